Background: an optimization exercise with open tools, aiming at small area and a short achievable clock period. Do not read the settings as production practice. At most, simulation tests tie the RTL to the original design; equivalence was not proved. The runs stand in the order in which they began. Some may have run side by side, so a run need not build on the results above it, and the first need not be the original design. Some runs may be left out. An edit can pass the tests and still lose a function that they never use. No functional check of the RTL was part of runs 4, 6, 10, 12, 24, 25, 27 and 32.

==> design/flow/design.v <==
`default_nettype none
package barrett_pkg;
  localparam int unsigned MOD_W  = 16;          
  localparam int unsigned X_W    = 2 * MOD_W;   
  localparam int unsigned PROD_W = 2 * X_W;     
  localparam int unsigned HALF_W = X_W / 2;     
  localparam int unsigned K_W    = 5;           
  localparam int unsigned TAG_W  = 4;
  localparam int unsigned MUL_LAT    = 3;
  localparam int unsigned X_DLY      = 2 * MUL_LAT + 1;   
  localparam int unsigned VT_DLY     = 2 * MUL_LAT + 2;   
  localparam int unsigned REDUCE_LAT = 2 * MUL_LAT + 4;
  localparam int unsigned CFG_WR_W = MOD_W + X_W;   
  localparam int unsigned RED_IN_W = X_W + TAG_W;   
  localparam int unsigned RED_OUT_W = MOD_W + TAG_W;   
endpackage
`default_nettype wire
`default_nettype none
module pipe_mult (
  input  logic                           clk_i,
  input  logic                           rst_ni,
  input  logic [barrett_pkg::X_W-1:0]    a_i,
  input  logic [barrett_pkg::X_W-1:0]    b_i,
  output logic [barrett_pkg::PROD_W-1:0] p_o
);
  localparam int unsigned X_W    = barrett_pkg::X_W;
  localparam int unsigned PROD_W = barrett_pkg::PROD_W;
  localparam int unsigned HALF_W = barrett_pkg::HALF_W;
  logic [X_W-1:0] a_q;
  logic [X_W-1:0] b_q;
  logic [X_W-1:0] pp_ll_q;   
  logic [X_W-1:0] pp_lh_q;   
  logic [X_W-1:0] pp_hl_q;   
  logic [X_W-1:0] pp_hh_q;   
  always_ff @(posedge clk_i or negedge rst_ni) begin
    if (!rst_ni) begin
      a_q <= '0;
      b_q <= '0;
    end else begin
      a_q <= a_i;
      b_q <= b_i;
    end
  end
  always_ff @(posedge clk_i or negedge rst_ni) begin
    if (!rst_ni) begin
      pp_ll_q <= '0;
      pp_lh_q <= '0;
      pp_hl_q <= '0;
      pp_hh_q <= '0;
    end else begin
      pp_ll_q <= X_W'(a_q[HALF_W-1:0]) * X_W'(b_q[HALF_W-1:0]);
      pp_lh_q <= X_W'(a_q[HALF_W-1:0]) * X_W'(b_q[X_W-1:HALF_W]);
      pp_hl_q <= X_W'(a_q[X_W-1:HALF_W]) * X_W'(b_q[HALF_W-1:0]);
      pp_hh_q <= X_W'(a_q[X_W-1:HALF_W]) * X_W'(b_q[X_W-1:HALF_W]);
    end
  end
  always_ff @(posedge clk_i or negedge rst_ni) begin
    if (!rst_ni) begin
      p_o <= '0;
    end else begin
      p_o <= {pp_hh_q, pp_ll_q}
           + (PROD_W'(pp_lh_q) << HALF_W)    
           + (PROD_W'(pp_hl_q) << HALF_W);
    end
  end
endmodule
`default_nettype wire
`default_nettype none
module delay_line #(
  parameter int unsigned W     = 1,
  parameter int unsigned DEPTH = 2
) (
  input  logic         clk_i,
  input  logic         rst_ni,
  input  logic [W-1:0] d_i,
  output logic [W-1:0] d_o
);
  logic [W*DEPTH-1:0] stage_q;
  always_ff @(posedge clk_i or negedge rst_ni) begin
    if (!rst_ni) begin
      stage_q <= '0;
    end else begin
      stage_q <= {stage_q[W*(DEPTH-1)-1:0], d_i};   
    end
  end
  assign d_o = stage_q[W*DEPTH-1 -: W];
endmodule
`default_nettype wire
`default_nettype none
module barrett_cfg (
  input  logic                               clk_i,
  input  logic                               rst_ni,
  input  logic                               cfg_we_i,
  input  logic [barrett_pkg::MOD_W-1:0]      q_i,
  input  logic [barrett_pkg::X_W-1:0]        mu_i,
  output logic [barrett_pkg::MOD_W-1:0]      q_o,
  output logic [barrett_pkg::X_W-1:0]        mu_o,
  output logic [barrett_pkg::K_W-1:0]        k_o,
  output logic                               cfg_we_o
);
  localparam int unsigned MOD_W = barrett_pkg::MOD_W;
  localparam int unsigned K_W   = barrett_pkg::K_W;
  logic [K_W-1:0] k_calc;
  always_comb begin
    k_calc = '0;
    for (int i = 0; i < MOD_W; i++) begin
      if (q_i[i]) begin
        k_calc = K_W'(i + 1);   
      end
    end
  end
  always_ff @(posedge clk_i or negedge rst_ni) begin
    if (!rst_ni) begin
      q_o      <= '0;
      mu_o     <= '0;
      k_o      <= '0;
      cfg_we_o <= 1'b0;
    end else begin
      cfg_we_o <= cfg_we_i;   
      if (cfg_we_i) begin
        q_o  <= q_i;
        mu_o <= mu_i;
        k_o  <= k_calc;
      end
    end
  end
endmodule
`default_nettype wire
`default_nettype none
module barrett_reduce (
  input  logic                               clk_i,
  input  logic                               rst_ni,
  input  logic [barrett_pkg::MOD_W-1:0]      q_i,
  input  logic [barrett_pkg::X_W-1:0]        mu_i,
  input  logic [barrett_pkg::K_W-1:0]        k_i,
  input  logic                               cfg_we_i,
  input  logic                               in_valid_i,
  input  logic [barrett_pkg::X_W-1:0]        x_i,
  input  logic [barrett_pkg::TAG_W-1:0]      tag_i,
  output logic                               out_valid_o,
  output logic [barrett_pkg::MOD_W-1:0]      r_o,
  output logic [barrett_pkg::TAG_W-1:0]      tag_o
);
  localparam int unsigned MOD_W  = barrett_pkg::MOD_W;
  localparam int unsigned X_W    = barrett_pkg::X_W;
  localparam int unsigned PROD_W = barrett_pkg::PROD_W;
  localparam int unsigned K_W    = barrett_pkg::K_W;
  localparam int unsigned TAG_W  = barrett_pkg::TAG_W;
  localparam int unsigned X_DLY  = barrett_pkg::X_DLY;
  localparam int unsigned VT_DLY = barrett_pkg::VT_DLY;
  logic              in_valid_q;
  logic [X_W-1:0]    x_q;
  logic [TAG_W-1:0]  tag_q;
  logic [TAG_W:0]    vt_in;    
  logic [TAG_W:0]    vt_dly;
  logic [X_W-1:0]    x_dly;
  logic [PROD_W-1:0] xmu;
  logic [X_W-1:0]    qhat_q;
  logic [PROD_W-1:0] qhq;
  logic [X_W-1:0]    r_q;
  logic [X_W-1:0]    r_one;
  logic [X_W-1:0]    r_two;
  logic [X_W-1:0]    q_ext;
  logic [K_W:0]      shamt;
  assign q_ext = X_W'(q_i);
  assign shamt = {k_i, 1'b0};   
  assign vt_in = {in_valid_q, tag_q};
  always_ff @(posedge clk_i or negedge rst_ni) begin
    if (!rst_ni) begin
      in_valid_q <= 1'b0;
    end else begin
      in_valid_q <= in_valid_i;
    end
  end
  always_ff @(posedge clk_i) begin
    x_q   <= x_i;
    tag_q <= tag_i;
  end
  pipe_mult mult_xmu_i (
    .clk_i  (clk_i),
    .rst_ni (rst_ni),
    .a_i    (x_q),
    .b_i    (mu_i),
    .p_o    (xmu)
  );
  always_ff @(posedge clk_i) begin
    qhat_q <= X_W'(xmu >> shamt);   
  end
  pipe_mult mult_qhq_i (
    .clk_i  (clk_i),
    .rst_ni (rst_ni),
    .a_i    (qhat_q),
    .b_i    (q_ext),
    .p_o    (qhq)
  );
  delay_line #(
    .W     (X_W),
    .DEPTH (X_DLY)
  ) x_dly_i (
    .clk_i  (clk_i),
    .rst_ni (rst_ni),
    .d_i    (x_q),
    .d_o    (x_dly)
  );
  delay_line #(
    .W     (TAG_W + 1),
    .DEPTH (VT_DLY)
  ) vt_dly_i (
    .clk_i  (clk_i),
    .rst_ni (rst_ni),
    .d_i    (vt_in),
    .d_o    (vt_dly)
  );
  always_ff @(posedge clk_i) begin
    r_q <= x_dly - qhq[X_W-1:0];   
  end
  assign r_one = (r_q >= q_ext) ? r_q - q_ext : r_q;
  assign r_two = (r_one >= q_ext) ? r_one - q_ext : r_one;
  always_ff @(posedge clk_i or negedge rst_ni) begin
    if (!rst_ni) begin
      out_valid_o <= 1'b0;
      r_o         <= '0;
      tag_o       <= '0;
    end else begin
      out_valid_o <= vt_dly[TAG_W];
      if (vt_dly[TAG_W]) begin
        r_o   <= r_two[MOD_W-1:0];
        tag_o <= vt_dly[TAG_W-1:0];
      end
    end
  end
endmodule
`default_nettype wire
`default_nettype none
module barrett_top (
  input  logic        clk_i,
  input  logic        rst_ni,
  input  logic        cfg_we_i,
  input  logic [47:0] cfg_i,         
  input  logic        in_valid_i,
  input  logic [35:0] in_i,          
  output logic        out_valid_o,
  output logic [19:0] out_o          
);
  localparam int unsigned MOD_W = barrett_pkg::MOD_W;
  localparam int unsigned X_W   = barrett_pkg::X_W;
  localparam int unsigned K_W   = barrett_pkg::K_W;
  localparam int unsigned TAG_W = barrett_pkg::TAG_W;
  logic [MOD_W-1:0] cfg_q;
  logic [X_W-1:0]   cfg_mu;
  logic [K_W-1:0]   cfg_k;
  logic             cfg_upd;   
  barrett_cfg barrett_cfg_i (
    .clk_i    (clk_i),
    .rst_ni   (rst_ni),
    .cfg_we_i (cfg_we_i),
    .q_i      (cfg_i[X_W +: MOD_W]),
    .mu_i     (cfg_i[X_W-1:0]),
    .q_o      (cfg_q),
    .mu_o     (cfg_mu),
    .k_o      (cfg_k),
    .cfg_we_o (cfg_upd)
  );
  barrett_reduce barrett_reduce_i (
    .clk_i       (clk_i),
    .rst_ni      (rst_ni),
    .q_i         (cfg_q),
    .mu_i        (cfg_mu),
    .k_i         (cfg_k),
    .cfg_we_i    (cfg_upd),
    .in_valid_i  (in_valid_i),
    .x_i         (in_i[TAG_W +: X_W]),
    .tag_i       (in_i[TAG_W-1:0]),
    .out_valid_o (out_valid_o),
    .r_o         (out_o[TAG_W +: MOD_W]),
    .tag_o       (out_o[TAG_W-1:0])
  );
endmodule
`default_nettype wire
==> design/flow/run.sh <==
#!/bin/bash
# synth_recipe.tcl (not shown) runs the flow's synth.tcl, then flattens the netlist and writes it again
# the make line also repeats each setting of config.mk as NAME=value (left out here)
make -C /OpenROAD-flow-scripts/flow DESIGN_CONFIG=/design/flow/config.mk WORK_HOME=/design/flow/orfs CLKGATE_MAP_FILE= SYNTH_SCRIPT=/design/flow/synth_recipe.tcl finish
==> design/flow/config.mk <==
export PLATFORM = sky130hd
export DESIGN_NAME = barrett_top
export DESIGN_NICKNAME = barrett_top
export VERILOG_FILES = /design/flow/design.v
export SDC_FILE = /design/flow/constraint.sdc
export NUM_CORES = 4
export LEC_CHECK = 0
export CAP_MARGIN = 20
export CORE_MARGIN = 2
export CORE_UTILIZATION = 40
export SLEW_MARGIN = 20
==> design/flow/constraint.sdc <==
create_clock -name core_clock -period 7.0 [get_ports {clk_i}]
set_input_delay 1.4000 -clock core_clock [delete_from_list [all_inputs] [get_ports {clk_i}]]
set_output_delay 1.4000 -clock core_clock [all_outputs]
set_load 0.01 [all_outputs]
==> results.cfg, run 1 <==
[run_status]
run_status = no timing/DRC/antenna violations

[route]
drt-total-wl_um = 196000
drtPass1Iterations = 6
vias = 51300
drtAntennaViolNets = 0
drc = 0
first_iter_violations = 2994
via_per_inst = 5.01
wl_per_cell_um = 19.2

[critical_path]
cp-endpoint = barrett_reduce_i.mult_xmu_i.pp_ll_q[30]
crit_buf_inv = 4
worst_r2r_endpoint = barrett_reduce_i.mult_xmu_i.pp_ll_q[30]
crit_required_ns = 7.60
critPathTopFamily = adder cells
r2r_start = barrett_reduce_i.mult_xmu_i.a_q[5]
startpoint = barrett_reduce_i.mult_xmu_i.a_q[5]
slowest_delay_ns = 0.65
cpMaxStageDelayCell = dfrtp_2
worstPathCellList = buf_4 -> nand2_1 -> fa_1 -> inv_1 -> fa_1 -> ha_1 -> inv_1 -> fa_1 -> fa_1 -> inv_1 -> fa_1 -> ha_1 -> o21a_1 -> nor2_1 -> a31oi_1 -> a211oi_1 -> or4b_1 -> a31o_2 -> o21ai_1 -> or4_1 -> a31oi_1 -> xnor2_1
worstPathArrival_ns = 7.32
critPathMaxFanout = 17
path_class = reg -> reg
cp-end-kind = register
cp-start-kind = register
crit_top_cell = fa_1
r2r_setup_slack_ns = 0.28
timing.critical_path.depth = 22
r2r_cells = 22

[clocking]
cts_root_buffer = clkbuf_16
cts_buffers = 88
post_cts_buffers = 0
cts_buffer_depth = 3
worst_skew_pair.late_latency_ns = 0.73
ctsHtreeMaxLevel = 3
cts.sinks = 790
cts_tree = built
clk_pin_slew_ns = 0.07

[final_layout]
final_common_cell = inv_1
drive_gt1_share_pct = 6.27
nNetsFinal = 9517
regArea_sq_um = 19300
final_cell_mix = 1395 x inv_1, 1087 x fa_1, 985 x nand2_1
fillers = 17900
multi_input_area_sq_um = 49700
area_growth_pct = 10.3

[logic_synthesis]
syn_inst = 7587
async_flop_share_pct = 87.3
synth.yosys.seq_area_share_pct = 25.6
synth_cell_type_count = 83
ys_ff_latch = 790
ys_warn_count = 5
synth_ff_type = dfrtp_1
syn-cell-area_sq_um = 75400
synth_nets = 9441
synth_edf_count = 0
syn_avg_cell_area_sq_um = 9.93

[timing]
rsz0062_at_grt = no
layout_min_cycle_time_ns = 6.72
fmax_mhz = 149
setup_viol = 0
period_share_pct = 96.0
hold_viol = 0
slew_headroom_pct = 29.1
slew_violations = 0
fin_setup_tns_ns = 0
worstMarginPinSlew_ns = 1.06
clock-skew-final_ns = 0.0501

[placement]
portBuffers = 108
place_congestion = 0.904
dp_hpwl_um = 158000

[die]
die_area_sq_um = 192000
io-pin-count = 109
rows = 159
core-area_sq_um = 187000
start_util_pct = 40.2
die_y_um = 438
die_w_um = 438

[global_route]
grt_first_pass_wirelength_um = 312000
grt_max_degree = 166
grt_busiest_layer = met2
use_met2_pct = 35.8
gr-total-overflow = 0
grtUsageMet1_pct = 27.1
grt_pass1_vias = 54900
grt_use_total_pct = 20.9
use_met3_pct = 3.16
antenna_found_initial = 14

[run]
maxCapViolCount = 0

[worst_hold_path]
min_path_type = reg -> reg
metrics by stage:
| stage | utilization [%] | cell area, sq um | setup WS, ns | cells | hold WS, ns |
|---|---|---|---|---|---|
| 3_5_place_dp | 42.7 | 80000 | 0.0949 | 10100 | 0.320 |
| 6_report | 44.4 | 83200 | 0.281 | 10200 | 0.317 |
| 4_1_cts | 44.4 | 83100 | 0.0455 | 10200 | 0.320 |
| 5_1_grt | 44.4 | 83200 | 0.000129 | 10200 | 0.327 |
| 2_1_floorplan | - | 75400 | 0.638 | 7587 | 0.316 |
| 3_3_place_gp | 42.7 | 80000 | 0.180 | 10100 | 0.318 |
registers in the layout, indices dropped and copies added (netlist names), 16 cells and up:
register	cells
barrett_cfg_i.mu_o	32
barrett_reduce_i.mult_qhq_i.b_q	16
barrett_reduce_i.vt_dly_i.stage_q	40
barrett_reduce_i.r_o	16
barrett_reduce_i.mult_xmu_i.pp_hh_q	32
barrett_reduce_i.mult_qhq_i.p_o	32
barrett_reduce_i.mult_qhq_i.pp_hl_q	16
barrett_reduce_i.mult_xmu_i.pp_hl_q	32
barrett_reduce_i.mult_xmu_i.pp_ll_q	32
barrett_reduce_i.r_q	32
barrett_reduce_i.mult_xmu_i.p_o	64
barrett_cfg_i.q_o	16
barrett_reduce_i.x_q	32
barrett_reduce_i.mult_xmu_i.b_q	32
barrett_reduce_i.qhat_q	32
barrett_reduce_i.x_dly_i.stage_q	193
barrett_reduce_i.mult_xmu_i.pp_lh_q	32
barrett_reduce_i.mult_qhq_i.pp_ll_q	32
barrett_reduce_i.mult_qhq_i.a_q	32
barrett_reduce_i.mult_xmu_i.a_q	31
Yosys cell counts, types with 5 or more instances:
cell / n / area (sq um)
a31o_2: 12 / 105
a31oi_1: 18 / 113
and2_1: 638 / 3990
o21ai_0: 160 / 801
buf_1: 13 / 48.8
mux2i_1: 66 / 661
a41oi_1: 5 / 43.8
o21a_1: 51 / 383
nor3_1: 59 / 295
dfxtp_1: 100 / 2000
or2_2: 8 / 50.1
nand4_1: 17 / 106
clkbuf_1: 298 / 1120
o21bai_1: 38 / 285
and4_1: 10 / 87.6
and3_1: 14 / 87.6
mux2_2: 74 / 833
xnor2_1: 207 / 1810
fa_1: 1087 / 21800
o31ai_1: 7 / 52.6
nand2b_1: 34 / 213
ha_1: 679 / 8500
a21oi_1: 230 / 1150
a221oi_1: 5 / 43.8
o211ai_1: 14 / 105
o22ai_1: 25 / 156
nor2b_1: 33 / 206
nor2_1: 230 / 863
or3_1: 13 / 81.3
a21o_1: 84 / 631
o221ai_1: 8 / 70.1
o311ai_0: 5 / 43.8
inv_1: 1397 / 5240
a21boi_0: 8 / 60.1
a211o_1: 9 / 78.8
dfrtp_1: 690 / 17300
xor2_1: 74 / 648
nand2_1: 985 / 3700
nor3b_1: 6 / 45.0
a211oi_1: 30 / 225
mux4_2: 18 / 405
nand3_1: 42 / 210
nor4_1: 13 / 81.3
o41ai_1: 7 / 61.3
worst min path at each step:
stage                     slack [ns]                        start                                    to  depth (start not counted)
after global routing            0.33  barrett_reduce_i.qhat_q[26]   barrett_reduce_i.mult_qhq_i.a_q[26]                          0
after CTS                       0.32    barrett_reduce_i.tag_q[0]  barrett_reduce_i.vt_dly_i.stage_q[0]                          0
final                           0.32    barrett_reduce_i.tag_q[0]  barrett_reduce_i.vt_dly_i.stage_q[0]                          0
after global placement          0.32   barrett_reduce_i.qhat_q[4]    barrett_reduce_i.mult_qhq_i.a_q[4]                          0
after floorplan                 0.32   barrett_reduce_i.qhat_q[0]    barrett_reduce_i.mult_qhq_i.a_q[0]                          0
after detailed placement        0.32  barrett_reduce_i.qhat_q[24]   barrett_reduce_i.mult_qhq_i.a_q[24]                          0
cell families after synthesis:
logic type                 count (synthesis)  share of synthesized area [%]
buffers and inverters                   1712                           8.55
DFF                                      790                           25.6
and+or+nand+nor                         2116                           13.5
xor gates and xnor gates                 281                           3.27
AOI/OAI and AO/OA                        763                           6.47
adders and majority gates               1766                           40.1
muxes                                    159                           2.54
cell type report:
type	count	share of cell area, %
antenna	3	0.00903
timing repair buffer	300	3.28
inverter	1398	6.31
sequential	790	23.2
clock buffer	117	2.97
tap	2495	3.75
multi-input combinational	5085	59.7
clock inverter	46	0.776
metal layers:
layer,part of all wire (%),vias up,routed length [um]
li1,-,23500,-
met1,42,26200,82900
met2,49,1262,96500
met3,5.1,330,10100
met4,3.4,6,6610
met5,0.018,-,36
what timing repair did:
item	4_1_cts	5_1_grt
hold buffers	0	0
endpoints found under the setup margin	0	10
resized for setup	0	9
Power of run 1 is not shown: default switching activity piles up to over one toggle a cycle in this logic, so the estimate is an artifact.
==> run 2: too many edits to list; what changed since run 1 <==
design/flow/design.v: 279 -> 4713 lines; modules unchanged: 0
  pipe_mult: edited, 48 -> 7 lines
  delay_line: edited, 19 -> 14 lines
  barrett_cfg: edited, 38 -> 60 lines
  barrett_reduce: edited, 103 -> 4558 lines, shown in part
  barrett_top: edited, 44 -> 47 lines
==> module pipe_mult as of run 2 <==
module pipe_mult (
  input  logic [16:0] a_i,
  input  logic [16:0] b_i,
  output logic [33:0] p_o
);
  assign p_o = 34'(a_i) * 34'(b_i);
endmodule
==> module delay_line as of run 2 <==
module delay_line #(
  parameter int unsigned W     = 1,
  parameter int unsigned DEPTH = 2
) (
  input  logic         clk_i,
  input  logic [W-1:0] d_i,
  output logic [W-1:0] d_o
);
  logic [W*DEPTH-1:0] stage_q;
  always_ff @(posedge clk_i) begin
    stage_q <= {stage_q[W*(DEPTH-1)-1:0], d_i};
  end
  assign d_o = stage_q[W*DEPTH-1 -: W];
endmodule
==> module barrett_cfg as of run 2 <==
module barrett_cfg (
  input  logic        clk_i,
  input  logic        cfg_we_i,
  input  logic [15:0] q_i,
  input  logic [31:0] mu_i,
  output logic [3:0]  s_o,
  output logic [15:0] q_o,
  output logic [8:0]  m1_one_o,
  output logic [8:0]  m1_two_o,
  output logic [7:0]  m1_neg_o,
  output logic [8:0]  m2_one_o,
  output logic [7:0]  m2_two_o,
  output logic [7:0]  m2_neg_o
);
  logic [3:0]  s_calc;
  logic [18:0] mb;    
  logic [18:0] qb;    
  logic [8:0]  m1_one, m1_two, m1_neg, m2_one, m2_two, m2_neg;
  logic       z8, z4h, z4l;
  logic [3:0] t;    
  logic [7:0] u;    
  assign z8  = ~|q_i[15:8];
  assign z4h = ~|q_i[15:12];
  assign z4l = ~|q_i[7:4];
  always_comb begin
    for (int i = 0; i < 4; i++) t[i] = ~|q_i[4*i+3 -: 2];
    for (int i = 0; i < 8; i++) u[i] = ~q_i[2*i+1];
  end
  assign s_calc[3] = z8;
  assign s_calc[2] = z8 ? z4l : z4h;
  assign s_calc[1] = z8 ? (z4l ? t[0] : t[1]) : (z4h ? t[2] : t[3]);
  assign s_calc[0] = z8 ? (z4l ? (t[0] ? u[0] : u[1]) : (t[1] ? u[2] : u[3]))
                        : (z4h ? (t[2] ? u[4] : u[5]) : (t[3] ? u[6] : u[7]));
  assign mb = {1'b0, (mu_i[17] ? 17'h1ffff : mu_i[16:0]), 1'b0};
  assign qb = {2'b00, q_i, 1'b0};
  always_comb begin
    for (int i = 0; i < 9; i++) begin
      m1_one[i] = mb[2*i+1] ^ mb[2*i];
      m1_two[i] = (mb[2*i+2] & ~mb[2*i+1] & ~mb[2*i])
                | (~mb[2*i+2] & mb[2*i+1] & mb[2*i]);
      m1_neg[i] = mb[2*i+2];
      m2_one[i] = qb[2*i+1] ^ qb[2*i];
      m2_two[i] = (qb[2*i+2] & ~qb[2*i+1] & ~qb[2*i])
                | (~qb[2*i+2] & qb[2*i+1] & qb[2*i]);
      m2_neg[i] = ~qb[2*i+2];   
    end
  end
  always_ff @(posedge clk_i) begin
    if (cfg_we_i) begin
      s_o      <= s_calc;
      q_o      <= q_i;
      m1_one_o <= m1_one;
      m1_two_o <= m1_two;
      m1_neg_o <= m1_neg[7:0];
      m2_one_o <= m2_one;
      m2_two_o <= m2_two[7:0];
      m2_neg_o <= m2_neg[7:0];
    end
  end
endmodule
==> module barrett_reduce, changes in run 2, first 45 of 4655 lines <==
@@ -1,103 +1,4558 @@
 module barrett_reduce (
-  input  logic                               clk_i,
-  input  logic                               rst_ni,
-  input  logic [barrett_pkg::MOD_W-1:0]      q_i,
-  input  logic [barrett_pkg::X_W-1:0]        mu_i,
-  input  logic [barrett_pkg::K_W-1:0]        k_i,
-  input  logic                               cfg_we_i,
-  input  logic                               in_valid_i,
-  input  logic [barrett_pkg::X_W-1:0]        x_i,
-  input  logic [barrett_pkg::TAG_W-1:0]      tag_i,
-  output logic                               out_valid_o,
-  output logic [barrett_pkg::MOD_W-1:0]      r_o,
-  output logic [barrett_pkg::TAG_W-1:0]      tag_o
+  input  logic        clk_i,
+  input  logic        rst_ni,
+  input  logic [3:0]  s_i,
+  input  logic [15:0] q_i,
+  input  logic [8:0]  m1_one_i,
+  input  logic [8:0]  m1_two_i,
+  input  logic [7:0]  m1_neg_i,
+  input  logic [8:0]  m2_one_i,
+  input  logic [7:0]  m2_two_i,
+  input  logic [7:0]  m2_neg_i,
+  input  logic        in_valid_i,
+  input  logic [31:0] x_i,
+  input  logic [3:0]  tag_i,
+  output logic        out_valid_o,
+  output logic [15:0] r_o,
+  output logic [3:0]  tag_o
 );
-  localparam int unsigned MOD_W  = barrett_pkg::MOD_W;
-  localparam int unsigned X_W    = barrett_pkg::X_W;
-  localparam int unsigned PROD_W = barrett_pkg::PROD_W;
-  localparam int unsigned K_W    = barrett_pkg::K_W;
-  localparam int unsigned TAG_W  = barrett_pkg::TAG_W;
-  localparam int unsigned X_DLY  = barrett_pkg::X_DLY;
-  localparam int unsigned VT_DLY = barrett_pkg::VT_DLY;
-  logic              in_valid_q;
-  logic [X_W-1:0]    x_q;
-  logic [TAG_W-1:0]  tag_q;
-  logic [TAG_W:0]    vt_in;    
-  logic [TAG_W:0]    vt_dly;
-  logic [X_W-1:0]    x_dly;
-  logic [PROD_W-1:0] xmu;
==> module barrett_top as of run 2 <==
module barrett_top (
  input  logic        clk_i,
  input  logic        rst_ni,
  input  logic        cfg_we_i,
  input  logic [47:0] cfg_i,         
  input  logic        in_valid_i,
  input  logic [35:0] in_i,          
  output logic        out_valid_o,
  output logic [19:0] out_o          
);
  logic [3:0]  cfg_s;
  logic [15:0] cfg_q;
  logic [8:0]  m1_one, m1_two, m2_one;
  logic [7:0]  m1_neg, m2_two, m2_neg;
  barrett_cfg barrett_cfg_i (
    .clk_i    (clk_i),
    .cfg_we_i (cfg_we_i),
    .q_i      (cfg_i[47:32]),
    .mu_i     (cfg_i[31:0]),
    .s_o      (cfg_s),
    .q_o      (cfg_q),
    .m1_one_o (m1_one),
    .m1_two_o (m1_two),
    .m1_neg_o (m1_neg),
    .m2_one_o (m2_one),
    .m2_two_o (m2_two),
    .m2_neg_o (m2_neg)
  );
  barrett_reduce barrett_reduce_i (
    .clk_i       (clk_i),
    .rst_ni      (rst_ni),
    .s_i         (cfg_s),
    .q_i         (cfg_q),
    .m1_one_i    (m1_one),
    .m1_two_i    (m1_two),
    .m1_neg_i    (m1_neg),
    .m2_one_i    (m2_one),
    .m2_two_i    (m2_two),
    .m2_neg_i    (m2_neg),
    .in_valid_i  (in_valid_i),
    .x_i         (in_i[35:4]),
    .tag_i       (in_i[3:0]),
    .out_valid_o (out_valid_o),
    .r_o         (out_o[19:4]),
    .tag_o       (out_o[3:0])
  );
endmodule
--- a/design/flow/config.mk
+++ b/design/flow/config.mk
@@ -8,4 +8,5 @@
 export CAP_MARGIN = 20
 export CORE_MARGIN = 2
 export CORE_UTILIZATION = 40
+export SETUP_SLACK_MARGIN = 4.4
 export SLEW_MARGIN = 20
==> results.cfg, run 2 <==
[route]
drc = 0
drtPass1Iterations = 6
vias = 14700
first_iter_violations = 1128
via_per_inst = 5.28
drtAntennaViolNets = 0
drt-total-wl_um = 53200
wl_per_cell_um = 19.2

[logic_synthesis]
syn-cell-area_sq_um = 20100
synth_top_cell_by_area = dfxtp_1
synth_top_area_share_pct = 25.8
async_flop_share_pct = 1.80
ys_ff_latch = 334
synth_cell_type_count = 67
synth_edf_count = 69
ys_warn_count = 2
synth_most_common_cell = dfxtp_1
synthTopCellsByArea = dfxtp_1 26%, fa_1 16%, edfxtp_1 10%, xnor2_1 7.2%, a22oi_1 6.3%
syn_avg_cell_area_sq_um = 10.6
synth.yosys.seq_area_share_pct = 36.9
synth_nets = 2229
synth_ff_type = dfxtp_1
yosys-top-cells-count = 259 x dfxtp_1, 169 x a22oi_1, 169 x inv_1
syn_inst = 1891

[timing]
layout_min_cycle_time_ns = 3.01
slew_headroom_pct = 33.6
clock-skew-final_ns = 0.0255
slew_violations = 0
fin_hold_ws_ns = 0.323
fin_setup_tns_ns = 0
hold_viol = 0
rsz0062_at_grt = yes
worstMarginPinSlew_ns = 0.996
setup_viol = 0
setup_ws_ns = 3.99
period_share_pct = 43.0
fmax_mhz = 333

[run]
maxCapViolCount = 0

[clocking]
cts_buffer_depth = 3
clk_pin_slew_ns = 0.06
cts_root_buffer = clkbuf_16
ctsHtreeMaxLevel = 2
cts.sinks = 334
cts_tree = built
cts_hold_buf = 0
cts_buffers = 38
worst_skew_pair.late_latency_ns = 0.57

[die]
rows = 82
die_y_um = 228
die_w_um = 228
die_area_sq_um = 52000
start_util_pct = 40.3
io-pin-count = 109
core-area_sq_um = 49900

[final_layout]
area_growth_pct = 27.3
final_common_cell = dfxtp_1
regArea_sq_um = 7470
final_cell_mix = 231 x dfxtp_1, 161 x xnor2_1, 144 x inv_1
reg_top3 = barrett_cfg_i.q_o x16, barrett_reduce_i.r_o x16
insertedDiodeCount = 0
final_util_pct = 51.3
multi_input_area_sq_um = 12800
nNetsFinal = 2411
fillers = 4442
drive_gt1_share_pct = 24.2

[global_route]
grt_first_pass_wirelength_um = 82900
grtUsageMet1_pct = 26.4
antenna_found_initial = 0
gr-total-overflow = 0
grt_use_total_pct = 20.1
grt_busiest_layer = met2
grt_max_degree = 70
use_met2_pct = 33.0
grt_pass1_vias = 14900
use_met3_pct = 2.80

[worst_hold_path]
min_path_type = reg -> reg
holdPathEnd = barrett_reduce_i.s4_cols_1636_q
hp-start = barrett_reduce_i.s3_xl_1135_q
whs_path_depth = 0

[placement]
portBuffers = 94
pre_cts_slack_ns = 3.30
place_congestion = 0.866
dp_hpwl_um = 35300

[critical_path]
r2r_setup_slack_ns = 3.99
crit_required_ns = 7.44
critPathMaxFanout = 3
cp-start-kind = register
cp-end-kind = register
worst_r2r_endpoint = barrett_reduce_i.s5_r_1878_q
r2r_start = barrett_reduce_i.s4_cols_1622_q
path_class = reg -> reg
worstPathArrival_ns = 3.45
r2r_cells = 12

[run_status]
run_status = no timing/DRC/antenna violations
run 2: cell types whose count changed in the layout (fill, tap and decap cells not counted), sizes merged, moves of 159 or more:
cell | previous run | this run
a21oi | 233 | 60
dfxtp | 100 | 259
inv | 1404 | 177
and2 | 638 | 12
nand2 | 985 | 68
dfrtp | 690 | 6
fa | 1087 | 156
ha | 679 | 94
a22oi | 2 | 169
run 2: worst max-delay path, stage by stage (launching register included):
cell and delay [ns]:
dfxtp_2 0.32, fa_1 0.58, ha_4 0.22, o21a_1 0.12, o21a_1 0.21, o211ai_1 0.18, buf_4 0.17, a311oi_4 0.10
o31ai_2 0.24, nand2b_1 0.10, a21o_1 0.18, fa_2 0.33, xnor2_1 0.13
run 2: worst max path at each step:
stage | from | to | slack [ns] | cells after the start
2_1_floorplan | barrett_reduce_i.s4_cols_1633_q | barrett_reduce_i.s5_r_1878_q | 4.03 | 12
3_3_place_gp | barrett_cfg_i.q_o[0] | barrett_reduce_i.r_o[10] | 3.31 | 11
3_5_place_dp | barrett_cfg_i.q_o[0] | barrett_reduce_i.r_o[10] | 3.30 | 11
4_1_cts | barrett_reduce_i.s4_cols_1633_q | barrett_reduce_i.s5_r_1878_q | 3.94 | 13
5_1_grt | barrett_reduce_i.s4_cols_1633_q | barrett_reduce_i.s5_r_1878_q | 3.84 | 13
6_report | barrett_reduce_i.s4_cols_1622_q | barrett_reduce_i.s5_r_1878_q | 3.99 | 12
run 2: repair_timing:
action / CTS / global route
pin swaps: 75 / 94
setup buffers: 109 / 42
endpoints found under the hold margin: 0 / 0
gates cloned: 6 / 0
setup endpoints to repair: 108 / 75
resized for setup: 193 / 156
run 2: logic make-up (layout without fill, tap and decap cells):
group           Yosys count  after routing  share of synthesized area, %
fa+ha+maj               250            250                          21.4
compound gates          407            407                          14.2
mux                      44             45                          2.86
simple gates            287            288                          7.00
buf+inv                 293            502                          5.54
xor+xnor                276            276                          12.0
flops                   334            334                          36.9
run 2: final cells by class:
class,instances,area share (%)
Clock buffer,52,4.32
Sequential cell,334,29.2
Timing Repair Buffer,260,9.93
Tap cell,672,3.29
Inverter,173,2.56
Multi-Input combinational cell,1266,50.0
Clock inverter,17,0.676
run 2: metal layers:
layer | wire length, um | share of wire, % | vias to the layer above
met4 | 2430 | 4.6 | 0
met2 | 25200 | 47 | 543
li1 | - | - | 6835
met1 | 22700 | 43 | 7116
met3 | 3010 | 5.7 | 156
met5 | 0 | 0 | -
run 2: metrics by stage:
stage | std cells | cell area, sq um
6_report | 2774 | 25600
2_1_floorplan | 1891 | 20200
5_1_grt | 2774 | 25600
3_5_place_dp | 2547 | 21500
3_3_place_gp | 2547 | 21500
4_1_cts | 2731 | 24500
Power of run 2 is not shown: the default activity estimate is doubtful for this run.
==> run 3: changes to the inputs <==
--- a/design/flow/config.mk
+++ b/design/flow/config.mk
@@ -8,5 +8,5 @@
 export CAP_MARGIN = 20
 export CORE_MARGIN = 2
 export CORE_UTILIZATION = 40
-export SETUP_SLACK_MARGIN = 4.4
+export SETUP_SLACK_MARGIN = 4.0
 export SLEW_MARGIN = 20
==> results.cfg, run 3 <==
[placement]
portBuffers = 94
placed_cells = 2547
dp_hpwl_um = 35500
place_congestion = 0.840

[clocking]
cts_buffer_depth = 3
cts.sinks = 334
cts_tree = built
ctsHtreeMaxLevel = 2
clk_pin_slew_ns = 0.06
cts_buffers = 38
worst_skew_pair.late_latency_ns = 0.58
cts_hold_buf = 0
cts_root_buffer = clkbuf_16

[route]
drc = 0
drtAntennaViolNets = 0
via_per_inst = 5.32
first_iter_violations = 1020
drtPass1Iterations = 5
drt-total-wl_um = 49400
wl_per_cell_um = 18.6
vias = 14200

[global_route]
grt_use_total_pct = 18.9
antenna_found_initial = 0
grt_pass1_vias = 14400
use_met3_pct = 2.89
grtUsageMet1_pct = 25.1
use_met2_pct = 31.3
grt_busiest_layer = met2
gr-total-overflow = 0
grt_first_pass_wirelength_um = 78500
grt_max_degree = 70

[final_layout]
nNetsFinal = 2299
fillers = 4549
drive_gt1_share_pct = 11.8
reg_top3 = barrett_cfg_i.q_o x16, barrett_reduce_i.r_o x16
area_growth_pct = 18.4
final_cells = 2662
final_cell_mix = 250 x dfxtp_1, 168 x a22oi_1, 165 x inv_1, 165 x xnor2_1, 154 x fa_1
insertedDiodeCount = 0
final_common_cell = dfxtp_1

[logic_synthesis]
synth_most_common_cell = dfxtp_1
synth_nets = 2229
syn-cell-area_sq_um = 20100
ys_ff_latch = 334
synth_edf_count = 69
ys_warn_count = 2
async_flop_share_pct = 1.80
synth.yosys.seq_area_share_pct = 36.9
syn_inst = 1891
synthTopCellsByArea = dfxtp_1 26%, fa_1 16%, edfxtp_1 10%, xnor2_1 7.2%, a22oi_1 6.3%
syn_avg_cell_area_sq_um = 10.6
yosys-top-cells-count = 259 x dfxtp_1, 169 x a22oi_1, 169 x inv_1
synth_top_cell_by_area = dfxtp_1
synth_ff_type = dfxtp_1
synth_cell_type_count = 67
synth_top_area_share_pct = 25.8

[run_status]
run_status = no timing/DRC/antenna violations

[die]
start_util_pct = 40.3
rows = 82
die_y_um = 228
io-pin-count = 109
die_w_um = 228
die_area_sq_um = 52000
core-area_sq_um = 49900

[timing]
slew_headroom_pct = 4.93
worstMarginPinSlew_ns = 1.41
period_share_pct = 43.6
hold_viol = 0
rsz0062_at_grt = yes
clock-skew-final_ns = 0.0462
fmax_mhz = 328
fin_setup_tns_ns = 0
setup_viol = 0
slew_violations = 0
layout_min_cycle_time_ns = 3.05

[worst_hold_path]
min_path_type = reg -> reg
hp-start = barrett_reduce_i.s2_xl_800_q

[critical_path]
worstPathArrival_ns = 3.49
crit_required_ns = 7.44
cp-start-kind = register
r2r_start = barrett_reduce_i.s4_cols_1633_q
path_class = reg -> reg
critPathMaxFanout = 3
startpoint = barrett_reduce_i.s4_cols_1633_q
cp-end-kind = register

[run]
maxCapViolCount = 0
run 3: changes by cell type in the layout (fill, tap and decap cells not counted), sizes merged, moves of 4 or more:
cell,before,now
buf,167,56
clkdlybuf4s50,70,93
dlygate4sd2,20,0
clkbuf,52,58
clkinv,10,6
run 3: timing repair:
item	4_1_cts	5_1_grt
pin swaps	30	36
setup buffers	23	21
gates cloned	2	0
resized for setup	54	61
endpoints found under the setup margin	35	57
run 3: area by class of cell:
cell class | instances | area [sq um] | share of cell area [%]
clock buffer | 58 | 1140 | 4.79
sequential | 334 | 7420 | 31.2
multi-input combinational | 1265 | 12100 | 50.8
clock inverter | 11 | 170 | 0.716
tap | 672 | 841 | 3.54
timing repair buffer | 149 | 1480 | 6.25
inverter | 173 | 649 | 2.73
run 3: logic make-up (layout without fill, tap and decap cells):
family | Yosys count | after routing | synth area share [%]
flops | 334 | 334 | 36.9
xor+xnor | 276 | 276 | 12.0
fa+ha+maj | 250 | 250 | 21.4
simple gates | 287 | 288 | 7.00
buf+inv | 293 | 391 | 5.54
mux | 44 | 44 | 2.86
compound gates | 407 | 407 | 14.2
run 3: worst paths after layout:
path / slack (ns) / end / depth (start not counted)
min in group asynchronous: 1.10 / barrett_reduce_i.v_q[1] / 1
hold / removal: 0.32 / barrett_reduce_i.s3_xl_1144_q / 0
hold reg to reg: 0.32 / barrett_reduce_i.s3_xl_1144_q / 0
max in group asynchronous: 5.69 / barrett_reduce_i.v_q[4] / 1
setup / recovery: 3.95 / barrett_reduce_i.s5_r_1878_q / 13
setup reg to reg: 3.95 / barrett_reduce_i.s5_r_1878_q / 13
run 3: stage by stage:
step / setup WS, ns / utilization, % / area, sq um / hold slack (ns)
3_5_place_dp: 3.05 / 43.0 / 21500 / 0.312
5_1_grt: 3.79 / 47.7 / 23800 / 0.326
4_1_cts: 3.92 / 46.6 / 23200 / 0.318
3_3_place_gp: 3.02 / 43.0 / 21500 / 0.311
6_report: 3.95 / 47.7 / 23800 / 0.316
2_1_floorplan: 3.99 / - / 20100 / 0.310
run 3: worst max-delay path, stage by stage (launching register included):
cell      delay [ns]
dfxtp_2         0.32
inv_2           0.05
fa_1            0.52
inv_1           0.04
ha_2            0.17
or3_4           0.37
o211ai_1        0.18
buf_4           0.17
a311oi_4        0.10
o31ai_2         0.24
nand2b_1        0.11
a21o_1          0.18
fa_2            0.34
xnor2_1         0.14
run 3: routing by layer:
metal / part of all wire (%) / up-vias
met1: 44 / 6987
met4: 2.6 / 0
met3: 5.9 / 97
met2: 48 / 464
li1: - / 6610
met5: 0 / -
Power of run 3 is not shown: the default activity estimate is doubtful for this run.
--- run 4: outline of the changes from run 3 ---
design/flow/design.v: 4713 -> 4663 lines; modules unchanged: 4
  barrett_reduce: edited, 4558 -> 4508 lines, shown in part
==> module barrett_reduce, changes in run 4, first 105 of 4395 lines <==
@@ -992,673 +992,672 @@
   logic x_1093;
   logic x_1094;
   logic x_1095;
-  logic n_1096;
-  logic a_1097;
-  logic n_1098;
-  logic a_1099;
-  logic n_1100;
-  logic a_1101;
-  logic n_1102;
-  logic a_1103;
-  logic n_1104;
-  logic a_1105;
-  logic n_1106;
-  logic a_1107;
-  logic n_1108;
-  logic a_1109;
-  logic n_1110;
-  logic a_1111;
-  logic n_1112;
-  logic a_1113;
-  logic n_1114;
-  logic a_1115;
-  logic n_1116;
-  logic a_1117;
-  logic n_1118;
-  logic a_1119;
-  logic n_1120;
-  logic a_1121;
-  logic n_1122;
-  logic a_1123;
-  logic n_1124;
-  logic a_1125;
-  logic n_1126;
-  logic a_1127;
+  logic a_1135;
+  logic x_1136;
+  logic a_1137;
+  logic a_1138;
+  logic o_1139;
+  logic x_1140;
+  logic a_1141;
+  logic a_1142;
+  logic o_1143;
+  logic x_1144;
+  logic a_1145;
+  logic a_1146;
+  logic o_1147;
+  logic x_1148;
+  logic a_1149;
+  logic a_1150;
+  logic o_1151;
+  logic x_1152;
+  logic a_1153;
+  logic a_1154;
+  logic o_1155;
+  logic x_1156;
+  logic a_1157;
+  logic a_1158;
+  logic o_1159;
+  logic x_1160;
+  logic a_1161;
+  logic a_1162;
+  logic o_1163;
+  logic x_1164;
+  logic a_1165;
   logic a_1166;
-  logic x_1167;
-  logic a_1168;
+  logic o_1167;
+  logic x_1168;
   logic a_1169;
-  logic o_1170;
-  logic x_1171;
-  logic a_1172;
+  logic a_1170;
+  logic o_1171;
+  logic x_1172;
   logic a_1173;
-  logic o_1174;
-  logic x_1175;
-  logic a_1176;
+  logic a_1174;
+  logic o_1175;
+  logic x_1176;
   logic a_1177;
-  logic o_1178;
-  logic x_1179;
-  logic a_1180;
+  logic a_1178;
+  logic o_1179;
+  logic x_1180;
   logic a_1181;
-  logic o_1182;
-  logic x_1183;
-  logic a_1184;
+  logic a_1182;
+  logic o_1183;
+  logic x_1184;
   logic a_1185;
-  logic o_1186;
-  logic x_1187;
-  logic a_1188;
+  logic a_1186;
==> results.cfg, run 4 <==
[run_status]
run_status = no timing/DRC/antenna violations

[final_layout]
final_cell_mix = 252 x dfxtp_1, 234 x inv_1, 172 x xnor2_1
area_growth_pct = 16.1
final_common_cell = dfxtp_1
reg_top3 = barrett_cfg_i.q_o x16, barrett_reduce_i.r_o x16
drive_gt1_share_pct = 10.5
final_util_pct = 47.0
final_cells = 2665
insertedDiodeCount = 0
nNetsFinal = 2302

[placement]
pre_cts_slack_ns = 3.23
dp_hpwl_um = 34900
portBuffers = 94
place_congestion = 0.865
placed_cells = 2563

[logic_synthesis]
synth_comb_area_leader = adder cells
synth_top_area_share_pct = 25.7
synthAdderAreaFrac_pct = 21.2
syn-cell-area_sq_um = 20300
synth_compound_area_share_pct = 14.0
syn_inst = 1900
async_flop_share_pct = 1.79
synth_cell_type_count = 83
synth.yosys.seq_area_share_pct = 36.6
ys_ff_latch = 335
synth_edf_count = 69
synth_nets = 2238
yosys-top-cells-count = 260 x dfxtp_1, 238 x inv_1, 172 x xnor2_1
syn_avg_cell_area_sq_um = 10.7
synth_mux_area_share_pct = 3.24
synth_simple_gate_area_share_pct = 5.87
synthXorXnorAreaFrac_pct = 12.4
synth_ff_type = dfxtp_1
synth_top_cell_by_area = dfxtp_1
synthTopCellsByArea = dfxtp_1 26%, fa_1 15%, edfxtp_1 10%, xnor2_1 7.4%, a22oi_1 6.3%
ys_warn_count = 2
synth_most_common_cell = dfxtp_1

[clocking]
cts_buffers = 39
cts_buffer_depth = 3
ctsHtreeMaxLevel = 2
cts_root_buffer = clkbuf_16
clk_pin_slew_ns = 0.06
cts_hold_buf = 0
worst_skew_pair.late_latency_ns = 0.58
cts_tree = built
cts.sinks = 335

[worst_hold_path]
min_path_type = reg -> reg

[die]
rows = 82
start_util_pct = 40.5
die_area_sq_um = 52500
die_y_um = 229
io-pin-count = 109
die_w_um = 229
core-area_sq_um = 50100

[critical_path]
path_class = reg -> reg
critPathMaxFanout = 4
worstPathArrival_ns = 3.58
cp-start-kind = register
crit_required_ns = 7.43
cp-end-kind = register

[timing]
setup_ws_ns = 3.85
setup_viol = 0
hold_viol = 0
period_share_pct = 45.0
slew_violations = 0
layout_min_cycle_time_ns = 3.15
fin_setup_tns_ns = 0
worstMarginPinSlew_ns = 1.05
clock-skew-final_ns = 0.0381
slew_headroom_pct = 30.3
fmax_mhz = 317
rsz0062_at_grt = yes

[global_route]
gr-total-overflow = 0
grt_first_pass_wirelength_um = 75500
grt_pass1_vias = 13800
grt_use_total_pct = 18.0
antenna_found_initial = 0
grt_max_degree = 70

[route]
first_iter_violations = 1004
drc = 0
drtAntennaViolNets = 0
wl_per_cell_um = 17.6
via_per_inst = 5.15
drtPass1Iterations = 5
vias = 13700
drt-total-wl_um = 47000

[run]
maxCapViolCount = 0
[run 4: area by class of cell]
type	count	area, sq um
clock buffers	53	1110
clock inverters	17	213
fillers	4657	26500
inverters	240	901
multi-input cells	1211	11700
flip-flops and latches	335	7440
well taps	672	841
repair buffers	137	1340
[run 4: path summary, 6_finish.rpt]
path	start	end	slack (ns)	depth (start not counted)
max reg2reg	barrett_reduce_i.s4_cols_1606_q	barrett_reduce_i.s5_r_1853_q	3.85	14
min	barrett_reduce_i.s4_tag_1588_q	barrett_reduce_i.s5_tag_1834_q	0.32	0
min reg2reg	barrett_reduce_i.s4_tag_1588_q	barrett_reduce_i.s5_tag_1834_q	0.32	0
max in group asynchronous	rst_ni	barrett_reduce_i.v_q[5]	5.69	1
min in group asynchronous	rst_ni	barrett_reduce_i.v_q[4]	1.09	1
max	barrett_reduce_i.s4_cols_1606_q	barrett_reduce_i.s5_r_1853_q	3.85	14
[run 4: kinds of logic (layout without fill, tap and decap cells)]
| group | count (synthesis) | count (layout) |
|---|---|---|
| multiplexers | 55 | 55 |
| AND/OR/NAND/NOR | 238 | 238 |
| flip-flops | 335 | 335 |
| XOR/XNOR | 282 | 282 |
| adder cells (fa/ha/maj) | 250 | 250 |
| AO/OA/AOI/OAI | 386 | 386 |
| buffers and inverters | 354 | 447 |
[run 4: metrics by stage]
step,hold WS [ns],instance area (sq um)
CTS,0.326,23200
global route,0.324,23500
finish,0.323,23500
floorplan,0.310,20300
detailed placement,0.312,21700
global placement,0.310,21700
[run 4: repair_timing]
action / in CTS / in global routing
setup buffers: 16 / 16
gates resized for setup: 15 / 33
setup endpoints to repair: 29 / 38
pin swaps: 8 / 17
[run 4: metal layers]
layer  up-vias  track usage, %  wire (um)
met2       456            29.4      22000
met5         -               0          0
met3        85            2.85       2840
li1       6526               -          -
met1      6655            24.1      20800
met4         0            6.29       1350
[run 4: critical path, cell delays in order (launching register included)]
cell,delay [ns]
dfxtp_2,0.32
inv_2,0.04
fa_1,0.55
inv_2,0.05
ha_4,0.24
a21oi_4,0.18
o21ai_2,0.07
a311oi_2,0.17
buf_4,0.17
o21ai_4,0.07
a2111oi_4,0.38
o41ai_4,0.10
a21o_1,0.20
fa_2,0.33
xnor2_1,0.13
Power of run 4 is not shown: the default activity estimate is doubtful for this run.
==> run 5: changes to the inputs <==
==> design/flow/design.v: back to that of run 2 <==
--- a/design/flow/config.mk
+++ b/design/flow/config.mk
@@ -7,6 +7,6 @@
 export LEC_CHECK = 0
 export CAP_MARGIN = 20
 export CORE_MARGIN = 2
-export CORE_UTILIZATION = 40
+export CORE_UTILIZATION = 65
 export SETUP_SLACK_MARGIN = 4.0
 export SLEW_MARGIN = 20
==> results.cfg, run 5 <==
[logic_synthesis]
synth_top_area_share_pct = 25.8
synth_compound_area_share_pct = 14.2
synth.yosys.seq_area_share_pct = 36.9
synth_top_cell_by_area = dfxtp_1
yosys-top-cells-count = 259 x dfxtp_1, 169 x a22oi_1, 169 x inv_1
synthTopCellsByArea = dfxtp_1 26%, fa_1 16%, edfxtp_1 10%, xnor2_1 7.2%, a22oi_1 6.3%
synth_cell_type_count = 67
ys_ff_latch = 334
synth_comb_area_leader = adder cells
async_flop_share_pct = 1.80
synth_nets = 2229
synthAdderAreaFrac_pct = 21.4
syn_inst = 1891
synth_ff_type = dfxtp_1
synth_simple_gate_area_share_pct = 7.00
synthXorXnorAreaFrac_pct = 12.0
synth_mux_area_share_pct = 2.86
synth_most_common_cell = dfxtp_1
ys_warn_count = 2
syn-cell-area_sq_um = 20100
synth_edf_count = 69
syn_avg_cell_area_sq_um = 10.6

[global_route]
antenna_found_initial = 0
grt_first_pass_wirelength_um = 77600
grt_use_total_pct = 30.2
gr-total-overflow = 0
grt_pass1_vias = 14800
grt_max_degree = 70

[placement]
placed_cells = 2272
portBuffers = 94
place_congestion = 0.896
dp_hpwl_um = 35000

[critical_path]
path_class = reg -> reg
r2r_cells = 11
worstPathArrival_ns = 3.60
critPathMaxFanout = 3
cp-end-kind = register
worst_r2r_endpoint = barrett_reduce_i.s5_r_1877_q
cp-start-kind = register
crit_required_ns = 7.49
cp-endpoint = barrett_reduce_i.s5_r_1877_q
r2r_setup_slack_ns = 3.89
r2r_start = barrett_reduce_i.s4_cols_1624_q
startpoint = barrett_reduce_i.s4_cols_1624_q

[timing]
hold_viol = 0
slew_violations = 0
layout_min_cycle_time_ns = 3.11
fmax_mhz = 322
slew_headroom_pct = 29.4
rsz0062_at_grt = yes
setup_viol = 0
worstMarginPinSlew_ns = 1.06
clock-skew-final_ns = 0.0203
period_share_pct = 44.4
fin_setup_tns_ns = 0

[clocking]
cts.sinks = 334
cts_root_buffer = clkbuf_16
cts_tree = built
cts_buffer_depth = 3
cts_hold_buf = 0
cts_buffers = 37
clk_pin_slew_ns = 0.06
ctsHtreeMaxLevel = 2
worst_skew_pair.late_latency_ns = 0.55

[route]
drtAntennaViolNets = 0
via_per_inst = 6.00
drtPass1Iterations = 8
drt-total-wl_um = 48700
drc = 0
wl_per_cell_um = 20.5
vias = 14300
first_iter_violations = 1133

[final_layout]
insertedDiodeCount = 0
final_cells = 2374
reg_top3 = barrett_cfg_i.q_o x16, barrett_reduce_i.r_o x16
nNetsFinal = 2289
final_common_cell = dfxtp_1
area_growth_pct = 15.4
final_cell_mix = 250 x dfxtp_1, 169 x a22oi_1, 167 x inv_1
drive_gt1_share_pct = 11.0

[die]
core-area_sq_um = 30500
io-pin-count = 109
die_area_sq_um = 32300
die_y_um = 180
rows = 64
die_w_um = 180
start_util_pct = 65.8

[run_status]
run_status = no timing/DRC/antenna violations

[run]
maxCapViolCount = 0

[worst_hold_path]
min_path_type = reg -> reg
## run 5: cell types whose count changed in the layout (fill, tap and decap cells not counted), sizes merged, moves of 9 or more
cell   delta
a31oi    +13
nor2     +28
nand2     -9
inv      -70
xnor2     -9
mux2i    -14
## run 5: layer usage
metal	global-route usage, %	up-vias	part of all wire (%)
li1	-	6581	-
met1	36.0	6915	38
met2	54.8	621	51
met3	3.81	135	6.5
met4	12.8	0	4.4
met5	0	-	0
## run 5: how the worst min path moves through the flow
stage	from	endpoint	slack (ns)	cells past startpoint
final	barrett_reduce_i.s3_xl_1128_q	barrett_reduce_i.s4_cols_1616_q	0.32	0
after global routing	barrett_reduce_i.s2_xl_784_q	barrett_reduce_i.s3_xl_1128_q	0.33	0
after CTS	barrett_reduce_i.s3_xl_1128_q	barrett_reduce_i.s4_cols_1616_q	0.33	0
after detailed placement	barrett_reduce_i.s1_tag_19_q	barrett_reduce_i.s2_tag_802_q	0.31	0
after global placement	barrett_reduce_i.s4_tag_1612_q	barrett_reduce_i.s5_tag_1858_q	0.31	0
after floorplan	barrett_reduce_i.s1_tag_19_q	barrett_reduce_i.s2_tag_802_q	0.31	0
## run 5: critical path, cell delays in order, from the launching register on
cell      delay (ns)
dfxtp_2         0.33
fa_1            0.58
ha_4            0.22
o21a_1          0.13
o21a_1          0.23
o211ai_1        0.18
buf_4           0.17
a311oi_4        0.12
o31ai_4         0.25
nand2b_1        0.13
a21o_1          0.19
fa_2            0.51
## run 5: cell families (layout without fill, tap and decap cells)
logic type / count (synthesis) / in the layout
adders and majority gates: 250 / 250
and+or+nand+nor: 287 / 288
AOI/OAI and AO/OA: 407 / 407
xor gates and xnor gates: 276 / 276
DFF: 334 / 334
buffers and inverters: 293 / 379
muxes: 44 / 44
## run 5: metrics by stage
stage | cell area [sq um] | worst slack [ns] | hold slack [ns] | utilization [%]
after global placement | 21100 | 2.96 | 0.310 | 69.2
final | 23200 | 3.89 | 0.321 | 75.9
after floorplan | 20100 | 3.99 | 0.310 | -
after detailed placement | 21100 | 2.85 | 0.312 | 69.2
after global routing | 23200 | 3.79 | 0.327 | 75.9
after CTS | 22800 | 3.89 | 0.326 | 74.8
## run 5: final cells by class
cell class	instances	area, sq um
tap	396	495
clock buffer	49	1070
sequential	334	7420
fill	2072	7350
clock inverter	17	223
inverter	173	649
timing repair buffer	140	1360
multi-input combinational	1265	11900
## run 5: what timing repair did
item                                    4_1_cts  5_1_grt
pin swaps                                    15       25
cloned                                        3        0
gates resized for setup                      39       47
setup buffers                                19       14
endpoints found under the setup margin       35       44
Power of run 5 is not shown: the default activity estimate is doubtful for this run.
==> run 6: changes to the inputs <==
==> design/flow/design.v: back to that of run 4 <==
==> results.cfg, run 6 <==
[run]
maxCapViolCount = 0

[timing]
slew_violations = 0
period_share_pct = 44.8
fmax_mhz = 319
hold_viol = 0
worstMarginPinSlew_ns = 1.05
fin_hold_ws_ns = 0.322
fin_setup_tns_ns = 0
slew_headroom_pct = 30.0
layout_min_cycle_time_ns = 3.13
rsz0062_at_grt = yes
clock-skew-final_ns = 0.0197
setup_viol = 0

[die]
start_util_pct = 66.1
core-area_sq_um = 30700
rows = 64
die_y_um = 181
die_area_sq_um = 32600
io-pin-count = 109
die_w_um = 181

[critical_path]
slowest_delay_ns = 0.54
cp-end-kind = register
startpoint = barrett_reduce_i.s4_cols_1608_q
worst_r2r_endpoint = barrett_reduce_i.s5_r_1853_q
path_class = reg -> reg
critPathTopFamily = compound AO/OA/AOI/OAI gates
r2r_setup_slack_ns = 3.87
timing.critical_path.depth = 14
crit_required_ns = 7.41
cp-start-kind = register
worstPathArrival_ns = 3.55
cp-endpoint = barrett_reduce_i.s5_r_1853_q
worstPathCellList = inv_2 -> fa_1 -> inv_2 -> ha_4 -> a21oi_2 -> o21ai_1 -> a311oi_2 -> buf_4 -> o21ai_4 -> a2111oi_4 -> o41ai_2 -> a21o_1 -> fa_2 -> xnor2_1
crit_top_cell = inv_2
crit_buf_inv = 3
r2r_start = barrett_reduce_i.s4_cols_1608_q
critPathMaxFanout = 4
r2r_cells = 14
cpMaxStageDelayCell = fa_1

[route]
drc = 0
wl_per_cell_um = 19.5
drtPass1Iterations = 7
drt-total-wl_um = 46500
vias = 14000
first_iter_violations = 987
via_per_inst = 5.87
drtAntennaViolNets = 0

[clocking]
cts_buffer_depth = 3
worst_skew_pair.late_latency_ns = 0.52
ctsHtreeMaxLevel = 2
cts_buffers = 37
cts_tree = built
clk_pin_slew_ns = 0.06
cts_root_buffer = clkbuf_16
cts.sinks = 335

[logic_synthesis]
synth_cell_type_count = 83
synth_edf_count = 69
syn_avg_cell_area_sq_um = 10.7
synth_most_common_cell = dfxtp_1
ys_ff_latch = 335
syn-cell-area_sq_um = 20300
async_flop_share_pct = 1.79
syn_inst = 1900
yosys-top-cells-count = 260 x dfxtp_1, 238 x inv_1, 172 x xnor2_1
synth_top_cell_by_area = dfxtp_1
ys_warn_count = 2
synth_ff_type = dfxtp_1
synth_top_area_share_pct = 25.7
synth_nets = 2238
synth.yosys.seq_area_share_pct = 36.6
synthTopCellsByArea = dfxtp_1 26%, fa_1 15%, edfxtp_1 10%, xnor2_1 7.4%, a22oi_1 6.3%

[run_status]
run_status = no timing/DRC/antenna violations

[final_layout]
final_common_cell = dfxtp_1
area_growth_pct = 13.7
final_cell_mix = 253 x dfxtp_1, 236 x inv_1, 172 x xnor2_1
final_util_pct = 75.2
insertedDiodeCount = 0
fillers = 2142
drive_gt1_share_pct = 9.71
nNetsFinal = 2297
reg_top3 = barrett_cfg_i.q_o x16, barrett_reduce_i.r_o x16

[global_route]
antenna_found_initial = 0
grt_use_total_pct = 28.3
grt_max_degree = 70
grt_pass1_vias = 14200
gr-total-overflow = 0
grt_first_pass_wirelength_um = 73800

[placement]
dp_hpwl_um = 34500
portBuffers = 94
place_congestion = 0.866

[worst_hold_path]
min_path_type = reg -> reg
run 6: cell type report:
cell class / count / area, sq um / area share (%)
flip-flops and latches: 335 / 7440 / 32.3
inverters: 240 / 901 / 3.91
clock inverters: 20 / 234 / 1.01
well taps: 396 / 495 / 2.15
repair buffers: 134 / 1290 / 5.61
clock buffers: 47 / 1030 / 4.49
multi-input cells: 1211 / 11700 / 50.6
run 6: routing by layer:
layer	global-route usage, %	routed length [um]	up-vias
met5	0	0	-
met3	4.79	2990	111
met4	12.2	1940	0
met2	48.7	22800	511
li1	-	-	6513
met1	35.3	18700	6844
run 6: timing repair:
action	4_1_cts	5_1_grt
setup endpoints to repair	23	42
hold buffers	0	0
hold endpoints to repair	0	0
setup buffers	9	22
resized for setup	9	22
pin swaps	8	12
run 6: metrics by stage:
stage          instance area [sq um]  setup WS [ns]  std cells
3_5_place_dp                   21400           3.27       2285
2_1_floorplan                  20300           3.98       1900
4_1_cts                        22700           3.76       2361
6_report                       23100           3.87       2383
5_1_grt                        23100           3.70       2383
3_3_place_gp                   21400           3.38       2285
run 6: cells by family after synthesis:
group	synth area share (%)
AO/OA/AOI/OAI	14.0
buffers and inverters	6.65
flip-flops	36.6
XOR/XNOR	12.4
adder cells (fa/ha/maj)	21.2
AND/OR/NAND/NOR	5.87
multiplexers	3.24
run 6: how the worst min path moves through the flow:
stage,startpoint,to,cells after the start
floorplan,barrett_reduce_i.s1_tag_19_q,barrett_reduce_i.s2_tag_802_q,0
global placement,barrett_reduce_i.s3_tag_1114_q,barrett_reduce_i.s4_tag_1586_q,0
detailed placement,barrett_reduce_i.s2_xl_792_q,barrett_reduce_i.s3_xl_1104_q,0
CTS,barrett_reduce_i.s2_xl_790_q,barrett_reduce_i.s3_xl_1102_q,0
global route,barrett_reduce_i.s3_tag_1115_q,barrett_reduce_i.s4_tag_1587_q,0
finish,barrett_reduce_i.s4_tag_1589_q,barrett_reduce_i.s5_tag_1835_q,0
Power of run 6 is not shown: the default activity estimate is doubtful for this run.
==> run 7: changes to the inputs <==
--- a/design/flow/design.v
+++ b/design/flow/design.v
@@ -58,7 +58,7 @@
   logic [3:0]  s_calc;
   logic [18:0] mb;    
   logic [18:0] qb;    
-  logic [8:0]  m1_one, m1_two, m1_neg, m2_one, m2_two, m2_neg;
+  logic [8:0]  m1_one, m1_two, m1_neg, m2_one, m2_two;
   logic       z8, z4h, z4l;
   logic [3:0] t;    
   logic [7:0] u;    
@@ -85,7 +85,6 @@
       m2_one[i] = qb[2*i+1] ^ qb[2*i];
       m2_two[i] = (qb[2*i+2] & ~qb[2*i+1] & ~qb[2*i])
                 | (~qb[2*i+2] & qb[2*i+1] & qb[2*i]);
-      m2_neg[i] = ~qb[2*i+2];   
     end
   end
   always_ff @(posedge clk_i) begin
@@ -97,9 +96,11 @@
       m1_neg_o <= m1_neg[7:0];
       m2_one_o <= m2_one;
       m2_two_o <= m2_two[7:0];
-      m2_neg_o <= m2_neg[7:0];
     end
   end
+  always_comb begin
+    for (int i = 0; i < 8; i++) m2_neg_o[i] = ~q_o[2*i+1];
+  end
 endmodule
 `default_nettype wire
 `default_nettype none
==> results.cfg, run 7 <==
[run_status]
run_status = no timing/DRC/antenna violations

[logic_synthesis]
ys_warn_count = 2
synth_edf_count = 61
syn_inst = 1856
synth_nets = 2194
synth_top_cell_by_area = dfxtp_1
synth_top_area_share_pct = 26.3
syn_avg_cell_area_sq_um = 10.7
synthTopCellsByArea = dfxtp_1 26%, fa_1 16%, edfxtp_1 9.3%, xnor2_1 9.1%, a22oi_1 6.4%
synth.yosys.seq_area_share_pct = 36.4
synth_ff_type = dfxtp_1
async_flop_share_pct = 1.83
yosys-top-cells-count = 260 x dfxtp_1, 220 x inv_1, 205 x xnor2_1
synth_cell_type_count = 74
syn-cell-area_sq_um = 19800
ys_ff_latch = 327
synth_most_common_cell = dfxtp_1

[die]
start_util_pct = 66.3
io-pin-count = 109
core-area_sq_um = 29800
die_area_sq_um = 31800
rows = 63
die_w_um = 178
die_y_um = 178

[critical_path]
crit_required_ns = 7.44
path_class = reg -> reg
worst_r2r_endpoint = barrett_reduce_i.r_o[1]
r2r_start = barrett_cfg_i.q_o[0]
cp-start-kind = register
cp-end-kind = register
r2r_cells = 13
startpoint = barrett_cfg_i.q_o[0]
worstPathArrival_ns = 3.47
r2r_setup_slack_ns = 3.97
critPathMaxFanout = 7

[final_layout]
drive_gt1_share_pct = 11.6
fillers = 2058
reg_top3 = barrett_cfg_i.q_o x16, barrett_reduce_i.r_o x16
area_growth_pct = 15.3
insertedDiodeCount = 0
final_cell_mix = 249 x dfxtp_1, 218 x inv_1, 205 x xnor2_1
final_common_cell = dfxtp_1
nNetsFinal = 2274

[clocking]
cts.sinks = 327
ctsHtreeMaxLevel = 2
clk_pin_slew_ns = 0.06
cts_hold_buf = 0
cts_buffers = 36
worst_skew_pair.late_latency_ns = 0.52
cts_tree = built
cts_root_buffer = clkbuf_16
cts_buffer_depth = 3

[placement]
place_congestion = 0.929
portBuffers = 94
dp_hpwl_um = 33900

[timing]
setup_viol = 0
rsz0062_at_grt = yes
hold_viol = 0
period_share_pct = 43.3
slew_headroom_pct = 44.3
layout_min_cycle_time_ns = 3.03
slew_violations = 0
clock-skew-final_ns = 0.00978
worstMarginPinSlew_ns = 0.835
fin_setup_tns_ns = 0
fmax_mhz = 330

[global_route]
antenna_found_initial = 0
gr-total-overflow = 0
grtUsageMet1_pct = 38.4
grt_max_degree = 62
grt_use_total_pct = 29.6
grt_first_pass_wirelength_um = 72900
use_met2_pct = 49.9
grt_busiest_layer = met2
use_met3_pct = 4.62
grt_pass1_vias = 13900

[worst_hold_path]
holdPathEnd = barrett_reduce_i.s4_tag_1588_q
hp-start = barrett_reduce_i.s3_tag_1116_q
whs_path_depth = 0
min_path_type = reg -> reg

[route]
via_per_inst = 5.87
drc = 0
vias = 13800
drt-total-wl_um = 47300
first_iter_violations = 945
drtAntennaViolNets = 0
wl_per_cell_um = 20.1
drtPass1Iterations = 5

[run]
maxCapViolCount = 0
-- run 7: cell count changes after synthesis, moves of 8 or more --
cell	delta
nand3_1	-12
edfxtp_1	-8
xor2_1	-35
inv_1	-18
xnor2_1	+33
mux2_2	+12
mux2i_1	+8
-- run 7: metrics by stage --
stage	setup slack, ns	cell area [sq um]	instances	utilization (%)	hold WS [ns]
finish	3.97	22800	2354	76.5	0.326
global route	3.92	22800	2354	76.5	0.330
CTS	3.98	22300	2328	75.0	0.325
detailed placement	2.81	20800	2240	69.9	0.312
global placement	2.95	20800	2240	69.9	0.310
floorplan	3.97	19800	1856	-	0.310
-- run 7: layer usage --
layer  wire length (um)  share of wire [%]
met5                  0                  0
met1              19100                 40
met4               1920                4.1
met3               3610                7.6
met2              22700                 48
-- run 7: worst max path at each step --
stage / end / slack, ns / cells past startpoint
finish: barrett_reduce_i.r_o[1] / 3.97 / 13
global route: barrett_reduce_i.r_o[1] / 3.92 / 13
CTS: barrett_reduce_i.r_o[2] / 3.98 / 10
detailed placement: barrett_reduce_i.r_o[2] / 2.81 / 10
global placement: barrett_reduce_i.r_o[2] / 2.95 / 10
floorplan: barrett_reduce_i.r_o[2] / 3.97 / 12
-- run 7: cell type report --
type                            instances  area (sq um)  share of cell area (%)
Multi-Input combinational cell       1192         11500                    50.6
Sequential cell                       327          7200                    31.6
Timing Repair Buffer                  151          1480                    6.51
Clock buffer                           48          1030                    4.50
Inverter                              228           870                    3.82
Tap cell                              390           488                    2.14
Clock inverter                         18           188                   0.824
-- run 7: critical path, cell delays in order (launching register included) --
cell and delay (ns):
edfxtp_1 0.45, buf_12 0.16, ha_4 0.15, fa_2 0.40, nor2b_2 0.14, o31a_1 0.22, o21ba_4 0.20, a21oi_4 0.08
o21ai_4 0.22, xor2_4 0.19, buf_12 0.15, buf_6 0.10, mux2_2 0.33, mux2i_1 0.15
-- run 7: logic make-up after synthesis --
family	Yosys count	synth area share, %
AOI/OAI and AO/OA	361	12.9
xor gates and xnor gates	280	12.5
adders and majority gates	250	21.7
buffers and inverters	337	6.56
DFF	327	36.4
muxes	73	4.15
and+or+nand+nor	228	5.72
-- run 7: repair_timing --
item,4_1_cts,5_1_grt
gates cloned,0,1
setup buffers,22,25
pin swaps,10,17
setup endpoints to repair,44,42
resized for setup,29,42
Power of run 7 is not shown: the default activity estimate is doubtful for this run.
==> run 8: changes to the inputs <==
--- a/design/flow/config.mk
+++ b/design/flow/config.mk
@@ -8,5 +8,7 @@
 export CAP_MARGIN = 20
 export CORE_MARGIN = 2
 export CORE_UTILIZATION = 65
+export CTS_BUF_LIST = sky130_fd_sc_hd__clkbuf_4
+export CTS_CLUSTER_SIZE = 40
 export SETUP_SLACK_MARGIN = 4.0
 export SLEW_MARGIN = 20
==> results.cfg, run 8 <==
[clocking]
ctsHtreeMaxLevel = 3
clk_pin_slew_ns = 0.08
worst_skew_pair.late_latency_ns = 0.74
cts_root_buffer = clkbuf_4
cts_hold_buf = 0
cts_buffers = 82
cts_buffer_depth = 3
cts.sinks = 327
cts_tree = built

[global_route]
grt_pass1_vias = 14300
grt_first_pass_wirelength_um = 73000
use_met3_pct = 6.61
antenna_found_initial = 1
gr-total-overflow = 0
grt_max_degree = 62
use_met2_pct = 49.2
grt_use_total_pct = 29.8
grtUsageMet1_pct = 37.3
grt_busiest_layer = met2

[critical_path]
critPathMaxFanout = 8
startpoint = barrett_cfg_i.q_o[0]
r2r_cells = 12
worstPathArrival_ns = 3.61
crit_required_ns = 7.64
path_class = reg -> reg
r2r_start = barrett_cfg_i.q_o[0]
cp-start-kind = register
cp-end-kind = register

[final_layout]
final_cell_mix = 251 x dfxtp_1, 217 x inv_1, 205 x xnor2_1
post-route-cell-area_sq_um = 22600
reg_top3 = barrett_cfg_i.q_o x16, barrett_reduce_i.r_o x16
area_growth_pct = 14.4
nNetsFinal = 2320
drive_gt1_share_pct = 14.3
final_common_cell = dfxtp_1

[route]
drc = 0
vias = 14100
drtAntennaViolNets = 0
first_iter_violations = 981
wl_per_cell_um = 19.4
via_per_inst = 5.81
drt-total-wl_um = 47200
drtPass1Iterations = 5

[logic_synthesis]
synth_edf_count = 61
syn_avg_cell_area_sq_um = 10.7
yosys-top-cells-count = 260 x dfxtp_1, 220 x inv_1, 205 x xnor2_1
syn-cell-area_sq_um = 19800
syn_inst = 1856
async_flop_share_pct = 1.83
synth_ff_type = dfxtp_1
synth_most_common_cell = dfxtp_1
ys_ff_latch = 327
synth_nets = 2194
synthTopCellsByArea = dfxtp_1 26%, fa_1 16%, edfxtp_1 9.3%, xnor2_1 9.1%, a22oi_1 6.4%
synth_top_area_share_pct = 26.3
synth.yosys.seq_area_share_pct = 36.4
synth_cell_type_count = 74
synth_top_cell_by_area = dfxtp_1
ys_warn_count = 2

[timing]
layout_min_cycle_time_ns = 2.97
period_share_pct = 42.4
fmax_mhz = 337
setup_viol = 0
slew_headroom_pct = 44.7
slew_violations = 0
hold_viol = 0
rsz0062_at_grt = yes
worstMarginPinSlew_ns = 0.830
fin_setup_tns_ns = 0
setup_ws_ns = 4.03
clock-skew-final_ns = 0.0569

[die]
core-area_sq_um = 29800
die_area_sq_um = 31800
rows = 63
start_util_pct = 66.3
die_w_um = 178
die_y_um = 178
io-pin-count = 109

[run]
maxCapViolCount = 0

[run_status]
run_status = no timing/DRC/antenna violations

[worst_hold_path]
min_path_type = reg -> reg
whs_path_depth = 0
hp-start = barrett_reduce_i.s3_xl_1098_q

[placement]
post_dp_cell_area_sq_um = 20800
place_congestion = 0.929
dp_hpwl_um = 33900
pre_cts_slack_ns = 2.81
portBuffers = 94
[run 8: logic make-up after synthesis]
| kind of cell | share of synthesized area [%] |
|---|---|
| xor gates and xnor gates | 12.5 |
| and+or+nand+nor | 5.72 |
| buffers and inverters | 6.56 |
| muxes | 4.15 |
| AOI/OAI and AO/OA | 12.9 |
| DFF | 36.4 |
| adders and majority gates | 21.7 |
[run 8: worst paths after layout]
| check | to | slack, ns |
|---|---|---|
| setup / recovery | barrett_reduce_i.r_o[2] | 4.03 |
| hold / removal | barrett_reduce_i.s4_cols_1596_q | 0.32 |
| setup reg to reg | barrett_reduce_i.r_o[2] | 4.03 |
| hold reg to reg | barrett_reduce_i.s4_cols_1596_q | 0.32 |
| max in group asynchronous | barrett_reduce_i.v_q[4] | 5.91 |
| min in group asynchronous | barrett_reduce_i.v_q[1] | 0.88 |
[run 8: through the flow]
stage	hold WS (ns)	cells	utilization [%]
floorplan	0.310	1856	-
global placement	0.310	2240	69.9
detailed placement	0.312	2240	69.9
CTS	0.310	2410	74.6
global route	0.325	2436	75.9
finish	0.316	2436	75.9
[run 8: repair_timing]
item,CTS,global route
gates resized for setup,47,34
setup buffers,23,24
hold endpoints to repair,0,0
gates cloned,0,1
setup endpoints to repair,65,41
pin swaps,11,16
[run 8: cell type report]
| class | instances | area, sq um |
|---|---|---|
| fill | 2141 | 7180 |
| clock buffer | 119 | 893 |
| antenna | 1 | 2.50 |
| inverter | 228 | 865 |
| sequential | 327 | 7200 |
| multi-input combinational | 1192 | 11500 |
| clock inverter | 28 | 208 |
| tap | 390 | 488 |
| timing repair buffer | 151 | 1440 |
[run 8: routing by layer]
metal / wire length [um] / up-vias
met5: 0 / -
li1: - / 6528
met4: 1990 / 0
met2: 22500 / 607
met1: 19200 / 6870
met3: 3440 / 143
[run 8: worst max-delay path: stages, from the launching register on]
cell and delay [ns]:
edfxtp_1 0.43, buf_12 0.16, ha_4 0.15, fa_2 0.41, nor2b_2 0.14, o31a_1 0.19
o21ba_4 0.20, a21oi_4 0.08, o21ai_4 0.21, xor2_4 0.18, buf_12 0.15, mux2_4 0.29
mux2_2 0.26
Power of run 8 is not shown: the default activity estimate is doubtful for this run.
==> run 9: changes to the inputs <==
==> design/flow/flow/run.sh (new file) <==
#!/bin/bash
# The standard layout, with plain buf_1 cells (not clkdlybuf4s50_1) as the
# port buffers that ORFS inserts before global placement. make's full output
# goes to standard.log; each ORFS step also keeps its own log under orfs/logs.
set -euo pipefail
export BUFFER_PORTS_ARGS="-buffer_cell sky130_fd_sc_hd__buf_1"
bash standard.sh > standard.log 2>&1
==> design/flow/standard.sh (new file) <==
#!/bin/bash
# synth_recipe.tcl (not shown) runs the flow's synth.tcl, then flattens the netlist and writes it again
# the make line also repeats each setting of config.mk as NAME=value (left out here)
make -C /OpenROAD-flow-scripts/flow DESIGN_CONFIG=/design/flow/config.mk WORK_HOME=/design/flow/orfs CLKGATE_MAP_FILE= SYNTH_SCRIPT=/design/flow/synth_recipe.tcl "${@:-finish}"
--- a/design/flow/config.mk
+++ b/design/flow/config.mk
@@ -8,7 +8,7 @@
 export CAP_MARGIN = 20
 export CORE_MARGIN = 2
 export CORE_UTILIZATION = 65
-export CTS_BUF_LIST = sky130_fd_sc_hd__clkbuf_4
+export CTS_BUF_LIST = sky130_fd_sc_hd__clkbuf_8
 export CTS_CLUSTER_SIZE = 40
 export SETUP_SLACK_MARGIN = 4.0
 export SLEW_MARGIN = 20
removed: design/flow/run.sh
==> results.cfg, run 9 <==
[worst_hold_path]
hp-start = barrett_reduce_i.s3_xl_1101_q
whs_path_depth = 0
holdPathEnd = barrett_reduce_i.s4_cols_1605_q
min_path_type = reg -> reg

[run]
maxCapViolCount = 0

[final_layout]
multi_input_area_sq_um = 11500
final_cell_mix = 252 x dfxtp_1, 233 x inv_1, 204 x xnor2_1
area_growth_pct = 12.4
final_common_cell = dfxtp_1
nNetsFinal = 2292
fillers = 2139
final_util_pct = 74.6
post-route-cell-area_sq_um = 22200
reg_top3 = barrett_cfg_i.q_o x16, barrett_reduce_i.r_o x16
regArea_sq_um = 7200
insertedDiodeCount = 0
drive_gt1_share_pct = 12.5
final_cells = 2390

[critical_path]
worstPathArrival_ns = 3.51
r2r_cells = 12
critPathMaxFanout = 5
r2r_setup_slack_ns = 3.98
cp-start-kind = register
r2r_start = barrett_cfg_i.q_o[0]
worst_r2r_endpoint = barrett_reduce_i.r_o[2]
path_class = reg -> reg
cp-end-kind = register
crit_required_ns = 7.48

[logic_synthesis]
synth_edf_count = 61
synth_most_common_cell = dfxtp_1
synth_top_cell_by_area = dfxtp_1
syn_inst = 1856
synth_top_area_share_pct = 26.3
synthTopCellsByArea = dfxtp_1 26%, fa_1 16%, edfxtp_1 9.3%, xnor2_1 9.1%, a22oi_1 6.4%
synth_ff_type = dfxtp_1
async_flop_share_pct = 1.83
ys_ff_latch = 327
syn-cell-area_sq_um = 19800
synth_cell_type_count = 74
yosys-top-cells-count = 260 x dfxtp_1, 220 x inv_1, 205 x xnor2_1
synth_nets = 2194
ys_warn_count = 2
syn_avg_cell_area_sq_um = 10.7
synth.yosys.seq_area_share_pct = 36.4

[timing]
clock-skew-final_ns = 0.0258
setup_viol = 0
rsz0062_at_grt = yes
layout_min_cycle_time_ns = 3.02
slew_violations = 0
worstMarginPinSlew_ns = 0.867
fin_setup_tns_ns = 0
fmax_mhz = 331
hold_viol = 0
slew_headroom_pct = 42.1
period_share_pct = 43.2

[global_route]
grt_pass1_vias = 13600
gr-total-overflow = 0
antenna_found_initial = 0
grt_first_pass_wirelength_um = 71600
grt_use_total_pct = 29.1
grt_max_degree = 62

[placement]
placed_cells = 2240
dp_hpwl_um = 33400
portBuffers = 94
post_dp_cell_area_sq_um = 20200
place_congestion = 0.898

[die]
die_area_sq_um = 31800
start_util_pct = 66.3
die_w_um = 178
die_y_um = 178
io-pin-count = 109
rows = 63
core-area_sq_um = 29800

[clocking]
cts.sinks = 327
cts_tree = built
cts_root_buffer = clkbuf_8
ctsHtreeMaxLevel = 2
worst_skew_pair.late_latency_ns = 0.60
cts_hold_buf = 0
cts_buffers = 54
clk_pin_slew_ns = 0.06
cts_buffer_depth = 3

[route]
wl_per_cell_um = 19.2
via_per_inst = 5.79
drt-total-wl_um = 46000
drtPass1Iterations = 5
vias = 13800
drc = 0
first_iter_violations = 1100
drtAntennaViolNets = 0

[run_status]
run_status = no timing/DRC/antenna violations
==> run 9: stage by stage <==
| stage | setup slack (ns) | hold WS, ns |
|---|---|---|
| floorplan | 3.97 | 0.310 |
| global placement | 2.91 | 0.310 |
| global route | 3.91 | 0.331 |
| detailed placement | 2.91 | 0.312 |
| CTS | 3.94 | 0.325 |
| finish | 3.98 | 0.325 |
==> run 9: what timing repair did <==
action                                  4_1_cts  5_1_grt
pin swaps                                     9       13
cloned                                        0        2
setup buffers                                17       29
endpoints found under the setup margin       43       41
resized for setup                            27       39
==> run 9: worst max path at each step <==
stage                                         from                       endpoint
floorplan                     barrett_cfg_i.q_o[3]        barrett_reduce_i.r_o[2]
global placement              barrett_cfg_i.q_o[9]        barrett_reduce_i.r_o[2]
detailed placement            barrett_cfg_i.q_o[9]        barrett_reduce_i.r_o[2]
CTS                           barrett_cfg_i.q_o[0]        barrett_reduce_i.r_o[2]
global route        barrett_reduce_i.s2_cols_811_q  barrett_reduce_i.s3_qh_1128_q
finish                        barrett_cfg_i.q_o[0]        barrett_reduce_i.r_o[2]
==> run 9: cells by family after synthesis <==
| group | Yosys count | synth area share, % |
|---|---|---|
| AO/OA/AOI/OAI | 361 | 12.9 |
| adder cells (fa/ha/maj) | 250 | 21.7 |
| flip-flops | 327 | 36.4 |
| buffers and inverters | 337 | 6.56 |
| multiplexers | 73 | 4.15 |
| AND/OR/NAND/NOR | 228 | 5.72 |
| XOR/XNOR | 280 | 12.5 |
==> run 9: layer usage <==
metal	vias to the layer above	share of wire [%]	track usage, %	wire, um
li1	6426	-	-	-
met1	6765	42	39.0	19400
met2	536	47	47.1	21600
met3	109	7.6	6.10	3490
met4	0	3.2	10.1	1470
met5	-	0	0	0
==> run 9: critical path, cell delays in order, from the launching register on <==
cell      delay (ns)
edfxtp_1        0.44
buf_12          0.16
ha_4            0.15
fa_2            0.36
nor2b_2         0.15
o31a_1          0.24
o21ba_4         0.21
a21oi_4         0.07
o21ai_4         0.21
xor2_4          0.22
buf_12          0.15
mux2_4          0.29
mux2_4          0.27
==> run 9: area by class of cell <==
type	instances	area share, %
multi-input combinational	1192	51.8
sequential	327	32.4
clock buffer	70	4.34
timing repair buffer	151	4.06
inverter	228	3.90
tap	390	2.20
clock inverter	32	1.31
Power of run 9 is not shown: the default activity estimate is doubtful for this run.
==> run 10: too many edits to list; what changed since run 9 <==
design/flow/design.v: 4664 -> 5336 lines; modules unchanged: 4
  barrett_reduce: edited, 4508 -> 5180 lines, shown in part
==> module barrett_reduce, changes in run 10, first 105 of 4979 lines <==
@@ -972,159 +972,159 @@
   logic a_1073;
   logic o_1074;
   logic a_1075;
-  logic x_1076;
-  logic x_1077;
-  logic x_1078;
-  logic x_1079;
-  logic x_1080;
-  logic x_1081;
-  logic x_1082;
-  logic x_1083;
-  logic x_1084;
-  logic x_1085;
-  logic x_1086;
-  logic x_1087;
-  logic x_1088;
-  logic x_1089;
-  logic x_1090;
-  logic x_1091;
-  logic x_1092;
-  logic x_1093;
-  logic x_1094;
-  logic x_1095;
+  logic a_1076;
+  logic o_1077;
+  logic a_1078;
+  logic a_1079;
+  logic o_1080;
+  logic a_1081;
+  logic a_1082;
+  logic o_1083;
+  logic a_1084;
+  logic a_1085;
+  logic o_1086;
+  logic a_1087;
+  logic a_1088;
+  logic o_1089;
+  logic a_1090;
+  logic a_1091;
+  logic o_1092;
+  logic a_1093;
+  logic a_1094;
+  logic o_1095;
+  logic a_1096;
+  logic a_1097;
+  logic o_1098;
+  logic a_1099;
+  logic a_1100;
+  logic o_1101;
+  logic a_1102;
+  logic a_1103;
+  logic o_1104;
+  logic a_1105;
+  logic a_1106;
+  logic o_1107;
+  logic a_1108;
+  logic a_1109;
+  logic o_1110;
+  logic a_1111;
+  logic a_1112;
+  logic o_1113;
+  logic a_1114;
+  logic a_1115;
+  logic o_1116;
+  logic a_1117;
+  logic a_1118;
+  logic o_1119;
+  logic a_1120;
+  logic a_1121;
+  logic o_1122;
+  logic a_1123;
+  logic a_1124;
+  logic o_1125;
+  logic a_1126;
+  logic a_1127;
+  logic o_1128;
+  logic a_1129;
+  logic a_1130;
+  logic o_1131;
+  logic a_1132;
+  logic a_1133;
+  logic o_1134;
   logic a_1135;
-  logic x_1136;
-  logic a_1137;
+  logic a_1136;
+  logic o_1137;
   logic a_1138;
-  logic o_1139;
-  logic x_1140;
+  logic a_1139;
+  logic o_1140;
   logic a_1141;
   logic a_1142;
   logic o_1143;
-  logic x_1144;
+  logic a_1144;
   logic a_1145;
-  logic a_1146;
-  logic o_1147;
-  logic x_1148;
-  logic a_1149;
+  logic o_1146;
+  logic a_1147;
removed: design/flow/flow/run.sh
removed: design/flow/standard.sh
==> design/flow/run.sh (new file) <==
#!/bin/bash
# synth_recipe.tcl (not shown) runs the flow's synth.tcl, then flattens the netlist and writes it again
# the make line also repeats each setting of config.mk as NAME=value (left out here)
make -C /OpenROAD-flow-scripts/flow DESIGN_CONFIG=/design/flow/config.mk WORK_HOME=/design/flow/orfs CLKGATE_MAP_FILE= SYNTH_SCRIPT=/design/flow/synth_recipe.tcl finish
==> results.cfg, run 10 <==
[run_status]
run_status = no timing/DRC/antenna violations

[die]
start_util_pct = 66.0
core-area_sq_um = 30500
die_w_um = 180
die_area_sq_um = 32400
die_y_um = 180
rows = 64
io-pin-count = 109

[global_route]
gr-total-overflow = 0
antenna_found_initial = 0
grt_pass1_vias = 14800
grt_use_total_pct = 29.4
grt_first_pass_wirelength_um = 76300
grt_max_degree = 62

[clocking]
cts_tree = built
ctsHtreeMaxLevel = 2
cts_buffer_depth = 3
cts_hold_buf = 0
cts_buffers = 52
cts.sinks = 327
clk_pin_slew_ns = 0.06
worst_skew_pair.late_latency_ns = 0.62
cts_root_buffer = clkbuf_8

[final_layout]
regArea_sq_um = 7190
final_cells = 2465
insertedDiodeCount = 0
reg_top3 = barrett_cfg_i.q_o x16, barrett_reduce_i.r_o x16
fillers = 2203
area_growth_pct = 12.2
drive_gt1_share_pct = 8.84
multi_input_area_sq_um = 11900
nNetsFinal = 2355
final_common_cell = dfxtp_1
final_cell_mix = 255 x dfxtp_1, 206 x xnor2_1, 199 x inv_1

[timing]
setup_viol = 0
rsz0062_at_grt = yes
hold_viol = 0
period_share_pct = 42.4
fmax_mhz = 337
clock-skew-final_ns = 0.0342
worstMarginPinSlew_ns = 0.998
layout_min_cycle_time_ns = 2.97
slew_headroom_pct = 33.4
slew_violations = 0
fin_setup_tns_ns = 0
fin_hold_ws_ns = 0.320

[logic_synthesis]
synthTopCellsByArea = dfxtp_1 26%, fa_1 14%, edfxtp_1 9.1%, xnor2_1 9.0%, a22oi_1 6.3%
synth_ff_type = dfxtp_1
ys_ff_latch = 327
ys_warn_count = 2
synth_top_area_share_pct = 25.9
syn_inst = 1951
synth_nets = 2280
syn-cell-area_sq_um = 20100
async_flop_share_pct = 1.83
synth_most_common_cell = dfxtp_1
yosys-top-cells-count = 260 x dfxtp_1, 206 x xnor2_1, 185 x inv_1
synth.yosys.seq_area_share_pct = 35.7
synth_cell_type_count = 85
synth_top_cell_by_area = dfxtp_1
syn_avg_cell_area_sq_um = 10.3
synth_edf_count = 61

[route]
wl_per_cell_um = 19.5
first_iter_violations = 1148
via_per_inst = 5.93
drt-total-wl_um = 48000
drtPass1Iterations = 6
drc = 0
vias = 14600
drtAntennaViolNets = 0

[critical_path]
crit_required_ns = 7.31
critPathMaxFanout = 8
path_class = in -> reg
cp-start-kind = input port
worstPathArrival_ns = 3.28
cp-end-kind = register

[worst_hold_path]
min_path_type = reg -> reg

[run]
maxCapViolCount = 0

[placement]
dp_hpwl_um = 36000
placed_cells = 2336
portBuffers = 94
place_congestion = 0.922
run 10: changes by cell type after synthesis, sizes merged, moves of 10 or more:
cell   previous run  this run
nand2            76        98
nor2             54        70
nand4             5        16
o21ai            33        61
mux2             18         8
fa              156       143
inv             225       190
mux2i            50        30
run 10: timing repair:
| action | in CTS | in global routing |
|---|---|---|
| setup buffers | 10 | 21 |
| pin swaps | 0 | 2 |
| gates cloned | 1 | 0 |
| endpoints found under the hold margin | 0 | 0 |
| endpoints found under the setup margin | 29 | 34 |
| gates resized for setup | 12 | 19 |
run 10: cell families (layout without fill, tap and decap cells):
family	count (synthesis)	count (layout)	share of synthesized area (%)
DFF	327	327	35.7
buffers and inverters	305	422	5.84
AOI/OAI and AO/OA	446	446	15.6
and+or+nand+nor	307	307	7.65
adders and majority gates	241	241	20.3
muxes	43	44	2.58
xor gates and xnor gates	282	282	12.3
run 10: cell type report:
cell class | count | area share, %
Sequential cell | 327 | 31.9
Timing Repair Buffer | 132 | 5.59
Clock inverter | 40 | 0.998
Multi-Input combinational cell | 1320 | 52.6
Clock buffer | 57 | 3.48
Tap cell | 396 | 2.19
Inverter | 193 | 3.26
run 10: per-layer routing:
layer / share of wire (%) / GRT usage (%) / up-vias / wire [um]
met5: 0 / 0 / - / 0
met4: 3.6 / 12.5 / 0 / 1730
li1: - / - / 6864 / -
met1: 40 / 35.3 / 7081 / 19100
met3: 5.6 / 3.95 / 118 / 2690
met2: 51 / 53.1 / 559 / 24600
run 10: through the flow:
| stage | setup slack [ns] | utilization, % | cell area (sq um) |
|---|---|---|---|
| finish | 4.03 | 74.0 | 22600 |
| global route | 3.92 | 74.0 | 22600 |
| CTS | 4.00 | 73.2 | 22300 |
| detailed placement | 3.26 | 69.4 | 21200 |
| global placement | 3.32 | 69.4 | 21200 |
| floorplan | 4.08 | - | 20100 |
run 10: final timing paths:
path	from	end	slack, ns	cells past startpoint
hold reg to reg	barrett_reduce_i.s2_xl_791_q	barrett_reduce_i.s3_xl_1199_q	0.32	0
min in group asynchronous	rst_ni	barrett_reduce_i.v_q[3]	1.02	1
setup / recovery	cfg_i[45]	barrett_cfg_i.s_o[2]	4.03	4
hold / removal	barrett_reduce_i.s2_xl_791_q	barrett_reduce_i.s3_xl_1199_q	0.32	0
setup reg to reg	barrett_reduce_i.s1_xt_34_q	barrett_reduce_i.s2_cols_810_q	4.08	6
max in group asynchronous	rst_ni	barrett_reduce_i.v_q[2]	5.78	1
run 10: critical path: stages:
cell and delay (ns):
clkdlybuf4s50_1 0.56, or4_1 0.70, nor4b_4 0.38, a21oi_1 0.24
Power of run 10 is not shown: the default activity estimate is doubtful for this run.
==> run 11: too many edits to list; what changed since run 10 <==
design/flow/design.v: 5336 -> 4666 lines; modules unchanged: 3
  barrett_cfg: edited, 61 -> 63 lines
  barrett_reduce: edited, 5180 -> 4508 lines, shown in part
==> module barrett_cfg, changes in run 11 <==
@@ -32,7 +32,7 @@
   assign s_calc[0] = z8 ? (z4l ? (t[0] ? u[0] : u[1]) : (t[1] ? u[2] : u[3]))
                         : (z4h ? (t[2] ? u[4] : u[5]) : (t[3] ? u[6] : u[7]));
   assign mb = {1'b0, (mu_i[17] ? 17'h1ffff : mu_i[16:0]), 1'b0};
-  assign qb = {2'b00, q_i, 1'b0};
+  assign qb = {2'b00, q_o, 1'b0};
   always_comb begin
     for (int i = 0; i < 9; i++) begin
       m1_one[i] = mb[2*i+1] ^ mb[2*i];
@@ -51,9 +51,11 @@
       m1_one_o <= m1_one;
       m1_two_o <= m1_two;
       m1_neg_o <= m1_neg[7:0];
-      m2_one_o <= m2_one;
-      m2_two_o <= m2_two[7:0];
     end
+  end
+  always_ff @(posedge clk_i) begin
+    m2_one_o <= m2_one;
+    m2_two_o <= m2_two[7:0];
   end
   always_comb begin
     for (int i = 0; i < 8; i++) m2_neg_o[i] = ~q_o[2*i+1];
==> module barrett_reduce, changes in run 11, first 105 of 4979 lines <==
@@ -972,159 +972,159 @@
   logic a_1073;
   logic o_1074;
   logic a_1075;
-  logic a_1076;
-  logic o_1077;
-  logic a_1078;
-  logic a_1079;
-  logic o_1080;
-  logic a_1081;
-  logic a_1082;
-  logic o_1083;
-  logic a_1084;
-  logic a_1085;
-  logic o_1086;
-  logic a_1087;
-  logic a_1088;
-  logic o_1089;
-  logic a_1090;
-  logic a_1091;
-  logic o_1092;
-  logic a_1093;
-  logic a_1094;
-  logic o_1095;
-  logic a_1096;
-  logic a_1097;
-  logic o_1098;
-  logic a_1099;
-  logic a_1100;
-  logic o_1101;
-  logic a_1102;
-  logic a_1103;
-  logic o_1104;
-  logic a_1105;
-  logic a_1106;
-  logic o_1107;
-  logic a_1108;
-  logic a_1109;
-  logic o_1110;
-  logic a_1111;
-  logic a_1112;
-  logic o_1113;
-  logic a_1114;
-  logic a_1115;
-  logic o_1116;
-  logic a_1117;
-  logic a_1118;
-  logic o_1119;
-  logic a_1120;
-  logic a_1121;
-  logic o_1122;
-  logic a_1123;
-  logic a_1124;
-  logic o_1125;
-  logic a_1126;
-  logic a_1127;
-  logic o_1128;
-  logic a_1129;
-  logic a_1130;
-  logic o_1131;
-  logic a_1132;
-  logic a_1133;
-  logic o_1134;
+  logic x_1076;
+  logic x_1077;
+  logic x_1078;
+  logic x_1079;
+  logic x_1080;
+  logic x_1081;
+  logic x_1082;
+  logic x_1083;
+  logic x_1084;
+  logic x_1085;
+  logic x_1086;
+  logic x_1087;
+  logic x_1088;
+  logic x_1089;
+  logic x_1090;
+  logic x_1091;
+  logic x_1092;
+  logic x_1093;
+  logic x_1094;
+  logic x_1095;
   logic a_1135;
-  logic a_1136;
-  logic o_1137;
+  logic x_1136;
+  logic a_1137;
   logic a_1138;
-  logic a_1139;
-  logic o_1140;
+  logic o_1139;
+  logic x_1140;
   logic a_1141;
   logic a_1142;
   logic o_1143;
-  logic a_1144;
+  logic x_1144;
   logic a_1145;
-  logic o_1146;
-  logic a_1147;
-  logic a_1148;
-  logic o_1149;
+  logic a_1146;
+  logic o_1147;
==> results.cfg, run 11 <==
[final_layout]
reg_top3 = barrett_cfg_i.q_o x16, barrett_reduce_i.r_o x16
drive_gt1_share_pct = 13.1
final_cell_mix = 262 x dfxtp_1, 240 x inv_1, 205 x xnor2_1
final_common_cell = dfxtp_1
area_growth_pct = 15.6
nNetsFinal = 2307
final_cells = 2404
final_util_pct = 76.6

[timing]
rsz0062_at_grt = yes
period_share_pct = 43.0
layout_min_cycle_time_ns = 3.01
fin_hold_ws_ns = 0.324
fmax_mhz = 333
setup_viol = 0
clock-skew-final_ns = 0.0408
slew_headroom_pct = 38.9
fin_setup_tns_ns = 0
worstMarginPinSlew_ns = 0.916
slew_violations = 0
hold_viol = 0

[route]
drtPass1Iterations = 8
drt-total-wl_um = 47300
drc = 0
vias = 13900
wl_per_cell_um = 19.7
drtAntennaViolNets = 0
via_per_inst = 5.79
first_iter_violations = 1204

[critical_path]
crit_required_ns = 7.45
worstPathArrival_ns = 3.46
critPathMaxFanout = 3
cp-start-kind = register
path_class = reg -> reg
cp-end-kind = register

[die]
start_util_pct = 66.2
die_area_sq_um = 31800
die_y_um = 178
io-pin-count = 109
core-area_sq_um = 29800
rows = 63
die_w_um = 178

[logic_synthesis]
async_flop_share_pct = 1.82
synth.yosys.seq_area_share_pct = 35.9
synth_top_area_share_pct = 28.1
ys_warn_count = 2
syn-cell-area_sq_um = 19700
synth_most_common_cell = dfxtp_1
ys_ff_latch = 329
syn_inst = 1868
synth_top_cell_by_area = dfxtp_1
syn_avg_cell_area_sq_um = 10.6
yosys-top-cells-count = 277 x dfxtp_1, 229 x inv_1, 205 x xnor2_1
synth_ff_type = dfxtp_1
synth_edf_count = 46
synthTopCellsByArea = dfxtp_1 28%, fa_1 16%, xnor2_1 9.1%, edfxtp_1 7.0%, a22oi_1 6.4%
synth_nets = 2206
synth_cell_type_count = 75

[global_route]
grtUsageMet1_pct = 43.2
grt_pass1_vias = 13700
gr-total-overflow = 0
antenna_found_initial = 0
grt_busiest_layer = met2
grt_use_total_pct = 30.1
use_met2_pct = 46.4
grt_first_pass_wirelength_um = 73800
use_met3_pct = 6.14
grt_max_degree = 47

[clocking]
ctsHtreeMaxLevel = 2
cts.sinks = 329
clk_pin_slew_ns = 0.06
cts_buffer_depth = 3
cts_root_buffer = clkbuf_8
cts_tree = built
cts_hold_buf = 0
cts_buffers = 54
worst_skew_pair.late_latency_ns = 0.61

[worst_hold_path]
min_path_type = reg -> reg

[placement]
dp_hpwl_um = 34200
place_congestion = 0.953
portBuffers = 94
placed_cells = 2249

[run]
maxCapViolCount = 0

[run_status]
run_status = no timing/DRC/antenna violations
## run 11: cell type report
type / instances / area [sq um]
multi-input cells: 1193 / 11700
flip-flops and latches: 329 / 7100
fillers: 1985 / 6970
repair buffers: 156 / 1430
inverters: 235 / 917
clock buffers: 61 / 840
well taps: 390 / 488
clock inverters: 39 / 352
diodes: 1 / 2.50
## run 11: critical path, cell delays in order, from the launching register on
cell	delay, ns
dfxtp_2	0.32
inv_2	0.03
fa_1	0.54
inv_2	0.05
ha_4	0.26
nand3_4	0.08
a221oi_4	0.39
a31oi_4	0.16
o31ai_4	0.31
a311o_1	0.31
fa_1	0.44
## run 11: kinds of logic after synthesis
kind of cell,share of synthesized area [%]
AND/OR/NAND/NOR,5.34
multiplexers,4.34
XOR/XNOR,12.4
buffers and inverters,6.71
adder cells (fa/ha/maj),21.8
flip-flops,35.9
AO/OA/AOI/OAI,13.6
## run 11: repair_timing
item / 4_1_cts / 5_1_grt
gates resized for setup: 41 / 49
setup buffers: 29 / 24
endpoints found under the setup margin: 48 / 42
gates cloned: 1 / 0
pin swaps: 11 / 24
## run 11: metrics by stage
step | setup WS (ns) | instance area [sq um]
finish | 3.99 | 22800
global route | 3.87 | 22800
CTS | 3.96 | 22400
detailed placement | 2.91 | 20800
global placement | 2.99 | 20800
floorplan | 4.00 | 19800
## run 11: final timing paths
path | endpoint | cells past startpoint | slack, ns | start
worst max-delay path | barrett_reduce_i.s3_qh_1130_q | 10 | 3.99 | barrett_reduce_i.s2_cols_809_q
min in group asynchronous | barrett_reduce_i.v_q[1] | 1 | 1.05 | rst_ni
worst min-delay path | barrett_reduce_i.s3_xl_1098_q | 0 | 0.32 | barrett_reduce_i.s2_xl_786_q
worst min register to register | barrett_reduce_i.s3_xl_1098_q | 0 | 0.32 | barrett_reduce_i.s2_xl_786_q
max in group asynchronous | barrett_reduce_i.v_q[0] | 1 | 5.74 | rst_ni
worst max register to register | barrett_reduce_i.s3_qh_1130_q | 10 | 3.99 | barrett_reduce_i.s2_cols_809_q
## run 11: layer usage
layer	part of all wire, %	routed length, um	up-vias
li1	-	-	6481
met1	45	21300	6733
met2	45	21100	612
met3	7.9	3750	83
met4	2.2	1060	0
met5	0	0	-
Power of run 11 is not shown: the default activity estimate is doubtful for this run.
==> run 12: changes to the inputs <==
--- a/design/flow/design.v
+++ b/design/flow/design.v
@@ -2953,207 +2953,207 @@
   assign o_620 = a_618 | a_619;
   assign a_621 = m1_two_i[8] & s1_xt_40_q;
   assign fs_622 = x_95 ^ x_154 ^ x_215;
-  assign fc_623 = (x_95 & x_154) | (x_215 & (x_95 ^ x_154));
+  assign fc_623 = (x_95 ^ x_154) ? x_215 : x_95;
   assign hs_624 = x_278 ^ x_343;
   assign hc_625 = x_278 & x_343;
   assign fs_626 = x_96 ^ x_155 ^ x_216;
-  assign fc_627 = (x_96 & x_155) | (x_216 & (x_96 ^ x_155));
+  assign fc_627 = (x_96 ^ x_155) ? x_216 : x_96;
   assign fs_628 = x_279 ^ x_344 ^ x_411;
-  assign fc_629 = (x_279 & x_344) | (x_411 & (x_279 ^ x_344));
+  assign fc_629 = (x_279 ^ x_344) ? x_411 : x_279;
   assign fs_630 = x_97 ^ x_156 ^ x_217;
-  assign fc_631 = (x_97 & x_156) | (x_217 & (x_97 ^ x_156));
+  assign fc_631 = (x_97 ^ x_156) ? x_217 : x_97;
   assign fs_632 = x_280 ^ x_345 ^ x_412;
-  assign fc_633 = (x_280 & x_345) | (x_412 & (x_280 ^ x_345));
+  assign fc_633 = (x_280 ^ x_345) ? x_412 : x_280;
   assign hs_634 = x_481 ^ x_552;
   assign hc_635 = x_481 & x_552;
   assign fs_636 = x_98 ^ x_157 ^ x_218;
-  assign fc_637 = (x_98 & x_157) | (x_218 & (x_98 ^ x_157));
+  assign fc_637 = (x_98 ^ x_157) ? x_218 : x_98;
   assign fs_638 = x_281 ^ x_346 ^ x_413;
-  assign fc_639 = (x_281 & x_346) | (x_413 & (x_281 ^ x_346));
+  assign fc_639 = (x_281 ^ x_346) ? x_413 : x_281;
   assign fs_640 = x_482 ^ x_553 ^ o_572;
-  assign fc_641 = (x_482 & x_553) | (o_572 & (x_482 ^ x_553));
+  assign fc_641 = (x_482 ^ x_553) ? o_572 : x_482;
   assign fs_642 = x_99 ^ x_158 ^ x_219;
-  assign fc_643 = (x_99 & x_158) | (x_219 & (x_99 ^ x_158));
+  assign fc_643 = (x_99 ^ x_158) ? x_219 : x_99;
   assign fs_644 = x_282 ^ x_347 ^ x_414;
-  assign fc_645 = (x_282 & x_347) | (x_414 & (x_282 ^ x_347));
+  assign fc_645 = (x_282 ^ x_347) ? x_414 : x_282;
   assign fs_646 = x_483 ^ x_554 ^ o_575;
-  assign fc_647 = (x_483 & x_554) | (o_575 & (x_483 ^ x_554));
+  assign fc_647 = (x_483 ^ x_554) ? o_575 : x_483;
   assign fs_648 = x_159 ^ x_220 ^ x_283;
-  assign fc_649 = (x_159 & x_220) | (x_283 & (x_159 ^ x_220));
+  assign fc_649 = (x_159 ^ x_220) ? x_283 : x_159;
   assign fs_650 = x_348 ^ x_415 ^ x_484;
-  assign fc_651 = (x_348 & x_415) | (x_484 & (x_348 ^ x_415));
+  assign fc_651 = (x_348 ^ x_415) ? x_484 : x_348;
   assign fs_652 = x_555 ^ o_578 ^ m1_neg_i[0];
-  assign fc_653 = (x_555 & o_578) | (m1_neg_i[0] & (x_555 ^ o_578));
+  assign fc_653 = (x_555 ^ o_578) ? m1_neg_i[0] : x_555;
   assign fs_654 = x_160 ^ x_221 ^ x_284;
-  assign fc_655 = (x_160 & x_221) | (x_284 & (x_160 ^ x_221));
+  assign fc_655 = (x_160 ^ x_221) ? x_284 : x_160;
   assign fs_656 = x_349 ^ x_416 ^ x_485;
-  assign fc_657 = (x_349 & x_416) | (x_485 & (x_349 ^ x_416));
+  assign fc_657 = (x_349 ^ x_416) ? x_485 : x_349;
   assign fs_658 = x_556 ^ o_581 ^ m1_neg_i[0];
-  assign fc_659 = (x_556 & o_581) | (m1_neg_i[0] & (x_556 ^ o_581));
+  assign fc_659 = (x_556 ^ o_581) ? m1_neg_i[0] : x_556;
   assign fs_660 = n_153 ^ x_222 ^ x_285;
-  assign fc_661 = (n_153 & x_222) | (x_285 & (n_153 ^ x_222));
+  assign fc_661 = (n_153 ^ x_222) ? x_285 : n_153;
   assign fs_662 = x_350 ^ x_417 ^ x_486;
-  assign fc_663 = (x_350 & x_417) | (x_486 & (x_350 ^ x_417));
+  assign fc_663 = (x_350 ^ x_417) ? x_486 : x_350;
   assign fs_664 = x_557 ^ o_584 ^ n_94;
-  assign fc_665 = (x_557 & o_584) | (n_94 & (x_557 ^ o_584));
+  assign fc_665 = (x_557 ^ o_584) ? n_94 : x_557;
   assign x_666 = x_223 ^ x_286;
   assign n_667 = ~x_666;
   assign o_668 = x_223 | x_286;
   assign fs_669 = x_351 ^ x_418 ^ x_487;
-  assign fc_670 = (x_351 & x_418) | (x_487 & (x_351 ^ x_418));
+  assign fc_670 = (x_351 ^ x_418) ? x_487 : x_351;
   assign hs_671 = x_558 ^ o_587;
   assign hc_672 = x_558 & o_587;
   assign fs_673 = n_214 ^ x_287 ^ x_352;
-  assign fc_674 = (n_214 & x_287) | (x_352 & (n_214 ^ x_287));
+  assign fc_674 = (n_214 ^ x_287) ? x_352 : n_214;
   assign fs_675 = x_419 ^ x_488 ^ x_559;
-  assign fc_676 = (x_419 & x_488) | (x_559 & (x_419 ^ x_488));
+  assign fc_676 = (x_419 ^ x_488) ? x_559 : x_419;
   assign x_677 = x_288 ^ x_353;
   assign n_678 = ~x_677;
   assign o_679 = x_288 | x_353;
   assign hs_680 = x_420 ^ x_489;
   assign hc_681 = x_420 & x_489;
   assign fs_682 = n_277 ^ x_354 ^ x_421;
-  assign fc_683 = (n_277 & x_354) | (x_421 & (n_277 ^ x_354));
+  assign fc_683 = (n_277 ^ x_354) ? x_421 : n_277;
   assign n_684 = ~x_355;
   assign fs_685 = fs_622 ^ hs_624 ^ x_410;
-  assign fc_686 = (fs_622 & hs_624) | (x_410 & (fs_622 ^ hs_624));
+  assign fc_686 = (fs_622 ^ hs_624) ? x_410 : fs_622;
   assign fs_687 = fc_623 ^ hc_625 ^ fs_626;
-  assign fc_688 = (fc_623 & hc_625) | (fs_626 & (fc_623 ^ hc_625));
+  assign fc_688 = (fc_623 ^ hc_625) ? fs_626 : fc_623;
   assign hs_689 = fs_628 ^ x_480;
   assign hc_690 = fs_628 & x_480;
   assign fs_691 = fc_627 ^ fc_629 ^ fs_630;
-  assign fc_692 = (fc_627 & fc_629) | (fs_630 & (fc_627 ^ fc_629));
+  assign fc_692 = (fc_627 ^ fc_629) ? fs_630 : fc_627;
   assign fs_693 = fs_632 ^ hs_634 ^ a_569;
-  assign fc_694 = (fs_632 & hs_634) | (a_569 & (fs_632 ^ hs_634));
+  assign fc_694 = (fs_632 ^ hs_634) ? a_569 : fs_632;
   assign fs_695 = fc_631 ^ fc_633 ^ hc_635;
-  assign fc_696 = (fc_631 & fc_633) | (hc_635 & (fc_631 ^ fc_633));
+  assign fc_696 = (fc_631 ^ fc_633) ? hc_635 : fc_631;
   assign fs_697 = fs_636 ^ fs_638 ^ fs_640;
-  assign fc_698 = (fs_636 & fs_638) | (fs_640 & (fs_636 ^ fs_638));
+  assign fc_698 = (fs_636 ^ fs_638) ? fs_640 : fs_636;
   assign fs_699 = fc_637 ^ fc_639 ^ fc_641;
-  assign fc_700 = (fc_637 & fc_639) | (fc_641 & (fc_637 ^ fc_639));
+  assign fc_700 = (fc_637 ^ fc_639) ? fc_641 : fc_637;
   assign fs_701 = fs_642 ^ fs_644 ^ fs_646;
-  assign fc_702 = (fs_642 & fs_644) | (fs_646 & (fs_642 ^ fs_644));
+  assign fc_702 = (fs_642 ^ fs_644) ? fs_646 : fs_642;
   assign fs_703 = fc_643 ^ fc_645 ^ fc_647;
-  assign fc_704 = (fc_643 & fc_645) | (fc_647 & (fc_643 ^ fc_645));
+  assign fc_704 = (fc_643 ^ fc_645) ? fc_647 : fc_643;
   assign fs_705 = fs_648 ^ fs_650 ^ fs_652;
-  assign fc_706 = (fs_648 & fs_650) | (fs_652 & (fs_648 ^ fs_650));
+  assign fc_706 = (fs_648 ^ fs_650) ? fs_652 : fs_648;
   assign fs_707 = fc_649 ^ fc_651 ^ fc_653;
-  assign fc_708 = (fc_649 & fc_651) | (fc_653 & (fc_649 ^ fc_651));
+  assign fc_708 = (fc_649 ^ fc_651) ? fc_653 : fc_649;
   assign fs_709 = fs_654 ^ fs_656 ^ fs_658;
-  assign fc_710 = (fs_654 & fs_656) | (fs_658 & (fs_654 ^ fs_656));
+  assign fc_710 = (fs_654 ^ fs_656) ? fs_658 : fs_654;
   assign fs_711 = fc_655 ^ fc_657 ^ fc_659;
-  assign fc_712 = (fc_655 & fc_657) | (fc_659 & (fc_655 ^ fc_657));
+  assign fc_712 = (fc_655 ^ fc_657) ? fc_659 : fc_655;
   assign fs_713 = fs_660 ^ fs_662 ^ fs_664;
-  assign fc_714 = (fs_660 & fs_662) | (fs_664 & (fs_660 ^ fs_662));
+  assign fc_714 = (fs_660 ^ fs_662) ? fs_664 : fs_660;
   assign fs_715 = fc_661 ^ fc_663 ^ fc_665;
-  assign fc_716 = (fc_661 & fc_663) | (fc_665 & (fc_661 ^ fc_663));
+  assign fc_716 = (fc_661 ^ fc_663) ? fc_665 : fc_661;
   assign fs_717 = n_667 ^ fs_669 ^ hs_671;
-  assign fc_718 = (n_667 & fs_669) | (hs_671 & (n_667 ^ fs_669));
+  assign fc_718 = (n_667 ^ fs_669) ? hs_671 : n_667;
   assign fs_719 = o_668 ^ fc_670 ^ hc_672;
-  assign fc_720 = (o_668 & fc_670) | (hc_672 & (o_668 ^ fc_670));
+  assign fc_720 = (o_668 ^ fc_670) ? hc_672 : o_668;
   assign fs_721 = fs_673 ^ fs_675 ^ o_590;
-  assign fc_722 = (fs_673 & fs_675) | (o_590 & (fs_673 ^ fs_675));
+  assign fc_722 = (fs_673 ^ fs_675) ? o_590 : fs_673;
   assign fs_723 = fc_674 ^ fc_676 ^ n_678;
-  assign fc_724 = (fc_674 & fc_676) | (n_678 & (fc_674 ^ fc_676));
+  assign fc_724 = (fc_674 ^ fc_676) ? n_678 : fc_674;
   assign fs_725 = hs_680 ^ x_560 ^ o_593;
-  assign fc_726 = (hs_680 & x_560) | (o_593 & (hs_680 ^ x_560));
+  assign fc_726 = (hs_680 ^ x_560) ? o_593 : hs_680;
   assign fs_727 = o_679 ^ hc_681 ^ fs_682;
-  assign fc_728 = (o_679 & hc_681) | (fs_682 & (o_679 ^ hc_681));
+  assign fc_728 = (o_679 ^ hc_681) ? fs_682 : o_679;
   assign fs_729 = x_490 ^ x_561 ^ o_596;
-  assign fc_730 = (x_490 & x_561) | (o_596 & (x_490 ^ x_561));
+  assign fc_730 = (x_490 ^ x_561) ? o_596 : x_490;
   assign fs_731 = fc_683 ^ n_684 ^ x_422;
-  assign fc_732 = (fc_683 & n_684) | (x_422 & (fc_683 ^ n_684));
+  assign fc_732 = (fc_683 ^ n_684) ? x_422 : fc_683;
   assign fs_733 = x_491 ^ x_562 ^ o_599;
-  assign fc_734 = (x_491 & x_562) | (o_599 & (x_491 ^ x_562));
+  assign fc_734 = (x_491 ^ x_562) ? o_599 : x_491;
   assign fs_735 = x_355 ^ n_342 ^ x_423;
-  assign fc_736 = (x_355 & n_342) | (x_423 & (x_355 ^ n_342));
+  assign fc_736 = (x_355 ^ n_342) ? x_423 : x_355;
   assign fs_737 = x_492 ^ x_563 ^ o_602;
-  assign fc_738 = (x_492 & x_563) | (o_602 & (x_492 ^ x_563));
+  assign fc_738 = (x_492 ^ x_563) ? o_602 : x_492;
   assign x_739 = x_424 ^ x_493;
   assign n_740 = ~x_739;
   assign o_741 = x_424 | x_493;
   assign hs_742 = x_564 ^ o_605;
   assign hc_743 = x_564 & o_605;
   assign fs_744 = n_409 ^ x_494 ^ x_565;
-  assign fc_745 = (n_409 & x_494) | (x_565 & (n_409 ^ x_494));
+  assign fc_745 = (n_409 ^ x_494) ? x_565 : n_409;
   assign n_746 = ~x_495;
   assign hs_747 = fs_685 ^ x_479;
   assign hc_748 = fs_685 & x_479;
   assign fs_749 = fc_686 ^ fs_687 ^ hs_689;
-  assign fc_750 = (fc_686 & fs_687) | (hs_689 & (fc_686 ^ fs_687));
+  assign fc_750 = (fc_686 ^ fs_687) ? hs_689 : fc_686;
   assign fs_751 = fc_688 ^ hc_690 ^ fs_691;
-  assign fc_752 = (fc_688 & hc_690) | (fs_691 & (fc_688 ^ hc_690));
+  assign fc_752 = (fc_688 ^ hc_690) ? fs_691 : fc_688;
   assign fs_753 = fc_692 ^ fc_694 ^ fs_695;
-  assign fc_754 = (fc_692 & fc_694) | (fs_695 & (fc_692 ^ fc_694));
+  assign fc_754 = (fc_692 ^ fc_694) ? fs_695 : fc_692;
   assign fs_755 = fc_696 ^ fc_698 ^ fs_699;
-  assign fc_756 = (fc_696 & fc_698) | (fs_699 & (fc_696 ^ fc_698));
+  assign fc_756 = (fc_696 ^ fc_698) ? fs_699 : fc_696;
   assign fs_757 = fc_700 ^ fc_702 ^ fs_703;
-  assign fc_758 = (fc_700 & fc_702) | (fs_703 & (fc_700 ^ fc_702));
+  assign fc_758 = (fc_700 ^ fc_702) ? fs_703 : fc_700;
   assign fs_759 = fc_704 ^ fc_706 ^ fs_707;
-  assign fc_760 = (fc_704 & fc_706) | (fs_707 & (fc_704 ^ fc_706));
+  assign fc_760 = (fc_704 ^ fc_706) ? fs_707 : fc_704;
   assign fs_761 = fc_708 ^ fc_710 ^ fs_711;
-  assign fc_762 = (fc_708 & fc_710) | (fs_711 & (fc_708 ^ fc_710));
+  assign fc_762 = (fc_708 ^ fc_710) ? fs_711 : fc_708;
   assign fs_763 = fc_712 ^ fc_714 ^ fs_715;
-  assign fc_764 = (fc_712 & fc_714) | (fs_715 & (fc_712 ^ fc_714));
+  assign fc_764 = (fc_712 ^ fc_714) ? fs_715 : fc_712;
   assign fs_765 = fc_716 ^ fc_718 ^ fs_719;
-  assign fc_766 = (fc_716 & fc_718) | (fs_719 & (fc_716 ^ fc_718));
+  assign fc_766 = (fc_716 ^ fc_718) ? fs_719 : fc_716;
   assign fs_767 = fc_720 ^ fc_722 ^ fs_723;
-  assign fc_768 = (fc_720 & fc_722) | (fs_723 & (fc_720 ^ fc_722));
+  assign fc_768 = (fc_720 ^ fc_722) ? fs_723 : fc_720;
   assign fs_769 = fc_724 ^ fc_726 ^ fs_727;
-  assign fc_770 = (fc_724 & fc_726) | (fs_727 & (fc_724 ^ fc_726));
+  assign fc_770 = (fc_724 ^ fc_726) ? fs_727 : fc_724;
   assign fs_771 = fc_728 ^ fc_730 ^ fs_731;
-  assign fc_772 = (fc_728 & fc_730) | (fs_731 & (fc_728 ^ fc_730));
+  assign fc_772 = (fc_728 ^ fc_730) ? fs_731 : fc_728;
   assign fs_773 = fc_732 ^ fc_734 ^ fs_735;
-  assign fc_774 = (fc_732 & fc_734) | (fs_735 & (fc_732 ^ fc_734));
+  assign fc_774 = (fc_732 ^ fc_734) ? fs_735 : fc_732;
   assign fs_775 = fc_736 ^ fc_738 ^ n_740;
-  assign fc_776 = (fc_736 & fc_738) | (n_740 & (fc_736 ^ fc_738));
+  assign fc_776 = (fc_736 ^ fc_738) ? n_740 : fc_736;
   assign fs_777 = o_741 ^ hc_743 ^ fs_744;
-  assign fc_778 = (o_741 & hc_743) | (fs_744 & (o_741 ^ hc_743));
+  assign fc_778 = (o_741 ^ hc_743) ? fs_744 : o_741;
   assign fs_779 = fc_745 ^ n_746 ^ x_566;
-  assign fc_780 = (fc_745 & n_746) | (x_566 & (fc_745 ^ n_746));
+  assign fc_780 = (fc_745 ^ n_746) ? x_566 : fc_745;
   assign fs_781 = x_495 ^ n_478 ^ x_567;
-  assign fc_782 = (x_495 & n_478) | (x_567 & (x_495 ^ n_478));
+  assign fc_782 = (x_495 ^ n_478) ? x_567 : x_495;
   assign n_783 = ~x_568;
   assign hs_867 = s2_cols_806_q ^ s2_cols_807_q;
   assign hc_868 = s2_cols_806_q & s2_cols_807_q;
   assign fs_869 = s2_cols_809_q ^ s2_cols_810_q ^ s2_cols_811_q;
-  assign fc_870 = (s2_cols_809_q & s2_cols_810_q) | (s2_cols_811_q & (s2_cols_809_q ^ s2_cols_810_q));
+  assign fc_870 = (s2_cols_809_q ^ s2_cols_810_q) ? s2_cols_811_q : s2_cols_809_q;
   assign fs_871 = s2_cols_812_q ^ s2_cols_813_q ^ s2_cols_814_q;
-  assign fc_872 = (s2_cols_812_q & s2_cols_813_q) | (s2_cols_814_q & (s2_cols_812_q ^ s2_cols_813_q));
+  assign fc_872 = (s2_cols_812_q ^ s2_cols_813_q) ? s2_cols_814_q : s2_cols_812_q;
   assign fs_873 = s2_cols_815_q ^ s2_cols_816_q ^ s2_cols_817_q;
-  assign fc_874 = (s2_cols_815_q & s2_cols_816_q) | (s2_cols_817_q & (s2_cols_815_q ^ s2_cols_816_q));
+  assign fc_874 = (s2_cols_815_q ^ s2_cols_816_q) ? s2_cols_817_q : s2_cols_815_q;
   assign fs_875 = s2_cols_818_q ^ s2_cols_819_q ^ s2_cols_820_q;
-  assign fc_876 = (s2_cols_818_q & s2_cols_819_q) | (s2_cols_820_q & (s2_cols_818_q ^ s2_cols_819_q));
+  assign fc_876 = (s2_cols_818_q ^ s2_cols_819_q) ? s2_cols_820_q : s2_cols_818_q;
   assign fs_877 = s2_cols_821_q ^ s2_cols_822_q ^ s2_cols_823_q;
-  assign fc_878 = (s2_cols_821_q & s2_cols_822_q) | (s2_cols_823_q & (s2_cols_821_q ^ s2_cols_822_q));
+  assign fc_878 = (s2_cols_821_q ^ s2_cols_822_q) ? s2_cols_823_q : s2_cols_821_q;
   assign fs_879 = s2_cols_824_q ^ s2_cols_825_q ^ s2_cols_826_q;
-  assign fc_880 = (s2_cols_824_q & s2_cols_825_q) | (s2_cols_826_q & (s2_cols_824_q ^ s2_cols_825_q));
+  assign fc_880 = (s2_cols_824_q ^ s2_cols_825_q) ? s2_cols_826_q : s2_cols_824_q;
   assign fs_881 = s2_cols_827_q ^ s2_cols_828_q ^ s2_cols_829_q;
-  assign fc_882 = (s2_cols_827_q & s2_cols_828_q) | (s2_cols_829_q & (s2_cols_827_q ^ s2_cols_828_q));
+  assign fc_882 = (s2_cols_827_q ^ s2_cols_828_q) ? s2_cols_829_q : s2_cols_827_q;
   assign fs_883 = s2_cols_830_q ^ s2_cols_831_q ^ s2_cols_832_q;
-  assign fc_884 = (s2_cols_830_q & s2_cols_831_q) | (s2_cols_832_q & (s2_cols_830_q ^ s2_cols_831_q));
+  assign fc_884 = (s2_cols_830_q ^ s2_cols_831_q) ? s2_cols_832_q : s2_cols_830_q;
   assign fs_885 = s2_cols_833_q ^ s2_cols_834_q ^ s2_cols_835_q;
-  assign fc_886 = (s2_cols_833_q & s2_cols_834_q) | (s2_cols_835_q & (s2_cols_833_q ^ s2_cols_834_q));
+  assign fc_886 = (s2_cols_833_q ^ s2_cols_834_q) ? s2_cols_835_q : s2_cols_833_q;
   assign fs_887 = s2_cols_836_q ^ s2_cols_837_q ^ s2_cols_838_q;
-  assign fc_888 = (s2_cols_836_q & s2_cols_837_q) | (s2_cols_838_q & (s2_cols_836_q ^ s2_cols_837_q));
+  assign fc_888 = (s2_cols_836_q ^ s2_cols_837_q) ? s2_cols_838_q : s2_cols_836_q;
   assign fs_889 = s2_cols_839_q ^ s2_cols_840_q ^ s2_cols_841_q;
-  assign fc_890 = (s2_cols_839_q & s2_cols_840_q) | (s2_cols_841_q & (s2_cols_839_q ^ s2_cols_840_q));
+  assign fc_890 = (s2_cols_839_q ^ s2_cols_840_q) ? s2_cols_841_q : s2_cols_839_q;
   assign fs_891 = s2_cols_842_q ^ s2_cols_843_q ^ s2_cols_844_q;
-  assign fc_892 = (s2_cols_842_q & s2_cols_843_q) | (s2_cols_844_q & (s2_cols_842_q ^ s2_cols_843_q));
+  assign fc_892 = (s2_cols_842_q ^ s2_cols_843_q) ? s2_cols_844_q : s2_cols_842_q;
   assign fs_893 = s2_cols_845_q ^ s2_cols_846_q ^ s2_cols_847_q;
-  assign fc_894 = (s2_cols_845_q & s2_cols_846_q) | (s2_cols_847_q & (s2_cols_845_q ^ s2_cols_846_q));
+  assign fc_894 = (s2_cols_845_q ^ s2_cols_846_q) ? s2_cols_847_q : s2_cols_845_q;
   assign fs_895 = s2_cols_848_q ^ s2_cols_849_q ^ s2_cols_850_q;
-  assign fc_896 = (s2_cols_848_q & s2_cols_849_q) | (s2_cols_850_q & (s2_cols_848_q ^ s2_cols_849_q));
+  assign fc_896 = (s2_cols_848_q ^ s2_cols_849_q) ? s2_cols_850_q : s2_cols_848_q;
   assign fs_897 = s2_cols_851_q ^ s2_cols_852_q ^ s2_cols_853_q;
-  assign fc_898 = (s2_cols_851_q & s2_cols_852_q) | (s2_cols_853_q & (s2_cols_851_q ^ s2_cols_852_q));
+  assign fc_898 = (s2_cols_851_q ^ s2_cols_852_q) ? s2_cols_853_q : s2_cols_851_q;
   assign fs_899 = s2_cols_854_q ^ s2_cols_855_q ^ s2_cols_856_q;
-  assign fc_900 = (s2_cols_854_q & s2_cols_855_q) | (s2_cols_856_q & (s2_cols_854_q ^ s2_cols_855_q));
+  assign fc_900 = (s2_cols_854_q ^ s2_cols_855_q) ? s2_cols_856_q : s2_cols_854_q;
   assign fs_901 = s2_cols_857_q ^ s2_cols_858_q ^ s2_cols_859_q;
-  assign fc_902 = (s2_cols_857_q & s2_cols_858_q) | (s2_cols_859_q & (s2_cols_857_q ^ s2_cols_858_q));
+  assign fc_902 = (s2_cols_857_q ^ s2_cols_858_q) ? s2_cols_859_q : s2_cols_857_q;
   assign fs_903 = s2_cols_860_q ^ s2_cols_861_q ^ s2_cols_862_q;
-  assign fc_904 = (s2_cols_860_q & s2_cols_861_q) | (s2_cols_862_q & (s2_cols_860_q ^ s2_cols_861_q));
+  assign fc_904 = (s2_cols_860_q ^ s2_cols_861_q) ? s2_cols_862_q : s2_cols_860_q;
   assign fs_905 = s2_cols_863_q ^ s2_cols_864_q ^ s2_cols_865_q;
-  assign fc_906 = (s2_cols_863_q & s2_cols_864_q) | (s2_cols_865_q & (s2_cols_863_q ^ s2_cols_864_q));
+  assign fc_906 = (s2_cols_863_q ^ s2_cols_864_q) ? s2_cols_865_q : s2_cols_863_q;
   assign n_907 = ~s2_cols_866_q;
   assign x_908 = hs_867 ^ s2_cols_808_q;
   assign x_909 = hc_868 ^ fs_869;
@@ -3689,143 +3689,143 @@
   assign hs_1478 = x_1176 ^ x_1238;
   assign hc_1479 = x_1176 & x_1238;
   assign fs_1480 = x_1180 ^ x_1242 ^ x_1296;
-  assign fc_1481 = (x_1180 & x_1242) | (x_1296 & (x_1180 ^ x_1242));
+  assign fc_1481 = (x_1180 ^ x_1242) ? x_1296 : x_1180;
   assign fs_1482 = x_1184 ^ x_1246 ^ x_1300;
-  assign fc_1483 = (x_1184 & x_1246) | (x_1300 & (x_1184 ^ x_1246));
+  assign fc_1483 = (x_1184 ^ x_1246) ? x_1300 : x_1184;
   assign hs_1484 = x_1346 ^ x_1384;
   assign hc_1485 = x_1346 & x_1384;
   assign fs_1486 = x_1188 ^ x_1250 ^ x_1304;
-  assign fc_1487 = (x_1188 & x_1250) | (x_1304 & (x_1188 ^ x_1250));
+  assign fc_1487 = (x_1188 ^ x_1250) ? x_1304 : x_1188;
   assign fs_1488 = x_1350 ^ x_1388 ^ x_1418;
-  assign fc_1489 = (x_1350 & x_1388) | (x_1418 & (x_1350 ^ x_1388));
+  assign fc_1489 = (x_1350 ^ x_1388) ? x_1418 : x_1350;
   assign fs_1490 = x_1192 ^ x_1254 ^ x_1308;
-  assign fc_1491 = (x_1192 & x_1254) | (x_1308 & (x_1192 ^ x_1254));
+  assign fc_1491 = (x_1192 ^ x_1254) ? x_1308 : x_1192;
   assign fs_1492 = x_1354 ^ x_1392 ^ x_1422;
-  assign fc_1493 = (x_1354 & x_1392) | (x_1422 & (x_1354 ^ x_1392));
+  assign fc_1493 = (x_1354 ^ x_1392) ? x_1422 : x_1354;
   assign hs_1494 = x_1444 ^ x_1458;
   assign hc_1495 = x_1444 & x_1458;
   assign fs_1496 = x_1196 ^ x_1258 ^ x_1312;
-  assign fc_1497 = (x_1196 & x_1258) | (x_1312 & (x_1196 ^ x_1258));
+  assign fc_1497 = (x_1196 ^ x_1258) ? x_1312 : x_1196;
   assign fs_1498 = x_1358 ^ x_1396 ^ x_1426;
-  assign fc_1499 = (x_1358 & x_1396) | (x_1426 & (x_1358 ^ x_1396));
+  assign fc_1499 = (x_1358 ^ x_1396) ? x_1426 : x_1358;
   assign fs_1500 = x_1448 ^ x_1462 ^ s3_xl_1111_q;
-  assign fc_1501 = (x_1448 & x_1462) | (s3_xl_1111_q & (x_1448 ^ x_1462));
+  assign fc_1501 = (x_1448 ^ x_1462) ? s3_xl_1111_q : x_1448;
   assign fs_1502 = x_1200 ^ x_1262 ^ x_1316;
-  assign fc_1503 = (x_1200 & x_1262) | (x_1316 & (x_1200 ^ x_1262));
+  assign fc_1503 = (x_1200 ^ x_1262) ? x_1316 : x_1200;
   assign fs_1504 = x_1362 ^ x_1400 ^ x_1430;
-  assign fc_1505 = (x_1362 & x_1400) | (x_1430 & (x_1362 ^ x_1400));
+  assign fc_1505 = (x_1362 ^ x_1400) ? x_1430 : x_1362;
   assign fs_1506 = x_1452 ^ x_1466 ^ hs_1474;
-  assign fc_1507 = (x_1452 & x_1466) | (hs_1474 & (x_1452 ^ x_1466));
+  assign fc_1507 = (x_1452 ^ x_1466) ? hs_1474 : x_1452;
   assign fs_1508 = x_1204 ^ x_1266 ^ x_1320;
-  assign fc_1509 = (x_1204 & x_1266) | (x_1320 & (x_1204 ^ x_1266));
+  assign fc_1509 = (x_1204 ^ x_1266) ? x_1320 : x_1204;
   assign fs_1510 = x_1366 ^ x_1404 ^ x_1434;
-  assign fc_1511 = (x_1366 & x_1404) | (x_1434 & (x_1366 ^ x_1404));
+  assign fc_1511 = (x_1366 ^ x_1404) ? x_1434 : x_1366;
   assign fs_1512 = x_1456 ^ x_1470 ^ x_1477;
-  assign fc_1513 = (x_1456 & x_1470) | (x_1477 & (x_1456 ^ x_1470));
+  assign fc_1513 = (x_1456 ^ x_1470) ? x_1477 : x_1456;
   assign hs_1514 = x_1160 ^ x_1222;
   assign hc_1515 = x_1160 & x_1222;
   assign fs_1516 = x_1164 ^ x_1226 ^ x_1280;
-  assign fc_1517 = (x_1164 & x_1226) | (x_1280 & (x_1164 ^ x_1226));
+  assign fc_1517 = (x_1164 ^ x_1226) ? x_1280 : x_1164;
   assign fs_1518 = x_1168 ^ x_1230 ^ x_1284;
-  assign fc_1519 = (x_1168 & x_1230) | (x_1284 & (x_1168 ^ x_1230));
+  assign fc_1519 = (x_1168 ^ x_1230) ? x_1284 : x_1168;
   assign hs_1520 = x_1330 ^ x_1368;
   assign hc_1521 = x_1330 & x_1368;
   assign fs_1522 = x_1172 ^ x_1234 ^ x_1288;
-  assign fc_1523 = (x_1172 & x_1234) | (x_1288 & (x_1172 ^ x_1234));
+  assign fc_1523 = (x_1172 ^ x_1234) ? x_1288 : x_1172;
   assign fs_1524 = x_1334 ^ x_1372 ^ s3_xl_1105_q;
-  assign fc_1525 = (x_1334 & x_1372) | (s3_xl_1105_q & (x_1334 ^ x_1372));
+  assign fc_1525 = (x_1334 ^ x_1372) ? s3_xl_1105_q : x_1334;
   assign fs_1526 = hs_1478 ^ x_1292 ^ x_1338;
-  assign fc_1527 = (hs_1478 & x_1292) | (x_1338 & (hs_1478 ^ x_1292));
+  assign fc_1527 = (hs_1478 ^ x_1292) ? x_1338 : hs_1478;
   assign fs_1528 = x_1376 ^ x_1406 ^ s3_xl_1106_q;
-  assign fc_1529 = (x_1376 & x_1406) | (s3_xl_1106_q & (x_1376 ^ x_1406));
+  assign fc_1529 = (x_1376 ^ x_1406) ? s3_xl_1106_q : x_1376;
   assign fs_1530 = hc_1479 ^ fs_1480 ^ x_1342;
-  assign fc_1531 = (hc_1479 & fs_1480) | (x_1342 & (hc_1479 ^ fs_1480));
+  assign fc_1531 = (hc_1479 ^ fs_1480) ? x_1342 : hc_1479;
   assign fs_1532 = x_1380 ^ x_1410 ^ s3_xl_1107_q;
-  assign fc_1533 = (x_1380 & x_1410) | (s3_xl_1107_q & (x_1380 ^ x_1410));
+  assign fc_1533 = (x_1380 ^ x_1410) ? s3_xl_1107_q : x_1380;
   assign fs_1534 = fc_1481 ^ fs_1482 ^ hs_1484;
-  assign fc_1535 = (fc_1481 & fs_1482) | (hs_1484 & (fc_1481 ^ fs_1482));
+  assign fc_1535 = (fc_1481 ^ fs_1482) ? hs_1484 : fc_1481;
   assign fs_1536 = x_1414 ^ x_1436 ^ s3_xl_1108_q;
-  assign fc_1537 = (x_1414 & x_1436) | (s3_xl_1108_q & (x_1414 ^ x_1436));
+  assign fc_1537 = (x_1414 ^ x_1436) ? s3_xl_1108_q : x_1414;
   assign fs_1538 = fc_1483 ^ hc_1485 ^ fs_1486;
-  assign fc_1539 = (fc_1483 & hc_1485) | (fs_1486 & (fc_1483 ^ hc_1485));
+  assign fc_1539 = (fc_1483 ^ hc_1485) ? fs_1486 : fc_1483;
   assign fs_1540 = fs_1488 ^ x_1440 ^ s3_xl_1109_q;
-  assign fc_1541 = (fs_1488 & x_1440) | (s3_xl_1109_q & (fs_1488 ^ x_1440));
+  assign fc_1541 = (fs_1488 ^ x_1440) ? s3_xl_1109_q : fs_1488;
   assign fs_1542 = fc_1487 ^ fc_1489 ^ fs_1490;
-  assign fc_1543 = (fc_1487 & fc_1489) | (fs_1490 & (fc_1487 ^ fc_1489));
+  assign fc_1543 = (fc_1487 ^ fc_1489) ? fs_1490 : fc_1487;
   assign fs_1544 = fs_1492 ^ hs_1494 ^ s3_xl_1110_q;
-  assign fc_1545 = (fs_1492 & hs_1494) | (s3_xl_1110_q & (fs_1492 ^ hs_1494));
+  assign fc_1545 = (fs_1492 ^ hs_1494) ? s3_xl_1110_q : fs_1492;
   assign fs_1546 = fc_1491 ^ fc_1493 ^ hc_1495;
-  assign fc_1547 = (fc_1491 & fc_1493) | (hc_1495 & (fc_1491 ^ fc_1493));
+  assign fc_1547 = (fc_1491 ^ fc_1493) ? hc_1495 : fc_1491;
   assign fs_1548 = fs_1496 ^ fs_1498 ^ fs_1500;
-  assign fc_1549 = (fs_1496 & fs_1498) | (fs_1500 & (fs_1496 ^ fs_1498));
+  assign fc_1549 = (fs_1496 ^ fs_1498) ? fs_1500 : fs_1496;
   assign fs_1550 = fc_1497 ^ fc_1499 ^ fc_1501;
-  assign fc_1551 = (fc_1497 & fc_1499) | (fc_1501 & (fc_1497 ^ fc_1499));
+  assign fc_1551 = (fc_1497 ^ fc_1499) ? fc_1501 : fc_1497;
   assign fs_1552 = fs_1502 ^ fs_1504 ^ fs_1506;
-  assign fc_1553 = (fs_1502 & fs_1504) | (fs_1506 & (fs_1502 ^ fs_1504));
+  assign fc_1553 = (fs_1502 ^ fs_1504) ? fs_1506 : fs_1502;
   assign fs_1554 = fc_1503 ^ fc_1505 ^ fc_1507;
-  assign fc_1555 = (fc_1503 & fc_1505) | (fc_1507 & (fc_1503 ^ fc_1505));
+  assign fc_1555 = (fc_1503 ^ fc_1505) ? fc_1507 : fc_1503;
   assign fs_1556 = fs_1508 ^ fs_1510 ^ fs_1512;
-  assign fc_1557 = (fs_1508 & fs_1510) | (fs_1512 & (fs_1508 ^ fs_1510));
+  assign fc_1557 = (fs_1508 ^ fs_1510) ? fs_1512 : fs_1508;
   assign hs_1558 = x_1152 ^ x_1214;
   assign hc_1559 = x_1152 & x_1214;
   assign fs_1560 = x_1156 ^ x_1218 ^ x_1272;
-  assign fc_1561 = (x_1156 & x_1218) | (x_1272 & (x_1156 ^ x_1218));
+  assign fc_1561 = (x_1156 ^ x_1218) ? x_1272 : x_1156;
   assign fs_1562 = hs_1514 ^ x_1276 ^ x_1322;
-  assign fc_1563 = (hs_1514 & x_1276) | (x_1322 & (hs_1514 ^ x_1276));
+  assign fc_1563 = (hs_1514 ^ x_1276) ? x_1322 : hs_1514;
   assign fs_1564 = hc_1515 ^ fs_1516 ^ x_1326;
-  assign fc_1565 = (hc_1515 & fs_1516) | (x_1326 & (hc_1515 ^ fs_1516));
+  assign fc_1565 = (hc_1515 ^ fs_1516) ? x_1326 : hc_1515;
   assign fs_1566 = fc_1517 ^ fs_1518 ^ hs_1520;
-  assign fc_1567 = (fc_1517 & fs_1518) | (hs_1520 & (fc_1517 ^ fs_1518));
+  assign fc_1567 = (fc_1517 ^ fs_1518) ? hs_1520 : fc_1517;
   assign fs_1568 = fc_1519 ^ hc_1521 ^ fs_1522;
-  assign fc_1569 = (fc_1519 & hc_1521) | (fs_1522 & (fc_1519 ^ hc_1521));
+  assign fc_1569 = (fc_1519 ^ hc_1521) ? fs_1522 : fc_1519;
   assign fs_1570 = fc_1523 ^ fc_1525 ^ fs_1526;
-  assign fc_1571 = (fc_1523 & fc_1525) | (fs_1526 & (fc_1523 ^ fc_1525));
+  assign fc_1571 = (fc_1523 ^ fc_1525) ? fs_1526 : fc_1523;
   assign fs_1572 = fc_1527 ^ fc_1529 ^ fs_1530;
-  assign fc_1573 = (fc_1527 & fc_1529) | (fs_1530 & (fc_1527 ^ fc_1529));
+  assign fc_1573 = (fc_1527 ^ fc_1529) ? fs_1530 : fc_1527;
   assign fs_1574 = fc_1531 ^ fc_1533 ^ fs_1534;
-  assign fc_1575 = (fc_1531 & fc_1533) | (fs_1534 & (fc_1531 ^ fc_1533));
+  assign fc_1575 = (fc_1531 ^ fc_1533) ? fs_1534 : fc_1531;
   assign fs_1576 = fc_1535 ^ fc_1537 ^ fs_1538;
-  assign fc_1577 = (fc_1535 & fc_1537) | (fs_1538 & (fc_1535 ^ fc_1537));
+  assign fc_1577 = (fc_1535 ^ fc_1537) ? fs_1538 : fc_1535;
   assign fs_1578 = fc_1539 ^ fc_1541 ^ fs_1542;
-  assign fc_1579 = (fc_1539 & fc_1541) | (fs_1542 & (fc_1539 ^ fc_1541));
+  assign fc_1579 = (fc_1539 ^ fc_1541) ? fs_1542 : fc_1539;
   assign fs_1580 = fc_1543 ^ fc_1545 ^ fs_1546;
-  assign fc_1581 = (fc_1543 & fc_1545) | (fs_1546 & (fc_1543 ^ fc_1545));
+  assign fc_1581 = (fc_1543 ^ fc_1545) ? fs_1546 : fc_1543;
   assign fs_1582 = fc_1547 ^ fc_1549 ^ fs_1550;
-  assign fc_1583 = (fc_1547 & fc_1549) | (fs_1550 & (fc_1547 ^ fc_1549));
+  assign fc_1583 = (fc_1547 ^ fc_1549) ? fs_1550 : fc_1547;
   assign fs_1584 = fc_1551 ^ fc_1553 ^ fs_1554;
-  assign fc_1585 = (fc_1551 & fc_1553) | (fs_1554 & (fc_1551 ^ fc_1553));
+  assign fc_1585 = (fc_1551 ^ fc_1553) ? fs_1554 : fc_1551;
   assign hs_1642 = s4_cols_1594_q ^ s4_cols_1595_q;
   assign hc_1643 = s4_cols_1594_q & s4_cols_1595_q;
   assign fs_1644 = s4_cols_1597_q ^ s4_cols_1598_q ^ s4_cols_1599_q;
-  assign fc_1645 = (s4_cols_1597_q & s4_cols_1598_q) | (s4_cols_1599_q & (s4_cols_1597_q ^ s4_cols_1598_q));
+  assign fc_1645 = (s4_cols_1597_q ^ s4_cols_1598_q) ? s4_cols_1599_q : s4_cols_1597_q;
   assign fs_1646 = s4_cols_1600_q ^ s4_cols_1601_q ^ s4_cols_1602_q;
-  assign fc_1647 = (s4_cols_1600_q & s4_cols_1601_q) | (s4_cols_1602_q & (s4_cols_1600_q ^ s4_cols_1601_q));
+  assign fc_1647 = (s4_cols_1600_q ^ s4_cols_1601_q) ? s4_cols_1602_q : s4_cols_1600_q;
   assign fs_1648 = s4_cols_1603_q ^ s4_cols_1604_q ^ s4_cols_1605_q;
-  assign fc_1649 = (s4_cols_1603_q & s4_cols_1604_q) | (s4_cols_1605_q & (s4_cols_1603_q ^ s4_cols_1604_q));
+  assign fc_1649 = (s4_cols_1603_q ^ s4_cols_1604_q) ? s4_cols_1605_q : s4_cols_1603_q;
   assign fs_1650 = s4_cols_1606_q ^ s4_cols_1607_q ^ s4_cols_1608_q;
-  assign fc_1651 = (s4_cols_1606_q & s4_cols_1607_q) | (s4_cols_1608_q & (s4_cols_1606_q ^ s4_cols_1607_q));
+  assign fc_1651 = (s4_cols_1606_q ^ s4_cols_1607_q) ? s4_cols_1608_q : s4_cols_1606_q;
   assign fs_1652 = s4_cols_1609_q ^ s4_cols_1610_q ^ s4_cols_1611_q;
-  assign fc_1653 = (s4_cols_1609_q & s4_cols_1610_q) | (s4_cols_1611_q & (s4_cols_1609_q ^ s4_cols_1610_q));
+  assign fc_1653 = (s4_cols_1609_q ^ s4_cols_1610_q) ? s4_cols_1611_q : s4_cols_1609_q;
   assign fs_1654 = s4_cols_1612_q ^ s4_cols_1613_q ^ s4_cols_1614_q;
-  assign fc_1655 = (s4_cols_1612_q & s4_cols_1613_q) | (s4_cols_1614_q & (s4_cols_1612_q ^ s4_cols_1613_q));
+  assign fc_1655 = (s4_cols_1612_q ^ s4_cols_1613_q) ? s4_cols_1614_q : s4_cols_1612_q;
   assign fs_1656 = s4_cols_1615_q ^ s4_cols_1616_q ^ s4_cols_1617_q;
-  assign fc_1657 = (s4_cols_1615_q & s4_cols_1616_q) | (s4_cols_1617_q & (s4_cols_1615_q ^ s4_cols_1616_q));
+  assign fc_1657 = (s4_cols_1615_q ^ s4_cols_1616_q) ? s4_cols_1617_q : s4_cols_1615_q;
   assign fs_1658 = s4_cols_1618_q ^ s4_cols_1619_q ^ s4_cols_1620_q;
-  assign fc_1659 = (s4_cols_1618_q & s4_cols_1619_q) | (s4_cols_1620_q & (s4_cols_1618_q ^ s4_cols_1619_q));
+  assign fc_1659 = (s4_cols_1618_q ^ s4_cols_1619_q) ? s4_cols_1620_q : s4_cols_1618_q;
   assign fs_1660 = s4_cols_1621_q ^ s4_cols_1622_q ^ s4_cols_1623_q;
-  assign fc_1661 = (s4_cols_1621_q & s4_cols_1622_q) | (s4_cols_1623_q & (s4_cols_1621_q ^ s4_cols_1622_q));
+  assign fc_1661 = (s4_cols_1621_q ^ s4_cols_1622_q) ? s4_cols_1623_q : s4_cols_1621_q;
   assign fs_1662 = s4_cols_1624_q ^ s4_cols_1625_q ^ s4_cols_1626_q;
-  assign fc_1663 = (s4_cols_1624_q & s4_cols_1625_q) | (s4_cols_1626_q & (s4_cols_1624_q ^ s4_cols_1625_q));
+  assign fc_1663 = (s4_cols_1624_q ^ s4_cols_1625_q) ? s4_cols_1626_q : s4_cols_1624_q;
   assign fs_1664 = s4_cols_1627_q ^ s4_cols_1628_q ^ s4_cols_1629_q;
-  assign fc_1665 = (s4_cols_1627_q & s4_cols_1628_q) | (s4_cols_1629_q & (s4_cols_1627_q ^ s4_cols_1628_q));
+  assign fc_1665 = (s4_cols_1627_q ^ s4_cols_1628_q) ? s4_cols_1629_q : s4_cols_1627_q;
   assign fs_1666 = s4_cols_1630_q ^ s4_cols_1631_q ^ s4_cols_1632_q;
-  assign fc_1667 = (s4_cols_1630_q & s4_cols_1631_q) | (s4_cols_1632_q & (s4_cols_1630_q ^ s4_cols_1631_q));
+  assign fc_1667 = (s4_cols_1630_q ^ s4_cols_1631_q) ? s4_cols_1632_q : s4_cols_1630_q;
   assign fs_1668 = s4_cols_1633_q ^ s4_cols_1634_q ^ s4_cols_1635_q;
-  assign fc_1669 = (s4_cols_1633_q & s4_cols_1634_q) | (s4_cols_1635_q & (s4_cols_1633_q ^ s4_cols_1634_q));
+  assign fc_1669 = (s4_cols_1633_q ^ s4_cols_1634_q) ? s4_cols_1635_q : s4_cols_1633_q;
   assign fs_1670 = s4_cols_1636_q ^ s4_cols_1637_q ^ s4_cols_1638_q;
-  assign fc_1671 = (s4_cols_1636_q & s4_cols_1637_q) | (s4_cols_1638_q & (s4_cols_1636_q ^ s4_cols_1637_q));
+  assign fc_1671 = (s4_cols_1636_q ^ s4_cols_1637_q) ? s4_cols_1638_q : s4_cols_1636_q;
   assign fs_1672 = s4_cols_1639_q ^ s4_cols_1640_q ^ s4_cols_1641_q;
-  assign fc_1673 = (s4_cols_1639_q & s4_cols_1640_q) | (s4_cols_1641_q & (s4_cols_1639_q ^ s4_cols_1640_q));
+  assign fc_1673 = (s4_cols_1639_q ^ s4_cols_1640_q) ? s4_cols_1641_q : s4_cols_1639_q;
   assign x_1674 = s4_cols_1590_q ^ s4_cols_1591_q;
   assign x_1675 = s4_cols_1592_q ^ s4_cols_1593_q;
   assign x_1676 = hs_1642 ^ s4_cols_1596_q;
==> results.cfg, run 12 <==
[run_status]
run_status = no timing/DRC/antenna violations

[critical_path]
cp-end-kind = register
r2r_setup_slack_ns = 3.94
crit_required_ns = 7.48
worstPathCellList = ha_4 -> inv_2 -> fa_2 -> nor2b_4 -> o21a_1 -> o21ai_4 -> a211oi_4 -> o311ai_2 -> a21boi_2 -> o31a_1 -> nor2_2 -> fa_2 -> xor2_1 -> xnor2_1 -> xnor2_1
path_class = reg -> reg
worst_r2r_endpoint = barrett_reduce_i.s5_r_1853_q
slowest_delay_ns = 0.38
cpMaxStageDelayCell = fa_2
critPathTopFamily = compound AO/OA/AOI/OAI gates
r2r_start = barrett_reduce_i.s4_cols_1591_q
cp-start-kind = register
r2r_cells = 15
crit_buf_inv = 1
worstPathArrival_ns = 3.54
critPathMaxFanout = 3

[die]
die_y_um = 181
die_w_um = 181
die_area_sq_um = 32800
core-area_sq_um = 30700
start_util_pct = 66.3
io-pin-count = 109
rows = 64

[logic_synthesis]
synth_top_cell_by_area = dfxtp_1
synth.yosys.seq_area_share_pct = 34.7
synth_cell_type_count = 82
synthTopCellsByArea = dfxtp_1 27%, xnor2_1 20%, edfxtp_1 6.8%, a22oi_1 6.1%, ha_1 5.8%
synthXorXnorAreaFrac_pct = 23.9
ys_ff_latch = 329
synth_ff_type = dfxtp_1
async_flop_share_pct = 1.82
synth_simple_gate_area_share_pct = 7.14
synth_top_area_share_pct = 27.2
synth_compound_area_share_pct = 15.6
synthAdderAreaFrac_pct = 12.5
ys_warn_count = 2
yosys-top-cells-count = 468 x xnor2_1, 277 x dfxtp_1, 167 x a22oi_1
synth_comb_area_leader = XOR/XNOR gates
syn-cell-area_sq_um = 20400
synth_most_common_cell = xnor2_1
synth_nets = 2287
syn_avg_cell_area_sq_um = 9.76
syn_inst = 2090
synth_mux_area_share_pct = 2.30
synth_edf_count = 46

[worst_hold_path]
holdPathEnd = barrett_reduce_i.s3_xl_1101_q
min_path_type = reg -> reg
hp-start = barrett_reduce_i.s2_xl_789_q
whs_path_depth = 0

[route]
first_iter_violations = 1001
drt-total-wl_um = 50000
wl_per_cell_um = 19.3
via_per_inst = 5.96
drc = 0
vias = 15500
drtAntennaViolNets = 0
drtPass1Iterations = 5

[clocking]
cts.sinks = 329
cts_buffers = 51
clk_pin_slew_ns = 0.07
ctsHtreeMaxLevel = 2
cts_buffer_depth = 3
worst_skew_pair.late_latency_ns = 0.61
cts_root_buffer = clkbuf_8
cts_tree = built

[global_route]
antenna_found_initial = 0
grt_pass1_vias = 15100
gr-total-overflow = 0
grt_max_degree = 47
grt_use_total_pct = 30.0
grt_first_pass_wirelength_um = 79000

[placement]
place_congestion = 0.901
dp_hpwl_um = 36500
post_dp_cell_area_sq_um = 21400
portBuffers = 94

[final_layout]
insertedDiodeCount = 0
reg_top3 = barrett_cfg_i.q_o x16, barrett_reduce_i.r_o x16
nNetsFinal = 2358
area_growth_pct = 13.7
final_util_pct = 75.5
post-route-cell-area_sq_um = 23200
final_cell_mix = 462 x xnor2_1, 264 x dfxtp_1, 167 x a22oi_1
drive_gt1_share_pct = 10.8
final_common_cell = xnor2_1

[run]
maxCapViolCount = 0

[timing]
fmax_mhz = 327
slew_headroom_pct = 26.1
period_share_pct = 43.7
setup_viol = 0
fin_setup_tns_ns = 0
worstMarginPinSlew_ns = 1.11
rsz0062_at_grt = yes
layout_min_cycle_time_ns = 3.06
clock-skew-final_ns = 0.0407
slew_violations = 0
hold_viol = 0
## run 12: cell types whose count changed after synthesis, moves of 9 or more
| cell | previous run | this run |
|---|---|---|
| a21o_1 | 9 | 20 |
| a21oi_1 | 60 | 69 |
| buf_2 | 4 | 45 |
| clkbuf_1 | 89 | 63 |
| fa_1 | 156 | 15 |
| inv_1 | 229 | 73 |
| maj3_1 | 0 | 106 |
| mux2i_1 | 48 | 21 |
| nand2_1 | 78 | 102 |
| nor2_1 | 46 | 90 |
| o21a_1 | 7 | 17 |
| o21ai_0 | 35 | 59 |
| xnor2_1 | 205 | 468 |
## run 12: through the flow
step           worst slack (ns)  instances  hold WS [ns]
3_3_place_gp               2.77       2468         0.311
3_5_place_dp               2.75       2468         0.312
4_1_cts                    3.79       2576         0.324
2_1_floorplan              4.00       2090         0.310
5_1_grt                    3.77       2594         0.329
6_report                   3.94       2594         0.321
## run 12: worst max path at each step
stage                                    startpoint                            to  slack, ns  cells after the start
floorplan                      barrett_cfg_i.q_o[1]       barrett_reduce_i.r_o[2]       4.00                     13
global placement               barrett_cfg_i.q_o[5]       barrett_reduce_i.r_o[7]       2.77                      9
detailed placement             barrett_cfg_i.q_o[5]      barrett_reduce_i.r_o[15]       2.75                      9
CTS                 barrett_reduce_i.s4_cols_1595_q  barrett_reduce_i.s5_r_1853_q       3.79                     14
global route        barrett_reduce_i.s4_cols_1608_q  barrett_reduce_i.s5_r_1853_q       3.77                     14
finish              barrett_reduce_i.s4_cols_1591_q  barrett_reduce_i.s5_r_1853_q       3.94                     15
## run 12: worst reg2reg max path, delay by kind of cell (launching register included)
kind	cells	cell delay [ns]
xor gates and xnor gates	3	0.43
DFF	1	0.35
adders and majority gates	3	0.85
and+or+nand+nor	2	0.17
AOI/OAI and AO/OA	6	1.10
buffers and inverters	1	0.04
## run 12: timing repair
| action | in CTS | in global routing |
|---|---|---|
| setup buffers | 18 | 18 |
| resized for setup | 44 | 60 |
| pin swaps | 20 | 40 |
| hold buffers | 0 | 0 |
| setup endpoints to repair | 29 | 23 |
## run 12: cell families after synthesis
family / Yosys count
compound gates: 452
fa+ha+maj: 216
buf+inv: 198
xor+xnor: 551
simple gates: 309
flops: 329
mux: 35
## run 12: layout make-up
class	instances	area, sq um
flip-flops and latches	329	7090
inverters	79	333
clock buffers	60	826
clock inverters	30	199
repair buffers	137	1320
well taps	396	495
multi-input cells	1563	12900
fillers	2235	7550
## run 12: metal layers
layer	GRT usage, %	share of wire (%)	up-vias
li1	-	-	7427
met1	36.7	41	7363
met2	52.9	49	527
met3	4.09	5.6	135
met4	13.2	4.5	0
met5	0	0	-
Power of run 12 is not shown: the default activity estimate is doubtful for this run.
==> run 13: changes to the inputs <==
==> design/flow/design.v: back to that of run 11 <==
--- a/design/flow/config.mk
+++ b/design/flow/config.mk
@@ -10,5 +10,5 @@
 export CORE_UTILIZATION = 65
 export CTS_BUF_LIST = sky130_fd_sc_hd__clkbuf_8
 export CTS_CLUSTER_SIZE = 40
-export SETUP_SLACK_MARGIN = 4.0
+export SETUP_SLACK_MARGIN = 3.7
 export SLEW_MARGIN = 20
==> results.cfg, run 13 <==
[logic_synthesis]
ys_ff_latch = 329
syn-cell-area_sq_um = 19700
synth_ff_type = dfxtp_1
synth_most_common_cell = dfxtp_1
synth_nets = 2206
ys_warn_count = 2
yosys-top-cells-count = 277 x dfxtp_1, 229 x inv_1, 205 x xnor2_1
syn_inst = 1868
synthTopCellsByArea = dfxtp_1 28%, fa_1 16%, xnor2_1 9.1%, edfxtp_1 7.0%, a22oi_1 6.4%
async_flop_share_pct = 1.82
synth_top_area_share_pct = 28.1
synth_edf_count = 46
synth_top_cell_by_area = dfxtp_1
syn_avg_cell_area_sq_um = 10.6
synth.yosys.seq_area_share_pct = 35.9
synth_cell_type_count = 75

[die]
io-pin-count = 109
rows = 63
die_area_sq_um = 31800
core-area_sq_um = 29800
die_y_um = 178
die_w_um = 178
start_util_pct = 66.2

[clocking]
cts_hold_buf = 0
cts_buffer_depth = 3
cts_buffers = 53
cts_root_buffer = clkbuf_8
ctsHtreeMaxLevel = 2
worst_skew_pair.late_latency_ns = 0.59
clk_pin_slew_ns = 0.06
cts_tree = built
cts.sinks = 329

[global_route]
grt_first_pass_wirelength_um = 72200
antenna_found_initial = 0
grt_pass1_vias = 13400
grt_max_degree = 47
grt_use_total_pct = 29.3
gr-total-overflow = 0

[critical_path]
crit_required_ns = 7.47
r2r_cells = 11
r2r_start = barrett_cfg_i.q_o[9]
critPathTopFamily = compound AO/OA/AOI/OAI gates
slowest_delay_ns = 0.48
worstPathCellList = clkinv_2 -> ha_1 -> a21oi_2 -> o21ai_0 -> a21o_1 -> a31oi_4 -> o221ai_4 -> xnor2_2 -> buf_6 -> mux2_1 -> mux2_2
r2r_setup_slack_ns = 3.79
path_class = reg -> reg
critPathMaxFanout = 12
worst_r2r_endpoint = barrett_reduce_i.r_o[2]
crit_buf_inv = 2
worstPathArrival_ns = 3.68
cp-end-kind = register
startpoint = barrett_cfg_i.q_o[9]
cp-start-kind = register
cpMaxStageDelayCell = edfxtp_1

[worst_hold_path]
holdPathEnd = barrett_reduce_i.s3_xl_1111_q
whs_path_depth = 0
hp-start = barrett_reduce_i.s2_xl_799_q
min_path_type = reg -> reg

[route]
routed.top_layer = met4
drc = 0
drtAntennaViolNets = 0
met3WireLength_um = 4270
wl_met2_um = 20500
first_iter_violations = 1412
wl_per_cell_um = 19.5
drt-met1-wl_um = 20500
vias = 13900
drt-total-wl_um = 46300
drtPass1Iterations = 6
via_per_inst = 5.84

[timing]
clock-skew-final_ns = 0.0190
hold_viol = 0
fin_setup_tns_ns = 0
fmax_mhz = 312
slew_headroom_pct = 29.2
setup_ws_ns = 3.79
worstMarginPinSlew_ns = 1.06
setup_viol = 0
slew_violations = 0
period_share_pct = 45.8
rsz0062_at_grt = yes
layout_min_cycle_time_ns = 3.21

[placement]
place_congestion = 0.953
portBuffers = 94
pre_cts_slack_ns = 2.82
dp_hpwl_um = 34100
post_dp_cell_area_sq_um = 20800

[final_layout]
post-route-cell-area_sq_um = 22300
reg_top3 = barrett_cfg_i.q_o x16, barrett_reduce_i.r_o x16
insertedDiodeCount = 0
final_common_cell = dfxtp_1
final_util_pct = 74.7
area_growth_pct = 12.8
nNetsFinal = 2284
drive_gt1_share_pct = 9.65
final_cell_mix = 277 x dfxtp_1, 242 x inv_1, 205 x xnor2_1

[run]
maxCapViolCount = 0

[run_status]
run_status = no timing/DRC/antenna violations
==> run 13: changes by cell type in the layout (fill, tap and decap cells not counted), moves of 10 or more <==
cell | before | now
o21a_1 | 17 | 6
maj3_1 | 103 | 0
dfxtp_2 | 13 | 0
inv_1 | 92 | 242
ha_1 | 84 | 94
nand2_1 | 100 | 78
o21ai_0 | 56 | 33
xnor2_1 | 462 | 205
ha_4 | 10 | 0
mux2i_1 | 20 | 48
dfxtp_1 | 264 | 277
a21o_1 | 20 | 9
fa_1 | 11 | 156
nor2_1 | 87 | 46
==> run 13: worst max-delay path by stage <==
stage	end	slack, ns	cells after the start
4_1_cts	barrett_reduce_i.r_o[2]	3.70	9
2_1_floorplan	barrett_reduce_i.r_o[11]	3.76	11
5_1_grt	barrett_reduce_i.r_o[2]	3.68	11
6_report	barrett_reduce_i.r_o[2]	3.79	11
3_5_place_dp	barrett_reduce_i.r_o[2]	2.82	10
3_3_place_gp	barrett_reduce_i.r_o[11]	2.90	11
==> run 13: final cells by class <==
type / count / area, sq um
multi-input cells: 1193 / 11400
inverters: 235 / 901
well taps: 390 / 488
flip-flops and latches: 329 / 7080
fillers: 2110 / 7530
clock inverters: 32 / 258
repair buffers: 134 / 1240
clock buffers: 67 / 922
==> run 13: cells by family after synthesis <==
group           count (synthesis)  share of synthesized area (%)
xor+xnor                      278                           12.4
simple gates                  217                           5.34
flops                         329                           35.9
fa+ha+maj                     250                           21.8
mux                            71                           4.34
buf+inv                       347                           6.71
compound gates                376                           13.6
==> run 13: metrics by stage <==
stage / hold slack, ns / instances
after floorplan: 0.310 / 1868
after global placement: 0.310 / 2246
after detailed placement: 0.312 / 2246
after CTS: 0.324 / 2355
after global routing: 0.329 / 2380
final: 0.321 / 2380
==> run 13: repair_timing <==
action,CTS,global route
gates resized for setup,10,9
endpoints found under the setup margin,32,10
gates cloned,0,1
setup buffers,10,24
pin swaps,1,2
==> run 13: metal layers <==
layer | global-route usage [%] | vias up
met5 | 0 | -
met4 | 7.38 | 0
met3 | 6.59 | 90
met2 | 44.6 | 626
met1 | 42.8 | 6748
li1 | - | 6436
Power of run 13 is not shown: the default activity estimate is doubtful for this run.
==> run 14: changes to the inputs <==
--- a/design/flow/config.mk
+++ b/design/flow/config.mk
@@ -10,5 +10,5 @@
 export CORE_UTILIZATION = 65
 export CTS_BUF_LIST = sky130_fd_sc_hd__clkbuf_8
 export CTS_CLUSTER_SIZE = 40
-export SETUP_SLACK_MARGIN = 3.7
+export SETUP_SLACK_MARGIN = 4.2
 export SLEW_MARGIN = 20
==> results.cfg, run 14 <==
[critical_path]
worstPathArrival_ns = 3.39
r2r_setup_slack_ns = 4.07
crit_buf_inv = 2
r2r_cells = 10
cp-end-kind = register
worst_r2r_endpoint = barrett_reduce_i.s3_qh_1130_q
cpMaxStageDelayCell = fa_1
path_class = reg -> reg
critPathTopFamily = adder cells
slowest_delay_ns = 0.55
cp-start-kind = register
worstPathCellList = inv_2 -> fa_1 -> inv_2 -> ha_4 -> nand3_4 -> a221oi_4 -> a31oi_4 -> o31ai_4 -> a311o_1 -> fa_1
critPathMaxFanout = 3
r2r_start = barrett_reduce_i.s2_cols_809_q
crit_required_ns = 7.46

[final_layout]
final_util_pct = 78.3
fillers = 1930
post-route-cell-area_sq_um = 23300
reg_top3 = barrett_cfg_i.q_o x16, barrett_reduce_i.r_o x16
multi_input_area_sq_um = 12000
drive_gt1_share_pct = 17.0
regArea_sq_um = 7120
final_cell_mix = 250 x dfxtp_1, 230 x inv_1, 204 x xnor2_1
final_common_cell = dfxtp_1
nNetsFinal = 2328
insertedDiodeCount = 0
area_growth_pct = 18.2

[global_route]
gr-total-overflow = 0
grt_use_total_pct = 30.5
grt_first_pass_wirelength_um = 75100
grt_pass1_vias = 13900
grt_max_degree = 47
grtUsageMet1_pct = 43.1
use_met3_pct = 7.03
grt_busiest_layer = met2
use_met2_pct = 47.8
antenna_found_initial = 0

[clocking]
cts_buffer_depth = 3
ctsHtreeMaxLevel = 2
cts_tree = built
cts.sinks = 329
cts_buffers = 53
cts_root_buffer = clkbuf_8
clk_pin_slew_ns = 0.06
worst_skew_pair.late_latency_ns = 0.59

[logic_synthesis]
syn_inst = 1868
synth_ff_type = dfxtp_1
synth_simple_gate_area_share_pct = 5.34
synth_most_common_cell = dfxtp_1
async_flop_share_pct = 1.82
synthTopCellsByArea = dfxtp_1 28%, fa_1 16%, xnor2_1 9.1%, edfxtp_1 7.0%, a22oi_1 6.4%
synth_nets = 2206
synth_edf_count = 46
syn_avg_cell_area_sq_um = 10.6
synth_comb_area_leader = adder cells
synth_compound_area_share_pct = 13.6
synth.yosys.seq_area_share_pct = 35.9
ys_ff_latch = 329
yosys-top-cells-count = 277 x dfxtp_1, 229 x inv_1, 205 x xnor2_1
synth_top_area_share_pct = 28.1
synth_top_cell_by_area = dfxtp_1
syn-cell-area_sq_um = 19700
synth_mux_area_share_pct = 4.34
synth_cell_type_count = 75
synthXorXnorAreaFrac_pct = 12.4
synthAdderAreaFrac_pct = 21.8
ys_warn_count = 2

[worst_hold_path]
min_path_type = reg -> reg
hp-start = barrett_reduce_i.s4_tag_1587_q
holdPathEnd = barrett_reduce_i.s5_tag_1833_q
whs_path_depth = 0

[timing]
worstMarginPinSlew_ns = 0.752
clock-skew-final_ns = 0.0319
hold_viol = 0
slew_headroom_pct = 49.9
layout_min_cycle_time_ns = 2.93
fin_setup_tns_ns = 0
setup_viol = 0
fmax_mhz = 341
period_share_pct = 41.9
slew_violations = 0
rsz0062_at_grt = yes

[die]
io-pin-count = 109
rows = 63
core-area_sq_um = 29800
die_y_um = 178
die_w_um = 178
start_util_pct = 66.2
die_area_sq_um = 31800

[placement]
post_dp_cell_area_sq_um = 20900
portBuffers = 94
dp_hpwl_um = 34200
place_congestion = 0.941

[route]
first_iter_violations = 1048
via_per_inst = 5.83
vias = 14100
drt-total-wl_um = 48200
drtPass1Iterations = 5
drtAntennaViolNets = 0
drc = 0
wl_per_cell_um = 19.9

[run_status]
run_status = no timing/DRC/antenna violations

[run]
maxCapViolCount = 0
run 14: cell type report:
type | instances | share of cell area [%]
multi-input combinational | 1193 | 51.4
tap | 390 | 2.09
clock buffer | 62 | 3.66
inverter | 235 | 3.99
clock inverter | 35 | 1.12
sequential | 329 | 30.5
timing repair buffer | 178 | 7.24
run 14: logic make-up after synthesis:
| family | after synthesis |
|---|---|
| compound gates | 376 |
| xor+xnor | 278 |
| flops | 329 |
| buf+inv | 347 |
| simple gates | 217 |
| fa+ha+maj | 250 |
| mux | 71 |
run 14: what timing repair did:
item | 4_1_cts | 5_1_grt
setup buffers | 50 | 24
hold buffers | 0 | 0
gates cloned | 1 | 0
resized for setup | 113 | 71
pin swaps | 31 | 29
setup endpoints to repair | 92 | 53
run 14: metrics by stage:
step / hold WS [ns] / worst slack, ns / std cells
final: 0.325 / 4.07 / 2422
after global routing: 0.327 / 3.95 / 2422
after CTS: 0.324 / 4.08 / 2398
after detailed placement: 0.312 / 2.95 / 2250
after global placement: 0.311 / 3.00 / 2250
after floorplan: 0.310 / 4.13 / 1868
run 14: how the worst max path moves through the flow:
stage | slack, ns | endpoint | depth (start not counted) | start
2_1_floorplan | 4.13 | barrett_reduce_i.r_o[11] | 12 | barrett_cfg_i.q_o[3]
3_3_place_gp | 3.00 | barrett_reduce_i.r_o[11] | 11 | barrett_cfg_i.q_o[9]
3_5_place_dp | 2.95 | barrett_reduce_i.r_o[11] | 11 | barrett_cfg_i.q_o[9]
4_1_cts | 4.08 | barrett_reduce_i.s3_qh_1130_q | 10 | barrett_reduce_i.s2_cols_809_q
5_1_grt | 3.95 | barrett_reduce_i.s3_qh_1130_q | 10 | barrett_reduce_i.s2_cols_809_q
6_report | 4.07 | barrett_reduce_i.s3_qh_1130_q | 10 | barrett_reduce_i.s2_cols_809_q
run 14: metal layers:
| layer | vias up | part of all wire, % |
|---|---|---|
| li1 | 6533 | - |
| met1 | 6906 | 44 |
| met2 | 583 | 46 |
| met3 | 91 | 8.4 |
| met4 | 0 | 2.3 |
| met5 | - | 0 |
Power of run 14 is not shown: the default activity estimate is doubtful for this run.
==> run 15: changes to the inputs <==
--- a/design/flow/design.v
+++ b/design/flow/design.v
@@ -75,7 +75,7 @@
   assign s_calc[0] = z8 ? (z4l ? (t[0] ? u[0] : u[1]) : (t[1] ? u[2] : u[3]))
                         : (z4h ? (t[2] ? u[4] : u[5]) : (t[3] ? u[6] : u[7]));
   assign mb = {1'b0, (mu_i[17] ? 17'h1ffff : mu_i[16:0]), 1'b0};
-  assign qb = {2'b00, q_o, 1'b0};
+  assign qb = {2'b00, q_i, 1'b0};
   always_comb begin
     for (int i = 0; i < 9; i++) begin
       m1_one[i] = mb[2*i+1] ^ mb[2*i];
@@ -94,12 +94,10 @@
       m1_one_o <= m1_one;
       m1_two_o <= m1_two;
       m1_neg_o <= m1_neg[7:0];
+      m2_one_o <= m2_one;
+      m2_two_o <= m2_two[7:0];
     end
   end
-  always_ff @(posedge clk_i) begin
-    m2_one_o <= m2_one;
-    m2_two_o <= m2_two[7:0];
-  end
   always_comb begin
     for (int i = 0; i < 8; i++) m2_neg_o[i] = ~q_o[2*i+1];
   end
--- a/design/flow/config.mk
+++ b/design/flow/config.mk
@@ -10,5 +10,5 @@
 export CORE_UTILIZATION = 65
 export CTS_BUF_LIST = sky130_fd_sc_hd__clkbuf_8
 export CTS_CLUSTER_SIZE = 40
-export SETUP_SLACK_MARGIN = 4.2
+export SETUP_SLACK_MARGIN = 4.0
 export SLEW_MARGIN = 20
==> results.cfg, run 15 <==
[route]
drtAntennaViolNets = 0
wl_per_cell_um = 19.6
drt-total-wl_um = 46800
drc = 0
via_per_inst = 5.81
first_iter_violations = 914
drtPass1Iterations = 5
vias = 13900

[final_layout]
insertedDiodeCount = 0
final_cell_mix = 252 x dfxtp_1, 246 x inv_1, 205 x xnor2_1
fillers = 2105
nNetsFinal = 2290
regArea_sq_um = 7200
multi_input_area_sq_um = 11500
area_growth_pct = 13.9
final_common_cell = dfxtp_1
reg_top3 = barrett_cfg_i.q_o x16, barrett_reduce_i.r_o x16
drive_gt1_share_pct = 11.3

[timing]
period_share_pct = 42.4
layout_min_cycle_time_ns = 2.97
slew_headroom_pct = 44.8
worstMarginPinSlew_ns = 0.829
hold_viol = 0
fmax_mhz = 337
fin_hold_ws_ns = 0.318
setup_ws_ns = 4.03
fin_setup_tns_ns = 0
slew_violations = 0
setup_viol = 0
rsz0062_at_grt = yes
clock-skew-final_ns = 0.0401

[critical_path]
crit_required_ns = 7.26
cp-start-kind = input port
r2r_start = barrett_cfg_i.q_o[0]
r2r_setup_slack_ns = 4.06
critPathMaxFanout = 8
r2r_cells = 11
worstPathArrival_ns = 3.23
path_class = in -> reg
worst_r2r_endpoint = barrett_reduce_i.r_o[0]
cp-end-kind = register

[worst_hold_path]
whs_path_depth = 0
holdPathEnd = barrett_reduce_i.s3_xl_1104_q
min_path_type = reg -> reg
hp-start = barrett_reduce_i.s2_xl_792_q

[die]
io-pin-count = 109
die_area_sq_um = 31800
rows = 63
start_util_pct = 66.3
die_w_um = 178
core-area_sq_um = 29800
die_y_um = 178

[run_status]
run_status = no timing/DRC/antenna violations

[logic_synthesis]
syn_inst = 1856
syn-cell-area_sq_um = 19800
synth_top_cell_by_area = dfxtp_1
synth_most_common_cell = dfxtp_1
ys_warn_count = 2
synth_cell_type_count = 74
synthTopCellsByArea = dfxtp_1 26%, fa_1 16%, edfxtp_1 9.3%, xnor2_1 9.1%, a22oi_1 6.4%
synth_ff_type = dfxtp_1
synth_nets = 2194
synth.yosys.seq_area_share_pct = 36.4
synth_edf_count = 61
ys_ff_latch = 327
syn_avg_cell_area_sq_um = 10.7
yosys-top-cells-count = 260 x dfxtp_1, 220 x inv_1, 205 x xnor2_1
async_flop_share_pct = 1.83
synth_top_area_share_pct = 26.3

[clocking]
clk_pin_slew_ns = 0.06
cts.sinks = 327
cts_root_buffer = clkbuf_8
cts_hold_buf = 0
ctsHtreeMaxLevel = 2
worst_skew_pair.late_latency_ns = 0.60
cts_buffers = 53
cts_buffer_depth = 3
cts_tree = built

[run]
maxCapViolCount = 0

[placement]
pre_cts_slack_ns = 2.81
dp_hpwl_um = 33900
place_congestion = 0.929
portBuffers = 94

[global_route]
grt_first_pass_wirelength_um = 72100
antenna_found_initial = 0
gr-total-overflow = 0
grt_max_degree = 62
grt_use_total_pct = 29.3
grt_pass1_vias = 13900
==> run 15: cell count changes after synthesis, sizes merged, moves of 7 or more <==
cell and change:
edfxtp +15, dfxtp -17, a21oi -8, nor2 +7, inv -7, nand2b +9
==> run 15: cell type report <==
type / instances / share of cell area (%)
multi-input cells: 1192 / 51.2
inverters: 228 / 3.86
flip-flops and latches: 327 / 32.0
clock buffers: 60 / 3.67
clock inverters: 37 / 0.683
repair buffers: 150 / 6.48
well taps: 390 / 2.17
==> run 15: repair_timing <==
item                       in CTS  in global routing
gates resized for setup        27                 38
setup endpoints to repair      43                 39
setup buffers                  19                 27
pin swaps                      10                 15
cloned                          0                  1
==> run 15: cells by family after synthesis <==
kind of cell    synth area share, %
compound gates                 12.9
mux                            4.15
simple gates                   5.72
flops                          36.4
buf+inv                        6.56
xor+xnor                       12.5
fa+ha+maj                      21.7
==> run 15: how the worst max path moves through the flow <==
stage	slack, ns	depth (start not counted)	end	startpoint
3_3_place_gp	2.95	10	barrett_reduce_i.r_o[2]	barrett_cfg_i.q_o[9]
2_1_floorplan	3.97	12	barrett_reduce_i.r_o[2]	barrett_cfg_i.q_o[3]
3_5_place_dp	2.81	10	barrett_reduce_i.r_o[2]	barrett_cfg_i.q_o[9]
4_1_cts	3.97	10	barrett_reduce_i.s5_r_1852_q	barrett_reduce_i.s4_cols_1599_q
5_1_grt	3.91	12	barrett_reduce_i.s5_r_1853_q	barrett_reduce_i.s4_cols_1608_q
6_report	4.03	4	barrett_cfg_i.s_o[1]	cfg_i[45]
==> run 15: stage by stage <==
step | cell area, sq um | utilization (%) | instances
global placement | 20800 | 69.9 | 2240
floorplan | 19800 | - | 1856
global route | 22500 | 75.6 | 2384
finish | 22500 | 75.6 | 2384
detailed placement | 20800 | 69.9 | 2240
CTS | 22100 | 74.1 | 2356
==> run 15: per-layer routing <==
| metal | vias to the layer above | global-route usage [%] | routed length (um) |
|---|---|---|---|
| li1 | 6421 | - | - |
| met1 | 6729 | 38.1 | 19300 |
| met2 | 563 | 48.8 | 22200 |
| met3 | 137 | 4.80 | 3240 |
| met4 | 0 | 12.1 | 2040 |
| met5 | - | 0 | 0 |
==> run 15: critical path, stage by stage <==
cell and delay [ns]:
clkdlybuf4s50_1 0.60, or4_4 0.65, nor4b_4 0.33, a2111oi_0 0.24
Power of run 15 is not shown: the default activity estimate is doubtful for this run.
==> run 16: changes to the inputs <==
--- a/design/flow/design.v
+++ b/design/flow/design.v
@@ -75,7 +75,7 @@
   assign s_calc[0] = z8 ? (z4l ? (t[0] ? u[0] : u[1]) : (t[1] ? u[2] : u[3]))
                         : (z4h ? (t[2] ? u[4] : u[5]) : (t[3] ? u[6] : u[7]));
   assign mb = {1'b0, (mu_i[17] ? 17'h1ffff : mu_i[16:0]), 1'b0};
-  assign qb = {2'b00, q_i, 1'b0};
+  assign qb = {2'b00, q_o, 1'b0};
   always_comb begin
     for (int i = 0; i < 9; i++) begin
       m1_one[i] = mb[2*i+1] ^ mb[2*i];
@@ -94,10 +94,12 @@
       m1_one_o <= m1_one;
       m1_two_o <= m1_two;
       m1_neg_o <= m1_neg[7:0];
-      m2_one_o <= m2_one;
-      m2_two_o <= m2_two[7:0];
     end
   end
+  always_ff @(posedge clk_i) begin
+    m2_one_o <= m2_one;
+    m2_two_o <= m2_two[7:0];
+  end
   always_comb begin
     for (int i = 0; i < 8; i++) m2_neg_o[i] = ~q_o[2*i+1];
   end
==> design/flow/flow/run.sh (new file) <==
#!/bin/bash
# The standard layout, with plain buf_1 cells (not clkdlybuf4s50_1) as the
# port buffers that ORFS inserts before global placement. make's full output
# goes to standard.log; each ORFS step also keeps its own log under orfs/logs.
set -euo pipefail
export BUFFER_PORTS_ARGS="-buffer_cell sky130_fd_sc_hd__buf_1"
bash standard.sh > standard.log 2>&1
==> design/flow/standard.sh (new file) <==
#!/bin/bash
# synth_recipe.tcl (not shown) runs the flow's synth.tcl, then flattens the netlist and writes it again
# the make line also repeats each setting of config.mk as NAME=value (left out here)
make -C /OpenROAD-flow-scripts/flow DESIGN_CONFIG=/design/flow/config.mk WORK_HOME=/design/flow/orfs CLKGATE_MAP_FILE= SYNTH_SCRIPT=/design/flow/synth_recipe.tcl "${@:-finish}"
--- a/design/flow/config.mk
+++ b/design/flow/config.mk
@@ -10,5 +10,5 @@
 export CORE_UTILIZATION = 65
 export CTS_BUF_LIST = sky130_fd_sc_hd__clkbuf_8
 export CTS_CLUSTER_SIZE = 40
-export SETUP_SLACK_MARGIN = 4.0
+export SETUP_SLACK_MARGIN = 4.1
 export SLEW_MARGIN = 20
removed: design/flow/run.sh
==> results.cfg, run 16 <==
[run_status]
run_status = no timing/DRC/antenna violations

[global_route]
grt_use_total_pct = 30.2
grt_max_degree = 47
grt_pass1_vias = 13600
antenna_found_initial = 1
grt_first_pass_wirelength_um = 73900
gr-total-overflow = 0

[logic_synthesis]
synth_most_common_cell = dfxtp_1
ys_warn_count = 2
syn_inst = 1868
ys_ff_latch = 329
syn-cell-area_sq_um = 19700
syn_avg_cell_area_sq_um = 10.6
synth_nets = 2206
synth.yosys.seq_area_share_pct = 35.9
synth_edf_count = 46
synth_cell_type_count = 75
yosys-top-cells-count = 277 x dfxtp_1, 229 x inv_1, 205 x xnor2_1
synth_ff_type = dfxtp_1
synth_top_area_share_pct = 28.1
synthTopCellsByArea = dfxtp_1 28%, fa_1 16%, xnor2_1 9.1%, edfxtp_1 7.0%, a22oi_1 6.4%
synth_top_cell_by_area = dfxtp_1
async_flop_share_pct = 1.82

[clocking]
cts_tree = built
cts_hold_buf = 0
ctsHtreeMaxLevel = 2
cts_root_buffer = clkbuf_8
worst_skew_pair.late_latency_ns = 0.58
cts_buffers = 51
clk_pin_slew_ns = 0.06
cts.sinks = 329
cts_buffer_depth = 3

[critical_path]
worstPathArrival_ns = 3.40
critPathMaxFanout = 3
path_class = reg -> reg
cp-start-kind = register
crit_required_ns = 7.44
cp-end-kind = register
r2r_start = barrett_reduce_i.s2_cols_811_q
startpoint = barrett_reduce_i.s2_cols_811_q

[die]
io-pin-count = 109
die_area_sq_um = 31800
die_y_um = 178
start_util_pct = 66.2
core-area_sq_um = 29800
rows = 63
die_w_um = 178

[run]
maxCapViolCount = 0

[route]
first_iter_violations = 1272
wl_per_cell_um = 19.9
via_per_inst = 5.79
drt-total-wl_um = 47900
drtAntennaViolNets = 0
vias = 14000
drtPass1Iterations = 6
drc = 0

[timing]
fin_setup_tns_ns = 0
period_share_pct = 42.3
worstMarginPinSlew_ns = 0.743
clock-skew-final_ns = 0.0215
slew_headroom_pct = 50.5
slew_violations = 0
rsz0062_at_grt = yes
setup_ws_ns = 4.04
fmax_mhz = 337
hold_viol = 0
setup_viol = 0
layout_min_cycle_time_ns = 2.96

[final_layout]
final_common_cell = dfxtp_1
drive_gt1_share_pct = 15.2
final_cell_mix = 255 x dfxtp_1, 235 x inv_1, 205 x xnor2_1
area_growth_pct = 14.1
nNetsFinal = 2317
reg_top3 = barrett_cfg_i.q_o x16, barrett_reduce_i.r_o x16
fillers = 2036

[worst_hold_path]
min_path_type = reg -> reg
hp-start = barrett_reduce_i.s2_xl_788_q

[placement]
pre_cts_slack_ns = 2.97
dp_hpwl_um = 34200
portBuffers = 94
place_congestion = 0.950
run 16: cell types whose count changed in the layout (fill, tap and decap cells not counted), moves of 7 or more:
| cell | before | now |
|---|---|---|
| clkdlybuf4s50_1 | 93 | 0 |
| buf_4 | 45 | 60 |
| mux2_2 | 14 | 7 |
| ha_1 | 87 | 80 |
| nand2b_1 | 16 | 6 |
| edfxtp_1 | 61 | 46 |
| dfxtp_2 | 8 | 21 |
| buf_1 | 0 | 93 |
| inv_1 | 246 | 235 |
| nor2_1 | 52 | 43 |
run 16: stage by stage:
stage	instance area [sq um]	hold WS, ns	cells	utilization, %
floorplan	19900	0.310	1868	-
global placement	20300	0.312	2251	68.0
detailed placement	20300	0.312	2251	68.0
CTS	22000	0.323	2393	73.9
global route	22500	0.324	2411	75.5
finish	22500	0.323	2412	75.6
run 16: cell families (layout without fill, tap and decap cells):
logic type / after synthesis / count (layout) / share of synthesized area (%)
other: 0 / 1 / 0
xor gates and xnor gates: 278 / 278 / 12.4
adders and majority gates: 250 / 250 / 21.8
DFF: 329 / 329 / 35.9
AOI/OAI and AO/OA: 376 / 376 / 13.6
buffers and inverters: 347 / 499 / 6.71
and+or+nand+nor: 217 / 218 / 5.34
muxes: 71 / 71 / 4.34
run 16: final timing paths:
| check | end | slack (ns) | depth (start not counted) |
|---|---|---|---|
| worst max-delay path | barrett_reduce_i.s3_qh_1130_q | 4.04 | 10 |
| worst min-delay path | barrett_reduce_i.s3_xl_1100_q | 0.32 | 0 |
| worst max register to register | barrett_reduce_i.s3_qh_1130_q | 4.04 | 10 |
| worst min register to register | barrett_reduce_i.s3_xl_1100_q | 0.32 | 0 |
| max in group asynchronous | barrett_reduce_i.v_q[3] | 6.08 | 1 |
| min in group asynchronous | barrett_reduce_i.v_q[2] | 0.68 | 1 |
run 16: cell type report:
class,instances,area [sq um],area share (%)
Antenna cell,1,2.50,0.0111
Inverter,235,931,4.13
Timing Repair Buffer,169,1020,4.52
Multi-Input combinational cell,1193,11900,52.7
Tap cell,390,488,2.17
Clock inverter,35,269,1.19
Clock buffer,60,826,3.67
Sequential cell,329,7110,31.6
run 16: critical path: stages (launching register included):
cell and delay, ns:
dfxtp_2 0.32, inv_2 0.03, fa_1 0.54, inv_2 0.05
ha_4 0.26, nand3_4 0.08, a221oi_4 0.35, a31oi_4 0.15
o31ai_4 0.30, a311o_1 0.29, fa_1 0.43
run 16: metal layers:
metal | GRT usage [%] | routed length, um | vias to the layer above
li1 | - | - | 6489
met1 | 43.7 | 21100 | 6845
met2 | 46.3 | 21500 | 543
met3 | 7.05 | 4110 | 92
met4 | 7.22 | 1100 | 0
met5 | 0 | 0 | -
run 16: what timing repair did:
action	in CTS	in global routing
setup buffers	46	18
pin swaps	20	39
gates resized for setup	69	66
gates cloned	1	0
endpoints found under the setup margin	56	44
Power of run 16 is not shown: the default activity estimate is doubtful for this run.
==> run 17: changes to the inputs <==
--- a/design/flow/config.mk
+++ b/design/flow/config.mk
@@ -7,8 +7,9 @@
 export LEC_CHECK = 0
 export CAP_MARGIN = 20
 export CORE_MARGIN = 2
-export CORE_UTILIZATION = 65
+export CORE_UTILIZATION = 75
 export CTS_BUF_LIST = sky130_fd_sc_hd__clkbuf_8
 export CTS_CLUSTER_SIZE = 40
+export PLACE_DENSITY = 0.82
 export SETUP_SLACK_MARGIN = 4.1
 export SLEW_MARGIN = 20
==> results.cfg, run 17 <==
[route]
vias = 14700
drtPass1Iterations = 6
wl_per_cell_um = 22.4
via_per_inst = 6.28
drt-total-wl_um = 52500
first_iter_violations = 1606
drc = 0
drtAntennaViolNets = 0

[logic_synthesis]
async_flop_share_pct = 1.82
synth_top_cell_by_area = dfxtp_1
syn_inst = 1868
synthTopCellsByArea = dfxtp_1 28%, fa_1 16%, xnor2_1 9.1%, edfxtp_1 7.0%, a22oi_1 6.4%
syn-cell-area_sq_um = 19700
synth_top_area_share_pct = 28.1
ys_warn_count = 2
synth_ff_type = dfxtp_1
synth_most_common_cell = dfxtp_1
yosys-top-cells-count = 277 x dfxtp_1, 229 x inv_1, 205 x xnor2_1
synth_cell_type_count = 75
synth.yosys.seq_area_share_pct = 35.9
synth_nets = 2206
ys_ff_latch = 329
synth_edf_count = 46
syn_avg_cell_area_sq_um = 10.6

[clocking]
ctsHtreeMaxLevel = 2
cts_buffers = 52
cts_buffer_depth = 3
cts.sinks = 329
cts_tree = built
clk_pin_slew_ns = 0.07
cts_root_buffer = clkbuf_8
cts_hold_buf = 0
worst_skew_pair.late_latency_ns = 0.60

[placement]
dp_hpwl_um = 34000
portBuffers = 94
place_congestion = 0.957

[die]
die_w_um = 166
core-area_sq_um = 26000
start_util_pct = 76.0
rows = 59
die_area_sq_um = 27600
die_y_um = 166
io-pin-count = 109

[timing]
slew_headroom_pct = 47.2
worstMarginPinSlew_ns = 0.792
fmax_mhz = 326
clock-skew-final_ns = 0.0382
setup_viol = 0
rsz0062_at_grt = yes
hold_viol = 0
layout_min_cycle_time_ns = 3.07
period_share_pct = 43.9
fin_setup_tns_ns = 0
slew_violations = 0

[global_route]
grt_pass1_vias = 14700
grt_first_pass_wirelength_um = 77300
grt_use_total_pct = 35.4
gr-total-overflow = 0
antenna_found_initial = 0
grt_max_degree = 47

[critical_path]
cp-start-kind = register
worstPathArrival_ns = 3.54
path_class = reg -> reg
critPathMaxFanout = 3
cp-end-kind = register
crit_required_ns = 7.47

[final_layout]
area_growth_pct = 12.9
drive_gt1_share_pct = 14.9
final_cell_mix = 251 x dfxtp_1, 236 x inv_1, 205 x xnor2_1
insertedDiodeCount = 0
final_common_cell = dfxtp_1
nNetsFinal = 2307
reg_top3 = barrett_cfg_i.q_o x16, barrett_reduce_i.r_o x16

[worst_hold_path]
min_path_type = reg -> reg

[run]
maxCapViolCount = 0

[run_status]
run_status = no timing/DRC/antenna violations
==> run 17: cell counts after synthesis <==
Identical to the previous run, type by type.
==> run 17: final cells by class <==
| type | instances | area (sq um) |
|---|---|---|
| multi-input cells | 1192 | 11800 |
| flip-flops and latches | 329 | 7110 |
| clock inverters | 29 | 195 |
| inverters | 235 | 921 |
| repair buffers | 159 | 911 |
| clock buffers | 68 | 936 |
| fillers | 1341 | 3700 |
| well taps | 335 | 419 |
==> run 17: routing by layer <==
layer	up-vias	part of all wire, %	global-route usage, %
met3	193	11	10.3
met4	0	4.3	14.5
met1	7184	38	46.4
li1	6484	-	-
met2	885	47	55.7
met5	-	0	0
==> run 17: logic make-up (layout without fill, tap and decap cells) <==
family | after synthesis | count (layout) | synth area share, %
compound gates | 376 | 376 | 13.6
mux | 71 | 71 | 4.34
fa+ha+maj | 250 | 250 | 21.8
simple gates | 217 | 217 | 5.34
buf+inv | 347 | 491 | 6.71
xor+xnor | 278 | 278 | 12.4
flops | 329 | 329 | 35.9
==> run 17: final timing paths <==
path,from,end,slack [ns],cells past startpoint
min in group asynchronous,rst_ni,barrett_reduce_i.v_q[0],0.65,1
hold / removal,barrett_reduce_i.s2_xl_794_q,barrett_reduce_i.s3_xl_1106_q,0.32,0
setup / recovery,barrett_reduce_i.s2_cols_810_q,barrett_reduce_i.s3_qh_1130_q,3.93,10
hold reg to reg,barrett_reduce_i.s2_xl_794_q,barrett_reduce_i.s3_xl_1106_q,0.32,0
max in group asynchronous,rst_ni,barrett_reduce_i.v_q[3],6.10,1
setup reg to reg,barrett_reduce_i.s2_cols_810_q,barrett_reduce_i.s3_qh_1130_q,3.93,10
==> run 17: critical path, cell delays in order (launching register included) <==
cell,delay [ns]
dfxtp_2,0.34
inv_1,0.06
fa_1,0.54
inv_2,0.05
ha_4,0.28
nand3_4,0.09
a221oi_4,0.37
a31oi_4,0.16
o31ai_4,0.27
a311o_1,0.32
fa_1,0.45
==> run 17: stage by stage <==
stage	cells	hold WS (ns)	instance area, sq um	setup WS (ns)	utilization [%]
2_1_floorplan	1868	0.310	19900	4.11	-
3_3_place_gp	2193	0.310	20200	3.04	77.6
3_5_place_dp	2193	0.312	20200	2.96	77.6
4_1_cts	2325	0.325	21800	4.03	83.8
5_1_grt	2347	0.325	22300	3.88	85.8
6_report	2347	0.316	22300	3.93	85.8
==> run 17: repair_timing <==
action                                 in CTS  in global routing
setup buffers                              35                 22
gates resized for setup                    57                 66
endpoints found under the hold margin       0                  0
setup endpoints to repair                  58                 53
pin swaps                                  23                 35
Power of run 17 is not shown: the default activity estimate is doubtful for this run.
==> run 18: changes to the inputs <==
--- a/design/flow/config.mk
+++ b/design/flow/config.mk
@@ -7,9 +7,9 @@
 export LEC_CHECK = 0
 export CAP_MARGIN = 20
 export CORE_MARGIN = 2
-export CORE_UTILIZATION = 75
+export CORE_UTILIZATION = 65
 export CTS_BUF_LIST = sky130_fd_sc_hd__clkbuf_8
 export CTS_CLUSTER_SIZE = 40
-export PLACE_DENSITY = 0.82
+export PLACE_DENSITY = 0.85
 export SETUP_SLACK_MARGIN = 4.1
 export SLEW_MARGIN = 20
==> results.cfg, run 18 <==
[logic_synthesis]
ys_warn_count = 2
synth.yosys.seq_area_share_pct = 35.9
synth_ff_type = dfxtp_1
synth_simple_gate_area_share_pct = 5.34
ys_ff_latch = 329
syn-cell-area_sq_um = 19700
async_flop_share_pct = 1.82
syn_inst = 1868
synth_most_common_cell = dfxtp_1
synth_comb_area_leader = adder cells
synthXorXnorAreaFrac_pct = 12.4
synthAdderAreaFrac_pct = 21.8
syn_avg_cell_area_sq_um = 10.6
yosys-top-cells-count = 277 x dfxtp_1, 229 x inv_1, 205 x xnor2_1
synth_nets = 2206
synth_top_cell_by_area = dfxtp_1
synthTopCellsByArea = dfxtp_1 28%, fa_1 16%, xnor2_1 9.1%, edfxtp_1 7.0%, a22oi_1 6.4%
synth_compound_area_share_pct = 13.6
synth_cell_type_count = 75
synth_mux_area_share_pct = 4.34
synth_edf_count = 46
synth_top_area_share_pct = 28.1

[final_layout]
final_common_cell = dfxtp_1
multi_input_area_sq_um = 11800
fillers = 1803
reg_top3 = barrett_cfg_i.q_o x16, barrett_reduce_i.r_o x16
final_cell_mix = 255 x dfxtp_1, 230 x inv_1, 204 x xnor2_1
insertedDiodeCount = 0
drive_gt1_share_pct = 15.5
final_cells = 2414
nNetsFinal = 2320
regArea_sq_um = 7110
area_growth_pct = 14.3

[timing]
fin_hold_ws_ns = 0.317
clock-skew-final_ns = 0.0381
slew_violations = 0
period_share_pct = 44.3
rsz0062_at_grt = yes
fmax_mhz = 322
setup_viol = 0
layout_min_cycle_time_ns = 3.10
hold_viol = 0
fin_setup_tns_ns = 0
worstMarginPinSlew_ns = 1.11
setup_ws_ns = 3.90
slew_headroom_pct = 26.2

[route]
drc = 0
first_iter_violations = 1841
drtAntennaViolNets = 0
via_per_inst = 6.28
wl_per_cell_um = 21.9
vias = 15200
drtPass1Iterations = 10
drt-total-wl_um = 52900

[die]
rows = 63
io-pin-count = 109
die_area_sq_um = 31800
die_y_um = 178
start_util_pct = 66.2
core-area_sq_um = 29800
die_w_um = 178

[global_route]
grt_first_pass_wirelength_um = 78200
grt_max_degree = 47
grt_use_total_pct = 31.7
grt_pass1_vias = 14900
gr-total-overflow = 0
antenna_found_initial = 0

[clocking]
cts.sinks = 329
cts_buffers = 52
cts_hold_buf = 0
cts_tree = built
clk_pin_slew_ns = 0.09
ctsHtreeMaxLevel = 2
cts_root_buffer = clkbuf_8
cts_buffer_depth = 3
worst_skew_pair.late_latency_ns = 0.61

[run_status]
run_status = no timing/DRC/antenna violations

[critical_path]
worst_r2r_endpoint = barrett_reduce_i.s5_r_1852_q
startpoint = barrett_reduce_i.s4_cols_1607_q
r2r_cells = 12
path_class = reg -> reg
cp-end-kind = register
worstPathArrival_ns = 3.57
crit_required_ns = 7.47
critPathMaxFanout = 2
cp-endpoint = barrett_reduce_i.s5_r_1852_q
r2r_setup_slack_ns = 3.90
cp-start-kind = register
r2r_start = barrett_reduce_i.s4_cols_1607_q

[placement]
pre_cts_slack_ns = 3.03
placed_cells = 2245
portBuffers = 94
dp_hpwl_um = 32800
place_congestion = 0.943

[worst_hold_path]
min_path_type = reg -> reg
whs_path_depth = 0

[run]
maxCapViolCount = 0
-- run 18: changes by cell type in the layout (fill, tap and decap cells not counted), sizes merged --
cell and delta:
buf +14, clkinv +2, bufinv +4, clkinvlp +3
clkbuf -8, inv -3
-- run 18: repair_timing --
action,4_1_cts,5_1_grt
setup buffers,45,28
setup endpoints to repair,53,54
resized for setup,53,72
pin swaps,25,33
-- run 18: area by class of cell --
type / count / area share (%)
Tap cell: 390 / 2.16
Multi-Input combinational cell: 1192 / 52.3
Clock inverter: 35 / 1.56
Clock buffer: 61 / 3.72
Sequential cell: 329 / 31.5
Timing Repair Buffer: 172 / 4.70
Inverter: 235 / 4.03
-- run 18: stage by stage --
step                      util [%]  area [sq um]
final                         75.7         22600
after global routing          75.7         22600
after CTS                     73.8         22000
after detailed placement      67.9         20200
after global placement        67.9         20200
after floorplan                  -         19900
-- run 18: how the worst min path moves through the flow --
| stage | from | end | slack, ns |
|---|---|---|---|
| 6_report | barrett_reduce_i.s3_xl_1101_q | barrett_reduce_i.s4_cols_1605_q | 0.32 |
| 3_5_place_dp | barrett_reduce_i.s3_xl_1097_q | barrett_reduce_i.s4_cols_1593_q | 0.31 |
| 2_1_floorplan | barrett_reduce_i.s1_tag_19_q | barrett_reduce_i.s2_tag_802_q | 0.31 |
| 4_1_cts | barrett_reduce_i.s3_xl_1101_q | barrett_reduce_i.s4_cols_1605_q | 0.32 |
| 5_1_grt | barrett_reduce_i.s3_xl_1101_q | barrett_reduce_i.s4_cols_1605_q | 0.33 |
| 3_3_place_gp | barrett_reduce_i.s2_xl_784_q | barrett_reduce_i.s3_xl_1096_q | 0.31 |
-- run 18: worst max-delay path, cell delays in order, from the launching register on --
cell and delay (ns):
dfxtp_2 0.36, inv_2 0.04, fa_1 0.51, inv_2 0.06, ha_4 0.31, o21a_1 0.18
nor2_4 0.05, a211oi_2 0.27, o21a_1 0.25, o31a_1 0.25, nor2_4 0.05, o21ai_2 0.16
fa_2 0.45
-- run 18: metal layers --
layer	global-route usage, %	vias to the layer above	wire length [um]
met5	0	-	0
met4	16.1	0	3380
met3	7.29	325	5910
met2	51.2	1108	24500
met1	40.0	7207	19200
li1	-	6518	-
-- run 18: cell families (layout without fill, tap and decap cells) --
| group | after synthesis | after routing |
|---|---|---|
| xor+xnor | 278 | 278 |
| fa+ha+maj | 250 | 250 |
| compound gates | 376 | 376 |
| simple gates | 217 | 217 |
| mux | 71 | 71 |
| buf+inv | 347 | 503 |
| flops | 329 | 329 |
Power of run 18 is not shown: the default activity estimate is doubtful for this run.
==> run 19: changes to the inputs <==
--- a/design/flow/config.mk
+++ b/design/flow/config.mk
@@ -10,6 +10,6 @@
 export CORE_UTILIZATION = 65
 export CTS_BUF_LIST = sky130_fd_sc_hd__clkbuf_8
 export CTS_CLUSTER_SIZE = 40
-export PLACE_DENSITY = 0.85
-export SETUP_SLACK_MARGIN = 4.1
+export PLACE_DENSITY = 0.75
+export SETUP_SLACK_MARGIN = 4.25
 export SLEW_MARGIN = 20
==> results.cfg, run 19 <==
[die]
rows = 63
die_w_um = 178
die_y_um = 178
start_util_pct = 66.2
die_area_sq_um = 31800
io-pin-count = 109
core-area_sq_um = 29800

[timing]
fin_setup_tns_ns = 0
slew_headroom_pct = 48.2
fmax_mhz = 339
setup_viol = 0
period_share_pct = 42.2
clock-skew-final_ns = 0.0202
layout_min_cycle_time_ns = 2.95
worstMarginPinSlew_ns = 0.778
rsz0062_at_grt = yes
slew_violations = 0
hold_viol = 0

[critical_path]
critPathMaxFanout = 3
r2r_start = barrett_reduce_i.s2_cols_809_q
crit_required_ns = 7.46
startpoint = barrett_reduce_i.s2_cols_809_q
path_class = reg -> reg
cp-end-kind = register
cp-start-kind = register
worstPathArrival_ns = 3.41

[clocking]
worst_skew_pair.late_latency_ns = 0.59
ctsHtreeMaxLevel = 2
cts_hold_buf = 0
cts.sinks = 329
cts_buffer_depth = 3
cts_root_buffer = clkbuf_8
cts_buffers = 53
clk_pin_slew_ns = 0.06
cts_tree = built

[logic_synthesis]
synthTopCellsByArea = dfxtp_1 28%, fa_1 16%, xnor2_1 9.1%, edfxtp_1 7.0%, a22oi_1 6.4%
synth_nets = 2206
syn_avg_cell_area_sq_um = 10.6
synth_compound_area_share_pct = 13.6
synth_comb_area_leader = adder cells
synth_ff_type = dfxtp_1
async_flop_share_pct = 1.82
synth.yosys.seq_area_share_pct = 35.9
ys_ff_latch = 329
ys_warn_count = 2
synthXorXnorAreaFrac_pct = 12.4
synth_top_cell_by_area = dfxtp_1
synth_cell_type_count = 75
yosys-top-cells-count = 277 x dfxtp_1, 229 x inv_1, 205 x xnor2_1
synth_simple_gate_area_share_pct = 5.34
syn_inst = 1868
synth_most_common_cell = dfxtp_1
synth_top_area_share_pct = 28.1
synthAdderAreaFrac_pct = 21.8
syn-cell-area_sq_um = 19700
synth_edf_count = 46
synth_mux_area_share_pct = 4.34

[final_layout]
drive_gt1_share_pct = 18.1
final_common_cell = dfxtp_1
insertedDiodeCount = 0
nNetsFinal = 2353
regArea_sq_um = 7120
fillers = 1928
multi_input_area_sq_um = 12000
reg_top3 = barrett_cfg_i.q_o x16, barrett_reduce_i.r_o x16
area_growth_pct = 16.6
final_cell_mix = 249 x dfxtp_1, 228 x inv_1, 202 x xnor2_1

[route]
drtAntennaViolNets = 0
routed.top_layer = met4
vias = 14300
wl_met2_um = 23200
met3WireLength_um = 4600
drt-met1-wl_um = 20100
wl_per_cell_um = 20.1
first_iter_violations = 1264
drtPass1Iterations = 6
via_per_inst = 5.84
drc = 0
drt-total-wl_um = 49300

[worst_hold_path]
min_path_type = reg -> reg
hp-start = barrett_reduce_i.s1_tag_20_q

[placement]
place_congestion = 0.914
dp_hpwl_um = 33200
portBuffers = 94

[run]
maxCapViolCount = 0

[global_route]
grt_pass1_vias = 14200
antenna_found_initial = 0
grt_use_total_pct = 30.5
grt_first_pass_wirelength_um = 74800
gr-total-overflow = 0
grt_max_degree = 47

[run_status]
run_status = no timing/DRC/antenna violations
## run 19: metal layers
metal,global-route usage (%),vias up
met2,48.7,641
met5,0,-
li1,-,6574
met1,41.2,6983
met3,7.14,100
met4,9.89,0
## run 19: stage by stage
stage                     hold slack [ns]  cells  util (%)  instance area (sq um)  worst slack (ns)
after CTS                           0.327   2409      74.7                  22300              4.03
after global routing                0.331   2449      77.2                  23000              3.94
after detailed placement            0.312   2249      68.3                  20300              2.96
after floorplan                     0.310   1868         -                  20000              4.13
after global placement              0.310   2249      68.3                  20300              3.05
final                               0.326   2449      77.2                  23000              4.05
## run 19: final cells by class
class | instances | share of cell area, %
multi-input combinational | 1193 | 52.3
sequential | 329 | 31.0
timing repair buffer | 203 | 5.93
inverter | 235 | 4.01
clock buffer | 67 | 4.01
tap | 390 | 2.12
clock inverter | 32 | 0.680
## run 19: timing repair
action	CTS	global route
endpoints found under the setup margin	80	55
gates resized for setup	87	87
pin swaps	26	42
setup buffers	60	40
gates cloned	1	0
## run 19: cell families (layout without fill, tap and decap cells)
kind of cell,after synthesis,in the layout
AOI/OAI and AO/OA,376,376
buffers and inverters,347,537
DFF,329,329
xor gates and xnor gates,278,278
adders and majority gates,250,250
and+or+nand+nor,217,218
muxes,71,71
## run 19: critical path, stage by stage (launching register included)
cell and delay (ns):
dfxtp_2 0.32, inv_2 0.03, fa_1 0.54, inv_2 0.05, ha_4 0.26, nand3_4 0.07
a221oi_4 0.34, a31oi_4 0.14, o31ai_2 0.29, a311o_1 0.34, fa_1 0.44
## run 19: final timing paths
path,cells after the start,to,slack [ns]
setup / recovery,10,barrett_reduce_i.s3_qh_1130_q,4.05
hold / removal,0,barrett_reduce_i.s2_tag_803_q,0.33
setup reg to reg,10,barrett_reduce_i.s3_qh_1130_q,4.05
hold reg to reg,0,barrett_reduce_i.s2_tag_803_q,0.33
max in group asynchronous,1,barrett_reduce_i.v_q[0],6.10
min in group asynchronous,1,barrett_reduce_i.v_q[3],0.67
Power of run 19 is not shown: the default activity estimate is doubtful for this run.
==> run 20: changes to the inputs <==
==> design/flow/run.sh (new file) <==
#!/bin/bash
# synth_recipe.tcl (not shown) runs the flow's synth.tcl, then flattens the netlist and writes it again
# the make line also repeats each setting of config.mk as NAME=value (left out here)
make -C /OpenROAD-flow-scripts/flow DESIGN_CONFIG=/design/flow/config.mk WORK_HOME=/design/flow/orfs CLKGATE_MAP_FILE= SYNTH_SCRIPT=/design/flow/synth_recipe.tcl finish
--- a/design/flow/config.mk
+++ b/design/flow/config.mk
@@ -11,5 +11,5 @@
 export CTS_BUF_LIST = sky130_fd_sc_hd__clkbuf_8
 export CTS_CLUSTER_SIZE = 40
 export PLACE_DENSITY = 0.75
-export SETUP_SLACK_MARGIN = 4.25
+export SETUP_SLACK_MARGIN = 4.1
 export SLEW_MARGIN = 20
removed: design/flow/flow/run.sh
removed: design/flow/standard.sh
==> results.cfg, run 20 <==
[placement]
dp_hpwl_um = 33600
portBuffers = 94
placed_cells = 2249
place_congestion = 0.927

[critical_path]
r2r_start = barrett_reduce_i.s2_cols_809_q
r2r_cells = 10
crit_required_ns = 7.45
worst_r2r_endpoint = barrett_reduce_i.s3_qh_1130_q
critPathMaxFanout = 3
path_class = reg -> reg
cp-start-kind = register
worstPathArrival_ns = 3.40
cp-end-kind = register
r2r_setup_slack_ns = 4.05

[global_route]
grt_use_total_pct = 30.1
grt_busiest_layer = met2
antenna_found_initial = 0
use_met2_pct = 48.3
grt_first_pass_wirelength_um = 73800
grtUsageMet1_pct = 41.8
gr-total-overflow = 0
grt_max_degree = 47
grt_pass1_vias = 13900
use_met3_pct = 5.07

[timing]
setup_viol = 0
hold_viol = 0
period_share_pct = 42.2
fin_setup_tns_ns = 0
worstMarginPinSlew_ns = 0.781
slew_headroom_pct = 47.9
slew_violations = 0
layout_min_cycle_time_ns = 2.95
rsz0062_at_grt = yes
clock-skew-final_ns = 0.0314
fmax_mhz = 339

[logic_synthesis]
ys_warn_count = 2
synth_ff_type = dfxtp_1
syn-cell-area_sq_um = 19700
synth_most_common_cell = dfxtp_1
syn_inst = 1868
synth_cell_type_count = 75
synth_edf_count = 46
ys_ff_latch = 329
synth.yosys.seq_area_share_pct = 35.9
async_flop_share_pct = 1.82
synth_top_area_share_pct = 28.1
synth_nets = 2206
synthTopCellsByArea = dfxtp_1 28%, fa_1 16%, xnor2_1 9.1%, edfxtp_1 7.0%, a22oi_1 6.4%
yosys-top-cells-count = 277 x dfxtp_1, 229 x inv_1, 205 x xnor2_1
synth_top_cell_by_area = dfxtp_1
syn_avg_cell_area_sq_um = 10.6

[clocking]
cts_buffer_depth = 3
cts.sinks = 329
ctsHtreeMaxLevel = 2
cts_buffers = 54
clk_pin_slew_ns = 0.06
cts_tree = built
worst_skew_pair.late_latency_ns = 0.60
cts_root_buffer = clkbuf_8

[route]
vias = 14100
drt-total-wl_um = 47900
via_per_inst = 5.84
wl_per_cell_um = 19.9
drtAntennaViolNets = 0
drtPass1Iterations = 6
drc = 0
first_iter_violations = 1287

[final_layout]
final_cells = 2409
final_common_cell = dfxtp_1
nNetsFinal = 2311
final_cell_mix = 251 x dfxtp_1, 237 x inv_1, 204 x xnor2_1
fillers = 1935
drive_gt1_share_pct = 15.6
area_growth_pct = 17.0
reg_top3 = barrett_cfg_i.q_o x16, barrett_reduce_i.r_o x16
insertedDiodeCount = 0

[run]
maxCapViolCount = 0

[die]
io-pin-count = 109
core-area_sq_um = 29800
die_y_um = 178
die_area_sq_um = 31800
die_w_um = 178
start_util_pct = 66.2
rows = 63

[worst_hold_path]
whs_path_depth = 0
holdPathEnd = barrett_reduce_i.s3_xl_1099_q
hp-start = barrett_reduce_i.s2_xl_787_q
min_path_type = reg -> reg

[run_status]
run_status = no timing/DRC/antenna violations
-- run 20: cell types whose count changed in the layout (fill, tap and decap cells not counted), sizes merged --
cell           before  now
buf               201   67
bufinv              0    1
clkbuf             69   72
clkdlybuf4s50       0   89
clkinv             21    8
clkinvlp            5    6
dlygate4sd2         0    1
dlymetal6s2s        0    3
inv               241  250
-- run 20: area by class of cell --
class                   instances  area, sq um  share of cell area (%)
clock buffers                  72          991                    4.29
clock inverters                30          185                   0.802
inverters                     235          921                    3.99
multi-input cells            1193        11900                    51.5
flip-flops and latches        329         7110                    30.8
well taps                     390          488                    2.11
repair buffers                160         1520                    6.58
-- run 20: cell families after synthesis --
logic type	count (synthesis)	share of synthesized area, %
xor+xnor	278	12.4
buf+inv	347	6.71
flops	329	35.9
fa+ha+maj	250	21.8
mux	71	4.34
simple gates	217	5.34
compound gates	376	13.6
-- run 20: routing by layer --
layer,wire length [um],part of all wire [%]
met1,20400,42
met2,22400,47
met3,3790,7.9
met4,1370,2.9
met5,0,0
-- run 20: what timing repair did --
| action | in CTS | in global routing |
|---|---|---|
| gates resized for setup | 67 | 71 |
| hold buffers | 0 | 0 |
| cloned | 1 | 0 |
| endpoints found under the setup margin | 56 | 53 |
| pin swaps | 23 | 32 |
| setup buffers | 43 | 14 |
-- run 20: through the flow --
step	hold WS (ns)	worst slack [ns]	area, sq um	util [%]
3_5_place_dp	0.312	3.00	20800	69.9
4_1_cts	0.324	4.03	22700	76.1
6_report	0.325	4.05	23100	77.5
2_1_floorplan	0.310	4.11	19900	-
5_1_grt	0.329	3.97	23100	77.5
3_3_place_gp	0.311	3.03	20800	69.9
-- run 20: how the worst max path moves through the flow --
stage                                          from                       endpoint  cells past startpoint  slack (ns)
finish               barrett_reduce_i.s2_cols_809_q  barrett_reduce_i.s3_qh_1130_q                     10        4.05
global route        barrett_reduce_i.s4_cols_1598_q   barrett_reduce_i.s5_r_1853_q                     11        3.97
CTS                 barrett_reduce_i.s4_cols_1597_q   barrett_reduce_i.s5_r_1853_q                     11        4.03
detailed placement             barrett_cfg_i.q_o[9]        barrett_reduce_i.r_o[2]                     11        3.00
global placement               barrett_cfg_i.q_o[9]       barrett_reduce_i.r_o[11]                     11        3.03
floorplan                      barrett_cfg_i.q_o[3]       barrett_reduce_i.r_o[11]                     12        4.11
-- run 20: worst max-delay path, cell delays in order (launching register included) --
cell and delay [ns]:
dfxtp_2 0.32, inv_2 0.03, fa_1 0.55, inv_2 0.05, ha_4 0.26, nand3_4 0.07
a221oi_4 0.35, a31oi_4 0.15, o31ai_2 0.25, a311o_1 0.34, fa_1 0.44
Power of run 20 is not shown: the default activity estimate is doubtful for this run.
==> run 21: changes to the inputs <==
==> design/flow/flow/run.sh (new file) <==
#!/bin/bash
# The standard layout, with plain buf_1 cells (not clkdlybuf4s50_1) as the
# port buffers that ORFS inserts before global placement. make's full output
# goes to standard.log; each ORFS step also keeps its own log under orfs/logs.
set -euo pipefail
export BUFFER_PORTS_ARGS="-buffer_cell sky130_fd_sc_hd__buf_1"
bash standard.sh > standard.log 2>&1
==> design/flow/standard.sh (new file) <==
#!/bin/bash
# synth_recipe.tcl (not shown) runs the flow's synth.tcl, then flattens the netlist and writes it again
# the make line also repeats each setting of config.mk as NAME=value (left out here)
make -C /OpenROAD-flow-scripts/flow DESIGN_CONFIG=/design/flow/config.mk WORK_HOME=/design/flow/orfs CLKGATE_MAP_FILE= SYNTH_SCRIPT=/design/flow/synth_recipe.tcl "${@:-finish}"
removed: design/flow/run.sh
==> results.cfg, run 21 <==
[placement]
pre_cts_slack_ns = 2.89
portBuffers = 94
place_congestion = 0.957
dp_hpwl_um = 32900

[critical_path]
cp-start-kind = register
crit_required_ns = 7.45
cp-end-kind = register
path_class = reg -> reg
critPathMaxFanout = 3
worstPathArrival_ns = 3.39

[logic_synthesis]
ys_ff_latch = 329
synth_edf_count = 46
synth_top_area_share_pct = 28.1
synth_ff_type = dfxtp_1
syn_avg_cell_area_sq_um = 10.6
synth.yosys.seq_area_share_pct = 35.9
yosys-top-cells-count = 277 x dfxtp_1, 229 x inv_1, 205 x xnor2_1
synth_top_cell_by_area = dfxtp_1
synth_most_common_cell = dfxtp_1
syn-cell-area_sq_um = 19700
synthTopCellsByArea = dfxtp_1 28%, fa_1 16%, xnor2_1 9.1%, edfxtp_1 7.0%, a22oi_1 6.4%
async_flop_share_pct = 1.82
syn_inst = 1868
synth_nets = 2206
ys_warn_count = 2
synth_cell_type_count = 75

[timing]
setup_ws_ns = 4.07
layout_min_cycle_time_ns = 2.93
slew_violations = 0
setup_viol = 0
fin_hold_ws_ns = 0.322
slew_headroom_pct = 49.0
rsz0062_at_grt = yes
clock-skew-final_ns = 0.0198
period_share_pct = 41.9
fin_setup_tns_ns = 0
worstMarginPinSlew_ns = 0.765
fmax_mhz = 341
hold_viol = 0

[clocking]
clk_pin_slew_ns = 0.06
cts_buffers = 53
worst_skew_pair.late_latency_ns = 0.59
ctsHtreeMaxLevel = 2
cts.sinks = 329
cts_tree = built
cts_hold_buf = 0
cts_buffer_depth = 3
cts_root_buffer = clkbuf_8

[global_route]
grt_first_pass_wirelength_um = 73300
grt_pass1_vias = 13900
grt_max_degree = 47
antenna_found_initial = 0
grt_use_total_pct = 29.7
gr-total-overflow = 0

[die]
die_w_um = 178
rows = 63
die_y_um = 178
core-area_sq_um = 29800
die_area_sq_um = 31800
io-pin-count = 109
start_util_pct = 66.2

[route]
drt-total-wl_um = 47500
first_iter_violations = 1082
drtPass1Iterations = 8
via_per_inst = 5.84
drc = 0
vias = 14100
wl_per_cell_um = 19.7
drtAntennaViolNets = 0

[run_status]
run_status = no timing/DRC/antenna violations

[final_layout]
drive_gt1_share_pct = 15.4
final_cell_mix = 256 x dfxtp_1, 239 x inv_1, 205 x xnor2_1
reg_top3 = barrett_cfg_i.q_o x16, barrett_reduce_i.r_o x16
nNetsFinal = 2321
area_growth_pct = 14.2
final_util_pct = 75.6
final_common_cell = dfxtp_1

[worst_hold_path]
min_path_type = reg -> reg

[run]
maxCapViolCount = 0
[run 21: changes by cell type in the layout (fill, tap and decap cells not counted), sizes merged, moves of 2 or more]
cell / delta
clkbuf: -6
dlymetal6s2s: -3
inv: -3
bufinv: +2
buf: +104
clkinvlp: -2
clkdlybuf4s50: -89
[run 21: cell type report]
cell class / count / area [sq um]
antenna: 1 / 2.50
clock buffer: 65 / 895
clock inverter: 28 / 205
fill: 1993 / 7260
inverter: 235 / 931
multi-input combinational: 1192 / 11900
sequential: 329 / 7100
tap: 390 / 488
timing repair buffer: 172 / 1020
[run 21: cells by family after synthesis]
logic type | after synthesis | synth area share [%]
simple gates | 217 | 5.34
fa+ha+maj | 250 | 21.8
mux | 71 | 4.34
buf+inv | 347 | 6.71
compound gates | 376 | 13.6
xor+xnor | 278 | 12.4
flops | 329 | 35.9
[run 21: what timing repair did]
action,CTS,global route
endpoints found under the setup margin,57,48
endpoints found under the hold margin,0,0
setup buffers,48,23
pin swaps,27,39
resized for setup,58,76
[run 21: through the flow]
stage               area [sq um]  instances
finish                     22500       2412
global route               22500       2411
CTS                        22000       2388
detailed placement         20200       2247
global placement           20200       2247
floorplan                  19900       1868
[run 21: final timing paths]
check / from / end / slack [ns] / cells after the start
max in group asynchronous: rst_ni / barrett_reduce_i.v_q[2] / 6.09 / 1
setup / recovery: barrett_reduce_i.s4_cols_1608_q / barrett_reduce_i.s5_r_1852_q / 4.07 / 12
setup reg to reg: barrett_reduce_i.s4_cols_1608_q / barrett_reduce_i.s5_r_1852_q / 4.07 / 12
hold / removal: barrett_reduce_i.s5_tag_1833_q / barrett_reduce_i.tag_o[1] / 0.32 / 0
hold reg to reg: barrett_reduce_i.s5_tag_1833_q / barrett_reduce_i.tag_o[1] / 0.32 / 0
min in group asynchronous: rst_ni / barrett_reduce_i.v_q[3] / 0.68 / 1
[run 21: per-layer routing]
metal / share of wire, % / track usage (%)
met1: 41 / 40.7
met2: 47 / 47.4
met3: 8.8 / 5.80
met4: 3.0 / 9.79
met5: 0 / 0
[run 21: worst max-delay path, stage by stage, from the launching register on]
cell and delay [ns]:
dfxtp_1 0.32, inv_1 0.08, fa_1 0.53, inv_1 0.07, ha_4 0.28, o21a_1 0.15, nor2_2 0.06, a211oi_2 0.24
o21a_2 0.25, o31a_1 0.18, nor2_2 0.06, o21ai_2 0.13, fa_2 0.44
Power of run 21 is not shown: the default activity estimate is doubtful for this run.
==> run 22: changes to the inputs <==
--- a/design/flow/config.mk
+++ b/design/flow/config.mk
@@ -8,8 +8,9 @@
 export CAP_MARGIN = 20
 export CORE_MARGIN = 2
 export CORE_UTILIZATION = 65
-export CTS_BUF_LIST = sky130_fd_sc_hd__clkbuf_8
-export CTS_CLUSTER_SIZE = 40
+export CTS_BUF_LIST = sky130_fd_sc_hd__clkbuf_16
+export CTS_CLUSTER_DIAMETER = 60
+export CTS_CLUSTER_SIZE = 30
 export PLACE_DENSITY = 0.75
 export SETUP_SLACK_MARGIN = 4.1
 export SLEW_MARGIN = 20
==> results.cfg, run 22 <==
[run]
maxCapViolCount = 0

[logic_synthesis]
synth_top_area_share_pct = 28.1
yosys-top-cells-count = 277 x dfxtp_1, 229 x inv_1, 205 x xnor2_1
ys_ff_latch = 329
synthTopCellsByArea = dfxtp_1 28%, fa_1 16%, xnor2_1 9.1%, edfxtp_1 7.0%, a22oi_1 6.4%
syn_avg_cell_area_sq_um = 10.6
synth_nets = 2206
syn-cell-area_sq_um = 19700
synth_cell_type_count = 75
synth_top_cell_by_area = dfxtp_1
synth_ff_type = dfxtp_1
synth_edf_count = 46
synth.yosys.seq_area_share_pct = 35.9
ys_warn_count = 2
synth_most_common_cell = dfxtp_1
async_flop_share_pct = 1.82
syn_inst = 1868

[final_layout]
reg_top3 = barrett_cfg_i.q_o x16, barrett_reduce_i.r_o x16
insertedDiodeCount = 0
final_cell_mix = 250 x dfxtp_1, 216 x inv_1, 205 x xnor2_1
final_common_cell = dfxtp_1
nNetsFinal = 2303
drive_gt1_share_pct = 14.8
final_util_pct = 75.6
area_growth_pct = 14.1

[global_route]
grt_max_degree = 47
gr-total-overflow = 0
grt_use_total_pct = 29.7
antenna_found_initial = 0
grt_first_pass_wirelength_um = 73500
grt_pass1_vias = 13800

[clocking]
worst_skew_pair.late_latency_ns = 0.58
cts_buffers = 28
cts_root_buffer = clkbuf_16
cts.sinks = 329
clk_pin_slew_ns = 0.10
cts_buffer_depth = 3
ctsHtreeMaxLevel = 1
cts_tree = built

[route]
wl_per_cell_um = 20.0
drtAntennaViolNets = 0
vias = 14200
drtPass1Iterations = 6
via_per_inst = 5.96
first_iter_violations = 1252
drc = 0
drt-total-wl_um = 47600

[timing]
worstMarginPinSlew_ns = 0.774
slew_headroom_pct = 48.4
fin_setup_tns_ns = 0
fmax_mhz = 337
slew_violations = 0
setup_ws_ns = 4.03
clock-skew-final_ns = 0.0439
hold_viol = 0
layout_min_cycle_time_ns = 2.97
period_share_pct = 42.4
rsz0062_at_grt = yes
setup_viol = 0

[die]
die_area_sq_um = 31800
core-area_sq_um = 29800
start_util_pct = 66.2
rows = 63
die_y_um = 178
die_w_um = 178
io-pin-count = 109

[placement]
portBuffers = 94
dp_hpwl_um = 32900
pre_cts_slack_ns = 2.89
place_congestion = 0.957

[critical_path]
worstPathArrival_ns = 3.41
crit_required_ns = 7.44
cp-end-kind = register
critPathMaxFanout = 5
cp-start-kind = register
path_class = reg -> reg

[worst_hold_path]
min_path_type = reg -> reg

[run_status]
run_status = no timing/DRC/antenna violations
[run 22: cell counts after synthesis]
No cell type changed its count.
[run 22: through the flow]
stage	instance area (sq um)	std cells	hold slack [ns]
4_1_cts	22000	2350	0.328
2_1_floorplan	19900	1868	0.310
3_3_place_gp	20200	2247	0.310
3_5_place_dp	20200	2247	0.312
5_1_grt	22500	2377	0.327
6_report	22500	2377	0.322
[run 22: per-layer routing]
metal / up-vias / global-route usage (%) / part of all wire, %
met5: - / 0 / 0
met4: 0 / 9.32 / 3.2
met3: 125 / 5.24 / 9.0
met2: 699 / 47.9 / 46
met1: 6881 / 41.0 / 41
li1: 6455 / - / -
[run 22: worst paths after layout]
kind                                                    from                            end  depth (start not counted)  slack [ns]
worst max-delay path                    barrett_cfg_i.q_o[9]       barrett_reduce_i.r_o[14]                         13        4.03
min in group asynchronous                             rst_ni        barrett_reduce_i.v_q[3]                          1        0.71
max in group asynchronous                             rst_ni        barrett_reduce_i.v_q[5]                          1        6.07
worst max register to register          barrett_cfg_i.q_o[9]       barrett_reduce_i.r_o[14]                         13        4.03
worst min-delay path            barrett_reduce_i.s2_xl_793_q  barrett_reduce_i.s3_xl_1105_q                          0        0.32
worst min register to register  barrett_reduce_i.s2_xl_793_q  barrett_reduce_i.s3_xl_1105_q                          0        0.32
[run 22: logic make-up (layout without fill, tap and decap cells)]
| group | count (synthesis) | after routing | share of synthesized area (%) |
|---|---|---|---|
| multiplexers | 71 | 71 | 4.34 |
| AO/OA/AOI/OAI | 376 | 376 | 13.6 |
| XOR/XNOR | 278 | 278 | 12.4 |
| adder cells (fa/ha/maj) | 250 | 250 | 21.8 |
| flip-flops | 329 | 329 | 35.9 |
| AND/OR/NAND/NOR | 217 | 218 | 5.34 |
| buffers and inverters | 347 | 465 | 6.71 |
[run 22: area by class of cell]
| cell class | instances | area (sq um) |
|---|---|---|
| multi-input cells | 1193 | 11800 |
| flip-flops and latches | 329 | 7110 |
| repair buffers | 178 | 1090 |
| clock inverters | 23 | 385 |
| clock buffers | 29 | 726 |
| inverters | 235 | 921 |
| fillers | 1984 | 7270 |
| well taps | 390 | 488 |
[run 22: critical path: stages, from the launching register on]
cell and delay (ns):
edfxtp_1 0.47, clkinv_4 0.09, ha_1 0.37, a21oi_2 0.24
o21ai_0 0.13, a21o_1 0.20, a31oi_4 0.21, o221ai_4 0.14
xnor2_2 0.22, buf_4 0.16, buf_6 0.14, buf_6 0.13
mux2i_1 0.24, mux2i_1 0.09
[run 22: repair_timing]
action,CTS,global route
pin swaps,32,40
gates cloned,2,0
setup buffers,49,27
gates resized for setup,69,65
setup endpoints to repair,57,48
hold endpoints to repair,0,0
hold buffers,0,0
Power of run 22 is not shown: the default activity estimate is doubtful for this run.
==> run 23: changes to the inputs <==
==> design/flow/config.mk (replaced) <==
export PLATFORM = sky130hd
export DESIGN_NAME = barrett_top
export DESIGN_NICKNAME = barrett_top
export VERILOG_FILES = /design/flow/design.v
export SDC_FILE = /design/flow/constraint.sdc
export NUM_CORES = 4
export LEC_CHECK = 0
export CAP_MARGIN = 10
export CORE_MARGIN = 2
export CORE_UTILIZATION = 65
export CTS_BUF_LIST = sky130_fd_sc_hd__clkbuf_8
export CTS_CLUSTER_DIAMETER = 45
export CTS_CLUSTER_SIZE = 20
export PLACE_DENSITY = 0.75
export SETUP_SLACK_MARGIN = 4.1
export SLEW_MARGIN = 10
==> results.cfg, run 23 <==
[run_status]
run_status = no timing/DRC/antenna violations

[route]
wl_per_cell_um = 19.9
drtAntennaViolNets = 0
drt-total-wl_um = 47600
vias = 14100
drtPass1Iterations = 6
first_iter_violations = 1311
via_per_inst = 5.87
drc = 0

[clocking]
clk_pin_slew_ns = 0.11
cts_buffer_depth = 3
cts_root_buffer = clkbuf_8
cts_buffers = 37
cts.sinks = 329
worst_skew_pair.late_latency_ns = 0.58
ctsHtreeMaxLevel = 2
cts_tree = built
cts_hold_buf = 0

[logic_synthesis]
synth_ff_type = dfxtp_1
syn_inst = 1868
synth_top_cell_by_area = dfxtp_1
ys_warn_count = 2
synth_edf_count = 46
synth_top_area_share_pct = 28.1
syn-cell-area_sq_um = 19700
async_flop_share_pct = 1.82
yosys-top-cells-count = 277 x dfxtp_1, 229 x inv_1, 205 x xnor2_1
synth_nets = 2206
synth_cell_type_count = 75
synth_most_common_cell = dfxtp_1
ys_ff_latch = 329
synthTopCellsByArea = dfxtp_1 28%, fa_1 16%, xnor2_1 9.1%, edfxtp_1 7.0%, a22oi_1 6.4%
synth.yosys.seq_area_share_pct = 35.9
syn_avg_cell_area_sq_um = 10.6

[timing]
setup_ws_ns = 3.94
fmax_mhz = 327
slew_headroom_pct = 40.0
fin_setup_tns_ns = 0
period_share_pct = 43.7
slew_violations = 0
worstMarginPinSlew_ns = 0.900
setup_viol = 0
hold_viol = 0
clock-skew-final_ns = 0.0369
layout_min_cycle_time_ns = 3.06
rsz0062_at_grt = yes

[worst_hold_path]
min_path_type = reg -> reg

[final_layout]
nNetsFinal = 2316
drive_gt1_share_pct = 15.0
final_cell_mix = 254 x dfxtp_1, 222 x inv_1, 205 x xnor2_1
regArea_sq_um = 7110
reg_top3 = barrett_cfg_i.q_o x16, barrett_reduce_i.r_o x16
final_util_pct = 75.1
fillers = 2001
multi_input_area_sq_um = 11800
final_common_cell = dfxtp_1
area_growth_pct = 13.4

[placement]
portBuffers = 94
pre_cts_slack_ns = 2.89
dp_hpwl_um = 33000
place_congestion = 0.957

[die]
start_util_pct = 66.2
die_area_sq_um = 31800
io-pin-count = 109
core-area_sq_um = 29800
rows = 63
die_y_um = 178
die_w_um = 178

[global_route]
grt_use_total_pct = 29.9
grt_max_degree = 47
antenna_found_initial = 2
gr-total-overflow = 0
grt_first_pass_wirelength_um = 73700
grt_pass1_vias = 14000

[run]
maxCapViolCount = 0

[critical_path]
r2r_setup_slack_ns = 3.94
path_class = reg -> reg
cp-end-kind = register
cp-start-kind = register
crit_required_ns = 7.43
worstPathArrival_ns = 3.49
critPathMaxFanout = 7
-- run 23: final cells by class --
cell class              count  area share, %
diodes                      3         0.0336
clock buffers              38           2.34
clock inverters            29           1.66
inverters                 235           4.12
multi-input cells        1193           52.9
flip-flops and latches    329           31.8
well taps                 390           2.18
repair buffers            182           5.05
-- run 23: through the flow --
step | hold slack [ns] | cells | cell area, sq um
after floorplan | 0.310 | 1868 | 19900
after global placement | 0.310 | 2247 | 20200
after detailed placement | 0.312 | 2247 | 20200
after CTS | 0.323 | 2363 | 21800
after global routing | 0.320 | 2396 | 22400
final | 0.321 | 2399 | 22400
-- run 23: kinds of logic after synthesis --
| family | count (synthesis) | synth area share (%) |
|---|---|---|
| multiplexers | 71 | 4.34 |
| AND/OR/NAND/NOR | 217 | 5.34 |
| AO/OA/AOI/OAI | 376 | 13.6 |
| flip-flops | 329 | 35.9 |
| adder cells (fa/ha/maj) | 250 | 21.8 |
| XOR/XNOR | 278 | 12.4 |
| buffers and inverters | 347 | 6.71 |
-- run 23: path summary, 6_finish.rpt --
| kind | startpoint | to | cells past startpoint |
|---|---|---|---|
| setup reg to reg | barrett_cfg_i.q_o[1] | barrett_reduce_i.r_o[11] | 11 |
| hold / removal | barrett_reduce_i.s1_tag_19_q | barrett_reduce_i.s2_tag_802_q | 0 |
| setup / recovery | barrett_cfg_i.q_o[1] | barrett_reduce_i.r_o[11] | 11 |
| hold reg to reg | barrett_reduce_i.s1_tag_19_q | barrett_reduce_i.s2_tag_802_q | 0 |
| min in group asynchronous | rst_ni | barrett_reduce_i.v_q[1] | 1 |
| max in group asynchronous | rst_ni | barrett_reduce_i.v_q[4] | 1 |
-- run 23: critical path, stage by stage, from the launching register on --
cell	delay, ns
edfxtp_1	0.52
buf_6	0.18
fa_2	0.43
nor2b_4	0.19
o31ai_4	0.09
a21oi_4	0.26
a31oi_4	0.14
o221ai_4	0.20
xnor2_2	0.14
buf_6	0.19
mux2_4	0.31
mux2_4	0.26
-- run 23: what timing repair did --
item | 4_1_cts | 5_1_grt
gates cloned | 1 | 0
setup buffers | 48 | 32
endpoints found under the hold margin | 0 | 0
pin swaps | 29 | 33
endpoints found under the setup margin | 56 | 48
gates resized for setup | 65 | 64
-- run 23: metal layers --
metal | share of wire, % | global-route usage [%] | routed length, um
met2 | 46 | 47.4 | 22100
met1 | 41 | 39.9 | 19500
met3 | 9.3 | 7.97 | 4450
met5 | 0.027 | 0 | 13
met4 | 3.4 | 10.1 | 1610
Power of run 23 is not shown: the default activity estimate is doubtful for this run.
--- run 24: outline of the changes from run 23 ---
design/flow/design.v: 4666 -> 4656 lines; modules unchanged: 4
  barrett_reduce: edited, 4508 -> 4498 lines, shown in part
==> module barrett_reduce, changes in run 24, first 106 of 4950 lines <==
@@ -763,47 +763,52 @@
   logic fs_781;
   logic fc_782;
   logic n_783;
-  logic hs_867;
-  logic hc_868;
-  logic fs_869;
-  logic fc_870;
-  logic fs_871;
-  logic fc_872;
-  logic fs_873;
-  logic fc_874;
-  logic fs_875;
-  logic fc_876;
-  logic fs_877;
-  logic fc_878;
-  logic fs_879;
-  logic fc_880;
-  logic fs_881;
-  logic fc_882;
-  logic fs_883;
-  logic fc_884;
-  logic fs_885;
-  logic fc_886;
-  logic fs_887;
-  logic fc_888;
-  logic fs_889;
-  logic fc_890;
-  logic fs_891;
-  logic fc_892;
-  logic fs_893;
-  logic fc_894;
-  logic fs_895;
-  logic fc_896;
-  logic fs_897;
-  logic fc_898;
-  logic fs_899;
-  logic fc_900;
-  logic fs_901;
-  logic fc_902;
-  logic fs_903;
-  logic fc_904;
-  logic fs_905;
-  logic fc_906;
-  logic n_907;
+  logic fs_784;
+  logic fc_785;
+  logic fs_786;
+  logic fc_787;
+  logic fs_788;
+  logic fc_789;
+  logic fs_790;
+  logic fc_791;
+  logic fs_792;
+  logic fc_793;
+  logic hs_872;
+  logic hc_873;
+  logic fs_874;
+  logic fc_875;
+  logic fs_876;
+  logic fc_877;
+  logic fs_878;
+  logic fc_879;
+  logic fs_880;
+  logic fc_881;
+  logic fs_882;
+  logic fc_883;
+  logic fs_884;
+  logic fc_885;
+  logic fs_886;
+  logic fc_887;
+  logic fs_888;
+  logic fc_889;
+  logic fs_890;
+  logic fc_891;
+  logic fs_892;
+  logic fc_893;
+  logic fs_894;
+  logic fc_895;
+  logic fs_896;
+  logic fc_897;
+  logic fs_898;
+  logic fc_899;
+  logic fs_900;
+  logic fc_901;
+  logic n_902;
+  logic x_903;
+  logic x_904;
+  logic x_905;
+  logic x_906;
+  logic x_907;
   logic x_908;
   logic x_909;
   logic x_910;
@@ -820,11 +825,11 @@
   logic x_921;
   logic x_922;
   logic x_923;
-  logic x_924;
-  logic x_925;
-  logic x_926;
-  logic x_927;
-  logic x_928;
+  logic a_924;
+  logic a_925;
+  logic a_926;
--- a/design/flow/config.mk
+++ b/design/flow/config.mk
@@ -5,7 +5,7 @@
 export SDC_FILE = /design/flow/constraint.sdc
 export NUM_CORES = 4
 export LEC_CHECK = 0
-export CAP_MARGIN = 10
+export CAP_MARGIN = 20
 export CORE_MARGIN = 2
 export CORE_UTILIZATION = 65
 export CTS_BUF_LIST = sky130_fd_sc_hd__clkbuf_8
@@ -13,4 +13,4 @@
 export CTS_CLUSTER_SIZE = 20
 export PLACE_DENSITY = 0.75
 export SETUP_SLACK_MARGIN = 4.1
-export SLEW_MARGIN = 10
+export SLEW_MARGIN = 20
==> results.cfg, run 24 <==
[run_status]
run_status = no timing/DRC/antenna violations

[clocking]
worst_skew_pair.late_latency_ns = 0.57
cts_hold_buf = 0
ctsHtreeMaxLevel = 2
clk_pin_slew_ns = 0.10
cts_buffers = 40
cts.sinks = 324
cts_root_buffer = clkbuf_8
cts_buffer_depth = 3
cts_tree = built

[timing]
slew_violations = 0
period_share_pct = 44.8
fmax_mhz = 319
rsz0062_at_grt = yes
setup_viol = 0
slew_headroom_pct = 46.7
hold_viol = 0
layout_min_cycle_time_ns = 3.13
clock-skew-final_ns = 0.0279
fin_setup_tns_ns = 0
worstMarginPinSlew_ns = 0.799

[critical_path]
r2r_cells = 11
cpMaxStageDelayCell = edfxtp_1
worstPathCellList = inv_2 -> ha_1 -> and2_4 -> a221o_1 -> a211o_1 -> a41o_2 -> o311a_4 -> a211oi_4 -> buf_12 -> mux2_4 -> mux2i_1
r2r_setup_slack_ns = 3.87
path_class = reg -> reg
worstPathArrival_ns = 3.60
critPathMaxFanout = 7
cp-start-kind = register
slowest_delay_ns = 0.49
cp-end-kind = register
crit_buf_inv = 2
critPathTopFamily = compound AO/OA/AOI/OAI gates
worst_r2r_endpoint = barrett_reduce_i.r_o[13]
crit_required_ns = 7.46
r2r_start = barrett_cfg_i.q_o[8]

[global_route]
grt_busiest_layer = met2
gr-total-overflow = 0
grt_first_pass_wirelength_um = 71400
use_met3_pct = 7.04
grt_max_degree = 47
use_met2_pct = 45.0
grt_pass1_vias = 13300
grtUsageMet1_pct = 40.6
antenna_found_initial = 3
grt_use_total_pct = 29.3

[final_layout]
area_growth_pct = 11.8
nNetsFinal = 2271
final_cell_mix = 253 x dfxtp_1, 209 x inv_1, 200 x xnor2_1
reg_top3 = barrett_cfg_i.q_o x16, barrett_reduce_i.r_o x16
final_common_cell = dfxtp_1
drive_gt1_share_pct = 12.9

[logic_synthesis]
async_flop_share_pct = 1.85
synth_edf_count = 46
synth_top_cell_by_area = dfxtp_1
synth_nets = 2187
ys_ff_latch = 324
syn_avg_cell_area_sq_um = 10.5
synthTopCellsByArea = dfxtp_1 28%, fa_1 16%, xnor2_1 9.0%, edfxtp_1 7.1%, a22oi_1 6.6%
ys_warn_count = 2
synth_cell_type_count = 65
syn-cell-area_sq_um = 19500
synth.yosys.seq_area_share_pct = 35.8
synth_top_area_share_pct = 28.0
syn_inst = 1850
synth_ff_type = dfxtp_1
synth_most_common_cell = dfxtp_1
yosys-top-cells-count = 272 x dfxtp_1, 216 x inv_1, 200 x xnor2_1

[die]
start_util_pct = 65.9
core-area_sq_um = 29600
die_area_sq_um = 31400
die_y_um = 177
io-pin-count = 109
rows = 63
die_w_um = 177

[route]
drt-total-wl_um = 45500
vias = 13800
wl_per_cell_um = 19.3
via_per_inst = 5.85
drtPass1Iterations = 6
drtAntennaViolNets = 0
first_iter_violations = 1268
drc = 0

[worst_hold_path]
whs_path_depth = 0
hp-start = barrett_reduce_i.s2_xl_803_q
holdPathEnd = barrett_reduce_i.s3_xl_1100_q
min_path_type = reg -> reg

[placement]
dp_hpwl_um = 32300
portBuffers = 94
place_congestion = 0.938

[run]
maxCapViolCount = 0
-- run 24: cell count changes in the layout (fill, tap and decap cells not counted), moves of 6 or more --
cell	delta
buf_6	-7
buf_4	-23
xor2_1	+9
and2_1	+6
clkinv_8	+6
o21ai_1	+10
inv_1	-13
mux2i_1	-9
clkbuf_8	+6
a21o_1	+8
-- run 24: cells by family after synthesis --
group           Yosys count  synth area share [%]
compound gates          381                  13.7
simple gates            223                  5.66
flops                   324                  35.8
xor+xnor                281                  12.6
buf+inv                 335                  6.52
mux                      57                  3.69
fa+ha+maj               249                  22.0
-- run 24: worst max-delay path by stage --
stage                                           to                  from  depth (start not counted)  slack (ns)
after detailed placement  barrett_reduce_i.r_o[13]  barrett_cfg_i.q_o[9]                         10        2.76
final                     barrett_reduce_i.r_o[13]  barrett_cfg_i.q_o[8]                         11        3.87
after global placement     barrett_reduce_i.r_o[8]  barrett_cfg_i.q_o[9]                         10        2.82
after floorplan           barrett_reduce_i.r_o[10]  barrett_cfg_i.q_o[7]                         13        3.87
after global routing      barrett_reduce_i.r_o[13]  barrett_cfg_i.q_o[7]                         11        3.79
after CTS                 barrett_reduce_i.r_o[13]  barrett_cfg_i.q_o[7]                         11        3.84
-- run 24: area by class of cell --
class,count,area (sq um)
repair buffers,155,927
inverters,222,877
clock buffers,43,592
well taps,390,488
clock inverters,31,324
fillers,2128,7780
multi-input cells,1191,11600
diodes,2,5.00
flip-flops and latches,324,7000
-- run 24: metal layers --
layer  part of all wire (%)  wire (um)  vias to the layer above
met5                  0.018          8                        -
met4                    3.6       1660                        2
met3                    9.8       4450                      116
met2                     45      20400                      647
met1                     42      19000                     6637
li1                       -          -                     6382
-- run 24: metrics by stage --
stage	instances	hold WS (ns)	util [%]	cell area (sq um)	setup slack (ns)
final	2358	0.332	73.7	21800	3.87
after global routing	2356	0.338	73.7	21800	3.79
after CTS	2332	0.335	72.4	21400	3.84
after detailed placement	2230	0.312	67.7	20000	2.76
after global placement	2230	0.311	67.7	20000	2.82
after floorplan	1850	0.310	-	19600	3.87
-- run 24: timing repair --
action | CTS | global route
cloned | 1 | 1
endpoints found under the hold margin | 0 | 0
resized for setup | 56 | 42
setup endpoints to repair | 51 | 46
pin swaps | 18 | 20
setup buffers | 27 | 23
Power of run 24 is not shown: the default activity estimate is doubtful for this run.
==> run 25: changes to the inputs <==
--- a/design/flow/config.mk
+++ b/design/flow/config.mk
@@ -9,8 +9,8 @@
 export CORE_MARGIN = 2
 export CORE_UTILIZATION = 65
 export CTS_BUF_LIST = sky130_fd_sc_hd__clkbuf_8
-export CTS_CLUSTER_DIAMETER = 45
-export CTS_CLUSTER_SIZE = 20
+export CTS_CLUSTER_DIAMETER = 40
+export CTS_CLUSTER_SIZE = 16
 export PLACE_DENSITY = 0.75
 export SETUP_SLACK_MARGIN = 4.1
 export SLEW_MARGIN = 20
==> results.cfg, run 25 <==
[final_layout]
final_cell_mix = 252 x dfxtp_1, 208 x inv_1, 200 x xnor2_1
area_growth_pct = 12.2
final_common_cell = dfxtp_1
reg_top3 = barrett_cfg_i.q_o x16, barrett_reduce_i.r_o x16
drive_gt1_share_pct = 13.5
multi_input_area_sq_um = 11600
fillers = 2106
nNetsFinal = 2274
regArea_sq_um = 7000

[placement]
dp_hpwl_um = 32300
place_congestion = 0.938
portBuffers = 94

[die]
die_area_sq_um = 31400
core-area_sq_um = 29600
io-pin-count = 109
start_util_pct = 65.9
die_w_um = 177
rows = 63
die_y_um = 177

[route]
first_iter_violations = 1272
drt-total-wl_um = 45200
drtPass1Iterations = 6
drc = 0
via_per_inst = 5.82
vias = 13800
wl_per_cell_um = 19.1
drtAntennaViolNets = 0

[global_route]
gr-total-overflow = 0
grt_first_pass_wirelength_um = 71100
antenna_found_initial = 3
grt_use_total_pct = 29.1
grt_pass1_vias = 13300
grt_max_degree = 47

[worst_hold_path]
min_path_type = reg -> reg
whs_path_depth = 0
holdPathEnd = barrett_reduce_i.s5_tag_1828_q
hp-start = barrett_reduce_i.s4_tag_1582_q

[timing]
period_share_pct = 45.1
fin_setup_tns_ns = 0
rsz0062_at_grt = yes
worstMarginPinSlew_ns = 0.799
clock-skew-final_ns = 0.0290
hold_viol = 0
layout_min_cycle_time_ns = 3.15
fmax_mhz = 317
setup_viol = 0
slew_headroom_pct = 46.7
slew_violations = 0

[clocking]
clk_pin_slew_ns = 0.09
cts_buffers = 42
cts_buffer_depth = 3
cts.sinks = 324
cts_tree = built
worst_skew_pair.late_latency_ns = 0.56
cts_hold_buf = 0
ctsHtreeMaxLevel = 2
cts_root_buffer = clkbuf_8

[critical_path]
worst_r2r_endpoint = barrett_reduce_i.r_o[13]
critPathMaxFanout = 7
worstPathArrival_ns = 3.61
cpMaxStageDelayCell = edfxtp_1
r2r_cells = 11
slowest_delay_ns = 0.49
r2r_start = barrett_cfg_i.q_o[7]
path_class = reg -> reg
cp-start-kind = register
r2r_setup_slack_ns = 3.85
cp-end-kind = register
crit_required_ns = 7.45
worstPathCellList = clkinv_4 -> ha_4 -> a21o_1 -> a221o_1 -> a211o_1 -> a41o_2 -> o311a_4 -> a211oi_4 -> buf_12 -> mux2_4 -> mux2i_1

[logic_synthesis]
synth_top_area_share_pct = 28.0
async_flop_share_pct = 1.85
synth.yosys.seq_area_share_pct = 35.8
syn-cell-area_sq_um = 19500
synth_cell_type_count = 65
synth_most_common_cell = dfxtp_1
syn_avg_cell_area_sq_um = 10.5
synthTopCellsByArea = dfxtp_1 28%, fa_1 16%, xnor2_1 9.0%, edfxtp_1 7.1%, a22oi_1 6.6%
synth_ff_type = dfxtp_1
synth_edf_count = 46
yosys-top-cells-count = 272 x dfxtp_1, 216 x inv_1, 200 x xnor2_1
ys_warn_count = 2
synth_top_cell_by_area = dfxtp_1
ys_ff_latch = 324
syn_inst = 1850
synth_nets = 2187

[run]
maxCapViolCount = 0

[run_status]
run_status = no timing/DRC/antenna violations
## run 25: cell counts after synthesis
No cell type changed its count.
## run 25: critical path, delay by kind of cell, from the launching register on
kind                     cells  cell delay [ns]
adder cells (fa/ha/maj)      1             0.24
buffers and inverters        2             0.28
AO/OA/AOI/OAI                6             1.58
flip-flops                   1             0.49
multiplexers                 2             0.46
## run 25: metrics by stage
step / std cells / worst slack (ns) / hold WS (ns) / instance area (sq um) / utilization, %
after floorplan: 1850 / 3.87 / 0.310 / 19600 / -
after global placement: 2230 / 2.82 / 0.311 / 20000 / 67.7
after detailed placement: 2230 / 2.76 / 0.312 / 20000 / 67.7
after CTS: 2336 / 3.85 / 0.327 / 21500 / 72.7
after global routing: 2361 / 3.79 / 0.329 / 21900 / 73.9
final: 2363 / 3.85 / 0.329 / 21900 / 73.9
## run 25: cell type report
cell class,count,area share (%)
antenna,2,0.0229
clock buffer,47,2.96
clock inverter,31,1.54
inverter,222,4.01
multi-input combinational,1191,52.9
sequential,324,32.0
tap,390,2.23
timing repair buffer,156,4.31
## run 25: kinds of logic after synthesis
| kind of cell | share of synthesized area (%) |
|---|---|
| muxes | 3.69 |
| buffers and inverters | 6.52 |
| xor gates and xnor gates | 12.6 |
| AOI/OAI and AO/OA | 13.7 |
| and+or+nand+nor | 5.66 |
| DFF | 35.8 |
| adders and majority gates | 22.0 |
## run 25: timing repair
item | 4_1_cts | 5_1_grt
pin swaps | 18 | 27
cloned | 1 | 2
setup buffers | 27 | 23
endpoints found under the setup margin | 52 | 44
resized for setup | 57 | 51
## run 25: per-layer routing
layer | wire, um | share of wire, % | vias up | GRT usage [%]
li1 | - | - | 6393 | -
met1 | 19200 | 42 | 6625 | 40.9
met2 | 20000 | 44 | 632 | 44.4
met3 | 4430 | 9.8 | 100 | 6.87
met4 | 1590 | 3.5 | 2 | 10.2
met5 | 8 | 0.018 | - | 0
## run 25: how the worst max path moves through the flow
stage                          from                  endpoint  slack (ns)  cells past startpoint
5_1_grt        barrett_cfg_i.q_o[7]  barrett_reduce_i.r_o[13]        3.79                     11
3_5_place_dp   barrett_cfg_i.q_o[9]  barrett_reduce_i.r_o[13]        2.76                     10
6_report       barrett_cfg_i.q_o[7]  barrett_reduce_i.r_o[13]        3.85                     11
4_1_cts        barrett_cfg_i.q_o[7]  barrett_reduce_i.r_o[13]        3.85                     11
3_3_place_gp   barrett_cfg_i.q_o[9]   barrett_reduce_i.r_o[8]        2.82                     10
2_1_floorplan  barrett_cfg_i.q_o[7]  barrett_reduce_i.r_o[10]        3.87                     13
Power of run 25 is not shown: the default activity estimate is doubtful for this run.
==> run 26: changes to the inputs <==
==> design/flow/design.v: back to that of run 11 <==
--- a/design/flow/config.mk
+++ b/design/flow/config.mk
@@ -9,8 +9,8 @@
 export CORE_MARGIN = 2
 export CORE_UTILIZATION = 65
 export CTS_BUF_LIST = sky130_fd_sc_hd__clkbuf_8
-export CTS_CLUSTER_DIAMETER = 40
-export CTS_CLUSTER_SIZE = 16
+export CTS_CLUSTER_DIAMETER = 45
+export CTS_CLUSTER_SIZE = 20
 export PLACE_DENSITY = 0.75
 export SETUP_SLACK_MARGIN = 4.1
 export SLEW_MARGIN = 20
==> results.cfg, run 26 <==
[timing]
slew_violations = 0
rsz0062_at_grt = yes
layout_min_cycle_time_ns = 2.97
fin_setup_tns_ns = 0
clock-skew-final_ns = 0.0428
fmax_mhz = 337
period_share_pct = 42.4
setup_viol = 0
hold_viol = 0
slew_headroom_pct = 49.7
worstMarginPinSlew_ns = 0.754

[route]
drt-total-wl_um = 46900
drtAntennaViolNets = 0
via_per_inst = 5.88
wl_per_cell_um = 19.7
vias = 14000
first_iter_violations = 1117
drtPass1Iterations = 6
drc = 0

[placement]
place_congestion = 0.957
post_dp_cell_area_sq_um = 20200
dp_hpwl_um = 32900
portBuffers = 94

[logic_synthesis]
synth_top_cell_by_area = dfxtp_1
synth_cell_type_count = 75
synthTopCellsByArea = dfxtp_1 28%, fa_1 16%, xnor2_1 9.1%, edfxtp_1 7.0%, a22oi_1 6.4%
synth_edf_count = 46
async_flop_share_pct = 1.82
syn-cell-area_sq_um = 19700
yosys-top-cells-count = 277 x dfxtp_1, 229 x inv_1, 205 x xnor2_1
synth_ff_type = dfxtp_1
ys_ff_latch = 329
synth.yosys.seq_area_share_pct = 35.9
syn_avg_cell_area_sq_um = 10.6
syn_inst = 1868
synth_most_common_cell = dfxtp_1
synth_top_area_share_pct = 28.1
synth_nets = 2206
ys_warn_count = 2

[critical_path]
cp-end-kind = register
cp-start-kind = register
critPathMaxFanout = 3
path_class = reg -> reg
r2r_setup_slack_ns = 4.03
crit_required_ns = 7.44
worstPathArrival_ns = 3.41

[final_layout]
drive_gt1_share_pct = 14.4
final_common_cell = dfxtp_1
nNetsFinal = 2304
insertedDiodeCount = 0
reg_top3 = barrett_cfg_i.q_o x16, barrett_reduce_i.r_o x16
post-route-cell-area_sq_um = 22200
area_growth_pct = 12.4
final_cell_mix = 254 x dfxtp_1, 224 x inv_1, 205 x xnor2_1

[clocking]
worst_skew_pair.late_latency_ns = 0.56
cts_buffer_depth = 3
cts_root_buffer = clkbuf_8
ctsHtreeMaxLevel = 2
cts_buffers = 36
clk_pin_slew_ns = 0.08
cts.sinks = 329
cts_hold_buf = 0
cts_tree = built

[global_route]
antenna_found_initial = 1
grt_pass1_vias = 13800
grt_first_pass_wirelength_um = 73200
grt_use_total_pct = 29.7
grt_max_degree = 47
gr-total-overflow = 0

[die]
rows = 63
start_util_pct = 66.2
die_w_um = 178
core-area_sq_um = 29800
die_area_sq_um = 31800
die_y_um = 178
io-pin-count = 109

[run_status]
run_status = no timing/DRC/antenna violations

[run]
maxCapViolCount = 0

[worst_hold_path]
min_path_type = reg -> reg
-- run 26: cell count changes after synthesis, sizes merged, moves of 6 or more --
cell	before	now
inv	218	232
mux2i	38	48
o21ai	43	35
xnor2	200	206
xor2	81	72
and2	13	7
a21o	17	9
-- run 26: critical path: stages (launching register included) --
cell	delay [ns]
dfxtp_2	0.33
inv_2	0.04
fa_1	0.54
inv_2	0.05
ha_4	0.26
nand3_4	0.07
a221oi_4	0.36
a31oi_4	0.15
o31ai_4	0.29
a311o_1	0.33
fa_1	0.46
-- run 26: per-stage QoR --
step | cells | utilization [%] | setup slack, ns | hold WS [ns]
3_3_place_gp | 2247 | 67.9 | 2.97 | 0.310
3_5_place_dp | 2247 | 67.9 | 2.89 | 0.312
6_report | 2381 | 74.5 | 4.03 | 0.331
5_1_grt | 2381 | 74.5 | 3.96 | 0.336
2_1_floorplan | 1868 | - | 4.11 | 0.310
4_1_cts | 2358 | 72.9 | 4.01 | 0.332
-- run 26: routing by layer --
metal / track usage [%] / vias to the layer above / share of wire, % / wire length, um
met5: 0 / - / 0.038 / 18
met2: 47.8 / 630 / 46 / 21700
met1: 40.3 / 6796 / 42 / 19500
met3: 6.35 / 123 / 8.7 / 4070
li1: - / 6444 / - / -
met4: 9.35 / 2 / 3.3 / 1570
-- run 26: cell type report --
cell class,instances,area (sq um)
tap,390,488
clock inverter,25,329
clock buffer,38,523
fill,2077,7610
timing repair buffer,172,1020
multi-input combinational,1192,11800
sequential,329,7110
inverter,235,921
-- run 26: cell families after synthesis --
group	after synthesis	share of synthesized area, %
adders and majority gates	250	21.8
muxes	71	4.34
AOI/OAI and AO/OA	376	13.6
DFF	329	35.9
buffers and inverters	347	6.71
xor gates and xnor gates	278	12.4
and+or+nand+nor	217	5.34
-- run 26: final timing paths --
check                                                from                            end  cells past startpoint
setup / recovery           barrett_reduce_i.s2_cols_811_q  barrett_reduce_i.s3_qh_1130_q                     10
hold / removal               barrett_reduce_i.s1_tag_19_q  barrett_reduce_i.s2_tag_802_q                      0
setup reg to reg           barrett_reduce_i.s2_cols_811_q  barrett_reduce_i.s3_qh_1130_q                     10
hold reg to reg              barrett_reduce_i.s1_tag_19_q  barrett_reduce_i.s2_tag_802_q                      0
max in group asynchronous                          rst_ni        barrett_reduce_i.v_q[2]                      1
min in group asynchronous                          rst_ni        barrett_reduce_i.v_q[0]                      1
-- run 26: repair_timing --
item	CTS	global route
setup endpoints to repair	58	49
gates resized for setup	65	56
endpoints found under the hold margin	0	0
pin swaps	28	30
setup buffers	48	23
Power of run 26 is not shown: the default activity estimate is doubtful for this run.
==> run 27: changes to the inputs <==
--- a/design/flow/design.v
+++ b/design/flow/design.v
@@ -48,6 +48,7 @@
   input  logic [31:0] mu_i,
   output logic [3:0]  s_o,
   output logic [15:0] q_o,
+  output logic [15:0] qf_o,
   output logic [8:0]  m1_one_o,
   output logic [8:0]  m1_two_o,
   output logic [7:0]  m1_neg_o,
@@ -97,6 +98,7 @@
     end
   end
   always_ff @(posedge clk_i) begin
+    qf_o     <= q_o;    
     m2_one_o <= m2_one;
     m2_two_o <= m2_two[7:0];
   end
@@ -4627,7 +4629,7 @@
   output logic [19:0] out_o          
 );
   logic [3:0]  cfg_s;
-  logic [15:0] cfg_q;
+  logic [15:0] cfg_q, cfg_qf;
   logic [8:0]  m1_one, m1_two, m2_one;
   logic [7:0]  m1_neg, m2_two, m2_neg;
   barrett_cfg barrett_cfg_i (
@@ -4637,6 +4639,7 @@
     .mu_i     (cfg_i[31:0]),
     .s_o      (cfg_s),
     .q_o      (cfg_q),
+    .qf_o     (cfg_qf),
     .m1_one_o (m1_one),
     .m1_two_o (m1_two),
     .m1_neg_o (m1_neg),
@@ -4648,7 +4651,7 @@
     .clk_i       (clk_i),
     .rst_ni      (rst_ni),
     .s_i         (cfg_s),
-    .q_i         (cfg_q),
+    .q_i         (cfg_qf),
     .m1_one_i    (m1_one),
     .m1_two_i    (m1_two),
     .m1_neg_i    (m1_neg),
==> results.cfg, run 27 <==
[global_route]
antenna_found_initial = 0
grt_first_pass_wirelength_um = 69200
grt_pass1_vias = 13000
grt_max_degree = 47
grt_use_total_pct = 27.8
gr-total-overflow = 0

[logic_synthesis]
syn_avg_cell_area_sq_um = 10.5
synth_nets = 2231
synth_most_common_cell = dfxtp_1
synth_top_cell_by_area = dfxtp_1
async_flop_share_pct = 1.75
syn-cell-area_sq_um = 19900
synth_cell_type_count = 69
synth.yosys.seq_area_share_pct = 37.0
syn_inst = 1893
synthTopCellsByArea = dfxtp_1 29%, fa_1 16%, xnor2_1 9.0%, edfxtp_1 7.0%, a22oi_1 6.3%
ys_ff_latch = 343
ys_warn_count = 2
synth_edf_count = 46
yosys-top-cells-count = 291 x dfxtp_1, 231 x inv_1, 203 x xnor2_1
synth_ff_type = dfxtp_1
synth_top_area_share_pct = 29.3

[clocking]
clk_pin_slew_ns = 0.09
cts.sinks = 343
cts_root_buffer = clkbuf_8
cts_buffers = 38
cts_buffer_depth = 3
cts_tree = built
ctsHtreeMaxLevel = 2
worst_skew_pair.late_latency_ns = 0.56
cts_hold_buf = 0

[timing]
hold_viol = 0
clock-skew-final_ns = 0.0245
fmax_mhz = 323
period_share_pct = 44.2
setup_viol = 0
slew_violations = 0
rsz0062_at_grt = yes
slew_headroom_pct = 46.0
layout_min_cycle_time_ns = 3.10
worstMarginPinSlew_ns = 0.810
fin_setup_tns_ns = 0

[route]
first_iter_violations = 1009
wl_per_cell_um = 18.3
drt-total-wl_um = 44100
drtAntennaViolNets = 0
drtPass1Iterations = 6
via_per_inst = 5.65
drc = 0
vias = 13600

[final_layout]
drive_gt1_share_pct = 11.8
final_common_cell = dfxtp_1
insertedDiodeCount = 0
final_cell_mix = 268 x dfxtp_1, 230 x inv_1, 203 x xnor2_1
nNetsFinal = 2318
reg_top3 = barrett_cfg_i.q_o x16, barrett_reduce_i.r_o x16, barrett_cfg_i.qf_o x15
area_growth_pct = 10.8

[critical_path]
cp-start-kind = register
critPathMaxFanout = 3
path_class = reg -> reg
worstPathArrival_ns = 3.55
cp-end-kind = register
crit_required_ns = 7.45
r2r_setup_slack_ns = 3.90

[die]
core-area_sq_um = 30300
die_w_um = 179
rows = 64
die_area_sq_um = 32000
start_util_pct = 65.5
die_y_um = 179
io-pin-count = 109

[run]
maxCapViolCount = 0

[worst_hold_path]
min_path_type = reg -> reg

[placement]
place_congestion = 0.934
portBuffers = 94
dp_hpwl_um = 32000

[run_status]
run_status = no timing/DRC/antenna violations
## run 27: cell type report
type / count / area [sq um]
Tap cell: 396 / 495
Timing Repair Buffer: 157 / 896
Inverter: 238 / 907
Multi-Input combinational cell: 1202 / 11400
Clock buffer: 43 / 592
Sequential cell: 343 / 7390
Fill cell: 2233 / 8330
Clock inverter: 27 / 330
## run 27: metrics by stage
| stage | setup slack (ns) | std cells | util [%] | hold WS, ns | cell area (sq um) |
|---|---|---|---|---|---|
| after floorplan | 3.96 | 1893 | - | 0.310 | 19900 |
| after global placement | 3.25 | 2282 | 67.2 | 0.311 | 20400 |
| after detailed placement | 3.19 | 2282 | 67.2 | 0.312 | 20400 |
| after CTS | 3.85 | 2382 | 71.6 | 0.327 | 21700 |
| after global routing | 3.76 | 2406 | 72.6 | 0.332 | 22000 |
| final | 3.90 | 2406 | 72.6 | 0.321 | 22000 |
## run 27: worst max-delay path: stages, from the launching register on
cell	delay, ns
dfxtp_2	0.33
inv_2	0.03
fa_1	0.52
inv_1	0.04
ha_1	0.26
nand4_1	0.18
a211oi_4	0.37
o31ai_4	0.11
o221ai_2	0.23
and2_4	0.20
and3_4	0.18
o21ai_2	0.05
nand2b_1	0.08
fa_2	0.42
## run 27: path summary, 6_finish.rpt
check	startpoint	to	cells past startpoint
worst min-delay path	barrett_reduce_i.s3_xl_1100_q	barrett_reduce_i.s4_cols_1602_q	0
worst max-delay path	barrett_reduce_i.s2_cols_811_q	barrett_reduce_i.s3_qh_1130_q	13
worst max register to register	barrett_reduce_i.s2_cols_811_q	barrett_reduce_i.s3_qh_1130_q	13
min in group asynchronous	rst_ni	barrett_reduce_i.v_q[4]	1
max in group asynchronous	rst_ni	barrett_reduce_i.v_q[0]	1
worst min register to register	barrett_reduce_i.s3_xl_1100_q	barrett_reduce_i.s4_cols_1602_q	0
## run 27: cells by family after synthesis
family / Yosys count / synth area share (%)
AOI/OAI and AO/OA: 374 / 13.3
muxes: 56 / 3.26
and+or+nand+nor: 248 / 5.92
adders and majority gates: 250 / 21.6
DFF: 343 / 37.0
buffers and inverters: 348 / 6.70
xor gates and xnor gates: 274 / 12.2
## run 27: metal layers
layer / vias up / track usage [%] / routed length, um
met1: 6511 / 40.3 / 19700
met3: 66 / 4.86 / 3330
met2: 528 / 42.9 / 19900
li1: 6486 / - / -
met5: - / 0 / 0
met4: 0 / 7.96 / 1070
## run 27: what timing repair did
action,in CTS,in global routing
endpoints found under the hold margin,0,0
gates cloned,0,0
setup buffers,30,24
setup endpoints to repair,73,48
gates resized for setup,51,21
pin swaps,26,17
Power of run 27 is not shown: the default activity estimate is doubtful for this run.
==> run 28: changes to the inputs <==
--- a/design/flow/design.v
+++ b/design/flow/design.v
@@ -48,7 +48,6 @@
   input  logic [31:0] mu_i,
   output logic [3:0]  s_o,
   output logic [15:0] q_o,
-  output logic [15:0] qf_o,
   output logic [8:0]  m1_one_o,
   output logic [8:0]  m1_two_o,
   output logic [7:0]  m1_neg_o,
@@ -98,7 +97,6 @@
     end
   end
   always_ff @(posedge clk_i) begin
-    qf_o     <= q_o;    
     m2_one_o <= m2_one;
     m2_two_o <= m2_two[7:0];
   end
@@ -4629,7 +4627,7 @@
   output logic [19:0] out_o          
 );
   logic [3:0]  cfg_s;
-  logic [15:0] cfg_q, cfg_qf;
+  logic [15:0] cfg_q;
   logic [8:0]  m1_one, m1_two, m2_one;
   logic [7:0]  m1_neg, m2_two, m2_neg;
   barrett_cfg barrett_cfg_i (
@@ -4639,7 +4637,6 @@
     .mu_i     (cfg_i[31:0]),
     .s_o      (cfg_s),
     .q_o      (cfg_q),
-    .qf_o     (cfg_qf),
     .m1_one_o (m1_one),
     .m1_two_o (m1_two),
     .m1_neg_o (m1_neg),
@@ -4651,7 +4648,7 @@
     .clk_i       (clk_i),
     .rst_ni      (rst_ni),
     .s_i         (cfg_s),
-    .q_i         (cfg_qf),
+    .q_i         (cfg_q),
     .m1_one_i    (m1_one),
     .m1_two_i    (m1_two),
     .m1_neg_i    (m1_neg),
--- a/design/flow/config.mk
+++ b/design/flow/config.mk
@@ -12,5 +12,5 @@
 export CTS_CLUSTER_DIAMETER = 45
 export CTS_CLUSTER_SIZE = 20
 export PLACE_DENSITY = 0.75
-export SETUP_SLACK_MARGIN = 4.1
+export SETUP_SLACK_MARGIN = 4.0
 export SLEW_MARGIN = 20
==> results.cfg, run 28 <==
[timing]
setup_viol = 0
rsz0062_at_grt = yes
clock-skew-final_ns = 0.0406
fin_setup_tns_ns = 0
slew_headroom_pct = 47.2
slew_violations = 0
period_share_pct = 44.1
worstMarginPinSlew_ns = 0.791
hold_viol = 0
fmax_mhz = 324
layout_min_cycle_time_ns = 3.09

[final_layout]
regArea_sq_um = 7100
final_common_cell = dfxtp_1
reg_top3 = barrett_cfg_i.q_o x16, barrett_reduce_i.r_o x16
insertedDiodeCount = 0
nNetsFinal = 2286
final_cell_mix = 260 x dfxtp_1, 221 x inv_1, 204 x xnor2_1
fillers = 2060
multi_input_area_sq_um = 11700
area_growth_pct = 11.0
drive_gt1_share_pct = 13.2

[logic_synthesis]
synth_most_common_cell = dfxtp_1
synth_top_cell_by_area = dfxtp_1
ys_ff_latch = 329
synth_top_area_share_pct = 28.1
ys_warn_count = 2
synth_cell_type_count = 75
synth.yosys.seq_area_share_pct = 35.9
synth_ff_type = dfxtp_1
syn-cell-area_sq_um = 19700
syn_inst = 1868
yosys-top-cells-count = 277 x dfxtp_1, 229 x inv_1, 205 x xnor2_1
synth_edf_count = 46
async_flop_share_pct = 1.82
synth_nets = 2206
syn_avg_cell_area_sq_um = 10.6
synthTopCellsByArea = dfxtp_1 28%, fa_1 16%, xnor2_1 9.1%, edfxtp_1 7.0%, a22oi_1 6.4%

[critical_path]
cp-start-kind = register
cpMaxStageDelayCell = fa_1
critPathMaxFanout = 3
crit_required_ns = 7.43
worstPathArrival_ns = 3.52
worstPathCellList = fa_1 -> ha_4 -> o21a_1 -> o21ai_2 -> a211oi_2 -> o21a_2 -> o31a_1 -> nor2_2 -> o21ai_2 -> fa_2 -> xnor2_2
path_class = reg -> reg
cp-end-kind = register
slowest_delay_ns = 0.57
crit_top_cell = o21ai_2

[clocking]
clk_pin_slew_ns = 0.10
cts_buffer_depth = 3
cts_root_buffer = clkbuf_8
ctsHtreeMaxLevel = 2
worst_skew_pair.late_latency_ns = 0.58
cts_buffers = 38
cts_tree = built
cts_hold_buf = 0
cts.sinks = 329

[placement]
place_congestion = 0.931
dp_hpwl_um = 32800
portBuffers = 94

[run_status]
run_status = no timing/DRC/antenna violations

[route]
drt-total-wl_um = 45900
drtAntennaViolNets = 0
drc = 0
vias = 13800
wl_per_cell_um = 19.4
first_iter_violations = 1134
drtPass1Iterations = 6
via_per_inst = 5.83

[die]
start_util_pct = 66.2
io-pin-count = 109
die_area_sq_um = 31800
rows = 63
die_y_um = 178
die_w_um = 178
core-area_sq_um = 29800

[global_route]
grt_max_degree = 47
gr-total-overflow = 0
grt_first_pass_wirelength_um = 71900
grt_pass1_vias = 13600
antenna_found_initial = 1
grt_use_total_pct = 29.3

[run]
maxCapViolCount = 0

[worst_hold_path]
min_path_type = reg -> reg
==> run 28: cell types whose count changed after synthesis, sizes merged, moves of 6 or more <==
| cell | previous run | this run |
|---|---|---|
| buf | 15 | 21 |
| mux2i | 41 | 48 |
| nand2 | 84 | 78 |
| dfxtp | 291 | 277 |
| nand2b | 16 | 7 |
| nor2 | 64 | 47 |
| a21oi | 56 | 62 |
==> run 28: repair_timing <==
item                       in CTS  in global routing
gates cloned                    1                  0
pin swaps                      16                 33
setup buffers                  35                 16
setup endpoints to repair      49                 45
resized for setup              40                 56
==> run 28: worst max-delay path, delay by kind of cell, from the launching register on <==
family                     cells  cell delay (ns)
AOI/OAI and AO/OA              6             1.17
and+or+nand+nor                1             0.14
xor gates and xnor gates       1             0.14
DFF                            1             0.34
adders and majority gates      3             1.16
==> run 28: final timing paths <==
| check | start | endpoint | slack [ns] | cells past startpoint |
|---|---|---|---|---|
| worst max-delay path | barrett_reduce_i.s4_cols_1597_q | barrett_reduce_i.s5_r_1853_q | 3.91 | 11 |
| worst min-delay path | barrett_reduce_i.s1_tag_22_q | barrett_reduce_i.s2_tag_805_q | 0.33 | 0 |
| worst max register to register | barrett_reduce_i.s4_cols_1597_q | barrett_reduce_i.s5_r_1853_q | 3.91 | 11 |
| worst min register to register | barrett_reduce_i.s1_tag_22_q | barrett_reduce_i.s2_tag_805_q | 0.33 | 0 |
| max in group asynchronous | rst_ni | barrett_reduce_i.v_q[1] | 6.07 | 1 |
| min in group asynchronous | rst_ni | barrett_reduce_i.v_q[5] | 0.70 | 1 |
==> run 28: cells by family (layout without fill, tap and decap cells) <==
group / Yosys count / count (layout) / share of synthesized area [%]
compound gates: 376 / 376 / 13.6
flops: 329 / 329 / 35.9
xor+xnor: 278 / 278 / 12.4
buf+inv: 347 / 456 / 6.71
mux: 71 / 71 / 4.34
fa+ha+maj: 250 / 250 / 21.8
simple gates: 217 / 218 / 5.34
==> run 28: area by class of cell <==
cell class / instances / area share (%)
Multi-Input combinational cell: 1193 / 53.5
Sequential cell: 329 / 32.4
Inverter: 235 / 4.15
Timing Repair Buffer: 151 / 3.67
Clock buffer: 41 / 2.58
Tap cell: 390 / 2.23
Clock inverter: 29 / 1.43
==> run 28: layer usage <==
metal	up-vias	GRT usage, %	wire [um]
met5	-	0	14
met1	6640	40.7	19200
met2	615	44.7	20700
met3	108	6.16	4250
met4	2	12.1	1710
li1	6434	-	-
==> run 28: per-stage QoR <==
stage / hold slack (ns) / instance area, sq um / util (%) / instances / setup WS [ns]
final: 0.329 / 21900 / 73.5 / 2368 / 3.91
after global routing: 0.333 / 21900 / 73.5 / 2368 / 3.82
after CTS: 0.328 / 21500 / 72.1 / 2352 / 3.98
after detailed placement: 0.312 / 20200 / 67.8 / 2246 / 2.84
after global placement: 0.310 / 20200 / 67.8 / 2246 / 2.95
after floorplan: 0.310 / 19800 / - / 1868 / 4.00
Power of run 28 is not shown: the default activity estimate is doubtful for this run.
## Run 29: large edit since run 28, in outline
design/flow/design.v: 4666 -> 5338 lines; modules unchanged: 4
  barrett_reduce: edited, 4508 -> 5180 lines, shown in part
==> module barrett_reduce, changes in run 29, first 105 of 4979 lines <==
@@ -972,159 +972,159 @@
   logic a_1073;
   logic o_1074;
   logic a_1075;
-  logic x_1076;
-  logic x_1077;
-  logic x_1078;
-  logic x_1079;
-  logic x_1080;
-  logic x_1081;
-  logic x_1082;
-  logic x_1083;
-  logic x_1084;
-  logic x_1085;
-  logic x_1086;
-  logic x_1087;
-  logic x_1088;
-  logic x_1089;
-  logic x_1090;
-  logic x_1091;
-  logic x_1092;
-  logic x_1093;
-  logic x_1094;
-  logic x_1095;
+  logic a_1076;
+  logic o_1077;
+  logic a_1078;
+  logic a_1079;
+  logic o_1080;
+  logic a_1081;
+  logic a_1082;
+  logic o_1083;
+  logic a_1084;
+  logic a_1085;
+  logic o_1086;
+  logic a_1087;
+  logic a_1088;
+  logic o_1089;
+  logic a_1090;
+  logic a_1091;
+  logic o_1092;
+  logic a_1093;
+  logic a_1094;
+  logic o_1095;
+  logic a_1096;
+  logic a_1097;
+  logic o_1098;
+  logic a_1099;
+  logic a_1100;
+  logic o_1101;
+  logic a_1102;
+  logic a_1103;
+  logic o_1104;
+  logic a_1105;
+  logic a_1106;
+  logic o_1107;
+  logic a_1108;
+  logic a_1109;
+  logic o_1110;
+  logic a_1111;
+  logic a_1112;
+  logic o_1113;
+  logic a_1114;
+  logic a_1115;
+  logic o_1116;
+  logic a_1117;
+  logic a_1118;
+  logic o_1119;
+  logic a_1120;
+  logic a_1121;
+  logic o_1122;
+  logic a_1123;
+  logic a_1124;
+  logic o_1125;
+  logic a_1126;
+  logic a_1127;
+  logic o_1128;
+  logic a_1129;
+  logic a_1130;
+  logic o_1131;
+  logic a_1132;
+  logic a_1133;
+  logic o_1134;
   logic a_1135;
-  logic x_1136;
-  logic a_1137;
+  logic a_1136;
+  logic o_1137;
   logic a_1138;
-  logic o_1139;
-  logic x_1140;
+  logic a_1139;
+  logic o_1140;
   logic a_1141;
   logic a_1142;
   logic o_1143;
-  logic x_1144;
+  logic a_1144;
   logic a_1145;
-  logic a_1146;
-  logic o_1147;
-  logic x_1148;
-  logic a_1149;
+  logic o_1146;
+  logic a_1147;
--- a/design/flow/config.mk
+++ b/design/flow/config.mk
@@ -12,5 +12,5 @@
 export CTS_CLUSTER_DIAMETER = 45
 export CTS_CLUSTER_SIZE = 20
 export PLACE_DENSITY = 0.75
-export SETUP_SLACK_MARGIN = 4.0
+export SETUP_SLACK_MARGIN = 4.1
 export SLEW_MARGIN = 20
==> results.cfg, run 29 <==
[timing]
setup_ws_ns = 4.15
setup_viol = 0
fin_setup_tns_ns = 0
worstMarginPinSlew_ns = 1.07
fmax_mhz = 351
slew_headroom_pct = 28.9
clock-skew-final_ns = 0.0491
fin_hold_ws_ns = 0.317
slew_violations = 0
layout_min_cycle_time_ns = 2.85
rsz0062_at_grt = yes
hold_viol = 0
period_share_pct = 40.7

[final_layout]
insertedDiodeCount = 0
nNetsFinal = 2340
drive_gt1_share_pct = 10.3
reg_top3 = barrett_cfg_i.q_o x16, barrett_reduce_i.r_o x16
area_growth_pct = 10.2
final_cells = 2431
final_cell_mix = 258 x dfxtp_1, 215 x xnor2_1, 193 x inv_1
final_common_cell = dfxtp_1

[die]
core-area_sq_um = 29800
die_area_sq_um = 31800
start_util_pct = 66.4
die_w_um = 178
die_y_um = 178
rows = 63
io-pin-count = 109

[run]
maxCapViolCount = 0

[placement]
placed_cells = 2313
pre_cts_slack_ns = 3.04
place_congestion = 0.901
dp_hpwl_um = 34300
portBuffers = 94

[critical_path]
path_class = reg -> reg
cp-end-kind = register
crit_required_ns = 7.45
worstPathArrival_ns = 3.30
critPathMaxFanout = 15
cp-start-kind = register

[logic_synthesis]
synth.yosys.seq_area_share_pct = 35.8
synth_most_common_cell = dfxtp_1
synth_top_cell_by_area = dfxtp_1
syn_inst = 1938
synth_edf_count = 46
synth_top_area_share_pct = 28.0
synth_nets = 2267
synth_cell_type_count = 70
ys_warn_count = 2
synth_ff_type = dfxtp_1
async_flop_share_pct = 1.82
yosys-top-cells-count = 277 x dfxtp_1, 215 x xnor2_1, 194 x inv_1
syn-cell-area_sq_um = 19800
syn_avg_cell_area_sq_um = 10.2
synthTopCellsByArea = dfxtp_1 28%, fa_1 14%, xnor2_1 9.5%, edfxtp_1 7.0%, a22oi_1 6.5%
ys_ff_latch = 329

[global_route]
grt_use_total_pct = 30.5
grt_pass1_vias = 14100
grt_max_degree = 47
antenna_found_initial = 0
gr-total-overflow = 0
grt_first_pass_wirelength_um = 74800

[clocking]
cts_buffer_depth = 3
worst_skew_pair.late_latency_ns = 0.60
cts_buffers = 38
cts_hold_buf = 0
ctsHtreeMaxLevel = 2
cts_root_buffer = clkbuf_8
clk_pin_slew_ns = 0.12
cts.sinks = 329
cts_tree = built

[route]
drc = 0
via_per_inst = 5.94
drt-total-wl_um = 47800
first_iter_violations = 1259
vias = 14400
drtAntennaViolNets = 0
drtPass1Iterations = 7
wl_per_cell_um = 19.6

[run_status]
run_status = no timing/DRC/antenna violations

[worst_hold_path]
min_path_type = reg -> reg
## run 29: cell count changes in the layout (fill, tap and decap cells not counted), sizes merged, moves of 9 or more
cell	before	now
a21o	9	21
a21oi	62	81
fa	156	143
inv	249	210
mux2	13	4
nand2	78	98
nor2	47	60
o21ai	35	71
xnor2	206	216
## run 29: what timing repair did
action | in CTS | in global routing
gates resized for setup | 22 | 36
gates cloned | 1 | 0
setup buffers | 26 | 21
endpoints found under the setup margin | 52 | 45
pin swaps | 0 | 12
## run 29: worst paths after layout
check | endpoint | startpoint | cells after the start | slack [ns]
min in group asynchronous | barrett_reduce_i.v_q[2] | rst_ni | 1 | 0.66
max | barrett_reduce_i.r_o[13] | barrett_cfg_i.q_o[11] | 10 | 4.15
min | barrett_reduce_i.s3_xl_1201_q | barrett_reduce_i.s2_xl_793_q | 0 | 0.32
max in group asynchronous | barrett_reduce_i.v_q[1] | rst_ni | 1 | 6.11
max reg2reg | barrett_reduce_i.r_o[13] | barrett_cfg_i.q_o[11] | 10 | 4.15
min reg2reg | barrett_reduce_i.s3_xl_1201_q | barrett_reduce_i.s2_xl_793_q | 0 | 0.32
## run 29: area by class of cell
| cell class | count | area [sq um] |
|---|---|---|
| fillers | 2146 | 8000 |
| clock buffers | 39 | 537 |
| multi-input cells | 1295 | 11700 |
| flip-flops and latches | 329 | 7100 |
| well taps | 390 | 488 |
| clock inverters | 31 | 357 |
| repair buffers | 147 | 865 |
| inverters | 200 | 776 |
## run 29: metrics by stage
| step | cell area, sq um | utilization [%] |
|---|---|---|
| 2_1_floorplan | 19800 | - |
| 3_3_place_gp | 20200 | 67.9 |
| 3_5_place_dp | 20200 | 67.9 |
| 4_1_cts | 21500 | 72.1 |
| 5_1_grt | 21800 | 73.2 |
| 6_report | 21800 | 73.2 |
## run 29: layer usage
layer | vias up | wire [um] | global-route usage, %
li1 | 6717 | - | -
met2 | 656 | 21400 | 47.3
met5 | - | 0 | 0
met1 | 6971 | 20300 | 42.7
met4 | 0 | 1350 | 9.15
met3 | 99 | 4730 | 7.16
## run 29: worst max-delay path, cell delays in order (launching register included)
cell and delay, ns:
edfxtp_1 0.45, clkinvlp_4 0.19, ha_1 0.40, and4_1 0.24
and3_1 0.20, a32o_2 0.31, mux2i_1 0.16, a221oi_4 0.23
buf_12 0.20, mux2i_1 0.25, o21ai_2 0.06
## run 29: logic make-up after synthesis
kind of cell               Yosys count  share of synthesized area, %
adders and majority gates          241                          20.7
and+or+nand+nor                    269                          6.54
muxes                               53                          2.96
DFF                                329                          35.8
buffers and inverters              315                          6.07
xor gates and xnor gates           285                          12.7
AOI/OAI and AO/OA                  446                          15.3
Power of run 29 is not shown: the default activity estimate is doubtful for this run.
==> run 30: changes to the inputs <==
--- a/design/flow/config.mk
+++ b/design/flow/config.mk
@@ -12,5 +12,5 @@
 export CTS_CLUSTER_DIAMETER = 45
 export CTS_CLUSTER_SIZE = 20
 export PLACE_DENSITY = 0.75
-export SETUP_SLACK_MARGIN = 4.1
+export SETUP_SLACK_MARGIN = 4.3
 export SLEW_MARGIN = 20
==> results.cfg, run 30 <==
[run_status]
run_status = no timing/DRC/antenna violations

[timing]
rsz0062_at_grt = yes
fin_setup_tns_ns = 0
layout_min_cycle_time_ns = 2.82
setup_viol = 0
worstMarginPinSlew_ns = 1.03
hold_viol = 0
period_share_pct = 40.3
slew_violations = 0
fmax_mhz = 355
slew_headroom_pct = 31.0
clock-skew-final_ns = 0.0414

[logic_synthesis]
ys_ff_latch = 329
syn_avg_cell_area_sq_um = 10.2
ys_warn_count = 2
yosys-top-cells-count = 277 x dfxtp_1, 215 x xnor2_1, 194 x inv_1
synth_most_common_cell = dfxtp_1
syn-cell-area_sq_um = 19800
synth_top_area_share_pct = 28.0
synth_nets = 2267
syn_inst = 1938
synth_cell_type_count = 70
synth.yosys.seq_area_share_pct = 35.8
synth_edf_count = 46
synth_ff_type = dfxtp_1
synth_top_cell_by_area = dfxtp_1
async_flop_share_pct = 1.82
synthTopCellsByArea = dfxtp_1 28%, fa_1 14%, xnor2_1 9.5%, edfxtp_1 7.0%, a22oi_1 6.5%

[clocking]
cts.sinks = 329
cts_buffer_depth = 3
cts_tree = built
cts_buffers = 39
cts_root_buffer = clkbuf_8
ctsHtreeMaxLevel = 2
clk_pin_slew_ns = 0.11
worst_skew_pair.late_latency_ns = 0.60

[route]
drc = 0
wl_per_cell_um = 20.5
via_per_inst = 6.01
vias = 15000
first_iter_violations = 1441
drt-total-wl_um = 51100
drtPass1Iterations = 8
drtAntennaViolNets = 0

[global_route]
antenna_found_initial = 0
grt_first_pass_wirelength_um = 76600
grt_use_total_pct = 31.1
grt_pass1_vias = 14500
gr-total-overflow = 0
grt_max_degree = 47

[placement]
post_dp_cell_area_sq_um = 20300
place_congestion = 0.896
dp_hpwl_um = 34300
portBuffers = 94
placed_cells = 2312

[final_layout]
drive_gt1_share_pct = 18.3
final_util_pct = 77.9
fillers = 1906
multi_input_area_sq_um = 12300
nNetsFinal = 2407
area_growth_pct = 17.3
final_common_cell = dfxtp_1
insertedDiodeCount = 0
reg_top3 = barrett_cfg_i.q_o x16, barrett_reduce_i.r_o x16
final_cell_mix = 244 x dfxtp_1, 206 x xnor2_1, 183 x inv_1
final_cells = 2499
post-route-cell-area_sq_um = 23200
regArea_sq_um = 7140

[critical_path]
path_class = reg -> reg
worstPathCellList = fa_1 -> ha_4 -> o21ai_2 -> nand2b_1 -> and3_1 -> a221o_1 -> a31oi_1 -> o21ai_1 -> a21oi_1 -> xnor2_1
r2r_start = barrett_reduce_i.s4_cols_1697_q
critPathMaxFanout = 3
worstPathArrival_ns = 3.30
startpoint = barrett_reduce_i.s4_cols_1697_q
cpMaxStageDelayCell = fa_1
crit_required_ns = 7.48
slowest_delay_ns = 0.57
cp-end-kind = register
r2r_cells = 10
cp-start-kind = register
crit_buf_inv = 0
critPathTopFamily = compound AO/OA/AOI/OAI gates
timing.critical_path.depth = 10

[die]
core-area_sq_um = 29800
io-pin-count = 109
rows = 63
die_y_um = 178
start_util_pct = 66.4
die_area_sq_um = 31800
die_w_um = 178

[run]
maxCapViolCount = 0

[worst_hold_path]
min_path_type = reg -> reg
hp-start = barrett_reduce_i.s2_xl_792_q
whs_path_depth = 0
==> run 30: cell families (layout without fill, tap and decap cells) <==
logic type	count (synthesis)	count (layout)	synth area share [%]
muxes	53	53	2.96
and+or+nand+nor	269	269	6.54
buffers and inverters	315	485	6.07
AOI/OAI and AO/OA	446	446	15.3
adders and majority gates	241	241	20.7
xor gates and xnor gates	285	286	12.7
DFF	329	329	35.8
==> run 30: final timing paths <==
check | to | slack [ns]
setup reg to reg | barrett_reduce_i.s5_r_2021_q | 4.18
setup / recovery | barrett_reduce_i.s5_r_2021_q | 4.18
min in group asynchronous | barrett_reduce_i.v_q[0] | 0.65
hold reg to reg | barrett_reduce_i.s3_xl_1200_q | 0.33
hold / removal | barrett_reduce_i.s3_xl_1200_q | 0.33
max in group asynchronous | barrett_reduce_i.v_q[5] | 6.13
==> run 30: area by class of cell <==
class                           instances  share of cell area, %
Multi-Input combinational cell       1295                   52.9
Tap cell                              390                   2.10
Clock inverter                         31                   1.64
Timing Repair Buffer                  213                   6.78
Sequential cell                       329                   30.8
Clock buffer                           41                   2.43
Inverter                              200                   3.42
==> run 30: layer usage <==
layer / GRT usage (%) / up-vias / share of wire [%]
met5: 0 / - / 0
met4: 10.7 / 0 / 3.5
met3: 6.54 / 145 / 9.5
met2: 47.6 / 776 / 45
met1: 43.9 / 7239 / 42
li1: - / 6867 / -
==> run 30: worst reg2reg max path, stage by stage, from the launching register on <==
cell and delay (ns):
dfxtp_2 0.34, fa_1 0.57, ha_4 0.22, o21ai_2 0.14, nand2b_1 0.09, and3_1 0.17
a221o_1 0.45, a31oi_1 0.25, o21ai_1 0.10, a21oi_1 0.16, xnor2_1 0.20
==> run 30: timing repair <==
item	in CTS	in global routing
endpoints found under the setup margin	73	50
gates cloned	2	1
pin swaps	20	78
setup buffers	63	49
hold buffers	0	0
resized for setup	67	137
endpoints found under the hold margin	0	0
==> run 30: metrics by stage <==
step | hold WS, ns | setup slack [ns]
floorplan | 0.310 | 4.23
global placement | 0.310 | 3.33
detailed placement | 0.312 | 3.21
CTS | 0.327 | 4.27
global route | 0.327 | 4.07
finish | 0.326 | 4.18
Power of run 30 is not shown: the default activity estimate is doubtful for this run.
==> run 31: changes to the inputs <==
--- a/design/flow/config.mk
+++ b/design/flow/config.mk
@@ -12,5 +12,5 @@
 export CTS_CLUSTER_DIAMETER = 45
 export CTS_CLUSTER_SIZE = 20
 export PLACE_DENSITY = 0.75
-export SETUP_SLACK_MARGIN = 4.3
+export SETUP_SLACK_MARGIN = 4.2
 export SLEW_MARGIN = 20
==> results.cfg, run 31 <==
[run_status]
run_status = no timing/DRC/antenna violations

[route]
wl_per_cell_um = 19.5
drt-total-wl_um = 48000
drtPass1Iterations = 6
vias = 14600
drtAntennaViolNets = 0
drc = 0
first_iter_violations = 1598
via_per_inst = 5.92

[final_layout]
drive_gt1_share_pct = 13.8
final_cell_mix = 251 x dfxtp_1, 212 x xnor2_1, 190 x inv_1
reg_top3 = barrett_cfg_i.q_o x16, barrett_reduce_i.r_o x16
final_common_cell = dfxtp_1
nNetsFinal = 2378
fillers = 2101
area_growth_pct = 13.2

[placement]
portBuffers = 94
place_congestion = 0.912
dp_hpwl_um = 34100

[logic_synthesis]
yosys-top-cells-count = 277 x dfxtp_1, 215 x xnor2_1, 194 x inv_1
synthTopCellsByArea = dfxtp_1 28%, fa_1 14%, xnor2_1 9.5%, edfxtp_1 7.0%, a22oi_1 6.5%
synth_cell_type_count = 70
syn_inst = 1938
synth_ff_type = dfxtp_1
synth_edf_count = 46
ys_ff_latch = 329
synth_nets = 2267
syn-cell-area_sq_um = 19800
ys_warn_count = 2
synth_top_cell_by_area = dfxtp_1
synth_top_area_share_pct = 28.0
async_flop_share_pct = 1.82
syn_avg_cell_area_sq_um = 10.2
synth.yosys.seq_area_share_pct = 35.8
synth_most_common_cell = dfxtp_1

[clocking]
worst_skew_pair.late_latency_ns = 0.61
cts.sinks = 329
cts_root_buffer = clkbuf_8
cts_buffer_depth = 3
cts_buffers = 38
clk_pin_slew_ns = 0.10
cts_tree = built
ctsHtreeMaxLevel = 2

[run]
maxCapViolCount = 0

[timing]
fmax_mhz = 359
slew_headroom_pct = 29.7
rsz0062_at_grt = yes
layout_min_cycle_time_ns = 2.79
period_share_pct = 39.8
worstMarginPinSlew_ns = 1.05
slew_violations = 0
fin_setup_tns_ns = 0
setup_viol = 0
hold_viol = 0
clock-skew-final_ns = 0.0376

[global_route]
grt_use_total_pct = 30.4
grt_max_degree = 47
antenna_found_initial = 1
gr-total-overflow = 0
grt_pass1_vias = 13700
grt_first_pass_wirelength_um = 74000

[critical_path]
r2r_start = barrett_cfg_i.q_o[12]
startpoint = barrett_cfg_i.q_o[12]
cpMaxStageDelayCell = edfxtp_1
crit_required_ns = 7.47
slowest_delay_ns = 0.43
critPathMaxFanout = 15
cp-start-kind = register
crit_buf_inv = 2
worstPathCellList = inv_1 -> ha_1 -> and4_1 -> and3_1 -> a32o_2 -> mux2i_2 -> a221oi_4 -> buf_12 -> mux2i_1 -> mux2i_1
worstPathArrival_ns = 3.26
cp-end-kind = register
path_class = reg -> reg
critPathTopFamily = compound AO/OA/AOI/OAI gates
crit_top_cell = mux2i_1

[die]
io-pin-count = 109
core-area_sq_um = 29800
rows = 63
die_y_um = 178
die_area_sq_um = 31800
start_util_pct = 66.4
die_w_um = 178

[worst_hold_path]
hp-start = barrett_reduce_i.s2_xl_786_q
min_path_type = reg -> reg
==> run 31: cell counts after synthesis <==
No cell type changed its count.
==> run 31: per-layer routing <==
| layer | part of all wire [%] | vias up | global-route usage, % |
|---|---|---|---|
| met5 | 0 | - | 0 |
| met4 | 3.1 | 0 | 9.99 |
| met3 | 9.7 | 110 | 6.65 |
| met2 | 44 | 701 | 45.3 |
| met1 | 44 | 7010 | 44.1 |
| li1 | - | 6807 | - |
==> run 31: cell type report <==
cell class / instances / area (sq um) / area share, %
Sequential cell: 329 / 7130 / 31.8
Antenna cell: 1 / 2.50 / 0.0112
Clock buffer: 40 / 551 / 2.46
Tap cell: 390 / 488 / 2.18
Inverter: 200 / 791 / 3.53
Timing Repair Buffer: 185 / 1180 / 5.28
Clock inverter: 29 / 358 / 1.60
Multi-Input combinational cell: 1295 / 11900 / 53.1
==> run 31: worst paths after layout <==
kind	endpoint	slack (ns)	cells past startpoint
setup / recovery	barrett_reduce_i.r_o[10]	4.21	10
hold / removal	barrett_reduce_i.s3_xl_1194_q	0.32	0
setup reg to reg	barrett_reduce_i.r_o[10]	4.21	10
hold reg to reg	barrett_reduce_i.s3_xl_1194_q	0.32	0
max in group asynchronous	barrett_reduce_i.v_q[5]	6.13	1
min in group asynchronous	barrett_reduce_i.v_q[1]	0.65	1
==> run 31: cells by family after synthesis <==
| group | count (synthesis) | synth area share, % |
|---|---|---|
| fa+ha+maj | 241 | 20.7 |
| mux | 53 | 2.96 |
| xor+xnor | 285 | 12.7 |
| compound gates | 446 | 15.3 |
| simple gates | 269 | 6.54 |
| buf+inv | 315 | 6.07 |
| flops | 329 | 35.8 |
==> run 31: what timing repair did <==
item | CTS | global route
setup buffers | 39 | 46
hold endpoints to repair | 0 | 0
hold buffers | 0 | 0
gates resized for setup | 41 | 59
endpoints found under the setup margin | 67 | 40
pin swaps | 12 | 24
cloned | 1 | 0
==> run 31: through the flow <==
| stage | util [%] | setup WS (ns) | hold WS, ns | std cells | cell area, sq um |
|---|---|---|---|---|---|
| after global placement | 68.1 | 3.23 | 0.311 | 2313 | 20300 |
| after CTS | 72.9 | 4.21 | 0.323 | 2422 | 21700 |
| final | 75.1 | 4.21 | 0.321 | 2469 | 22400 |
| after global routing | 75.1 | 4.10 | 0.331 | 2468 | 22400 |
| after floorplan | - | 4.20 | 0.310 | 1938 | 19900 |
| after detailed placement | 68.1 | 3.08 | 0.312 | 2313 | 20300 |
Power of run 31 is not shown: the default activity estimate is doubtful for this run.
==> run 32: changes to the inputs <==
--- a/design/flow/design.v
+++ b/design/flow/design.v
@@ -48,6 +48,7 @@
   input  logic [31:0] mu_i,
   output logic [3:0]  s_o,
   output logic [15:0] q_o,
+  output logic [15:0] qf_o,
   output logic [8:0]  m1_one_o,
   output logic [8:0]  m1_two_o,
   output logic [7:0]  m1_neg_o,
@@ -97,6 +98,7 @@
     end
   end
   always_ff @(posedge clk_i) begin
+    qf_o     <= q_o;    
     m2_one_o <= m2_one;
     m2_two_o <= m2_two[7:0];
   end
@@ -5299,7 +5301,7 @@
   output logic [19:0] out_o          
 );
   logic [3:0]  cfg_s;
-  logic [15:0] cfg_q;
+  logic [15:0] cfg_q, cfg_qf;
   logic [8:0]  m1_one, m1_two, m2_one;
   logic [7:0]  m1_neg, m2_two, m2_neg;
   barrett_cfg barrett_cfg_i (
@@ -5309,6 +5311,7 @@
     .mu_i     (cfg_i[31:0]),
     .s_o      (cfg_s),
     .q_o      (cfg_q),
+    .qf_o     (cfg_qf),
     .m1_one_o (m1_one),
     .m1_two_o (m1_two),
     .m1_neg_o (m1_neg),
@@ -5320,7 +5323,7 @@
     .clk_i       (clk_i),
     .rst_ni      (rst_ni),
     .s_i         (cfg_s),
-    .q_i         (cfg_q),
+    .q_i         (cfg_qf),
     .m1_one_i    (m1_one),
     .m1_two_i    (m1_two),
     .m1_neg_i    (m1_neg),
--- a/design/flow/config.mk
+++ b/design/flow/config.mk
@@ -12,5 +12,5 @@
 export CTS_CLUSTER_DIAMETER = 45
 export CTS_CLUSTER_SIZE = 20
 export PLACE_DENSITY = 0.75
-export SETUP_SLACK_MARGIN = 4.2
+export SETUP_SLACK_MARGIN = 4.1
 export SLEW_MARGIN = 20
==> results.cfg, run 32 <==
[run_status]
run_status = no timing/DRC/antenna violations

[clocking]
cts_buffer_depth = 3
cts_root_buffer = clkbuf_8
ctsHtreeMaxLevel = 2
worst_skew_pair.late_latency_ns = 0.59
clk_pin_slew_ns = 0.10
cts.sinks = 343
cts_buffers = 40
cts_tree = built

[logic_synthesis]
syn_avg_cell_area_sq_um = 10.3
ys_ff_latch = 343
synth_cell_type_count = 81
async_flop_share_pct = 1.75
synth_top_area_share_pct = 28.6
synth_most_common_cell = dfxtp_1
synth_ff_type = dfxtp_1
syn-cell-area_sq_um = 20400
yosys-top-cells-count = 291 x dfxtp_1, 209 x xnor2_1, 206 x inv_1
synth_edf_count = 46
ys_warn_count = 2
synth_top_cell_by_area = dfxtp_1
synth.yosys.seq_area_share_pct = 36.1
syn_inst = 1982
synth_nets = 2311
synthTopCellsByArea = dfxtp_1 29%, fa_1 14%, xnor2_1 9.0%, edfxtp_1 6.8%, a22oi_1 6.2%

[worst_hold_path]
whs_path_depth = 0
min_path_type = reg -> reg

[die]
start_util_pct = 66.2
core-area_sq_um = 30700
die_area_sq_um = 32800
die_w_um = 181
die_y_um = 181
rows = 64
io-pin-count = 109

[global_route]
grt_first_pass_wirelength_um = 76700
grt_use_total_pct = 29.5
antenna_found_initial = 2
grt_max_degree = 47
gr-total-overflow = 0
grt_pass1_vias = 14400

[final_layout]
reg_top3 = barrett_cfg_i.q_o x16, barrett_reduce_i.r_o x16, barrett_cfg_i.qf_o x15
drive_gt1_share_pct = 12.8
final_cell_mix = 272 x dfxtp_1, 206 x xnor2_1, 201 x inv_1
final_common_cell = dfxtp_1
area_growth_pct = 11.5
fillers = 2237
nNetsFinal = 2398

[critical_path]
critPathTopFamily = compound AO/OA/AOI/OAI gates
worstPathCellList = fa_1 -> ha_4 -> a21oi_2 -> o21ai_2 -> or3_4 -> o21ai_4 -> o21ai_2 -> buf_6 -> o41ai_4 -> o21bai_1 -> xor2_1
path_class = reg -> reg
worstPathArrival_ns = 3.44
crit_top_cell = o21ai_2
timing.critical_path.depth = 11
cp-end-kind = register
critPathMaxFanout = 4
crit_buf_inv = 1
slowest_delay_ns = 0.59
cpMaxStageDelayCell = fa_1
crit_required_ns = 7.46
cp-start-kind = register
r2r_cells = 11

[timing]
period_share_pct = 42.6
rsz0062_at_grt = yes
setup_viol = 0
layout_min_cycle_time_ns = 2.98
worstMarginPinSlew_ns = 0.882
clock-skew-final_ns = 0.0380
fin_setup_tns_ns = 0
slew_violations = 0
fmax_mhz = 335
slew_headroom_pct = 41.2
hold_viol = 0

[placement]
dp_hpwl_um = 35100
portBuffers = 94
place_congestion = 0.954

[route]
drtAntennaViolNets = 0
drc = 0
first_iter_violations = 1370
drt-total-wl_um = 49000
vias = 14800
drtPass1Iterations = 6
wl_per_cell_um = 19.6
via_per_inst = 5.95

[run]
maxCapViolCount = 0
==> run 32: cell types whose count changed in the layout (fill, tap and decap cells not counted), sizes merged, moves of 8 or more <==
cell   previous run  this run
buf             184       156
a21oi            81        55
nor2             60        79
inv             206       224
dfxtp           277       291
a31oi            20        12
==> run 32: per-layer routing <==
layer / GRT usage, % / vias up / wire, um
met3: 7.28 / 111 / 4490
li1: - / 6901 / -
met2: 43.9 / 631 / 21100
met5: 0 / - / 16
met4: 8.81 / 2 / 1430
met1: 42.9 / 7204 / 21900
==> run 32: timing repair <==
item | in CTS | in global routing
cloned | 1 | 1
hold buffers | 0 | 0
setup endpoints to repair | 60 | 48
resized for setup | 37 | 73
pin swaps | 6 | 31
setup buffers | 25 | 27
==> run 32: kinds of logic after synthesis <==
group                    share of synthesized area [%]
adder cells (fa/ha/maj)                           20.1
AND/OR/NAND/NOR                                   7.00
buffers and inverters                             6.22
AO/OA/AOI/OAI                                     15.0
XOR/XNOR                                          11.9
multiplexers                                      3.68
flip-flops                                        36.1
==> run 32: worst paths after layout <==
| check | slack [ns] | start | endpoint |
|---|---|---|---|
| max | 4.02 | barrett_reduce_i.s2_cols_827_q | barrett_reduce_i.s3_qh_1229_q |
| min | 0.33 | barrett_reduce_i.s4_tag_1682_q | barrett_reduce_i.s5_tag_2000_q |
| max reg2reg | 4.02 | barrett_reduce_i.s2_cols_827_q | barrett_reduce_i.s3_qh_1229_q |
| min reg2reg | 0.33 | barrett_reduce_i.s4_tag_1682_q | barrett_reduce_i.s5_tag_2000_q |
| max in group asynchronous | 6.11 | rst_ni | barrett_reduce_i.v_q[5] |
| min in group asynchronous | 0.67 | rst_ni | barrett_reduce_i.v_q[0] |
==> run 32: area by class of cell <==
class	instances	area, sq um	area share, %
multi-input cells	1311	12100	53.4
repair buffers	159	1010	4.43
clock buffers	42	578	2.55
well taps	396	495	2.18
inverters	214	820	3.61
clock inverters	30	300	1.32
diodes	1	2.50	0.0110
flip-flops and latches	343	7380	32.5
==> run 32: stage by stage <==
stage                     std cells  setup WS (ns)  utilization, %  hold WS, ns  instance area [sq um]
after floorplan                1982           4.12               -        0.310                  20400
after global placement         2369           3.48            67.8        0.312                  20800
after detailed placement       2369           3.41            67.8        0.312                  20800
after CTS                      2467           4.10            71.8        0.335                  22100
after global routing           2495           3.94            73.9        0.338                  22700
final                          2496           4.02            73.9        0.333                  22700
Power of run 32 is not shown: the default activity estimate is doubtful for this run.
==> run 33: changes to the inputs <==
--- a/design/flow/design.v
+++ b/design/flow/design.v
@@ -48,7 +48,6 @@
   input  logic [31:0] mu_i,
   output logic [3:0]  s_o,
   output logic [15:0] q_o,
-  output logic [15:0] qf_o,
   output logic [8:0]  m1_one_o,
   output logic [8:0]  m1_two_o,
   output logic [7:0]  m1_neg_o,
@@ -98,7 +97,6 @@
     end
   end
   always_ff @(posedge clk_i) begin
-    qf_o     <= q_o;    
     m2_one_o <= m2_one;
     m2_two_o <= m2_two[7:0];
   end
@@ -5301,7 +5299,7 @@
   output logic [19:0] out_o          
 );
   logic [3:0]  cfg_s;
-  logic [15:0] cfg_q, cfg_qf;
+  logic [15:0] cfg_q;
   logic [8:0]  m1_one, m1_two, m2_one;
   logic [7:0]  m1_neg, m2_two, m2_neg;
   barrett_cfg barrett_cfg_i (
@@ -5311,7 +5309,6 @@
     .mu_i     (cfg_i[31:0]),
     .s_o      (cfg_s),
     .q_o      (cfg_q),
-    .qf_o     (cfg_qf),
     .m1_one_o (m1_one),
     .m1_two_o (m1_two),
     .m1_neg_o (m1_neg),
@@ -5323,7 +5320,7 @@
     .clk_i       (clk_i),
     .rst_ni      (rst_ni),
     .s_i         (cfg_s),
-    .q_i         (cfg_qf),
+    .q_i         (cfg_q),
     .m1_one_i    (m1_one),
     .m1_two_i    (m1_two),
     .m1_neg_i    (m1_neg),
--- a/design/flow/config.mk
+++ b/design/flow/config.mk
@@ -7,7 +7,7 @@
 export LEC_CHECK = 0
 export CAP_MARGIN = 20
 export CORE_MARGIN = 2
-export CORE_UTILIZATION = 65
+export CORE_UTILIZATION = 60
 export CTS_BUF_LIST = sky130_fd_sc_hd__clkbuf_8
 export CTS_CLUSTER_DIAMETER = 45
 export CTS_CLUSTER_SIZE = 20
==> results.cfg, run 33 <==
[placement]
placed_cells = 2362
place_congestion = 0.910
portBuffers = 94
dp_hpwl_um = 33700

[final_layout]
final_cells = 2489
drive_gt1_share_pct = 10.8
nNetsFinal = 2346
reg_top3 = barrett_cfg_i.q_o x16, barrett_reduce_i.r_o x16
multi_input_area_sq_um = 11700
fillers = 2543
final_cell_mix = 260 x dfxtp_1, 215 x xnor2_1, 191 x inv_1
area_growth_pct = 11.2
final_common_cell = dfxtp_1
regArea_sq_um = 7100

[logic_synthesis]
async_flop_share_pct = 1.82
synth.yosys.seq_area_share_pct = 35.8
synth_top_cell_by_area = dfxtp_1
ys_ff_latch = 329
synth_most_common_cell = dfxtp_1
syn_avg_cell_area_sq_um = 10.2
synth_ff_type = dfxtp_1
yosys-top-cells-count = 277 x dfxtp_1, 215 x xnor2_1, 194 x inv_1
syn-cell-area_sq_um = 19800
synth_cell_type_count = 70
synth_nets = 2267
synth_edf_count = 46
synth_top_area_share_pct = 28.0
synthTopCellsByArea = dfxtp_1 28%, fa_1 14%, xnor2_1 9.5%, edfxtp_1 7.0%, a22oi_1 6.5%
ys_warn_count = 2
syn_inst = 1938

[timing]
hold_viol = 0
slew_violations = 0
worstMarginPinSlew_ns = 1.04
period_share_pct = 41.0
setup_viol = 0
slew_headroom_pct = 30.3
layout_min_cycle_time_ns = 2.87
fin_setup_tns_ns = 0
clock-skew-final_ns = 0.0580
rsz0062_at_grt = yes
fmax_mhz = 349

[global_route]
grt_pass1_vias = 13800
antenna_found_initial = 2
grt_max_degree = 47
gr-total-overflow = 0
grt_use_total_pct = 27.5
grt_first_pass_wirelength_um = 73300

[critical_path]
critPathMaxFanout = 8
cp-end-kind = register
cp-start-kind = register
slowest_delay_ns = 0.47
path_class = reg -> reg
worstPathCellList = inv_4 -> ha_2 -> and4_1 -> and3_1 -> a32o_2 -> mux2i_2 -> a221oi_4 -> buf_4 -> buf_12 -> mux2i_1 -> mux2i_1
crit_required_ns = 7.45
critPathTopFamily = compound AO/OA/AOI/OAI gates
crit_top_cell = mux2i_1
worstPathArrival_ns = 3.32
cpMaxStageDelayCell = edfxtp_1
crit_buf_inv = 3

[worst_hold_path]
min_path_type = reg -> reg

[route]
via_per_inst = 5.76
drtAntennaViolNets = 0
vias = 14300
drc = 0
drtPass1Iterations = 6
wl_per_cell_um = 18.9
first_iter_violations = 1141
drt-total-wl_um = 47000

[die]
start_util_pct = 60.8
io-pin-count = 109
die_area_sq_um = 34400
die_y_um = 186
rows = 66
die_w_um = 186
core-area_sq_um = 32500

[clocking]
worst_skew_pair.late_latency_ns = 0.63
cts_root_buffer = clkbuf_8
cts_buffers = 37
cts.sinks = 329
cts_tree = built
cts_buffer_depth = 3
ctsHtreeMaxLevel = 2
clk_pin_slew_ns = 0.11

[run]
maxCapViolCount = 0

[run_status]
run_status = no timing/DRC/antenna violations
## run 33: cell type report
| cell class | count | area share [%] |
|---|---|---|
| Clock inverter | 29 | 1.63 |
| Multi-Input combinational cell | 1295 | 53.4 |
| Sequential cell | 329 | 32.3 |
| Tap cell | 442 | 2.51 |
| Timing Repair Buffer | 154 | 4.24 |
| Antenna cell | 1 | 0.0114 |
| Inverter | 200 | 3.53 |
| Clock buffer | 39 | 2.44 |
## run 33: cell families after synthesis
kind of cell,Yosys count,synth area share [%]
AOI/OAI and AO/OA,446,15.3
xor gates and xnor gates,285,12.7
adders and majority gates,241,20.7
buffers and inverters,315,6.07
DFF,329,35.8
muxes,53,2.96
and+or+nand+nor,269,6.54
## run 33: routing by layer
metal | track usage (%) | up-vias | wire length, um
met5 | 0 | - | 26
met4 | 10.0 | 4 | 1650
met3 | 6.65 | 109 | 4270
met2 | 41.8 | 622 | 20600
met1 | 38.3 | 6885 | 20400
li1 | - | 6726 | -
## run 33: worst paths after layout
kind	startpoint	endpoint	slack [ns]	cells after the start
worst max-delay path	barrett_cfg_i.q_o[9]	barrett_reduce_i.r_o[9]	4.13	11
worst min-delay path	barrett_reduce_i.s2_xl_797_q	barrett_reduce_i.s3_xl_1205_q	0.31	0
worst max register to register	barrett_cfg_i.q_o[9]	barrett_reduce_i.r_o[9]	4.13	11
worst min register to register	barrett_reduce_i.s2_xl_797_q	barrett_reduce_i.s3_xl_1205_q	0.31	0
max in group asynchronous	rst_ni	barrett_reduce_i.v_q[3]	6.12	1
min in group asynchronous	rst_ni	barrett_reduce_i.v_q[0]	0.65	1
## run 33: through the flow
stage | utilization, % | area, sq um | setup WS (ns) | hold WS (ns)
global placement | 62.3 | 20300 | 3.08 | 0.310
floorplan | - | 19800 | 4.12 | 0.310
global route | 67.6 | 22000 | 4.00 | 0.308
finish | 67.6 | 22000 | 4.13 | 0.309
detailed placement | 62.3 | 20300 | 2.99 | 0.312
CTS | 66.1 | 21500 | 4.10 | 0.295
## run 33: timing repair
action                     CTS  global route
cloned                       1             1
gates resized for setup     21            50
setup buffers               26            30
setup endpoints to repair   47            45
hold buffers                 0             0
pin swaps                    0            10
Power of run 33 is not shown: the default activity estimate is doubtful for this run.
==> run 34: changes to the inputs <==
--- a/design/flow/config.mk
+++ b/design/flow/config.mk
@@ -7,10 +7,10 @@
 export LEC_CHECK = 0
 export CAP_MARGIN = 20
 export CORE_MARGIN = 2
-export CORE_UTILIZATION = 60
+export CORE_UTILIZATION = 65
 export CTS_BUF_LIST = sky130_fd_sc_hd__clkbuf_8
 export CTS_CLUSTER_DIAMETER = 45
 export CTS_CLUSTER_SIZE = 20
-export PLACE_DENSITY = 0.75
+export PLACE_DENSITY = 0.7
 export SETUP_SLACK_MARGIN = 4.1
 export SLEW_MARGIN = 20
==> results.cfg, run 34 <==
[die]
die_area_sq_um = 31800
io-pin-count = 109
start_util_pct = 66.4
core-area_sq_um = 29800
rows = 63
die_y_um = 178
die_w_um = 178

[global_route]
grt_pass1_vias = 13500
gr-total-overflow = 0
grt_max_degree = 47
grt_use_total_pct = 29.8
antenna_found_initial = 2
grt_first_pass_wirelength_um = 73100

[final_layout]
final_cell_mix = 259 x dfxtp_1, 212 x xnor2_1, 190 x inv_1
nNetsFinal = 2350
area_growth_pct = 11.2
fillers = 2209
drive_gt1_share_pct = 11.2
reg_top3 = barrett_cfg_i.q_o x16, barrett_reduce_i.r_o x16
final_common_cell = dfxtp_1

[logic_synthesis]
ys_warn_count = 2
synth_top_area_share_pct = 28.0
async_flop_share_pct = 1.82
synth_edf_count = 46
synth_nets = 2267
synth_top_cell_by_area = dfxtp_1
synthTopCellsByArea = dfxtp_1 28%, fa_1 14%, xnor2_1 9.5%, edfxtp_1 7.0%, a22oi_1 6.5%
syn_avg_cell_area_sq_um = 10.2
syn_inst = 1938
synth_most_common_cell = dfxtp_1
syn-cell-area_sq_um = 19800
yosys-top-cells-count = 277 x dfxtp_1, 215 x xnor2_1, 194 x inv_1
synth_ff_type = dfxtp_1
ys_ff_latch = 329
synth.yosys.seq_area_share_pct = 35.8
synth_cell_type_count = 70

[route]
drc = 0
vias = 14400
via_per_inst = 5.92
drtAntennaViolNets = 0
first_iter_violations = 1347
drtPass1Iterations = 5
wl_per_cell_um = 19.6
drt-total-wl_um = 47700

[timing]
hold_viol = 0
layout_min_cycle_time_ns = 2.82
slew_headroom_pct = 30.7
clock-skew-final_ns = 0.0269
worstMarginPinSlew_ns = 1.04
slew_violations = 0
rsz0062_at_grt = yes
setup_viol = 0
fmax_mhz = 355
period_share_pct = 40.2
fin_setup_tns_ns = 0

[placement]
portBuffers = 94
dp_hpwl_um = 34900
place_congestion = 0.924

[clocking]
cts_buffer_depth = 3
cts_hold_buf = 0
cts_tree = built
ctsHtreeMaxLevel = 2
clk_pin_slew_ns = 0.11
cts_buffers = 35
worst_skew_pair.late_latency_ns = 0.55
cts.sinks = 329
cts_root_buffer = clkbuf_8

[critical_path]
cp-end-kind = register
critPathMaxFanout = 5
worstPathArrival_ns = 3.30
r2r_setup_slack_ns = 4.18
crit_required_ns = 7.48
cp-start-kind = register
path_class = reg -> reg
r2r_start = barrett_reduce_i.s4_cols_1713_q
r2r_cells = 9
worst_r2r_endpoint = barrett_reduce_i.s5_r_2020_q

[run]
maxCapViolCount = 0

[run_status]
run_status = no timing/DRC/antenna violations

[worst_hold_path]
min_path_type = reg -> reg
whs_path_depth = 0
hp-start = barrett_reduce_i.s2_xl_793_q
holdPathEnd = barrett_reduce_i.s3_xl_1201_q
run 34: cell counts after synthesis:
Identical to the previous run, type by type.
run 34: repair_timing:
action | CTS | global route
endpoints found under the setup margin | 49 | 38
gates resized for setup | 21 | 63
pin swaps | 0 | 12
setup buffers | 20 | 37
hold endpoints to repair | 0 | 0
gates cloned | 1 | 1
run 34: worst max-delay path, stage by stage, from the launching register on:
cell	delay [ns]
dfxtp_1	0.32
fa_1	0.54
ha_2	0.31
a21o_1	0.17
a21o_1	0.18
a21oi_2	0.18
o21bai_1	0.14
a221o_1	0.40
or4_1	0.42
nand4_1	0.09
run 34: how the worst max path moves through the flow:
stage	from	endpoint	slack (ns)
2_1_floorplan	barrett_cfg_i.q_o[3]	barrett_reduce_i.r_o[13]	4.12
6_report	barrett_reduce_i.s4_cols_1713_q	barrett_reduce_i.s5_r_2020_q	4.18
3_3_place_gp	barrett_cfg_i.q_o[1]	barrett_reduce_i.r_o[13]	3.13
3_5_place_dp	barrett_cfg_i.q_o[1]	barrett_reduce_i.r_o[13]	3.07
5_1_grt	barrett_reduce_i.s4_cols_1713_q	barrett_reduce_i.s5_r_2020_q	4.08
4_1_cts	barrett_cfg_i.q_o[3]	barrett_reduce_i.r_o[13]	4.10
run 34: layout make-up:
type / instances / area [sq um] / area share, %
multi-input combinational: 1295 / 11800 / 53.7
sequential: 329 / 7100 / 32.3
timing repair buffer: 160 / 978 / 4.45
inverter: 200 / 779 / 3.55
clock buffer: 38 / 523 / 2.38
tap: 390 / 488 / 2.22
clock inverter: 25 / 313 / 1.42
antenna: 1 / 2.50 / 0.0114
run 34: cells by family (layout without fill, tap and decap cells):
| family | count (synthesis) | in the layout | synth area share (%) |
|---|---|---|---|
| buf+inv | 315 | 423 | 6.07 |
| other cells | 0 | 1 | 0 |
| compound gates | 446 | 446 | 15.3 |
| xor+xnor | 285 | 286 | 12.7 |
| flops | 329 | 329 | 35.8 |
| fa+ha+maj | 241 | 241 | 20.7 |
| mux | 53 | 53 | 2.96 |
| simple gates | 269 | 269 | 6.54 |
run 34: routing by layer:
layer / GRT usage, % / part of all wire (%) / vias up
met4: 8.77 / 2.2 / 2
met2: 46.3 / 45 / 639
li1: - / - / 6741
met1: 42.7 / 44 / 6966
met5: 0 / 0.027 / -
met3: 5.56 / 8.7 / 79
run 34: stage by stage:
| stage | util (%) | instance area [sq um] | setup WS, ns | instances | hold slack (ns) |
|---|---|---|---|---|---|
| 4_1_cts | 71.7 | 21400 | 4.10 | 2399 | 0.330 |
| 2_1_floorplan | - | 19800 | 4.12 | 1938 | 0.310 |
| 3_3_place_gp | 67.9 | 20200 | 3.13 | 2315 | 0.310 |
| 3_5_place_dp | 67.9 | 20200 | 3.07 | 2315 | 0.312 |
| 6_report | 73.8 | 22000 | 4.18 | 2438 | 0.325 |
| 5_1_grt | 73.8 | 22000 | 4.08 | 2437 | 0.337 |
Power of run 34 is not shown: the default activity estimate is doubtful for this run.
==> run 35: changes to the inputs <==
--- a/design/flow/config.mk
+++ b/design/flow/config.mk
@@ -12,5 +12,5 @@
 export CTS_CLUSTER_DIAMETER = 45
 export CTS_CLUSTER_SIZE = 20
 export PLACE_DENSITY = 0.7
-export SETUP_SLACK_MARGIN = 4.1
+export SETUP_SLACK_MARGIN = 4.15
 export SLEW_MARGIN = 20
==> results.cfg, run 35 <==
[clocking]
ctsHtreeMaxLevel = 2
cts_root_buffer = clkbuf_8
cts_buffers = 36
cts_hold_buf = 0
cts_tree = built
worst_skew_pair.late_latency_ns = 0.56
cts.sinks = 329
cts_buffer_depth = 3
clk_pin_slew_ns = 0.09

[die]
io-pin-count = 109
core-area_sq_um = 29800
die_w_um = 178
start_util_pct = 66.4
die_y_um = 178
die_area_sq_um = 31800
rows = 63

[logic_synthesis]
synth_edf_count = 46
synth_nets = 2267
synth_cell_type_count = 70
synthTopCellsByArea = dfxtp_1 28%, fa_1 14%, xnor2_1 9.5%, edfxtp_1 7.0%, a22oi_1 6.5%
synth_most_common_cell = dfxtp_1
synth_top_area_share_pct = 28.0
synth_top_cell_by_area = dfxtp_1
synth.yosys.seq_area_share_pct = 35.8
syn-cell-area_sq_um = 19800
synth_ff_type = dfxtp_1
syn_inst = 1938
syn_avg_cell_area_sq_um = 10.2
ys_warn_count = 2
async_flop_share_pct = 1.82
yosys-top-cells-count = 277 x dfxtp_1, 215 x xnor2_1, 194 x inv_1
ys_ff_latch = 329

[critical_path]
crit_buf_inv = 2
cp-start-kind = register
cpMaxStageDelayCell = edfxtp_1
worstPathCellList = clkinvlp_4 -> ha_4 -> and4_1 -> and3_1 -> a32o_2 -> mux2i_2 -> a221oi_4 -> clkbuf_16 -> mux2i_1 -> mux2i_1
worstPathArrival_ns = 3.31
slowest_delay_ns = 0.44
crit_required_ns = 7.43
r2r_setup_slack_ns = 4.12
critPathTopFamily = compound AO/OA/AOI/OAI gates
cp-end-kind = register
crit_top_cell = mux2i_1
path_class = reg -> reg
critPathMaxFanout = 7

[final_layout]
drive_gt1_share_pct = 11.5
nNetsFinal = 2354
reg_top3 = barrett_cfg_i.q_o x16, barrett_reduce_i.r_o x16
fillers = 2208
area_growth_pct = 11.3
multi_input_area_sq_um = 11800
regArea_sq_um = 7110
final_common_cell = dfxtp_1
final_cell_mix = 257 x dfxtp_1, 214 x xnor2_1, 191 x inv_1

[timing]
rsz0062_at_grt = yes
slew_violations = 0
layout_min_cycle_time_ns = 2.88
fin_hold_ws_ns = 0.328
slew_headroom_pct = 32.1
setup_ws_ns = 4.12
hold_viol = 0
worstMarginPinSlew_ns = 1.02
setup_viol = 0
fin_setup_tns_ns = 0
period_share_pct = 41.1
clock-skew-final_ns = 0.0212
fmax_mhz = 347

[route]
vias = 14400
via_per_inst = 5.88
drt-total-wl_um = 47300
drc = 0
drtAntennaViolNets = 0
wl_per_cell_um = 19.3
first_iter_violations = 1277
drtPass1Iterations = 6

[run]
maxCapViolCount = 0

[global_route]
grt_use_total_pct = 29.8
grt_pass1_vias = 13500
gr-total-overflow = 0
antenna_found_initial = 4
grt_max_degree = 47
grt_first_pass_wirelength_um = 72900

[worst_hold_path]
min_path_type = reg -> reg

[placement]
dp_hpwl_um = 34600
portBuffers = 94
pre_cts_slack_ns = 3.12
place_congestion = 0.921

[run_status]
run_status = no timing/DRC/antenna violations
==> run 35: per-stage QoR <==
stage	instance area [sq um]	util, %	cells
final	22000	73.9	2445
after floorplan	19900	-	1938
after detailed placement	20300	68.0	2315
after CTS	21400	71.7	2399
after global routing	22000	73.9	2443
after global placement	20300	68.0	2315
==> run 35: per-layer routing <==
metal	vias up	wire length, um	global-route usage (%)
met1	6910	20900	42.5
met3	89	3990	6.44
met2	605	21100	45.6
li1	6769	-	-
met4	2	1230	9.35
met5	-	11	0
==> run 35: worst paths after layout <==
check	start	end	depth (start not counted)
worst max-delay path	barrett_cfg_i.q_o[11]	barrett_reduce_i.r_o[9]	10
worst min-delay path	barrett_reduce_i.s2_xl_795_q	barrett_reduce_i.s3_xl_1203_q	0
worst max register to register	barrett_cfg_i.q_o[11]	barrett_reduce_i.r_o[9]	10
worst min register to register	barrett_reduce_i.s2_xl_795_q	barrett_reduce_i.s3_xl_1203_q	0
max in group asynchronous	rst_ni	barrett_reduce_i.v_q[2]	1
min in group asynchronous	rst_ni	barrett_reduce_i.v_q[3]	1
==> run 35: cells by family after synthesis <==
| family | count (synthesis) | synth area share, % |
|---|---|---|
| flops | 329 | 35.8 |
| mux | 53 | 2.96 |
| buf+inv | 315 | 6.07 |
| compound gates | 446 | 15.3 |
| xor+xnor | 285 | 12.7 |
| simple gates | 269 | 6.54 |
| fa+ha+maj | 241 | 20.7 |
==> run 35: timing repair <==
| item | 4_1_cts | 5_1_grt |
|---|---|---|
| setup endpoints to repair | 56 | 47 |
| pin swaps | 0 | 17 |
| endpoints found under the hold margin | 0 | 0 |
| setup buffers | 18 | 42 |
| resized for setup | 24 | 58 |
| gates cloned | 1 | 1 |
==> run 35: area by class of cell <==
type                            instances  share of cell area [%]
Antenna cell                            3                  0.0341
Clock buffer                           36                    2.25
Clock inverter                         29                    1.49
Inverter                              200                    3.56
Multi-Input combinational cell       1295                    53.5
Sequential cell                       329                    32.3
Tap cell                              390                    2.22
Timing Repair Buffer                  163                    4.64
Power of run 35 is not shown: the default activity estimate is doubtful for this run.
==> run 36: changes to the inputs <==
--- a/design/flow/config.mk
+++ b/design/flow/config.mk
@@ -9,8 +9,8 @@
 export CORE_MARGIN = 2
 export CORE_UTILIZATION = 65
 export CTS_BUF_LIST = sky130_fd_sc_hd__clkbuf_8
-export CTS_CLUSTER_DIAMETER = 45
-export CTS_CLUSTER_SIZE = 20
+export CTS_CLUSTER_DIAMETER = 50
+export CTS_CLUSTER_SIZE = 24
 export PLACE_DENSITY = 0.7
-export SETUP_SLACK_MARGIN = 4.15
+export SETUP_SLACK_MARGIN = 4.1
 export SLEW_MARGIN = 20
==> results.cfg, run 36 <==
[run_status]
run_status = no timing/DRC/antenna violations

[die]
die_y_um = 178
start_util_pct = 66.4
core-area_sq_um = 29800
die_w_um = 178
io-pin-count = 109
rows = 63
die_area_sq_um = 31800

[critical_path]
startpoint = barrett_cfg_i.q_o[11]
cp-end-kind = register
worstPathArrival_ns = 3.34
r2r_start = barrett_cfg_i.q_o[11]
cp-start-kind = register
critPathMaxFanout = 15
crit_required_ns = 7.51
path_class = reg -> reg

[route]
drtPass1Iterations = 6
first_iter_violations = 1174
vias = 14200
drc = 0
via_per_inst = 5.87
drt-total-wl_um = 47300
wl_per_cell_um = 19.5
drtAntennaViolNets = 0

[clocking]
cts_buffers = 30
cts_tree = built
cts_root_buffer = clkbuf_8
ctsHtreeMaxLevel = 1
clk_pin_slew_ns = 0.12
cts.sinks = 329
cts_buffer_depth = 3
worst_skew_pair.late_latency_ns = 0.63

[timing]
period_share_pct = 40.4
slew_headroom_pct = 29.7
hold_viol = 0
fin_setup_tns_ns = 0
worstMarginPinSlew_ns = 1.05
layout_min_cycle_time_ns = 2.83
fmax_mhz = 354
fin_hold_ws_ns = 0.323
clock-skew-final_ns = 0.0425
setup_viol = 0
rsz0062_at_grt = yes
slew_violations = 0

[logic_synthesis]
async_flop_share_pct = 1.82
synth_most_common_cell = dfxtp_1
synth_top_cell_by_area = dfxtp_1
yosys-top-cells-count = 277 x dfxtp_1, 215 x xnor2_1, 194 x inv_1
synth_ff_type = dfxtp_1
syn_inst = 1938
synth_top_area_share_pct = 28.0
synth.yosys.seq_area_share_pct = 35.8
synth_cell_type_count = 70
syn-cell-area_sq_um = 19800
synth_edf_count = 46
synthTopCellsByArea = dfxtp_1 28%, fa_1 14%, xnor2_1 9.5%, edfxtp_1 7.0%, a22oi_1 6.5%
ys_warn_count = 2
syn_avg_cell_area_sq_um = 10.2
ys_ff_latch = 329
synth_nets = 2267

[global_route]
grt_pass1_vias = 13500
grt_use_total_pct = 29.7
grt_first_pass_wirelength_um = 72900
gr-total-overflow = 0
grt_max_degree = 47
antenna_found_initial = 3

[worst_hold_path]
hp-start = barrett_reduce_i.s2_xl_793_q
min_path_type = reg -> reg

[final_layout]
drive_gt1_share_pct = 9.81
multi_input_area_sq_um = 11700
regArea_sq_um = 7100
area_growth_pct = 9.50
fillers = 2235
final_cell_mix = 258 x dfxtp_1, 215 x xnor2_1, 191 x inv_1
reg_top3 = barrett_cfg_i.q_o x16, barrett_reduce_i.r_o x16
final_common_cell = dfxtp_1
nNetsFinal = 2335

[placement]
dp_hpwl_um = 34900
place_congestion = 0.924
portBuffers = 94

[run]
maxCapViolCount = 0
[run 36: cell counts after synthesis]
No cell type changed its count.
[run 36: repair_timing]
action | 4_1_cts | 5_1_grt
gates cloned | 1 | 0
gates resized for setup | 20 | 41
setup endpoints to repair | 49 | 39
pin swaps | 0 | 8
setup buffers | 24 | 24
hold buffers | 0 | 0
[run 36: cell type report]
class / count / share of cell area (%)
inverter: 200 / 3.59
antenna: 1 / 0.0116
timing repair buffer: 150 / 4.07
clock buffer: 32 / 2.03
multi-input combinational: 1295 / 53.8
sequential: 329 / 32.8
tap: 390 / 2.25
clock inverter: 23 / 1.39
[run 36: kinds of logic (layout without fill, tap and decap cells)]
family	count (synthesis)	count (layout)	share of synthesized area, %
xor+xnor	285	286	12.7
buf+inv	315	405	6.07
mux	53	53	2.96
simple gates	269	269	6.54
fa+ha+maj	241	241	20.7
other cells	0	1	0
flops	329	329	35.8
compound gates	446	446	15.3
[run 36: worst max-delay path: stages, from the launching register on]
cell        delay [ns]
edfxtp_1          0.44
clkinvlp_4        0.20
ha_1              0.39
and4_1            0.23
and3_1            0.20
a32o_2            0.31
mux2i_1           0.16
a221oi_4          0.24
buf_12            0.20
mux2i_1           0.26
o21ai_2           0.06
[run 36: metal layers]
layer	wire [um]	vias up	global-route usage, %	share of wire, %
li1	-	6715	-	-
met1	20400	6770	41.7	43
met2	21000	623	46.2	44
met3	4660	90	7.23	9.9
met4	1180	4	8.03	2.5
met5	26	-	0	0.055
[run 36: per-stage QoR]
stage,util (%),cells,setup WS [ns],area [sq um]
after detailed placement,67.9,2315,3.07,20200
after CTS,71.5,2395,4.11,21300
after global routing,72.7,2419,4.03,21700
final,72.7,2420,4.17,21700
after floorplan,-,1938,4.12,19800
after global placement,67.9,2315,3.13,20200
[run 36: final timing paths]
kind	endpoint	slack, ns	depth (start not counted)
min in group asynchronous	barrett_reduce_i.v_q[4]	0.61	1
worst min register to register	barrett_reduce_i.s3_xl_1201_q	0.32	0
worst max register to register	barrett_reduce_i.r_o[13]	4.17	10
worst max-delay path	barrett_reduce_i.r_o[13]	4.17	10
worst min-delay path	barrett_reduce_i.s3_xl_1201_q	0.32	0
max in group asynchronous	barrett_reduce_i.v_q[0]	6.17	1
Power of run 36 is not shown: the default activity estimate is doubtful for this run.
==> run 37: changes to the inputs <==
--- a/design/flow/config.mk
+++ b/design/flow/config.mk
@@ -14,3 +14,4 @@
 export PLACE_DENSITY = 0.7
 export SETUP_SLACK_MARGIN = 4.1
 export SLEW_MARGIN = 20
+export TNS_END_PERCENT = 50
==> results.cfg, run 37 <==
[global_route]
antenna_found_initial = 3
grt_max_degree = 47
grt_first_pass_wirelength_um = 72800
grt_pass1_vias = 13500
grt_use_total_pct = 29.7
gr-total-overflow = 0

[die]
start_util_pct = 66.4
die_w_um = 178
rows = 63
core-area_sq_um = 29800
die_area_sq_um = 31800
io-pin-count = 109
die_y_um = 178

[critical_path]
crit_required_ns = 7.53
path_class = reg -> reg
worstPathArrival_ns = 3.43
crit_top_cell = mux2i_1
worstPathCellList = inv_1 -> ha_1 -> and4_1 -> and3_1 -> a32o_2 -> mux2i_2 -> a221oi_4 -> clkbuf_16 -> mux2i_1 -> mux2i_1
critPathMaxFanout = 7
cp-end-kind = register
cp-start-kind = register
slowest_delay_ns = 0.46
cpMaxStageDelayCell = edfxtp_1
startpoint = barrett_cfg_i.q_o[12]
r2r_start = barrett_cfg_i.q_o[12]

[final_layout]
area_growth_pct = 10.4
multi_input_area_sq_um = 11700
final_common_cell = dfxtp_1
regArea_sq_um = 7100
drive_gt1_share_pct = 10.5
final_cells = 2431
reg_top3 = barrett_cfg_i.q_o x16, barrett_reduce_i.r_o x16
fillers = 2212
nNetsFinal = 2346
final_cell_mix = 260 x dfxtp_1, 214 x xnor2_1, 190 x inv_1

[clocking]
cts_hold_buf = 0
cts_buffer_depth = 3
worst_skew_pair.late_latency_ns = 0.63
cts.sinks = 329
ctsHtreeMaxLevel = 1
cts_tree = built
cts_buffers = 30
cts_root_buffer = clkbuf_8
clk_pin_slew_ns = 0.12

[timing]
worstMarginPinSlew_ns = 1.05
setup_viol = 0
period_share_pct = 41.5
rsz0062_at_grt = yes
fmax_mhz = 345
hold_viol = 0
slew_violations = 0
layout_min_cycle_time_ns = 2.90
fin_setup_tns_ns = 0
clock-skew-final_ns = 0.0385
slew_headroom_pct = 29.8

[run_status]
run_status = no timing/DRC/antenna violations

[logic_synthesis]
synth_edf_count = 46
async_flop_share_pct = 1.82
synth_top_area_share_pct = 28.0
synth_top_cell_by_area = dfxtp_1
yosys-top-cells-count = 277 x dfxtp_1, 215 x xnor2_1, 194 x inv_1
synth_most_common_cell = dfxtp_1
syn_avg_cell_area_sq_um = 10.2
synth_ff_type = dfxtp_1
syn_inst = 1938
synth.yosys.seq_area_share_pct = 35.8
syn-cell-area_sq_um = 19800
synthTopCellsByArea = dfxtp_1 28%, fa_1 14%, xnor2_1 9.5%, edfxtp_1 7.0%, a22oi_1 6.5%
ys_warn_count = 2
synth_nets = 2267
ys_ff_latch = 329
synth_cell_type_count = 70

[run]
maxCapViolCount = 0

[route]
via_per_inst = 5.87
first_iter_violations = 1134
drtPass1Iterations = 6
wl_per_cell_um = 19.7
drtAntennaViolNets = 0
drt-total-wl_um = 47800
drc = 0
vias = 14300

[placement]
dp_hpwl_um = 34900
portBuffers = 94
place_congestion = 0.924
placed_cells = 2315

[worst_hold_path]
hp-start = barrett_reduce_i.s2_xl_793_q
min_path_type = reg -> reg
-- run 37: path summary, 6_finish.rpt --
| path | slack, ns | depth (start not counted) | end |
|---|---|---|---|
| max | 4.10 | 10 | barrett_reduce_i.r_o[1] |
| min | 0.32 | 0 | barrett_reduce_i.s3_xl_1201_q |
| min reg2reg | 0.32 | 0 | barrett_reduce_i.s3_xl_1201_q |
| min in group asynchronous | 0.61 | 1 | barrett_reduce_i.v_q[4] |
| max reg2reg | 4.10 | 10 | barrett_reduce_i.r_o[1] |
| max in group asynchronous | 6.17 | 1 | barrett_reduce_i.v_q[0] |
-- run 37: kinds of logic after synthesis --
family                   after synthesis  share of synthesized area (%)
AO/OA/AOI/OAI                        446                           15.3
XOR/XNOR                             285                           12.7
adder cells (fa/ha/maj)              241                           20.7
buffers and inverters                315                           6.07
flip-flops                           329                           35.8
multiplexers                          53                           2.96
AND/OR/NAND/NOR                      269                           6.54
-- run 37: what timing repair did --
item | in CTS | in global routing
gates cloned | 1 | 1
resized for setup | 18 | 53
pin swaps | 0 | 11
setup buffers | 20 | 38
setup endpoints to repair | 49 | 43
-- run 37: worst max-delay path: cells and delay by family (launching register included) --
family / cells / cell delay (ns)
AOI/OAI and AO/OA: 2 / 0.67
adders and majority gates: 1 / 0.31
buffers and inverters: 2 / 0.41
DFF: 1 / 0.46
muxes: 3 / 0.48
and+or+nand+nor: 2 / 0.45
-- run 37: final cells by class --
type | count | area share, %
timing repair buffer | 161 | 4.52
antenna | 1 | 0.0115
tap | 390 | 2.24
clock inverter | 23 | 1.38
multi-input combinational | 1295 | 53.7
inverter | 200 | 3.57
sequential | 329 | 32.5
clock buffer | 32 | 2.02
-- run 37: per-layer routing --
| layer | vias to the layer above | share of wire, % | GRT usage, % |
|---|---|---|---|
| met5 | - | 0.054 | 0 |
| met3 | 94 | 8.9 | 7.05 |
| met4 | 4 | 2.5 | 7.93 |
| met2 | 558 | 45 | 46.3 |
| met1 | 6866 | 44 | 41.5 |
| li1 | 6736 | - | - |
-- run 37: per-stage QoR --
step           cell area (sq um)  hold WS [ns]  worst slack (ns)  util [%]
6_report                   21800         0.322              4.10      73.3
5_1_grt                    21800         0.331              4.01      73.2
4_1_cts                    21300         0.324              4.08      71.3
3_5_place_dp               20200         0.312              3.07      67.9
3_3_place_gp               20200         0.310              3.13      67.9
2_1_floorplan              19800         0.310              4.12         -
Power of run 37 is not shown: the default activity estimate is doubtful for this run.
==> run 38: changes to the inputs <==
--- a/design/flow/config.mk
+++ b/design/flow/config.mk
@@ -11,7 +11,7 @@
 export CTS_BUF_LIST = sky130_fd_sc_hd__clkbuf_8
 export CTS_CLUSTER_DIAMETER = 50
 export CTS_CLUSTER_SIZE = 24
-export PLACE_DENSITY = 0.7
+export PLACE_DENSITY = 0.65
 export SETUP_SLACK_MARGIN = 4.1
 export SLEW_MARGIN = 20
-export TNS_END_PERCENT = 50
+export TNS_END_PERCENT = 100
==> results.cfg, run 38 <==
[global_route]
antenna_found_initial = 3
grt_first_pass_wirelength_um = 72900
grt_use_total_pct = 29.7
gr-total-overflow = 0
grt_max_degree = 47
grt_pass1_vias = 13500

[placement]
place_congestion = 0.924
dp_hpwl_um = 34900
portBuffers = 94
post_dp_cell_area_sq_um = 20200

[logic_synthesis]
syn_avg_cell_area_sq_um = 10.2
ys_warn_count = 2
synth_top_area_share_pct = 28.0
ys_ff_latch = 329
synthTopCellsByArea = dfxtp_1 28%, fa_1 14%, xnor2_1 9.5%, edfxtp_1 7.0%, a22oi_1 6.5%
yosys-top-cells-count = 277 x dfxtp_1, 215 x xnor2_1, 194 x inv_1
synth_ff_type = dfxtp_1
syn-cell-area_sq_um = 19800
async_flop_share_pct = 1.82
synth_top_cell_by_area = dfxtp_1
synth_most_common_cell = dfxtp_1
synth_cell_type_count = 70
syn_inst = 1938
synth_nets = 2267
synth.yosys.seq_area_share_pct = 35.8
synth_edf_count = 46

[clocking]
worst_skew_pair.late_latency_ns = 0.63
ctsHtreeMaxLevel = 1
cts_hold_buf = 0
cts_buffer_depth = 3
cts_buffers = 30
clk_pin_slew_ns = 0.12
cts_root_buffer = clkbuf_8
cts_tree = built
cts.sinks = 329

[die]
die_area_sq_um = 31800
start_util_pct = 66.4
rows = 63
die_y_um = 178
io-pin-count = 109
core-area_sq_um = 29800
die_w_um = 178

[route]
drtAntennaViolNets = 0
via_per_inst = 5.87
drc = 0
wl_per_cell_um = 19.5
drtPass1Iterations = 6
drt-total-wl_um = 47300
vias = 14200
first_iter_violations = 1174

[run_status]
run_status = no timing/DRC/antenna violations

[worst_hold_path]
min_path_type = reg -> reg

[timing]
slew_violations = 0
worstMarginPinSlew_ns = 1.05
period_share_pct = 40.4
slew_headroom_pct = 29.7
fmax_mhz = 354
hold_viol = 0
setup_viol = 0
clock-skew-final_ns = 0.0425
fin_setup_tns_ns = 0
layout_min_cycle_time_ns = 2.83
rsz0062_at_grt = yes

[critical_path]
worstPathArrival_ns = 3.34
cp-end-kind = register
cp-start-kind = register
path_class = reg -> reg
critPathMaxFanout = 15
crit_required_ns = 7.51

[final_layout]
fillers = 2235
nNetsFinal = 2335
reg_top3 = barrett_cfg_i.q_o x16, barrett_reduce_i.r_o x16
drive_gt1_share_pct = 9.81
final_cell_mix = 258 x dfxtp_1, 215 x xnor2_1, 191 x inv_1
area_growth_pct = 9.50
final_common_cell = dfxtp_1
post-route-cell-area_sq_um = 21700

[run]
maxCapViolCount = 0
run 38: cell counts after synthesis:
Identical to the previous run, type by type.
run 38: path summary, 6_finish.rpt:
path	cells past startpoint	endpoint	startpoint	slack, ns
worst min-delay path	0	barrett_reduce_i.s3_xl_1201_q	barrett_reduce_i.s2_xl_793_q	0.32
min in group asynchronous	1	barrett_reduce_i.v_q[4]	rst_ni	0.61
worst max-delay path	10	barrett_reduce_i.r_o[13]	barrett_cfg_i.q_o[11]	4.17
max in group asynchronous	1	barrett_reduce_i.v_q[0]	rst_ni	6.17
worst max register to register	10	barrett_reduce_i.r_o[13]	barrett_cfg_i.q_o[11]	4.17
worst min register to register	0	barrett_reduce_i.s3_xl_1201_q	barrett_reduce_i.s2_xl_793_q	0.32
run 38: cell type report:
class                      count  area, sq um  share of cell area [%]
multi-input combinational   1295        11700                    53.8
sequential                   329         7100                    32.8
timing repair buffer         150          882                    4.07
tap                          390          488                    2.25
antenna                        1         2.50                  0.0116
clock buffer                  32          440                    2.03
clock inverter                23          302                    1.39
inverter                     200          777                    3.59
run 38: timing repair:
action                     in CTS  in global routing
resized for setup              20                 41
setup buffers                  24                 24
gates cloned                    1                  0
setup endpoints to repair      49                 39
pin swaps                       0                  8
run 38: metrics by stage:
stage / instances / setup WS [ns] / util, % / hold WS (ns)
floorplan: 1938 / 4.12 / - / 0.310
global placement: 2315 / 3.13 / 67.9 / 0.310
detailed placement: 2315 / 3.07 / 67.9 / 0.312
CTS: 2395 / 4.11 / 71.5 / 0.324
global route: 2419 / 4.03 / 72.7 / 0.331
finish: 2420 / 4.17 / 72.7 / 0.323
run 38: layer usage:
metal | global-route usage (%) | up-vias | wire (um) | share of wire (%)
met5 | 0 | - | 26 | 0.055
met4 | 8.03 | 4 | 1180 | 2.5
met3 | 7.23 | 90 | 4660 | 9.9
met2 | 46.2 | 623 | 21000 | 44
met1 | 41.7 | 6770 | 20400 | 43
li1 | - | 6715 | - | -
run 38: cell families after synthesis:
| logic type | share of synthesized area [%] |
|---|---|
| buffers and inverters | 6.07 |
| multiplexers | 2.96 |
| XOR/XNOR | 12.7 |
| AO/OA/AOI/OAI | 15.3 |
| AND/OR/NAND/NOR | 6.54 |
| adder cells (fa/ha/maj) | 20.7 |
| flip-flops | 35.8 |
run 38: worst max-delay path, stage by stage, from the launching register on:
cell        delay, ns
edfxtp_1         0.44
clkinvlp_4       0.20
ha_1             0.39
and4_1           0.23
and3_1           0.20
a32o_2           0.31
mux2i_1          0.16
a221oi_4         0.24
buf_12           0.20
mux2i_1          0.26
o21ai_2          0.06
Power of run 38 is not shown: the default activity estimate is doubtful for this run.

static timing again, ports no longer ideal:
No port has a modelled driver above. Below, the same layouts with a new extraction and two added sets of constraints.
Step 1: set_driving_cell puts a clkbuf_16 on clk_i and a buf_2 on each other input, an assumption about the parent block.
Step 2, shift: input delay + t, output delay - t, t = (earliest + latest rising clock arrival at the registers) / 2. This alone moves slack from input paths to output paths.
Three values: ideal, step 1, step 2; two values: the first two.
run	t, ns	slack for setup (ns)	clock arrival spread, ns
run 1	0.782	0.281 / 0.281 / 0.281	0.051 / 0.050
run 2	0.613	3.993 / 3.993 / 3.861	0.029 / 0.029
run 3	0.617	3.948 / 3.948 / 3.744	0.050 / 0.050
run 4	0.619	3.847 / 3.847 / 3.520	0.039 / 0.039
run 5	0.593	3.893 / 3.893 / 3.723	0.021 / 0.021
run 6	0.568	3.867 / 3.867 / 3.532	0.020 / 0.020
run 7	0.570	3.971 / 3.971 / 3.571	0.013 / 0.012
run 8	0.765	4.029 / 4.029 / 3.325	0.059 / 0.058
run 9	0.638	3.976 / 3.976 / 3.569	0.028 / 0.028
run 10	0.655	4.029 / 4.035 / 3.397	0.035 / 0.035
run 11	0.637	3.993 / 3.993 / 3.768	0.041 / 0.041
run 12	0.639	3.942 / 3.942 / 3.814	0.041 / 0.041
run 13	0.631	3.795 / 3.795 / 3.795	0.020 / 0.020
run 14	0.625	4.070 / 4.070 / 3.865	0.037 / 0.037
run 15	0.624	4.034 / 4.058 / 3.434	0.041 / 0.042
run 16	0.619	4.037 / 4.037 / 4.037	0.024 / 0.024
run 17	0.635	3.930 / 3.930 / 3.930	0.046 / 0.046
run 18	0.640	3.897 / 3.897 / 3.897	0.038 / 0.038
run 19	0.626	4.047 / 4.047 / 4.047	0.021 / 0.020
run 20	0.636	4.049 / 4.049 / 3.910	0.033 / 0.032
run 21	0.627	4.066 / 4.066 / 4.066	0.024 / 0.024
run 22	0.611	4.034 / 4.034 / 4.034	0.044 / 0.044
run 23	0.611	3.942 / 3.942 / 3.942	0.037 / 0.037
run 24	0.603	3.867 / 3.867 / 3.867	0.028 / 0.028
run 25	0.595	3.846 / 3.846 / 3.846	0.029 / 0.029
run 26	0.589	4.032 / 4.032 / 4.032	0.045 / 0.045
run 27	0.599	3.903 / 3.903 / 3.903	0.025 / 0.025
run 28	0.601	3.915 / 3.915 / 3.915	0.048 / 0.047
run 29	0.619	4.148 / 4.148 / 4.058	0.049 / 0.049
run 30	0.629	4.181 / 4.181 / 4.040	0.043 / 0.043
run 31	0.645	4.213 / 4.213 / 4.201	0.041 / 0.041
run 32	0.614	4.017 / 4.017 / 4.017	0.043 / 0.042
run 33	0.654	4.133 / 4.133 / 4.133	0.064 / 0.064
run 34	0.588	4.183 / 4.183 / 4.183	0.027 / 0.028
run 35	0.599	4.121 / 4.121 / 4.121	0.022 / 0.022
run 36	0.661	4.174 / 4.174 / 4.174	0.049 / 0.048
run 37	0.663	4.098 / 4.098 / 4.098	0.044 / 0.045
run 38	0.661	4.174 / 4.174 / 4.174	0.049 / 0.048
After both steps setup and hold are still met in every run listed. For run 8, which loses most, drivers alone change the setup slack by 0.000 ns; drivers and shift together by -0.704 ns.
